Context: an optimization exercise on an open-source flow, tuned for small area and a short achievable clock period. The choices shown serve that exercise and are no tape-out recipe.
Where RTL was checked, it was by simulation tests only, not by an equivalence proof against the original.
Runs are listed by start time; runs that overlapped did not see each other's results, and the first one shown may already differ from the original design.
The series may have gaps, and a smaller design here may also do less where the tests do not look.
Function not checked in runs 3 and 9: the RTL went through the layout flow alone.

### flow/config.mk
export PLATFORM = sky130hd
export DESIGN_NAME = single_particle_acceptance_cut
export DESIGN_NICKNAME = single_particle_acceptance_cut
export VERILOG_FILES = /design/flow/design.v
export SDC_FILE = /design/flow/constraint.sdc
export NUM_CORES = 4
export LEC_CHECK = 0
export ABC_CLOCK_PERIOD_IN_PS = 9000
export CAP_MARGIN = 20
export CORE_MARGIN = 2
export CORE_UTILIZATION = 40
export SETUP_SLACK_MARGIN = 0.3
export SLEW_MARGIN = 20
### flow/constraint.sdc
create_clock -name core_clock -period 14.0 [get_ports {clk}]
set_input_delay 2.8000 -clock core_clock [delete_from_list [all_inputs] [get_ports {clk}]]
set_output_delay 2.8000 -clock core_clock [all_outputs]
set_load 0.01 [all_outputs]
### flow/run.sh
#!/bin/bash
# synth_recipe.tcl (not shown) runs the flow's synth.tcl, then flattens the netlist and writes it again
# the make line also repeats each setting of config.mk as NAME=value (left out here)
make -C /OpenROAD-flow-scripts/flow DESIGN_CONFIG=/design/flow/config.mk WORK_HOME=/design/flow/orfs CLKGATE_MAP_FILE= SYNTH_SCRIPT=/design/flow/synth_recipe.tcl finish
### flow/design.v
`default_nettype none
package spac_pkg;
	localparam int unsigned NUM_BINS  = 20;
	localparam int unsigned BIN_W     = 5;
	localparam int unsigned EDGE_W    = 20;
	localparam int unsigned EDGE_FRAC = 16;
	localparam int unsigned LIM_W     = 13;
	typedef logic [1:0] reason_t;
	localparam reason_t RSN_OK    = 2'd0;
	localparam reason_t RSN_RAPID = 2'd1;
	localparam reason_t RSN_PT    = 2'd2;
	localparam reason_t RSN_KIN   = 2'd3;
	function automatic logic [EDGE_W-1:0] edge_at(input logic [BIN_W-1:0] k);
		begin
			case (k)
				5'd0: edge_at = 20'd93935;
				5'd1: edge_at = 20'd103814;
				5'd2: edge_at = 20'd114732;
				5'd3: edge_at = 20'd126799;
				5'd4: edge_at = 20'd140134;
				5'd5: edge_at = 20'd154872;
				5'd6: edge_at = 20'd171160;
				5'd7: edge_at = 20'd189161;
				5'd8: edge_at = 20'd209055;
				5'd9: edge_at = 20'd231042;
				5'd10: edge_at = 20'd255341;
				5'd11: edge_at = 20'd282195;
				5'd12: edge_at = 20'd311874;
				5'd13: edge_at = 20'd344674;
				5'd14: edge_at = 20'd380924;
				5'd15: edge_at = 20'd420986;
				5'd16: edge_at = 20'd465261;
				5'd17: edge_at = 20'd514193;
				5'd18: edge_at = 20'd568272;
				5'd19: edge_at = 20'd628037;
				5'd20: edge_at = 20'd694089;
				default: edge_at = '0;
			endcase
		end
	endfunction
	function automatic logic [LIM_W-1:0] pt_max_at(input logic [BIN_W-1:0] k);
		begin
			case (k)
				5'd0, 5'd1: pt_max_at = 13'd7040;
				5'd2, 5'd3: pt_max_at = 13'd6400;
				5'd4: pt_max_at = 13'd5760;
				5'd5, 5'd6: pt_max_at = 13'd5120;
				5'd7, 5'd8: pt_max_at = 13'd4480;
				5'd9, 5'd10: pt_max_at = 13'd3840;
				5'd11, 5'd12, 5'd13: pt_max_at = 13'd3200;
				5'd14, 5'd15: pt_max_at = 13'd2560;
				5'd16, 5'd17, 5'd18: pt_max_at = 13'd1920;
				default: pt_max_at = 13'd1280;
			endcase
		end
	endfunction
	function automatic logic [LIM_W-1:0] pt_min_at(input logic [BIN_W-1:0] k);
		begin
			case (k)
				5'd0: pt_min_at = 13'd5120;
				5'd1: pt_min_at = 13'd4480;
				5'd2, 5'd3: pt_min_at = 13'd3840;
				5'd4: pt_min_at = 13'd3200;
				5'd5, 5'd6: pt_min_at = 13'd2560;
				5'd7, 5'd8: pt_min_at = 13'd1920;
				5'd9, 5'd10, 5'd11, 5'd12: pt_min_at = 13'd1280;
				5'd13, 5'd14, 5'd15: pt_min_at = 13'd640;
				default: pt_min_at = 13'd0;
			endcase
		end
	endfunction
endpackage
`default_nettype wire
`default_nettype none
import spac_pkg::*;
module spac_rap #(
	parameter int unsigned MB = 24
) (
	input  wire logic                   clk,
	input  wire logic                   vld,
	input  wire logic [MB-1:0]          energy,
	input  wire logic signed [MB-1:0]   mom_z,
	output logic                        kin_bad_s3,
	output logic                        win_bad_s3,
	output logic [spac_pkg::BIN_W-1:0]  bin_s3
);
	localparam int unsigned SW = MB + 1;
	localparam int unsigned PW = SW + EDGE_W;
	localparam int unsigned NE = NUM_BINS + 1;
	logic [SW-1:0] plus_s1, minus_s1;
	logic          bad_s1;
	logic [NE-1:0] ge_s2;
	logic          gt_top_s2, bad_s2;
	logic signed [SW:0] p_w, m_w;
	assign p_w = $signed({2'b00, energy}) + $signed({{2{mom_z[MB-1]}}, mom_z});
	assign m_w = $signed({2'b00, energy}) - $signed({{2{mom_z[MB-1]}}, mom_z});
	always_ff @(posedge clk) begin
		if (vld) begin
			plus_s1  <= p_w[SW-1:0];
			minus_s1 <= m_w[SW-1:0];
			bad_s1   <= (p_w <= 0) || (m_w <= 0);
		end
	end
	logic [PW-1:0] lhs_w;
	assign lhs_w = PW'({plus_s1, {EDGE_FRAC{1'b0}}});
	for (genvar g = 0; g < NE; g++) begin : g_edge
		logic [PW-1:0] rhs_w;
		assign rhs_w = PW'(spac_pkg::edge_at(BIN_W'(g))) * PW'(minus_s1);
		always_ff @(posedge clk) ge_s2[g] <= (lhs_w >= rhs_w);
	end
	logic [PW-1:0] rhs_top_w;
	assign rhs_top_w = PW'(spac_pkg::edge_at(BIN_W'(NUM_BINS))) * PW'(minus_s1);
	always_ff @(posedge clk) begin
		gt_top_s2 <= lhs_w > rhs_top_w;
		bad_s2    <= bad_s1;
	end
	logic [BIN_W-1:0] b_w;
	always_comb begin
		b_w = '0;
		for (int k = 1; k < NUM_BINS; k++)
			if (ge_s2[k]) b_w = BIN_W'(k);
	end
	always_ff @(posedge clk) begin
		kin_bad_s3 <= bad_s2;
		win_bad_s3 <= !ge_s2[0] || gt_top_s2;
		bin_s3     <= b_w;
	end
endmodule
`default_nettype wire
`default_nettype none
import spac_pkg::*;
module spac_pt #(
	parameter int unsigned MB = 24
) (
	input  wire logic                 clk,
	input  wire logic signed [MB-1:0] mom_x,
	input  wire logic signed [MB-1:0] mom_y,
	output logic [2*MB:0]             pt2_s3
);
	logic [MB-1:0]   ax_s1, ay_s1;
	logic [2*MB-1:0] sx_s2, sy_s2;
	always_ff @(posedge clk) begin
		ax_s1 <= mom_x[MB-1] ? MB'(-mom_x) : MB'(mom_x);
		ay_s1 <= mom_y[MB-1] ? MB'(-mom_y) : MB'(mom_y);
	end
	always_ff @(posedge clk) begin
		sx_s2 <= (2*MB)'(ax_s1) * (2*MB)'(ax_s1);
		sy_s2 <= (2*MB)'(ay_s1) * (2*MB)'(ay_s1);
	end
	always_ff @(posedge clk) begin
		pt2_s3 <= {1'b0, sx_s2} + {1'b0, sy_s2};
	end
endmodule
`default_nettype wire
`default_nettype none
import spac_pkg::*;
module single_particle_acceptance_cut #(
	parameter int unsigned MOMENTUM_BITS = 24
) (
	input  wire logic                            clk,
	input  wire logic                            arst_n,
	input  wire logic                            start,
	output logic                                 busy,
	input  wire logic [23:0]                     energy,
	input  wire logic signed [MOMENTUM_BITS-1:0] mom_x,
	input  wire logic signed [MOMENTUM_BITS-1:0] mom_y,
	input  wire logic signed [MOMENTUM_BITS-1:0] mom_z,
	output logic                                 done,
	output logic                                 accept,
	output logic [1:0]                           reject_reason,
	output logic [4:0]                           rapidity_bin
);
	localparam int unsigned MB = (MOMENTUM_BITS > 24) ? MOMENTUM_BITS : 24;
	logic [2:0]         vld_q;
	logic               kin_bad_s3, win_bad_s3;
	logic [BIN_W-1:0]   bin_s3;
	logic [2*MB:0]      pt2_s3;
	logic [MB-1:0]      e_w;
	logic signed [MB-1:0] px_w, py_w, pz_w;
	assign busy = 1'b0;
	assign e_w  = MB'(energy);
	assign px_w = MB'(mom_x);
	assign py_w = MB'(mom_y);
	assign pz_w = MB'(mom_z);
	always_ff @(posedge clk or negedge arst_n) begin
		if (!arst_n) begin
			vld_q <= '0;
			done  <= 1'b0;
		end else begin
			vld_q <= {vld_q[1:0], start & ~busy};
			done  <= vld_q[2];
		end
	end
	spac_rap #(.MB(MB)) u_rap (
		.clk(clk), .vld(1'b1),
		.energy(e_w), .mom_z(pz_w),
		.kin_bad_s3(kin_bad_s3), .win_bad_s3(win_bad_s3), .bin_s3(bin_s3)
	);
	spac_pt #(.MB(MB)) u_pt (
		.clk(clk), .mom_x(px_w), .mom_y(py_w), .pt2_s3(pt2_s3)
	);
	logic [2*LIM_W-1:0] mx_w, mn_w;
	logic               acc_w;
	logic [1:0]         rsn_w;
	logic [BIN_W-1:0]   bin_w;
	assign mx_w = (2*LIM_W)'(spac_pkg::pt_max_at(bin_s3)) * (2*LIM_W)'(spac_pkg::pt_max_at(bin_s3));
	assign mn_w = (2*LIM_W)'(spac_pkg::pt_min_at(bin_s3)) * (2*LIM_W)'(spac_pkg::pt_min_at(bin_s3));
	always_comb begin
		acc_w = 1'b0;
		rsn_w = RSN_OK;
		bin_w = '0;
		if (kin_bad_s3) begin
			rsn_w = RSN_KIN;
		end else if (win_bad_s3) begin
			rsn_w = RSN_RAPID;
		end else begin
			bin_w = bin_s3;
			if (pt2_s3 > (2*MB+1)'(mx_w) || pt2_s3 < (2*MB+1)'(mn_w)) begin
				rsn_w = RSN_PT;
			end else begin
				acc_w = 1'b1;
			end
		end
	end
	always_ff @(posedge clk) begin
		accept        <= acc_w;
		reject_reason <= rsn_w;
		rapidity_bin  <= bin_w;
	end
endmodule
`default_nettype wire
==> results of run 1 <==
-- cell type report --
| class | count | area (µm²) |
|---|---|---|
| antenna | 146 | 365.4 |
| clock buffer | 50 | 1197 |
| clock inverter | 34 | 455.4 |
| fill | 45530 | 258300 |
| inverter | 5045 | 18940 |
| multi-input combinational | 13880 | 157700 |
| sequential | 282 | 5728 |
| tap | 6000 | 7507 |
| timing repair buffer | 621 | 5000 |
-- Yosys cell counts, types with 30 or more instances --
library cell	count	area [µm²]
o31ai_1	44	330.3
a2111oi_0	34	297.8
o21a_1	141	1059
fa_1	3649	73050
nor2_1	607	2278
nand4_1	169	1057
clkbuf_1	175	656.9
dfxtp_1	278	5565
o21bai_1	150	1126
o21ai_0	508	2542
o211ai_1	55	412.9
nor4_1	72	450.4
inv_1	5039	18910
nor3_1	207	1036
a21boi_0	30	225.2
a21oi_1	957	4790
a21o_1	577	4332
nand2_1	674	2530
a31oi_1	94	588.1
nand2b_1	176	1101
xnor2_1	526	4607
nor2b_1	187	1170
or2_2	50	312.8
or3_1	56	350.3
and2_1	338	2115
xor2_1	356	3118
a211oi_1	87	653.1
ha_1	3324	41590
and3_1	93	581.8
nand3_1	204	1021
-- how the worst min path moves through the flow --
| stage | to | slack (ps) | cells after the start |
|---|---|---|---|
| after global routing | done$_DFF_PN0_ | 340 | 0 |
| final | done$_DFF_PN0_ | 310 | 0 |
| after global placement | u_rap.bad_s2$_DFF_P_ | 310 | 0 |
| after floorplan | u_rap.bad_s2$_DFF_P_ | 310 | 0 |
| after CTS | done$_DFF_PN0_ | 310 | 0 |
| after detailed placement | u_rap.kin_bad_s3$_DFF_P_ | 320 | 0 |
-- routing by layer --
metal	track usage, %	part of all wire, %	vias to the layer above
li1	-	-	63070
met4	41.24	11	44
met3	12.90	9.0	2446
met2	69.94	42	7607
met1	55.95	38	77950
met5	0	0.026	-
-- cell families after synthesis --
family	count (synthesis)
XOR/XNOR	883
multiplexers	24
AO/OA/AOI/OAI	3047
flip-flops	282
adder cells (fa/ha/maj)	6973
buffers and inverters	5233
AND/OR/NAND/NOR	2950
other	1
-- metrics by stage --
stage	instances	util (%)	hold slack, ps	setup WS [ps]	cell area (µm²)
after detailed placement	25820	42.79	319.0	1203	194800
after CTS	25910	43.15	312.4	1157	196400
after global routing	25990	43.21	338.9	641.6	196700
after floorplan	19390	-	309.6	4079	182500
final	26060	43.25	306.4	531.7	196900
after global placement	25820	42.75	313.3	746.1	194600
-- registers in the layout, summed over array words and instances (netlist names) --
| register | flops |
|---|---|
| u_rap.gt_top_s2 | 1 |
| reject_reason | 2 |
| rapidity_bin | 5 |
| u_pt.ax_s1 | 24 |
| done | 1 |
| u_rap.kin_bad_s3 | 1 |
| u_rap.win_bad_s3 | 1 |
| u_rap.plus_s1 | 25 |
| u_rap.bin_s3 | 5 |
| u_rap.bad_s1 | 1 |
| u_pt.pt2_s3 | 49 |
| u_pt.sy_s2 | 47 |
| u_pt.ay_s1 | 24 |
| accept | 1 |
| u_rap.minus_s1 | 24 |
| vld_q | 3 |
| u_rap.ge_s2 | 20 |
| u_pt.sx_s2 | 47 |
| u_rap.bad_s2 | 1 |
-- worst max-delay path, delay by kind of cell (launching register included) --
| family | cells | cell delay (ps) |
|---|---|---|
| AOI/OAI and AO/OA | 13 | 3660 |
| xor gates and xnor gates | 1 | 100 |
| adders and majority gates | 8 | 4560 |
| DFF | 1 | 320 |
| buffers and inverters | 5 | 1700 |
| and+or+nand+nor | 6 | 2950 |
==> results.txt, run 1 <==
status = finished clean
# setup viols final = 0
Final TNS setup = 0 ps
Reg2Reg Setup Slack = 530 ps
worst reg-to-reg path cell count = 33
DR WL/cell = 41.77 µm
Synth Area per Inst = 9.411 µm²
core footprint = 455200 µm²
FP Rows = 248
number of port buffers = 107
commonest non-fill, non-tap cell in the layout = inv_1
maxcap violations = 0
Root Buffer = clkbuf_16
die area = 461700 µm²
first-pass GRT wire length = 1427 mm
gr usage total = 47.04%
vias = 151100
post-DP HPWL = 952.3 mm
worst-margin pin slew = 1347 ps
asr flop ratio synth = 1.418%
Adder-Cell Fraction of Synth Area = 62.82%
post-synthesis sequential area ratio = 3.104%
R2R Path End = u_rap.ge_s2[16]$_DFF_P_
Final Hold Viols = 0
CTS Hold Bufs = 0
largest net degree at the start of global routing = 29
post-synthesis cell type count = 98
Critical Path Slowest Stage Cell = ha_1
vias in the first global route = 154100
CP Max Fanout = 22
largest family of logic cells by synthesized area = adder cells
Worst Setup End Kind = flip-flop
Cell Area, Synth = 182500 µm²
P&R area growth vs syn = 7.866%
Worst-path clk slew = 60 ps
#FFs+latches synth = 282
commonest non-fill, non-tap cells in the layout = inv_1 (5028), fa_1 (3641), ha_1 (3312), a21oi_1 (951), nand2_1 (674)
Die Span Y = 679.5 µm
Die X = 679.5 µm
worst relative slew slack = 10.19%
antenna-violating nets left = 0
XOR/XNOR Fraction of Synth Area = 4.242%
Via density = 5.799
Setup CP Type = flip-flop to flip-flop
post-cts sizing count = 0
Simple-Gate Fraction of Synth Area = 8.214%
CTS tree = done
drt initial violations = 15840
latest clock arrival within the worst-skew pair = 860 ps
htree depth = 2
Max Clock Freq = 74.25 MHz
TritonCTS Buffers = 45
Worst setup endpoint = u_rap.ge_s2[16]$_DFF_P_
initial antenna violation count = 121
most used cell, CP = fa_1
clk_skew = 148.5 ps
RSZ-0062 raised after global routing = no
initial core utilization = 40.09%
Synth Flop Type = dfxtp_1
EDFF count, synth = 0
Max Slew Vio Count = 0
Startpoint Class = flip-flop
arrival time worst endpoint = 14160 ps
final RePlAce weighted congestion = 1.139
fin nets = 26950
crit path from = u_rap.minus_s1[17]$_DFF_P_
CP max stage delay = 1030 ps
mux share of post-synthesis cell area = 0.1351%
Ys Warns = 3
total grt overflow = 0
Post-Synthesis Cells = 19390
drt total wl = 1089 mm
compound-cell area share of the yosys netlist = 10.72%
Reg2Reg Launch Point = u_rap.minus_s1[17]$_DFF_P_
clock sinks = 282
post-CTS setup buffers = 0
IO Pins = 109
Hold Startpoint = vld_q[2]$_DFF_PN0_
Period minus WS final = 13470 ps
First-pass DRT Iterations = 7
# DRC = 0
Worst Path Required = 14690 ps
Tcrit/Tclk final = 96.20%
share of cells above drive strength 1 = 4.189%
CTS max path bufs = 3
min-delay worst type = flip-flop to flip-flop
Power of run 1 is not shown: default switching activity piles up to over one toggle a cycle in this logic, so the estimate is an artifact.
==> inputs of run 2 (changes only) <==
==> flow/design.v (replaced) <==
`default_nettype none
package spac_pkg;
	localparam int unsigned NUM_BINS = 20;
	function automatic logic edge_bit(input logic [4:0] c, input int j);
		logic [19:0] e;
		case (c)
			5'd0: e = 20'd93935;
			5'd1: e = 20'd103814;
			5'd2: e = 20'd114732;
			5'd3: e = 20'd126799;
			5'd4: e = 20'd140134;
			5'd5: e = 20'd154872;
			5'd6: e = 20'd171160;
			5'd7: e = 20'd189161;
			5'd8: e = 20'd209055;
			5'd9: e = 20'd231042;
			5'd10: e = 20'd255341;
			5'd11: e = 20'd282195;
			5'd12: e = 20'd311874;
			5'd13: e = 20'd344674;
			5'd14: e = 20'd380924;
			5'd15: e = 20'd420986;
			5'd16: e = 20'd465261;
			5'd17: e = 20'd514193;
			5'd18: e = 20'd568272;
			5'd19: e = 20'd628037;
			5'd20: e = 20'd694089;
			default: e = 20'd0;
		endcase
		edge_bit = e[j];
	endfunction
	function automatic logic [5:0] prefix_state(input logic [6:0] pre);
		case (pre)
			7'd0, 7'd1, 7'd2, 7'd3, 7'd4, 7'd5, 7'd6, 7'd7, 7'd8, 7'd9, 7'd10: prefix_state = {5'd0, 1'b0};
			7'd11: prefix_state = {5'd0, 1'b1};
			7'd12: prefix_state = {5'd1, 1'b1};
			7'd13: prefix_state = {5'd2, 1'b0};
			7'd14: prefix_state = {5'd2, 1'b1};
			7'd15: prefix_state = {5'd3, 1'b1};
			7'd16: prefix_state = {5'd4, 1'b0};
			7'd17: prefix_state = {5'd4, 1'b1};
			7'd18: prefix_state = {5'd5, 1'b1};
			7'd19: prefix_state = {5'd6, 1'b0};
			7'd20: prefix_state = {5'd6, 1'b1};
			7'd21, 7'd22: prefix_state = {5'd7, 1'b0};
			7'd23: prefix_state = {5'd7, 1'b1};
			7'd24: prefix_state = {5'd8, 1'b0};
			7'd25: prefix_state = {5'd8, 1'b1};
			7'd26, 7'd27: prefix_state = {5'd9, 1'b0};
			7'd28: prefix_state = {5'd9, 1'b1};
			7'd29, 7'd30: prefix_state = {5'd10, 1'b0};
			7'd31: prefix_state = {5'd10, 1'b1};
			7'd32, 7'd33: prefix_state = {5'd11, 1'b0};
			7'd34: prefix_state = {5'd11, 1'b1};
			7'd35, 7'd36, 7'd37: prefix_state = {5'd12, 1'b0};
			7'd38: prefix_state = {5'd12, 1'b1};
			7'd39, 7'd40, 7'd41: prefix_state = {5'd13, 1'b0};
			7'd42: prefix_state = {5'd13, 1'b1};
			7'd43, 7'd44, 7'd45: prefix_state = {5'd14, 1'b0};
			7'd46: prefix_state = {5'd14, 1'b1};
			7'd47, 7'd48, 7'd49, 7'd50: prefix_state = {5'd15, 1'b0};
			7'd51: prefix_state = {5'd15, 1'b1};
			7'd52, 7'd53, 7'd54, 7'd55: prefix_state = {5'd16, 1'b0};
			7'd56: prefix_state = {5'd16, 1'b1};
			7'd57, 7'd58, 7'd59, 7'd60, 7'd61: prefix_state = {5'd17, 1'b0};
			7'd62: prefix_state = {5'd17, 1'b1};
			7'd63, 7'd64, 7'd65, 7'd66, 7'd67, 7'd68: prefix_state = {5'd18, 1'b0};
			7'd69: prefix_state = {5'd18, 1'b1};
			7'd70, 7'd71, 7'd72, 7'd73, 7'd74, 7'd75: prefix_state = {5'd19, 1'b0};
			7'd76: prefix_state = {5'd19, 1'b1};
			7'd77, 7'd78, 7'd79, 7'd80, 7'd81, 7'd82, 7'd83: prefix_state = {5'd20, 1'b0};
			7'd84: prefix_state = {5'd20, 1'b1};
			7'd85, 7'd86, 7'd87, 7'd88, 7'd89, 7'd90, 7'd91, 7'd92, 7'd93, 7'd94, 7'd95, 7'd96, 7'd97, 7'd98, 7'd99, 7'd100, 7'd101, 7'd102, 7'd103, 7'd104, 7'd105, 7'd106, 7'd107, 7'd108, 7'd109, 7'd110, 7'd111, 7'd112, 7'd113, 7'd114, 7'd115, 7'd116, 7'd117, 7'd118, 7'd119, 7'd120, 7'd121, 7'd122, 7'd123, 7'd124, 7'd125, 7'd126, 7'd127: prefix_state = {5'd21, 1'b0};
			default: prefix_state = 6'd0;
		endcase
	endfunction
	function automatic logic [5:0] next_state(input logic [5:0] st, input logic b, input int j);
		logic eb;
		eb = edge_bit(st[5:1], j);
		if (st[0] && b && !eb)      next_state = {st[5:1] + 5'd1, 1'b0};
		else if (st[0] && !b && eb) next_state = {st[5:1], 1'b0};
		else                        next_state = st;
	endfunction
endpackage
`default_nettype wire
`default_nettype none
import spac_pkg::*;
module spac_rap (
	input  wire logic        clk,
	input  wire logic [24:0] plus_i,    
	input  wire logic [24:0] minus_i,   
	input  wire logic        kin_i,     
	output logic [4:0]       cnt_o,
	output logic             eq_o,
	output logic             rz_o       
);
	logic [4:0]  lz_w;
	always_comb begin
		lz_w = 5'd0;
		for (int i = 0; i < 25; i++)
			if (minus_i[i]) lz_w = 5'(24 - i);
	end
	logic [24:0] d_w;
	logic [28:0] x_w;
	assign d_w = minus_i << lz_w;
	assign x_w = {4'd0, plus_i} << lz_w;
	logic        ovf_w;
	assign ovf_w = ({4'd0, plus_i[24:4]} >= minus_i);
	logic [23:0] d_n;
	logic [24:0] w_n;
	logic [3:0]  f_n;
	logic        kin_n, ovf_n;
	always_ff @(posedge clk) begin
		d_n   <= d_w[23:0];
		w_n   <= x_w[28:4];
		f_n   <= x_w[3:0];
		kin_n <= kin_i;
		ovf_n <= ovf_w;
	end
	logic [27:0] a1_w, b1_w, y1_w, s1_w, c1_w;
	logic [3:0]  yh1_w;
	logic        qp1_w, qn1_w;
	assign a1_w  = {{2'b00, w_n}, f_n[3]};
	assign b1_w  = {27'd0, 1'b0};
	assign yh1_w = a1_w[27:24] + b1_w[27:24];
	assign qp1_w = ~yh1_w[3];
	assign qn1_w = yh1_w[3] & ~(&yh1_w);
	assign y1_w  = qp1_w ? ~{3'b001, d_n} : qn1_w ? {3'b001, d_n} : 28'd0;
	assign s1_w  = a1_w ^ b1_w ^ y1_w;
	assign c1_w  = (a1_w & b1_w) | (a1_w & y1_w) | (b1_w & y1_w);
	logic [0:0] qq1_w, qm1_w;
	assign qq1_w = qn1_w ? 1'b1 : qp1_w;
	assign qm1_w = qp1_w ? 1'b0 : 1'b1;
	logic [27:0] a2_w, b2_w, y2_w, s2_w, c2_w;
	logic [3:0]  yh2_w;
	logic        qp2_w, qn2_w;
	assign a2_w  = {s1_w[26:0], f_n[2]};
	assign b2_w  = {{c1_w[25:0], qp1_w}, 1'b0};
	assign yh2_w = a2_w[27:24] + b2_w[27:24];
	assign qp2_w = ~yh2_w[3];
	assign qn2_w = yh2_w[3] & ~(&yh2_w);
	assign y2_w  = qp2_w ? ~{3'b001, d_n} : qn2_w ? {3'b001, d_n} : 28'd0;
	assign s2_w  = a2_w ^ b2_w ^ y2_w;
	assign c2_w  = (a2_w & b2_w) | (a2_w & y2_w) | (b2_w & y2_w);
	logic [1:0] qq2_w, qm2_w;
	assign qq2_w = qn2_w ? {qm1_w, 1'b1} : {qq1_w, qp2_w};
	assign qm2_w = qp2_w ? {qq1_w, 1'b0} : {qm1_w, ~qn2_w};
	logic [26:0] ws_s1, wc_s1;
	logic [23:0] d_s1;
	always_ff @(posedge clk) begin
		ws_s1 <= s2_w[26:0];
		wc_s1 <= {c2_w[25:0], qp2_w};
		d_s1  <= d_n;
	end
	logic [1:0] f_s1;
	always_ff @(posedge clk) f_s1 <= f_n[1:0];
	logic [1:0] qq_s1, qm_s1;
	logic       kin_s1, ovf_s1;
	always_ff @(posedge clk) begin
		qq_s1  <= qq2_w;
		qm_s1  <= qm2_w;
		kin_s1 <= kin_n;
		ovf_s1 <= ovf_n;
	end
	logic [27:0] a3_w, b3_w, y3_w, s3_w, c3_w;
	logic [3:0]  yh3_w;
	logic        qp3_w, qn3_w;
	assign a3_w  = {ws_s1, f_s1[1]};
	assign b3_w  = {wc_s1, 1'b0};
	assign yh3_w = a3_w[27:24] + b3_w[27:24];
	assign qp3_w = ~yh3_w[3];
	assign qn3_w = yh3_w[3] & ~(&yh3_w);
	assign y3_w  = qp3_w ? ~{3'b001, d_s1} : qn3_w ? {3'b001, d_s1} : 28'd0;
	assign s3_w  = a3_w ^ b3_w ^ y3_w;
	assign c3_w  = (a3_w & b3_w) | (a3_w & y3_w) | (b3_w & y3_w);
	logic [2:0] qq3_w, qm3_w;
	assign qq3_w = qn3_w ? {qm_s1, 1'b1} : {qq_s1, qp3_w};
	assign qm3_w = qp3_w ? {qq_s1, 1'b0} : {qm_s1, ~qn3_w};
	logic [27:0] a4_w, b4_w, y4_w, s4_w, c4_w;
	logic [3:0]  yh4_w;
	logic        qp4_w, qn4_w;
	assign a4_w  = {s3_w[26:0], f_s1[0]};
	assign b4_w  = {{c3_w[25:0], qp3_w}, 1'b0};
	assign yh4_w = a4_w[27:24] + b4_w[27:24];
	assign qp4_w = ~yh4_w[3];
	assign qn4_w = yh4_w[3] & ~(&yh4_w);
	assign y4_w  = qp4_w ? ~{3'b001, d_s1} : qn4_w ? {3'b001, d_s1} : 28'd0;
	assign s4_w  = a4_w ^ b4_w ^ y4_w;
	assign c4_w  = (a4_w & b4_w) | (a4_w & y4_w) | (b4_w & y4_w);
	logic [3:0] qq4_w, qm4_w;
	assign qq4_w = qn4_w ? {qm3_w, 1'b1} : {qq3_w, qp4_w};
	assign qm4_w = qp4_w ? {qq3_w, 1'b0} : {qm3_w, ~qn4_w};
	logic [26:0] ws_s2, wc_s2;
	logic [23:0] d_s2;
	always_ff @(posedge clk) begin
		ws_s2 <= s4_w[26:0];
		wc_s2 <= {c4_w[25:0], qp4_w};
		d_s2  <= d_s1;
	end
	logic [3:0] qq_s2, qm_s2;
	logic       kin_s2, ovf_s2;
	always_ff @(posedge clk) begin
		qq_s2  <= qq4_w;
		qm_s2  <= qm4_w;
		kin_s2 <= kin_s1;
		ovf_s2 <= ovf_s1;
	end
	logic [27:0] a5_w, b5_w, y5_w, s5_w, c5_w;
	logic [3:0]  yh5_w;
	logic        qp5_w, qn5_w;
	assign a5_w  = {ws_s2, 1'b0};
	assign b5_w  = {wc_s2, 1'b0};
	assign yh5_w = a5_w[27:24] + b5_w[27:24];
	assign qp5_w = ~yh5_w[3];
	assign qn5_w = yh5_w[3] & ~(&yh5_w);
	assign y5_w  = qp5_w ? ~{3'b001, d_s2} : qn5_w ? {3'b001, d_s2} : 28'd0;
	assign s5_w  = a5_w ^ b5_w ^ y5_w;
	assign c5_w  = (a5_w & b5_w) | (a5_w & y5_w) | (b5_w & y5_w);
	logic [4:0] qq5_w, qm5_w;
	assign qq5_w = qn5_w ? {qm_s2, 1'b1} : {qq_s2, qp5_w};
	assign qm5_w = qp5_w ? {qq_s2, 1'b0} : {qm_s2, ~qn5_w};
	logic [27:0] a6_w, b6_w, y6_w, s6_w, c6_w;
	logic [3:0]  yh6_w;
	logic        qp6_w, qn6_w;
	assign a6_w  = {s5_w[26:0], 1'b0};
	assign b6_w  = {{c5_w[25:0], qp5_w}, 1'b0};
	assign yh6_w = a6_w[27:24] + b6_w[27:24];
	assign qp6_w = ~yh6_w[3];
	assign qn6_w = yh6_w[3] & ~(&yh6_w);
	assign y6_w  = qp6_w ? ~{3'b001, d_s2} : qn6_w ? {3'b001, d_s2} : 28'd0;
	assign s6_w  = a6_w ^ b6_w ^ y6_w;
	assign c6_w  = (a6_w & b6_w) | (a6_w & y6_w) | (b6_w & y6_w);
	logic [5:0] qq6_w, qm6_w;
	assign qq6_w = qn6_w ? {qm5_w, 1'b1} : {qq5_w, qp6_w};
	assign qm6_w = qp6_w ? {qq5_w, 1'b0} : {qm5_w, ~qn6_w};
	logic [26:0] ws_s3, wc_s3;
	logic [23:0] d_s3;
	always_ff @(posedge clk) begin
		ws_s3 <= s6_w[26:0];
		wc_s3 <= {c6_w[25:0], qp6_w};
		d_s3  <= d_s2;
	end
	logic [5:0] qq_s3, qm_s3;
	logic       kin_s3, ovf_s3;
	always_ff @(posedge clk) begin
		qq_s3  <= qq6_w;
		qm_s3  <= qm6_w;
		kin_s3 <= kin_s2;
		ovf_s3 <= ovf_s2;
	end
	logic [27:0] a7_w, b7_w, y7_w, s7_w, c7_w;
	logic [3:0]  yh7_w;
	logic        qp7_w, qn7_w;
	assign a7_w  = {ws_s3, 1'b0};
	assign b7_w  = {wc_s3, 1'b0};
	assign yh7_w = a7_w[27:24] + b7_w[27:24];
	assign qp7_w = ~yh7_w[3];
	assign qn7_w = yh7_w[3] & ~(&yh7_w);
	assign y7_w  = qp7_w ? ~{3'b001, d_s3} : qn7_w ? {3'b001, d_s3} : 28'd0;
	assign s7_w  = a7_w ^ b7_w ^ y7_w;
	assign c7_w  = (a7_w & b7_w) | (a7_w & y7_w) | (b7_w & y7_w);
	logic [6:0] qq7_w, qm7_w;
	assign qq7_w = qn7_w ? {qm_s3, 1'b1} : {qq_s3, qp7_w};
	assign qm7_w = qp7_w ? {qq_s3, 1'b0} : {qm_s3, ~qn7_w};
	logic [5:0] sq7_w, sqm7_w;
	assign sq7_w  = kin_s3 ? 6'd62 : ovf_s3 ? 6'd42 : spac_pkg::prefix_state(qq7_w);
	assign sqm7_w = kin_s3 ? 6'd62 : ovf_s3 ? 6'd42 : spac_pkg::prefix_state(qm7_w);
	logic [27:0] a8_w, b8_w, y8_w, s8_w, c8_w;
	logic [3:0]  yh8_w;
	logic        qp8_w, qn8_w;
	assign a8_w  = {s7_w[26:0], 1'b0};
	assign b8_w  = {{c7_w[25:0], qp7_w}, 1'b0};
	assign yh8_w = a8_w[27:24] + b8_w[27:24];
	assign qp8_w = ~yh8_w[3];
	assign qn8_w = yh8_w[3] & ~(&yh8_w);
	assign y8_w  = qp8_w ? ~{3'b001, d_s3} : qn8_w ? {3'b001, d_s3} : 28'd0;
	assign s8_w  = a8_w ^ b8_w ^ y8_w;
	assign c8_w  = (a8_w & b8_w) | (a8_w & y8_w) | (b8_w & y8_w);
	logic [5:0] sq8_w, sqm8_w;
	assign sq8_w  = qn8_w ? spac_pkg::next_state(sqm7_w, 1'b1, 12) : spac_pkg::next_state(sq7_w, qp8_w, 12);
	assign sqm8_w = qp8_w ? spac_pkg::next_state(sq7_w, 1'b0, 12) : spac_pkg::next_state(sqm7_w, ~qn8_w, 12);
	logic [26:0] ws_s4, wc_s4;
	logic [23:0] d_s4;
	always_ff @(posedge clk) begin
		ws_s4 <= s8_w[26:0];
		wc_s4 <= {c8_w[25:0], qp8_w};
		d_s4  <= d_s3;
	end
	logic [5:0] sq_s4, sqm_s4;
	always_ff @(posedge clk) begin
		sq_s4  <= sq8_w;
		sqm_s4 <= sqm8_w;
	end
	logic [27:0] a9_w, b9_w, y9_w, s9_w, c9_w;
	logic [3:0]  yh9_w;
	logic        qp9_w, qn9_w;
	assign a9_w  = {ws_s4, 1'b0};
	assign b9_w  = {wc_s4, 1'b0};
	assign yh9_w = a9_w[27:24] + b9_w[27:24];
	assign qp9_w = ~yh9_w[3];
	assign qn9_w = yh9_w[3] & ~(&yh9_w);
	assign y9_w  = qp9_w ? ~{3'b001, d_s4} : qn9_w ? {3'b001, d_s4} : 28'd0;
	assign s9_w  = a9_w ^ b9_w ^ y9_w;
	assign c9_w  = (a9_w & b9_w) | (a9_w & y9_w) | (b9_w & y9_w);
	logic [5:0] sq9_w, sqm9_w;
	assign sq9_w  = qn9_w ? spac_pkg::next_state(sqm_s4, 1'b1, 11) : spac_pkg::next_state(sq_s4, qp9_w, 11);
	assign sqm9_w = qp9_w ? spac_pkg::next_state(sq_s4, 1'b0, 11) : spac_pkg::next_state(sqm_s4, ~qn9_w, 11);
	logic [27:0] a10_w, b10_w, y10_w, s10_w, c10_w;
	logic [3:0]  yh10_w;
	logic        qp10_w, qn10_w;
	assign a10_w  = {s9_w[26:0], 1'b0};
	assign b10_w  = {{c9_w[25:0], qp9_w}, 1'b0};
	assign yh10_w = a10_w[27:24] + b10_w[27:24];
	assign qp10_w = ~yh10_w[3];
	assign qn10_w = yh10_w[3] & ~(&yh10_w);
	assign y10_w  = qp10_w ? ~{3'b001, d_s4} : qn10_w ? {3'b001, d_s4} : 28'd0;
	assign s10_w  = a10_w ^ b10_w ^ y10_w;
	assign c10_w  = (a10_w & b10_w) | (a10_w & y10_w) | (b10_w & y10_w);
	logic [5:0] sq10_w, sqm10_w;
	assign sq10_w  = qn10_w ? spac_pkg::next_state(sqm9_w, 1'b1, 10) : spac_pkg::next_state(sq9_w, qp10_w, 10);
	assign sqm10_w = qp10_w ? spac_pkg::next_state(sq9_w, 1'b0, 10) : spac_pkg::next_state(sqm9_w, ~qn10_w, 10);
	logic [26:0] ws_s5, wc_s5;
	logic [23:0] d_s5;
	always_ff @(posedge clk) begin
		ws_s5 <= s10_w[26:0];
		wc_s5 <= {c10_w[25:0], qp10_w};
		d_s5  <= d_s4;
	end
	logic [5:0] sq_s5, sqm_s5;
	always_ff @(posedge clk) begin
		sq_s5  <= sq10_w;
		sqm_s5 <= sqm10_w;
	end
	logic [27:0] a11_w, b11_w, y11_w, s11_w, c11_w;
	logic [3:0]  yh11_w;
	logic        qp11_w, qn11_w;
	assign a11_w  = {ws_s5, 1'b0};
	assign b11_w  = {wc_s5, 1'b0};
	assign yh11_w = a11_w[27:24] + b11_w[27:24];
	assign qp11_w = ~yh11_w[3];
	assign qn11_w = yh11_w[3] & ~(&yh11_w);
	assign y11_w  = qp11_w ? ~{3'b001, d_s5} : qn11_w ? {3'b001, d_s5} : 28'd0;
	assign s11_w  = a11_w ^ b11_w ^ y11_w;
	assign c11_w  = (a11_w & b11_w) | (a11_w & y11_w) | (b11_w & y11_w);
	logic [5:0] sq11_w, sqm11_w;
	assign sq11_w  = qn11_w ? spac_pkg::next_state(sqm_s5, 1'b1, 9) : spac_pkg::next_state(sq_s5, qp11_w, 9);
	assign sqm11_w = qp11_w ? spac_pkg::next_state(sq_s5, 1'b0, 9) : spac_pkg::next_state(sqm_s5, ~qn11_w, 9);
	logic [27:0] a12_w, b12_w, y12_w, s12_w, c12_w;
	logic [3:0]  yh12_w;
	logic        qp12_w, qn12_w;
	assign a12_w  = {s11_w[26:0], 1'b0};
	assign b12_w  = {{c11_w[25:0], qp11_w}, 1'b0};
	assign yh12_w = a12_w[27:24] + b12_w[27:24];
	assign qp12_w = ~yh12_w[3];
	assign qn12_w = yh12_w[3] & ~(&yh12_w);
	assign y12_w  = qp12_w ? ~{3'b001, d_s5} : qn12_w ? {3'b001, d_s5} : 28'd0;
	assign s12_w  = a12_w ^ b12_w ^ y12_w;
	assign c12_w  = (a12_w & b12_w) | (a12_w & y12_w) | (b12_w & y12_w);
	logic [5:0] sq12_w, sqm12_w;
	assign sq12_w  = qn12_w ? spac_pkg::next_state(sqm11_w, 1'b1, 8) : spac_pkg::next_state(sq11_w, qp12_w, 8);
	assign sqm12_w = qp12_w ? spac_pkg::next_state(sq11_w, 1'b0, 8) : spac_pkg::next_state(sqm11_w, ~qn12_w, 8);
	logic [26:0] ws_s6, wc_s6;
	logic [23:0] d_s6;
	always_ff @(posedge clk) begin
		ws_s6 <= s12_w[26:0];
		wc_s6 <= {c12_w[25:0], qp12_w};
		d_s6  <= d_s5;
	end
	logic [5:0] sq_s6, sqm_s6;
	always_ff @(posedge clk) begin
		sq_s6  <= sq12_w;
		sqm_s6 <= sqm12_w;
	end
	logic [27:0] a13_w, b13_w, y13_w, s13_w, c13_w;
	logic [3:0]  yh13_w;
	logic        qp13_w, qn13_w;
	assign a13_w  = {ws_s6, 1'b0};
	assign b13_w  = {wc_s6, 1'b0};
	assign yh13_w = a13_w[27:24] + b13_w[27:24];
	assign qp13_w = ~yh13_w[3];
	assign qn13_w = yh13_w[3] & ~(&yh13_w);
	assign y13_w  = qp13_w ? ~{3'b001, d_s6} : qn13_w ? {3'b001, d_s6} : 28'd0;
	assign s13_w  = a13_w ^ b13_w ^ y13_w;
	assign c13_w  = (a13_w & b13_w) | (a13_w & y13_w) | (b13_w & y13_w);
	logic [5:0] sq13_w, sqm13_w;
	assign sq13_w  = qn13_w ? spac_pkg::next_state(sqm_s6, 1'b1, 7) : spac_pkg::next_state(sq_s6, qp13_w, 7);
	assign sqm13_w = qp13_w ? spac_pkg::next_state(sq_s6, 1'b0, 7) : spac_pkg::next_state(sqm_s6, ~qn13_w, 7);
	logic [27:0] a14_w, b14_w, y14_w, s14_w, c14_w;
	logic [3:0]  yh14_w;
	logic        qp14_w, qn14_w;
	assign a14_w  = {s13_w[26:0], 1'b0};
	assign b14_w  = {{c13_w[25:0], qp13_w}, 1'b0};
	assign yh14_w = a14_w[27:24] + b14_w[27:24];
	assign qp14_w = ~yh14_w[3];
	assign qn14_w = yh14_w[3] & ~(&yh14_w);
	assign y14_w  = qp14_w ? ~{3'b001, d_s6} : qn14_w ? {3'b001, d_s6} : 28'd0;
	assign s14_w  = a14_w ^ b14_w ^ y14_w;
	assign c14_w  = (a14_w & b14_w) | (a14_w & y14_w) | (b14_w & y14_w);
	logic [5:0] sq14_w, sqm14_w;
	assign sq14_w  = qn14_w ? spac_pkg::next_state(sqm13_w, 1'b1, 6) : spac_pkg::next_state(sq13_w, qp14_w, 6);
	assign sqm14_w = qp14_w ? spac_pkg::next_state(sq13_w, 1'b0, 6) : spac_pkg::next_state(sqm13_w, ~qn14_w, 6);
	logic [26:0] ws_s7, wc_s7;
	logic [23:0] d_s7;
	always_ff @(posedge clk) begin
		ws_s7 <= s14_w[26:0];
		wc_s7 <= {c14_w[25:0], qp14_w};
		d_s7  <= d_s6;
	end
	logic [5:0] sq_s7, sqm_s7;
	always_ff @(posedge clk) begin
		sq_s7  <= sq14_w;
		sqm_s7 <= sqm14_w;
	end
	logic [27:0] a15_w, b15_w, y15_w, s15_w, c15_w;
	logic [3:0]  yh15_w;
	logic        qp15_w, qn15_w;
	assign a15_w  = {ws_s7, 1'b0};
	assign b15_w  = {wc_s7, 1'b0};
	assign yh15_w = a15_w[27:24] + b15_w[27:24];
	assign qp15_w = ~yh15_w[3];
	assign qn15_w = yh15_w[3] & ~(&yh15_w);
	assign y15_w  = qp15_w ? ~{3'b001, d_s7} : qn15_w ? {3'b001, d_s7} : 28'd0;
	assign s15_w  = a15_w ^ b15_w ^ y15_w;
	assign c15_w  = (a15_w & b15_w) | (a15_w & y15_w) | (b15_w & y15_w);
	logic [5:0] sq15_w, sqm15_w;
	assign sq15_w  = qn15_w ? spac_pkg::next_state(sqm_s7, 1'b1, 5) : spac_pkg::next_state(sq_s7, qp15_w, 5);
	assign sqm15_w = qp15_w ? spac_pkg::next_state(sq_s7, 1'b0, 5) : spac_pkg::next_state(sqm_s7, ~qn15_w, 5);
	logic [27:0] a16_w, b16_w, y16_w, s16_w, c16_w;
	logic [3:0]  yh16_w;
	logic        qp16_w, qn16_w;
	assign a16_w  = {s15_w[26:0], 1'b0};
	assign b16_w  = {{c15_w[25:0], qp15_w}, 1'b0};
	assign yh16_w = a16_w[27:24] + b16_w[27:24];
	assign qp16_w = ~yh16_w[3];
	assign qn16_w = yh16_w[3] & ~(&yh16_w);
	assign y16_w  = qp16_w ? ~{3'b001, d_s7} : qn16_w ? {3'b001, d_s7} : 28'd0;
	assign s16_w  = a16_w ^ b16_w ^ y16_w;
	assign c16_w  = (a16_w & b16_w) | (a16_w & y16_w) | (b16_w & y16_w);
	logic [5:0] sq16_w, sqm16_w;
	assign sq16_w  = qn16_w ? spac_pkg::next_state(sqm15_w, 1'b1, 4) : spac_pkg::next_state(sq15_w, qp16_w, 4);
	assign sqm16_w = qp16_w ? spac_pkg::next_state(sq15_w, 1'b0, 4) : spac_pkg::next_state(sqm15_w, ~qn16_w, 4);
	logic [26:0] ws_s8, wc_s8;
	logic [23:0] d_s8;
	always_ff @(posedge clk) begin
		ws_s8 <= s16_w[26:0];
		wc_s8 <= {c16_w[25:0], qp16_w};
		d_s8  <= d_s7;
	end
	logic [5:0] sq_s8, sqm_s8;
	always_ff @(posedge clk) begin
		sq_s8  <= sq16_w;
		sqm_s8 <= sqm16_w;
	end
	logic [27:0] a17_w, b17_w, y17_w, s17_w, c17_w;
	logic [3:0]  yh17_w;
	logic        qp17_w, qn17_w;
	assign a17_w  = {ws_s8, 1'b0};
	assign b17_w  = {wc_s8, 1'b0};
	assign yh17_w = a17_w[27:24] + b17_w[27:24];
	assign qp17_w = ~yh17_w[3];
	assign qn17_w = yh17_w[3] & ~(&yh17_w);
	assign y17_w  = qp17_w ? ~{3'b001, d_s8} : qn17_w ? {3'b001, d_s8} : 28'd0;
	assign s17_w  = a17_w ^ b17_w ^ y17_w;
	assign c17_w  = (a17_w & b17_w) | (a17_w & y17_w) | (b17_w & y17_w);
	logic [5:0] sq17_w, sqm17_w;
	assign sq17_w  = qn17_w ? spac_pkg::next_state(sqm_s8, 1'b1, 3) : spac_pkg::next_state(sq_s8, qp17_w, 3);
	assign sqm17_w = qp17_w ? spac_pkg::next_state(sq_s8, 1'b0, 3) : spac_pkg::next_state(sqm_s8, ~qn17_w, 3);
	logic [27:0] a18_w, b18_w, y18_w, s18_w, c18_w;
	logic [3:0]  yh18_w;
	logic        qp18_w, qn18_w;
	assign a18_w  = {s17_w[26:0], 1'b0};
	assign b18_w  = {{c17_w[25:0], qp17_w}, 1'b0};
	assign yh18_w = a18_w[27:24] + b18_w[27:24];
	assign qp18_w = ~yh18_w[3];
	assign qn18_w = yh18_w[3] & ~(&yh18_w);
	assign y18_w  = qp18_w ? ~{3'b001, d_s8} : qn18_w ? {3'b001, d_s8} : 28'd0;
	assign s18_w  = a18_w ^ b18_w ^ y18_w;
	assign c18_w  = (a18_w & b18_w) | (a18_w & y18_w) | (b18_w & y18_w);
	logic [5:0] sq18_w, sqm18_w;
	assign sq18_w  = qn18_w ? spac_pkg::next_state(sqm17_w, 1'b1, 2) : spac_pkg::next_state(sq17_w, qp18_w, 2);
	assign sqm18_w = qp18_w ? spac_pkg::next_state(sq17_w, 1'b0, 2) : spac_pkg::next_state(sqm17_w, ~qn18_w, 2);
	logic [26:0] ws_s9, wc_s9;
	logic [23:0] d_s9;
	always_ff @(posedge clk) begin
		ws_s9 <= s18_w[26:0];
		wc_s9 <= {c18_w[25:0], qp18_w};
		d_s9  <= d_s8;
	end
	logic [5:0] sq_s9, sqm_s9;
	always_ff @(posedge clk) begin
		sq_s9  <= sq18_w;
		sqm_s9 <= sqm18_w;
	end
	logic [27:0] a19_w, b19_w, y19_w, s19_w, c19_w;
	logic [3:0]  yh19_w;
	logic        qp19_w, qn19_w;
	assign a19_w  = {ws_s9, 1'b0};
	assign b19_w  = {wc_s9, 1'b0};
	assign yh19_w = a19_w[27:24] + b19_w[27:24];
	assign qp19_w = ~yh19_w[3];
	assign qn19_w = yh19_w[3] & ~(&yh19_w);
	assign y19_w  = qp19_w ? ~{3'b001, d_s9} : qn19_w ? {3'b001, d_s9} : 28'd0;
	assign s19_w  = a19_w ^ b19_w ^ y19_w;
	assign c19_w  = (a19_w & b19_w) | (a19_w & y19_w) | (b19_w & y19_w);
	logic [5:0] sq19_w, sqm19_w;
	assign sq19_w  = qn19_w ? spac_pkg::next_state(sqm_s9, 1'b1, 1) : spac_pkg::next_state(sq_s9, qp19_w, 1);
	assign sqm19_w = qp19_w ? spac_pkg::next_state(sq_s9, 1'b0, 1) : spac_pkg::next_state(sqm_s9, ~qn19_w, 1);
	logic [27:0] a20_w, b20_w, y20_w, s20_w, c20_w;
	logic [3:0]  yh20_w;
	logic        qp20_w, qn20_w;
	assign a20_w  = {s19_w[26:0], 1'b0};
	assign b20_w  = {{c19_w[25:0], qp19_w}, 1'b0};
	assign yh20_w = a20_w[27:24] + b20_w[27:24];
	assign qp20_w = ~yh20_w[3];
	assign qn20_w = yh20_w[3] & ~(&yh20_w);
	assign y20_w  = qp20_w ? ~{3'b001, d_s9} : qn20_w ? {3'b001, d_s9} : 28'd0;
	assign s20_w  = a20_w ^ b20_w ^ y20_w;
	assign c20_w  = (a20_w & b20_w) | (a20_w & y20_w) | (b20_w & y20_w);
	logic [5:0] sq20_w, sqm20_w;
	assign sq20_w  = qn20_w ? spac_pkg::next_state(sqm19_w, 1'b1, 0) : spac_pkg::next_state(sq19_w, qp20_w, 0);
	assign sqm20_w = qp20_w ? spac_pkg::next_state(sq19_w, 1'b0, 0) : spac_pkg::next_state(sqm19_w, ~qn20_w, 0);
	logic [26:0] ws_l, wc_l;
	logic [23:0] d_l;
	logic [5:0]  sq_l, sqm_l;
	always_ff @(posedge clk) begin
		ws_l  <= s20_w[26:0];
		wc_l  <= {c20_w[25:0], qp20_w};
		d_l   <= d_s9;
		sq_l  <= sq20_w;
		sqm_l <= sqm20_w;
	end
	logic [26:0] w_w;
	assign w_w = ws_l + wc_l;
	logic        neg_w;
	assign neg_w = w_w[26];
	logic [26:0] zs_w, zc_w, dd_w;
	assign dd_w = {3'b001, d_l};
	assign zs_w = ws_l ^ wc_l ^ dd_w;
	assign zc_w = {((ws_l[25:0] & wc_l[25:0]) | (ws_l[25:0] & dd_w[25:0]) | (wc_l[25:0] & dd_w[25:0])), 1'b0};
	logic        z0_w, zd_w;
	assign z0_w = ((ws_l ^ wc_l) == {(ws_l[25:0] | wc_l[25:0]), 1'b0});
	assign zd_w = ((zs_w ^ zc_w) == {(zs_w[25:0] | zc_w[25:0]), 1'b0});
	always_ff @(posedge clk) begin
		{cnt_o, eq_o} <= neg_w ? sqm_l : sq_l;
		rz_o <= neg_w ? zd_w : z0_w;
	end
endmodule
`default_nettype wire
`default_nettype none
module spac_pt (
	input  wire logic        clk,
	input  wire logic [23:0] mom_x,
	input  wire logic [23:0] mom_y,
	output logic [4:0]       cls_o
);
	logic        big_w;
	assign big_w = !((&mom_x[23:13]) || !(|mom_x[23:13])) || !((&mom_y[23:13]) || !(|mom_y[23:13]));
	logic signed [13:0] x_s1, y_s1;
	logic               big_s1;
	always_ff @(posedge clk) begin
		x_s1   <= mom_x[13:0];
		y_s1   <= mom_y[13:0];
		big_s1 <= big_w;
	end
	logic [27:0] pt2_w;
	assign pt2_w = 28'($signed(x_s1) * $signed(x_s1)) + 28'($signed(y_s1) * $signed(y_s1));
	logic [27:0] pt2_s2;
	logic        big_s2;
	always_ff @(posedge clk) begin
		pt2_s2 <= pt2_w;
		big_s2 <= big_s1;
	end
	logic [4:0] cls_w;
	always_comb begin
		cls_w = 5'd0;
		if (pt2_s2 >= 28'd409600) cls_w = 5'd1;
		if (pt2_s2 >  28'd409600) cls_w = 5'd2;
		if (pt2_s2 >= 28'd1638400) cls_w = 5'd3;
		if (pt2_s2 >  28'd1638400) cls_w = 5'd4;
		if (pt2_s2 >= 28'd3686400) cls_w = 5'd5;
		if (pt2_s2 >  28'd3686400) cls_w = 5'd6;
		if (pt2_s2 >= 28'd6553600) cls_w = 5'd7;
		if (pt2_s2 >  28'd6553600) cls_w = 5'd8;
		if (pt2_s2 >= 28'd10240000) cls_w = 5'd9;
		if (pt2_s2 >  28'd10240000) cls_w = 5'd10;
		if (pt2_s2 >= 28'd14745600) cls_w = 5'd11;
		if (pt2_s2 >  28'd14745600) cls_w = 5'd12;
		if (pt2_s2 >= 28'd20070400) cls_w = 5'd13;
		if (pt2_s2 >  28'd20070400) cls_w = 5'd14;
		if (pt2_s2 >= 28'd26214400) cls_w = 5'd15;
		if (pt2_s2 >  28'd26214400) cls_w = 5'd16;
		if (pt2_s2 >= 28'd33177600) cls_w = 5'd17;
		if (pt2_s2 >  28'd33177600) cls_w = 5'd18;
		if (pt2_s2 >= 28'd40960000) cls_w = 5'd19;
		if (pt2_s2 >  28'd40960000) cls_w = 5'd20;
		if (pt2_s2 >= 28'd49561600) cls_w = 5'd21;
		if (pt2_s2 >  28'd49561600) cls_w = 5'd22;
		if (big_s2) cls_w = 5'd22;
	end
	always_ff @(posedge clk) cls_o <= cls_w;
endmodule
`default_nettype wire
`default_nettype none
module single_particle_acceptance_cut #(
	parameter int unsigned MOMENTUM_BITS = 24
) (
	input  wire logic                            clk,
	input  wire logic                            arst_n,
	input  wire logic                            start,
	output logic                                 busy,
	input  wire logic [23:0]                     energy,
	input  wire logic signed [MOMENTUM_BITS-1:0] mom_x,
	input  wire logic signed [MOMENTUM_BITS-1:0] mom_y,
	input  wire logic signed [MOMENTUM_BITS-1:0] mom_z,
	output logic                                 done,
	output logic                                 accept,
	output logic [1:0]                           reject_reason,
	output logic [4:0]                           rapidity_bin
);
	assign busy = 1'b0;
	logic signed [25:0] p_w, m_w;
	assign p_w = $signed({2'b00, energy}) + $signed({{2{mom_z[23]}}, mom_z});
	assign m_w = $signed({2'b00, energy}) - $signed({{2{mom_z[23]}}, mom_z});
	logic [24:0] plus_s1, minus_s1;
	logic        kin_s1;
	always_ff @(posedge clk) begin
		plus_s1  <= p_w[24:0];
		minus_s1 <= m_w[24:0];
		kin_s1   <= (p_w <= 0) || (m_w <= 0);
	end
	logic [4:0] cnt_w;
	logic       eq_w, rz_w;
	spac_rap u_rap (.clk(clk), .plus_i(plus_s1), .minus_i(minus_s1), .kin_i(kin_s1),
		.cnt_o(cnt_w), .eq_o(eq_w), .rz_o(rz_w));
	logic [4:0] cls_w;
	spac_pt u_pt (.clk(clk), .mom_x(mom_x), .mom_y(mom_y), .cls_o(cls_w));
	logic [4:0] cls_d1;
	always_ff @(posedge clk) cls_d1 <= cls_w;
	logic [4:0] cls_d2;
	always_ff @(posedge clk) cls_d2 <= cls_d1;
	logic [4:0] cls_d3;
	always_ff @(posedge clk) cls_d3 <= cls_d2;
	logic [4:0] cls_d4;
	always_ff @(posedge clk) cls_d4 <= cls_d3;
	logic [4:0] cls_d5;
	always_ff @(posedge clk) cls_d5 <= cls_d4;
	logic [4:0] cls_d6;
	always_ff @(posedge clk) cls_d6 <= cls_d5;
	logic [4:0] cls_d7;
	always_ff @(posedge clk) cls_d7 <= cls_d6;
	logic [4:0] cls_d8;
	always_ff @(posedge clk) cls_d8 <= cls_d7;
	logic [4:0] cls_d9;
	always_ff @(posedge clk) cls_d9 <= cls_d8;
	logic [4:0] cls_d10;
	always_ff @(posedge clk) cls_d10 <= cls_d9;
	logic [13:0] vld_q;
	always_ff @(posedge clk or negedge arst_n) begin
		if (!arst_n) vld_q <= '0;
		else         vld_q <= {vld_q[12:0], start};
	end
	assign done = vld_q[13];
	logic [5:0] c_w;
	logic       kin_w, above_w, below_w;
	logic [4:0] bin_w;
	assign c_w     = {1'b0, cnt_w} + {5'd0, eq_w};
	assign kin_w   = (cnt_w == 5'd31);
	assign above_w = (cnt_w == 5'd21) || (cnt_w == 5'd20 && eq_w && !rz_w);
	assign below_w = (c_w == 6'd0);
	assign bin_w   = (c_w >= 6'd20) ? 5'd19 : 5'(c_w - 6'd1);
	logic [4:0] hi_w, lo_w;
	always_comb begin
		case (bin_w)
			5'd0: begin hi_w = 5'd22; lo_w = 5'd15; end
			5'd1: begin hi_w = 5'd22; lo_w = 5'd13; end
			5'd2: begin hi_w = 5'd20; lo_w = 5'd11; end
			5'd3: begin hi_w = 5'd20; lo_w = 5'd11; end
			5'd4: begin hi_w = 5'd18; lo_w = 5'd9; end
			5'd5: begin hi_w = 5'd16; lo_w = 5'd7; end
			5'd6: begin hi_w = 5'd16; lo_w = 5'd7; end
			5'd7: begin hi_w = 5'd14; lo_w = 5'd5; end
			5'd8: begin hi_w = 5'd14; lo_w = 5'd5; end
			5'd9: begin hi_w = 5'd12; lo_w = 5'd3; end
			5'd10: begin hi_w = 5'd12; lo_w = 5'd3; end
			5'd11: begin hi_w = 5'd10; lo_w = 5'd3; end
			5'd12: begin hi_w = 5'd10; lo_w = 5'd3; end
			5'd13: begin hi_w = 5'd10; lo_w = 5'd1; end
			5'd14: begin hi_w = 5'd8; lo_w = 5'd1; end
			5'd15: begin hi_w = 5'd8; lo_w = 5'd1; end
			5'd16: begin hi_w = 5'd6; lo_w = 5'd0; end
			5'd17: begin hi_w = 5'd6; lo_w = 5'd0; end
			5'd18: begin hi_w = 5'd6; lo_w = 5'd0; end
			5'd19: begin hi_w = 5'd4; lo_w = 5'd0; end
			default: begin hi_w = 5'd0; lo_w = 5'd0; end
		endcase
	end
	logic       acc_w;
	logic [1:0] rsn_w;
	logic [4:0] obin_w;
	always_comb begin
		acc_w  = 1'b0;
		rsn_w  = 2'd0;
		obin_w = 5'd0;
		if (kin_w) rsn_w = 2'd3;
		else if (above_w || below_w) rsn_w = 2'd1;
		else begin
			obin_w = bin_w;
			if (cls_d10 >= hi_w || cls_d10 < lo_w) rsn_w = 2'd2;
			else acc_w = 1'b1;
		end
	end
	always_ff @(posedge clk) begin
		accept        <= acc_w;
		reject_reason <= rsn_w;
		rapidity_bin  <= obin_w;
	end
endmodule
`default_nettype wire
==> run 2 against run 1 <==
Effect of this change:
- still clean
- area after synthesis shrank 60%
- clock skew is 77 ps lower
- utilization up 1.6 points
- design area decreased by 59%
- count of clock-buffer cells in the layout increased by 106
- die area down 60%
- global-route usage shrank 29 points
- register-to-register slack better by 5100 ps
- critical endpoint is now u_pt.pt2_s2[27]$_DFF_P_
- largest cell class unchanged
- highest routed layer is now met4
==> results.txt, run 2 <==
first-pass GRT wire length = 276.6 mm
number of port buffers = 107
hold path endpoint = cls_d1[0]$_DFF_P_
worst relative slew slack = 28.16%
Cell Area, Synth = 72230 µm²
IO Pins = 109
Root Buffer = clkbuf_16
maxcap violations = 0
drt initial violations = 2729
compound-cell area share of the yosys netlist = 10.66%
Synth Flop Type = dfxtp_1
#FFs+latches synth = 1144
largest family of logic cells by synthesized area = adder cells
asr flop ratio synth = 1.224%
CTS Hold Bufs = 0
die area = 184000 µm²
Final Hold Viols = 0
dominant cells by area after synthesis = dfxtp_1 (31%), fa_1 (25%), ha_1 (7.7%)
Simple-Gate Fraction of Synth Area = 11.27%
largest reg by FF count = u_pt.pt2_s2
# DRC = 0
Tcrit/Tclk final = 59.66%
min-delay worst type = flip-flop to flip-flop
arrival time worst endpoint = 8930 ps
Final TNS setup = 0 ps
Reg area = 22970 µm²
Worst Setup End Kind = flip-flop
status = finished clean
P&R area growth vs syn = 11.12%
post-synth top area cell = dfxtp_1
Die X = 429.0 µm
share of cells above drive strength 1 = 5.581%
fin nets = 8737
DR WL/cell = 17.09 µm
FP Rows = 155
XOR/XNOR Fraction of Synth Area = 4.337%
Max Clock Freq = 119.7 MHz
post-cts sizing count = 0
Adder-Cell Fraction of Synth Area = 32.62%
most frequent cell after synthesis = dfxtp_1
multi-input logic area = 45030 µm²
vias = 48670
TritonCTS Buffers = 121
Setup CP Type = flip-flop to flip-flop
drt total wl = 166.7 mm
Post-Synthesis Cells = 7256
initial antenna violation count = 1
antenna-violating nets left = 0
First-pass DRT Iterations = 6
hold path cells = 0
Period minus WS final = 8352 ps
RSZ-0062 raised after global routing = no
htree depth = 3
worst-margin pin slew = 1068 ps
Hold Startpoint = u_pt.cls_o[0]$_SDFF_PP0_
Reg2Reg Launch Point = u_pt.x_s1[5]$_DFF_P_
Startpoint Class = flip-flop
initial core utilization = 40.35%
area share of the largest cell type after synthesis = 31.32%
CP Max Fanout = 11
Ys Warns = 3
post-synthesis cell type count = 106
CTS tree = done
Die Span Y = 429.0 µm
Worst Path Required = 14580 ps
most instantiated cells after synthesis = dfxtp_1 (1130), inv_1 (921), fa_1 (899), nor2_1 (567), nand2_1 (558)
Via density = 4.988
clk_skew = 71.26 ps
mux share of post-synthesis cell area = 3.154%
Filler Cells Inserted = 16850
gr usage total = 18.33%
Max Slew Vio Count = 0
commonest non-fill, non-tap cell in the layout = dfxtp_1
final RePlAce weighted congestion = 0.8902
core footprint = 179000 µm²
crit path from = u_pt.x_s1[5]$_DFF_P_
max reg flops = 28
total grt overflow = 0
Synth Area per Inst = 9.955 µm²
R2R Path End = u_pt.pt2_s2[27]$_DFF_P_
Reg2Reg Setup Slack = 5650 ps
commonest non-fill, non-tap cells in the layout = dfxtp_1 (1130), inv_1 (920), fa_1 (899), nor2_1 (564), nand2_1 (557)
post-synthesis sequential area ratio = 31.80%
CTS max path bufs = 3
post-DP HPWL = 135.3 mm
# setup viols final = 0
vias in the first global route = 51410
largest net degree at the start of global routing = 60
latest clock arrival within the worst-skew pair = 780 ps
worst reg-to-reg path cell count = 27
EDFF count, synth = 0
Worst-path clk slew = 70 ps
post-CTS setup buffers = 0
clock sinks = 1144
-- run 2: cell count changes after synthesis, sizes merged, moves of 172 or more --
| cell | change |
|---|---|
| fa | -2750 |
| xor2 | -238 |
| inv | -4113 |
| a21oi | -492 |
| and2 | -244 |
| a21o | -530 |
| ha | -2880 |
| o21ai | -172 |
| dfxtp | +852 |
| xnor2 | -289 |
-- run 2: cell type report --
class / count / area share (%)
Timing Repair Buffer: 154 / 1.783
Clock inverter: 72 / 1.277
Antenna cell: 1 / 0.003118
Multi-Input combinational cell: 4942 / 56.10
Inverter: 932 / 4.362
Tap cell: 2355 / 3.671
Clock buffer: 156 / 4.185
Sequential cell: 1144 / 28.62
-- run 2: worst max-delay path, cell delays in order (launching register included) --
cell and delay, ps:
dfxtp_1 600, inv_1 290, nor2_1 310, fa_1 480
fa_1 540, inv_1 60, fa_1 490, inv_1 50
fa_1 480, fa_1 520, inv_1 60, fa_1 530
inv_1 50, fa_1 430, ha_1 280, ha_1 320
a21oi_1 240, o21bai_1 100, a21o_1 200, a21oi_1 270
o21ai_0 240, o21ai_0 330, o21bai_1 130, a41o_1 250
or4_1 420, a31o_2 250, a21oi_1 160, xnor2_1 100
-- run 2: how the worst max path moves through the flow --
stage                     cells past startpoint  slack, ps                      end
after floorplan                              28       6580  u_pt.pt2_s2[27]$_DFF_P_
after global placement                       27       5820  u_pt.pt2_s2[27]$_DFF_P_
after detailed placement                     27       5630  u_pt.pt2_s2[27]$_DFF_P_
after CTS                                    27       5630  u_pt.pt2_s2[27]$_DFF_P_
after global routing                         27       5170  u_pt.pt2_s2[27]$_DFF_P_
final                                        27       5650  u_pt.pt2_s2[27]$_DFF_P_
-- run 2: stage by stage --
stage          worst slack, ps  area, µm²  cells  util, %  hold slack, ps
3_5_place_dp              5633      75860   9526    42.38           312.1
5_1_grt                   5173      80260   9755    44.84           314.4
4_1_cts                   5633      80240   9754    44.83           322.9
2_1_floorplan             6583      72240   7257        -           309.6
3_3_place_gp              5825      75850   9526    42.38           309.9
6_report                  5648      80270   9756    44.84           316.4
-- run 2: layer usage --
| metal | wire (µm) | track usage (%) | vias to the layer above | share of wire (%) |
|---|---|---|---|---|
| li1 | - | - | 23810 | - |
| met1 | 73490 | 23.63 | 23670 | 44 |
| met2 | 81170 | 31.66 | 935 | 49 |
| met3 | 6332 | 2.148 | 245 | 3.8 |
| met4 | 5741 | 6.563 | 0 | 3.4 |
| met5 | 0 | 0 | - | 0 |
-- run 2: kinds of logic (layout without fill, tap and decap cells) --
| kind of cell | count (synthesis) | after routing |
|---|---|---|
| XOR/XNOR | 356 | 356 |
| multiplexers | 217 | 217 |
| buffers and inverters | 1171 | 1314 |
| flip-flops | 1144 | 1144 |
| other | 1 | 3 |
| AO/OA/AOI/OAI | 1262 | 1262 |
| adder cells (fa/ha/maj) | 1344 | 1344 |
| AND/OR/NAND/NOR | 1761 | 1761 |
Power of run 2 is left out for the same reason.
==> inputs of run 3 (changes only) <==
==> flow/design.v (replaced) <==
`default_nettype none
package spac_pkg;
	localparam int unsigned NUM_BINS = 20;
	function automatic logic edge_bit(input logic [4:0] c, input int j);
		logic [21:0] e;
		case (c)
			5'd0: e = 22'd93935;
			5'd1: e = 22'd103814;
			5'd2: e = 22'd114732;
			5'd3: e = 22'd126799;
			5'd4: e = 22'd140134;
			5'd5: e = 22'd154872;
			5'd6: e = 22'd171160;
			5'd7: e = 22'd189161;
			5'd8: e = 22'd209055;
			5'd9: e = 22'd231042;
			5'd10: e = 22'd255341;
			5'd11: e = 22'd282195;
			5'd12: e = 22'd311874;
			5'd13: e = 22'd344674;
			5'd14: e = 22'd380924;
			5'd15: e = 22'd420986;
			5'd16: e = 22'd465261;
			5'd17: e = 22'd514193;
			5'd18: e = 22'd568272;
			5'd19: e = 22'd628037;
			5'd20: e = 22'd694089;
			default: e = 22'd0;
		endcase
		edge_bit = e[j];
	endfunction
	function automatic logic [5:0] prefix_state(input logic [9:0] pre);
		logic [4:0] c;
		logic e;
		c = 5'd0;
		e = 1'b0;
		if (pre[9] | (pre[8] | (pre[7] | (pre[6] | (pre[5] | (pre[4] & (pre[3] | (pre[2] & (pre[1] & (pre[0] | 1'b0)))))))))) c = 5'd1;
		if (pre == 10'd22) e = 1'b1;
		if (pre[9] | (pre[8] | (pre[7] | (pre[6] | (pre[5] | (pre[4] & (pre[3] & (pre[2] | (pre[1] | (pre[0] & 1'b0)))))))))) c = 5'd2;
		if (pre == 10'd25) e = 1'b1;
		if (pre[9] | (pre[8] | (pre[7] | (pre[6] | (pre[5] | (pre[4] & (pre[3] & (pre[2] & (pre[1] | (pre[0] | 1'b0)))))))))) c = 5'd3;
		if (pre == 10'd28) e = 1'b1;
		if (pre[9] | (pre[8] | (pre[7] | (pre[6] | (pre[5] | (pre[4] & (pre[3] & (pre[2] & (pre[1] & (pre[0] | 1'b0)))))))))) c = 5'd4;
		if (pre == 10'd30) e = 1'b1;
		if (pre[9] | (pre[8] | (pre[7] | (pre[6] | (pre[5] & (pre[4] | (pre[3] | (pre[2] | (pre[1] & (pre[0] | 1'b0)))))))))) c = 5'd5;
		if (pre == 10'd34) e = 1'b1;
		if (pre[9] | (pre[8] | (pre[7] | (pre[6] | (pre[5] & (pre[4] | (pre[3] | (pre[2] & (pre[1] | (pre[0] & 1'b0)))))))))) c = 5'd6;
		if (pre == 10'd37) e = 1'b1;
		if (pre[9] | (pre[8] | (pre[7] | (pre[6] | (pre[5] & (pre[4] | (pre[3] & (pre[2] | (pre[1] | (pre[0] & 1'b0)))))))))) c = 5'd7;
		if (pre == 10'd41) e = 1'b1;
		if (pre[9] | (pre[8] | (pre[7] | (pre[6] | (pre[5] & (pre[4] | (pre[3] & (pre[2] & (pre[1] & (pre[0] | 1'b0)))))))))) c = 5'd8;
		if (pre == 10'd46) e = 1'b1;
		if (pre[9] | (pre[8] | (pre[7] | (pre[6] | (pre[5] & (pre[4] & (pre[3] | (pre[2] | (pre[1] & (pre[0] & 1'b0)))))))))) c = 5'd9;
		if (pre == 10'd51) e = 1'b1;
		if (pre[9] | (pre[8] | (pre[7] | (pre[6] | (pre[5] & (pre[4] & (pre[3] & (pre[2] | (pre[1] | (pre[0] | 1'b0)))))))))) c = 5'd10;
		if (pre == 10'd56) e = 1'b1;
		if (pre[9] | (pre[8] | (pre[7] | (pre[6] | (pre[5] & (pre[4] & (pre[3] & (pre[2] & (pre[1] & (pre[0] | 1'b0)))))))))) c = 5'd11;
		if (pre == 10'd62) e = 1'b1;
		if (pre[9] | (pre[8] | (pre[7] | (pre[6] & (pre[5] | (pre[4] | (pre[3] | (pre[2] & (pre[1] | (pre[0] | 1'b0)))))))))) c = 5'd12;
		if (pre == 10'd68) e = 1'b1;
		if (pre[9] | (pre[8] | (pre[7] | (pre[6] & (pre[5] | (pre[4] | (pre[3] & (pre[2] & (pre[1] | (pre[0] | 1'b0)))))))))) c = 5'd13;
		if (pre == 10'd76) e = 1'b1;
		if (pre[9] | (pre[8] | (pre[7] | (pre[6] & (pre[5] | (pre[4] & (pre[3] | (pre[2] & (pre[1] | (pre[0] | 1'b0)))))))))) c = 5'd14;
		if (pre == 10'd84) e = 1'b1;
		if (pre[9] | (pre[8] | (pre[7] | (pre[6] & (pre[5] | (pre[4] & (pre[3] & (pre[2] & (pre[1] | (pre[0] | 1'b0)))))))))) c = 5'd15;
		if (pre == 10'd92) e = 1'b1;
		if (pre[9] | (pre[8] | (pre[7] | (pre[6] & (pre[5] & (pre[4] | (pre[3] | (pre[2] & (pre[1] & (pre[0] | 1'b0)))))))))) c = 5'd16;
		if (pre == 10'd102) e = 1'b1;
		if (pre[9] | (pre[8] | (pre[7] | (pre[6] & (pre[5] & (pre[4] & (pre[3] | (pre[2] | (pre[1] | (pre[0] & 1'b0)))))))))) c = 5'd17;
		if (pre == 10'd113) e = 1'b1;
		if (pre[9] | (pre[8] | (pre[7] | (pre[6] & (pre[5] & (pre[4] & (pre[3] & (pre[2] & (pre[1] | (pre[0] & 1'b0)))))))))) c = 5'd18;
		if (pre == 10'd125) e = 1'b1;
		if (pre[9] | (pre[8] | (pre[7] & (pre[6] | (pre[5] | (pre[4] | (pre[3] & (pre[2] | (pre[1] & (pre[0] | 1'b0)))))))))) c = 5'd19;
		if (pre == 10'd138) e = 1'b1;
		if (pre[9] | (pre[8] | (pre[7] & (pre[6] | (pre[5] | (pre[4] & (pre[3] & (pre[2] | (pre[1] | (pre[0] & 1'b0)))))))))) c = 5'd20;
		if (pre == 10'd153) e = 1'b1;
		if (pre[9] | (pre[8] | (pre[7] & (pre[6] | (pre[5] & (pre[4] | (pre[3] & (pre[2] | (pre[1] | (pre[0] & 1'b0)))))))))) c = 5'd21;
		if (pre == 10'd169) e = 1'b1;
		prefix_state = {c, e};
	endfunction
	function automatic logic [5:0] next_state(input logic [5:0] st, input logic b, input int j);
		logic eb;
		eb = edge_bit(st[5:1], j);
		if (st[0] && b && !eb)      next_state = {st[5:1] + 5'd1, 1'b0};
		else if (st[0] && !b && eb) next_state = {st[5:1], 1'b0};
		else                        next_state = st;
	endfunction
	function automatic logic [5:0] next_state2(input logic [5:0] st, input logic [1:0] v, input int j);
		next_state2 = next_state(next_state(st, v[1], j), v[0], j - 1);
	endfunction
endpackage
`default_nettype wire
`default_nettype none
import spac_pkg::*;
module spac_rap (
	input  wire logic        clk,
	input  wire logic [23:0] e_i,       
	input  wire logic [23:0] pz_i,      
	output logic [4:0]       cnt_o,
	output logic             eq_o,
	output logic             rz_o       
);
	function automatic logic [2:0] sel(input logic [6:0] y, input logic [2:0] dh);
		logic [6:0] u;
		logic       ge2, ge1, ge0, gem1;
		u = {~y[6], y[5:0]};
		ge2 = 1'b0; ge1 = 1'b0; ge0 = 1'b0; gem1 = 1'b0;
		case (dh)
			3'd0: begin
				ge2 = (u[6] & (u[5] | (u[4] | (u[3] & (u[2] & (u[1] | (u[0] | 1'b1)))))));
				ge1 = (u[6] & (u[5] | (u[4] | (u[3] | (u[2] & (u[1] | (u[0] | 1'b1)))))));
				ge0 = (u[6] | (u[5] & (u[4] & (u[3] & (u[2] & (u[1] | (u[0] | 1'b1)))))));
				gem1 = (u[6] | (u[5] & (u[4] & (u[3] | (u[2] | (u[1] & (u[0] & 1'b1)))))));
			end
			3'd1: begin
				ge2 = (u[6] & (u[5] | (u[4] | (u[3] & (u[2] & (u[1] & (u[0] | 1'b1)))))));
				ge1 = (u[6] & (u[5] | (u[4] | (u[3] | (u[2] & (u[1] | (u[0] | 1'b1)))))));
				ge0 = (u[6] | (u[5] & (u[4] & (u[3] & (u[2] | (u[1] & (u[0] | 1'b1)))))));
				gem1 = (u[6] | (u[5] & (u[4] & (u[3] | (u[2] | (u[1] | (u[0] & 1'b1)))))));
			end
			3'd2: begin
				ge2 = (u[6] & (u[5] | (u[4] | (u[3] & (u[2] & (u[1] & (u[0] & 1'b1)))))));
				ge1 = (u[6] & (u[5] | (u[4] | (u[3] | (u[2] & (u[1] | (u[0] | 1'b1)))))));
				ge0 = (u[6] | (u[5] & (u[4] & (u[3] & (u[2] | (u[1] & (u[0] | 1'b1)))))));
				gem1 = (u[6] | (u[5] & (u[4] & (u[3] | (u[2] | (u[1] | (u[0] | 1'b1)))))));
			end
			3'd3: begin
				ge2 = (u[6] & (u[5] | (u[4] & (u[3] | (u[2] | (u[1] | (u[0] | 1'b1)))))));
				ge1 = (u[6] & (u[5] | (u[4] | (u[3] | (u[2] & (u[1] | (u[0] | 1'b1)))))));
				ge0 = (u[6] | (u[5] & (u[4] & (u[3] & (u[2] | (u[1] & (u[0] | 1'b1)))))));
				gem1 = (u[6] | (u[5] & (u[4] | (u[3] & (u[2] & (u[1] & (u[0] | 1'b1)))))));
			end
			3'd4: begin
				ge2 = (u[6] & (u[5] | (u[4] & (u[3] | (u[2] | (u[1] & (u[0] | 1'b1)))))));
				ge1 = (u[6] & (u[5] | (u[4] | (u[3] | (u[2] & (u[1] & (u[0] | 1'b1)))))));
				ge0 = (u[6] | (u[5] & (u[4] & (u[3] & (u[2] | (u[1] | (u[0] | 1'b1)))))));
				gem1 = (u[6] | (u[5] & (u[4] | (u[3] & (u[2] & (u[1] | (u[0] | 1'b1)))))));
			end
			3'd5: begin
				ge2 = (u[6] & (u[5] | (u[4] & (u[3] | (u[2] & (u[1] | (u[0] | 1'b1)))))));
				ge1 = (u[6] & (u[5] | (u[4] | (u[3] | (u[2] & (u[1] & (u[0] | 1'b1)))))));
				ge0 = (u[6] | (u[5] & (u[4] & (u[3] & (u[2] | (u[1] | (u[0] | 1'b1)))))));
				gem1 = (u[6] | (u[5] & (u[4] | (u[3] & (u[2] & (u[1] | (u[0] | 1'b1)))))));
			end
			3'd6: begin
				ge2 = (u[6] & (u[5] | (u[4] & (u[3] | (u[2] & (u[1] | (u[0] | 1'b1)))))));
				ge1 = (u[6] & (u[5] | (u[4] | (u[3] & (u[2] | (u[1] | (u[0] | 1'b1)))))));
				ge0 = (u[6] | (u[5] & (u[4] & (u[3] & (u[2] | (u[1] | (u[0] | 1'b1)))))));
				gem1 = (u[6] | (u[5] & (u[4] | (u[3] & (u[2] | (u[1] & (u[0] | 1'b1)))))));
			end
			3'd7: begin
				ge2 = (u[6] & (u[5] | (u[4] & (u[3] & (u[2] | (u[1] | (u[0] | 1'b1)))))));
				ge1 = (u[6] & (u[5] | (u[4] | (u[3] & (u[2] | (u[1] | (u[0] | 1'b1)))))));
				ge0 = (u[6] | (u[5] & (u[4] & (u[3] & (u[2] | (u[1] | (u[0] | 1'b1)))))));
				gem1 = (u[6] | (u[5] & (u[4] | (u[3] & (u[2] | (u[1] | (u[0] | 1'b1)))))));
			end
			default: ;
		endcase
		if (ge2)       sel = 3'd2;
		else if (ge1)  sel = 3'd1;
		else if (ge0)  sel = 3'd0;
		else if (gem1) sel = 3'b111;
		else           sel = 3'b110;
	endfunction
	logic signed [25:0] p_w, m_w;
	assign p_w = $signed({2'b00, e_i}) + $signed({{2{pz_i[23]}}, pz_i});
	assign m_w = $signed({2'b00, e_i}) - $signed({{2{pz_i[23]}}, pz_i});
	logic [4:0] lz_w;
	always_comb begin
		lz_w = 5'd0;
		for (int i = 0; i < 25; i++)
			if (m_w[i]) lz_w = 5'(24 - i);
	end
	logic [24:0] p_a, m_a;
	logic [4:0]  lz_a;
	logic        kin_a;
	always_ff @(posedge clk) begin
		p_a   <= p_w[24:0];
		m_a   <= m_w[24:0];
		lz_a  <= lz_w;
		kin_a <= (p_w <= 0) || (m_w <= 0);
	end
	logic [24:0] d_w;
	logic [28:0] x_w;
	assign d_w = m_a << lz_a;
	assign x_w = {4'd0, p_a} << lz_a;
	logic        ovf_w;
	assign ovf_w = ({4'd0, p_a[24:4]} >= m_a);
	logic [27:0] a1_w, b1_w, y1_w, s1_w, c1_w, m1_w;
	logic [6:0]  yh1_w;
	logic [2:0]  q1_w;
	assign a1_w  = {3'd0, x_w[28:4]};
	assign b1_w  = 28'd0;
	assign yh1_w = a1_w[27:21];
	assign q1_w  = sel(yh1_w, d_w[23:0][23:21]);
	assign m1_w  = (q1_w[1] && !q1_w[0]) ? {2'b01, d_w[23:0], 1'b0} : {3'b001, d_w[23:0]};
	assign y1_w  = (!q1_w[2] && q1_w != 3'd0) ? ~m1_w : q1_w[2] ? m1_w : 28'd0;
	assign s1_w  = a1_w ^ b1_w ^ y1_w;
	assign c1_w  = {((a1_w[26:0] & b1_w[26:0]) | (a1_w[26:0] & y1_w[26:0]) | (b1_w[26:0] & y1_w[26:0])), (!q1_w[2] && q1_w != 3'd0)};
	logic [25:0] wsn_b, wcn_b;    
	logic [23:0] d_b;
	logic [3:0]  f_b;
	logic [2:0]  dg_b;
	logic        kin_b, ovf_b;
	always_ff @(posedge clk) begin
		wsn_b <= ~s1_w[25:0];
		wcn_b <= ~c1_w[25:0];
		d_b   <= d_w[23:0];
		f_b   <= x_w[3:0];
		dg_b  <= q1_w;
		kin_b <= kin_a;
		ovf_b <= ovf_w;
	end
	logic [1:0] oq1_w;
	assign oq1_w = dg_b[1:0];
	logic [27:0] a2_w, b2_w, y2_w, s2_w, c2_w, m2_w;
	logic [6:0]  yh2_w;
	logic [2:0]  q2_w;
	assign a2_w  = {~wsn_b, f_b[3:2]};
	assign b2_w  = {~wcn_b, 2'b00};
	assign yh2_w = a2_w[27:21] + b2_w[27:21];
	assign q2_w  = sel(yh2_w, d_b[23:21]);
	assign m2_w  = (q2_w[1] && !q2_w[0]) ? {2'b01, d_b, 1'b0} : {3'b001, d_b};
	assign y2_w  = (!q2_w[2] && q2_w != 3'd0) ? ~m2_w : q2_w[2] ? m2_w : 28'd0;
	assign s2_w  = a2_w ^ b2_w ^ y2_w;
	assign c2_w  = {((a2_w[26:0] & b2_w[26:0]) | (a2_w[26:0] & y2_w[26:0]) | (b2_w[26:0] & y2_w[26:0])), (!q2_w[2] && q2_w != 3'd0)};
	logic [25:0] wsn_s2, wcn_s2;
	logic [23:0] d_s2;
	logic [2:0]  dg_s2;
	always_ff @(posedge clk) begin
		wsn_s2 <= ~s2_w[25:0];
		wcn_s2 <= ~c2_w[25:0];
		d_s2  <= d_b;
		dg_s2 <= q2_w;
	end
	logic [1:0] f_s2;
	always_ff @(posedge clk) f_s2 <= f_b[1:0];
	logic [1:0] qq_s2;
	logic kin_s2, ovf_s2;
	always_ff @(posedge clk) begin qq_s2 <= oq1_w; kin_s2 <= kin_b; ovf_s2 <= ovf_b; end
	logic [3:0] oq2_w;
	assign oq2_w = {qq_s2, 2'b00} + {{2{dg_s2[2]}}, dg_s2[1:0]};
	logic [27:0] a3_w, b3_w, y3_w, s3_w, c3_w, m3_w;
	logic [6:0]  yh3_w;
	logic [2:0]  q3_w;
	assign a3_w  = {~wsn_s2, f_s2[1:0]};
	assign b3_w  = {~wcn_s2, 2'b00};
	assign yh3_w = a3_w[27:21] + b3_w[27:21];
	assign q3_w  = sel(yh3_w, d_s2[23:21]);
	assign m3_w  = (q3_w[1] && !q3_w[0]) ? {2'b01, d_s2, 1'b0} : {3'b001, d_s2};
	assign y3_w  = (!q3_w[2] && q3_w != 3'd0) ? ~m3_w : q3_w[2] ? m3_w : 28'd0;
	assign s3_w  = a3_w ^ b3_w ^ y3_w;
	assign c3_w  = {((a3_w[26:0] & b3_w[26:0]) | (a3_w[26:0] & y3_w[26:0]) | (b3_w[26:0] & y3_w[26:0])), (!q3_w[2] && q3_w != 3'd0)};
	logic [25:0] wsn_s3, wcn_s3;
	logic [23:0] d_s3;
	logic [2:0]  dg_s3;
	always_ff @(posedge clk) begin
		wsn_s3 <= ~s3_w[25:0];
		wcn_s3 <= ~c3_w[25:0];
		d_s3  <= d_s2;
		dg_s3 <= q3_w;
	end
	logic [3:0] qq_s3;
	logic kin_s3, ovf_s3;
	always_ff @(posedge clk) begin qq_s3 <= oq2_w; kin_s3 <= kin_s2; ovf_s3 <= ovf_s2; end
	logic [5:0] oq3_w;
	assign oq3_w = {qq_s3, 2'b00} + {{4{dg_s3[2]}}, dg_s3[1:0]};
	logic [27:0] a4_w, b4_w, y4_w, s4_w, c4_w, m4_w;
	logic [6:0]  yh4_w;
	logic [2:0]  q4_w;
	assign a4_w  = {~wsn_s3, 2'b00};
	assign b4_w  = {~wcn_s3, 2'b00};
	assign yh4_w = a4_w[27:21] + b4_w[27:21];
	assign q4_w  = sel(yh4_w, d_s3[23:21]);
	assign m4_w  = (q4_w[1] && !q4_w[0]) ? {2'b01, d_s3, 1'b0} : {3'b001, d_s3};
	assign y4_w  = (!q4_w[2] && q4_w != 3'd0) ? ~m4_w : q4_w[2] ? m4_w : 28'd0;
	assign s4_w  = a4_w ^ b4_w ^ y4_w;
	assign c4_w  = {((a4_w[26:0] & b4_w[26:0]) | (a4_w[26:0] & y4_w[26:0]) | (b4_w[26:0] & y4_w[26:0])), (!q4_w[2] && q4_w != 3'd0)};
	logic [25:0] wsn_s4, wcn_s4;
	logic [23:0] d_s4;
	logic [2:0]  dg_s4;
	always_ff @(posedge clk) begin
		wsn_s4 <= ~s4_w[25:0];
		wcn_s4 <= ~c4_w[25:0];
		d_s4  <= d_s3;
		dg_s4 <= q4_w;
	end
	logic [5:0] qq_s4;
	logic kin_s4, ovf_s4;
	always_ff @(posedge clk) begin qq_s4 <= oq3_w; kin_s4 <= kin_s3; ovf_s4 <= ovf_s3; end
	logic [7:0] oq4_w;
	assign oq4_w = {qq_s4, 2'b00} + {{6{dg_s4[2]}}, dg_s4[1:0]};
	logic [27:0] a5_w, b5_w, y5_w, s5_w, c5_w, m5_w;
	logic [6:0]  yh5_w;
	logic [2:0]  q5_w;
	assign a5_w  = {~wsn_s4, 2'b00};
	assign b5_w  = {~wcn_s4, 2'b00};
	assign yh5_w = a5_w[27:21] + b5_w[27:21];
	assign q5_w  = sel(yh5_w, d_s4[23:21]);
	assign m5_w  = (q5_w[1] && !q5_w[0]) ? {2'b01, d_s4, 1'b0} : {3'b001, d_s4};
	assign y5_w  = (!q5_w[2] && q5_w != 3'd0) ? ~m5_w : q5_w[2] ? m5_w : 28'd0;
	assign s5_w  = a5_w ^ b5_w ^ y5_w;
	assign c5_w  = {((a5_w[26:0] & b5_w[26:0]) | (a5_w[26:0] & y5_w[26:0]) | (b5_w[26:0] & y5_w[26:0])), (!q5_w[2] && q5_w != 3'd0)};
	logic [25:0] wsn_s5, wcn_s5;
	logic [23:0] d_s5;
	logic [2:0]  dg_s5;
	always_ff @(posedge clk) begin
		wsn_s5 <= ~s5_w[25:0];
		wcn_s5 <= ~c5_w[25:0];
		d_s5  <= d_s4;
		dg_s5 <= q5_w;
	end
	logic [7:0] qq_s5;
	logic kin_s5, ovf_s5;
	always_ff @(posedge clk) begin qq_s5 <= oq4_w; kin_s5 <= kin_s4; ovf_s5 <= ovf_s4; end
	logic [9:0] oq5_w;
	assign oq5_w = {qq_s5, 2'b00} + {{8{dg_s5[2]}}, dg_s5[1:0]};
	logic [5:0] sq5_w, sqm5_w;
	assign sq5_w  = kin_s5 ? 6'd62 : ovf_s5 ? 6'd42 : spac_pkg::prefix_state(oq5_w);
	assign sqm5_w = kin_s5 ? 6'd62 : ovf_s5 ? 6'd42 : spac_pkg::prefix_state(oq5_w - 10'd1);
	logic [27:0] a6_w, b6_w, y6_w, s6_w, c6_w, m6_w;
	logic [6:0]  yh6_w;
	logic [2:0]  q6_w;
	assign a6_w  = {~wsn_s5, 2'b00};
	assign b6_w  = {~wcn_s5, 2'b00};
	assign yh6_w = a6_w[27:21] + b6_w[27:21];
	assign q6_w  = sel(yh6_w, d_s5[23:21]);
	assign m6_w  = (q6_w[1] && !q6_w[0]) ? {2'b01, d_s5, 1'b0} : {3'b001, d_s5};
	assign y6_w  = (!q6_w[2] && q6_w != 3'd0) ? ~m6_w : q6_w[2] ? m6_w : 28'd0;
	assign s6_w  = a6_w ^ b6_w ^ y6_w;
	assign c6_w  = {((a6_w[26:0] & b6_w[26:0]) | (a6_w[26:0] & y6_w[26:0]) | (b6_w[26:0] & y6_w[26:0])), (!q6_w[2] && q6_w != 3'd0)};
	logic [25:0] wsn_s6, wcn_s6;
	logic [23:0] d_s6;
	logic [2:0]  dg_s6;
	always_ff @(posedge clk) begin
		wsn_s6 <= ~s6_w[25:0];
		wcn_s6 <= ~c6_w[25:0];
		d_s6  <= d_s5;
		dg_s6 <= q6_w;
	end
	logic [5:0] sq_s6, sqm_s6;
	always_ff @(posedge clk) begin sq_s6 <= sq5_w; sqm_s6 <= sqm5_w; end
	logic [5:0] sq6_w, sqm6_w;
	logic [1:0] vq6_w, vm6_w;
	assign vq6_w = dg_s6[1:0];
	assign vm6_w = dg_s6[1:0] - 2'd1;
	assign sq6_w  = dg_s6[2] ? spac_pkg::next_state2(sqm_s6, vq6_w, 11) : spac_pkg::next_state2(sq_s6, vq6_w, 11);
	assign sqm6_w = (!dg_s6[2] && dg_s6 != 3'd0) ? spac_pkg::next_state2(sq_s6, vm6_w, 11) : spac_pkg::next_state2(sqm_s6, vm6_w, 11);
	logic [27:0] a7_w, b7_w, y7_w, s7_w, c7_w, m7_w;
	logic [6:0]  yh7_w;
	logic [2:0]  q7_w;
	assign a7_w  = {~wsn_s6, 2'b00};
	assign b7_w  = {~wcn_s6, 2'b00};
	assign yh7_w = a7_w[27:21] + b7_w[27:21];
	assign q7_w  = sel(yh7_w, d_s6[23:21]);
	assign m7_w  = (q7_w[1] && !q7_w[0]) ? {2'b01, d_s6, 1'b0} : {3'b001, d_s6};
	assign y7_w  = (!q7_w[2] && q7_w != 3'd0) ? ~m7_w : q7_w[2] ? m7_w : 28'd0;
	assign s7_w  = a7_w ^ b7_w ^ y7_w;
	assign c7_w  = {((a7_w[26:0] & b7_w[26:0]) | (a7_w[26:0] & y7_w[26:0]) | (b7_w[26:0] & y7_w[26:0])), (!q7_w[2] && q7_w != 3'd0)};
	logic [25:0] wsn_s7, wcn_s7;
	logic [23:0] d_s7;
	logic [2:0]  dg_s7;
	always_ff @(posedge clk) begin
		wsn_s7 <= ~s7_w[25:0];
		wcn_s7 <= ~c7_w[25:0];
		d_s7  <= d_s6;
		dg_s7 <= q7_w;
	end
	logic [5:0] sq_s7, sqm_s7;
	always_ff @(posedge clk) begin sq_s7 <= sq6_w; sqm_s7 <= sqm6_w; end
	logic [5:0] sq7_w, sqm7_w;
	logic [1:0] vq7_w, vm7_w;
	assign vq7_w = dg_s7[1:0];
	assign vm7_w = dg_s7[1:0] - 2'd1;
	assign sq7_w  = dg_s7[2] ? spac_pkg::next_state2(sqm_s7, vq7_w, 9) : spac_pkg::next_state2(sq_s7, vq7_w, 9);
	assign sqm7_w = (!dg_s7[2] && dg_s7 != 3'd0) ? spac_pkg::next_state2(sq_s7, vm7_w, 9) : spac_pkg::next_state2(sqm_s7, vm7_w, 9);
	logic [27:0] a8_w, b8_w, y8_w, s8_w, c8_w, m8_w;
	logic [6:0]  yh8_w;
	logic [2:0]  q8_w;
	assign a8_w  = {~wsn_s7, 2'b00};
	assign b8_w  = {~wcn_s7, 2'b00};
	assign yh8_w = a8_w[27:21] + b8_w[27:21];
	assign q8_w  = sel(yh8_w, d_s7[23:21]);
	assign m8_w  = (q8_w[1] && !q8_w[0]) ? {2'b01, d_s7, 1'b0} : {3'b001, d_s7};
	assign y8_w  = (!q8_w[2] && q8_w != 3'd0) ? ~m8_w : q8_w[2] ? m8_w : 28'd0;
	assign s8_w  = a8_w ^ b8_w ^ y8_w;
	assign c8_w  = {((a8_w[26:0] & b8_w[26:0]) | (a8_w[26:0] & y8_w[26:0]) | (b8_w[26:0] & y8_w[26:0])), (!q8_w[2] && q8_w != 3'd0)};
	logic [25:0] wsn_s8, wcn_s8;
	logic [23:0] d_s8;
	logic [2:0]  dg_s8;
	always_ff @(posedge clk) begin
		wsn_s8 <= ~s8_w[25:0];
		wcn_s8 <= ~c8_w[25:0];
		d_s8  <= d_s7;
		dg_s8 <= q8_w;
	end
	logic [5:0] sq_s8, sqm_s8;
	always_ff @(posedge clk) begin sq_s8 <= sq7_w; sqm_s8 <= sqm7_w; end
	logic [5:0] sq8_w, sqm8_w;
	logic [1:0] vq8_w, vm8_w;
	assign vq8_w = dg_s8[1:0];
	assign vm8_w = dg_s8[1:0] - 2'd1;
	assign sq8_w  = dg_s8[2] ? spac_pkg::next_state2(sqm_s8, vq8_w, 7) : spac_pkg::next_state2(sq_s8, vq8_w, 7);
	assign sqm8_w = (!dg_s8[2] && dg_s8 != 3'd0) ? spac_pkg::next_state2(sq_s8, vm8_w, 7) : spac_pkg::next_state2(sqm_s8, vm8_w, 7);
	logic [27:0] a9_w, b9_w, y9_w, s9_w, c9_w, m9_w;
	logic [6:0]  yh9_w;
	logic [2:0]  q9_w;
	assign a9_w  = {~wsn_s8, 2'b00};
	assign b9_w  = {~wcn_s8, 2'b00};
	assign yh9_w = a9_w[27:21] + b9_w[27:21];
	assign q9_w  = sel(yh9_w, d_s8[23:21]);
	assign m9_w  = (q9_w[1] && !q9_w[0]) ? {2'b01, d_s8, 1'b0} : {3'b001, d_s8};
	assign y9_w  = (!q9_w[2] && q9_w != 3'd0) ? ~m9_w : q9_w[2] ? m9_w : 28'd0;
	assign s9_w  = a9_w ^ b9_w ^ y9_w;
	assign c9_w  = {((a9_w[26:0] & b9_w[26:0]) | (a9_w[26:0] & y9_w[26:0]) | (b9_w[26:0] & y9_w[26:0])), (!q9_w[2] && q9_w != 3'd0)};
	logic [25:0] wsn_s9, wcn_s9;
	logic [23:0] d_s9;
	logic [2:0]  dg_s9;
	always_ff @(posedge clk) begin
		wsn_s9 <= ~s9_w[25:0];
		wcn_s9 <= ~c9_w[25:0];
		d_s9  <= d_s8;
		dg_s9 <= q9_w;
	end
	logic [5:0] sq_s9, sqm_s9;
	always_ff @(posedge clk) begin sq_s9 <= sq8_w; sqm_s9 <= sqm8_w; end
	logic [5:0] sq9_w, sqm9_w;
	logic [1:0] vq9_w, vm9_w;
	assign vq9_w = dg_s9[1:0];
	assign vm9_w = dg_s9[1:0] - 2'd1;
	assign sq9_w  = dg_s9[2] ? spac_pkg::next_state2(sqm_s9, vq9_w, 5) : spac_pkg::next_state2(sq_s9, vq9_w, 5);
	assign sqm9_w = (!dg_s9[2] && dg_s9 != 3'd0) ? spac_pkg::next_state2(sq_s9, vm9_w, 5) : spac_pkg::next_state2(sqm_s9, vm9_w, 5);
	logic [27:0] a10_w, b10_w, y10_w, s10_w, c10_w, m10_w;
	logic [6:0]  yh10_w;
	logic [2:0]  q10_w;
	assign a10_w  = {~wsn_s9, 2'b00};
	assign b10_w  = {~wcn_s9, 2'b00};
	assign yh10_w = a10_w[27:21] + b10_w[27:21];
	assign q10_w  = sel(yh10_w, d_s9[23:21]);
	assign m10_w  = (q10_w[1] && !q10_w[0]) ? {2'b01, d_s9, 1'b0} : {3'b001, d_s9};
	assign y10_w  = (!q10_w[2] && q10_w != 3'd0) ? ~m10_w : q10_w[2] ? m10_w : 28'd0;
	assign s10_w  = a10_w ^ b10_w ^ y10_w;
	assign c10_w  = {((a10_w[26:0] & b10_w[26:0]) | (a10_w[26:0] & y10_w[26:0]) | (b10_w[26:0] & y10_w[26:0])), (!q10_w[2] && q10_w != 3'd0)};
	logic [25:0] wsn_s10, wcn_s10;
	logic [23:0] d_s10;
	logic [2:0]  dg_s10;
	always_ff @(posedge clk) begin
		wsn_s10 <= ~s10_w[25:0];
		wcn_s10 <= ~c10_w[25:0];
		d_s10  <= d_s9;
		dg_s10 <= q10_w;
	end
	logic [5:0] sq_s10, sqm_s10;
	always_ff @(posedge clk) begin sq_s10 <= sq9_w; sqm_s10 <= sqm9_w; end
	logic [5:0] sq10_w, sqm10_w;
	logic [1:0] vq10_w, vm10_w;
	assign vq10_w = dg_s10[1:0];
	assign vm10_w = dg_s10[1:0] - 2'd1;
	assign sq10_w  = dg_s10[2] ? spac_pkg::next_state2(sqm_s10, vq10_w, 3) : spac_pkg::next_state2(sq_s10, vq10_w, 3);
	assign sqm10_w = (!dg_s10[2] && dg_s10 != 3'd0) ? spac_pkg::next_state2(sq_s10, vm10_w, 3) : spac_pkg::next_state2(sqm_s10, vm10_w, 3);
	logic [27:0] a11_w, b11_w, y11_w, s11_w, c11_w, m11_w;
	logic [6:0]  yh11_w;
	logic [2:0]  q11_w;
	assign a11_w  = {~wsn_s10, 2'b00};
	assign b11_w  = {~wcn_s10, 2'b00};
	assign yh11_w = a11_w[27:21] + b11_w[27:21];
	assign q11_w  = sel(yh11_w, d_s10[23:21]);
	assign m11_w  = (q11_w[1] && !q11_w[0]) ? {2'b01, d_s10, 1'b0} : {3'b001, d_s10};
	assign y11_w  = (!q11_w[2] && q11_w != 3'd0) ? ~m11_w : q11_w[2] ? m11_w : 28'd0;
	assign s11_w  = a11_w ^ b11_w ^ y11_w;
	assign c11_w  = {((a11_w[26:0] & b11_w[26:0]) | (a11_w[26:0] & y11_w[26:0]) | (b11_w[26:0] & y11_w[26:0])), (!q11_w[2] && q11_w != 3'd0)};
	logic [25:0] wsn_l, wcn_l;
	logic [23:0] d_l;
	logic [2:0]  dg_l;
	always_ff @(posedge clk) begin
		wsn_l <= ~s11_w[25:0];
		wcn_l <= ~c11_w[25:0];
		d_l  <= d_s10;
		dg_l <= q11_w;
	end
	logic [5:0] sq_l, sqm_l;
	always_ff @(posedge clk) begin sq_l <= sq10_w; sqm_l <= sqm10_w; end
	logic [5:0] sq11_w, sqm11_w;
	logic [1:0] vq11_w, vm11_w;
	assign vq11_w = dg_l[1:0];
	assign vm11_w = dg_l[1:0] - 2'd1;
	assign sq11_w  = dg_l[2] ? spac_pkg::next_state2(sqm_l, vq11_w, 1) : spac_pkg::next_state2(sq_l, vq11_w, 1);
	assign sqm11_w = (!dg_l[2] && dg_l != 3'd0) ? spac_pkg::next_state2(sq_l, vm11_w, 1) : spac_pkg::next_state2(sqm_l, vm11_w, 1);
	logic [25:0] ws_l, wc_l, w_w;
	assign ws_l = ~wsn_l;
	assign wc_l = ~wcn_l;
	assign w_w = ws_l + wc_l;
	logic        neg_w;
	assign neg_w = w_w[25];
	logic [25:0] zs_w, zc_w, dd_w;
	assign dd_w = {2'b01, d_l};
	assign zs_w = ws_l ^ wc_l ^ dd_w;
	assign zc_w = {((ws_l[24:0] & wc_l[24:0]) | (ws_l[24:0] & dd_w[24:0]) | (wc_l[24:0] & dd_w[24:0])), 1'b0};
	logic        z0_w, zd_w;
	assign z0_w = ((ws_l ^ wc_l) == {(ws_l[24:0] | wc_l[24:0]), 1'b0});
	assign zd_w = ((zs_w ^ zc_w) == {(zs_w[24:0] | zc_w[24:0]), 1'b0});
	always_ff @(posedge clk) begin
		{cnt_o, eq_o} <= neg_w ? sqm11_w : sq11_w;
		rz_o <= neg_w ? zd_w : z0_w;
	end
endmodule
`default_nettype wire
`default_nettype none
module spac_pt (
	input  wire logic        clk,
	input  wire logic [23:0] mom_x,
	input  wire logic [23:0] mom_y,
	output logic [4:0]       cls_o
);
	logic [13:0] x_s1, y_s1;
	logic        big_s1;
	always_ff @(posedge clk) begin
		x_s1   <= mom_x[13:0];
		y_s1   <= mom_y[13:0];
		big_s1 <= !((&mom_x[23:13]) || !(|mom_x[23:13])) || !((&mom_y[23:13]) || !(|mom_y[23:13]));
	end
	logic [12:0] ax, ay;
	logic        sx, sy;
	assign sx = x_s1[13];
	assign sy = y_s1[13];
	assign ax = x_s1[12:0] ^ {13{sx}};
	assign ay = y_s1[12:0] ^ {13{sy}};
	logic t1, t2, t3, t4, t5, t6, t7, t8, t9, t10, t11, t12, t13, t14, t15, t16, t17, t18, t19, t20, t21, t22, t23, t24, t25, t26, t27, t28, t29, t30, t31, t32, t33, t34, t35, t36, t37, t38, t39, t40, t41, t42, t43, t44, t45, t46, t47, t48, t49, t50, t51, t52, t53, t54, t55, t56, t57, t58, t59, t60, t61, t62, t63, t64, t65, t66, t67, t68, t69, t70, t71, t72, t73, t74, t75, t76, t77, t78, t79, t80, t81, t82, t83, t84, t85, t86, t87, t88, t89, t90, t91, t92, t93, t94, t95, t96, t97, t98, t99, t100, t101, t102, t103, t104, t105, t106, t107, t108, t109, t110, t111, t112, t113, t114, t115, t116, t117, t118, t119, t120, t121, t122, t123, t124, t125, t126, t127, t128, t129, t130, t131, t132, t133, t134, t135, t136, t137, t138, t139, t140, t141, t142, t143, t144, t145, t146, t147, t148, t149, t150, t151, t152, t153, t154, t155, t156, t157, t158, t159, t160, t161, t162, t163, t164, t165, t166, t167, t168, t169, t170, t171, t172, t173, t174, t175, t176, t177, t178, t179, t180, t181, t182, t183, t184, t185, t186, t187, t188, t189, t190, t191, t192, t193, t194, t195, t196, t197, t198, t199, t200, t201, t202, t203, t204, t205, t206, t207, t208, t209, t210, t211, t212, t213, t214, t215, t216, t217, t218, t219, t220, t221, t222, t223, t224, t225, t226, t227, t228, t229, t230, t231, t232, t233, t234, t235, t236, t237, t238, t239, t240, t241, t242, t243, t244, t245, t246, t247, t248, t249, t250, t251, t252, t253, t254, t255, t256, t257, t258, t259, t260, t261, t262, t263, t264, t265, t266, t267, t268, t269, t270, t271, t272, t273, t274, t275, t276, t277, t278, t279, t280, t281, t282, t283, t284, t285, t286, t287, t288, t289, t290, t291, t292, t293, t294, t295, t296, t297, t298, t299, t300, t301, t302, t303, t304, t305, t306, t307, t308, t309, t310, t311, t312, t313, t314, t315, t316, t317, t318, t319, t320, t321, t322, t323, t324, t325, t326, t327, t328, t329, t330, t331, t332, t333, t334, t335, t336, t337, t338, t339, t340, t341, t342, t343, t344, t345, t346, t347, t348, t349, t350, t351, t352, t353, t354, t355, t356, t357, t358, t359, t360, t361, t362, t363, t364, t365, t366;
	assign t1 = (ax[0] & ax[9]) ^ (ax[1] & ax[8]);
	assign t2 = (ax[0] & ax[9]) & (ax[1] & ax[8]);
	assign t3 = (ax[0] & ax[11]) ^ (ax[1] & ax[10]) ^ (ax[2] & ax[9]);
	assign t4 = ((ax[0] & ax[11]) & (ax[1] & ax[10])) | ((ax[0] & ax[11]) & (ax[2] & ax[9])) | ((ax[1] & ax[10]) & (ax[2] & ax[9]));
	assign t5 = (ax[3] & ax[8]) ^ (ax[4] & ax[7]);
	assign t6 = (ax[3] & ax[8]) & (ax[4] & ax[7]);
	assign t7 = (ax[0] & ax[12]) ^ (ax[1] & ax[11]) ^ (ax[2] & ax[10]);
	assign t8 = ((ax[0] & ax[12]) & (ax[1] & ax[11])) | ((ax[0] & ax[12]) & (ax[2] & ax[10])) | ((ax[1] & ax[11]) & (ax[2] & ax[10]));
	assign t9 = (ax[3] & ax[9]) ^ (ax[4] & ax[8]);
	assign t10 = (ax[3] & ax[9]) & (ax[4] & ax[8]);
	assign t11 = (ax[1] & ax[12]) ^ (ax[2] & ax[11]) ^ (ax[3] & ax[10]);
	assign t12 = ((ax[1] & ax[12]) & (ax[2] & ax[11])) | ((ax[1] & ax[12]) & (ax[3] & ax[10])) | ((ax[2] & ax[11]) & (ax[3] & ax[10]));
	assign t13 = (ax[4] & ax[9]) ^ (ax[5] & ax[8]);
	assign t14 = (ax[4] & ax[9]) & (ax[5] & ax[8]);
	assign t15 = (ax[0] & ax[5]) ^ (ax[1] & ax[4]);
	assign t16 = (ax[0] & ax[5]) & (ax[1] & ax[4]);
	assign t17 = (ax[0] & ax[7]) ^ (ax[1] & ax[6]) ^ (ax[2] & ax[5]);
	assign t18 = ((ax[0] & ax[7]) & (ax[1] & ax[6])) | ((ax[0] & ax[7]) & (ax[2] & ax[5])) | ((ax[1] & ax[6]) & (ax[2] & ax[5]));
	assign t19 = (ax[3] & ax[4]) ^ ax[4];
	assign t20 = (ax[3] & ax[4]) & ax[4];
	assign t21 = (ax[0] & ax[8]) ^ (ax[1] & ax[7]) ^ (ax[2] & ax[6]);
	assign t22 = ((ax[0] & ax[8]) & (ax[1] & ax[7])) | ((ax[0] & ax[8]) & (ax[2] & ax[6])) | ((ax[1] & ax[7]) & (ax[2] & ax[6]));
	assign t23 = (ax[3] & ax[5]) ^ (ax[8] & sx);
	assign t24 = (ax[3] & ax[5]) & (ax[8] & sx);
	assign t25 = t1 ^ (ax[2] & ax[7]) ^ (ax[3] & ax[6]);
	assign t26 = (t1 & (ax[2] & ax[7])) | (t1 & (ax[3] & ax[6])) | ((ax[2] & ax[7]) & (ax[3] & ax[6]));
	assign t27 = (ax[4] & ax[5]) ^ ax[5] ^ (ax[9] & sx);
	assign t28 = ((ax[4] & ax[5]) & ax[5]) | ((ax[4] & ax[5]) & (ax[9] & sx)) | (ax[5] & (ax[9] & sx));
	assign t29 = (ay[0] & ay[9]) ^ (ay[1] & ay[8]) ^ (ay[2] & ay[7]);
	assign t30 = ((ay[0] & ay[9]) & (ay[1] & ay[8])) | ((ay[0] & ay[9]) & (ay[2] & ay[7])) | ((ay[1] & ay[8]) & (ay[2] & ay[7]));
	assign t31 = t2 ^ (ax[0] & ax[10]) ^ (ax[1] & ax[9]);
	assign t32 = (t2 & (ax[0] & ax[10])) | (t2 & (ax[1] & ax[9])) | ((ax[0] & ax[10]) & (ax[1] & ax[9]));
	assign t33 = (ax[2] & ax[8]) ^ (ax[3] & ax[7]) ^ (ax[4] & ax[6]);
	assign t34 = ((ax[2] & ax[8]) & (ax[3] & ax[7])) | ((ax[2] & ax[8]) & (ax[4] & ax[6])) | ((ax[3] & ax[7]) & (ax[4] & ax[6]));
	assign t35 = (ax[10] & sx) ^ (ay[0] & ay[10]) ^ (ay[1] & ay[9]);
	assign t36 = ((ax[10] & sx) & (ay[0] & ay[10])) | ((ax[10] & sx) & (ay[1] & ay[9])) | ((ay[0] & ay[10]) & (ay[1] & ay[9]));
	assign t37 = (ay[2] & ay[8]) ^ (ay[3] & ay[7]);
	assign t38 = (ay[2] & ay[8]) & (ay[3] & ay[7]);
	assign t39 = t3 ^ t5 ^ (ax[5] & ax[6]);
	assign t40 = (t3 & t5) | (t3 & (ax[5] & ax[6])) | (t5 & (ax[5] & ax[6]));
	assign t41 = ax[6] ^ (ax[11] & sx) ^ (ay[0] & ay[11]);
	assign t42 = (ax[6] & (ax[11] & sx)) | (ax[6] & (ay[0] & ay[11])) | ((ax[11] & sx) & (ay[0] & ay[11]));
	assign t43 = (ay[1] & ay[10]) ^ (ay[2] & ay[9]) ^ (ay[3] & ay[8]);
	assign t44 = ((ay[1] & ay[10]) & (ay[2] & ay[9])) | ((ay[1] & ay[10]) & (ay[3] & ay[8])) | ((ay[2] & ay[9]) & (ay[3] & ay[8]));
	assign t45 = (ay[4] & ay[7]) ^ (ay[5] & ay[6]) ^ ay[6];
	assign t46 = ((ay[4] & ay[7]) & (ay[5] & ay[6])) | ((ay[4] & ay[7]) & ay[6]) | ((ay[5] & ay[6]) & ay[6]);
	assign t47 = t4 ^ t6 ^ t7;
	assign t48 = (t4 & t6) | (t4 & t7) | (t6 & t7);
	assign t49 = t9 ^ (ax[5] & ax[7]) ^ (ax[12] & sx);
	assign t50 = (t9 & (ax[5] & ax[7])) | (t9 & (ax[12] & sx)) | ((ax[5] & ax[7]) & (ax[12] & sx));
	assign t51 = (ay[0] & ay[12]) ^ (ay[1] & ay[11]) ^ (ay[2] & ay[10]);
	assign t52 = ((ay[0] & ay[12]) & (ay[1] & ay[11])) | ((ay[0] & ay[12]) & (ay[2] & ay[10])) | ((ay[1] & ay[11]) & (ay[2] & ay[10]));
	assign t53 = (ay[3] & ay[9]) ^ (ay[4] & ay[8]) ^ (ay[5] & ay[7]);
	assign t54 = ((ay[3] & ay[9]) & (ay[4] & ay[8])) | ((ay[3] & ay[9]) & (ay[5] & ay[7])) | ((ay[4] & ay[8]) & (ay[5] & ay[7]));
	assign t55 = t8 ^ t10 ^ t11;
	assign t56 = (t8 & t10) | (t8 & t11) | (t10 & t11);
	assign t57 = t13 ^ (ax[6] & ax[7]) ^ ax[7];
	assign t58 = (t13 & (ax[6] & ax[7])) | (t13 & ax[7]) | ((ax[6] & ax[7]) & ax[7]);
	assign t59 = (ay[1] & ay[12]) ^ (ay[2] & ay[11]) ^ (ay[3] & ay[10]);
	assign t60 = ((ay[1] & ay[12]) & (ay[2] & ay[11])) | ((ay[1] & ay[12]) & (ay[3] & ay[10])) | ((ay[2] & ay[11]) & (ay[3] & ay[10]));
	assign t61 = (ay[4] & ay[9]) ^ (ay[5] & ay[8]) ^ (ay[6] & ay[7]);
	assign t62 = ((ay[4] & ay[9]) & (ay[5] & ay[8])) | ((ay[4] & ay[9]) & (ay[6] & ay[7])) | ((ay[5] & ay[8]) & (ay[6] & ay[7]));
	assign t63 = t12 ^ t14 ^ (ax[2] & ax[12]);
	assign t64 = (t12 & t14) | (t12 & (ax[2] & ax[12])) | (t14 & (ax[2] & ax[12]));
	assign t65 = (ax[3] & ax[11]) ^ (ax[4] & ax[10]) ^ (ax[5] & ax[9]);
	assign t66 = ((ax[3] & ax[11]) & (ax[4] & ax[10])) | ((ax[3] & ax[11]) & (ax[5] & ax[9])) | ((ax[4] & ax[10]) & (ax[5] & ax[9]));
	assign t67 = (ax[6] & ax[8]) ^ (ay[2] & ay[12]) ^ (ay[3] & ay[11]);
	assign t68 = ((ax[6] & ax[8]) & (ay[2] & ay[12])) | ((ax[6] & ax[8]) & (ay[3] & ay[11])) | ((ay[2] & ay[12]) & (ay[3] & ay[11]));
	assign t69 = (ay[4] & ay[10]) ^ (ay[5] & ay[9]);
	assign t70 = (ay[4] & ay[10]) & (ay[5] & ay[9]);
	assign t71 = (ax[3] & ax[12]) ^ (ax[4] & ax[11]) ^ (ax[5] & ax[10]);
	assign t72 = ((ax[3] & ax[12]) & (ax[4] & ax[11])) | ((ax[3] & ax[12]) & (ax[5] & ax[10])) | ((ax[4] & ax[11]) & (ax[5] & ax[10]));
	assign t73 = (ax[6] & ax[9]) ^ (ax[7] & ax[8]) ^ ax[8];
	assign t74 = ((ax[6] & ax[9]) & (ax[7] & ax[8])) | ((ax[6] & ax[9]) & ax[8]) | ((ax[7] & ax[8]) & ax[8]);
	assign t75 = (ay[3] & ay[12]) ^ (ay[4] & ay[11]) ^ (ay[5] & ay[10]);
	assign t76 = ((ay[3] & ay[12]) & (ay[4] & ay[11])) | ((ay[3] & ay[12]) & (ay[5] & ay[10])) | ((ay[4] & ay[11]) & (ay[5] & ay[10]));
	assign t77 = (ay[6] & ay[9]) ^ (ay[7] & ay[8]);
	assign t78 = (ay[6] & ay[9]) & (ay[7] & ay[8]);
	assign t79 = (ax[4] & ax[12]) ^ (ax[5] & ax[11]) ^ (ax[6] & ax[10]);
	assign t80 = ((ax[4] & ax[12]) & (ax[5] & ax[11])) | ((ax[4] & ax[12]) & (ax[6] & ax[10])) | ((ax[5] & ax[11]) & (ax[6] & ax[10]));
	assign t81 = (ax[7] & ax[9]) ^ (ay[4] & ay[12]);
	assign t82 = (ax[7] & ax[9]) & (ay[4] & ay[12]);
	assign t83 = (ax[5] & ax[12]) ^ (ax[6] & ax[11]) ^ (ax[7] & ax[10]);
	assign t84 = ((ax[5] & ax[12]) & (ax[6] & ax[11])) | ((ax[5] & ax[12]) & (ax[7] & ax[10])) | ((ax[6] & ax[11]) & (ax[7] & ax[10]));
	assign t85 = (ax[8] & ax[9]) ^ ax[9];
	assign t86 = (ax[8] & ax[9]) & ax[9];
	assign t87 = (ax[0] & ax[3]) ^ (ax[1] & ax[2]) ^ ax[2];
	assign t88 = ((ax[0] & ax[3]) & (ax[1] & ax[2])) | ((ax[0] & ax[3]) & ax[2]) | ((ax[1] & ax[2]) & ax[2]);
	assign t89 = (ax[0] & ax[4]) ^ (ax[1] & ax[3]);
	assign t90 = (ax[0] & ax[4]) & (ax[1] & ax[3]);
	assign t91 = t15 ^ (ax[2] & ax[3]) ^ ax[3];
	assign t92 = (t15 & (ax[2] & ax[3])) | (t15 & ax[3]) | ((ax[2] & ax[3]) & ax[3]);
	assign t93 = (ax[5] & sx) ^ (ay[0] & ay[5]) ^ (ay[1] & ay[4]);
	assign t94 = ((ax[5] & sx) & (ay[0] & ay[5])) | ((ax[5] & sx) & (ay[1] & ay[4])) | ((ay[0] & ay[5]) & (ay[1] & ay[4]));
	assign t95 = t16 ^ (ax[0] & ax[6]) ^ (ax[1] & ax[5]);
	assign t96 = (t16 & (ax[0] & ax[6])) | (t16 & (ax[1] & ax[5])) | ((ax[0] & ax[6]) & (ax[1] & ax[5]));
	assign t97 = (ax[2] & ax[4]) ^ (ax[6] & sx) ^ (ay[0] & ay[6]);
	assign t98 = ((ax[2] & ax[4]) & (ax[6] & sx)) | ((ax[2] & ax[4]) & (ay[0] & ay[6])) | ((ax[6] & sx) & (ay[0] & ay[6]));
	assign t99 = (ay[1] & ay[5]) ^ (ay[2] & ay[4]);
	assign t100 = (ay[1] & ay[5]) & (ay[2] & ay[4]);
	assign t101 = t17 ^ t19 ^ (ax[7] & sx);
	assign t102 = (t17 & t19) | (t17 & (ax[7] & sx)) | (t19 & (ax[7] & sx));
	assign t103 = (ay[0] & ay[7]) ^ (ay[1] & ay[6]) ^ (ay[2] & ay[5]);
	assign t104 = ((ay[0] & ay[7]) & (ay[1] & ay[6])) | ((ay[0] & ay[7]) & (ay[2] & ay[5])) | ((ay[1] & ay[6]) & (ay[2] & ay[5]));
	assign t105 = (ay[3] & ay[4]) ^ ay[4] ^ (ay[7] & sy);
	assign t106 = ((ay[3] & ay[4]) & ay[4]) | ((ay[3] & ay[4]) & (ay[7] & sy)) | (ay[4] & (ay[7] & sy));
	assign t107 = t18 ^ t20 ^ t21;
	assign t108 = (t18 & t20) | (t18 & t21) | (t20 & t21);
	assign t109 = t23 ^ (ay[0] & ay[8]) ^ (ay[1] & ay[7]);
	assign t110 = (t23 & (ay[0] & ay[8])) | (t23 & (ay[1] & ay[7])) | ((ay[0] & ay[8]) & (ay[1] & ay[7]));
	assign t111 = (ay[2] & ay[6]) ^ (ay[3] & ay[5]) ^ (ay[8] & sy);
	assign t112 = ((ay[2] & ay[6]) & (ay[3] & ay[5])) | ((ay[2] & ay[6]) & (ay[8] & sy)) | ((ay[3] & ay[5]) & (ay[8] & sy));
	assign t113 = t22 ^ t24 ^ t25;
	assign t114 = (t22 & t24) | (t22 & t25) | (t24 & t25);
	assign t115 = t27 ^ t29 ^ (ay[3] & ay[6]);
	assign t116 = (t27 & t29) | (t27 & (ay[3] & ay[6])) | (t29 & (ay[3] & ay[6]));
	assign t117 = (ay[4] & ay[5]) ^ ay[5] ^ (ay[9] & sy);
	assign t118 = ((ay[4] & ay[5]) & ay[5]) | ((ay[4] & ay[5]) & (ay[9] & sy)) | (ay[5] & (ay[9] & sy));
	assign t119 = t26 ^ t28 ^ t30;
	assign t120 = (t26 & t28) | (t26 & t30) | (t28 & t30);
	assign t121 = t31 ^ t33 ^ t35;
	assign t122 = (t31 & t33) | (t31 & t35) | (t33 & t35);
	assign t123 = t37 ^ (ay[4] & ay[6]) ^ (ay[10] & sy);
	assign t124 = (t37 & (ay[4] & ay[6])) | (t37 & (ay[10] & sy)) | ((ay[4] & ay[6]) & (ay[10] & sy));
	assign t125 = t32 ^ t34 ^ t36;
	assign t126 = (t32 & t34) | (t32 & t36) | (t34 & t36);
	assign t127 = t38 ^ t39 ^ t41;
	assign t128 = (t38 & t39) | (t38 & t41) | (t39 & t41);
	assign t129 = t43 ^ t45 ^ (ay[11] & sy);
	assign t130 = (t43 & t45) | (t43 & (ay[11] & sy)) | (t45 & (ay[11] & sy));
	assign t131 = t40 ^ t42 ^ t44;
	assign t132 = (t40 & t42) | (t40 & t44) | (t42 & t44);
	assign t133 = t46 ^ t47 ^ t49;
	assign t134 = (t46 & t47) | (t46 & t49) | (t47 & t49);
	assign t135 = t51 ^ t53 ^ (ay[12] & sy);
	assign t136 = (t51 & t53) | (t51 & (ay[12] & sy)) | (t53 & (ay[12] & sy));
	assign t137 = t48 ^ t50 ^ t52;
	assign t138 = (t48 & t50) | (t48 & t52) | (t50 & t52);
	assign t139 = t54 ^ t55 ^ t57;
	assign t140 = (t54 & t55) | (t54 & t57) | (t55 & t57);
	assign t141 = t59 ^ t61 ^ ay[7];
	assign t142 = (t59 & t61) | (t59 & ay[7]) | (t61 & ay[7]);
	assign t143 = t56 ^ t58 ^ t60;
	assign t144 = (t56 & t58) | (t56 & t60) | (t58 & t60);
	assign t145 = t62 ^ t63 ^ t65;
	assign t146 = (t62 & t63) | (t62 & t65) | (t63 & t65);
	assign t147 = t67 ^ t69 ^ (ay[6] & ay[8]);
	assign t148 = (t67 & t69) | (t67 & (ay[6] & ay[8])) | (t69 & (ay[6] & ay[8]));
	assign t149 = t64 ^ t66 ^ t68;
	assign t150 = (t64 & t66) | (t64 & t68) | (t66 & t68);
	assign t151 = t70 ^ t71 ^ t73;
	assign t152 = (t70 & t71) | (t70 & t73) | (t71 & t73);
	assign t153 = t75 ^ t77 ^ ay[8];
	assign t154 = (t75 & t77) | (t75 & ay[8]) | (t77 & ay[8]);
	assign t155 = t72 ^ t74 ^ t76;
	assign t156 = (t72 & t74) | (t72 & t76) | (t74 & t76);
	assign t157 = t78 ^ t79 ^ t81;
	assign t158 = (t78 & t79) | (t78 & t81) | (t79 & t81);
	assign t159 = (ay[5] & ay[11]) ^ (ay[6] & ay[10]) ^ (ay[7] & ay[9]);
	assign t160 = ((ay[5] & ay[11]) & (ay[6] & ay[10])) | ((ay[5] & ay[11]) & (ay[7] & ay[9])) | ((ay[6] & ay[10]) & (ay[7] & ay[9]));
	assign t161 = t80 ^ t82 ^ t83;
	assign t162 = (t80 & t82) | (t80 & t83) | (t82 & t83);
	assign t163 = t85 ^ (ay[5] & ay[12]) ^ (ay[6] & ay[11]);
	assign t164 = (t85 & (ay[5] & ay[12])) | (t85 & (ay[6] & ay[11])) | ((ay[5] & ay[12]) & (ay[6] & ay[11]));
	assign t165 = (ay[7] & ay[10]) ^ (ay[8] & ay[9]) ^ ay[9];
	assign t166 = ((ay[7] & ay[10]) & (ay[8] & ay[9])) | ((ay[7] & ay[10]) & ay[9]) | ((ay[8] & ay[9]) & ay[9]);
	assign t167 = t84 ^ t86 ^ (ax[6] & ax[12]);
	assign t168 = (t84 & t86) | (t84 & (ax[6] & ax[12])) | (t86 & (ax[6] & ax[12]));
	assign t169 = (ax[7] & ax[11]) ^ (ax[8] & ax[10]) ^ (ay[6] & ay[12]);
	assign t170 = ((ax[7] & ax[11]) & (ax[8] & ax[10])) | ((ax[7] & ax[11]) & (ay[6] & ay[12])) | ((ax[8] & ax[10]) & (ay[6] & ay[12]));
	assign t171 = (ay[7] & ay[11]) ^ (ay[8] & ay[10]);
	assign t172 = (ay[7] & ay[11]) & (ay[8] & ay[10]);
	assign t173 = (ax[7] & ax[12]) ^ (ax[8] & ax[11]) ^ (ax[9] & ax[10]);
	assign t174 = ((ax[7] & ax[12]) & (ax[8] & ax[11])) | ((ax[7] & ax[12]) & (ax[9] & ax[10])) | ((ax[8] & ax[11]) & (ax[9] & ax[10]));
	assign t175 = ax[10] ^ (ay[7] & ay[12]) ^ (ay[8] & ay[11]);
	assign t176 = (ax[10] & (ay[7] & ay[12])) | (ax[10] & (ay[8] & ay[11])) | ((ay[7] & ay[12]) & (ay[8] & ay[11]));
	assign t177 = (ay[9] & ay[10]) ^ ay[10];
	assign t178 = (ay[9] & ay[10]) & ay[10];
	assign t179 = (ax[8] & ax[12]) ^ (ax[9] & ax[11]);
	assign t180 = (ax[8] & ax[12]) & (ax[9] & ax[11]);
	assign t181 = (ax[9] & ax[12]) ^ (ax[10] & ax[11]);
	assign t182 = (ax[9] & ax[12]) & (ax[10] & ax[11]);
	assign t183 = (ax[0] & ax[1]) ^ ax[1] ^ (ax[1] & sx);
	assign t184 = ((ax[0] & ax[1]) & ax[1]) | ((ax[0] & ax[1]) & (ax[1] & sx)) | (ax[1] & (ax[1] & sx));
	assign t185 = (ax[0] & ax[2]) ^ (ax[2] & sx);
	assign t186 = (ax[0] & ax[2]) & (ax[2] & sx);
	assign t187 = t87 ^ (ax[3] & sx) ^ (ay[0] & ay[3]);
	assign t188 = (t87 & (ax[3] & sx)) | (t87 & (ay[0] & ay[3])) | ((ax[3] & sx) & (ay[0] & ay[3]));
	assign t189 = (ay[1] & ay[2]) ^ ay[2];
	assign t190 = (ay[1] & ay[2]) & ay[2];
	assign t191 = t88 ^ t89 ^ (ax[4] & sx);
	assign t192 = (t88 & t89) | (t88 & (ax[4] & sx)) | (t89 & (ax[4] & sx));
	assign t193 = (ay[0] & ay[4]) ^ (ay[1] & ay[3]) ^ (ay[4] & sy);
	assign t194 = ((ay[0] & ay[4]) & (ay[1] & ay[3])) | ((ay[0] & ay[4]) & (ay[4] & sy)) | ((ay[1] & ay[3]) & (ay[4] & sy));
	assign t195 = t90 ^ t91 ^ t93;
	assign t196 = (t90 & t91) | (t90 & t93) | (t91 & t93);
	assign t197 = (ay[2] & ay[3]) ^ ay[3] ^ (ay[5] & sy);
	assign t198 = ((ay[2] & ay[3]) & ay[3]) | ((ay[2] & ay[3]) & (ay[5] & sy)) | (ay[3] & (ay[5] & sy));
	assign t199 = t92 ^ t94 ^ t95;
	assign t200 = (t92 & t94) | (t92 & t95) | (t94 & t95);
	assign t201 = t97 ^ t99 ^ (ay[6] & sy);
	assign t202 = (t97 & t99) | (t97 & (ay[6] & sy)) | (t99 & (ay[6] & sy));
	assign t203 = t96 ^ t98 ^ t100;
	assign t204 = (t96 & t98) | (t96 & t100) | (t98 & t100);
	assign t205 = t101 ^ t103 ^ t105;
	assign t206 = (t101 & t103) | (t101 & t105) | (t103 & t105);
	assign t207 = t102 ^ t104 ^ t106;
	assign t208 = (t102 & t104) | (t102 & t106) | (t104 & t106);
	assign t209 = t107 ^ t109 ^ t111;
	assign t210 = (t107 & t109) | (t107 & t111) | (t109 & t111);
	assign t211 = t108 ^ t110 ^ t112;
	assign t212 = (t108 & t110) | (t108 & t112) | (t110 & t112);
	assign t213 = t113 ^ t115 ^ t117;
	assign t214 = (t113 & t115) | (t113 & t117) | (t115 & t117);
	assign t215 = t114 ^ t116 ^ t118;
	assign t216 = (t114 & t116) | (t114 & t118) | (t116 & t118);
	assign t217 = t119 ^ t121 ^ t123;
	assign t218 = (t119 & t121) | (t119 & t123) | (t121 & t123);
	assign t219 = t120 ^ t122 ^ t124;
	assign t220 = (t120 & t122) | (t120 & t124) | (t122 & t124);
	assign t221 = t125 ^ t127 ^ t129;
	assign t222 = (t125 & t127) | (t125 & t129) | (t127 & t129);
	assign t223 = t126 ^ t128 ^ t130;
	assign t224 = (t126 & t128) | (t126 & t130) | (t128 & t130);
	assign t225 = t131 ^ t133 ^ t135;
	assign t226 = (t131 & t133) | (t131 & t135) | (t133 & t135);
	assign t227 = t132 ^ t134 ^ t136;
	assign t228 = (t132 & t134) | (t132 & t136) | (t134 & t136);
	assign t229 = t137 ^ t139 ^ t141;
	assign t230 = (t137 & t139) | (t137 & t141) | (t139 & t141);
	assign t231 = t138 ^ t140 ^ t142;
	assign t232 = (t138 & t140) | (t138 & t142) | (t140 & t142);
	assign t233 = t143 ^ t145 ^ t147;
	assign t234 = (t143 & t145) | (t143 & t147) | (t145 & t147);
	assign t235 = t144 ^ t146 ^ t148;
	assign t236 = (t144 & t146) | (t144 & t148) | (t146 & t148);
	assign t237 = t149 ^ t151 ^ t153;
	assign t238 = (t149 & t151) | (t149 & t153) | (t151 & t153);
	assign t239 = t150 ^ t152 ^ t154;
	assign t240 = (t150 & t152) | (t150 & t154) | (t152 & t154);
	assign t241 = t155 ^ t157 ^ t159;
	assign t242 = (t155 & t157) | (t155 & t159) | (t157 & t159);
	assign t243 = t156 ^ t158 ^ t160;
	assign t244 = (t156 & t158) | (t156 & t160) | (t158 & t160);
	assign t245 = t161 ^ t163 ^ t165;
	assign t246 = (t161 & t163) | (t161 & t165) | (t163 & t165);
	assign t247 = t162 ^ t164 ^ t166;
	assign t248 = (t162 & t164) | (t162 & t166) | (t164 & t166);
	assign t249 = t167 ^ t169 ^ t171;
	assign t250 = (t167 & t169) | (t167 & t171) | (t169 & t171);
	assign t251 = t168 ^ t170 ^ t172;
	assign t252 = (t168 & t170) | (t168 & t172) | (t170 & t172);
	assign t253 = t173 ^ t175 ^ t177;
	assign t254 = (t173 & t175) | (t173 & t177) | (t175 & t177);
	assign t255 = t174 ^ t176 ^ t178;
	assign t256 = (t174 & t176) | (t174 & t178) | (t176 & t178);
	assign t257 = t179 ^ (ay[8] & ay[12]) ^ (ay[9] & ay[11]);
	assign t258 = (t179 & (ay[8] & ay[12])) | (t179 & (ay[9] & ay[11])) | ((ay[8] & ay[12]) & (ay[9] & ay[11]));
	assign t259 = t180 ^ t181 ^ ax[11];
	assign t260 = (t180 & t181) | (t180 & ax[11]) | (t181 & ax[11]);
	assign t261 = (ay[9] & ay[12]) ^ (ay[10] & ay[11]) ^ ay[11];
	assign t262 = ((ay[9] & ay[12]) & (ay[10] & ay[11])) | ((ay[9] & ay[12]) & ay[11]) | ((ay[10] & ay[11]) & ay[11]);
	assign t263 = t182 ^ (ax[10] & ax[12]);
	assign t264 = t182 & (ax[10] & ax[12]);
	assign t265 = (ax[11] & ax[12]) ^ ax[12];
	assign t266 = (ax[11] & ax[12]) & ax[12];
	assign t267 = ax[0] ^ sx;
	assign t268 = ax[0] & sx;
	assign t269 = t183 ^ (ay[0] & ay[1]);
	assign t270 = t183 & (ay[0] & ay[1]);
	assign t271 = t184 ^ t185 ^ (ay[0] & ay[2]);
	assign t272 = (t184 & t185) | (t184 & (ay[0] & ay[2])) | (t185 & (ay[0] & ay[2]));
	assign t273 = t186 ^ t187 ^ t189;
	assign t274 = (t186 & t187) | (t186 & t189) | (t187 & t189);
	assign t275 = t188 ^ t190 ^ t191;
	assign t276 = (t188 & t190) | (t188 & t191) | (t190 & t191);
	assign t277 = t192 ^ t194 ^ t195;
	assign t278 = (t192 & t194) | (t192 & t195) | (t194 & t195);
	assign t279 = t196 ^ t198 ^ t199;
	assign t280 = (t196 & t198) | (t196 & t199) | (t198 & t199);
	assign t281 = t200 ^ t202 ^ t203;
	assign t282 = (t200 & t202) | (t200 & t203) | (t202 & t203);
	assign t283 = t204 ^ t206 ^ t207;
	assign t284 = (t204 & t206) | (t204 & t207) | (t206 & t207);
	assign t285 = t208 ^ t210 ^ t211;
	assign t286 = (t208 & t210) | (t208 & t211) | (t210 & t211);
	assign t287 = t212 ^ t214 ^ t215;
	assign t288 = (t212 & t214) | (t212 & t215) | (t214 & t215);
	assign t289 = t216 ^ t218 ^ t219;
	assign t290 = (t216 & t218) | (t216 & t219) | (t218 & t219);
	assign t291 = t220 ^ t222 ^ t223;
	assign t292 = (t220 & t222) | (t220 & t223) | (t222 & t223);
	assign t293 = t224 ^ t226 ^ t227;
	assign t294 = (t224 & t226) | (t224 & t227) | (t226 & t227);
	assign t295 = t228 ^ t230 ^ t231;
	assign t296 = (t228 & t230) | (t228 & t231) | (t230 & t231);
	assign t297 = t232 ^ t234 ^ t235;
	assign t298 = (t232 & t234) | (t232 & t235) | (t234 & t235);
	assign t299 = t236 ^ t238 ^ t239;
	assign t300 = (t236 & t238) | (t236 & t239) | (t238 & t239);
	assign t301 = t240 ^ t242 ^ t243;
	assign t302 = (t240 & t242) | (t240 & t243) | (t242 & t243);
	assign t303 = t244 ^ t246 ^ t247;
	assign t304 = (t244 & t246) | (t244 & t247) | (t246 & t247);
	assign t305 = t248 ^ t250 ^ t251;
	assign t306 = (t248 & t250) | (t248 & t251) | (t250 & t251);
	assign t307 = t252 ^ t254 ^ t255;
	assign t308 = (t252 & t254) | (t252 & t255) | (t254 & t255);
	assign t309 = t256 ^ t258 ^ t259;
	assign t310 = (t256 & t258) | (t256 & t259) | (t258 & t259);
	assign t311 = t260 ^ t262 ^ t263;
	assign t312 = (t260 & t262) | (t260 & t263) | (t262 & t263);
	assign t313 = t264 ^ t265 ^ (ay[11] & ay[12]);
	assign t314 = (t264 & t265) | (t264 & (ay[11] & ay[12])) | (t265 & (ay[11] & ay[12]));
	assign t315 = t267 ^ ay[0];
	assign t316 = t267 & ay[0];
	assign t317 = t268 ^ (ax[0] & sx) ^ (ay[0] & sy);
	assign t318 = (t268 & (ax[0] & sx)) | (t268 & (ay[0] & sy)) | ((ax[0] & sx) & (ay[0] & sy));
	assign t319 = t269 ^ ay[1] ^ (ay[1] & sy);
	assign t320 = (t269 & ay[1]) | (t269 & (ay[1] & sy)) | (ay[1] & (ay[1] & sy));
	assign t321 = t270 ^ t271 ^ (ay[2] & sy);
	assign t322 = (t270 & t271) | (t270 & (ay[2] & sy)) | (t271 & (ay[2] & sy));
	assign t323 = t272 ^ t273 ^ (ay[3] & sy);
	assign t324 = (t272 & t273) | (t272 & (ay[3] & sy)) | (t273 & (ay[3] & sy));
	assign t325 = t274 ^ t275 ^ t193;
	assign t326 = (t274 & t275) | (t274 & t193) | (t275 & t193);
	assign t327 = t276 ^ t277 ^ t197;
	assign t328 = (t276 & t277) | (t276 & t197) | (t277 & t197);
	assign t329 = t278 ^ t279 ^ t201;
	assign t330 = (t278 & t279) | (t278 & t201) | (t279 & t201);
	assign t331 = t280 ^ t281 ^ t205;
	assign t332 = (t280 & t281) | (t280 & t205) | (t281 & t205);
	assign t333 = t282 ^ t283 ^ t209;
	assign t334 = (t282 & t283) | (t282 & t209) | (t283 & t209);
	assign t335 = t284 ^ t285 ^ t213;
	assign t336 = (t284 & t285) | (t284 & t213) | (t285 & t213);
	assign t337 = t286 ^ t287 ^ t217;
	assign t338 = (t286 & t287) | (t286 & t217) | (t287 & t217);
	assign t339 = t288 ^ t289 ^ t221;
	assign t340 = (t288 & t289) | (t288 & t221) | (t289 & t221);
	assign t341 = t290 ^ t291 ^ t225;
	assign t342 = (t290 & t291) | (t290 & t225) | (t291 & t225);
	assign t343 = t292 ^ t293 ^ t229;
	assign t344 = (t292 & t293) | (t292 & t229) | (t293 & t229);
	assign t345 = t294 ^ t295 ^ t233;
	assign t346 = (t294 & t295) | (t294 & t233) | (t295 & t233);
	assign t347 = t296 ^ t297 ^ t237;
	assign t348 = (t296 & t297) | (t296 & t237) | (t297 & t237);
	assign t349 = t298 ^ t299 ^ t241;
	assign t350 = (t298 & t299) | (t298 & t241) | (t299 & t241);
	assign t351 = t300 ^ t301 ^ t245;
	assign t352 = (t300 & t301) | (t300 & t245) | (t301 & t245);
	assign t353 = t302 ^ t303 ^ t249;
	assign t354 = (t302 & t303) | (t302 & t249) | (t303 & t249);
	assign t355 = t304 ^ t305 ^ t253;
	assign t356 = (t304 & t305) | (t304 & t253) | (t305 & t253);
	assign t357 = t306 ^ t307 ^ t257;
	assign t358 = (t306 & t307) | (t306 & t257) | (t307 & t257);
	assign t359 = t308 ^ t309 ^ t261;
	assign t360 = (t308 & t309) | (t308 & t261) | (t309 & t261);
	assign t361 = t310 ^ t311 ^ (ay[10] & ay[12]);
	assign t362 = (t310 & t311) | (t310 & (ay[10] & ay[12])) | (t311 & (ay[10] & ay[12]));
	assign t363 = t312 ^ t313 ^ ay[12];
	assign t364 = (t312 & t313) | (t312 & ay[12]) | (t313 & ay[12]);
	assign t365 = t314 ^ t266;
	assign t366 = t314 & t266;
	logic [27:0] r0_s2, r1_s2;
	logic        big_s2;
	always_ff @(posedge clk) begin
		r0_s2  <= {1'b0, t366, t364, t362, t360, t358, t356, t354, t352, t350, t348, t346, t344, t342, t340, t338, t336, t334, t332, t330, t328, t326, t324, t322, t320, t318, t316, t315};
		r1_s2  <= {1'b0, 1'b0, t365, t363, t361, t359, t357, t355, t353, t351, t349, t347, t345, t343, t341, t339, t337, t335, t333, t331, t329, t327, t325, t323, t321, t319, t317, sy};
		big_s2 <= big_s1;
	end
	logic [27:0] pt2_w;
	assign pt2_w = r0_s2 + r1_s2;
	logic [4:0] cls_w;
	always_comb begin
		cls_w = 5'd0;
		if (pt2_w[27] | (pt2_w[26] | (pt2_w[25] | (pt2_w[24] | (pt2_w[23] | (pt2_w[22] | (pt2_w[21] | (pt2_w[20] | (pt2_w[19] | (pt2_w[18] & (pt2_w[17] & (pt2_w[16] | (pt2_w[15] | (pt2_w[14] & (pt2_w[13] | (pt2_w[12] | (pt2_w[11] | (pt2_w[10] | (pt2_w[9] | (pt2_w[8] | (pt2_w[7] | (pt2_w[6] | (pt2_w[5] | (pt2_w[4] | (pt2_w[3] | (pt2_w[2] | (pt2_w[1] | (pt2_w[0] | 1'b1)))))))))))))))))))))))))))) cls_w = 5'd1;
		if (pt2_w[27] | (pt2_w[26] | (pt2_w[25] | (pt2_w[24] | (pt2_w[23] | (pt2_w[22] | (pt2_w[21] | (pt2_w[20] | (pt2_w[19] | (pt2_w[18] & (pt2_w[17] & (pt2_w[16] | (pt2_w[15] | (pt2_w[14] & (pt2_w[13] | (pt2_w[12] | (pt2_w[11] | (pt2_w[10] | (pt2_w[9] | (pt2_w[8] | (pt2_w[7] | (pt2_w[6] | (pt2_w[5] | (pt2_w[4] | (pt2_w[3] | (pt2_w[2] | (pt2_w[1] | (pt2_w[0] | 1'b0)))))))))))))))))))))))))))) cls_w = 5'd2;
		if (pt2_w[27] | (pt2_w[26] | (pt2_w[25] | (pt2_w[24] | (pt2_w[23] | (pt2_w[22] | (pt2_w[21] | (pt2_w[20] & (pt2_w[19] & (pt2_w[18] | (pt2_w[17] | (pt2_w[16] & (pt2_w[15] | (pt2_w[14] | (pt2_w[13] | (pt2_w[12] | (pt2_w[11] | (pt2_w[10] | (pt2_w[9] | (pt2_w[8] | (pt2_w[7] | (pt2_w[6] | (pt2_w[5] | (pt2_w[4] | (pt2_w[3] | (pt2_w[2] | (pt2_w[1] | (pt2_w[0] | 1'b1)))))))))))))))))))))))))))) cls_w = 5'd3;
		if (pt2_w[27] | (pt2_w[26] | (pt2_w[25] | (pt2_w[24] | (pt2_w[23] | (pt2_w[22] | (pt2_w[21] | (pt2_w[20] & (pt2_w[19] & (pt2_w[18] | (pt2_w[17] | (pt2_w[16] & (pt2_w[15] | (pt2_w[14] | (pt2_w[13] | (pt2_w[12] | (pt2_w[11] | (pt2_w[10] | (pt2_w[9] | (pt2_w[8] | (pt2_w[7] | (pt2_w[6] | (pt2_w[5] | (pt2_w[4] | (pt2_w[3] | (pt2_w[2] | (pt2_w[1] | (pt2_w[0] | 1'b0)))))))))))))))))))))))))))) cls_w = 5'd4;
		if (pt2_w[27] | (pt2_w[26] | (pt2_w[25] | (pt2_w[24] | (pt2_w[23] | (pt2_w[22] | (pt2_w[21] & (pt2_w[20] & (pt2_w[19] & (pt2_w[18] | (pt2_w[17] | (pt2_w[16] | (pt2_w[15] | (pt2_w[14] & (pt2_w[13] | (pt2_w[12] | (pt2_w[11] | (pt2_w[10] | (pt2_w[9] | (pt2_w[8] | (pt2_w[7] | (pt2_w[6] | (pt2_w[5] | (pt2_w[4] | (pt2_w[3] | (pt2_w[2] | (pt2_w[1] | (pt2_w[0] | 1'b1)))))))))))))))))))))))))))) cls_w = 5'd5;
		if (pt2_w[27] | (pt2_w[26] | (pt2_w[25] | (pt2_w[24] | (pt2_w[23] | (pt2_w[22] | (pt2_w[21] & (pt2_w[20] & (pt2_w[19] & (pt2_w[18] | (pt2_w[17] | (pt2_w[16] | (pt2_w[15] | (pt2_w[14] & (pt2_w[13] | (pt2_w[12] | (pt2_w[11] | (pt2_w[10] | (pt2_w[9] | (pt2_w[8] | (pt2_w[7] | (pt2_w[6] | (pt2_w[5] | (pt2_w[4] | (pt2_w[3] | (pt2_w[2] | (pt2_w[1] | (pt2_w[0] | 1'b0)))))))))))))))))))))))))))) cls_w = 5'd6;
		if (pt2_w[27] | (pt2_w[26] | (pt2_w[25] | (pt2_w[24] | (pt2_w[23] | (pt2_w[22] & (pt2_w[21] & (pt2_w[20] | (pt2_w[19] | (pt2_w[18] & (pt2_w[17] | (pt2_w[16] | (pt2_w[15] | (pt2_w[14] | (pt2_w[13] | (pt2_w[12] | (pt2_w[11] | (pt2_w[10] | (pt2_w[9] | (pt2_w[8] | (pt2_w[7] | (pt2_w[6] | (pt2_w[5] | (pt2_w[4] | (pt2_w[3] | (pt2_w[2] | (pt2_w[1] | (pt2_w[0] | 1'b1)))))))))))))))))))))))))))) cls_w = 5'd7;
		if (pt2_w[27] | (pt2_w[26] | (pt2_w[25] | (pt2_w[24] | (pt2_w[23] | (pt2_w[22] & (pt2_w[21] & (pt2_w[20] | (pt2_w[19] | (pt2_w[18] & (pt2_w[17] | (pt2_w[16] | (pt2_w[15] | (pt2_w[14] | (pt2_w[13] | (pt2_w[12] | (pt2_w[11] | (pt2_w[10] | (pt2_w[9] | (pt2_w[8] | (pt2_w[7] | (pt2_w[6] | (pt2_w[5] | (pt2_w[4] | (pt2_w[3] | (pt2_w[2] | (pt2_w[1] | (pt2_w[0] | 1'b0)))))))))))))))))))))))))))) cls_w = 5'd8;
		if (pt2_w[27] | (pt2_w[26] | (pt2_w[25] | (pt2_w[24] | (pt2_w[23] & (pt2_w[22] | (pt2_w[21] | (pt2_w[20] & (pt2_w[19] & (pt2_w[18] & (pt2_w[17] | (pt2_w[16] | (pt2_w[15] | (pt2_w[14] & (pt2_w[13] | (pt2_w[12] | (pt2_w[11] | (pt2_w[10] | (pt2_w[9] | (pt2_w[8] | (pt2_w[7] | (pt2_w[6] | (pt2_w[5] | (pt2_w[4] | (pt2_w[3] | (pt2_w[2] | (pt2_w[1] | (pt2_w[0] | 1'b1)))))))))))))))))))))))))))) cls_w = 5'd9;
		if (pt2_w[27] | (pt2_w[26] | (pt2_w[25] | (pt2_w[24] | (pt2_w[23] & (pt2_w[22] | (pt2_w[21] | (pt2_w[20] & (pt2_w[19] & (pt2_w[18] & (pt2_w[17] | (pt2_w[16] | (pt2_w[15] | (pt2_w[14] & (pt2_w[13] | (pt2_w[12] | (pt2_w[11] | (pt2_w[10] | (pt2_w[9] | (pt2_w[8] | (pt2_w[7] | (pt2_w[6] | (pt2_w[5] | (pt2_w[4] | (pt2_w[3] | (pt2_w[2] | (pt2_w[1] | (pt2_w[0] | 1'b0)))))))))))))))))))))))))))) cls_w = 5'd10;
		if (pt2_w[27] | (pt2_w[26] | (pt2_w[25] | (pt2_w[24] | (pt2_w[23] & (pt2_w[22] & (pt2_w[21] & (pt2_w[20] | (pt2_w[19] | (pt2_w[18] | (pt2_w[17] | (pt2_w[16] & (pt2_w[15] | (pt2_w[14] | (pt2_w[13] | (pt2_w[12] | (pt2_w[11] | (pt2_w[10] | (pt2_w[9] | (pt2_w[8] | (pt2_w[7] | (pt2_w[6] | (pt2_w[5] | (pt2_w[4] | (pt2_w[3] | (pt2_w[2] | (pt2_w[1] | (pt2_w[0] | 1'b1)))))))))))))))))))))))))))) cls_w = 5'd11;
		if (pt2_w[27] | (pt2_w[26] | (pt2_w[25] | (pt2_w[24] | (pt2_w[23] & (pt2_w[22] & (pt2_w[21] & (pt2_w[20] | (pt2_w[19] | (pt2_w[18] | (pt2_w[17] | (pt2_w[16] & (pt2_w[15] | (pt2_w[14] | (pt2_w[13] | (pt2_w[12] | (pt2_w[11] | (pt2_w[10] | (pt2_w[9] | (pt2_w[8] | (pt2_w[7] | (pt2_w[6] | (pt2_w[5] | (pt2_w[4] | (pt2_w[3] | (pt2_w[2] | (pt2_w[1] | (pt2_w[0] | 1'b0)))))))))))))))))))))))))))) cls_w = 5'd12;
		if (pt2_w[27] | (pt2_w[26] | (pt2_w[25] | (pt2_w[24] & (pt2_w[23] | (pt2_w[22] | (pt2_w[21] & (pt2_w[20] & (pt2_w[19] | (pt2_w[18] | (pt2_w[17] & (pt2_w[16] | (pt2_w[15] | (pt2_w[14] & (pt2_w[13] | (pt2_w[12] | (pt2_w[11] | (pt2_w[10] | (pt2_w[9] | (pt2_w[8] | (pt2_w[7] | (pt2_w[6] | (pt2_w[5] | (pt2_w[4] | (pt2_w[3] | (pt2_w[2] | (pt2_w[1] | (pt2_w[0] | 1'b1)))))))))))))))))))))))))))) cls_w = 5'd13;
		if (pt2_w[27] | (pt2_w[26] | (pt2_w[25] | (pt2_w[24] & (pt2_w[23] | (pt2_w[22] | (pt2_w[21] & (pt2_w[20] & (pt2_w[19] | (pt2_w[18] | (pt2_w[17] & (pt2_w[16] | (pt2_w[15] | (pt2_w[14] & (pt2_w[13] | (pt2_w[12] | (pt2_w[11] | (pt2_w[10] | (pt2_w[9] | (pt2_w[8] | (pt2_w[7] | (pt2_w[6] | (pt2_w[5] | (pt2_w[4] | (pt2_w[3] | (pt2_w[2] | (pt2_w[1] | (pt2_w[0] | 1'b0)))))))))))))))))))))))))))) cls_w = 5'd14;
		if (pt2_w[27] | (pt2_w[26] | (pt2_w[25] | (pt2_w[24] & (pt2_w[23] & (pt2_w[22] | (pt2_w[21] | (pt2_w[20] & (pt2_w[19] | (pt2_w[18] | (pt2_w[17] | (pt2_w[16] | (pt2_w[15] | (pt2_w[14] | (pt2_w[13] | (pt2_w[12] | (pt2_w[11] | (pt2_w[10] | (pt2_w[9] | (pt2_w[8] | (pt2_w[7] | (pt2_w[6] | (pt2_w[5] | (pt2_w[4] | (pt2_w[3] | (pt2_w[2] | (pt2_w[1] | (pt2_w[0] | 1'b1)))))))))))))))))))))))))))) cls_w = 5'd15;
		if (pt2_w[27] | (pt2_w[26] | (pt2_w[25] | (pt2_w[24] & (pt2_w[23] & (pt2_w[22] | (pt2_w[21] | (pt2_w[20] & (pt2_w[19] | (pt2_w[18] | (pt2_w[17] | (pt2_w[16] | (pt2_w[15] | (pt2_w[14] | (pt2_w[13] | (pt2_w[12] | (pt2_w[11] | (pt2_w[10] | (pt2_w[9] | (pt2_w[8] | (pt2_w[7] | (pt2_w[6] | (pt2_w[5] | (pt2_w[4] | (pt2_w[3] | (pt2_w[2] | (pt2_w[1] | (pt2_w[0] | 1'b0)))))))))))))))))))))))))))) cls_w = 5'd16;
		if (pt2_w[27] | (pt2_w[26] | (pt2_w[25] | (pt2_w[24] & (pt2_w[23] & (pt2_w[22] & (pt2_w[21] & (pt2_w[20] & (pt2_w[19] & (pt2_w[18] | (pt2_w[17] & (pt2_w[16] | (pt2_w[15] | (pt2_w[14] & (pt2_w[13] | (pt2_w[12] | (pt2_w[11] | (pt2_w[10] | (pt2_w[9] | (pt2_w[8] | (pt2_w[7] | (pt2_w[6] | (pt2_w[5] | (pt2_w[4] | (pt2_w[3] | (pt2_w[2] | (pt2_w[1] | (pt2_w[0] | 1'b1)))))))))))))))))))))))))))) cls_w = 5'd17;
		if (pt2_w[27] | (pt2_w[26] | (pt2_w[25] | (pt2_w[24] & (pt2_w[23] & (pt2_w[22] & (pt2_w[21] & (pt2_w[20] & (pt2_w[19] & (pt2_w[18] | (pt2_w[17] & (pt2_w[16] | (pt2_w[15] | (pt2_w[14] & (pt2_w[13] | (pt2_w[12] | (pt2_w[11] | (pt2_w[10] | (pt2_w[9] | (pt2_w[8] | (pt2_w[7] | (pt2_w[6] | (pt2_w[5] | (pt2_w[4] | (pt2_w[3] | (pt2_w[2] | (pt2_w[1] | (pt2_w[0] | 1'b0)))))))))))))))))))))))))))) cls_w = 5'd18;
		if (pt2_w[27] | (pt2_w[26] | (pt2_w[25] & (pt2_w[24] | (pt2_w[23] | (pt2_w[22] & (pt2_w[21] & (pt2_w[20] & (pt2_w[19] | (pt2_w[18] | (pt2_w[17] | (pt2_w[16] & (pt2_w[15] | (pt2_w[14] | (pt2_w[13] | (pt2_w[12] | (pt2_w[11] | (pt2_w[10] | (pt2_w[9] | (pt2_w[8] | (pt2_w[7] | (pt2_w[6] | (pt2_w[5] | (pt2_w[4] | (pt2_w[3] | (pt2_w[2] | (pt2_w[1] | (pt2_w[0] | 1'b1)))))))))))))))))))))))))))) cls_w = 5'd19;
		if (pt2_w[27] | (pt2_w[26] | (pt2_w[25] & (pt2_w[24] | (pt2_w[23] | (pt2_w[22] & (pt2_w[21] & (pt2_w[20] & (pt2_w[19] | (pt2_w[18] | (pt2_w[17] | (pt2_w[16] & (pt2_w[15] | (pt2_w[14] | (pt2_w[13] | (pt2_w[12] | (pt2_w[11] | (pt2_w[10] | (pt2_w[9] | (pt2_w[8] | (pt2_w[7] | (pt2_w[6] | (pt2_w[5] | (pt2_w[4] | (pt2_w[3] | (pt2_w[2] | (pt2_w[1] | (pt2_w[0] | 1'b0)))))))))))))))))))))))))))) cls_w = 5'd20;
		if (pt2_w[27] | (pt2_w[26] | (pt2_w[25] & (pt2_w[24] | (pt2_w[23] & (pt2_w[22] & (pt2_w[21] & (pt2_w[20] & (pt2_w[19] | (pt2_w[18] & (pt2_w[17] | (pt2_w[16] | (pt2_w[15] | (pt2_w[14] & (pt2_w[13] | (pt2_w[12] | (pt2_w[11] | (pt2_w[10] | (pt2_w[9] | (pt2_w[8] | (pt2_w[7] | (pt2_w[6] | (pt2_w[5] | (pt2_w[4] | (pt2_w[3] | (pt2_w[2] | (pt2_w[1] | (pt2_w[0] | 1'b1)))))))))))))))))))))))))))) cls_w = 5'd21;
		if (pt2_w[27] | (pt2_w[26] | (pt2_w[25] & (pt2_w[24] | (pt2_w[23] & (pt2_w[22] & (pt2_w[21] & (pt2_w[20] & (pt2_w[19] | (pt2_w[18] & (pt2_w[17] | (pt2_w[16] | (pt2_w[15] | (pt2_w[14] & (pt2_w[13] | (pt2_w[12] | (pt2_w[11] | (pt2_w[10] | (pt2_w[9] | (pt2_w[8] | (pt2_w[7] | (pt2_w[6] | (pt2_w[5] | (pt2_w[4] | (pt2_w[3] | (pt2_w[2] | (pt2_w[1] | (pt2_w[0] | 1'b0)))))))))))))))))))))))))))) cls_w = 5'd22;
		if (big_s2) cls_w = 5'd22;
	end
	always_ff @(posedge clk) cls_o <= cls_w;
endmodule
`default_nettype wire
`default_nettype none
module single_particle_acceptance_cut #(
	parameter int unsigned MOMENTUM_BITS = 24
) (
	input  wire logic                            clk,
	input  wire logic                            arst_n,
	input  wire logic                            start,
	output logic                                 busy,
	input  wire logic [23:0]                     energy,
	input  wire logic signed [MOMENTUM_BITS-1:0] mom_x,
	input  wire logic signed [MOMENTUM_BITS-1:0] mom_y,
	input  wire logic signed [MOMENTUM_BITS-1:0] mom_z,
	output logic                                 done,
	output logic                                 accept,
	output logic [1:0]                           reject_reason,
	output logic [4:0]                           rapidity_bin
);
	assign busy = 1'b0;
	logic [23:0] e_s1, pz_s1;
	always_ff @(posedge clk) begin
		e_s1  <= energy;
		pz_s1 <= mom_z;
	end
	logic [4:0] cnt_w;
	logic       eq_w, rz_w;
	spac_rap u_rap (.clk(clk), .e_i(e_s1), .pz_i(pz_s1),
		.cnt_o(cnt_w), .eq_o(eq_w), .rz_o(rz_w));
	logic [4:0] cls_w;
	spac_pt u_pt (.clk(clk), .mom_x(mom_x), .mom_y(mom_y), .cls_o(cls_w));
	logic [4:0] cls_d1;
	always_ff @(posedge clk) cls_d1 <= cls_w;
	logic [4:0] cls_d2;
	always_ff @(posedge clk) cls_d2 <= cls_d1;
	logic [4:0] cls_d3;
	always_ff @(posedge clk) cls_d3 <= cls_d2;
	logic [4:0] cls_d4;
	always_ff @(posedge clk) cls_d4 <= cls_d3;
	logic [4:0] cls_d5;
	always_ff @(posedge clk) cls_d5 <= cls_d4;
	logic [4:0] cls_d6;
	always_ff @(posedge clk) cls_d6 <= cls_d5;
	logic [4:0] cls_d7;
	always_ff @(posedge clk) cls_d7 <= cls_d6;
	logic [4:0] cls_d8;
	always_ff @(posedge clk) cls_d8 <= cls_d7;
	logic [4:0] cls_d9;
	always_ff @(posedge clk) cls_d9 <= cls_d8;
	logic [4:0] cls_d10;
	always_ff @(posedge clk) cls_d10 <= cls_d9;
	logic [4:0] cls_d11;
	always_ff @(posedge clk) cls_d11 <= cls_d10;
	logic [14:0] vld_q;
	always_ff @(posedge clk or negedge arst_n) begin
		if (!arst_n) vld_q <= '0;
		else         vld_q <= {vld_q[13:0], start};
	end
	assign done = vld_q[14];
	logic [5:0] c_w;
	logic       kin_w, above_w, below_w;
	logic [4:0] bin_w;
	assign c_w     = {1'b0, cnt_w} + {5'd0, eq_w};
	assign kin_w   = (cnt_w == 5'd31);
	assign above_w = (cnt_w == 5'd21) || (cnt_w == 5'd20 && eq_w && !rz_w);
	assign below_w = (c_w == 6'd0);
	assign bin_w   = (c_w >= 6'd20) ? 5'd19 : 5'(c_w - 6'd1);
	logic [4:0] hi_w, lo_w;
	always_comb begin
		case (bin_w)
			5'd0: begin hi_w = 5'd22; lo_w = 5'd15; end
			5'd1: begin hi_w = 5'd22; lo_w = 5'd13; end
			5'd2: begin hi_w = 5'd20; lo_w = 5'd11; end
			5'd3: begin hi_w = 5'd20; lo_w = 5'd11; end
			5'd4: begin hi_w = 5'd18; lo_w = 5'd9; end
			5'd5: begin hi_w = 5'd16; lo_w = 5'd7; end
			5'd6: begin hi_w = 5'd16; lo_w = 5'd7; end
			5'd7: begin hi_w = 5'd14; lo_w = 5'd5; end
			5'd8: begin hi_w = 5'd14; lo_w = 5'd5; end
			5'd9: begin hi_w = 5'd12; lo_w = 5'd3; end
			5'd10: begin hi_w = 5'd12; lo_w = 5'd3; end
			5'd11: begin hi_w = 5'd10; lo_w = 5'd3; end
			5'd12: begin hi_w = 5'd10; lo_w = 5'd3; end
			5'd13: begin hi_w = 5'd10; lo_w = 5'd1; end
			5'd14: begin hi_w = 5'd8; lo_w = 5'd1; end
			5'd15: begin hi_w = 5'd8; lo_w = 5'd1; end
			5'd16: begin hi_w = 5'd6; lo_w = 5'd0; end
			5'd17: begin hi_w = 5'd6; lo_w = 5'd0; end
			5'd18: begin hi_w = 5'd6; lo_w = 5'd0; end
			5'd19: begin hi_w = 5'd4; lo_w = 5'd0; end
			default: begin hi_w = 5'd0; lo_w = 5'd0; end
		endcase
	end
	logic       acc_w;
	logic [1:0] rsn_w;
	logic [4:0] obin_w;
	always_comb begin
		acc_w  = 1'b0;
		rsn_w  = 2'd0;
		obin_w = 5'd0;
		if (kin_w) rsn_w = 2'd3;
		else if (above_w || below_w) rsn_w = 2'd1;
		else begin
			obin_w = bin_w;
			if (cls_d11 >= hi_w || cls_d11 < lo_w) rsn_w = 2'd2;
			else acc_w = 1'b1;
		end
	end
	always_ff @(posedge clk) begin
		accept        <= acc_w;
		reject_reason <= rsn_w;
		rapidity_bin  <= obin_w;
	end
endmodule
`default_nettype wire
==> flow/flow/run.sh (new file) <==
#!/bin/bash
# Standard ORFS layout (standard.sh, unchanged synthesis), with the
# resizer asked for more setup slack than the period needs, so that timing
# repair shortens the critical paths. Clock period and constraints unchanged.
cd "$(dirname "$0")/.."
MARGIN=$(cat flow/margin.txt 2>/dev/null || echo 5)
export SETUP_SLACK_MARGIN=$MARGIN
echo "setup slack margin $SETUP_SLACK_MARGIN" > run_flow.log
cp standard.sh standard_copy.sh.txt 2>/dev/null
bash standard.sh >> run_flow.log 2>&1
==> flow/flow/margin.txt (new file) <==
9.5
==> flow/standard.sh (new file) <==
#!/bin/bash
# synth_recipe.tcl (not shown) runs the flow's synth.tcl, then flattens the netlist and writes it again
# the make line also repeats each setting of config.mk as NAME=value (left out here)
make -C /OpenROAD-flow-scripts/flow DESIGN_CONFIG=/design/flow/config.mk WORK_HOME=/design/flow/orfs CLKGATE_MAP_FILE= SYNTH_SCRIPT=/design/flow/synth_recipe.tcl "${@:-finish}"
--- a/flow/config.mk
+++ b/flow/config.mk
@@ -10,4 +10,3 @@
 export CORE_MARGIN = 2
 export CORE_UTILIZATION = 40
-export SETUP_SLACK_MARGIN = 0.3
 export SLEW_MARGIN = 20
removed: flow/run.sh
==> run 3 against run 2 <==
Effect of this change:
- sequential share of layout area rose by 3.5 points
- clock skew shrank 24 ps
- flip-flop and latch count is 102 higher
- design area shrank 2.9%
- maximum frequency grew 89%
- critical path type is now flip-flop to output port
- still clean
- critical path depth down 26
- utilization increased by 0.72 points
- worst hold slack got worse by 34 ps
==> results.txt, run 3 <==
status = finished clean
min-delay worst type = flip-flop to flip-flop
Via density = 5.067
Bufs and invs on worst path = 1
Post-Synthesis Cells = 7163
vias = 48440
Worst Setup End Kind = output port
number of port buffers = 107
gr usage total = 17.26%
Worst-path clk slew = 50 ps
CP Max Fanout = 1
Max Slew Vio Count = 0
Final Hold Viols = 0
Worst Path Required = 11200 ps
dominant cells by area after synthesis = dfxtp_1 (36%), fa_1 (12%), ha_1 (8.3%)
commonest non-fill, non-tap cells in the layout = dfxtp_1 (1215), inv_1 (817), nor2_1 (539), a21oi_1 (475), ha_1 (447)
fin nets = 8162
vias in the first global route = 48690
largest reg by FF count = u_pt.r0_s2
CTS max path bufs = 3
latest clock arrival within the worst-skew pair = 780 ps
total grt overflow = 0
IO Pins = 109
Max Clock Freq = 226.2 MHz
Critical Path Slowest Stage Cell = clkdlybuf4s50_1
CP delay by family, top = buffers and inverters
# DRC = 0
Die Span Y = 418.2 µm
#FFs+latches synth = 1246
htree depth = 4
Setup CP Type = flip-flop to output port
share of cells above drive strength 1 = 9.651%
Cell Area, Synth = 68630 µm²
P&R area growth vs syn = 13.51%
EDFF count, synth = 0
asr flop ratio synth = 1.204%
Synth Area per Inst = 9.581 µm²
RSZ-0062 raised after global routing = yes
CTS Hold Bufs = 0
post-DP HPWL = 116.7 mm
Startpoint Class = flip-flop
Tcrit/Tclk final = 31.58%
post-synthesis sequential area ratio = 36.45%
DR WL/cell = 15.91 µm
Reg2Reg Setup Slack = 9630 ps
core footprint = 171000 µm²
CP max stage delay = 540 ps
area share of the largest cell type after synthesis = 35.91%
CTS tree = done
Period minus WS final = 4421 ps
Final TNS setup = 0 ps
die area = 174900 µm²
FP Rows = 152
CP Cell Sequence = clkdlybuf4s50_1
TritonCTS Buffers = 139
arrival time worst endpoint = 1620 ps
Placed Instances = 9264
clk_skew = 46.98 ps
Die X = 418.2 µm
initial core utilization = 40.14%
First-pass DRT Iterations = 6
worst relative slew slack = 29.81%
maxcap violations = 0
Layout Cells excl Fill = 9560
final RePlAce weighted congestion = 0.8536
worst-margin pin slew = 1049 ps
clock sinks = 1246
drt total wl = 152.1 mm
most instantiated cells after synthesis = dfxtp_1 (1231), inv_1 (820), nor2_1 (545), a21oi_1 (490), ha_1 (457)
# setup viols final = 0
Synth Flop Type = dfxtp_1
largest net degree at the start of global routing = 67
Ys Warns = 3
most frequent cell after synthesis = dfxtp_1
Root Buffer = clkbuf_16
antenna-violating nets left = 0
commonest non-fill, non-tap cell in the layout = dfxtp_1
max reg flops = 27
drt initial violations = 2962
post-synthesis cell type count = 105
initial antenna violation count = 0
post-synth top area cell = dfxtp_1
first-pass GRT wire length = 251.5 mm
## run 3: cell count changes after synthesis, moves of 41 or more
cell | before | now
and2_1 | 91 | 40
dfxtp_1 | 1130 | 1231
fa_1 | 899 | 397
inv_1 | 921 | 820
mux2_2 | 46 | 137
mux2i_1 | 164 | 368
nand2_1 | 558 | 416
o21ai_0 | 353 | 270
xor2_1 | 118 | 159
## run 3: repair_timing
item | CTS | global route
gates resized for setup | 53 | 128
setup buffers | 8 | 22
setup endpoints to repair | 280 | 363
pin swaps | 6 | 15
gates cloned | 5 | 2
## run 3: logic make-up (layout without fill, tap and decap cells)
family | after synthesis | after routing | synth area share [%]
other cells | 1 | 2 | 0.005464
flops | 1246 | 1246 | 36.45
mux | 523 | 523 | 8.206
buf+inv | 1104 | 1263 | 6.107
xor+xnor | 434 | 434 | 5.538
compound gates | 1347 | 1351 | 12.20
simple gates | 1650 | 1650 | 11.52
fa+ha+maj | 858 | 858 | 19.97
## run 3: cell type report
class                           instances  area, µm²
Inverter                              822       3099
Tap cell                             2233       2794
Sequential cell                      1246      25050
Timing Repair inverter                  2      12.51
Multi-Input combinational cell       4817      40220
Fill cell                           16100      93070
Timing Repair Buffer                  181       1770
Clock inverter                         74       1056
Clock buffer                          184       3899
Antenna cell                            1      2.502
## run 3: path summary, 6_finish.rpt
path / start / endpoint / depth (start not counted)
min in group asynchronous: arst_n / vld_q[14]$_DFF_PN0_ / 1
worst min-delay path: u_rap.ovf_b$_DFF_P_ / u_rap.ovf_s2$_DFF_P_ / 0
max in group asynchronous: arst_n / vld_q[9]$_DFF_PN0_ / 1
worst max-delay path: rapidity_bin[2]$_SDFF_PP0_ / rapidity_bin[2] / 1
worst min register to register: u_rap.ovf_b$_DFF_P_ / u_rap.ovf_s2$_DFF_P_ / 0
worst max register to register: u_rap.sq_s6[1]$_SDFF_PP1_ / flip-flop / 18
## run 3: worst reg2reg max path: stages (launching register included)
cell,delay [ps]
dfxtp_4,380
ha_1,410
xnor2_2,200
mux2i_4,280
a21boi_4,150
nor2_4,200
mux2_2,400
ha_1,310
nand3_1,70
a2bb2oi_1,170
o21ai_1,120
and4bb_2,280
o211a_1,250
a211oi_4,260
inv_1,110
ha_1,190
mux2i_1,130
mux2i_1,80
mux2_2,290
## run 3: routing by layer
layer	vias up	global-route usage (%)	share of wire [%]	wire, µm
met5	-	0	0	0
met4	0	5.256	2.6	4016
met3	246	2.520	3.3	4991
met2	875	30.60	50	75520
met1	23090	21.54	44	67550
li1	24230	-	-	-
## run 3: metrics by stage
step                      hold slack [ps]  utilization, %  cell area [µm²]  setup slack (ps)
after detailed placement            312.1           42.04            71880              8913
after global routing                285.5           45.56            77900              9305
final                               282.7           45.56            77900              9579
after CTS                           288.7           45.11            77120              9485
after global placement              310.4           42.03            71860              8695
after floorplan                     309.6               -            68630              9618
Power of run 3 is left out for the same reason.
==> inputs of run 4 (changes only) <==
--- a/flow/design.v
+++ b/flow/design.v
@@ -87,5 +87,9 @@
 	endfunction
 	function automatic logic [5:0] next_state2(input logic [5:0] st, input logic [1:0] v, input int j);
-		next_state2 = next_state(next_state(st, v[1], j), v[0], j - 1);
+		logic [1:0] eb;
+		eb = {edge_bit(st[5:1], j), edge_bit(st[5:1], j - 1)};
+		if (st[0] && v > eb)      next_state2 = {st[5:1] + 5'd1, 1'b0};
+		else if (st[0] && v < eb) next_state2 = {st[5:1], 1'b0};
+		else                      next_state2 = st;
 	endfunction
 endpackage
@@ -345,6 +349,9 @@
 	assign vq6_w = dg_s6[1:0];
 	assign vm6_w = dg_s6[1:0] - 2'd1;
-	assign sq6_w  = dg_s6[2] ? spac_pkg::next_state2(sqm_s6, vq6_w, 11) : spac_pkg::next_state2(sq_s6, vq6_w, 11);
-	assign sqm6_w = (!dg_s6[2] && dg_s6 != 3'd0) ? spac_pkg::next_state2(sq_s6, vm6_w, 11) : spac_pkg::next_state2(sqm_s6, vm6_w, 11);
+	logic [5:0] fq6_w, fm6_w;
+	assign fq6_w  = dg_s6[2] ? sqm_s6 : sq_s6;
+	assign fm6_w  = (!dg_s6[2] && dg_s6 != 3'd0) ? sq_s6 : sqm_s6;
+	assign sq6_w  = spac_pkg::next_state2(fq6_w, vq6_w, 11);
+	assign sqm6_w = spac_pkg::next_state2(fm6_w, vm6_w, 11);
 	logic [27:0] a7_w, b7_w, y7_w, s7_w, c7_w, m7_w;
 	logic [6:0]  yh7_w;
@@ -373,6 +380,9 @@
 	assign vq7_w = dg_s7[1:0];
 	assign vm7_w = dg_s7[1:0] - 2'd1;
-	assign sq7_w  = dg_s7[2] ? spac_pkg::next_state2(sqm_s7, vq7_w, 9) : spac_pkg::next_state2(sq_s7, vq7_w, 9);
-	assign sqm7_w = (!dg_s7[2] && dg_s7 != 3'd0) ? spac_pkg::next_state2(sq_s7, vm7_w, 9) : spac_pkg::next_state2(sqm_s7, vm7_w, 9);
+	logic [5:0] fq7_w, fm7_w;
+	assign fq7_w  = dg_s7[2] ? sqm_s7 : sq_s7;
+	assign fm7_w  = (!dg_s7[2] && dg_s7 != 3'd0) ? sq_s7 : sqm_s7;
+	assign sq7_w  = spac_pkg::next_state2(fq7_w, vq7_w, 9);
+	assign sqm7_w = spac_pkg::next_state2(fm7_w, vm7_w, 9);
 	logic [27:0] a8_w, b8_w, y8_w, s8_w, c8_w, m8_w;
 	logic [6:0]  yh8_w;
@@ -401,6 +411,9 @@
 	assign vq8_w = dg_s8[1:0];
 	assign vm8_w = dg_s8[1:0] - 2'd1;
-	assign sq8_w  = dg_s8[2] ? spac_pkg::next_state2(sqm_s8, vq8_w, 7) : spac_pkg::next_state2(sq_s8, vq8_w, 7);
-	assign sqm8_w = (!dg_s8[2] && dg_s8 != 3'd0) ? spac_pkg::next_state2(sq_s8, vm8_w, 7) : spac_pkg::next_state2(sqm_s8, vm8_w, 7);
+	logic [5:0] fq8_w, fm8_w;
+	assign fq8_w  = dg_s8[2] ? sqm_s8 : sq_s8;
+	assign fm8_w  = (!dg_s8[2] && dg_s8 != 3'd0) ? sq_s8 : sqm_s8;
+	assign sq8_w  = spac_pkg::next_state2(fq8_w, vq8_w, 7);
+	assign sqm8_w = spac_pkg::next_state2(fm8_w, vm8_w, 7);
 	logic [27:0] a9_w, b9_w, y9_w, s9_w, c9_w, m9_w;
 	logic [6:0]  yh9_w;
@@ -429,6 +442,9 @@
 	assign vq9_w = dg_s9[1:0];
 	assign vm9_w = dg_s9[1:0] - 2'd1;
-	assign sq9_w  = dg_s9[2] ? spac_pkg::next_state2(sqm_s9, vq9_w, 5) : spac_pkg::next_state2(sq_s9, vq9_w, 5);
-	assign sqm9_w = (!dg_s9[2] && dg_s9 != 3'd0) ? spac_pkg::next_state2(sq_s9, vm9_w, 5) : spac_pkg::next_state2(sqm_s9, vm9_w, 5);
+	logic [5:0] fq9_w, fm9_w;
+	assign fq9_w  = dg_s9[2] ? sqm_s9 : sq_s9;
+	assign fm9_w  = (!dg_s9[2] && dg_s9 != 3'd0) ? sq_s9 : sqm_s9;
+	assign sq9_w  = spac_pkg::next_state2(fq9_w, vq9_w, 5);
+	assign sqm9_w = spac_pkg::next_state2(fm9_w, vm9_w, 5);
 	logic [27:0] a10_w, b10_w, y10_w, s10_w, c10_w, m10_w;
 	logic [6:0]  yh10_w;
@@ -457,6 +473,9 @@
 	assign vq10_w = dg_s10[1:0];
 	assign vm10_w = dg_s10[1:0] - 2'd1;
-	assign sq10_w  = dg_s10[2] ? spac_pkg::next_state2(sqm_s10, vq10_w, 3) : spac_pkg::next_state2(sq_s10, vq10_w, 3);
-	assign sqm10_w = (!dg_s10[2] && dg_s10 != 3'd0) ? spac_pkg::next_state2(sq_s10, vm10_w, 3) : spac_pkg::next_state2(sqm_s10, vm10_w, 3);
+	logic [5:0] fq10_w, fm10_w;
+	assign fq10_w  = dg_s10[2] ? sqm_s10 : sq_s10;
+	assign fm10_w  = (!dg_s10[2] && dg_s10 != 3'd0) ? sq_s10 : sqm_s10;
+	assign sq10_w  = spac_pkg::next_state2(fq10_w, vq10_w, 3);
+	assign sqm10_w = spac_pkg::next_state2(fm10_w, vm10_w, 3);
 	logic [27:0] a11_w, b11_w, y11_w, s11_w, c11_w, m11_w;
 	logic [6:0]  yh11_w;
@@ -485,6 +504,9 @@
 	assign vq11_w = dg_l[1:0];
 	assign vm11_w = dg_l[1:0] - 2'd1;
-	assign sq11_w  = dg_l[2] ? spac_pkg::next_state2(sqm_l, vq11_w, 1) : spac_pkg::next_state2(sq_l, vq11_w, 1);
-	assign sqm11_w = (!dg_l[2] && dg_l != 3'd0) ? spac_pkg::next_state2(sq_l, vm11_w, 1) : spac_pkg::next_state2(sqm_l, vm11_w, 1);
+	logic [5:0] fq11_w, fm11_w;
+	assign fq11_w  = dg_l[2] ? sqm_l : sq_l;
+	assign fm11_w  = (!dg_l[2] && dg_l != 3'd0) ? sq_l : sqm_l;
+	assign sq11_w  = spac_pkg::next_state2(fq11_w, vq11_w, 1);
+	assign sqm11_w = spac_pkg::next_state2(fm11_w, vm11_w, 1);
 	logic [25:0] ws_l, wc_l, w_w;
 	assign ws_l = ~wsn_l;
@@ -493,14 +515,9 @@
 	logic        neg_w;
 	assign neg_w = w_w[25];
-	logic [25:0] zs_w, zc_w, dd_w;
-	assign dd_w = {2'b01, d_l};
-	assign zs_w = ws_l ^ wc_l ^ dd_w;
-	assign zc_w = {((ws_l[24:0] & wc_l[24:0]) | (ws_l[24:0] & dd_w[24:0]) | (wc_l[24:0] & dd_w[24:0])), 1'b0};
-	logic        z0_w, zd_w;
-	assign z0_w = ((ws_l ^ wc_l) == {(ws_l[24:0] | wc_l[24:0]), 1'b0});
-	assign zd_w = ((zs_w ^ zc_w) == {(zs_w[24:0] | zc_w[24:0]), 1'b0});
+	logic        z0_w;
+	assign z0_w = (w_w == 26'd0);
 	always_ff @(posedge clk) begin
 		{cnt_o, eq_o} <= neg_w ? sqm11_w : sq11_w;
-		rz_o <= neg_w ? zd_w : z0_w;
+		rz_o <= z0_w;
 	end
 endmodule
==> flow/flow/margin.txt (replaced) <==
9.4
==> run 4 against run 3 <==
Effect of this change:
- still clean
- worst hold slack improved by 32 ps
- utilization shrank 0.065 points
- via count decreased by 10%
- non-clock buffer count shrank 29
- die area fell by 7.7%
- maximum frequency shrank 0.23%
- final cell count decreased by 11%
- wire length fell by 7.1%
- count of clock-buffer cells in the layout increased by 2
- largest cell class unchanged
==> results.txt, run 4 <==
status = finished clean
initial antenna violation count = 1
first-pass GRT wire length = 233.4 mm
min-delay worst type = flip-flop to flip-flop
First-pass DRT Iterations = 6
clk_skew = 22.97 ps
TritonCTS Buffers = 134
arrival time worst endpoint = 5060 ps
DP Worst Slack = 8969 ps
die area = 161400 µm²
fin nets = 7229
Startpoint Class = flip-flop
final RePlAce weighted congestion = 0.8739
most instantiated cells after synthesis = dfxtp_1 (1197), inv_1 (770), mux2i_1 (545), nor2_1 (433), a21oi_1 (393)
Synth Flop Type = dfxtp_1
Max Clock Freq = 225.7 MHz
Worst Setup End Kind = flip-flop
hold path cells = 0
worst relative slew slack = 28.07%
area share of the largest cell type after synthesis = 37.87%
dominant cells by area after synthesis = dfxtp_1 (38%), fa_1 (12%), mux2i_1 (8.6%)
RSZ-0062 raised after global routing = no
core footprint = 156800 µm²
initial core utilization = 40.37%
total grt overflow = 0
largest net degree at the start of global routing = 63
Root Buffer = clkbuf_16
Worst Path Required = 14630 ps
clock sinks = 1212
Final WS setup = 9569 ps
Tcrit/Tclk final = 31.65%
Reg2Reg Setup Slack = 9570 ps
R2R Path End = u_pt.r1_s2[13]$_DFF_P_
post-DP HPWL = 107.9 mm
maxcap violations = 0
Max Slew Vio Count = 0
Post-Synthesis Cells = 6304
drt initial violations = 2430
post-synthesis sequential area ratio = 38.46%
post-synth top area cell = dfxtp_1
latest clock arrival within the worst-skew pair = 750 ps
EDFF count, synth = 0
Die X = 401.7 µm
worst reg-to-reg path cell count = 11
Period minus WS final = 4431 ps
Ys Warns = 3
Cell Area, Synth = 63280 µm²
Synth Area per Inst = 10.04 µm²
commonest non-fill, non-tap cell in the layout = dfxtp_1
hold path endpoint = cls_d2[3]$_DFF_P_
CTS max path bufs = 3
drt total wl = 141.3 mm
CP Max Fanout = 14
max reg flops = 27
Hold Startpoint = cls_d1[3]$_DFF_P_
vias = 43560
Die Span Y = 401.7 µm
IO Pins = 109
DR WL/cell = 16.56 µm
P&R area growth vs syn = 12.70%
Reg2Reg Launch Point = u_pt.x_s1[13]$_DFF_P_
Setup CP Type = flip-flop to flip-flop
Filler Cells Inserted = 14820
share of cells above drive strength 1 = 8.219%
Final Hold Viols = 0
Worst-path clk slew = 60 ps
most frequent cell after synthesis = dfxtp_1
Final TNS setup = 0 ps
# DRC = 0
Layout Utilization = 45.50%
commonest non-fill, non-tap cells in the layout = dfxtp_1 (1193), inv_1 (770), mux2i_1 (543), nor2_1 (433), a21oi_1 (388)
# setup viols final = 0
CTS tree = done
htree depth = 4
antenna-violating nets left = 0
FP Rows = 145
number of port buffers = 107
#FFs+latches synth = 1212
largest reg by FF count = u_pt.r0_s2
worst-margin pin slew = 1071 ps
vias in the first global route = 44700
post-synthesis cell type count = 117
Via density = 5.105
asr flop ratio synth = 1.238%
gr usage total = 17.46%
-- run 4: cell types whose count changed after synthesis, moves of 68 or more --
cell	before	now
mux2i_1	368	545
nor2_1	545	433
xor2_1	159	54
nand2_1	416	281
ha_1	457	389
a21oi_1	490	393
xnor2_1	275	164
mux2_2	137	55
-- run 4: routing by layer --
metal / GRT usage (%) / share of wire, % / vias up
met5: 0 / 0 / -
met4: 6.074 / 2.9 / 0
met3: 2.571 / 3.2 / 262
met2: 30.50 / 49 / 790
met1: 21.90 / 45 / 20960
li1: - / - / 21540
-- run 4: critical path, stage by stage, from the launching register on --
cell and delay, ps:
dfxtp_4 470, ha_2 410, or2_2 330, fa_1 520
fa_1 550, inv_1 50, fa_1 510, inv_1 50
fa_1 420, fa_1 520, inv_1 50, fa_1 430
-- run 4: timing repair --
item / in CTS / in global routing
resized for setup: 14 / 41
endpoints found under the setup margin: 138 / 314
endpoints found under the hold margin: 0 / 0
pin swaps: 2 / 4
hold buffers: 0 / 0
cloned: 3 / 1
setup buffers: 3 / 10
-- run 4: cells by family (layout without fill, tap and decap cells) --
group           count (synthesis)  after routing  share of synthesized area [%]
buf+inv                      1001           1166                          6.128
mux                           620            620                          10.31
xor+xnor                      222            222                          3.120
simple gates                 1222           1223                          9.228
flops                        1212           1212                          38.46
fa+ha+maj                     773            773                          19.70
compound gates               1253           1256                          13.05
other cells                     1              2                       0.005926
-- run 4: per-stage QoR --
stage	area, µm²	instances	hold slack (ps)
detailed placement	66260	8271	312.1
global placement	66240	8270	311.4
finish	71320	8532	314.7
CTS	71020	8520	318.7
floorplan	63280	6304	309.6
global route	71320	8531	315.0
-- run 4: worst max path at each step --
stage	start	end	slack, ps
finish	u_pt.x_s1[13]$_DFF_P_	u_pt.r1_s2[13]$_DFF_P_	9570
CTS	u_rap.wcn_s9[19]$_DFF_P_	u_rap.wsn_s10[12]$_DFF_P_	9430
global route	u_rap.wcn_s2[19]$_DFF_P_	u_rap.wsn_s3[10]$_DFF_P_	9350
floorplan	u_pt.x_s1[13]$_DFF_P_	u_pt.r1_s2[13]$_DFF_P_	9460
global placement	u_rap.wcn_s8[19]$_DFF_P_	u_rap.wsn_s9[10]$_DFF_P_	8750
detailed placement	u_rap.wcn_s3[19]$_DFF_P_	u_rap.wsn_s4[18]$_DFF_P_	8970
-- run 4: cell type report --
type	instances	area, µm²	area share (%)
diodes	1	2.502	0.003509
clock buffers	186	3864	5.418
inverters	771	2898	4.063
flip-flops and latches	1212	24350	34.14
clock inverters	57	770.7	1.081
multi-input cells	4095	35360	49.59
well taps	2058	2575	3.611
repair buffers	152	1499	2.102
Power of run 4 is left out for the same reason.
==> inputs of run 5 (changes only) <==
==> flow/flow/margin.txt (replaced) <==
9.7
==> run 5 against run 4 <==
Effect of this change:
- via count rose by 0.67%
- design area rose by 1.8%
- critical path type unchanged
- area after synthesis did not move
- first-iteration DRC count rose by 6.5%
- still clean on timing, DRC and antenna
- synthesized cell count did not move
==> results.txt, run 5 <==
status = finished clean
Max Clock Freq = 236.3 MHz
multi-input logic area = 35970 µm²
largest net degree at the start of global routing = 63
# DRC = 0
arrival time worst endpoint = 4850 ps
vias = 43850
CP max stage delay = 550 ps
Cell Area, Synth = 63280 µm²
vias in the first global route = 44500
Ys Warns = 3
gr usage total = 17.43%
Period minus WS final = 4232 ps
# setup viols final = 0
Max Slew Vio Count = 0
largest reg by FF count = u_pt.r0_s2
RSZ-0062 raised after global routing = yes
Via density = 5.107
DR WL/cell = 16.98 µm
total grt overflow = 0
Post-Synthesis Cells = 6304
initial antenna violation count = 0
clock sinks = 1212
asr flop ratio synth = 1.238%
post-synthesis sequential area ratio = 38.46%
commonest non-fill, non-tap cells in the layout = dfxtp_1 (1191), inv_1 (766), mux2i_1 (534), nor2_1 (431), a21oi_1 (379)
post-synth top area cell = dfxtp_1
EDFF count, synth = 0
post-DP HPWL = 108.1 mm
#FFs+latches synth = 1212
Worst Path Required = 14620 ps
FP Rows = 145
CP Cell Sequence = buf_12 -> buf_6 -> ha_4 -> or2_2 -> fa_2 -> inv_1 -> fa_2 -> fa_2 -> fa_1 -> inv_1 -> fa_1 -> inv_1 -> fa_1
Root Buffer = clkbuf_16
P&R area growth vs syn = 14.68%
Worst-path clk slew = 60 ps
worst relative slew slack = 25.86%
initial core utilization = 40.37%
IO Pins = 109
Final TNS setup = 0 ps
Synth Area per Inst = 10.04 µm²
htree depth = 4
Die Span Y = 401.7 µm
TritonCTS Buffers = 135
Reg area = 24350 µm²
number of port buffers = 107
max reg flops = 27
CTS tree = done
clk_skew = 44.36 ps
Bufs and invs on worst path = 5
dominant cells by area after synthesis = dfxtp_1 (38%), fa_1 (12%), mux2i_1 (8.6%)
CP delay by family, top = adder cells
first-pass GRT wire length = 233.1 mm
worst-margin pin slew = 1104 ps
drt total wl = 145.8 mm
commonest non-fill, non-tap cell in the layout = dfxtp_1
die area = 161400 µm²
most frequent cell after synthesis = dfxtp_1
fin nets = 7288
final RePlAce weighted congestion = 0.8970
drt initial violations = 2589
share of cells above drive strength 1 = 10.28%
Startpoint Class = flip-flop
core footprint = 156800 µm²
maxcap violations = 0
area share of the largest cell type after synthesis = 37.87%
First-pass DRT Iterations = 6
Final Hold Viols = 0
antenna-violating nets left = 0
min-delay worst type = flip-flop to flip-flop
Critical Path Slowest Stage Cell = fa_1
Worst Setup End Kind = flip-flop
most instantiated cells after synthesis = dfxtp_1 (1197), inv_1 (770), mux2i_1 (545), nor2_1 (433), a21oi_1 (393)
Die X = 401.7 µm
Setup CP Type = flip-flop to flip-flop
Filler Cells Inserted = 14570
CP Max Fanout = 6
latest clock arrival within the worst-skew pair = 770 ps
Tcrit/Tclk final = 30.23%
post-synthesis cell type count = 117
CTS max path bufs = 3
Synth Flop Type = dfxtp_1
[run 5: cell counts after synthesis]
Identical to the previous run, type by type.
[run 5: path summary, 6_finish.rpt]
path / startpoint / endpoint / slack (ps) / depth (start not counted)
min: cls_d6[1]$_DFF_P_ / cls_d7[1]$_DFF_P_ / 310 / 0
max: u_pt.x_s1[13]$_DFF_P_ / u_pt.r1_s2[16]$_DFF_P_ / 9770 / 13
max reg2reg: u_pt.x_s1[13]$_DFF_P_ / u_pt.r1_s2[16]$_DFF_P_ / 9770 / 13
min in group asynchronous: arst_n / vld_q[13]$_DFF_PN0_ / 2430 / 1
min reg2reg: cls_d6[1]$_DFF_P_ / cls_d7[1]$_DFF_P_ / 310 / 0
max in group asynchronous: arst_n / vld_q[6]$_DFF_PN0_ / 11130 / 1
[run 5: stage by stage]
step / hold WS, ps / area, µm² / utilization (%) / instances / setup WS (ps)
after floorplan: 309.6 / 63310 / - / 6304 / 9701
after global placement: 312.8 / 66270 / 42.28 / 8271 / 9076
after detailed placement: 312.1 / 66270 / 42.28 / 8271 / 9034
after CTS: 310.0 / 71430 / 45.57 / 8535 / 9676
after global routing: 326.5 / 72570 / 46.29 / 8585 / 9652
final: 308.8 / 72570 / 46.30 / 8586 / 9768
[run 5: worst register-to-register path, delay by kind of cell (launching register included)]
| family | cells | cell delay (ps) |
|---|---|---|
| DFF | 1 | 400 |
| and+or+nand+nor | 1 | 310 |
| adders and majority gates | 7 | 2990 |
| buffers and inverters | 5 | 420 |
[run 5: area by class of cell]
| type | instances | share of cell area (%) |
|---|---|---|
| multi-input combinational | 4100 | 49.57 |
| timing repair inverter | 2 | 0.01724 |
| clock buffer | 183 | 5.319 |
| clock inverter | 56 | 1.117 |
| sequential | 1212 | 33.55 |
| inverter | 771 | 4.012 |
| tap | 2058 | 3.548 |
| timing repair buffer | 203 | 2.862 |
| antenna | 1 | 0.003448 |
[run 5: logic make-up after synthesis]
family	after synthesis	share of synthesized area, %
AO/OA/AOI/OAI	1253	13.05
multiplexers	620	10.31
other	1	0.005926
AND/OR/NAND/NOR	1222	9.228
buffers and inverters	1001	6.128
XOR/XNOR	222	3.120
adder cells (fa/ha/maj)	773	19.70
flip-flops	1212	38.46
[run 5: what timing repair did]
action / CTS / global route
gates cloned: 2 / 15
setup buffers: 23 / 35
gates resized for setup: 69 / 139
hold buffers: 0 / 0
setup endpoints to repair: 391 / 477
pin swaps: 12 / 41
[run 5: routing by layer]
| metal | share of wire [%] | routed length [µm] | global-route usage [%] | vias up |
|---|---|---|---|---|
| met5 | 0 | 0 | 0 | - |
| met4 | 2.9 | 4256 | 5.323 | 0 |
| met3 | 3.6 | 5201 | 2.599 | 253 |
| met2 | 50 | 72340 | 30.86 | 828 |
| met1 | 44 | 64030 | 21.80 | 21100 |
| li1 | - | - | - | 21660 |
Power of run 5 is left out for the same reason.
==> inputs of run 6 (changes only) <==
==> flow/flow/margin.txt (replaced) <==
10.0
==> run 6 against run 5 <==
Effect of this change:
- critical path depth fell by 1
- final cell count rose by 1.3%
- first-iteration DRC count fell by 8.6%
- design area rose by 3.6%
- wire length rose by 3.0%
- global-route usage rose by 0.54 points
- still clean on timing, DRC and antenna
- clock skew rose by 0.85 ps
- register-to-register slack improved by 120 ps
- maximum frequency rose by 2.9%
- via count rose by 1.7%
==> results.txt, run 6 <==
status = finished clean
number of port buffers = 107
drt total wl = 150.2 mm
Reg area = 24380 µm²
TritonCTS Buffers = 134
hold path cells = 0
largest reg by FF count = u_pt.r0_s2
htree depth = 4
final RePlAce weighted congestion = 0.9107
most frequent cell after synthesis = dfxtp_1
gr usage total = 17.97%
Final TNS setup = 0 ps
initial core utilization = 40.37%
Final Hold Viols = 0
Via density = 5.124
commonest non-fill, non-tap cell in the layout = dfxtp_1
worst reg-to-reg path cell count = 12
Cell Area, Synth = 63280 µm²
fin nets = 7399
hold_ws = 319.5 ps
FP Rows = 145
multi-input logic area = 37320 µm²
vias in the first global route = 45290
latest clock arrival within the worst-skew pair = 760 ps
# setup viols final = 0
Post-Synthesis Cells = 6304
P&R area growth vs syn = 18.79%
Die Span Y = 401.7 µm
RSZ-0062 raised after global routing = yes
clock sinks = 1212
CP Max Fanout = 8
post-synthesis sequential area ratio = 38.46%
commonest non-fill, non-tap cells in the layout = dfxtp_1 (1173), inv_1 (753), mux2i_1 (483), nor2_1 (423), ha_1 (357)
most instantiated cells after synthesis = dfxtp_1 (1197), inv_1 (770), mux2i_1 (545), nor2_1 (433), a21oi_1 (393)
DR WL/cell = 17.26 µm
Max Clock Freq = 243.1 MHz
Root Buffer = clkbuf_16
Tcrit/Tclk final = 29.38%
CTS tree = done
Ys Warns = 3
# DRC = 0
worst-margin pin slew = 1100 ps
Filler Cells Inserted = 14220
die area = 161400 µm²
Worst-path clk slew = 60 ps
post-DP HPWL = 107.3 mm
Startpoint Class = flip-flop
worst relative slew slack = 26.13%
vias = 44580
CTS Hold Bufs = 0
Synth Area per Inst = 10.04 µm²
antenna-violating nets left = 0
min-delay worst type = flip-flop to flip-flop
Worst Path Required = 14690 ps
dominant cells by area after synthesis = dfxtp_1 (38%), fa_1 (12%), mux2i_1 (8.6%)
largest net degree at the start of global routing = 63
area share of the largest cell type after synthesis = 37.87%
clk_skew = 45.22 ps
total grt overflow = 0
share of cells above drive strength 1 = 15.21%
arrival time worst endpoint = 4800 ps
First-pass DRT Iterations = 7
#FFs+latches synth = 1212
Synth Flop Type = dfxtp_1
Die X = 401.7 µm
IO Pins = 109
post-route cell area = 75170 µm²
post-synthesis cell type count = 117
initial antenna violation count = 0
drt initial violations = 2366
Worst Setup End Kind = flip-flop
CTS max path bufs = 3
core footprint = 156800 µm²
Setup CP Type = flip-flop to flip-flop
post-synth top area cell = dfxtp_1
Cell Area, Placed = 66400 µm²
Max Slew Vio Count = 0
max reg flops = 27
Period minus WS final = 4113 ps
asr flop ratio synth = 1.238%
EDFF count, synth = 0
first-pass GRT wire length = 239.7 mm
maxcap violations = 0
run 6: cell counts after synthesis:
No cell type changed its count.
run 6: cell type report:
type,instances,share of cell area (%)
flip-flops and latches,1212,32.43
well taps,2058,3.426
clock inverters,59,1.095
diodes,1,0.003329
inverters,771,3.882
repair buffers,315,4.443
repair inverters,2,0.01665
multi-input cells,4100,49.65
clock buffers,183,5.053
run 6: path summary, 6_finish.rpt:
kind | from | to | slack (ps)
worst max register to register | u_pt.x_s1[13]$_DFF_P_ | u_pt.r1_s2[15]$_DFF_P_ | 9890
worst min-delay path | cls_d4[4]$_DFF_P_ | cls_d5[4]$_DFF_P_ | 320
min in group asynchronous | arst_n | vld_q[14]$_DFF_PN0_ | 2430
worst max-delay path | u_pt.x_s1[13]$_DFF_P_ | u_pt.r1_s2[15]$_DFF_P_ | 9890
worst min register to register | cls_d4[4]$_DFF_P_ | cls_d5[4]$_DFF_P_ | 320
max in group asynchronous | arst_n | vld_q[7]$_DFF_PN0_ | 11150
run 6: cells by family (layout without fill, tap and decap cells):
| group | count (synthesis) | after routing | synth area share [%] |
|---|---|---|---|
| adder cells (fa/ha/maj) | 773 | 773 | 19.70 |
| multiplexers | 620 | 620 | 10.31 |
| buffers and inverters | 1001 | 1330 | 6.128 |
| AO/OA/AOI/OAI | 1253 | 1259 | 13.05 |
| flip-flops | 1212 | 1212 | 38.46 |
| AND/OR/NAND/NOR | 1222 | 1225 | 9.228 |
| other | 1 | 2 | 0.005926 |
| XOR/XNOR | 222 | 222 | 3.120 |
run 6: per-stage QoR:
| stage | setup slack, ps | cells | utilization (%) |
|---|---|---|---|
| 2_1_floorplan | 9877 | 6304 | - |
| 4_1_cts | 9869 | 8613 | 46.49 |
| 3_3_place_gp | 8926 | 8273 | 42.36 |
| 6_report | 9887 | 8701 | 47.96 |
| 3_5_place_dp | 8837 | 8273 | 42.36 |
| 5_1_grt | 9796 | 8700 | 47.95 |
run 6: layer usage:
layer	global-route usage, %	part of all wire [%]	vias to the layer above	wire [µm]
li1	-	-	21890	-
met3	2.420	3.2	255	4783
met4	5.593	2.9	0	4391
met1	22.24	44	21600	65370
met2	32.25	50	842	75620
met5	0	0	-	0
run 6: worst max-delay path, stage by stage (launching register included):
cell,delay (ps)
dfxtp_4,390
buf_8,150
ha_4,250
or2_4,240
fa_2,570
inv_2,40
fa_2,430
fa_2,550
inv_2,40
fa_2,330
fa_1,510
inv_2,40
fa_2,510
run 6: timing repair:
action	in CTS	in global routing
setup endpoints to repair	532	498
pin swaps	55	121
setup buffers	76	74
resized for setup	225	323
cloned	22	13
Power of run 6 is left out for the same reason.
==> inputs of run 7 (changes only) <==
==> flow/flow/margin.txt (replaced) <==
9.8
--- a/flow/config.mk
+++ b/flow/config.mk
@@ -11,2 +11,3 @@
 export CORE_UTILIZATION = 40
 export SLEW_MARGIN = 20
+export TNS_END_PERCENT = 20
==> run 7 against run 6 <==
Effect of this change:
- critical path depth unchanged
- flip-flop and latch count unchanged
- critical path type unchanged
- maximum frequency decreased by 6.3%
- worst setup slack got worse by 280 ps
- via count decreased by 2.3%
- design area decreased by 3.5%
- area after synthesis unchanged
- still clean on timing, DRC and antenna
- register-to-register slack got worse by 280 ps
==> results.txt, run 7 <==
status = finished clean
commonest non-fill, non-tap cell in the layout = dfxtp_1
total grt overflow = 0
post-synth top area cell = dfxtp_1
EDFF count, synth = 0
First-pass DRT Iterations = 8
max reg flops = 27
clock sinks = 1212
Ys Warns = 3
initial core utilization = 40.37%
fin nets = 7267
vias in the first global route = 44390
Worst Setup End Kind = flip-flop
Final TNS setup = 0 ps
htree depth = 4
CP Max Fanout = 14
CTS tree = done
Final WS setup = 9608 ps
Worst Path Required = 14620 ps
Setup CP Type = flip-flop to flip-flop
Period minus WS final = 4392 ps
Filler Cells Inserted = 14540
Post-Synthesis Cells = 6304
Max Clock Freq = 227.7 MHz
Max Slew Vio Count = 0
Synth Area per Inst = 10.04 µm²
largest net degree at the start of global routing = 63
gr usage total = 17.39%
number of port buffers = 107
post-DP HPWL = 107.4 mm
IO Pins = 109
P&R area growth vs syn = 14.64%
Root Buffer = clkbuf_16
Tcrit/Tclk final = 31.37%
Via density = 5.085
FP Rows = 145
vias = 43560
TritonCTS Buffers = 133
maxcap violations = 0
area share of the largest cell type after synthesis = 37.87%
worst-margin pin slew = 1031 ps
final RePlAce weighted congestion = 0.8956
initial antenna violation count = 1
share of cells above drive strength 1 = 9.957%
largest reg by FF count = u_pt.r0_s2
die area = 161400 µm²
drt total wl = 144.1 mm
latest clock arrival within the worst-skew pair = 770 ps
min-delay worst type = flip-flop to flip-flop
antenna-violating nets left = 0
commonest non-fill, non-tap cells in the layout = dfxtp_1 (1189), inv_1 (769), mux2i_1 (524), nor2_1 (432), ha_1 (379)
clk_skew = 38.32 ps
# DRC = 0
first-pass GRT wire length = 232.5 mm
CTS max path bufs = 3
dominant cells by area after synthesis = dfxtp_1 (38%), fa_1 (12%), mux2i_1 (8.6%)
core footprint = 156800 µm²
post-synthesis cell type count = 117
DR WL/cell = 16.82 µm
RSZ-0062 raised after global routing = yes
# setup viols final = 0
most instantiated cells after synthesis = dfxtp_1 (1197), inv_1 (770), mux2i_1 (545), nor2_1 (433), a21oi_1 (393)
arrival time worst endpoint = 5010 ps
Final Hold Viols = 0
Worst-path clk slew = 60 ps
most frequent cell after synthesis = dfxtp_1
Die X = 401.7 µm
Die Span Y = 401.7 µm
DP Worst Slack = 8997 ps
post-synthesis sequential area ratio = 38.46%
asr flop ratio synth = 1.238%
#FFs+latches synth = 1212
Startpoint Class = flip-flop
worst relative slew slack = 31.27%
Synth Flop Type = dfxtp_1
drt initial violations = 2497
CTS Hold Bufs = 0
Cell Area, Synth = 63280 µm²
-- run 7: cell counts after synthesis --
No cell type changed its count.
-- run 7: area by class of cell --
type / instances / area [µm²] / area share [%]
Antenna cell: 1 / 2.502 / 0.003450
Clock buffer: 177 / 3787 / 5.221
Clock inverter: 62 / 963.4 / 1.328
Inverter: 771 / 2902 / 4.000
Multi-Input combinational cell: 4097 / 35940 / 49.54
Sequential cell: 1212 / 24350 / 33.57
Tap cell: 2058 / 2575 / 3.550
Timing Repair Buffer: 188 / 2018 / 2.782
Timing Repair inverter: 1 / 5.005 / 0.006899
-- run 7: kinds of logic (layout without fill, tap and decap cells) --
logic type	count (synthesis)	in the layout	share of synthesized area [%]
muxes	620	620	10.31
other	1	2	0.005926
buffers and inverters	1001	1199	6.128
AOI/OAI and AO/OA	1253	1258	13.05
and+or+nand+nor	1222	1223	9.228
DFF	1212	1212	38.46
adders and majority gates	773	773	19.70
xor gates and xnor gates	222	222	3.120
-- run 7: metrics by stage --
stage | hold WS, ps | cells | util (%) | area [µm²]
after global routing | 314.8 | 8566 | 46.28 | 72540
after CTS | 312.9 | 8532 | 45.67 | 71590
after floorplan | 309.6 | 6304 | - | 63430
after global placement | 313.3 | 8272 | 42.33 | 66350
final | 312.8 | 8567 | 46.28 | 72540
after detailed placement | 312.1 | 8272 | 42.33 | 66360
-- run 7: critical path, stage by stage (launching register included) --
cell	delay, ps
dfxtp_4	460
buf_12	150
ha_4	250
or2_2	330
fa_2	530
inv_1	50
fa_2	340
fa_1	470
fa_1	570
inv_1	50
fa_1	510
inv_1	60
fa_1	460
-- run 7: repair_timing --
item                       4_1_cts  5_1_grt
resized for setup               43      121
setup buffers                   14       22
setup endpoints to repair      434      509
cloned                           7       11
pin swaps                        8       26
-- run 7: final timing paths --
kind,depth (start not counted),slack [ps],from,end
max in group asynchronous,1,11150,arst_n,vld_q[2]$_DFF_PN0_
worst max-delay path,12,9610,u_pt.x_s1[13]$_DFF_P_,u_pt.r1_s2[16]$_DFF_P_
worst max register to register,12,9610,u_pt.x_s1[13]$_DFF_P_,u_pt.r1_s2[16]$_DFF_P_
worst min register to register,0,310,u_rap.f_b[1]$_SDFF_PP0_,u_rap.f_s2[1]$_DFF_P_
min in group asynchronous,1,2430,arst_n,vld_q[10]$_DFF_PN0_
worst min-delay path,0,310,u_rap.f_b[1]$_SDFF_PP0_,u_rap.f_s2[1]$_DFF_P_
-- run 7: layer usage --
| layer | global-route usage [%] | wire length [µm] | vias to the layer above |
|---|---|---|---|
| met5 | 0 | 10 | - |
| met4 | 5.633 | 4075 | 2 |
| met3 | 2.599 | 4760 | 254 |
| met2 | 30.37 | 71230 | 804 |
| met1 | 21.96 | 63990 | 20900 |
| li1 | - | - | 21600 |
Power of run 7 is left out for the same reason.
==> inputs of run 8 (changes only) <==
--- a/flow/config.mk
+++ b/flow/config.mk
@@ -9,5 +9,4 @@
 export CAP_MARGIN = 20
 export CORE_MARGIN = 2
-export CORE_UTILIZATION = 40
+export CORE_UTILIZATION = 65
 export SLEW_MARGIN = 20
-export TNS_END_PERCENT = 20
==> run 8 against run 7 <==
Effect of this change:
- critical path depth increased by 2
- area after synthesis unchanged
- via count increased by 4.0%
- utilization increased by 28 points
- worst setup slack improved by 130 ps
- synthesized cell count unchanged
- design area decreased by 0.56%
- count of clock-buffer cells in the layout decreased by 9
- wire length increased by 6.1%
- die area decreased by 38%
- worst hold slack improved by 6.9 ps
- non-clock buffer count increased by 32
- critical path type unchanged
- critical endpoint is now u_pt.r1_s2[14]$_DFF_P_
==> results.txt, run 8 <==
status = finished clean
Synth Area per Inst = 10.04 µm²
CP Max Fanout = 6
largest reg by FF count = u_pt.r0_s2
share of cells above drive strength 1 = 11.58%
commonest non-fill, non-tap cells in the layout = dfxtp_1 (1185), inv_1 (757), mux2i_1 (505), nor2_1 (429), ha_1 (373)
Post-Synthesis Cells = 6304
min-delay worst type = flip-flop to flip-flop
first-pass GRT wire length = 234.5 mm
htree depth = 4
asr flop ratio synth = 1.238%
latest clock arrival within the worst-skew pair = 760 ps
R2R Path End = u_pt.r1_s2[14]$_DFF_P_
Worst-path clk slew = 60 ps
Reg2Reg Setup Slack = 9740 ps
worst reg-to-reg path cell count = 14
core footprint = 96570 µm²
Die Span Y = 316.0 µm
Hold Startpoint = cls_d4[0]$_DFF_P_
vias in the first global route = 44540
arrival time worst endpoint = 4870 ps
Worst Setup End Kind = flip-flop
drt initial violations = 3736
FP Rows = 114
CP max stage delay = 540 ps
Die X = 316.0 µm
number of port buffers = 107
Via density = 5.800
drt total wl = 152.9 mm
Worst Path Required = 14610 ps
most instantiated cells after synthesis = dfxtp_1 (1197), inv_1 (770), mux2i_1 (545), nor2_1 (433), a21oi_1 (393)
initial antenna violation count = 1
# DRC = 0
RSZ-0062 raised after global routing = yes
dominant cells by area after synthesis = dfxtp_1 (38%), fa_1 (12%), mux2i_1 (8.6%)
Cell Area, Synth = 63280 µm²
CP delay by family, top = adder cells
Bufs and invs on worst path = 6
max reg flops = 27
CTS max path bufs = 3
Max Slew Vio Count = 0
Root Buffer = clkbuf_16
Final Hold Viols = 0
most frequent cell after synthesis = dfxtp_1
worst relative slew slack = 27.74%
P&R area growth vs syn = 13.99%
Levels on crit path = 14
commonest non-fill, non-tap cell in the layout = dfxtp_1
# setup viols final = 0
Period minus WS final = 4257 ps
fin nets = 7301
Synth Flop Type = dfxtp_1
EDFF count, synth = 0
hold path endpoint = cls_d5[0]$_DFF_P_
Critical Path Slowest Stage Cell = fa_2
initial core utilization = 65.53%
vias = 45320
total grt overflow = 0
hold_ws = 319.7 ps
most used cell, CP = fa_2
post-synth top area cell = dfxtp_1
TritonCTS Buffers = 131
DP Worst Slack = 8896 ps
die area = 99870 µm²
largest net degree at the start of global routing = 63
post-DP HPWL = 110.6 mm
final RePlAce weighted congestion = 0.9453
IO Pins = 109
Reg2Reg Launch Point = u_pt.x_s1[13]$_DFF_P_
antenna-violating nets left = 0
Startpoint Class = flip-flop
Final TNS setup = 0 ps
Ys Warns = 3
worst-margin pin slew = 1084 ps
Tcrit/Tclk final = 30.41%
hold path cells = 0
clk_skew = 24.08 ps
DR WL/cell = 19.57 µm
area share of the largest cell type after synthesis = 37.87%
Max Clock Freq = 234.9 MHz
Setup CP Type = flip-flop to flip-flop
post-synthesis cell type count = 117
CP Cell Sequence = buf_6 -> buf_12 -> ha_4 -> buf_6 -> or2_4 -> fa_2 -> inv_2 -> fa_2 -> fa_2 -> inv_1 -> fa_2 -> fa_1 -> inv_1 -> fa_1
#FFs+latches synth = 1212
maxcap violations = 0
clock sinks = 1212
post-synthesis sequential area ratio = 38.46%
gr usage total = 29.30%
First-pass DRT Iterations = 6
Final WS setup = 9743 ps
CTS tree = done
## run 8: timing repair
action	CTS	global route
pin swaps	42	51
setup endpoints to repair	477	444
cloned	7	16
setup buffers	33	36
hold buffers	0	0
resized for setup	119	200
## run 8: metal layers
layer	up-vias	wire length, µm	GRT usage [%]
met5	-	0	0
met4	0	5640	11.21
met3	334	6614	3.427
met2	1305	77220	51.53
met1	21990	63410	36.99
li1	21690	-	-
## run 8: layout make-up
| cell class | count | area (µm²) |
|---|---|---|
| Antenna cell | 1 | 2.502 |
| Clock buffer | 168 | 3577 |
| Clock inverter | 63 | 849.6 |
| Fill cell | 6808 | 24430 |
| Inverter | 771 | 2915 |
| Multi-Input combinational cell | 4099 | 36450 |
| Sequential cell | 1212 | 24360 |
| Tap cell | 1276 | 1597 |
| Timing Repair Buffer | 220 | 2365 |
| Timing Repair inverter | 3 | 20.02 |
## run 8: logic make-up after synthesis
logic type               after synthesis  share of synthesized area (%)
XOR/XNOR                             222                          3.120
adder cells (fa/ha/maj)              773                          19.70
other                                  1                       0.005926
buffers and inverters               1001                          6.128
multiplexers                         620                          10.31
AND/OR/NAND/NOR                     1222                          9.228
AO/OA/AOI/OAI                       1253                          13.05
flip-flops                          1212                          38.46
## run 8: worst max path at each step
stage	startpoint	to	slack, ps
floorplan	u_pt.x_s1[13]$_DFF_P_	u_pt.r1_s2[13]$_DFF_P_	9780
global placement	u_rap.wcn_s3[19]$_DFF_P_	u_rap.wsn_s4[12]$_DFF_P_	9050
detailed placement	u_rap.wcn_s3[19]$_DFF_P_	u_rap.wsn_s4[12]$_DFF_P_	8900
CTS	u_pt.x_s1[13]$_DFF_P_	u_pt.r1_s2[14]$_DFF_P_	9720
global route	u_rap.wcn_s6[20]$_DFF_P_	u_rap.wsn_s7[7]$_DFF_P_	9670
finish	u_pt.x_s1[13]$_DFF_P_	u_pt.r1_s2[14]$_DFF_P_	9740
## run 8: through the flow
step	instances	utilization, %	cell area (µm²)
finish	7813	74.70	72130
floorplan	6304	-	63430
CTS	7760	73.13	70620
detailed placement	7489	67.70	65370
global placement	7489	67.69	65370
global route	7813	74.70	72130
Power of run 8 is left out for the same reason.
==> inputs of run 9 (changes only) <==
--- a/flow/design.v
+++ b/flow/design.v
@@ -910,38 +910,45 @@
 	assign t365 = t314 ^ t266;
 	assign t366 = t314 & t266;
-	logic [27:0] r0_s2, r1_s2;
-	logic        big_s2;
+	logic [13:0] l0_w, l1_w, lsum_w;
+	logic        lc_w;
+	assign l0_w = {t340, t338, t336, t334, t332, t330, t328, t326, t324, t322, t320, t318, t316, t315};
+	assign l1_w = {t341, t339, t337, t335, t333, t331, t329, t327, t325, t323, t321, t319, t317, sy};
+	assign {lc_w, lsum_w} = {1'b0, l0_w} + {1'b0, l1_w};
+	logic [13:0] h0_s2, h1_s2;
+	logic        lc_s2, lnz_s2, big_s2;
 	always_ff @(posedge clk) begin
-		r0_s2  <= {1'b0, t366, t364, t362, t360, t358, t356, t354, t352, t350, t348, t346, t344, t342, t340, t338, t336, t334, t332, t330, t328, t326, t324, t322, t320, t318, t316, t315};
-		r1_s2  <= {1'b0, 1'b0, t365, t363, t361, t359, t357, t355, t353, t351, t349, t347, t345, t343, t341, t339, t337, t335, t333, t331, t329, t327, t325, t323, t321, t319, t317, sy};
+		h0_s2  <= {1'b0, t366, t364, t362, t360, t358, t356, t354, t352, t350, t348, t346, t344, t342};
+		h1_s2  <= {1'b0, 1'b0, t365, t363, t361, t359, t357, t355, t353, t351, t349, t347, t345, t343};
+		lc_s2  <= lc_w;
+		lnz_s2 <= (lsum_w != 14'd0);
 		big_s2 <= big_s1;
 	end
-	logic [27:0] pt2_w;
-	assign pt2_w = r0_s2 + r1_s2;
+	logic [13:0] hi_w;
+	assign hi_w = h0_s2 + h1_s2 + {13'd0, lc_s2};
 	logic [4:0] cls_w;
 	always_comb begin
 		cls_w = 5'd0;
-		if (pt2_w[27] | (pt2_w[26] | (pt2_w[25] | (pt2_w[24] | (pt2_w[23] | (pt2_w[22] | (pt2_w[21] | (pt2_w[20] | (pt2_w[19] | (pt2_w[18] & (pt2_w[17] & (pt2_w[16] | (pt2_w[15] | (pt2_w[14] & (pt2_w[13] | (pt2_w[12] | (pt2_w[11] | (pt2_w[10] | (pt2_w[9] | (pt2_w[8] | (pt2_w[7] | (pt2_w[6] | (pt2_w[5] | (pt2_w[4] | (pt2_w[3] | (pt2_w[2] | (pt2_w[1] | (pt2_w[0] | 1'b1)))))))))))))))))))))))))))) cls_w = 5'd1;
-		if (pt2_w[27] | (pt2_w[26] | (pt2_w[25] | (pt2_w[24] | (pt2_w[23] | (pt2_w[22] | (pt2_w[21] | (pt2_w[20] | (pt2_w[19] | (pt2_w[18] & (pt2_w[17] & (pt2_w[16] | (pt2_w[15] | (pt2_w[14] & (pt2_w[13] | (pt2_w[12] | (pt2_w[11] | (pt2_w[10] | (pt2_w[9] | (pt2_w[8] | (pt2_w[7] | (pt2_w[6] | (pt2_w[5] | (pt2_w[4] | (pt2_w[3] | (pt2_w[2] | (pt2_w[1] | (pt2_w[0] | 1'b0)))))))))))))))))))))))))))) cls_w = 5'd2;
-		if (pt2_w[27] | (pt2_w[26] | (pt2_w[25] | (pt2_w[24] | (pt2_w[23] | (pt2_w[22] | (pt2_w[21] | (pt2_w[20] & (pt2_w[19] & (pt2_w[18] | (pt2_w[17] | (pt2_w[16] & (pt2_w[15] | (pt2_w[14] | (pt2_w[13] | (pt2_w[12] | (pt2_w[11] | (pt2_w[10] | (pt2_w[9] | (pt2_w[8] | (pt2_w[7] | (pt2_w[6] | (pt2_w[5] | (pt2_w[4] | (pt2_w[3] | (pt2_w[2] | (pt2_w[1] | (pt2_w[0] | 1'b1)))))))))))))))))))))))))))) cls_w = 5'd3;
-		if (pt2_w[27] | (pt2_w[26] | (pt2_w[25] | (pt2_w[24] | (pt2_w[23] | (pt2_w[22] | (pt2_w[21] | (pt2_w[20] & (pt2_w[19] & (pt2_w[18] | (pt2_w[17] | (pt2_w[16] & (pt2_w[15] | (pt2_w[14] | (pt2_w[13] | (pt2_w[12] | (pt2_w[11] | (pt2_w[10] | (pt2_w[9] | (pt2_w[8] | (pt2_w[7] | (pt2_w[6] | (pt2_w[5] | (pt2_w[4] | (pt2_w[3] | (pt2_w[2] | (pt2_w[1] | (pt2_w[0] | 1'b0)))))))))))))))))))))))))))) cls_w = 5'd4;
-		if (pt2_w[27] | (pt2_w[26] | (pt2_w[25] | (pt2_w[24] | (pt2_w[23] | (pt2_w[22] | (pt2_w[21] & (pt2_w[20] & (pt2_w[19] & (pt2_w[18] | (pt2_w[17] | (pt2_w[16] | (pt2_w[15] | (pt2_w[14] & (pt2_w[13] | (pt2_w[12] | (pt2_w[11] | (pt2_w[10] | (pt2_w[9] | (pt2_w[8] | (pt2_w[7] | (pt2_w[6] | (pt2_w[5] | (pt2_w[4] | (pt2_w[3] | (pt2_w[2] | (pt2_w[1] | (pt2_w[0] | 1'b1)))))))))))))))))))))))))))) cls_w = 5'd5;
-		if (pt2_w[27] | (pt2_w[26] | (pt2_w[25] | (pt2_w[24] | (pt2_w[23] | (pt2_w[22] | (pt2_w[21] & (pt2_w[20] & (pt2_w[19] & (pt2_w[18] | (pt2_w[17] | (pt2_w[16] | (pt2_w[15] | (pt2_w[14] & (pt2_w[13] | (pt2_w[12] | (pt2_w[11] | (pt2_w[10] | (pt2_w[9] | (pt2_w[8] | (pt2_w[7] | (pt2_w[6] | (pt2_w[5] | (pt2_w[4] | (pt2_w[3] | (pt2_w[2] | (pt2_w[1] | (pt2_w[0] | 1'b0)))))))))))))))))))))))))))) cls_w = 5'd6;
-		if (pt2_w[27] | (pt2_w[26] | (pt2_w[25] | (pt2_w[24] | (pt2_w[23] | (pt2_w[22] & (pt2_w[21] & (pt2_w[20] | (pt2_w[19] | (pt2_w[18] & (pt2_w[17] | (pt2_w[16] | (pt2_w[15] | (pt2_w[14] | (pt2_w[13] | (pt2_w[12] | (pt2_w[11] | (pt2_w[10] | (pt2_w[9] | (pt2_w[8] | (pt2_w[7] | (pt2_w[6] | (pt2_w[5] | (pt2_w[4] | (pt2_w[3] | (pt2_w[2] | (pt2_w[1] | (pt2_w[0] | 1'b1)))))))))))))))))))))))))))) cls_w = 5'd7;
-		if (pt2_w[27] | (pt2_w[26] | (pt2_w[25] | (pt2_w[24] | (pt2_w[23] | (pt2_w[22] & (pt2_w[21] & (pt2_w[20] | (pt2_w[19] | (pt2_w[18] & (pt2_w[17] | (pt2_w[16] | (pt2_w[15] | (pt2_w[14] | (pt2_w[13] | (pt2_w[12] | (pt2_w[11] | (pt2_w[10] | (pt2_w[9] | (pt2_w[8] | (pt2_w[7] | (pt2_w[6] | (pt2_w[5] | (pt2_w[4] | (pt2_w[3] | (pt2_w[2] | (pt2_w[1] | (pt2_w[0] | 1'b0)))))))))))))))))))))))))))) cls_w = 5'd8;
-		if (pt2_w[27] | (pt2_w[26] | (pt2_w[25] | (pt2_w[24] | (pt2_w[23] & (pt2_w[22] | (pt2_w[21] | (pt2_w[20] & (pt2_w[19] & (pt2_w[18] & (pt2_w[17] | (pt2_w[16] | (pt2_w[15] | (pt2_w[14] & (pt2_w[13] | (pt2_w[12] | (pt2_w[11] | (pt2_w[10] | (pt2_w[9] | (pt2_w[8] | (pt2_w[7] | (pt2_w[6] | (pt2_w[5] | (pt2_w[4] | (pt2_w[3] | (pt2_w[2] | (pt2_w[1] | (pt2_w[0] | 1'b1)))))))))))))))))))))))))))) cls_w = 5'd9;
-		if (pt2_w[27] | (pt2_w[26] | (pt2_w[25] | (pt2_w[24] | (pt2_w[23] & (pt2_w[22] | (pt2_w[21] | (pt2_w[20] & (pt2_w[19] & (pt2_w[18] & (pt2_w[17] | (pt2_w[16] | (pt2_w[15] | (pt2_w[14] & (pt2_w[13] | (pt2_w[12] | (pt2_w[11] | (pt2_w[10] | (pt2_w[9] | (pt2_w[8] | (pt2_w[7] | (pt2_w[6] | (pt2_w[5] | (pt2_w[4] | (pt2_w[3] | (pt2_w[2] | (pt2_w[1] | (pt2_w[0] | 1'b0)))))))))))))))))))))))))))) cls_w = 5'd10;
-		if (pt2_w[27] | (pt2_w[26] | (pt2_w[25] | (pt2_w[24] | (pt2_w[23] & (pt2_w[22] & (pt2_w[21] & (pt2_w[20] | (pt2_w[19] | (pt2_w[18] | (pt2_w[17] | (pt2_w[16] & (pt2_w[15] | (pt2_w[14] | (pt2_w[13] | (pt2_w[12] | (pt2_w[11] | (pt2_w[10] | (pt2_w[9] | (pt2_w[8] | (pt2_w[7] | (pt2_w[6] | (pt2_w[5] | (pt2_w[4] | (pt2_w[3] | (pt2_w[2] | (pt2_w[1] | (pt2_w[0] | 1'b1)))))))))))))))))))))))))))) cls_w = 5'd11;
-		if (pt2_w[27] | (pt2_w[26] | (pt2_w[25] | (pt2_w[24] | (pt2_w[23] & (pt2_w[22] & (pt2_w[21] & (pt2_w[20] | (pt2_w[19] | (pt2_w[18] | (pt2_w[17] | (pt2_w[16] & (pt2_w[15] | (pt2_w[14] | (pt2_w[13] | (pt2_w[12] | (pt2_w[11] | (pt2_w[10] | (pt2_w[9] | (pt2_w[8] | (pt2_w[7] | (pt2_w[6] | (pt2_w[5] | (pt2_w[4] | (pt2_w[3] | (pt2_w[2] | (pt2_w[1] | (pt2_w[0] | 1'b0)))))))))))))))))))))))))))) cls_w = 5'd12;
-		if (pt2_w[27] | (pt2_w[26] | (pt2_w[25] | (pt2_w[24] & (pt2_w[23] | (pt2_w[22] | (pt2_w[21] & (pt2_w[20] & (pt2_w[19] | (pt2_w[18] | (pt2_w[17] & (pt2_w[16] | (pt2_w[15] | (pt2_w[14] & (pt2_w[13] | (pt2_w[12] | (pt2_w[11] | (pt2_w[10] | (pt2_w[9] | (pt2_w[8] | (pt2_w[7] | (pt2_w[6] | (pt2_w[5] | (pt2_w[4] | (pt2_w[3] | (pt2_w[2] | (pt2_w[1] | (pt2_w[0] | 1'b1)))))))))))))))))))))))))))) cls_w = 5'd13;
-		if (pt2_w[27] | (pt2_w[26] | (pt2_w[25] | (pt2_w[24] & (pt2_w[23] | (pt2_w[22] | (pt2_w[21] & (pt2_w[20] & (pt2_w[19] | (pt2_w[18] | (pt2_w[17] & (pt2_w[16] | (pt2_w[15] | (pt2_w[14] & (pt2_w[13] | (pt2_w[12] | (pt2_w[11] | (pt2_w[10] | (pt2_w[9] | (pt2_w[8] | (pt2_w[7] | (pt2_w[6] | (pt2_w[5] | (pt2_w[4] | (pt2_w[3] | (pt2_w[2] | (pt2_w[1] | (pt2_w[0] | 1'b0)))))))))))))))))))))))))))) cls_w = 5'd14;
-		if (pt2_w[27] | (pt2_w[26] | (pt2_w[25] | (pt2_w[24] & (pt2_w[23] & (pt2_w[22] | (pt2_w[21] | (pt2_w[20] & (pt2_w[19] | (pt2_w[18] | (pt2_w[17] | (pt2_w[16] | (pt2_w[15] | (pt2_w[14] | (pt2_w[13] | (pt2_w[12] | (pt2_w[11] | (pt2_w[10] | (pt2_w[9] | (pt2_w[8] | (pt2_w[7] | (pt2_w[6] | (pt2_w[5] | (pt2_w[4] | (pt2_w[3] | (pt2_w[2] | (pt2_w[1] | (pt2_w[0] | 1'b1)))))))))))))))))))))))))))) cls_w = 5'd15;
-		if (pt2_w[27] | (pt2_w[26] | (pt2_w[25] | (pt2_w[24] & (pt2_w[23] & (pt2_w[22] | (pt2_w[21] | (pt2_w[20] & (pt2_w[19] | (pt2_w[18] | (pt2_w[17] | (pt2_w[16] | (pt2_w[15] | (pt2_w[14] | (pt2_w[13] | (pt2_w[12] | (pt2_w[11] | (pt2_w[10] | (pt2_w[9] | (pt2_w[8] | (pt2_w[7] | (pt2_w[6] | (pt2_w[5] | (pt2_w[4] | (pt2_w[3] | (pt2_w[2] | (pt2_w[1] | (pt2_w[0] | 1'b0)))))))))))))))))))))))))))) cls_w = 5'd16;
-		if (pt2_w[27] | (pt2_w[26] | (pt2_w[25] | (pt2_w[24] & (pt2_w[23] & (pt2_w[22] & (pt2_w[21] & (pt2_w[20] & (pt2_w[19] & (pt2_w[18] | (pt2_w[17] & (pt2_w[16] | (pt2_w[15] | (pt2_w[14] & (pt2_w[13] | (pt2_w[12] | (pt2_w[11] | (pt2_w[10] | (pt2_w[9] | (pt2_w[8] | (pt2_w[7] | (pt2_w[6] | (pt2_w[5] | (pt2_w[4] | (pt2_w[3] | (pt2_w[2] | (pt2_w[1] | (pt2_w[0] | 1'b1)))))))))))))))))))))))))))) cls_w = 5'd17;
-		if (pt2_w[27] | (pt2_w[26] | (pt2_w[25] | (pt2_w[24] & (pt2_w[23] & (pt2_w[22] & (pt2_w[21] & (pt2_w[20] & (pt2_w[19] & (pt2_w[18] | (pt2_w[17] & (pt2_w[16] | (pt2_w[15] | (pt2_w[14] & (pt2_w[13] | (pt2_w[12] | (pt2_w[11] | (pt2_w[10] | (pt2_w[9] | (pt2_w[8] | (pt2_w[7] | (pt2_w[6] | (pt2_w[5] | (pt2_w[4] | (pt2_w[3] | (pt2_w[2] | (pt2_w[1] | (pt2_w[0] | 1'b0)))))))))))))))))))))))))))) cls_w = 5'd18;
-		if (pt2_w[27] | (pt2_w[26] | (pt2_w[25] & (pt2_w[24] | (pt2_w[23] | (pt2_w[22] & (pt2_w[21] & (pt2_w[20] & (pt2_w[19] | (pt2_w[18] | (pt2_w[17] | (pt2_w[16] & (pt2_w[15] | (pt2_w[14] | (pt2_w[13] | (pt2_w[12] | (pt2_w[11] | (pt2_w[10] | (pt2_w[9] | (pt2_w[8] | (pt2_w[7] | (pt2_w[6] | (pt2_w[5] | (pt2_w[4] | (pt2_w[3] | (pt2_w[2] | (pt2_w[1] | (pt2_w[0] | 1'b1)))))))))))))))))))))))))))) cls_w = 5'd19;
-		if (pt2_w[27] | (pt2_w[26] | (pt2_w[25] & (pt2_w[24] | (pt2_w[23] | (pt2_w[22] & (pt2_w[21] & (pt2_w[20] & (pt2_w[19] | (pt2_w[18] | (pt2_w[17] | (pt2_w[16] & (pt2_w[15] | (pt2_w[14] | (pt2_w[13] | (pt2_w[12] | (pt2_w[11] | (pt2_w[10] | (pt2_w[9] | (pt2_w[8] | (pt2_w[7] | (pt2_w[6] | (pt2_w[5] | (pt2_w[4] | (pt2_w[3] | (pt2_w[2] | (pt2_w[1] | (pt2_w[0] | 1'b0)))))))))))))))))))))))))))) cls_w = 5'd20;
-		if (pt2_w[27] | (pt2_w[26] | (pt2_w[25] & (pt2_w[24] | (pt2_w[23] & (pt2_w[22] & (pt2_w[21] & (pt2_w[20] & (pt2_w[19] | (pt2_w[18] & (pt2_w[17] | (pt2_w[16] | (pt2_w[15] | (pt2_w[14] & (pt2_w[13] | (pt2_w[12] | (pt2_w[11] | (pt2_w[10] | (pt2_w[9] | (pt2_w[8] | (pt2_w[7] | (pt2_w[6] | (pt2_w[5] | (pt2_w[4] | (pt2_w[3] | (pt2_w[2] | (pt2_w[1] | (pt2_w[0] | 1'b1)))))))))))))))))))))))))))) cls_w = 5'd21;
-		if (pt2_w[27] | (pt2_w[26] | (pt2_w[25] & (pt2_w[24] | (pt2_w[23] & (pt2_w[22] & (pt2_w[21] & (pt2_w[20] & (pt2_w[19] | (pt2_w[18] & (pt2_w[17] | (pt2_w[16] | (pt2_w[15] | (pt2_w[14] & (pt2_w[13] | (pt2_w[12] | (pt2_w[11] | (pt2_w[10] | (pt2_w[9] | (pt2_w[8] | (pt2_w[7] | (pt2_w[6] | (pt2_w[5] | (pt2_w[4] | (pt2_w[3] | (pt2_w[2] | (pt2_w[1] | (pt2_w[0] | 1'b0)))))))))))))))))))))))))))) cls_w = 5'd22;
+		if (hi_w[13] | (hi_w[12] | (hi_w[11] | (hi_w[10] | (hi_w[9] | (hi_w[8] | (hi_w[7] | (hi_w[6] | (hi_w[5] | (hi_w[4] & (hi_w[3] & (hi_w[2] | (hi_w[1] | (hi_w[0] & 1'b1)))))))))))))) cls_w = 5'd1;
+		if ((hi_w[13] | (hi_w[12] | (hi_w[11] | (hi_w[10] | (hi_w[9] | (hi_w[8] | (hi_w[7] | (hi_w[6] | (hi_w[5] | (hi_w[4] & (hi_w[3] & (hi_w[2] | (hi_w[1] | (hi_w[0] & 1'b0)))))))))))))) | ((hi_w == 14'd25) & lnz_s2)) cls_w = 5'd2;
+		if (hi_w[13] | (hi_w[12] | (hi_w[11] | (hi_w[10] | (hi_w[9] | (hi_w[8] | (hi_w[7] | (hi_w[6] & (hi_w[5] & (hi_w[4] | (hi_w[3] | (hi_w[2] & (hi_w[1] | (hi_w[0] | 1'b1)))))))))))))) cls_w = 5'd3;
+		if ((hi_w[13] | (hi_w[12] | (hi_w[11] | (hi_w[10] | (hi_w[9] | (hi_w[8] | (hi_w[7] | (hi_w[6] & (hi_w[5] & (hi_w[4] | (hi_w[3] | (hi_w[2] & (hi_w[1] | (hi_w[0] | 1'b0)))))))))))))) | ((hi_w == 14'd100) & lnz_s2)) cls_w = 5'd4;
+		if (hi_w[13] | (hi_w[12] | (hi_w[11] | (hi_w[10] | (hi_w[9] | (hi_w[8] | (hi_w[7] & (hi_w[6] & (hi_w[5] & (hi_w[4] | (hi_w[3] | (hi_w[2] | (hi_w[1] | (hi_w[0] & 1'b1)))))))))))))) cls_w = 5'd5;
+		if ((hi_w[13] | (hi_w[12] | (hi_w[11] | (hi_w[10] | (hi_w[9] | (hi_w[8] | (hi_w[7] & (hi_w[6] & (hi_w[5] & (hi_w[4] | (hi_w[3] | (hi_w[2] | (hi_w[1] | (hi_w[0] & 1'b0)))))))))))))) | ((hi_w == 14'd225) & lnz_s2)) cls_w = 5'd6;
+		if (hi_w[13] | (hi_w[12] | (hi_w[11] | (hi_w[10] | (hi_w[9] | (hi_w[8] & (hi_w[7] & (hi_w[6] | (hi_w[5] | (hi_w[4] & (hi_w[3] | (hi_w[2] | (hi_w[1] | (hi_w[0] | 1'b1)))))))))))))) cls_w = 5'd7;
+		if ((hi_w[13] | (hi_w[12] | (hi_w[11] | (hi_w[10] | (hi_w[9] | (hi_w[8] & (hi_w[7] & (hi_w[6] | (hi_w[5] | (hi_w[4] & (hi_w[3] | (hi_w[2] | (hi_w[1] | (hi_w[0] | 1'b0)))))))))))))) | ((hi_w == 14'd400) & lnz_s2)) cls_w = 5'd8;
+		if (hi_w[13] | (hi_w[12] | (hi_w[11] | (hi_w[10] | (hi_w[9] & (hi_w[8] | (hi_w[7] | (hi_w[6] & (hi_w[5] & (hi_w[4] & (hi_w[3] | (hi_w[2] | (hi_w[1] | (hi_w[0] & 1'b1)))))))))))))) cls_w = 5'd9;
+		if ((hi_w[13] | (hi_w[12] | (hi_w[11] | (hi_w[10] | (hi_w[9] & (hi_w[8] | (hi_w[7] | (hi_w[6] & (hi_w[5] & (hi_w[4] & (hi_w[3] | (hi_w[2] | (hi_w[1] | (hi_w[0] & 1'b0)))))))))))))) | ((hi_w == 14'd625) & lnz_s2)) cls_w = 5'd10;
+		if (hi_w[13] | (hi_w[12] | (hi_w[11] | (hi_w[10] | (hi_w[9] & (hi_w[8] & (hi_w[7] & (hi_w[6] | (hi_w[5] | (hi_w[4] | (hi_w[3] | (hi_w[2] & (hi_w[1] | (hi_w[0] | 1'b1)))))))))))))) cls_w = 5'd11;
+		if ((hi_w[13] | (hi_w[12] | (hi_w[11] | (hi_w[10] | (hi_w[9] & (hi_w[8] & (hi_w[7] & (hi_w[6] | (hi_w[5] | (hi_w[4] | (hi_w[3] | (hi_w[2] & (hi_w[1] | (hi_w[0] | 1'b0)))))))))))))) | ((hi_w == 14'd900) & lnz_s2)) cls_w = 5'd12;
+		if (hi_w[13] | (hi_w[12] | (hi_w[11] | (hi_w[10] & (hi_w[9] | (hi_w[8] | (hi_w[7] & (hi_w[6] & (hi_w[5] | (hi_w[4] | (hi_w[3] & (hi_w[2] | (hi_w[1] | (hi_w[0] & 1'b1)))))))))))))) cls_w = 5'd13;
+		if ((hi_w[13] | (hi_w[12] | (hi_w[11] | (hi_w[10] & (hi_w[9] | (hi_w[8] | (hi_w[7] & (hi_w[6] & (hi_w[5] | (hi_w[4] | (hi_w[3] & (hi_w[2] | (hi_w[1] | (hi_w[0] & 1'b0)))))))))))))) | ((hi_w == 14'd1225) & lnz_s2)) cls_w = 5'd14;
+		if (hi_w[13] | (hi_w[12] | (hi_w[11] | (hi_w[10] & (hi_w[9] & (hi_w[8] | (hi_w[7] | (hi_w[6] & (hi_w[5] | (hi_w[4] | (hi_w[3] | (hi_w[2] | (hi_w[1] | (hi_w[0] | 1'b1)))))))))))))) cls_w = 5'd15;
+		if ((hi_w[13] | (hi_w[12] | (hi_w[11] | (hi_w[10] & (hi_w[9] & (hi_w[8] | (hi_w[7] | (hi_w[6] & (hi_w[5] | (hi_w[4] | (hi_w[3] | (hi_w[2] | (hi_w[1] | (hi_w[0] | 1'b0)))))))))))))) | ((hi_w == 14'd1600) & lnz_s2)) cls_w = 5'd16;
+		if (hi_w[13] | (hi_w[12] | (hi_w[11] | (hi_w[10] & (hi_w[9] & (hi_w[8] & (hi_w[7] & (hi_w[6] & (hi_w[5] & (hi_w[4] | (hi_w[3] & (hi_w[2] | (hi_w[1] | (hi_w[0] & 1'b1)))))))))))))) cls_w = 5'd17;
+		if ((hi_w[13] | (hi_w[12] | (hi_w[11] | (hi_w[10] & (hi_w[9] & (hi_w[8] & (hi_w[7] & (hi_w[6] & (hi_w[5] & (hi_w[4] | (hi_w[3] & (hi_w[2] | (hi_w[1] | (hi_w[0] & 1'b0)))))))))))))) | ((hi_w == 14'd2025) & lnz_s2)) cls_w = 5'd18;
+		if (hi_w[13] | (hi_w[12] | (hi_w[11] & (hi_w[10] | (hi_w[9] | (hi_w[8] & (hi_w[7] & (hi_w[6] & (hi_w[5] | (hi_w[4] | (hi_w[3] | (hi_w[2] & (hi_w[1] | (hi_w[0] | 1'b1)))))))))))))) cls_w = 5'd19;
+		if ((hi_w[13] | (hi_w[12] | (hi_w[11] & (hi_w[10] | (hi_w[9] | (hi_w[8] & (hi_w[7] & (hi_w[6] & (hi_w[5] | (hi_w[4] | (hi_w[3] | (hi_w[2] & (hi_w[1] | (hi_w[0] | 1'b0)))))))))))))) | ((hi_w == 14'd2500) & lnz_s2)) cls_w = 5'd20;
+		if (hi_w[13] | (hi_w[12] | (hi_w[11] & (hi_w[10] | (hi_w[9] & (hi_w[8] & (hi_w[7] & (hi_w[6] & (hi_w[5] | (hi_w[4] & (hi_w[3] | (hi_w[2] | (hi_w[1] | (hi_w[0] & 1'b1)))))))))))))) cls_w = 5'd21;
+		if ((hi_w[13] | (hi_w[12] | (hi_w[11] & (hi_w[10] | (hi_w[9] & (hi_w[8] & (hi_w[7] & (hi_w[6] & (hi_w[5] | (hi_w[4] & (hi_w[3] | (hi_w[2] | (hi_w[1] | (hi_w[0] & 1'b0)))))))))))))) | ((hi_w == 14'd3025) & lnz_s2)) cls_w = 5'd22;
 		if (big_s2) cls_w = 5'd22;
 	end
--- a/flow/config.mk
+++ b/flow/config.mk
@@ -9,4 +9,4 @@
 export CAP_MARGIN = 20
 export CORE_MARGIN = 2
-export CORE_UTILIZATION = 65
+export CORE_UTILIZATION = 40
 export SLEW_MARGIN = 20
==> run 9 against run 8 <==
Effect of this change:
- still clean
- final cell count increased by 8.4%
- flip-flop and latch count shrank 26
- utilization decreased by 28 points
- non-clock buffer count decreased by 27
- first-iteration DRC count shrank 38%
- critical path depth grew 6
- via count is 5.0% lower
- synthesized cell count fell by 1.3%
- area after synthesis decreased by 1.9%
- critical path type unchanged
- highest routed layer unchanged
==> results.txt, run 9 <==
status = finished clean
R2R Path End = u_pt.lnz_s2$_DFF_P_
worst reg-to-reg path cell count = 20
post-synthesis cell type count = 106
vias in the first global route = 43130
Synth Flop Type = dfxtp_1
First-pass DRT Iterations = 6
fin nets = 7184
Die X = 398.0 µm
TritonCTS Buffers = 132
antenna-violating nets left = 0
latest clock arrival within the worst-skew pair = 760 ps
die area = 158400 µm²
CTS max path bufs = 3
commonest non-fill, non-tap cells in the layout = dfxtp_1 (1165), inv_1 (765), nor2_1 (417), mux2i_1 (383), ha_1 (363)
Max Slew Vio Count = 0
CP Cell Sequence = buf_12 -> ha_4 -> nor2_1 -> ha_1 -> fa_1 -> fa_1 -> fa_1 -> inv_1 -> fa_1 -> inv_1 -> fa_1 -> ha_4 -> o21a_1 -> nor2_2 -> o21ai_1 -> a211o_1 -> nor4_2 -> nand3_1 -> a21oi_2 -> nand4_1
Reg2Reg Setup Slack = 8730 ps
Cell Area, Placed = 65140 µm²
CP Max Fanout = 8
Max Clock Freq = 189.9 MHz
Levels on crit path = 20
crit path from = u_pt.x_s1[13]$_DFF_P_
initial antenna violation count = 1
Synth Area per Inst = 9.981 µm²
CTS tree = done
Worst-path clk slew = 50 ps
Bufs and invs on worst path = 3
Root Buffer = clkbuf_16
Reg area = 23830 µm²
EDFF count, synth = 0
post-synth top area cell = dfxtp_1
Die Span Y = 398.0 µm
core footprint = 154000 µm²
DR WL/cell = 16.95 µm
FP Rows = 144
total grt overflow = 0
#FFs+latches synth = 1186
Hold Startpoint = cls_d4[4]$_DFF_P_
Setup CP Type = flip-flop to flip-flop
CP delay by family, top = adder cells
Critical Path Slowest Stage Cell = fa_1
Final TNS setup = 0 ps
Ys Warns = 3
arrival time worst endpoint = 5910 ps
Via density = 5.086
P&R area growth vs syn = 15.27%
htree depth = 4
vias = 43070
Worst Path Required = 14640 ps
IO Pins = 109
Cell Area, Synth = 62080 µm²
final RePlAce weighted congestion = 0.9051
RSZ-0062 raised after global routing = yes
Startpoint Class = flip-flop
Worst setup endpoint = u_pt.lnz_s2$_DFF_P_
worst relative slew slack = 27.64%
gr usage total = 17.59%
most instantiated cells after synthesis = dfxtp_1 (1171), inv_1 (787), nor2_1 (423), mux2i_1 (389), ha_1 (388)
Worst Setup End Kind = flip-flop
area share of the largest cell type after synthesis = 37.76%
largest net degree at the start of global routing = 65
Period minus WS final = 5266 ps
# DRC = 0
number of port buffers = 107
post-synthesis sequential area ratio = 38.36%
most frequent cell after synthesis = dfxtp_1
initial core utilization = 40.30%
Final Hold Viols = 0
drt total wl = 143.6 mm
asr flop ratio synth = 1.265%
CTS Hold Bufs = 0
post-DP HPWL = 107.4 mm
Reg2Reg Launch Point = u_pt.x_s1[13]$_DFF_P_
min-delay worst type = flip-flop to flip-flop
multi-input logic area = 35540 µm²
Filler Cells Inserted = 14270
worst-margin pin slew = 1078 ps
share of cells above drive strength 1 = 11.91%
CP max stage delay = 560 ps
Post-Synthesis Cells = 6220
first-pass GRT wire length = 228.4 mm
post-route cell area = 71560 µm²
commonest non-fill, non-tap cell in the layout = dfxtp_1
dominant cells by area after synthesis = dfxtp_1 (38%), fa_1 (12%), ha_1 (7.8%)
clk_skew = 25.30 ps
clock sinks = 1186
drt initial violations = 2306
Tcrit/Tclk final = 37.62%
most used cell, CP = fa_1
# setup viols final = 0
maxcap violations = 0
[run 9: changes by cell type in the layout (fill, tap and decap cells not counted), moves of 22 or more]
cell	previous run	this run
o22ai_1	36	78
mux2_2	55	110
a222oi_1	0	22
a21oi_1	368	341
mux2i_1	505	383
[run 9: worst register-to-register path, stage by stage, from the launching register on]
cell and delay [ps]:
dfxtp_4 410, buf_12 170, ha_4 310, nor2_1 60, ha_1 290, fa_1 560, fa_1 450, fa_1 440
inv_1 90, fa_1 440, inv_1 100, fa_1 460, ha_4 250, o21a_1 190, nor2_2 120, o21ai_1 80
a211o_1 240, nor4_2 160, nand3_1 130, a21oi_2 130, nand4_1 80
[run 9: cell type report]
| class | count | area share [%] |
|---|---|---|
| sequential | 1186 | 33.30 |
| timing repair inverter | 3 | 0.03147 |
| clock buffer | 176 | 5.387 |
| clock inverter | 59 | 1.131 |
| multi-input combinational | 4015 | 49.66 |
| tap | 2044 | 3.574 |
| inverter | 790 | 4.168 |
| timing repair buffer | 193 | 2.743 |
| antenna | 2 | 0.006994 |
[run 9: routing by layer]
layer,up-vias,share of wire [%],track usage (%)
met3,221,3.2,2.487
li1,21440,-,-
met4,0,2.7,5.445
met1,20670,43,21.56
met2,735,51,31.68
met5,-,0,0
[run 9: worst min path at each step]
| stage | cells after the start | end | slack (ps) |
|---|---|---|---|
| floorplan | 0 | cls_d10[0]$_DFF_P_ | 310 |
| global placement | 0 | u_rap.qq_s2[0]$_DFF_P_ | 310 |
| detailed placement | 0 | cls_d3[4]$_DFF_P_ | 310 |
| CTS | 0 | cls_d5[4]$_DFF_P_ | 320 |
| global route | 0 | cls_d3[0]$_DFF_P_ | 330 |
| finish | 0 | cls_d5[4]$_DFF_P_ | 320 |
[run 9: through the flow]
step | hold slack [ps] | std cells | setup slack (ps) | util (%)
2_1_floorplan | 309.6 | 6220 | 8892 | -
3_3_place_gp | 311.7 | 8168 | 8350 | 42.29
3_5_place_dp | 312.1 | 8168 | 8375 | 42.29
4_1_cts | 316.4 | 8429 | 8758 | 45.77
5_1_grt | 329.3 | 8467 | 8557 | 46.45
6_report | 322.0 | 8468 | 8734 | 46.45
[run 9: timing repair]
item / in CTS / in global routing
setup endpoints to repair: 352 / 382
cloned: 2 / 13
resized for setup: 132 / 155
setup buffers: 24 / 23
pin swaps: 39 / 24
[run 9: logic make-up after synthesis]
group,share of synthesized area (%)
compound gates,13.51
xor+xnor,3.400
fa+ha+maj,20.09
buf+inv,6.429
flops,38.36
mux,9.011
other cells,0.006040
simple gates,9.194
Power of run 9 is left out for the same reason.
==> inputs of run 10 (changes only) <==
--- a/flow/design.v
+++ b/flow/design.v
@@ -530,17 +530,13 @@
 	output logic [4:0]       cls_o
 );
-	logic [13:0] x_s1, y_s1;
-	logic        big_s1;
+	logic [12:0] ax, ay;
+	logic        sx, sy, big_s1;
 	always_ff @(posedge clk) begin
-		x_s1   <= mom_x[13:0];
-		y_s1   <= mom_y[13:0];
+		ax     <= mom_x[12:0] ^ {13{mom_x[13]}};
+		ay     <= mom_y[12:0] ^ {13{mom_y[13]}};
+		sx     <= mom_x[13];
+		sy     <= mom_y[13];
 		big_s1 <= !((&mom_x[23:13]) || !(|mom_x[23:13])) || !((&mom_y[23:13]) || !(|mom_y[23:13]));
 	end
-	logic [12:0] ax, ay;
-	logic        sx, sy;
-	assign sx = x_s1[13];
-	assign sy = y_s1[13];
-	assign ax = x_s1[12:0] ^ {13{sx}};
-	assign ay = y_s1[12:0] ^ {13{sy}};
 	logic t1, t2, t3, t4, t5, t6, t7, t8, t9, t10, t11, t12, t13, t14, t15, t16, t17, t18, t19, t20, t21, t22, t23, t24, t25, t26, t27, t28, t29, t30, t31, t32, t33, t34, t35, t36, t37, t38, t39, t40, t41, t42, t43, t44, t45, t46, t47, t48, t49, t50, t51, t52, t53, t54, t55, t56, t57, t58, t59, t60, t61, t62, t63, t64, t65, t66, t67, t68, t69, t70, t71, t72, t73, t74, t75, t76, t77, t78, t79, t80, t81, t82, t83, t84, t85, t86, t87, t88, t89, t90, t91, t92, t93, t94, t95, t96, t97, t98, t99, t100, t101, t102, t103, t104, t105, t106, t107, t108, t109, t110, t111, t112, t113, t114, t115, t116, t117, t118, t119, t120, t121, t122, t123, t124, t125, t126, t127, t128, t129, t130, t131, t132, t133, t134, t135, t136, t137, t138, t139, t140, t141, t142, t143, t144, t145, t146, t147, t148, t149, t150, t151, t152, t153, t154, t155, t156, t157, t158, t159, t160, t161, t162, t163, t164, t165, t166, t167, t168, t169, t170, t171, t172, t173, t174, t175, t176, t177, t178, t179, t180, t181, t182, t183, t184, t185, t186, t187, t188, t189, t190, t191, t192, t193, t194, t195, t196, t197, t198, t199, t200, t201, t202, t203, t204, t205, t206, t207, t208, t209, t210, t211, t212, t213, t214, t215, t216, t217, t218, t219, t220, t221, t222, t223, t224, t225, t226, t227, t228, t229, t230, t231, t232, t233, t234, t235, t236, t237, t238, t239, t240, t241, t242, t243, t244, t245, t246, t247, t248, t249, t250, t251, t252, t253, t254, t255, t256, t257, t258, t259, t260, t261, t262, t263, t264, t265, t266, t267, t268, t269, t270, t271, t272, t273, t274, t275, t276, t277, t278, t279, t280, t281, t282, t283, t284, t285, t286, t287, t288, t289, t290, t291, t292, t293, t294, t295, t296, t297, t298, t299, t300, t301, t302, t303, t304, t305, t306, t307, t308, t309, t310, t311, t312, t313, t314, t315, t316, t317, t318, t319, t320, t321, t322, t323, t324, t325, t326, t327, t328, t329, t330, t331, t332, t333, t334, t335, t336, t337, t338, t339, t340, t341, t342, t343, t344, t345, t346, t347, t348, t349, t350, t351, t352, t353, t354, t355, t356, t357, t358, t359, t360, t361, t362, t363, t364, t365, t366;
 	assign t1 = (ax[0] & ax[9]) ^ (ax[1] & ax[8]);
@@ -910,45 +906,49 @@
 	assign t365 = t314 ^ t266;
 	assign t366 = t314 & t266;
-	logic [13:0] l0_w, l1_w, lsum_w;
+	logic [7:0]  l0_w, l1_w, lsum_w;
 	logic        lc_w;
-	assign l0_w = {t340, t338, t336, t334, t332, t330, t328, t326, t324, t322, t320, t318, t316, t315};
-	assign l1_w = {t341, t339, t337, t335, t333, t331, t329, t327, t325, t323, t321, t319, t317, sy};
+	assign l0_w = {t328, t326, t324, t322, t320, t318, t316, t315};
+	assign l1_w = {t329, t327, t325, t323, t321, t319, t317, sy};
 	assign {lc_w, lsum_w} = {1'b0, l0_w} + {1'b0, l1_w};
-	logic [13:0] h0_s2, h1_s2;
+	logic [19:0] h0_s2, h1_s2;
 	logic        lc_s2, lnz_s2, big_s2;
 	always_ff @(posedge clk) begin
-		h0_s2  <= {1'b0, t366, t364, t362, t360, t358, t356, t354, t352, t350, t348, t346, t344, t342};
-		h1_s2  <= {1'b0, 1'b0, t365, t363, t361, t359, t357, t355, t353, t351, t349, t347, t345, t343};
+		h0_s2  <= {1'b0, t366, t364, t362, t360, t358, t356, t354, t352, t350, t348, t346, t344, t342, t340, t338, t336, t334, t332, t330};
+		h1_s2  <= {1'b0, 1'b0, t365, t363, t361, t359, t357, t355, t353, t351, t349, t347, t345, t343, t341, t339, t337, t335, t333, t331};
 		lc_s2  <= lc_w;
-		lnz_s2 <= (lsum_w != 14'd0);
+		lnz_s2 <= (lsum_w != 8'd0);
 		big_s2 <= big_s1;
 	end
+	logic [19:0] hs_w;
 	logic [13:0] hi_w;
-	assign hi_w = h0_s2 + h1_s2 + {13'd0, lc_s2};
+	logic        lnz_w;
+	assign hs_w  = h0_s2 + h1_s2 + {19'd0, lc_s2};
+	assign hi_w  = hs_w[19:6];
+	assign lnz_w = lnz_s2 | (hs_w[5:0] != 6'd0);
 	logic [4:0] cls_w;
 	always_comb begin
 		cls_w = 5'd0;
 		if (hi_w[13] | (hi_w[12] | (hi_w[11] | (hi_w[10] | (hi_w[9] | (hi_w[8] | (hi_w[7] | (hi_w[6] | (hi_w[5] | (hi_w[4] & (hi_w[3] & (hi_w[2] | (hi_w[1] | (hi_w[0] & 1'b1)))))))))))))) cls_w = 5'd1;
-		if ((hi_w[13] | (hi_w[12] | (hi_w[11] | (hi_w[10] | (hi_w[9] | (hi_w[8] | (hi_w[7] | (hi_w[6] | (hi_w[5] | (hi_w[4] & (hi_w[3] & (hi_w[2] | (hi_w[1] | (hi_w[0] & 1'b0)))))))))))))) | ((hi_w == 14'd25) & lnz_s2)) cls_w = 5'd2;
+		if ((hi_w[13] | (hi_w[12] | (hi_w[11] | (hi_w[10] | (hi_w[9] | (hi_w[8] | (hi_w[7] | (hi_w[6] | (hi_w[5] | (hi_w[4] & (hi_w[3] & (hi_w[2] | (hi_w[1] | (hi_w[0] & 1'b0)))))))))))))) | ((hi_w == 14'd25) & lnz_w)) cls_w = 5'd2;
 		if (hi_w[13] | (hi_w[12] | (hi_w[11] | (hi_w[10] | (hi_w[9] | (hi_w[8] | (hi_w[7] | (hi_w[6] & (hi_w[5] & (hi_w[4] | (hi_w[3] | (hi_w[2] & (hi_w[1] | (hi_w[0] | 1'b1)))))))))))))) cls_w = 5'd3;
-		if ((hi_w[13] | (hi_w[12] | (hi_w[11] | (hi_w[10] | (hi_w[9] | (hi_w[8] | (hi_w[7] | (hi_w[6] & (hi_w[5] & (hi_w[4] | (hi_w[3] | (hi_w[2] & (hi_w[1] | (hi_w[0] | 1'b0)))))))))))))) | ((hi_w == 14'd100) & lnz_s2)) cls_w = 5'd4;
+		if ((hi_w[13] | (hi_w[12] | (hi_w[11] | (hi_w[10] | (hi_w[9] | (hi_w[8] | (hi_w[7] | (hi_w[6] & (hi_w[5] & (hi_w[4] | (hi_w[3] | (hi_w[2] & (hi_w[1] | (hi_w[0] | 1'b0)))))))))))))) | ((hi_w == 14'd100) & lnz_w)) cls_w = 5'd4;
 		if (hi_w[13] | (hi_w[12] | (hi_w[11] | (hi_w[10] | (hi_w[9] | (hi_w[8] | (hi_w[7] & (hi_w[6] & (hi_w[5] & (hi_w[4] | (hi_w[3] | (hi_w[2] | (hi_w[1] | (hi_w[0] & 1'b1)))))))))))))) cls_w = 5'd5;
-		if ((hi_w[13] | (hi_w[12] | (hi_w[11] | (hi_w[10] | (hi_w[9] | (hi_w[8] | (hi_w[7] & (hi_w[6] & (hi_w[5] & (hi_w[4] | (hi_w[3] | (hi_w[2] | (hi_w[1] | (hi_w[0] & 1'b0)))))))))))))) | ((hi_w == 14'd225) & lnz_s2)) cls_w = 5'd6;
+		if ((hi_w[13] | (hi_w[12] | (hi_w[11] | (hi_w[10] | (hi_w[9] | (hi_w[8] | (hi_w[7] & (hi_w[6] & (hi_w[5] & (hi_w[4] | (hi_w[3] | (hi_w[2] | (hi_w[1] | (hi_w[0] & 1'b0)))))))))))))) | ((hi_w == 14'd225) & lnz_w)) cls_w = 5'd6;
 		if (hi_w[13] | (hi_w[12] | (hi_w[11] | (hi_w[10] | (hi_w[9] | (hi_w[8] & (hi_w[7] & (hi_w[6] | (hi_w[5] | (hi_w[4] & (hi_w[3] | (hi_w[2] | (hi_w[1] | (hi_w[0] | 1'b1)))))))))))))) cls_w = 5'd7;
-		if ((hi_w[13] | (hi_w[12] | (hi_w[11] | (hi_w[10] | (hi_w[9] | (hi_w[8] & (hi_w[7] & (hi_w[6] | (hi_w[5] | (hi_w[4] & (hi_w[3] | (hi_w[2] | (hi_w[1] | (hi_w[0] | 1'b0)))))))))))))) | ((hi_w == 14'd400) & lnz_s2)) cls_w = 5'd8;
+		if ((hi_w[13] | (hi_w[12] | (hi_w[11] | (hi_w[10] | (hi_w[9] | (hi_w[8] & (hi_w[7] & (hi_w[6] | (hi_w[5] | (hi_w[4] & (hi_w[3] | (hi_w[2] | (hi_w[1] | (hi_w[0] | 1'b0)))))))))))))) | ((hi_w == 14'd400) & lnz_w)) cls_w = 5'd8;
 		if (hi_w[13] | (hi_w[12] | (hi_w[11] | (hi_w[10] | (hi_w[9] & (hi_w[8] | (hi_w[7] | (hi_w[6] & (hi_w[5] & (hi_w[4] & (hi_w[3] | (hi_w[2] | (hi_w[1] | (hi_w[0] & 1'b1)))))))))))))) cls_w = 5'd9;
-		if ((hi_w[13] | (hi_w[12] | (hi_w[11] | (hi_w[10] | (hi_w[9] & (hi_w[8] | (hi_w[7] | (hi_w[6] & (hi_w[5] & (hi_w[4] & (hi_w[3] | (hi_w[2] | (hi_w[1] | (hi_w[0] & 1'b0)))))))))))))) | ((hi_w == 14'd625) & lnz_s2)) cls_w = 5'd10;
+		if ((hi_w[13] | (hi_w[12] | (hi_w[11] | (hi_w[10] | (hi_w[9] & (hi_w[8] | (hi_w[7] | (hi_w[6] & (hi_w[5] & (hi_w[4] & (hi_w[3] | (hi_w[2] | (hi_w[1] | (hi_w[0] & 1'b0)))))))))))))) | ((hi_w == 14'd625) & lnz_w)) cls_w = 5'd10;
 		if (hi_w[13] | (hi_w[12] | (hi_w[11] | (hi_w[10] | (hi_w[9] & (hi_w[8] & (hi_w[7] & (hi_w[6] | (hi_w[5] | (hi_w[4] | (hi_w[3] | (hi_w[2] & (hi_w[1] | (hi_w[0] | 1'b1)))))))))))))) cls_w = 5'd11;
-		if ((hi_w[13] | (hi_w[12] | (hi_w[11] | (hi_w[10] | (hi_w[9] & (hi_w[8] & (hi_w[7] & (hi_w[6] | (hi_w[5] | (hi_w[4] | (hi_w[3] | (hi_w[2] & (hi_w[1] | (hi_w[0] | 1'b0)))))))))))))) | ((hi_w == 14'd900) & lnz_s2)) cls_w = 5'd12;
+		if ((hi_w[13] | (hi_w[12] | (hi_w[11] | (hi_w[10] | (hi_w[9] & (hi_w[8] & (hi_w[7] & (hi_w[6] | (hi_w[5] | (hi_w[4] | (hi_w[3] | (hi_w[2] & (hi_w[1] | (hi_w[0] | 1'b0)))))))))))))) | ((hi_w == 14'd900) & lnz_w)) cls_w = 5'd12;
 		if (hi_w[13] | (hi_w[12] | (hi_w[11] | (hi_w[10] & (hi_w[9] | (hi_w[8] | (hi_w[7] & (hi_w[6] & (hi_w[5] | (hi_w[4] | (hi_w[3] & (hi_w[2] | (hi_w[1] | (hi_w[0] & 1'b1)))))))))))))) cls_w = 5'd13;
-		if ((hi_w[13] | (hi_w[12] | (hi_w[11] | (hi_w[10] & (hi_w[9] | (hi_w[8] | (hi_w[7] & (hi_w[6] & (hi_w[5] | (hi_w[4] | (hi_w[3] & (hi_w[2] | (hi_w[1] | (hi_w[0] & 1'b0)))))))))))))) | ((hi_w == 14'd1225) & lnz_s2)) cls_w = 5'd14;
+		if ((hi_w[13] | (hi_w[12] | (hi_w[11] | (hi_w[10] & (hi_w[9] | (hi_w[8] | (hi_w[7] & (hi_w[6] & (hi_w[5] | (hi_w[4] | (hi_w[3] & (hi_w[2] | (hi_w[1] | (hi_w[0] & 1'b0)))))))))))))) | ((hi_w == 14'd1225) & lnz_w)) cls_w = 5'd14;
 		if (hi_w[13] | (hi_w[12] | (hi_w[11] | (hi_w[10] & (hi_w[9] & (hi_w[8] | (hi_w[7] | (hi_w[6] & (hi_w[5] | (hi_w[4] | (hi_w[3] | (hi_w[2] | (hi_w[1] | (hi_w[0] | 1'b1)))))))))))))) cls_w = 5'd15;
-		if ((hi_w[13] | (hi_w[12] | (hi_w[11] | (hi_w[10] & (hi_w[9] & (hi_w[8] | (hi_w[7] | (hi_w[6] & (hi_w[5] | (hi_w[4] | (hi_w[3] | (hi_w[2] | (hi_w[1] | (hi_w[0] | 1'b0)))))))))))))) | ((hi_w == 14'd1600) & lnz_s2)) cls_w = 5'd16;
+		if ((hi_w[13] | (hi_w[12] | (hi_w[11] | (hi_w[10] & (hi_w[9] & (hi_w[8] | (hi_w[7] | (hi_w[6] & (hi_w[5] | (hi_w[4] | (hi_w[3] | (hi_w[2] | (hi_w[1] | (hi_w[0] | 1'b0)))))))))))))) | ((hi_w == 14'd1600) & lnz_w)) cls_w = 5'd16;
 		if (hi_w[13] | (hi_w[12] | (hi_w[11] | (hi_w[10] & (hi_w[9] & (hi_w[8] & (hi_w[7] & (hi_w[6] & (hi_w[5] & (hi_w[4] | (hi_w[3] & (hi_w[2] | (hi_w[1] | (hi_w[0] & 1'b1)))))))))))))) cls_w = 5'd17;
-		if ((hi_w[13] | (hi_w[12] | (hi_w[11] | (hi_w[10] & (hi_w[9] & (hi_w[8] & (hi_w[7] & (hi_w[6] & (hi_w[5] & (hi_w[4] | (hi_w[3] & (hi_w[2] | (hi_w[1] | (hi_w[0] & 1'b0)))))))))))))) | ((hi_w == 14'd2025) & lnz_s2)) cls_w = 5'd18;
+		if ((hi_w[13] | (hi_w[12] | (hi_w[11] | (hi_w[10] & (hi_w[9] & (hi_w[8] & (hi_w[7] & (hi_w[6] & (hi_w[5] & (hi_w[4] | (hi_w[3] & (hi_w[2] | (hi_w[1] | (hi_w[0] & 1'b0)))))))))))))) | ((hi_w == 14'd2025) & lnz_w)) cls_w = 5'd18;
 		if (hi_w[13] | (hi_w[12] | (hi_w[11] & (hi_w[10] | (hi_w[9] | (hi_w[8] & (hi_w[7] & (hi_w[6] & (hi_w[5] | (hi_w[4] | (hi_w[3] | (hi_w[2] & (hi_w[1] | (hi_w[0] | 1'b1)))))))))))))) cls_w = 5'd19;
-		if ((hi_w[13] | (hi_w[12] | (hi_w[11] & (hi_w[10] | (hi_w[9] | (hi_w[8] & (hi_w[7] & (hi_w[6] & (hi_w[5] | (hi_w[4] | (hi_w[3] | (hi_w[2] & (hi_w[1] | (hi_w[0] | 1'b0)))))))))))))) | ((hi_w == 14'd2500) & lnz_s2)) cls_w = 5'd20;
+		if ((hi_w[13] | (hi_w[12] | (hi_w[11] & (hi_w[10] | (hi_w[9] | (hi_w[8] & (hi_w[7] & (hi_w[6] & (hi_w[5] | (hi_w[4] | (hi_w[3] | (hi_w[2] & (hi_w[1] | (hi_w[0] | 1'b0)))))))))))))) | ((hi_w == 14'd2500) & lnz_w)) cls_w = 5'd20;
 		if (hi_w[13] | (hi_w[12] | (hi_w[11] & (hi_w[10] | (hi_w[9] & (hi_w[8] & (hi_w[7] & (hi_w[6] & (hi_w[5] | (hi_w[4] & (hi_w[3] | (hi_w[2] | (hi_w[1] | (hi_w[0] & 1'b1)))))))))))))) cls_w = 5'd21;
-		if ((hi_w[13] | (hi_w[12] | (hi_w[11] & (hi_w[10] | (hi_w[9] & (hi_w[8] & (hi_w[7] & (hi_w[6] & (hi_w[5] | (hi_w[4] & (hi_w[3] | (hi_w[2] | (hi_w[1] | (hi_w[0] & 1'b0)))))))))))))) | ((hi_w == 14'd3025) & lnz_s2)) cls_w = 5'd22;
+		if ((hi_w[13] | (hi_w[12] | (hi_w[11] & (hi_w[10] | (hi_w[9] & (hi_w[8] & (hi_w[7] & (hi_w[6] & (hi_w[5] | (hi_w[4] & (hi_w[3] | (hi_w[2] | (hi_w[1] | (hi_w[0] & 1'b0)))))))))))))) | ((hi_w == 14'd3025) & lnz_w)) cls_w = 5'd22;
 		if (big_s2) cls_w = 5'd22;
 	end
==> flow/flow/run.sh (replaced) <==
#!/bin/bash
# Standard ORFS layout (standard.sh, unchanged synthesis), with the
# resizer asked for more setup slack than the period needs, so that timing
# repair shortens the critical paths, and the port buffers made with the
# plain buf_1 cell. Clock period and constraints unchanged.
cd "$(dirname "$0")/.."
MARGIN=$(cat flow/margin.txt 2>/dev/null || echo 5)
export SETUP_SLACK_MARGIN=$MARGIN
export BUFFER_PORTS_ARGS="-buffer_cell sky130_fd_sc_hd__buf_1"
echo "setup slack margin $SETUP_SLACK_MARGIN, port buffers: $BUFFER_PORTS_ARGS" > run_flow.log
bash standard.sh >> run_flow.log 2>&1
--- a/flow/config.mk
+++ b/flow/config.mk
@@ -10,3 +10,4 @@
 export CORE_MARGIN = 2
 export CORE_UTILIZATION = 40
+export CTS_BUF_LIST = sky130_fd_sc_hd__clkbuf_4 sky130_fd_sc_hd__clkbuf_8
 export SLEW_MARGIN = 20
==> run 10 against run 9 <==
Effect of this change:
- flip-flop and latch count grew 12
- sequential share of layout area is 0.90 points higher
- area after synthesis up 0.40%
- utilization down 0.85 points
- wire length fell by 2.2%
- critical path type is now flip-flop to output port
- design area down 1.6%
- worst setup slack improved by 1100 ps
- via count shrank 0.29%
- global-route usage shrank 0.18 points
- die area grew 0.39%
- maximum frequency up 26%
==> results.txt, run 10 <==
TritonCTS Buffers = 199
Final TNS setup = 0 ps
asr flop ratio synth = 1.252%
fin nets = 7112
initial antenna violation count = 2
Ys Warns = 3
Via density = 5.062
CP max stage delay = 360 ps
commonest non-fill, non-tap cell in the layout = dfxtp_1
#FFs+latches synth = 1198
Reg2Reg Launch Point = u_pt.ax[9]$_DFF_P_
htree depth = 4
Max Clock Freq = 239.9 MHz
Levels on crit path = 1
first-pass GRT wire length = 227.1 mm
Layout Utilization = 45.60%
Worst setup endpoint = done
Root Buffer = clkbuf_8
vias = 42950
antenna-violating nets left = 0
Filler Cells Inserted = 14410
share of cells above drive strength 1 = 10.84%
Setup CP Type = flip-flop to output port
worst reg-to-reg path cell count = 10
M3 GR Usage = 2.673%
Worst Setup End Kind = output port
total grt overflow = 0
Reg2Reg Setup Slack = 9960 ps
EDFF count, synth = 0
RSZ-0062 raised after global routing = yes
Critical Path Slowest Stage Cell = dfrtp_1
gr usage total = 17.41%
clock sinks = 1198
IO Pins = 109
status = finished clean
Tcrit/Tclk final = 29.78%
Reg area = 24080 µm²
latest clock arrival within the worst-skew pair = 900 ps
post-synthesis sequential area ratio = 38.60%
post-synth top area cell = dfxtp_1
GR met1 Demand/Resource = 21.08%
hold_ws = 313.1 ps
drt total wl = 140.4 mm
Worst-path clk slew = 60 ps
First-pass DRT Iterations = 6
arrival time worst endpoint = 1370 ps
maxcap violations = 0
Cell Area, Placed = 64670 µm²
Synth Area per Inst = 10.16 µm²
Max Slew Vio Count = 0
commonest non-fill, non-tap cells in the layout = dfxtp_1 (1165), inv_1 (695), mux2i_1 (525), fa_1 (372), a21oi_1 (364)
vias in the first global route = 43370
Worst Path Required = 11200 ps
CTS tree = done
CP Cell Sequence = clkbuf_2
final RePlAce weighted congestion = 0.8619
most frequent cell after synthesis = dfxtp_1
worst-margin pin slew = 1034 ps
post-synthesis cell type count = 103
drt initial violations = 2288
number of port buffers = 107
CTS max path bufs = 3
largest net degree at the start of global routing = 65
DR WL/cell = 16.54 µm
area share of the largest cell type after synthesis = 38.00%
# setup viols final = 0
post-DP HPWL = 104.4 mm
Bufs and invs on worst path = 1
post-route cell area = 70410 µm²
crit path from = vld_q[14]$_DFF_PN0_
P&R area growth vs syn = 12.97%
initial core utilization = 40.37%
clk_skew = 32.96 ps
Period minus WS final = 4169 ps
multi-input logic area = 35350 µm²
die area = 159000 µm²
# DRC = 0
Die X = 398.7 µm
worst relative slew slack = 31.03%
core footprint = 154400 µm²
Post-Synthesis Cells = 6134
FP Rows = 144
met2 Use GR = 31.18%
Cell Area, Synth = 62330 µm²
Die Span Y = 398.7 µm
Synth Flop Type = dfxtp_1
Final Hold Viols = 0
most instantiated cells after synthesis = dfxtp_1 (1183), inv_1 (699), mux2i_1 (531), a21oi_1 (381), fa_1 (376)
R2R Path End = u_pt.h1_s2[5]$_DFF_P_
CP Max Fanout = 1
min-delay worst type = flip-flop to flip-flop
dominant cells by area after synthesis = dfxtp_1 (38%), fa_1 (12%), mux2i_1 (8.5%)
Startpoint Class = flip-flop
CP delay by family, top = flip-flops
gr busiest metal = met2
hold path cells = 0
run 10: cell families after synthesis:
| kind of cell | after synthesis | share of synthesized area [%] |
|---|---|---|
| compound gates | 1219 | 12.74 |
| flops | 1198 | 38.60 |
| simple gates | 1155 | 9.061 |
| buf+inv | 944 | 5.827 |
| fa+ha+maj | 745 | 19.46 |
| mux | 616 | 10.71 |
| xor+xnor | 256 | 3.597 |
| other cells | 1 | 0.006016 |
run 10: worst min-delay path by stage:
| stage | start | to | slack [ps] |
|---|---|---|---|
| 2_1_floorplan | cls_d9[0]$_DFF_P_ | cls_d10[0]$_DFF_P_ | 310 |
| 4_1_cts | u_rap.dg_s2[0]$_DFF_P_ | u_rap.qq_s3[0]$_DFF_P_ | 310 |
| 5_1_grt | cls_d3[0]$_DFF_P_ | cls_d4[0]$_DFF_P_ | 320 |
| 3_5_place_dp | u_pt.cls_o[0]$_SDFF_PP0_ | cls_d1[0]$_DFF_P_ | 310 |
| 6_report | cls_d9[3]$_DFF_P_ | cls_d10[3]$_DFF_P_ | 310 |
| 3_3_place_gp | u_rap.dg_s3[1]$_DFF_P_ | u_rap.qq_s4[1]$_DFF_P_ | 310 |
run 10: what timing repair did:
action	CTS	global route
hold buffers	0	0
setup buffers	11	15
resized for setup	51	117
pin swaps	4	11
cloned	7	5
setup endpoints to repair	402	408
run 10: per-stage QoR:
stage,std cells,worst slack (ps)
global route,8482,9726
detailed placement,8079,8771
CTS,8460,9721
global placement,8079,8882
finish,8484,9831
floorplan,6134,10020
run 10: per-layer routing:
layer | routed length (µm) | up-vias | share of wire (%)
met3 | 4948 | 251 | 3.5
met1 | 60390 | 20610 | 43
met4 | 3916 | 0 | 2.8
met2 | 71110 | 840 | 51
met5 | 0 | - | 0
li1 | - | 21240 | -
run 10: layout make-up:
class                   count  share of cell area (%)
well taps                2044                   3.632
flip-flops and latches   1198                   34.20
inverters                 702                   3.774
multi-input cells        3998                   50.21
clock inverters            57                   1.072
diodes                      3                 0.01066
repair buffers            172                   1.582
repair inverters            4                 0.03909
clock buffers             306                   5.484
Power of run 10 is left out for the same reason.
==> inputs of run 11 (changes only) <==
==> flow/flow/run.sh (replaced) <==
#!/bin/bash
# Standard ORFS layout (standard.sh, unchanged synthesis), with the
# resizer asked for more setup slack than the period needs, so that timing
# repair shortens the critical paths. Clock period and constraints unchanged.
cd "$(dirname "$0")/.."
MARGIN=$(cat flow/margin.txt 2>/dev/null || echo 5)
export SETUP_SLACK_MARGIN=$MARGIN
echo "setup slack margin $SETUP_SLACK_MARGIN" > run_flow.log
cp standard.sh standard_copy.sh.txt 2>/dev/null
bash standard.sh >> run_flow.log 2>&1
--- a/flow/config.mk
+++ b/flow/config.mk
@@ -10,4 +10,3 @@
 export CORE_MARGIN = 2
 export CORE_UTILIZATION = 40
-export CTS_BUF_LIST = sky130_fd_sc_hd__clkbuf_4 sky130_fd_sc_hd__clkbuf_8
 export SLEW_MARGIN = 20
==> run 11 against run 10 <==
Effect of this change:
- still clean
- clock skew grew 7.0 ps
- count of clock-buffer cells in the layout shrank 122
- die area is the same
- worst setup slack gained 41 ps
- design area grew 1.1%
- critical path depth is the same
- area after synthesis is the same
- largest cell class unchanged
- highest routed layer unchanged
==> results.txt, run 11 <==
status = finished clean
IO Pins = 109
maxcap violations = 0
post-DP HPWL = 105.7 mm
post-synthesis sequential area ratio = 38.60%
# DRC = 0
Worst Path Required = 11200 ps
Tcrit/Tclk final = 29.48%
antenna-violating nets left = 0
vias in the first global route = 43520
Bufs and invs on worst path = 1
number of port buffers = 107
clock sinks = 1198
initial core utilization = 40.37%
htree depth = 4
Die Span Y = 398.7 µm
CTS tree = done
CP Cell Sequence = clkdlybuf4s15_1
worst-margin pin slew = 1085 ps
DP Worst Slack = 8999 ps
Final WS setup = 9872 ps
Cell Area, Synth = 62330 µm²
P&R area growth vs syn = 14.20%
RSZ-0062 raised after global routing = yes
dominant cells by area after synthesis = dfxtp_1 (38%), fa_1 (12%), mux2i_1 (8.5%)
commonest non-fill, non-tap cell in the layout = dfxtp_1
Final Hold Viols = 0
Via density = 5.117
Synth Area per Inst = 10.16 µm²
Filler Cells Inserted = 14340
Startpoint Class = flip-flop
Max Slew Vio Count = 0
fin nets = 7046
post-synthesis cell type count = 103
arrival time worst endpoint = 1330 ps
Max Clock Freq = 242.3 MHz
total grt overflow = 0
die area = 159000 µm²
gr usage total = 17.55%
First-pass DRT Iterations = 6
final RePlAce weighted congestion = 0.8570
Ys Warns = 3
initial antenna violation count = 3
largest net degree at the start of global routing = 65
post-synth top area cell = dfxtp_1
#FFs+latches synth = 1198
Die X = 398.7 µm
clk_skew = 39.96 ps
first-pass GRT wire length = 228.5 mm
commonest non-fill, non-tap cells in the layout = dfxtp_1 (1168), inv_1 (695), mux2i_1 (517), fa_1 (374), a21oi_1 (365)
Root Buffer = clkbuf_16
area share of the largest cell type after synthesis = 38.00%
Worst Setup End Kind = output port
CP max stage delay = 350 ps
CP Max Fanout = 1
most frequent cell after synthesis = dfxtp_1
most instantiated cells after synthesis = dfxtp_1 (1183), inv_1 (699), mux2i_1 (531), a21oi_1 (381), fa_1 (376)
Setup CP Type = flip-flop to output port
drt total wl = 141.5 mm
Period minus WS final = 4128 ps
Reg area = 24080 µm²
Worst-path clk slew = 60 ps
Final TNS setup = 0 ps
Critical Path Slowest Stage Cell = dfrtp_1
drt initial violations = 2313
Post-Synthesis Cells = 6134
multi-input logic area = 35390 µm²
TritonCTS Buffers = 135
vias = 42790
latest clock arrival within the worst-skew pair = 760 ps
min-delay worst type = flip-flop to flip-flop
CP delay by family, top = flip-flops
share of cells above drive strength 1 = 8.643%
Synth Flop Type = dfxtp_1
# setup viols final = 0
worst relative slew slack = 27.68%
asr flop ratio synth = 1.252%
CTS max path bufs = 3
FP Rows = 144
core footprint = 154400 µm²
EDFF count, synth = 0
DR WL/cell = 16.93 µm
==> run 11: final timing paths <==
path,to,from,slack [ps],cells after the start
setup / recovery,done,vld_q[14]$_DFF_PN0_,9870,1
hold / removal,cls_d4[2]$_DFF_P_,cls_d3[2]$_DFF_P_,310,0
setup reg to reg,u_rap.wsn_s8[6]$_DFF_P_,u_rap.wcn_s7[19]$_DFF_P_,9910,15
hold reg to reg,cls_d4[2]$_DFF_P_,cls_d3[2]$_DFF_P_,310,0
max in group asynchronous,vld_q[0]$_DFF_PN0_,arst_n,11130,1
min in group asynchronous,vld_q[1]$_DFF_PN0_,arst_n,2440,1
==> run 11: final cells by class <==
type | instances | share of cell area, %
multi-input combinational | 3997 | 49.72
sequential | 1198 | 33.82
clock buffer | 184 | 5.403
inverter | 702 | 3.733
tap | 2044 | 3.593
timing repair buffer | 172 | 2.589
clock inverter | 61 | 1.109
timing repair inverter | 3 | 0.02812
antenna | 1 | 0.003515
==> run 11: cells by family (layout without fill, tap and decap cells) <==
group | count (synthesis) | count (layout) | share of synthesized area, %
AO/OA/AOI/OAI | 1219 | 1223 | 12.74
flip-flops | 1198 | 1198 | 38.60
AND/OR/NAND/NOR | 1155 | 1155 | 9.061
buffers and inverters | 944 | 1122 | 5.827
adder cells (fa/ha/maj) | 745 | 745 | 19.46
multiplexers | 616 | 617 | 10.71
XOR/XNOR | 256 | 256 | 3.597
other | 1 | 2 | 0.006016
==> run 11: timing repair <==
item                       in CTS  in global routing
cloned                          6                  8
hold buffers                    0                  0
setup buffers                  11                 14
setup endpoints to repair     397                462
gates resized for setup        52                119
pin swaps                       5                 20
==> run 11: stage by stage <==
step,std cells,hold slack [ps],instance area [µm²],util [%]
6_report,8362,309.3,71180,46.10
5_1_grt,8361,326.8,71180,46.10
4_1_cts,8339,302.7,70380,45.58
3_5_place_dp,8077,312.1,65340,42.31
3_3_place_gp,8077,309.7,65330,42.31
2_1_floorplan,6134,309.6,62330,-
==> run 11: routing by layer <==
metal	up-vias	global-route usage, %	part of all wire (%)
met2	789	31.81	51
met1	20670	21.21	43
met4	0	5.937	3.0
li1	21080	-	-
met5	-	0	0
met3	247	2.380	3.3
==> run 11: worst reg2reg max path: cells and delay by family (launching register included) <==
kind | cells | cell delay (ps)
adder cells (fa/ha/maj) | 3 | 1010
AO/OA/AOI/OAI | 7 | 1610
multiplexers | 2 | 550
buffers and inverters | 2 | 240
flip-flops | 1 | 350
XOR/XNOR | 1 | 180
Power of run 11 is left out for the same reason.
==> inputs of run 12 (changes only) <==
==> flow/flow/run.sh (replaced) <==
#!/bin/bash
# Standard ORFS layout (standard.sh, unchanged synthesis), with the
# resizer asked for more setup slack than the period needs, so that timing
# repair shortens the critical paths, and the port buffers made with the
# plain buf_1 cell. Clock period and constraints unchanged.
cd "$(dirname "$0")/.."
MARGIN=$(cat flow/margin.txt 2>/dev/null || echo 5)
export SETUP_SLACK_MARGIN=$MARGIN
export BUFFER_PORTS_ARGS="-buffer_cell sky130_fd_sc_hd__buf_1"
echo "setup slack margin $SETUP_SLACK_MARGIN, port buffers: $BUFFER_PORTS_ARGS" > run_flow.log
bash standard.sh >> run_flow.log 2>&1
==> flow/flow/margin.txt (replaced) <==
10.2
==> run 12 against run 11 <==
Effect of this change:
- wire length increased by 3.5%
- worst hold slack got worse by 7.5 ps
- critical endpoint unchanged
- utilization grew 1.9 points
- final cell count increased by 1.7%
- first-iteration DRC count shrank 3.4%
- flip-flop and latch count is the same
- synthesized cell count unchanged
==> results.txt, run 12 <==
Tcrit/Tclk final = 28.71%
vias = 43640
Placed Instances = 8080
TritonCTS Buffers = 133
Synth Flop Type = dfxtp_1
antenna-violating nets left = 0
RSZ-0062 raised after global routing = yes
EDFF count, synth = 0
maxcap violations = 0
Via density = 5.130
fin nets = 7193
Worst Path Required = 11200 ps
Max Clock Freq = 248.8 MHz
initial antenna violation count = 4
Reg2Reg Setup Slack = 10100 ps
Ys Warns = 3
first-pass GRT wire length = 233.4 mm
most instantiated cells after synthesis = dfxtp_1 (1183), inv_1 (699), mux2i_1 (531), a21oi_1 (381), fa_1 (376)
latest clock arrival within the worst-skew pair = 760 ps
status = finished clean
Critical Path Slowest Stage Cell = dfrtp_1
min-delay worst type = flip-flop to flip-flop
P&R area growth vs syn = 18.84%
R2R Path End = u_rap.wsn_s6[21]$_DFF_P_
CTS max path bufs = 3
gr usage total = 17.95%
area share of the largest cell type after synthesis = 38.00%
Die Span Y = 398.7 µm
antenna cells = 0
worst relative slew slack = 38.54%
htree depth = 4
CTS tree = done
# DRC = 0
Post-Synthesis Cells = 6134
clk_skew = 38.21 ps
CP delay by family, top = flip-flops
First-pass DRT Iterations = 6
IO Pins = 109
Startpoint Class = flip-flop
CP Max Fanout = 1
arrival time worst endpoint = 1220 ps
core footprint = 154400 µm²
DR WL/cell = 17.22 µm
final RePlAce weighted congestion = 0.8529
Max Slew Vio Count = 0
CP max stage delay = 360 ps
worst reg-to-reg path cell count = 14
most frequent cell after synthesis = dfxtp_1
Bufs and invs on worst path = 1
post-synth top area cell = dfxtp_1
Reg2Reg Launch Point = u_rap.wsn_s5[19]$_DFF_P_
# setup viols final = 0
hold path endpoint = cls_d2[4]$_DFF_P_
Cell Area, Synth = 62330 µm²
worst-margin pin slew = 915.3 ps
dominant cells by area after synthesis = dfxtp_1 (38%), fa_1 (12%), mux2i_1 (8.5%)
hold path cells = 0
Period minus WS final = 4020 ps
CP Cell Sequence = buf_1
number of port buffers = 107
total grt overflow = 0
FP Rows = 144
vias in the first global route = 44120
share of cells above drive strength 1 = 15.16%
asr flop ratio synth = 1.252%
drt initial violations = 2234
Worst-path clk slew = 60 ps
die area = 159000 µm²
initial core utilization = 40.37%
Final Hold Viols = 0
Worst Setup End Kind = output port
Final TNS setup = 0 ps
#FFs+latches synth = 1198
Synth Area per Inst = 10.16 µm²
Die X = 398.7 µm
Hold Startpoint = cls_d1[4]$_DFF_P_
drt total wl = 146.5 mm
post-synthesis sequential area ratio = 38.60%
commonest non-fill, non-tap cell in the layout = dfxtp_1
largest net degree at the start of global routing = 65
clock sinks = 1198
Root Buffer = clkbuf_16
post-synthesis cell type count = 103
Layout Cells excl Fill = 8508
post-DP HPWL = 104.6 mm
Setup CP Type = flip-flop to output port
commonest non-fill, non-tap cells in the layout = dfxtp_1 (1134), inv_1 (682), mux2i_1 (436), fa_1 (357), ha_1 (345)
-- run 12: changes by cell type in the layout (fill, tap and decap cells not counted), moves of 19 or more --
cell	change
buf_4	+110
buf_1	+98
clkdlybuf4s50_1	-98
mux2i_1	-81
mux2i_2	+45
mux2i_4	+35
dfxtp_1	-34
a21oi_1	-32
xnor2_1	-29
a21oi_2	+24
dfxtp_2	+22
xnor2_2	+19
-- run 12: timing repair --
action,4_1_cts,5_1_grt
setup buffers,58,96
cloned,23,8
resized for setup,247,339
pin swaps,62,144
setup endpoints to repair,561,512
hold buffers,0,0
-- run 12: area by class of cell --
class	instances	area, µm²
clock buffer	183	3839
clock inverter	60	904.6
fill	14020	80340
inverter	702	2679
multi-input combinational	3998	37210
sequential	1198	24150
tap	2044	2557
timing repair buffer	316	2679
timing repair inverter	7	52.55
-- run 12: stage by stage --
stage	cell area, µm²	utilization, %	hold slack, ps	setup WS (ps)
2_1_floorplan	62390	-	309.6	10160
3_3_place_gp	64710	41.91	309.8	8830
3_5_place_dp	64730	41.92	312.1	8751
4_1_cts	71410	46.25	303.3	9906
5_1_grt	74070	47.97	311.1	9907
6_report	74070	47.97	301.8	9980
-- run 12: worst max-delay path by stage --
stage,depth (start not counted),slack (ps),to,start
6_report,1,9980,done,vld_q[14]$_DFF_PN0_
5_1_grt,1,9910,done,vld_q[14]$_DFF_PN0_
4_1_cts,1,9910,done,vld_q[14]$_DFF_PN0_
3_5_place_dp,15,8750,u_rap.wsn_s6[23]$_DFF_P_,u_rap.wcn_s5[19]$_DFF_P_
3_3_place_gp,15,8830,u_rap.wsn_s6[17]$_DFF_P_,u_rap.wcn_s5[19]$_DFF_P_
2_1_floorplan,14,10160,u_rap.wsn_l[2]$_DFF_P_,u_rap.wcn_s10[19]$_DFF_P_
-- run 12: cell families (layout without fill, tap and decap cells) --
logic type | count (synthesis) | count (layout) | share of synthesized area (%)
adders and majority gates | 745 | 745 | 19.46
other | 1 | 1 | 0.006016
muxes | 616 | 616 | 10.71
xor gates and xnor gates | 256 | 256 | 3.597
buffers and inverters | 944 | 1268 | 5.827
DFF | 1198 | 1198 | 38.60
AOI/OAI and AO/OA | 1219 | 1223 | 12.74
and+or+nand+nor | 1155 | 1157 | 9.061
-- run 12: per-layer routing --
layer,vias to the layer above,GRT usage (%),wire (µm)
li1,21390,-,-
met2,891,32.99,76300
met1,21120,21.50,61420
met5,-,0,0
met3,248,2.437,4888
met4,0,5.613,3925
Power of run 12 is left out for the same reason.
==> inputs of run 13 (changes only) <==
==> flow/flow/margin.txt (replaced) <==
9.8
==> run 13 against run 12 <==
Effect of this change:
- synthesized cell count did not move
- global-route usage fell by 0.62 points
- critical path depth grew 14
- non-clock buffer count is 146 lower
- clock skew decreased by 6.6 ps
- design area down 5.0%
- wire length fell by 4.6%
- area after synthesis unchanged
- count of clock-buffer cells in the layout decreased by 4
==> results.txt, run 13 <==
CP Cell Sequence = inv_1 -> ha_1 -> fa_2 -> a21o_1 -> a21oi_4 -> xnor2_4 -> o31ai_1 -> a31oi_1 -> a31oi_1 -> o41ai_4 -> o21ai_2 -> buf_8 -> mux2i_2 -> mux2i_1 -> fa_1
CP Max Fanout = 23
commonest non-fill, non-tap cells in the layout = dfxtp_1 (1170), inv_1 (695), mux2i_1 (517), fa_1 (372), a21oi_1 (363)
min-delay worst type = flip-flop to flip-flop
area share of the largest cell type after synthesis = 38.00%
core footprint = 154400 µm²
worst reg-to-reg path cell count = 15
TritonCTS Buffers = 134
gr busiest metal = met2
final RePlAce weighted congestion = 0.8619
post-route cell area = 70380 µm²
share of cells above drive strength 1 = 8.683%
CP max stage delay = 510 ps
FP Rows = 144
Max Slew Vio Count = 0
CTS max path bufs = 3
post-synth top area cell = dfxtp_1
vias = 42590
post-DP HPWL = 104.4 mm
post-synthesis sequential area ratio = 38.60%
dominant cells by area after synthesis = dfxtp_1 (38%), fa_1 (12%), mux2i_1 (8.5%)
maxcap violations = 0
CTS tree = done
Worst Path Required = 14610 ps
Tcrit/Tclk final = 29.00%
Startpoint Class = flip-flop
hold_ws = 311.8 ps
asr flop ratio synth = 1.252%
IO Pins = 109
worst relative slew slack = 31.02%
Placed Instances = 8079
most instantiated cells after synthesis = dfxtp_1 (1183), inv_1 (699), mux2i_1 (531), a21oi_1 (381), fa_1 (376)
htree depth = 4
post-synthesis cell type count = 103
commonest non-fill, non-tap cell in the layout = dfxtp_1
Worst-path clk slew = 60 ps
hold path cells = 0
P&R area growth vs syn = 12.91%
# DRC = 0
fin nets = 7046
RSZ-0062 raised after global routing = yes
largest net degree at the start of global routing = 65
most used cell, CP = a31oi_1
#FFs+latches synth = 1198
initial core utilization = 40.37%
Max Clock Freq = 246.3 MHz
initial antenna violation count = 1
Ys Warns = 3
most frequent cell after synthesis = dfxtp_1
EDFF count, synth = 0
gr usage total = 17.33%
DR WL/cell = 16.73 µm
Post-Synthesis Cells = 6134
Die Span Y = 398.7 µm
Via density = 5.097
Period minus WS final = 4060 ps
Cell Area, Placed = 64670 µm²
Setup CP Type = flip-flop to flip-flop
Root Buffer = clkbuf_16
status = finished clean
CTS Hold Bufs = 0
first-pass GRT wire length = 225.9 mm
met2 Use GR = 31.25%
# setup viols final = 0
arrival time worst endpoint = 4670 ps
latest clock arrival within the worst-skew pair = 760 ps
Die X = 398.7 µm
vias in the first global route = 42860
CP delay by family, top = compound AO/OA/AOI/OAI gates
GR met1 Demand/Resource = 21.12%
First-pass DRT Iterations = 6
Synth Area per Inst = 10.16 µm²
antenna-violating nets left = 0
clock sinks = 1198
Final Hold Viols = 0
worst-margin pin slew = 1035 ps
number of port buffers = 107
Final TNS setup = 0 ps
clk_skew = 31.63 ps
Critical Path Slowest Stage Cell = o41ai_4
Levels on crit path = 15
Cell Area, Synth = 62330 µm²
Bufs and invs on worst path = 2
die area = 159000 µm²
Layout Cells excl Fill = 8357
Synth Flop Type = dfxtp_1
drt initial violations = 2267
drt total wl = 139.8 mm
Worst Setup End Kind = flip-flop
total grt overflow = 0
M3 GR Usage = 2.604%
## run 13: cell counts after synthesis
Identical to the previous run, type by type.
## run 13: through the flow
step / setup slack, ps / util [%]
6_report: 9940 / 45.58
4_1_cts: 9804 / 45.09
3_3_place_gp: 8882 / 41.88
2_1_floorplan: 10020 / -
3_5_place_dp: 8771 / 41.88
5_1_grt: 9757 / 45.58
## run 13: cell families (layout without fill, tap and decap cells)
kind of cell | count (synthesis) | after routing | synth area share, %
AO/OA/AOI/OAI | 1219 | 1222 | 12.74
flip-flops | 1198 | 1198 | 38.60
AND/OR/NAND/NOR | 1155 | 1157 | 9.061
buffers and inverters | 944 | 1115 | 5.827
adder cells (fa/ha/maj) | 745 | 745 | 19.46
multiplexers | 616 | 617 | 10.71
XOR/XNOR | 256 | 256 | 3.597
other | 1 | 3 | 0.006016
## run 13: worst reg2reg max path, cell delays in order, from the launching register on
cell and delay, ps:
dfxtp_1 350, inv_1 50, ha_1 230, fa_2 430, a21o_1 200, a21oi_4 220
xnor2_4 180, o31ai_1 130, a31oi_1 180, a31oi_1 150, o41ai_4 510, o21ai_2 120
buf_8 210, mux2i_2 250, mux2i_1 280, fa_1 440
## run 13: final cells by class
type	instances	area [µm²]
Antenna cell	2	5.005
Inverter	702	2658
Sequential cell	1198	24070
Timing Repair inverter	5	32.53
Fill cell	14340	84030
Multi-Input combinational cell	3998	35400
Timing Repair Buffer	170	1081
Clock buffer	179	3836
Clock inverter	59	735.7
Tap cell	2044	2557
## run 13: what timing repair did
action                                  in CTS  in global routing
setup buffers                               13                 11
cloned                                       7                  6
gates resized for setup                     37                122
endpoints found under the setup margin     392                430
pin swaps                                    4                 12
## run 13: final timing paths
check                                         start                       to  slack, ps
setup / recovery           u_rap.wcn_s7[19]$_DFF_P_  u_rap.wsn_s8[5]$_DFF_P_       9940
hold / removal                    cls_d1[1]$_DFF_P_        cls_d2[1]$_DFF_P_        310
setup reg to reg           u_rap.wcn_s7[19]$_DFF_P_  u_rap.wsn_s8[5]$_DFF_P_       9940
hold reg to reg                   cls_d1[1]$_DFF_P_        cls_d2[1]$_DFF_P_        310
max in group asynchronous                    arst_n       vld_q[0]$_DFF_PN0_      11420
min in group asynchronous                    arst_n       vld_q[1]$_DFF_PN0_       2100
## run 13: routing by layer
layer / part of all wire, % / vias to the layer above / wire (µm)
li1: - / 21060 / -
met1: 43 / 20470 / 60290
met2: 51 / 843 / 71010
met3: 3.5 / 225 / 4833
met4: 2.6 / 0 / 3663
met5: 0 / - / 0
Power of run 13 is left out for the same reason.
==> inputs of run 14 (changes only) <==
==> flow/flow/margin.txt (replaced) <==
9.6
==> run 14 against run 13 <==
Effect of this change:
- area after synthesis unchanged
- via count shrank 0.12%
- wire length is 0.87% lower
- global-route usage down 0.10 points
- clock skew is 1.2 ps lower
- synthesized cell count did not move
- count of clock-buffer cells in the layout unchanged
- register-to-register slack lost 80 ps
- critical endpoint is now u_rap.wsn_s8[6]$_DFF_P_
- sequential share of layout area up 0.22 points
- still clean
==> results.txt, run 14 <==
gr usage total = 17.23%
Via density = 5.099
Max Clock Freq = 241.3 MHz
Worst Setup End Kind = flip-flop
CTS Hold Bufs = 0
total grt overflow = 0
Die Span Y = 398.7 µm
#FFs+latches synth = 1198
Synth Flop Type = dfxtp_1
latest clock arrival within the worst-skew pair = 760 ps
clock sinks = 1198
Ys Warns = 3
worst relative slew slack = 26.01%
Cell Area, Synth = 62330 µm²
Synth Area per Inst = 10.16 µm²
area share of the largest cell type after synthesis = 38.00%
post-synthesis sequential area ratio = 38.60%
Critical Path Slowest Stage Cell = fa_1
P&R area growth vs syn = 12.13%
Hold Startpoint = cls_d1[1]$_DFF_P_
status = finished clean
asr flop ratio synth = 1.252%
Post-Synthesis Cells = 6134
htree depth = 4
CTS max path bufs = 3
hold_ws = 311.2 ps
IO Pins = 109
EDFF count, synth = 0
Setup CP Type = flip-flop to flip-flop
number of port buffers = 107
final RePlAce weighted congestion = 0.8619
dominant cells by area after synthesis = dfxtp_1 (38%), fa_1 (12%), mux2i_1 (8.5%)
worst-margin pin slew = 1102 ps
TritonCTS Buffers = 134
Max Slew Vio Count = 0
CP delay by family, top = compound AO/OA/AOI/OAI gates
# DRC = 0
Worst-path clk slew = 60 ps
Final TNS setup = 0 ps
Period minus WS final = 4144 ps
core footprint = 154400 µm²
most instantiated cells after synthesis = dfxtp_1 (1183), inv_1 (699), mux2i_1 (531), a21oi_1 (381), fa_1 (376)
first-pass GRT wire length = 224.9 mm
CP max stage delay = 500 ps
arrival time worst endpoint = 4760 ps
Tcrit/Tclk final = 29.60%
post-synth top area cell = dfxtp_1
fin nets = 7032
FP Rows = 144
crit path from = u_rap.wcn_s7[19]$_DFF_P_
CP Cell Sequence = inv_1 -> ha_1 -> fa_1 -> a21o_1 -> a21oi_4 -> xnor2_2 -> o31ai_1 -> a31oi_1 -> a31oi_1 -> o41ai_4 -> o21ai_2 -> buf_4 -> mux2i_1 -> mux2i_1 -> fa_1
most frequent cell after synthesis = dfxtp_1
vias = 42540
commonest non-fill, non-tap cells in the layout = dfxtp_1 (1180), inv_1 (697), mux2i_1 (528), fa_1 (376), a21oi_1 (374)
DR WL/cell = 16.61 µm
# setup viols final = 0
CP Max Fanout = 23
clk_skew = 30.43 ps
Reg2Reg Launch Point = u_rap.wcn_s7[19]$_DFF_P_
initial antenna violation count = 1
initial core utilization = 40.37%
vias in the first global route = 42760
drt total wl = 138.6 mm
commonest non-fill, non-tap cell in the layout = dfxtp_1
Startpoint Class = flip-flop
drt initial violations = 2454
CTS tree = done
Worst Path Required = 14620 ps
antenna-violating nets left = 0
Final Hold Viols = 0
die area = 159000 µm²
Die X = 398.7 µm
post-DP HPWL = 104.4 mm
RSZ-0062 raised after global routing = yes
First-pass DRT Iterations = 6
min-delay worst type = flip-flop to flip-flop
post-synthesis cell type count = 103
Bufs and invs on worst path = 2
largest net degree at the start of global routing = 65
maxcap violations = 0
Root Buffer = clkbuf_16
share of cells above drive strength 1 = 7.496%
run 14: metrics by stage:
| stage | cell area, µm² | utilization [%] | setup WS (ps) | cells |
|---|---|---|---|---|
| after global routing | 69880 | 45.26 | 9565 | 8341 |
| after global placement | 64670 | 41.88 | 8882 | 8079 |
| after CTS | 69460 | 44.98 | 9473 | 8328 |
| after detailed placement | 64670 | 41.88 | 8771 | 8079 |
| final | 69890 | 45.26 | 9856 | 8343 |
| after floorplan | 62330 | - | 10020 | 6134 |
run 14: path summary, 6_finish.rpt:
kind / slack, ps / cells after the start / end
setup reg to reg: 9860 / 15 / u_rap.wsn_s8[6]$_DFF_P_
max in group asynchronous: 11420 / 1 / vld_q[0]$_DFF_PN0_
hold / removal: 310 / 0 / cls_d2[1]$_DFF_P_
min in group asynchronous: 2100 / 1 / vld_q[1]$_DFF_PN0_
hold reg to reg: 310 / 0 / cls_d2[1]$_DFF_P_
setup / recovery: 9860 / 15 / u_rap.wsn_s8[6]$_DFF_P_
run 14: timing repair:
item / 4_1_cts / 5_1_grt
cloned: 4 / 4
resized for setup: 19 / 49
pin swaps: 2 / 5
endpoints found under the setup margin: 277 / 309
setup buffers: 7 / 7
run 14: cell type report:
| cell class | count | area, µm² |
|---|---|---|
| antenna | 2 | 5.005 |
| clock buffer | 179 | 3836 |
| clock inverter | 59 | 735.7 |
| fill | 14380 | 84520 |
| inverter | 702 | 2648 |
| multi-input combinational | 3996 | 35060 |
| sequential | 1198 | 24060 |
| tap | 2044 | 2557 |
| timing repair buffer | 161 | 969.7 |
| timing repair inverter | 2 | 12.51 |
run 14: cells by family after synthesis:
logic type | Yosys count | share of synthesized area (%)
other | 1 | 0.006016
xor gates and xnor gates | 256 | 3.597
DFF | 1198 | 38.60
muxes | 616 | 10.71
and+or+nand+nor | 1155 | 9.061
AOI/OAI and AO/OA | 1219 | 12.74
buffers and inverters | 944 | 5.827
adders and majority gates | 745 | 19.46
run 14: per-layer routing:
metal / vias up / wire [µm] / global-route usage [%]
met2: 839 / 70340 / 30.94
met1: 20460 / 59890 / 21.07
met4: 0 / 3430 / 5.418
met3: 214 / 4924 / 2.596
met5: - / 0 / 0
li1: 21030 / - / -
run 14: worst reg2reg max path, cell delays in order, from the launching register on:
cell     delay (ps)
dfxtp_1         350
inv_1            50
ha_1            230
fa_1            500
a21o_1          210
a21oi_4         210
xnor2_2         200
o31ai_1         150
a31oi_1         180
a31oi_1         150
o41ai_4         440
o21ai_2          90
buf_4           260
mux2i_1         270
mux2i_1         300
fa_1            420
Power of run 14 is left out for the same reason.
==> inputs of run 15 (changes only) <==
==> flow/flow/margin.txt (replaced) <==
10.0
--- a/flow/config.mk
+++ b/flow/config.mk
@@ -6,4 +6,5 @@
 export NUM_CORES = 4
 export LEC_CHECK = 0
+export ABC_AREA = 1
 export ABC_CLOCK_PERIOD_IN_PS = 9000
 export CAP_MARGIN = 20
==> run 15 against run 14 <==
Effect of this change:
- critical path type is now flip-flop to output port
- count of clock-buffer cells in the layout is 9 higher
- worst setup slack improved by 96 ps
- area after synthesis down 0.64%
- still clean on timing, DRC and antenna
- largest cell class unchanged
- synthesized cell count increased by 23%
- utilization increased by 1.4 points
==> results.txt, run 15 <==
drt initial violations = 3363
post-synth top area cell = dfxtp_1
post-route cell area = 71840 µm²
Worst Setup End Kind = output port
Final Hold Viols = 0
antenna-violating nets left = 0
Bufs and invs on worst path = 1
Startpoint Class = flip-flop
latest clock arrival within the worst-skew pair = 780 ps
RSZ-0062 raised after global routing = yes
Placed Instances = 9510
Ys Warns = 3
# setup viols final = 0
CP Max Fanout = 1
commonest non-fill, non-tap cells in the layout = nand2_1 (1628), inv_1 (1302), dfxtp_1 (1150), o21ai_0 (531), nor2_1 (377)
Synth Area per Inst = 8.213 µm²
post-synthesis sequential area ratio = 38.85%
First-pass DRT Iterations = 8
first-pass GRT wire length = 245.8 mm
DR WL/cell = 15.55 µm
area share of the largest cell type after synthesis = 38.24%
Cell Area, Placed = 64190 µm²
EDFF count, synth = 0
clock sinks = 1198
Synth Flop Type = dfxtp_1
fin nets = 8609
Worst Path Required = 11200 ps
total grt overflow = 0
worst-margin pin slew = 1060 ps
final RePlAce weighted congestion = 0.8883
maxcap violations = 0
CTS max path bufs = 3
Critical Path Slowest Stage Cell = dfrtp_1
vias in the first global route = 47640
arrival time worst endpoint = 1250 ps
asr flop ratio synth = 1.252%
#FFs+latches synth = 1198
CP delay by family, top = flip-flops
CP max stage delay = 360 ps
worst relative slew slack = 28.92%
antenna cells = 0
Post-Synthesis Cells = 7540
most frequent cell after synthesis = nand2_1
most instantiated cells after synthesis = nand2_1 (1674), inv_1 (1319), dfxtp_1 (1183), o21ai_0 (676), nor2_1 (394)
die area = 158000 µm²
vias = 47980
number of port buffers = 107
CP Cell Sequence = clkbuf_2
initial core utilization = 40.25%
clk_skew = 56.67 ps
Die X = 397.5 µm
largest net degree at the start of global routing = 73
Tcrit/Tclk final = 28.91%
P&R area growth vs syn = 16.01%
status = finished clean
Final TNS setup = 0 ps
initial antenna violation count = 0
post-synthesis cell type count = 83
dominant cells by area after synthesis = dfxtp_1 (38%), fa_1 (12%), nand2_1 (10%)
gr usage total = 19.00%
share of cells above drive strength 1 = 10.12%
Worst-path clk slew = 60 ps
Max Slew Vio Count = 0
Root Buffer = clkbuf_16
commonest non-fill, non-tap cell in the layout = nand2_1
CTS tree = done
Cell Area, Synth = 61930 µm²
min-delay worst type = flip-flop to flip-flop
Period minus WS final = 4048 ps
Reg2Reg Setup Slack = 10100 ps
core footprint = 153900 µm²
TritonCTS Buffers = 134
htree depth = 4
post-DP HPWL = 112.1 mm
Setup CP Type = flip-flop to output port
Die Span Y = 397.5 µm
FP Rows = 144
Via density = 4.837
drt total wl = 154.2 mm
Layout Cells excl Fill = 9920
# DRC = 0
IO Pins = 109
Max Clock Freq = 247.1 MHz
## run 15: cell count changes after synthesis, sizes merged, moves of 110 or more
cell / delta
nand2: +1366
inv: +650
o21ai: +553
mux2i: -494
xnor2: -136
and2: -133
xor2: +110
## run 15: metal layers
layer	share of wire [%]	up-vias	global-route usage, %
met5	0	-	0
met4	3.1	0	6.365
met3	4.0	272	2.490
met2	49	1048	33.21
met1	44	22490	24.07
li1	-	24170	-
## run 15: final timing paths
check / startpoint / end / depth (start not counted)
worst max-delay path: vld_q[14]$_DFF_PN0_ / done / 1
worst min-delay path: u_pt.big_s1$_DFF_P_ / u_pt.big_s2$_DFF_P_ / 0
worst max register to register: u_rap.wcn_s9[19]$_DFF_P_ / u_rap.wsn_s10[6]$_DFF_P_ / 20
worst min register to register: u_pt.big_s1$_DFF_P_ / u_pt.big_s2$_DFF_P_ / 0
max in group asynchronous: arst_n / vld_q[5]$_DFF_PN0_ / 1
min in group asynchronous: arst_n / vld_q[14]$_DFF_PN0_ / 1
## run 15: per-stage QoR
| stage | worst slack (ps) | hold WS, ps | utilization [%] |
|---|---|---|---|
| after floorplan | 10040 | 309.6 | - |
| after global placement | 8949 | 309.7 | 41.72 |
| after detailed placement | 8733 | 312.1 | 41.72 |
| after CTS | 9892 | 284.9 | 45.51 |
| after global routing | 9889 | 306.4 | 46.69 |
| final | 9952 | 293.5 | 46.69 |
## run 15: final cells by class
class | instances | area [µm²]
fillers | 14780 | 82020
multi-input cells | 4796 | 33170
flip-flops and latches | 1198 | 24130
inverters | 1353 | 5263
clock buffers | 188 | 3859
well taps | 2044 | 2557
repair buffers | 274 | 1967
clock inverters | 52 | 773.2
repair inverters | 15 | 130.1
## run 15: timing repair
| action | in CTS | in global routing |
|---|---|---|
| cloned | 20 | 17 |
| setup endpoints to repair | 532 | 533 |
| hold buffers | 0 | 0 |
| setup buffers | 48 | 85 |
| gates resized for setup | 226 | 333 |
| pin swaps | 17 | 81 |
## run 15: worst reg2reg max path, stage by stage (launching register included)
cell and delay [ps]:
dfxtp_4 360, inv_2 50, ha_4 160, fa_2 360, nand3_2 100, nand3_4 110, a21oi_2 160, o21bai_1 100
xnor2_1 200, inv_1 120, a21oi_4 150, buf_12 160, clkinv_16 70, a2111oi_4 370, o21ai_4 150, nand2_8 180
buf_12 160, nand2_2 50, nand2_1 90, mux2i_2 220, fa_1 450
## run 15: logic make-up after synthesis
family | after synthesis | share of synthesized area [%]
other cells | 1 | 0.006055
mux | 43 | 0.7071
fa+ha+maj | 739 | 19.48
compound gates | 1329 | 11.93
simple gates | 2443 | 16.01
xor+xnor | 230 | 3.380
flops | 1198 | 38.85
buf+inv | 1557 | 9.633
Power of run 15 is left out for the same reason.
==> inputs of run 16 (changes only) <==
==> flow/flow/margin.txt (replaced) <==
9.6
==> run 16 against run 15 <==
Effect of this change:
- still clean on timing, DRC and antenna
- flip-flop and latch count is the same
- utilization shrank 1.3 points
- wire length shrank 3.7%
- sequential share of layout area grew 0.90 points
- design area shrank 2.8%
- register-to-register slack lost 280 ps
- non-clock buffer count shrank 97
==> results.txt, run 16 <==
WL met3 = 6.048 mm
R2R Path End = u_pt.h1_s2[8]$_DFF_P_
CTS Hold Bufs = 0
post-synth top area cell = dfxtp_1
TritonCTS Buffers = 134
metal2 WL = 71.77 mm
FP Rows = 144
antenna-violating nets left = 0
DR WL/cell = 15.14 µm
CP Cell Sequence = nand2_1 -> fa_1 -> inv_1 -> fa_1 -> fa_1 -> inv_1 -> fa_1 -> fa_1 -> inv_1 -> fa_1
CP max stage delay = 690 ps
asr flop ratio synth = 1.252%
Post-Synthesis Cells = 7540
Period minus WS final = 4176 ps
number of port buffers = 107
Setup CP Type = flip-flop to flip-flop
share of cells above drive strength 1 = 6.194%
Layout Cells excl Fill = 9811
Via density = 4.823
IO Pins = 109
initial core utilization = 40.25%
Synth Flop Type = dfxtp_1
most instantiated cells after synthesis = nand2_1 (1674), inv_1 (1319), dfxtp_1 (1183), o21ai_0 (676), nor2_1 (394)
worst reg-to-reg path cell count = 10
Worst-path clk slew = 60 ps
clock sinks = 1198
area share of the largest cell type after synthesis = 38.24%
drt total wl = 148.6 mm
Critical Path Slowest Stage Cell = dfxtp_1
CP Max Fanout = 14
core footprint = 153900 µm²
drt initial violations = 3399
initial antenna violation count = 0
Placed Instances = 9510
Max Slew Vio Count = 0
Root Buffer = clkbuf_16
Worst Setup End Kind = flip-flop
latest clock arrival within the worst-skew pair = 770 ps
P&R area growth vs syn = 12.70%
vias = 47320
hold path cells = 0
Die Span Y = 397.5 µm
min-delay worst type = flip-flop to flip-flop
post-synthesis sequential area ratio = 38.85%
gr usage total = 18.56%
clk_skew = 54.05 ps
total grt overflow = 0
Tcrit/Tclk final = 29.83%
first-pass GRT wire length = 241.0 mm
Max Clock Freq = 239.5 MHz
most used cell, CP = fa_1
status = finished clean
# setup viols final = 0
die area = 158000 µm²
Ys Warns = 3
First-pass DRT Iterations = 7
Hold Startpoint = u_pt.big_s1$_DFF_P_
CTS max path bufs = 3
commonest non-fill, non-tap cell in the layout = nand2_1
largest net degree at the start of global routing = 73
dominant cells by area after synthesis = dfxtp_1 (38%), fa_1 (12%), nand2_1 (10%)
vias in the first global route = 47050
post-DP HPWL = 112.1 mm
# DRC = 0
Final Hold Viols = 0
uppermost layer routed = met4
Layout Utilization = 45.36%
arrival time worst endpoint = 4770 ps
RSZ-0062 raised after global routing = yes
Die X = 397.5 µm
Reg2Reg Setup Slack = 9820 ps
worst relative slew slack = 24.94%
post-synthesis cell type count = 83
Synth Area per Inst = 8.213 µm²
Reg2Reg Launch Point = u_pt.ax[12]$_DFF_P_
Startpoint Class = flip-flop
commonest non-fill, non-tap cells in the layout = nand2_1 (1662), inv_1 (1313), dfxtp_1 (1171), o21ai_0 (637), nor2_1 (389)
worst-margin pin slew = 1119 ps
EDFF count, synth = 0
final RePlAce weighted congestion = 0.8883
fin nets = 8499
Routed met1 length = 66.22 mm
maxcap violations = 0
Final TNS setup = 0 ps
Worst Path Required = 14600 ps
CTS tree = done
most frequent cell after synthesis = nand2_1
#FFs+latches synth = 1198
Cell Area, Synth = 61930 µm²
htree depth = 4
hold path endpoint = u_pt.big_s2$_DFF_P_
==> run 16: cell count changes in the layout (fill, tap and decap cells not counted), sizes merged, moves of 2 or more <==
cell,change
buf,-89
clkinv,-8
clkbuf,-7
nand2,-3
clkinvlp,-2
==> run 16: worst max-delay path, delay by kind of cell (launching register included) <==
kind	cells	cell delay, ps
flops	1	690
fa+ha+maj	6	3000
buf+inv	3	160
simple gates	1	160
==> run 16: per-stage QoR <==
stage	hold slack [ps]	cell area [µm²]	worst slack [ps]
after floorplan	309.6	61930	10040
after CTS	284.9	69180	9596
after global routing	306.4	69790	9567
after global placement	309.7	64190	8949
final	292.1	69800	9824
after detailed placement	312.1	64190	8733
==> run 16: logic make-up (layout without fill, tap and decap cells) <==
family,count (synthesis),count (layout),synth area share (%)
mux,43,43,0.7071
fa+ha+maj,739,739,19.48
simple gates,2443,2449,16.01
compound gates,1329,1331,11.93
other cells,1,2,0.006055
buf+inv,1557,1775,9.633
flops,1198,1198,38.85
xor+xnor,230,230,3.380
==> run 16: per-layer routing <==
metal | up-vias | track usage [%]
met5 | - | 0
met4 | 0 | 6.006
li1 | 23950 | -
met1 | 22020 | 23.75
met2 | 1088 | 32.24
met3 | 255 | 2.462
==> run 16: worst max-delay path by stage <==
stage	depth (start not counted)	start	to	slack [ps]
2_1_floorplan	12	u_pt.ax[2]$_DFF_P_	u_pt.h1_s2[5]$_DFF_P_	10040
3_3_place_gp	19	u_rap.wcn_s2[19]$_DFF_P_	u_rap.wsn_s3[16]$_DFF_P_	8950
3_5_place_dp	20	u_rap.wcn_s7[19]$_DFF_P_	u_rap.wsn_s8[21]$_DFF_P_	8730
4_1_cts	19	u_rap.wcn_s7[19]$_DFF_P_	u_rap.wsn_s8[21]$_DFF_P_	9600
5_1_grt	22	u_rap.wcn_s4[19]$_DFF_P_	u_rap.wsn_s5[23]$_DFF_P_	9570
6_report	10	u_pt.ax[12]$_DFF_P_	u_pt.h1_s2[8]$_DFF_P_	9820
==> run 16: what timing repair did <==
| action | CTS | global route |
|---|---|---|
| cloned | 8 | 7 |
| setup buffers | 18 | 27 |
| pin swaps | 3 | 13 |
| setup endpoints to repair | 348 | 453 |
| gates resized for setup | 37 | 124 |
==> run 16: final cells by class <==
type / count / area (µm²)
Antenna cell: 1 / 2.502
Clock buffer: 188 / 3859
Clock inverter: 52 / 773.2
Fill cell: 15000 / 84070
Inverter: 1353 / 5159
Multi-Input combinational cell: 4793 / 32320
Sequential cell: 1198 / 24070
Tap cell: 2044 / 2557
Timing Repair Buffer: 177 / 1022
Timing Repair inverter: 5 / 27.53
Power of run 16 is left out for the same reason.
==> inputs of run 17 (changes only) <==
==> flow/flow/margin.txt (replaced) <==
9.8
==> run 17 against run 16 <==
Effect of this change:
- still clean
- first-iteration DRC count is 1.5% lower
- register-to-register slack better by 150 ps
- design area is 0.85% higher
- highest routed layer unchanged
==> results.txt, run 17 <==
dominant cells by area after synthesis = dfxtp_1 (38%), fa_1 (12%), nand2_1 (10%)
Via density = 4.828
gr usage total = 18.70%
Routed met1 length = 66.71 mm
share of cells above drive strength 1 = 7.184%
First-pass DRT Iterations = 6
Final WS setup = 9951 ps
CTS max path bufs = 3
worst relative slew slack = 28.43%
htree depth = 4
# setup viols final = 0
P&R area growth vs syn = 13.67%
Synth Area per Inst = 8.213 µm²
initial antenna violation count = 0
Worst-path clk slew = 60 ps
EDFF count, synth = 0
arrival time worst endpoint = 1250 ps
min-delay worst type = flip-flop to flip-flop
CP Cell Sequence = buf_1
CP Max Fanout = 1
largest net degree at the start of global routing = 73
CP max stage delay = 360 ps
vias in the first global route = 47200
worst-margin pin slew = 1067 ps
Max Clock Freq = 247.0 MHz
drt total wl = 150.0 mm
vias = 47500
maxcap violations = 0
Die X = 397.5 µm
core footprint = 153900 µm²
# DRC = 0
most frequent cell after synthesis = nand2_1
CP delay by family, top = flip-flops
commonest non-fill, non-tap cell in the layout = nand2_1
latest clock arrival within the worst-skew pair = 780 ps
clock sinks = 1198
Ys Warns = 3
Bufs and invs on worst path = 1
IO Pins = 109
clk_skew = 58.05 ps
die area = 158000 µm²
metal2 WL = 73.24 mm
status = finished clean
FP Rows = 144
Post-Synthesis Cells = 7540
post-synthesis sequential area ratio = 38.85%
hold_ws = 292.5 ps
number of port buffers = 107
Worst Setup End Kind = output port
post-synthesis cell type count = 83
total grt overflow = 0
post-DP HPWL = 112.1 mm
fin nets = 8528
antenna cells = 0
CTS tree = done
commonest non-fill, non-tap cells in the layout = nand2_1 (1652), inv_1 (1310), dfxtp_1 (1167), o21ai_0 (616), nor2_1 (387)
Layout Utilization = 45.75%
RSZ-0062 raised after global routing = yes
Critical Path Slowest Stage Cell = dfrtp_1
drt initial violations = 3348
CTS Hold Bufs = 0
DR WL/cell = 15.25 µm
Die Span Y = 397.5 µm
Tcrit/Tclk final = 28.92%
final RePlAce weighted congestion = 0.8883
#FFs+latches synth = 1198
Final TNS setup = 0 ps
area share of the largest cell type after synthesis = 38.24%
Cell Area, Synth = 61930 µm²
uppermost layer routed = met4
most instantiated cells after synthesis = nand2_1 (1674), inv_1 (1319), dfxtp_1 (1183), o21ai_0 (676), nor2_1 (394)
asr flop ratio synth = 1.252%
initial core utilization = 40.25%
Root Buffer = clkbuf_16
Startpoint Class = flip-flop
Synth Flop Type = dfxtp_1
post-synth top area cell = dfxtp_1
Max Slew Vio Count = 0
first-pass GRT wire length = 242.4 mm
Period minus WS final = 4049 ps
Final Hold Viols = 0
Worst Path Required = 11200 ps
antenna-violating nets left = 0
TritonCTS Buffers = 134
DP Worst Slack = 8733 ps
Setup CP Type = flip-flop to output port
WL met3 = 5.950 mm
==> run 17: final timing paths <==
| check | slack [ps] | to | start | depth (start not counted) |
|---|---|---|---|---|
| max in group asynchronous | 11430 | vld_q[6]$_DFF_PN0_ | arst_n | 1 |
| min in group asynchronous | 2080 | vld_q[10]$_DFF_PN0_ | arst_n | 1 |
| min reg2reg | 290 | u_pt.big_s2$_DFF_P_ | u_pt.big_s1$_DFF_P_ | 0 |
| max reg2reg | 9970 | u_pt.h1_s2[5]$_DFF_P_ | u_pt.ax[9]$_DFF_P_ | 10 |
| max | 9950 | done | vld_q[14]$_DFF_PN0_ | 1 |
| min | 290 | u_pt.big_s2$_DFF_P_ | u_pt.big_s1$_DFF_P_ | 0 |
==> run 17: routing by layer <==
layer,global-route usage [%],vias to the layer above
li1,-,24000
met3,2.482,250
met5,0,-
met1,23.78,22200
met2,32.68,1054
met4,6.040,0
==> run 17: layout make-up <==
type | count | area, µm²
multi-input combinational | 4794 | 32580
timing repair buffer | 204 | 1290
fill | 14940 | 83480
tap | 2044 | 2557
timing repair inverter | 6 | 37.54
clock inverter | 52 | 773.2
sequential | 1198 | 24090
inverter | 1353 | 5200
clock buffer | 188 | 3859
==> run 17: cell families after synthesis <==
logic type / share of synthesized area (%)
AOI/OAI and AO/OA: 11.93
xor gates and xnor gates: 3.380
adders and majority gates: 19.48
buffers and inverters: 9.633
DFF: 38.85
muxes: 0.7071
other: 0.006055
and+or+nand+nor: 16.01
==> run 17: repair_timing <==
item,4_1_cts,5_1_grt
pin swaps,9,25
resized for setup,90,187
endpoints found under the hold margin,0,0
endpoints found under the setup margin,449,506
cloned,11,9
setup buffers,24,45
==> run 17: stage by stage <==
stage,instance area (µm²),std cells
global placement,64190,9510
floorplan,61930,7540
finish,70390,9839
CTS,69430,9785
global route,70390,9839
detailed placement,64190,9510
Power of run 17 is left out for the same reason.

-- re-timing with driven ports --
The results above use ideal ports. As a check the final layouts listed here were re-extracted and re-timed, cells and wires unchanged.
Step 1: set_driving_cell puts a clkbuf_16 on clk and a buf_2 on each other input, an assumption about the parent block.
Step 2 also shifts input and output timing later by t, the mid clock arrival at the registers, as if the neighbouring blocks saw the same clock.
Slacks: no drivers / after step 1 / after step 2; pairs: no drivers / after step 1.
| run | t, ns | slack for setup (ns) | worst setup path after step 2 | worst slew at a driven data input, ns |
|---|---|---|---|---|
| run 1 | 0.891 | 0.532 / 0.532 / 0.532 | register to register | 0.08 |
| run 2 | 0.830 | 5.648 / 5.648 / 5.648 | register to register | 0.06 |
| run 3 | 0.845 | 9.579 / 9.503 / 9.634 | register to register | 0.04 |
| run 4 | 0.821 | 9.569 / 9.524 / 9.569 | register to register | 0.11 |
| run 5 | 0.825 | 9.768 / 9.719 / 9.762 | input to register | 0.09 |
| run 6 | 0.817 | 9.887 / 9.881 / 9.777 | input to register | 0.10 |
| run 7 | 0.824 | 9.608 / 9.539 / 9.608 | register to register | 0.09 |
| run 8 | 0.824 | 9.743 / 9.743 / 9.743 | register to register | 0.12 |
| run 9 | 0.822 | 8.734 / 8.734 / 8.734 | register to register | 0.06 |
| run 10 | 0.954 | 9.831 / 9.761 / 9.956 | register to register | 0.04 |
| run 11 | 0.826 | 9.872 / 9.793 / 9.341 | input to register | 0.05 |
| run 12 | 0.821 | 9.980 / 9.903 / 9.763 | input to register | 0.05 |
| run 13 | 0.826 | 9.940 / 9.894 / 9.940 | register to register | 0.04 |
| run 14 | 0.823 | 9.856 / 9.856 / 9.856 | register to register | 0.04 |
| run 15 | 0.825 | 9.952 / 9.879 / 9.401 | input to register | 0.08 |
| run 16 | 0.822 | 9.824 / 9.824 / 9.449 | input to register | 0.08 |
| run 17 | 0.827 | 9.951 / 9.878 / 9.429 | input to register | 0.08 |
After both steps setup and hold are still met in every run listed. For run 15, which loses most, drivers alone change the setup slack by -0.073 ns; drivers and shift together by -0.551 ns.
